This is an optimization exercise on Yosys and OpenROAD, whose aim is small area and a short achievable clock period, not a production implementation.
At most, simulation tests tie the RTL to the original design; equivalence was not proved.
Order is by start time. A run may have started before the one above it ended, and the first run may already hold edits.
Not every run is shown, and edits may drop behaviour that the tests do not exercise.
For runs 2 to 7, 14, 17, 18 and 34, only the layout was checked, not whether the RTL still works.
Power is estimated from default activity; no workload was simulated.

File: design/flow/design.v
package mjdc_pkg;
    localparam int unsigned DATE_LAT = 8;
    localparam logic [15:0] MJD_FLOOR   = 16'd15078;
    localparam logic [15:0] MJD_DEFAULT = 16'd53371;
    localparam logic [19:0] YEAR_BIAS  = 20'd301564;
    localparam logic [11:0] YEAR_RECIP = 12'd2296;       
    localparam logic [20:0] YEAR_DIV   = 21'd7305;
    localparam logic [16:0] WEEK_OFFSET = 17'd2;
    localparam logic [16:0] WEEK_RECIP  = 17'd74898;     
    localparam logic [16:0] WEEK_DIV    = 17'd7;
    localparam logic [16:0] YEAR_DAYS = 17'd365;
    localparam logic [19:0] MONTH_BIAS  = 20'd149561;
    localparam logic [23:0] MONTH_RECIP = 24'd14035794;  
    localparam logic [23:0] MONTH_DIV   = 24'd306001;
    localparam logic [23:0] MONTH_SCALE = 24'd1000;
    localparam logic [7:0]  DAY_BIAS8 = 8'd108;
    localparam logic [10:0] YEAR_BASE = 11'd1900;
    typedef struct packed {
        logic [10:0] year;
        logic [3:0]  month;
        logic [4:0]  day;
        logic [2:0]  weekday;
    } t_date;
endpackage
import mjdc_pkg::*;
module mjdc_date (
    input  logic        i_clk,
    input  logic        i_rst_n,
    input  logic        i_valid,
    input  logic [15:0] i_mjd,
    output logic        o_valid,
    output logic [22:0] o_date
);
    function automatic [8:0] month_day_offset(input [3:0] m);
        logic [8:0] q;
        case (m)
            4'd0:    q = 9'd0;
            4'd1:    q = 9'd30;
            4'd2:    q = 9'd61;
            4'd3:    q = 9'd91;
            4'd4:    q = 9'd122;
            4'd5:    q = 9'd153;
            4'd6:    q = 9'd183;
            4'd7:    q = 9'd214;
            4'd8:    q = 9'd244;
            4'd9:    q = 9'd275;
            4'd10:   q = 9'd306;
            4'd11:   q = 9'd336;
            4'd12:   q = 9'd367;
            4'd13:   q = 9'd397;
            4'd14:   q = 9'd428;
            4'd15:   q = 9'd459;
            default: q = 9'd0;
        endcase
        month_day_offset = q;
    endfunction
    logic [15:0] n_s1_mjd;
    logic [20:0] w_ny_full;
    logic [19:0] n_s1_ny;
    logic [16:0] n_s1_nw;
    always_comb begin
        n_s1_mjd  = (i_mjd <= MJD_FLOOR) ? MJD_DEFAULT : i_mjd;
        w_ny_full = {1'b0, n_s1_mjd, 4'b0} + {3'b0, n_s1_mjd, 2'b0} - {1'b0, YEAR_BIAS};
        n_s1_ny   = w_ny_full[19:0];
        n_s1_nw   = {1'b0, n_s1_mjd} + WEEK_OFFSET;
    end
    logic        r_s1_valid;
    logic [15:0] r_s1_mjd;
    logic [19:0] r_s1_ny;
    logic [16:0] r_s1_nw;
    always_ff @(posedge i_clk) begin
        if (!i_rst_n) begin
            r_s1_valid <= 1'b0;
        end else begin
            r_s1_valid <= i_valid;
        end
        r_s1_mjd <= n_s1_mjd;
        r_s1_ny  <= n_s1_ny;
        r_s1_nw  <= n_s1_nw;
    end
    logic [31:0] w_y_prod;
    logic [33:0] w_w_prod;
    logic [7:0]  n_s2_yest;
    logic [13:0] n_s2_west;
    always_comb begin
        w_y_prod  = {12'b0, r_s1_ny} * {20'b0, YEAR_RECIP};
        w_w_prod  = {17'b0, r_s1_nw} * {17'b0, WEEK_RECIP};
        n_s2_yest = w_y_prod[31:24];
        n_s2_west = w_w_prod[32:19];
    end
    logic        r_s2_valid;
    logic [15:0] r_s2_mjd;
    logic [19:0] r_s2_ny;
    logic [16:0] r_s2_nw;
    logic [7:0]  r_s2_yest;
    logic [13:0] r_s2_west;
    always_ff @(posedge i_clk) begin
        if (!i_rst_n) begin
            r_s2_valid <= 1'b0;
        end else begin
            r_s2_valid <= r_s1_valid;
        end
        r_s2_mjd  <= r_s1_mjd;
        r_s2_ny   <= r_s1_ny;
        r_s2_nw   <= r_s1_nw;
        r_s2_yest <= n_s2_yest;
        r_s2_west <= n_s2_west;
    end
    logic [20:0] w_ry;
    logic [16:0] w_rw;
    logic [2:0]  w_wd_rem;
    logic [7:0]  n_s3_y;
    logic [2:0]  n_s3_wd;
    always_comb begin
        w_ry     = {1'b0, r_s2_ny} - ({13'b0, r_s2_yest} * YEAR_DIV);
        n_s3_y   = r_s2_yest + {7'b0, (w_ry >= YEAR_DIV)};
        w_rw     = r_s2_nw - ({3'b0, r_s2_west} * WEEK_DIV);
        w_wd_rem = (w_rw >= WEEK_DIV) ? w_rw[2:0] - WEEK_DIV[2:0] : w_rw[2:0];
        n_s3_wd  = w_wd_rem + 3'd1;
    end
    logic        r_s3_valid;
    logic [15:0] r_s3_mjd;
    logic [7:0]  r_s3_y;
    logic [2:0]  r_s3_wd;
    always_ff @(posedge i_clk) begin
        if (!i_rst_n) begin
            r_s3_valid <= 1'b0;
        end else begin
            r_s3_valid <= r_s2_valid;
        end
        r_s3_mjd <= r_s2_mjd;
        r_s3_y   <= n_s3_y;
        r_s3_wd  <= n_s3_wd;
    end
    logic [16:0] w_yy_full;
    logic [15:0] n_s4_yy;
    always_comb begin
        w_yy_full = ({9'b0, r_s3_y} * YEAR_DAYS) + {11'b0, r_s3_y[7:2]};
        n_s4_yy   = w_yy_full[15:0];
    end
    logic        r_s4_valid;
    logic [15:0] r_s4_mjd;
    logic [7:0]  r_s4_y;
    logic [2:0]  r_s4_wd;
    logic [15:0] r_s4_yy;
    always_ff @(posedge i_clk) begin
        if (!i_rst_n) begin
            r_s4_valid <= 1'b0;
        end else begin
            r_s4_valid <= r_s3_valid;
        end
        r_s4_mjd <= r_s3_mjd;
        r_s4_y   <= r_s3_y;
        r_s4_wd  <= r_s3_wd;
        r_s4_yy  <= n_s4_yy;
    end
    logic [15:0] w_diff;
    logic [19:0] w_v_full;
    logic [12:0] n_s5_v;
    logic [7:0]  n_s5_d8;
    always_comb begin
        w_diff   = r_s4_mjd - r_s4_yy;
        w_v_full = ({4'b0, w_diff} * 20'd10) - MONTH_BIAS;
        n_s5_v   = w_v_full[12:0];
        n_s5_d8  = w_diff[7:0] - DAY_BIAS8;
    end
    logic        r_s5_valid;
    logic [7:0]  r_s5_y;
    logic [2:0]  r_s5_wd;
    logic [12:0] r_s5_v;
    logic [7:0]  r_s5_d8;
    always_ff @(posedge i_clk) begin
        if (!i_rst_n) begin
            r_s5_valid <= 1'b0;
        end else begin
            r_s5_valid <= r_s4_valid;
        end
        r_s5_y  <= r_s4_y;
        r_s5_wd <= r_s4_wd;
        r_s5_v  <= n_s5_v;
        r_s5_d8 <= n_s5_d8;
    end
    logic [36:0] w_m_prod;
    logic [3:0]  n_s6_mest;
    always_comb begin
        w_m_prod  = {24'b0, r_s5_v} * {13'b0, MONTH_RECIP};
        n_s6_mest = w_m_prod[35:32];
    end
    logic        r_s6_valid;
    logic [7:0]  r_s6_y;
    logic [2:0]  r_s6_wd;
    logic [12:0] r_s6_v;
    logic [7:0]  r_s6_d8;
    logic [3:0]  r_s6_mest;
    always_ff @(posedge i_clk) begin
        if (!i_rst_n) begin
            r_s6_valid <= 1'b0;
        end else begin
            r_s6_valid <= r_s5_valid;
        end
        r_s6_y    <= r_s5_y;
        r_s6_wd   <= r_s5_wd;
        r_s6_v    <= r_s5_v;
        r_s6_d8   <= r_s5_d8;
        r_s6_mest <= n_s6_mest;
    end
    logic [23:0] w_v1000;
    logic [23:0] w_rm;
    logic [3:0]  n_s7_m;
    always_comb begin
        w_v1000 = {11'b0, r_s6_v} * MONTH_SCALE;
        w_rm    = w_v1000 - ({20'b0, r_s6_mest} * MONTH_DIV);
        n_s7_m  = r_s6_mest + {3'b0, (w_rm >= MONTH_DIV)};
    end
    logic        r_s7_valid;
    logic [7:0]  r_s7_y;
    logic [2:0]  r_s7_wd;
    logic [7:0]  r_s7_d8;
    logic [3:0]  r_s7_m;
    always_ff @(posedge i_clk) begin
        if (!i_rst_n) begin
            r_s7_valid <= 1'b0;
        end else begin
            r_s7_valid <= r_s6_valid;
        end
        r_s7_y  <= r_s6_y;
        r_s7_wd <= r_s6_wd;
        r_s7_d8 <= r_s6_d8;
        r_s7_m  <= n_s7_m;
    end
    logic        w_k;
    logic [7:0]  w_mo8;
    logic [8:0]  w_doff;
    logic [7:0]  w_day8;
    mjdc_pkg::t_date       n_date;
    always_comb begin
        w_k          = (r_s7_m == 4'd14) || (r_s7_m == 4'd15);
        w_doff       = month_day_offset(r_s7_m);
        w_mo8        = {4'b0, r_s7_m} - 8'd1 - (w_k ? 8'd12 : 8'd0);
        w_day8       = r_s7_d8 - w_doff[7:0];
        n_date.year  = {3'b0, r_s7_y} + YEAR_BASE + {10'b0, w_k};
        n_date.month = (w_mo8 > 8'd12) ? 4'd1 : w_mo8[3:0];
        n_date.day   = (w_day8 > 8'd31) ? 5'd1 : w_day8[4:0];
        n_date.weekday = r_s7_wd;
    end
    logic  r_out_valid;
    mjdc_pkg::t_date r_out_date;
    always_ff @(posedge i_clk) begin
        if (!i_rst_n) begin
            r_out_valid <= 1'b0;
        end else begin
            r_out_valid <= r_s7_valid;
        end
        r_out_date <= n_date;
    end
    assign o_valid = r_out_valid;
    assign o_date  = r_out_date;
endmodule
import mjdc_pkg::*;
module mjd_bcd_to_calendar_time (
    input  logic        i_clk,
    input  logic        i_rst_n,
    input  logic        start,
    output logic        busy,
    input  logic [15:0] i_mjd,
    input  logic [7:0]  i_hour_bcd,
    input  logic [7:0]  i_minute_bcd,
    input  logic [7:0]  i_second_bcd,
    output logic        o_valid,
    output logic [10:0] o_year,
    output logic [3:0]  o_month_num,
    output logic [4:0]  o_day_of_month,
    output logic [2:0]  o_weekday,
    output logic [7:0]  o_hour_bin,
    output logic [7:0]  o_minute_bin,
    output logic [7:0]  o_second_bin
);
    typedef struct packed {
        logic [7:0] hour;
        logic [7:0] minute;
        logic [7:0] second;
    } t_hms;
    function automatic logic [7:0] bcd_to_bin(input logic [7:0] b);
        logic [7:0] tens;
        tens = {4'b0, b[7:4]};
        bcd_to_bin = (tens << 3) + (tens << 1) + {4'b0, b[3:0]};
    endfunction
    logic  w_accept;
    t_hms  n_hms;
    assign busy     = !i_rst_n;
    assign w_accept = start && !busy;
    always_comb begin
        n_hms.hour   = bcd_to_bin(i_hour_bcd);
        n_hms.minute = bcd_to_bin(i_minute_bcd);
        n_hms.second = bcd_to_bin(i_second_bcd);
    end
    logic  w_date_valid;
    mjdc_pkg::t_date w_date;
    mjdc_date u_date (
        .i_clk   (i_clk),
        .i_rst_n (i_rst_n),
        .i_valid (w_accept),
        .i_mjd   (i_mjd),
        .o_valid (w_date_valid),
        .o_date  (w_date)
    );
    logic [24*DATE_LAT-1:0] r_hms_pipe;
    always_ff @(posedge i_clk) begin
        r_hms_pipe <= {r_hms_pipe[24*(DATE_LAT-1)-1:0], n_hms};
    end
    assign o_valid        = w_date_valid;
    assign o_year         = w_date.year;
    assign o_month_num    = w_date.month;
    assign o_day_of_month = w_date.day;
    assign o_weekday      = w_date.weekday;
    assign o_hour_bin     = r_hms_pipe[24*DATE_LAT-1 -: 8];
    assign o_minute_bin   = r_hms_pipe[24*DATE_LAT-9 -: 8];
    assign o_second_bin   = r_hms_pipe[24*DATE_LAT-17 -: 8];
endmodule
File: design/flow/run.sh
#!/bin/bash
# synth_recipe.tcl (not shown) runs the flow's synth.tcl, then flattens the netlist and writes it again
# the make line also repeats each setting of config.mk as NAME=value (left out here)
make -C /OpenROAD-flow-scripts/flow DESIGN_CONFIG=/design/flow/config.mk WORK_HOME=/design/flow/orfs CLKGATE_MAP_FILE= SYNTH_SCRIPT=/design/flow/synth_recipe.tcl finish
File: design/flow/config.mk
export PLATFORM = sky130hd
export DESIGN_NAME = mjd_bcd_to_calendar_time
export DESIGN_NICKNAME = mjd_bcd_to_calendar_time
export VERILOG_FILES = /design/flow/design.v
export SDC_FILE = /design/flow/constraint.sdc
export NUM_CORES = 4
export LEC_CHECK = 0
export CAP_MARGIN = 20
export CORE_MARGIN = 2
export CORE_UTILIZATION = 40
export SLEW_MARGIN = 20
File: design/flow/constraint.sdc
create_clock -name core_clock -period 7.5 [get_ports {i_clk}]
set_input_delay 1.5000 -clock core_clock [delete_from_list [all_inputs] [get_ports {i_clk}]]
set_output_delay 1.5000 -clock core_clock [all_outputs]
set_load 0.01 [all_outputs]
==> results of run 1 <==
## routing by layer
| metal | up-vias | routed length, um |
|---|---|---|
| met3 | 87 | 1330 |
| li1 | 10300 | - |
| met1 | 9357 | 28300 |
| met5 | - | 0 |
| met4 | 0 | 1240 |
| met2 | 192 | 27300 |
## layout make-up
type | count | area share
multi-input cells | 1941 | 0.557
inverters | 597 | 0.0614
flip-flops and latches | 492 | 0.270
clock buffers | 63 | 0.0370
well taps | 1060 | 0.0364
clock inverters | 29 | 0.0108
repair buffers | 104 | 0.0276
## worst min-delay path by stage
stage                                 to
4_1_cts        u_date.r_s4_wd[2]$_DFF_P_
6_report        u_date.r_s7_y[7]$_DFF_P_
2_1_floorplan    r_hms_pipe[100]$_DFF_P_
3_3_place_gp     r_hms_pipe[134]$_DFF_P_
5_1_grt           r_hms_pipe[77]$_DFF_P_
3_5_place_dp     r_hms_pipe[129]$_DFF_P_
## flip-flops by register name, indices dropped and copies added, names as in the netlist, 12 cells and up
signal,flops
u_date.r_s4_mjd,12
u_date.r_s2_ny,18
u_date.r_s2_nw,16
u_date.r_s2_mjd,12
u_date.r_s1_nw,16
u_date.r_s3_mjd,12
u_date.r_s4_yy,12
u_date.r_s1_mjd,12
u_date.r_out_date,23
u_date.r_s1_ny,18
r_hms_pipe,192
u_date.r_s2_west,14
u_date.r_s5_v,12
u_date.r_s6_v,12
## repair_timing
| item | in CTS | in global routing |
|---|---|---|
| setup endpoints to repair | 6 | 9 |
| setup buffers | 0 | 3 |
| endpoints found under the hold margin | 0 | 0 |
| gates resized for setup | 1 | 31 |
| pin swaps | 0 | 5 |
## cells in the final DEF (no fill, tap or decap), drive strengths merged, types with 21 or more instances in the layout
cell type	instances
nand2b	23
o21bai	26
dfxtp	492
clkbuf	63
a211oi	22
nand3	41
and2	21
nor2	123
xor2	51
clkdlybuf4s50	91
xnor2	132
fa	306
a21o	42
inv	602
o21ai	77
nand2	91
nor3	40
a21oi	110
ha	597
## critical path, delay by kind of cell, from the launching register on
family                   cells  cell delay (ns)
AO/OA/AOI/OAI                8             1.14
XOR/XNOR                     1             0.12
adder cells (fa/ha/maj)      8             3.25
buffers and inverters        7             0.68
flip-flops                   1             0.37
AND/OR/NAND/NOR              8             1.36
## cells by family (layout without fill, tap and decap cells)
kind of cell | count (synthesis) | after routing | synth area share
fa+ha+maj | 905 | 905 | 0.419
xor+xnor | 184 | 184 | 0.0500
simple gates | 424 | 424 | 0.0630
flops | 492 | 492 | 0.303
compound gates | 421 | 421 | 0.0874
mux | 7 | 7 | 0.00239
buf+inv | 630 | 793 | 0.0755
## stage by stage
stage	utilization	setup TNS [ns]	hold WS (ns)
floorplan	-	0	0.310
global placement	0.430	-0.260	0.309
detailed placement	0.430	-0.0248	0.312
CTS	0.451	0	0.302
global route	0.453	0	0.295
finish	0.453	0	0.303
==> notes.md, run 1 <==
number of DRC markers in iteration 0 655; FFs w/ async S/R, synth 0; Post-Syn Area per Cell 10.6 sq um; first-pass GRT wire length 98600 um; FMAX 0.142 GHz; diode count 0; fin cells 4286; register area 9850 sq um; Fill cells 7495; sequential element share of the synthesized area 0.303; Hold Vio Cnt, Final 0; total wire length 58200 um; placed cells 4191; GRT Max-Usage Layer met2; fin area 36500 sq um; outcome finished clean; CP endpoint kind flop; critical path class reg -> reg; number of H-tree levels 2; P&R area growth vs syn 12.2%; Final Critical Period 7.03 ns; gr usage total 0.145; #FFs+latches synth 492; Critical path origin u_date.r_s6_v[6]$_DFF_P_; Crit-path slowest cell fa_1; clk latency of the worst-skew pair 0.61 ns; largest net degree at the start of global routing 16; Root Driver clkbuf_16; die height 289 um; Synth warnings 2; Hold-fix buffers, CTS 0; Placer Congestion 0.837; clk slew on worst S/H paths 0.06 ns; # clock sinks 492; Rel. slew slack 0.529; RR Startpoint u_date.r_s6_v[6]$_DFF_P_; Die W 289 um; mean routed wirelength per cell 13.6 um; initial antenna violation count 1; cts bufs inserted 49; remaining routing DRC violations 0; cells on worst reg2reg path 32; CTS tree built; Die ar. 83600 sq um; Min-Delay Path Depth 0; met3 usage 0.0161; DR vias/cell 4.64; M2 GR Usage 0.247; Top FF cell, synth dfxtp_1; RSZ-0062 raised after global routing false; post-place setup slack -0.0219 ns; Hold WC Path Type reg -> reg; Setup-failing EPs final 0; max cap viols 0; vias in the first global route 20200; Mapped Cells 3063; post-synth top area share 0.303; HP Start u_date.r_s6_y[7]$_DFF_P_; Critical Path Fanout Max 7; Worst EP required 7.99 ns; Final WS setup 0.474 ns; Overflow after GRT 0; multi-input logic area 20300 sq um; Tightest Pin Transition 0.698 ns; synthesized area 32500 sq um; final period utilization 0.937; num rows 104; Initial Util 0.404; placed cell areas 34600 sq um; max-slew violation count 0; post-DP HPWL 48700 um; slowest stage delay, CP 0.52 ns; Synth area leader dfxtp_1; WP data arrival 7.51 ns; DR vias 19900; DRT Pass-1 Iters 5; CP startpoint kind flop; Clock Skew 0.0427 ns; core area 80500 sq um; worst-case clock buffer depth 3; Post-synth top cells ha_1 (597), inv_1 (597), dfxtp_1 (492), fa_1 (306), xnor2_1 (132); number of flops mapped to enable cells by yosys 0; Final #Nets 4131; ratio of cells with drive above 1 in the final layout 0.0496; # IOs 92; ANT nets after route 0; GRT met1 Usage 0.196; IO Port Bufs 91; reg2reg end u_date.w_doff[2]$_DFF_P_; largest cells by area after synthesis dfxtp_1 (30%), ha_1 (23%), fa_1 (19%), inv_1 (6.9%), xnor2_1 (3.6%); R2R setup slack 0.47 ns; Yosys cell types 74; Setup crit end u_date.w_doff[2]$_DFF_P_
Power of run 1 is left out: the tool's default activity adds up to more than one toggle a clock period on the data nets, which glitch-free logic cannot reach.
==> run 2, diff against run 1 <==
==> design/flow/design.v (replaced) <==
package mjdc_pkg;
    localparam bit CUT0 = 1'b0;
    localparam bit CUT1 = 1'b1;
    localparam bit CUT2 = 1'b1;
    localparam bit CUT3 = 1'b0;
    localparam int unsigned DATE_LAT = int'(CUT0) + int'(CUT1) + int'(CUT2) + int'(CUT3);
    localparam bit BCD_LATE = 1'b0;
    localparam logic [15:0] MJD_FIRST   = 16'd15079;    
    localparam logic [15:0] MJD_DEFAULT = 16'd53371;    
endpackage
import mjdc_pkg::*;
module mjdc_date (
    input  logic        i_clk,
    input  logic        i_rst_n,
    input  logic        i_valid,
    input  logic [15:0] i_mjd,
    output logic        o_valid,
    output logic [10:0] o_year,
    output logic [3:0]  o_month,
    output logic [4:0]  o_day,
    output logic [2:0]  o_weekday
);
    logic [15:0] a_mjd;
    logic [8:0]  ybase;    
    logic [10:0] rh;       
    logic [11:0] a_r1;     
    logic [5:0]  ws;
    logic [3:0]  wt;
    logic [2:0]  a_wd;
    always_comb begin
        a_mjd = (i_mjd < MJD_FIRST) ? MJD_DEFAULT : i_mjd;
        case (a_mjd[15:11])
            5'd0: begin ybase = 9'd0; rh = 11'd0; end
            5'd1: begin ybase = 9'd0; rh = 11'd0; end
            5'd2: begin ybase = 9'd0; rh = 11'd0; end
            5'd3: begin ybase = 9'd0; rh = 11'd0; end
            5'd4: begin ybase = 9'd0; rh = 11'd0; end
            5'd5: begin ybase = 9'd0; rh = 11'd0; end
            5'd6: begin ybase = 9'd0; rh = 11'd0; end
            5'd7: begin ybase = 9'd474; rh = 11'd718; end
            5'd8: begin ybase = 9'd475; rh = 11'd1305; end
            5'd9: begin ybase = 9'd477; rh = 11'd431; end
            5'd10: begin ybase = 9'd478; rh = 11'd1018; end
            5'd11: begin ybase = 9'd480; rh = 11'd144; end
            5'd12: begin ybase = 9'd481; rh = 11'd731; end
            5'd13: begin ybase = 9'd482; rh = 11'd1318; end
            5'd14: begin ybase = 9'd484; rh = 11'd444; end
            5'd15: begin ybase = 9'd485; rh = 11'd1031; end
            5'd16: begin ybase = 9'd487; rh = 11'd157; end
            5'd17: begin ybase = 9'd488; rh = 11'd744; end
            5'd18: begin ybase = 9'd489; rh = 11'd1331; end
            5'd19: begin ybase = 9'd491; rh = 11'd457; end
            5'd20: begin ybase = 9'd492; rh = 11'd1044; end
            5'd21: begin ybase = 9'd494; rh = 11'd170; end
            5'd22: begin ybase = 9'd495; rh = 11'd757; end
            5'd23: begin ybase = 9'd496; rh = 11'd1344; end
            5'd24: begin ybase = 9'd498; rh = 11'd470; end
            5'd25: begin ybase = 9'd499; rh = 11'd1057; end
            5'd26: begin ybase = 9'd501; rh = 11'd183; end
            5'd27: begin ybase = 9'd502; rh = 11'd770; end
            5'd28: begin ybase = 9'd503; rh = 11'd1357; end
            5'd29: begin ybase = 9'd505; rh = 11'd483; end
            5'd30: begin ybase = 9'd506; rh = 11'd1070; end
            5'd31: begin ybase = 9'd508; rh = 11'd196; end
            default: begin ybase = 9'd0; rh = 11'd0; end
        endcase
        a_r1 = {1'b0, rh} + {1'b0, a_mjd[10:0]};
        ws   = {3'b0, a_mjd[2:0]} + {3'b0, a_mjd[5:3]} + {3'b0, a_mjd[8:6]} + {3'b0, a_mjd[11:9]}
             + {3'b0, a_mjd[14:12]} + {5'b0, a_mjd[15]} + 6'd2;
        wt   = {1'b0, ws[2:0]} + {1'b0, ws[5:3]};
        a_wd = ((wt >= 4'd7) ? 3'(wt - 4'd7) : wt[2:0]) + 3'd1;
    end
    logic        b_valid;
    logic [11:0] b_r1;
    logic [8:0]  b_ybase;
    logic [2:0]  b_wd;
    generate if (CUT1) begin : g_cut1
        always_ff @(posedge i_clk) begin
            if (!i_rst_n) b_valid <= 1'b0;
            else          b_valid <= i_valid;
            b_r1    <= a_r1;
            b_ybase <= ybase;
            b_wd    <= a_wd;
        end
    end else begin : g_nocut1
        assign b_valid = i_valid;
        assign b_r1    = a_r1;
        assign b_ybase = ybase;
        assign b_wd    = a_wd;
    end endgenerate
    logic [3:0]  yc;       
    logic [11:0] ystart;   
    logic [8:0]  b_doy;    
    always_comb begin
        if      (b_r1 >= 12'd3287) begin yc = 4'd9; ystart = 12'd3287; end
        else if (b_r1 >= 12'd2922) begin yc = 4'd8; ystart = 12'd2922; end
        else if (b_r1 >= 12'd2556) begin yc = 4'd7; ystart = 12'd2556; end
        else if (b_r1 >= 12'd2191) begin yc = 4'd6; ystart = 12'd2191; end
        else if (b_r1 >= 12'd1826) begin yc = 4'd5; ystart = 12'd1826; end
        else if (b_r1 >= 12'd1461) begin yc = 4'd4; ystart = 12'd1461; end
        else if (b_r1 >= 12'd1095) begin yc = 4'd3; ystart = 12'd1095; end
        else if (b_r1 >= 12'd730)  begin yc = 4'd2; ystart = 12'd730;  end
        else if (b_r1 >= 12'd365)  begin yc = 4'd1; ystart = 12'd365;  end
        else                       begin yc = 4'd0; ystart = 12'd0;    end
        b_doy = 9'(b_r1 - ystart);
    end
    logic        c_valid;
    logic [8:0]  c_doy;
    logic [10:0] c_y0;
    logic [2:0]  c_wd;
    generate if (CUT2) begin : g_cut2
        always_ff @(posedge i_clk) begin
            if (!i_rst_n) c_valid <= 1'b0;
            else          c_valid <= b_valid;
            c_doy <= b_doy;
            c_y0  <= {b_ybase, 2'b00} + {7'b0, yc};
            c_wd  <= b_wd;
        end
    end else begin : g_nocut2
        assign c_valid = b_valid;
        assign c_doy   = b_doy;
        assign c_y0    = {b_ybase, 2'b00} + {7'b0, yc};
        assign c_wd    = b_wd;
    end endgenerate
    logic [3:0]  month;
    logic [8:0]  moff;
    logic        k;
    logic [10:0] c_year;
    logic [4:0]  c_day;
    always_comb begin
        if      (c_doy >= 9'd337) begin month = 4'd2;  moff = 9'd337; end
        else if (c_doy >= 9'd306) begin month = 4'd1;  moff = 9'd306; end
        else if (c_doy >= 9'd275) begin month = 4'd12; moff = 9'd275; end
        else if (c_doy >= 9'd245) begin month = 4'd11; moff = 9'd245; end
        else if (c_doy >= 9'd214) begin month = 4'd10; moff = 9'd214; end
        else if (c_doy >= 9'd184) begin month = 4'd9;  moff = 9'd184; end
        else if (c_doy >= 9'd153) begin month = 4'd8;  moff = 9'd153; end
        else if (c_doy >= 9'd122) begin month = 4'd7;  moff = 9'd122; end
        else if (c_doy >= 9'd92)  begin month = 4'd6;  moff = 9'd92;  end
        else if (c_doy >= 9'd61)  begin month = 4'd5;  moff = 9'd61;  end
        else if (c_doy >= 9'd31)  begin month = 4'd4;  moff = 9'd31;  end
        else                      begin month = 4'd3;  moff = 9'd0;   end
        k      = c_doy >= 9'd306;
        c_year = c_y0 + {10'b0, k};
        c_day  = 5'(c_doy - moff) + 5'd1;
    end
    generate if (CUT3) begin : g_cut3
        always_ff @(posedge i_clk) begin
            if (!i_rst_n) o_valid <= 1'b0;
            else          o_valid <= c_valid;
            o_year    <= c_year;
            o_month   <= month;
            o_day     <= c_day;
            o_weekday <= c_wd;
        end
    end else begin : g_nocut3
        assign o_valid   = c_valid;
        assign o_year    = c_year;
        assign o_month   = month;
        assign o_day     = c_day;
        assign o_weekday = c_wd;
    end endgenerate
endmodule
import mjdc_pkg::*;
module mjd_bcd_to_calendar_time (
    input  logic        i_clk,
    input  logic        i_rst_n,
    input  logic        start,
    output logic        busy,
    input  logic [15:0] i_mjd,
    input  logic [7:0]  i_hour_bcd,
    input  logic [7:0]  i_minute_bcd,
    input  logic [7:0]  i_second_bcd,
    output logic        o_valid,
    output logic [10:0] o_year,
    output logic [3:0]  o_month_num,
    output logic [4:0]  o_day_of_month,
    output logic [2:0]  o_weekday,
    output logic [7:0]  o_hour_bin,
    output logic [7:0]  o_minute_bin,
    output logic [7:0]  o_second_bin
);
    function automatic logic [7:0] bcd_to_bin(input logic [7:0] b);
        bcd_to_bin = {1'b0, b[7:4], 3'b0} + {3'b0, b[7:4], 1'b0} + {4'b0, b[3:0]};
    endfunction
    assign busy = !i_rst_n;
    logic        s_valid;
    logic [15:0] s_mjd;
    logic [23:0] s_hms;
    generate if (CUT0) begin : g_cut0
        always_ff @(posedge i_clk) begin
            if (!i_rst_n) s_valid <= 1'b0;
            else          s_valid <= start;
            s_mjd <= i_mjd;
            s_hms <= {i_hour_bcd, i_minute_bcd, i_second_bcd};
        end
    end else begin : g_nocut0
        assign s_valid = start;
        assign s_mjd   = i_mjd;
        assign s_hms   = {i_hour_bcd, i_minute_bcd, i_second_bcd};
    end endgenerate
    mjdc_date u_date (
        .i_clk     (i_clk),
        .i_rst_n   (i_rst_n),
        .i_valid   (s_valid),
        .i_mjd     (s_mjd),
        .o_valid   (o_valid),
        .o_year    (o_year),
        .o_month   (o_month_num),
        .o_day     (o_day_of_month),
        .o_weekday (o_weekday)
    );
    localparam int unsigned HMS_LAT = DATE_LAT - int'(CUT0);
    logic [23:0] n_hms, q_hms;
    assign n_hms = BCD_LATE ? s_hms
                            : {bcd_to_bin(s_hms[23:16]), bcd_to_bin(s_hms[15:8]), bcd_to_bin(s_hms[7:0])};
    generate if (HMS_LAT == 0) begin : g_hms0
        assign q_hms = n_hms;
    end else begin : g_hms
        logic [24*HMS_LAT-1:0] r_hms_pipe;
        if (HMS_LAT == 1) begin : g_one
            always_ff @(posedge i_clk) r_hms_pipe <= n_hms;
        end else begin : g_many
            always_ff @(posedge i_clk) r_hms_pipe <= {r_hms_pipe[24*(HMS_LAT-1)-1:0], n_hms};
        end
        assign q_hms = r_hms_pipe[24*HMS_LAT-1 -: 24];
    end endgenerate
    assign o_hour_bin   = BCD_LATE ? bcd_to_bin(q_hms[23:16]) : q_hms[23:16];
    assign o_minute_bin = BCD_LATE ? bcd_to_bin(q_hms[15:8])  : q_hms[15:8];
    assign o_second_bin = BCD_LATE ? bcd_to_bin(q_hms[7:0])   : q_hms[7:0];
endmodule
==> run 2 against run 1 <==
Synthesized area shrank 81%. Register-to-register slack better by 3.8 ns. Sequential cell count fell by 397.
==> notes.md, run 2 <==
outcome finished clean (unchanged); number of flip-flops in the largest register 48 (was 192); diode count 0 (unchanged); Synth warnings 2 (unchanged); Worst EP required 7.73 ns (was 7.99 ns); ratio of cells with drive above 1 in the final layout 0.0505 (was 0.0496); number of flops mapped to enable cells by yosys 0 (unchanged); Hold WC Path Type reg -> reg (unchanged); critical path, cell by cell clkdlybuf4s50_1, nand4_1, o21ai_0, nand2b_1, nand2_1, nand2b_1, ha_1, fa_1, inv_1, fa_1, fa_1, fa_1, inv_1, a21o_1, a21oi_1, xnor2_1, fa_1, ha_1, a21oi_1, mux2_2, ha_1, xor2_1; placed cells 925 (was 4191); Rel. slew slack 0.455 (was 0.529); post-synth top area share 0.306 (was 0.303); vias in the first global route 4743 (was 20200); worst-case clock buffer depth 2 (was 3); # clock sinks 95 (was 492); Yosys cell types 62 (was 74); total negative slack 0 ns (unchanged); slowest stage delay, CP 0.51 ns (was 0.52 ns); max cap viols 0 (unchanged); Post-Syn Area per Cell 8.99 sq um (was 10.6 sq um); top-count cell post-synth dfxtp_1; DRT Pass-1 Iters 5 (unchanged); commonest non-fill, non-tap cell in the layout dfxtp_1 (was ha_1); Final Critical Period 6.94 ns (was 7.03 ns); biggest regs g_hms.r_hms_pipe x48, u_date.b_r1 x12, u_date.c_y0 x11 (was r_hms_pipe x192, u_date.r_out_date x23); first-pass GRT wire length 22400 um (was 98600 um); hold slack 0.322 ns (was 0.303 ns); Lkg Pwr 3.21 nW; combinational power share 0.597; power per cell area 425 nW/um^2; critical path class in -> reg (was reg -> reg); Critical Path Fanout Max 9 (was 7); core area 15200 sq um (was 80500 sq um); sequential element share of the synthesized area 0.306 (was 0.303); #FFs+latches synth 95 (was 492); Placer Congestion 0.905 (was 0.837); Sw Ratio 0.403; Final Util 0.488 (was 0.453); WP data arrival 7.17 ns (was 7.51 ns); Setup-failing EPs final 0 (unchanged); Root Driver clkbuf_16 (unchanged); cell mode on critical path fa_1; clk slew on worst S/H paths 0.07 ns (was 0.06 ns); gr usage total 0.166 (was 0.145); Final #Nets 880 (was 4131); clock power share 0.137; Synth area leader dfxtp_1 (unchanged); part of the power in registers 0.266; Initial Util 0.409 (was 0.404); DR vias/cell 5.36 (was 4.64); Tightest Pin Transition 0.797 ns (was 0.698 ns); postcts setup bufs 0 (unchanged); cts bufs inserted 9 (was 49); Top FF cell, synth dfxtp_1 (unchanged); total wire length 13300 um (was 58200 um); RSZ-0062 raised after global routing false (unchanged); Hold-fix buffers, CTS 0 (unchanged); maximum vdd drop 0.405 mV; Crit-path slowest cell clkdlybuf4s50_1 (was fa_1); post-DP HPWL 10600 um (was 48700 um); Post-synth top cells dfxtp_1 (95), ha_1 (70), a21oi_1 (52), inv_1 (43), o21ai_0 (40) (was ha_1 (597), inv_1 (597), dfxtp_1 (492), fa_1 (306), xnor2_1 (132)); # IOs 92 (unchanged); remaining routing DRC violations 0 (unchanged); Clock Skew 0.00588 ns (was 0.0427 ns); max-slew violation count 0 (unchanged); Post-CTS Resized 0 (was 1); IO Port Bufs 91 (unchanged); ANT nets after route 0 (unchanged); number of H-tree levels 3 (was 2); fin cells 941 (was 4286); Top reg by flops g_hms.r_hms_pipe (was r_hms_pipe); commonest cells after routing, fill and taps aside dfxtp_1 (95), clkdlybuf4s50_1 (91), ha_1 (70), a21oi_1 (52), inv_1 (43) (was ha_1 (592), inv_1 (591), dfxtp_1 (488), fa_1 (305), xnor2_1 (130)); synthesized area 6220 sq um (was 32500 sq um); CP startpoint kind input port (was flop); Die W 129 um (was 289 um); switching pwr 1.27 mW; largest net degree at the start of global routing 47 (was 16); P&R area growth vs syn 19.1% (was 12.2%); initial antenna violation count 0 (was 1); mean routed wirelength per cell 14.2 um (was 13.6 um); die height 129 um (was 289 um); DR vias 5040 (was 19900); FFs w/ async S/R, synth 0 (unchanged); clk latency of the worst-skew pair 0.34 ns (was 0.61 ns); Die ar. 16600 sq um (was 83600 sq um); internal power 1.88 mW; FMAX 0.144 GHz (was 0.142 GHz); Mapped Cells 692 (was 3063); CP endpoint kind flop (unchanged); Hold Vio Cnt, Final 0 (unchanged); final period utilization 0.926 (was 0.937); CTS tree built (unchanged); largest cells by area after synthesis dfxtp_1 (31%), ha_1 (14%), fa_1 (6.1%), xnor2_1 (4.6%), a21oi_1 (4.2%) (was dfxtp_1 (30%), ha_1 (23%), fa_1 (19%), inv_1 (6.9%), xnor2_1 (3.6%)); number of DRC markers in iteration 0 313 (was 655); Overflow after GRT 0 (unchanged); num rows 45 (was 104)
run 2: cell count changes after synthesis, moves of 56 or more:
| cell | delta |
|---|---|
| a21oi_1 | -56 |
| nand2_1 | -58 |
| xnor2_1 | -99 |
| fa_1 | -287 |
| inv_1 | -554 |
| ha_1 | -527 |
| nor2_1 | -84 |
| dfxtp_1 | -397 |
run 2: metrics by stage:
stage	area, sq um	total power, mW	setup WS, ns
after detailed placement	7120	2.74	0.158
after floorplan	6220	2.16	0.717
final	7410	3.15	0.557
after global routing	7410	3.46	0.155
after CTS	7410	3.19	0.534
after global placement	7120	2.68	0.373
run 2: cells by family after synthesis:
kind of cell / share of synthesized area
and+or+nand+nor: 0.130
buffers and inverters: 0.0772
xor gates and xnor gates: 0.0732
DFF: 0.306
adders and majority gates: 0.202
AOI/OAI and AO/OA: 0.205
muxes: 0.00663
run 2: per-layer routing:
metal / track usage / share of wire / vias to the layer above
met3: 0.0316 / 0.053 / 15
met1: 0.220 / 0.46 / 2339
met2: 0.270 / 0.47 / 156
met4: 0.0607 / 0.018 / 0
met5: 0 / 0 / -
li1: - / - / 2530
run 2: power by group through the flow:
stage	Sequential, mW	Clock [mW]	Combinational [mW]
6_report	0.837	0.432	1.88
5_1_grt	0.859	0.471	2.13
4_1_cts	0.833	0.450	1.91
3_5_place_dp	0.844	0	1.90
3_3_place_gp	0.836	0	1.84
2_1_floorplan	0.741	0	1.42
run 2: worst max-delay path: cells and delay by family:
kind	cells	cell delay, ns
AOI/OAI and AO/OA	4	0.63
xor gates and xnor gates	2	0.44
adders and majority gates	8	3.05
buffers and inverters	3	0.63
muxes	1	0.37
and+or+nand+nor	4	0.56
run 2: path summary, 6_finish.rpt:
path              depth (start not counted)                   startpoint                      endpoint  slack [ns]
setup reg to reg                         12       u_date.b_r1[1]$_DFF_P_       u_date.c_doy[8]$_DFF_P_        4.23
setup / recovery                         22                     i_mjd[9]        u_date.b_wd[2]$_DFF_P_        0.56
hold reg to reg                           0  g_hms.r_hms_pipe[5]$_DFF_P_  g_hms.r_hms_pipe[29]$_DFF_P_        0.32
hold / removal                            0  g_hms.r_hms_pipe[5]$_DFF_P_  g_hms.r_hms_pipe[29]$_DFF_P_        0.32
run 2: layout make-up:
type,count,area [sq um]
Clock buffer,9,225
Clock inverter,7,67.6
Fill cell,1447,7790
Inverter,44,165
Multi-Input combinational cell,498,3840
Sequential cell,95,1900
Tap cell,188,235
Timing Repair Buffer,100,978
==> run 3, diff against run 2 <==
--- a/design/flow/config.mk
+++ b/design/flow/config.mk
@@ -7,2 +7,3 @@
 export LEC_CHECK = 0
+export ABC_AREA = 1
 export CAP_MARGIN = 20
==> run 3 against run 2 <==
Final cell count increased by 17%. Die area increased by 1.5%. Via count increased by 3.4%. Critical path type unchanged.
==> notes.md, run 3 <==
outcome finished clean (unchanged); Hold Vio Cnt, Final 0 (unchanged); Post-synth top cells nand2_1 (179), inv_1 (110), dfxtp_1 (95), ha_1 (70), nand3_1 (61) (was dfxtp_1 (95), ha_1 (70), a21oi_1 (52), inv_1 (43), o21ai_0 (40)); Critical Path Fanout Max 4 (was 9); ANT nets after route 0 (unchanged); Overflow after GRT 0 (unchanged); cell mode on critical path ha_1 (was fa_1); Tightest Pin Transition 0.465 ns (was 0.797 ns); diode count 0 (unchanged); biggest regs g_hms.r_hms_pipe x48, u_date.b_r1 x12, u_date.c_y0 x11 (unchanged); Top FF cell, synth dfxtp_1 (unchanged); Yosys cell types 43 (was 62); met3 usage 0.0306 (was 0.0316); Worst EP required 7.73 ns (about the same); M2 GR Usage 0.247 (was 0.270); Die ar. 16800 sq um (was 16600 sq um); combinational power share 0.610 (was 0.597); largest cells by area after synthesis dfxtp_1 (30%), ha_1 (14%), nand2_1 (11%), inv_1 (6.5%), fa_1 (6.0%) (was dfxtp_1 (31%), ha_1 (14%), fa_1 (6.1%), xnor2_1 (4.6%), a21oi_1 (4.2%)); sequential element share of the synthesized area 0.301 (was 0.306); Clock Skew 0.00879 ns (was 0.00588 ns); core area 15300 sq um (was 15200 sq um); CP endpoint kind flop (unchanged); largest net degree at the start of global routing 24 (was 47); max-slew violation count 0 (unchanged); IO Port Bufs 91 (unchanged); cts bufs inserted 9 (unchanged); top-count cell post-synth nand2_1 (was dfxtp_1); die height 130 um (was 129 um); # IOs 92 (unchanged); Post-Syn Area per Cell 7.77 sq um (was 8.99 sq um); Synth area leader dfxtp_1 (unchanged); postcts setup bufs 0 (unchanged); placed cell areas 7270 sq um (was 7120 sq um); #FFs+latches synth 95 (unchanged); Sw Ratio 0.415 (was 0.403); Setup-failing EPs final 0 (unchanged); CTS tree built (unchanged); FMAX 0.143 GHz (was 0.144 GHz); part of the power in registers 0.244 (was 0.266); number of H-tree levels 3 (unchanged); DRT Pass-1 Iters 6 (was 5); total negative slack 0 ns (unchanged); vias in the first global route 4735 (was 4743); FFs w/ async S/R, synth 0 (unchanged); commonest cells after routing, fill and taps aside nand2_1 (179), inv_1 (110), dfxtp_1 (95), clkdlybuf4s50_1 (91), ha_1 (70) (was dfxtp_1 (95), clkdlybuf4s50_1 (91), ha_1 (70), a21oi_1 (52), inv_1 (43)); Post-CTS Resized 0 (unchanged); # clock sinks 95 (unchanged); GRT met1 Usage 0.207 (was 0.220); worst-case clock buffer depth 2 (unchanged); Crit-path slowest cell fa_1 (was clkdlybuf4s50_1); clock power share 0.146 (was 0.137); Rel. slew slack 0.686 (was 0.455); Final WS setup 0.524 ns (was 0.557 ns); number of DRC markers in iteration 0 290 (was 313); power per cell area 420 nW/um^2 (was 425 nW/um^2); Placer Congestion 0.893 (was 0.905); CP startpoint kind input port (unchanged); ratio of cells with drive above 1 in the final layout 0.0459 (was 0.0505); Mapped Cells 813 (was 692); maximum vdd drop 0.305 mV (was 0.405 mV); internal power 1.86 mW (was 1.88 mW); initial antenna violation count 0 (unchanged); DR vias 5209 (was 5040); RSZ-0062 raised after global routing false (unchanged); final period utilization 0.930 (was 0.926); Initial Util 0.413 (was 0.409); Root Driver clkbuf_16 (unchanged); post-place setup slack 0.125 ns (was 0.158 ns); post-DP HPWL 10200 um (was 10600 um); mean routed wirelength per cell 11.1 um (was 14.2 um); Final Critical Period 6.98 ns (was 6.94 ns); number of flip-flops in the largest register 48 (unchanged); total wire length 12300 um (was 13300 um); Die W 130 um (was 129 um); num rows 45 (unchanged); WP data arrival 7.21 ns (was 7.17 ns); Top reg by flops g_hms.r_hms_pipe (unchanged); fin area 7580 sq um (was 7410 sq um); hold slack 0.324 ns (was 0.322 ns); slowest stage delay, CP 0.51 ns (about the same); GRT Max-Usage Layer met2 (unchanged); max cap viols 0 (unchanged); clk slew on worst S/H paths 0.07 ns (about the same); Synth warnings 2 (unchanged); P&R area growth vs syn 20.0% (was 19.1%); commonest non-fill, non-tap cell in the layout nand2_1 (was dfxtp_1); gr usage total 0.153 (was 0.166); post-synth top area share 0.301 (was 0.306); clk latency of the worst-skew pair 0.34 ns (about the same); remaining routing DRC violations 0 (unchanged); Final #Nets 1020 (was 880); critical path class in -> reg (unchanged); Hold WC Path Type reg -> reg (unchanged); Lkg Pwr 3.77 nW (was 3.21 nW); switching pwr 1.32 mW (was 1.27 mW); first-pass GRT wire length 21100 um (was 22400 um); synthesized area 6320 sq um (was 6220 sq um); number of flops mapped to enable cells by yosys 0 (unchanged); DR vias/cell 4.72 (was 5.36); Hold-fix buffers, CTS 0 (unchanged)
run 3: power by group through the flow:
stage | Clock, mW | Sequential (mW) | Combinational [mW]
floorplan | 0 | 0.761 | 1.41
global placement | 0 | 0.790 | 1.95
detailed placement | 0 | 0.788 | 1.96
CTS | 0.483 | 0.777 | 1.97
global route | 0.501 | 0.799 | 2.26
finish | 0.465 | 0.777 | 1.94
run 3: cell type report:
| cell class | instances | area [sq um] |
|---|---|---|
| Tap cell | 211 | 264 |
| Inverter | 114 | 432 |
| Clock inverter | 7 | 88.8 |
| Fill cell | 1540 | 7730 |
| Multi-Input combinational cell | 572 | 3720 |
| Sequential cell | 95 | 1900 |
| Timing Repair Buffer | 96 | 948 |
| Clock buffer | 9 | 225 |
run 3: stage by stage:
| step | instances | utilization | total power [mW] |
|---|---|---|---|
| after floorplan | 813 | - | 2.17 |
| after global placement | 1088 | 0.475 | 2.74 |
| after detailed placement | 1088 | 0.475 | 2.75 |
| after CTS | 1104 | 0.495 | 3.23 |
| after global routing | 1104 | 0.495 | 3.56 |
| final | 1104 | 0.495 | 3.18 |
run 3: cell families after synthesis:
family,count (synthesis),synth area share
AND/OR/NAND/NOR,334,0.230
buffers and inverters,146,0.110
AO/OA/AOI/OAI,99,0.0911
flip-flops,95,0.301
adder cells (fa/ha/maj),89,0.199
XOR/XNOR,49,0.0679
multiplexers,1,0.00178
run 3: path summary, 6_finish.rpt:
| path | cells past startpoint | slack [ns] | to | startpoint |
|---|---|---|---|---|
| worst max-delay path | 26 | 0.52 | u_date.b_wd[2]$_DFF_P_ | i_mjd[11] |
| worst min-delay path | 0 | 0.32 | g_hms.r_hms_pipe[47]$_DFF_P_ | g_hms.r_hms_pipe[23]$_DFF_P_ |
| worst max register to register | 17 | 4.62 | u_date.c_doy[8]$_DFF_P_ | u_date.b_r1[1]$_DFF_P_ |
| worst min register to register | 0 | 0.32 | g_hms.r_hms_pipe[47]$_DFF_P_ | g_hms.r_hms_pipe[23]$_DFF_P_ |
run 3: routing by layer:
| layer | up-vias | part of all wire |
|---|---|---|
| li1 | 2759 | - |
| met4 | 0 | 0.015 |
| met1 | 2283 | 0.48 |
| met3 | 14 | 0.051 |
| met2 | 153 | 0.46 |
| met5 | - | 0 |
run 3: worst max-delay path: cells and delay by family:
| kind | cells | cell delay, ns |
|---|---|---|
| multiplexers | 1 | 0.34 |
| buffers and inverters | 5 | 0.74 |
| adder cells (fa/ha/maj) | 9 | 2.88 |
| XOR/XNOR | 3 | 0.51 |
| AND/OR/NAND/NOR | 6 | 0.77 |
| AO/OA/AOI/OAI | 2 | 0.49 |
==> run 4, diff against run 3 <==
--- a/design/flow/design.v
+++ b/design/flow/design.v
@@ -22,51 +22,57 @@
 );
-    logic [15:0] a_mjd;
-    logic [8:0]  ybase;    
+    logic        early;
+    logic [5:0]  qp;       
     logic [10:0] rh;       
-    logic [11:0] a_r1;     
+    logic [11:0] r1;
     logic [5:0]  ws;
     logic [3:0]  wt;
+    logic [2:0]  wd;
+    logic [11:0] a_r1;     
+    logic [5:0]  a_qp;
     logic [2:0]  a_wd;
     always_comb begin
-        a_mjd = (i_mjd < MJD_FIRST) ? MJD_DEFAULT : i_mjd;
-        case (a_mjd[15:11])
-            5'd0: begin ybase = 9'd0; rh = 11'd0; end
-            5'd1: begin ybase = 9'd0; rh = 11'd0; end
-            5'd2: begin ybase = 9'd0; rh = 11'd0; end
-            5'd3: begin ybase = 9'd0; rh = 11'd0; end
-            5'd4: begin ybase = 9'd0; rh = 11'd0; end
-            5'd5: begin ybase = 9'd0; rh = 11'd0; end
-            5'd6: begin ybase = 9'd0; rh = 11'd0; end
-            5'd7: begin ybase = 9'd474; rh = 11'd718; end
-            5'd8: begin ybase = 9'd475; rh = 11'd1305; end
-            5'd9: begin ybase = 9'd477; rh = 11'd431; end
-            5'd10: begin ybase = 9'd478; rh = 11'd1018; end
-            5'd11: begin ybase = 9'd480; rh = 11'd144; end
-            5'd12: begin ybase = 9'd481; rh = 11'd731; end
-            5'd13: begin ybase = 9'd482; rh = 11'd1318; end
-            5'd14: begin ybase = 9'd484; rh = 11'd444; end
-            5'd15: begin ybase = 9'd485; rh = 11'd1031; end
-            5'd16: begin ybase = 9'd487; rh = 11'd157; end
-            5'd17: begin ybase = 9'd488; rh = 11'd744; end
-            5'd18: begin ybase = 9'd489; rh = 11'd1331; end
-            5'd19: begin ybase = 9'd491; rh = 11'd457; end
-            5'd20: begin ybase = 9'd492; rh = 11'd1044; end
-            5'd21: begin ybase = 9'd494; rh = 11'd170; end
-            5'd22: begin ybase = 9'd495; rh = 11'd757; end
-            5'd23: begin ybase = 9'd496; rh = 11'd1344; end
-            5'd24: begin ybase = 9'd498; rh = 11'd470; end
-            5'd25: begin ybase = 9'd499; rh = 11'd1057; end
-            5'd26: begin ybase = 9'd501; rh = 11'd183; end
-            5'd27: begin ybase = 9'd502; rh = 11'd770; end
-            5'd28: begin ybase = 9'd503; rh = 11'd1357; end
-            5'd29: begin ybase = 9'd505; rh = 11'd483; end
-            5'd30: begin ybase = 9'd506; rh = 11'd1070; end
-            5'd31: begin ybase = 9'd508; rh = 11'd196; end
-            default: begin ybase = 9'd0; rh = 11'd0; end
+        early = i_mjd < MJD_FIRST;
+        case (i_mjd[15:11])
+            5'd0: begin qp = 6'd0; rh = 11'd0; end
+            5'd1: begin qp = 6'd0; rh = 11'd0; end
+            5'd2: begin qp = 6'd0; rh = 11'd0; end
+            5'd3: begin qp = 6'd0; rh = 11'd0; end
+            5'd4: begin qp = 6'd0; rh = 11'd0; end
+            5'd5: begin qp = 6'd0; rh = 11'd0; end
+            5'd6: begin qp = 6'd0; rh = 11'd0; end
+            5'd7: begin qp = 6'd0; rh = 11'd718; end
+            5'd8: begin qp = 6'd1; rh = 11'd1305; end
+            5'd9: begin qp = 6'd3; rh = 11'd431; end
+            5'd10: begin qp = 6'd4; rh = 11'd1018; end
+            5'd11: begin qp = 6'd6; rh = 11'd144; end
+            5'd12: begin qp = 6'd7; rh = 11'd731; end
+            5'd13: begin qp = 6'd8; rh = 11'd1318; end
+            5'd14: begin qp = 6'd10; rh = 11'd444; end
+            5'd15: begin qp = 6'd11; rh = 11'd1031; end
+            5'd16: begin qp = 6'd13; rh = 11'd157; end
+            5'd17: begin qp = 6'd14; rh = 11'd744; end
+            5'd18: begin qp = 6'd15; rh = 11'd1331; end
+            5'd19: begin qp = 6'd17; rh = 11'd457; end
+            5'd20: begin qp = 6'd18; rh = 11'd1044; end
+            5'd21: begin qp = 6'd20; rh = 11'd170; end
+            5'd22: begin qp = 6'd21; rh = 11'd757; end
+            5'd23: begin qp = 6'd22; rh = 11'd1344; end
+            5'd24: begin qp = 6'd24; rh = 11'd470; end
+            5'd25: begin qp = 6'd25; rh = 11'd1057; end
+            5'd26: begin qp = 6'd27; rh = 11'd183; end
+            5'd27: begin qp = 6'd28; rh = 11'd770; end
+            5'd28: begin qp = 6'd29; rh = 11'd1357; end
+            5'd29: begin qp = 6'd31; rh = 11'd483; end
+            5'd30: begin qp = 6'd32; rh = 11'd1070; end
+            5'd31: begin qp = 6'd34; rh = 11'd196; end
+            default: begin qp = 6'd0; rh = 11'd0; end
         endcase
-        a_r1 = {1'b0, rh} + {1'b0, a_mjd[10:0]};
-        ws   = {3'b0, a_mjd[2:0]} + {3'b0, a_mjd[5:3]} + {3'b0, a_mjd[8:6]} + {3'b0, a_mjd[11:9]}
-             + {3'b0, a_mjd[14:12]} + {5'b0, a_mjd[15]} + 6'd2;
-        wt   = {1'b0, ws[2:0]} + {1'b0, ws[5:3]};
-        a_wd = ((wt >= 4'd7) ? 3'(wt - 4'd7) : wt[2:0]) + 3'd1;
+        r1 = {1'b0, rh} + {1'b0, i_mjd[10:0]};
+        ws = {3'b0, i_mjd[2:0]} + {3'b0, i_mjd[5:3]} + {3'b0, i_mjd[8:6]} + {3'b0, i_mjd[11:9]}
+           + {3'b0, i_mjd[14:12]} + {5'b0, i_mjd[15]} + 6'd2;
+        wt = {1'b0, ws[2:0]} + {1'b0, ws[5:3]};
+        wd = ((wt >= 4'd7) ? 3'(wt - 4'd7) : wt[2:0]) + 3'd1;
+        a_r1 = early ? 12'd306 : r1;
+        a_qp = early ? 6'd27   : qp;
+        a_wd = early ? 3'd6    : wd;
     end
@@ -74,3 +80,3 @@
     logic [11:0] b_r1;
-    logic [8:0]  b_ybase;
+    logic [5:0]  b_qp;
     logic [2:0]  b_wd;
@@ -81,3 +87,3 @@
             b_r1    <= a_r1;
-            b_ybase <= ybase;
+            b_qp    <= a_qp;
             b_wd    <= a_wd;
@@ -87,3 +93,3 @@
         assign b_r1    = a_r1;
-        assign b_ybase = ybase;
+        assign b_qp    = a_qp;
         assign b_wd    = a_wd;
@@ -108,3 +114,3 @@
     logic [8:0]  c_doy;
-    logic [10:0] c_y0;
+    logic [7:0]  c_y0;     
     logic [2:0]  c_wd;
@@ -115,3 +121,3 @@
             c_doy <= b_doy;
-            c_y0  <= {b_ybase, 2'b00} + {7'b0, yc};
+            c_y0  <= {b_qp, 2'b00} + {4'b0, yc};
             c_wd  <= b_wd;
@@ -121,3 +127,3 @@
         assign c_doy   = b_doy;
-        assign c_y0    = {b_ybase, 2'b00} + {7'b0, yc};
+        assign c_y0    = {b_qp, 2'b00} + {4'b0, yc};
         assign c_wd    = b_wd;
@@ -143,3 +149,3 @@
         k      = c_doy >= 9'd306;
-        c_year = c_y0 + {10'b0, k};
+        c_year = 11'd1896 + {3'b0, c_y0} + {10'b0, k};
         c_day  = 5'(c_doy - moff) + 5'd1;
--- a/design/flow/config.mk
+++ b/design/flow/config.mk
@@ -7,3 +7,3 @@
 export LEC_CHECK = 0
-export ABC_AREA = 1
+export ABC_CLOCK_PERIOD_IN_PS = 4500
 export CAP_MARGIN = 20
@@ -11,2 +11,3 @@
 export CORE_UTILIZATION = 40
+export SETUP_SLACK_MARGIN = 3.0
 export SLEW_MARGIN = 20
==> run 4 against run 3 <==
Power up 11%. Clock power hardly changed. Count of clock-buffer cells in the layout did not move. Final cell count shrank 13%. Critical path depth shrank 4. Design area increased by 4.7%. Die area is 3.1% lower. Routed wire length is 18% higher. Sequential share of layout area down 1.8 points. Utilization grew 3.1 points.
==> notes.md, run 4 <==
outcome finished clean (unchanged); Rel. slew slack 0.420 (was 0.686); critical path, cell by cell buf_8, ha_4, fa_2, inv_2, ha_4, fa_1, inv_1, ha_1, nor2b_4, o21ai_2, nand2b_1, xor2_2, ha_2, fa_2, ha_4, a21oi_4, buf_6, buf_6, xnor2_4, ha_4, xnor2_1, nand2_1; Yosys cell types 65 (was 43); Crit-path slowest cell fa_2 (was fa_1); number of H-tree levels 3 (unchanged); Final #Nets 904 (was 1020); largest cells by area after synthesis dfxtp_1 (30%), ha_1 (15%), fa_1 (6.2%), xnor2_1 (4.3%), a21oi_1 (3.7%) (was dfxtp_1 (30%), ha_1 (14%), nand2_1 (11%), inv_1 (6.5%), fa_1 (6.0%)); Initial Util 0.405 (was 0.413); Hold-fix buffers, CTS 0 (unchanged); biggest regs g_hms.r_hms_pipe x48, u_date.b_r1 x12, u_date.c_doy x9 (was g_hms.r_hms_pipe x48, u_date.b_r1 x12, u_date.c_y0 x11); clk slew on worst S/H paths 0.07 ns (about the same); overall power 3.54 mW (was 3.18 mW); Hold Vio Cnt, Final 0 (unchanged); maximum vdd drop 0.502 mV (was 0.305 mV); ratio of cells with drive above 1 in the final layout 0.183 (was 0.0459); top layer in use met4 (unchanged); Top reg by flops g_hms.r_hms_pipe (unchanged); commonest non-fill, non-tap cell in the layout dfxtp_1 (was nand2_1); Tightest Pin Transition 0.863 ns (was 0.465 ns); gr usage total 0.175 (was 0.153); Min-Delay Path Depth 0 (unchanged); total negative slack 0 ns (unchanged); number of DRC markers in iteration 0 310 (was 290); Synth warnings 2 (unchanged); die height 128 um (was 130 um); Final Critical Period 5.53 ns (was 6.98 ns); Top FF cell, synth dfxtp_1 (unchanged); register area 1850 sq um (was 1900 sq um); largest net degree at the start of global routing 36 (was 24); Hold WC Path Type reg -> reg (unchanged); core area 15100 sq um (was 15300 sq um); met2 wire len 7270 um (was 5580 um); Buf+Inv Stages, Crit Path 5 (unchanged); number of flops mapped to enable cells by yosys 0 (unchanged); multi-input logic area 4170 sq um (was 3720 sq um); RSZ-0062 raised after global routing true (was false); worst-case clock buffer depth 2 (unchanged); remaining routing DRC violations 0 (unchanged); WP data arrival 5.75 ns (was 7.21 ns); clk latency of the worst-skew pair 0.34 ns (about the same); Synth area leader dfxtp_1 (unchanged); Final Util 0.526 (was 0.495); FFs w/ async S/R, synth 0 (unchanged); critical path class in -> reg (unchanged); initial antenna violation count 0 (unchanged); Critical Path Stages 22 (was 26); Post-Syn Area per Cell 8.94 sq um (was 7.77 sq um); post-synth top area share 0.298 (was 0.301); P&R area growth vs syn 29.8% (was 20.0%); #FFs+latches synth 91 (was 95); Fill cells 1381 (was 1540); Placer Congestion 0.843 (was 0.893); metal1 wirelength 6290 um (was 5860 um); synthesized area 6120 sq um (was 6320 sq um); Critical Path Fanout Max 2 (was 4); commonest cells after routing, fill and taps aside dfxtp_1 (83), clkdlybuf4s50_1 (73), ha_1 (58), nand2_1 (47), nor2_1 (47) (was nand2_1 (179), inv_1 (110), dfxtp_1 (95), clkdlybuf4s50_1 (91), ha_1 (70)); cell mode on critical path ha_4 (was ha_1); diode count 0 (unchanged); mean routed wirelength per cell 15.0 um (was 11.1 um); first-pass GRT wire length 23500 um (was 21100 um); CTS tree built (unchanged); Setup-failing EPs final 0 (unchanged); number of flip-flops in the largest register 48 (unchanged); slowest stage delay, CP 0.58 ns (was 0.51 ns); power per cell area 446 nW/um^2 (was 420 nW/um^2); DRT Pass-1 Iters 5 (was 6); sequential element share of the synthesized area 0.298 (was 0.301); DR vias/cell 5.30 (was 4.72); FMAX 0.181 GHz (was 0.143 GHz); Die W 128 um (was 130 um); DR vias 5108 (was 5209); CP endpoint kind flop (unchanged); IO Port Bufs 91 (unchanged); ANT nets after route 0 (unchanged); num rows 45 (unchanged); Root Driver clkbuf_16 (unchanged); max-slew violation count 0 (unchanged); top-count cell post-synth dfxtp_1 (was nand2_1); Overflow after GRT 0 (unchanged); Clock Skew 0.00411 ns (was 0.00879 ns); # IOs 92 (unchanged); Mapped Cells 684 (was 813); post-DP HPWL 10600 um (was 10200 um); CP startpoint kind input port (unchanged); Routed met3 length 601 um (was 627 um); total wire length 14400 um (was 12300 um); cts bufs inserted 9 (unchanged); Die ar. 16300 sq um (was 16800 sq um); Post-synth top cells dfxtp_1 (91), ha_1 (71), nor2_1 (51), nand2_1 (47), a21oi_1 (45) (was nand2_1 (179), inv_1 (110), dfxtp_1 (95), ha_1 (70), nand3_1 (61)); Lkg Pwr 3.41 nW (was 3.77 nW); # clock sinks 91 (was 95); cells on worst reg2reg path 13 (was 17); delay-heaviest family, CP adder cells (unchanged); vias in the first global route 5032 (was 4735); Worst EP required 7.71 ns (was 7.73 ns); final period utilization 0.738 (was 0.930); max cap viols 0 (unchanged)
-- run 4: changes by cell type in the layout (fill, tap and decap cells not counted), moves of 13 or more --
cell	delta
nand3_1	-49
a21o_1	+17
clkdlybuf4s50_1	-18
nand2_1	-132
inv_1	-78
xor2_1	-16
buf_4	+24
nor2b_1	+13
-- run 4: cell type report --
| cell class | instances | area share |
|---|---|---|
| Inverter | 41 | 0.0210 |
| Sequential cell | 91 | 0.233 |
| Clock inverter | 7 | 0.0113 |
| Tap cell | 188 | 0.0296 |
| Multi-Input combinational cell | 502 | 0.526 |
| Timing Repair Buffer | 126 | 0.152 |
| Clock buffer | 9 | 0.0284 |
-- run 4: worst paths after layout --
| kind | start | end | slack, ns |
|---|---|---|---|
| min reg2reg | g_hms.r_hms_pipe[17]$_DFF_P_ | g_hms.r_hms_pipe[41]$_DFF_P_ | 0.33 |
| min | g_hms.r_hms_pipe[17]$_DFF_P_ | g_hms.r_hms_pipe[41]$_DFF_P_ | 0.33 |
| max | i_mjd[0] | u_date.b_wd[2]$_SDFF_PP1_ | 1.97 |
| max reg2reg | u_date.b_r1[8]$_SDFF_PP1_ | u_date.c_doy[8]$_DFF_P_ | 4.19 |
-- run 4: worst register-to-register path: cells and delay by family (launching register included) --
family	cells	cell delay, ns
simple gates	5	1.02
fa+ha+maj	2	0.63
compound gates	4	0.79
xor+xnor	2	0.30
flops	1	0.46
-- run 4: report_power, final --
part | internal, mW | switching [mW] | total (mW)
logic | 1.25 | 1.04 | 2.30
clock network | 0.268 | 0.197 | 0.465
registers | 0.632 | 0.144 | 0.776
total | 2.15 | 1.39 | 3.54
-- run 4: cell families (layout without fill, tap and decap cells) --
kind of cell,Yosys count,in the layout,synth area share
fa+ha+maj,90,90,0.207
buf+inv,91,183,0.0769
mux,4,4,0.00716
compound gates,195,195,0.216
flops,91,91,0.298
simple gates,165,165,0.127
xor+xnor,48,48,0.0687
-- run 4: through the flow --
stage	hold WS [ns]	std cells	worst slack (ns)	area, sq um
after detailed placement	0.312	916	1.06	7020
after floorplan	0.310	684	1.90	6170
final	0.326	964	1.97	7940
after global placement	0.311	916	1.21	7020
after CTS	0.328	950	2.04	7700
after global routing	0.335	964	1.87	7940
-- run 4: timing repair --
item                                    CTS  global route
setup buffers                            18            13
endpoints found under the setup margin   18            15
gates resized for setup                  96            45
gates cloned                              0             0
hold endpoints to repair                  0             0
pin swaps                                24            18
-- run 4: per-layer routing --
metal	track usage	vias up
li1	-	2567
met1	0.217	2393
met2	0.307	133
met3	0.0259	15
met4	0.0672	0
met5	0	-
==> run 5, diff against run 4 <==
--- a/design/flow/design.v
+++ b/design/flow/design.v
@@ -4,3 +4,3 @@
     localparam bit CUT2 = 1'b1;
-    localparam bit CUT3 = 1'b0;
+    localparam bit CUT3 = 1'b1;
     localparam int unsigned DATE_LAT = int'(CUT0) + int'(CUT1) + int'(CUT2) + int'(CUT3);
--- a/design/flow/config.mk
+++ b/design/flow/config.mk
@@ -7,3 +7,3 @@
 export LEC_CHECK = 0
-export ABC_CLOCK_PERIOD_IN_PS = 4500
+export ABC_CLOCK_PERIOD_IN_PS = 3500
 export CAP_MARGIN = 20
@@ -11,3 +11,3 @@
 export CORE_UTILIZATION = 40
-export SETUP_SLACK_MARGIN = 3.0
+export SETUP_SLACK_MARGIN = 4.0
 export SLEW_MARGIN = 20
==> run 5 against run 4 <==
Design area rose by 18%. Critical path depth fell by 2. Sequential share of layout area rose by 6.4 points. Largest power group unchanged. Via count rose by 6.5%. Highest routed layer unchanged. Largest cell class unchanged. Maximum frequency rose by 3.5%. Still clean on timing, DRC and antenna. Sequential cell count rose by 48. Critical path type unchanged. Die area rose by 16%. Synthesized area rose by 16%. Worst setup slack improved by 0.19 ns. Sequential power rose by 43%. Combinational power fell by about 20%.
==> notes.md, run 5 <==
Worst EP required 7.76 ns (was 7.71 ns); fin cells 1079 (was 964); largest cells by area after synthesis dfxtp_1 (39%), ha_1 (13%), fa_1 (5.4%), xnor2_1 (3.5%), a21oi_1 (3.0%) (was dfxtp_1 (30%), ha_1 (15%), fa_1 (6.2%), xnor2_1 (4.3%), a21oi_1 (3.7%)); Mapped Cells 740 (was 684); ANT nets after route 0 (unchanged); CTS tree built (unchanged); max-slew violation count 0 (unchanged); synthesized area 7100 sq um (was 6120 sq um); mean routed wirelength per cell 14.0 um (was 15.0 um); number of flip-flops in the largest register 72 (was 48); Top reg by flops g_hms.r_hms_pipe (unchanged); cts bufs inserted 17 (was 9); cells on worst reg2reg path 12 (was 13); Hold-fix buffers, CTS 0 (unchanged); Fill cells 1535 (was 1381); CP startpoint kind input port (unchanged); DRT Pass-1 Iters 5 (unchanged); post-synthesis simple-gate area fraction 0.121 (was 0.127); number of H-tree levels 4 (was 3); multi-input logic area 4150 sq um (was 4170 sq um); largest net degree at the start of global routing 17 (was 36); post-DP HPWL 10700 um (was 10600 um); RSZ-0062 raised after global routing true (unchanged); #FFs+latches synth 139 (was 91); clk latency of the worst-skew pair 0.41 ns (was 0.34 ns); largest family of logic cells by synthesized area adder cells (was compound AO/OA/AOI/OAI gates); Rel. slew slack 0.331 (was 0.420); sequential element share of the synthesized area 0.392 (was 0.298); Final #Nets 975 (was 904); outcome finished clean (unchanged); max cap viols 0 (unchanged); P&R area growth vs syn 32.0% (was 29.8%); HP Start g_hms.r_hms_pipe[9]$_DFF_P_ (was g_hms.r_hms_pipe[17]$_DFF_P_); Post-Syn Area per Cell 9.60 sq um (was 8.94 sq um); Synth warnings 2 (unchanged); RR Startpoint u_date.b_r1[10]$_SDFF_PP0_ (was u_date.b_r1[8]$_SDFF_PP1_); XOR/XNOR Fraction of Synth Area 0.0579 (was 0.0687); placed cells 1012 (was 916); power per cell area 407 nW/um^2 (was 446 nW/um^2); FMAX 0.187 GHz (was 0.181 GHz); Worst Hold Endpoint g_hms.r_hms_pipe[33]$_DFF_P_ (was g_hms.r_hms_pipe[41]$_DFF_P_); Setup-failing EPs final 0 (unchanged); Lkg Pwr 4.10 nW (was 3.41 nW); commonest cells after routing, fill and taps aside dfxtp_1 (139), clkdlybuf4s50_1 (76), ha_1 (60), nand2_1 (52), nor2_1 (42) (was dfxtp_1 (83), clkdlybuf4s50_1 (73), ha_1 (58), nand2_1 (47), nor2_1 (47)); initial antenna violation count 0 (unchanged); Final Util 0.540 (was 0.526); Hold Vio Cnt, Final 0 (unchanged); register area 2780 sq um (was 1850 sq um); R2R setup slack 4.40 ns (was 4.19 ns); die height 137 um (was 128 um); CP endpoint kind flop (unchanged); top-count cell post-synth dfxtp_1 (unchanged); num rows 48 (was 45); biggest regs g_hms.r_hms_pipe x72, u_date.b_r1 x12, u_date.o_year x11 (was g_hms.r_hms_pipe x48, u_date.b_r1 x12, u_date.c_doy x9); commonest non-fill, non-tap cell in the layout dfxtp_1 (unchanged); Tightest Pin Transition 0.997 ns (was 0.863 ns); hold slack 0.321 ns (was 0.326 ns); worst-case clock buffer depth 2 (unchanged); gr usage total 0.169 (was 0.175); Root Driver clkbuf_16 (unchanged); total wire length 15100 um (was 14400 um); Post-synth top cells dfxtp_1 (139), ha_1 (72), nand2_1 (53), inv_1 (47), nor2_1 (45) (was dfxtp_1 (91), ha_1 (71), nor2_1 (51), nand2_1 (47), a21oi_1 (45)); vias in the first global route 5483 (was 5032); maximum vdd drop 0.308 mV (was 0.502 mV); Critical Path Fanout Max 2 (unchanged); # clock sinks 139 (was 91); DR vias/cell 5.04 (was 5.30); number of DRC markers in iteration 0 197 (was 310); WP data arrival 5.61 ns (was 5.75 ns); diode count 0 (unchanged); final period utilization 0.713 (was 0.738); remaining routing DRC violations 0 (unchanged); FFs w/ async S/R, synth 0 (unchanged); Yosys cell types 70 (was 65); # IOs 92 (unchanged); ratio of cells with drive above 1 in the final layout 0.184 (was 0.183); Hold WC Path Type reg -> reg (unchanged); first-pass GRT wire length 25200 um (was 23500 um); multiplexer area fraction after synthesis 0.00599 (was 0.00716); DR vias 5438 (was 5108); post-synthesis adder-cell area fraction 0.183 (was 0.207); Initial Util 0.409 (was 0.405); total negative slack 0 ns (unchanged); Clock Skew 0.00603 ns (was 0.00411 ns); Min-Delay Path Depth 0 (unchanged); Top FF cell, synth dfxtp_1 (unchanged); Placer Congestion 0.908 (was 0.843); IO Port Bufs 91 (unchanged); Final Critical Period 5.35 ns (was 5.53 ns); number of flops mapped to enable cells by yosys 0 (unchanged); Overflow after GRT 0 (unchanged); Die ar. 18800 sq um (was 16300 sq um); Synth area leader dfxtp_1 (unchanged); core area 17400 sq um (was 15100 sq um); critical path class in -> reg (unchanged); reg2reg end u_date.c_doy[5]$_DFF_P_ (was u_date.c_doy[8]$_DFF_P_); complex-gate fraction of the synthesized area 0.172 (was 0.216); Die W 137 um (was 128 um); post-synth top area share 0.392 (was 0.298); clk slew on worst S/H paths 0.06 ns (was 0.07 ns)
==> run 5: cell types whose count changed after synthesis, sizes merged, moves of 4 or more <==
cell and change:
a211oi -10, a221oi +4, a31o -6, buf +5, clkbuf -7, dfxtp +48, inv +8, nand2 +7
nor2 -6, o21a -5, o21ai +10
==> run 5: worst max-delay path: stages <==
cell	delay, ns
buf_8	0.10
ha_4	0.15
fa_2	0.51
inv_1	0.04
ha_1	0.30
fa_1	0.46
buf_4	0.16
fa_2	0.41
inv_2	0.07
a21o_1	0.12
a21oi_2	0.06
xnor2_1	0.14
buf_4	0.14
fa_2	0.46
ha_4	0.19
a21oi_4	0.16
mux2_4	0.33
ha_4	0.16
xnor2_2	0.10
nand2_1	0.06
==> run 5: layout make-up <==
| cell class | instances | share of cell area |
|---|---|---|
| Inverter | 48 | 0.0215 |
| Timing Repair Buffer | 130 | 0.142 |
| Clock inverter | 15 | 0.0213 |
| Tap cell | 225 | 0.0300 |
| Sequential cell | 139 | 0.297 |
| Clock buffer | 17 | 0.0454 |
| Multi-Input combinational cell | 505 | 0.443 |
==> run 5: worst max-delay path by stage <==
stage | from | end | slack (ns) | cells past startpoint
finish | i_mjd[3] | u_date.b_wd[2]$_SDFF_PP1_ | 2.15 | 20
global route | i_mjd[0] | u_date.b_wd[2]$_SDFF_PP1_ | 1.97 | 19
CTS | i_mjd[0] | u_date.b_wd[2]$_SDFF_PP1_ | 2.10 | 20
detailed placement | i_mjd[0] | u_date.b_wd[1]$_SDFF_PP1_ | 1.11 | 20
global placement | i_mjd[0] | u_date.b_wd[1]$_SDFF_PP1_ | 1.25 | 20
floorplan | i_mjd[0] | u_date.b_wd[1]$_SDFF_PP1_ | 1.91 | 18
==> run 5: logic make-up after synthesis <==
kind of cell,count (synthesis)
AO/OA/AOI/OAI,181
AND/OR/NAND/NOR,180
flip-flops,139
buffers and inverters,96
adder cells (fa/ha/maj),93
XOR/XNOR,47
multiplexers,4
==> run 5: per-layer routing <==
metal / global-route usage / part of all wire / up-vias
li1: - / - / 2751
met4: 0.0745 / 0.025 / 0
met2: 0.287 / 0.50 / 161
met1: 0.201 / 0.44 / 2499
met5: 0 / 0 / -
met3: 0.0438 / 0.043 / 27
==> run 5: where the power goes <==
group	switching (mW)	internal, mW
combinational	0.847	0.985
sequential	0.145	0.963
clock	0.339	0.538
total	1.33	2.49
==> run 5: per-stage QoR <==
stage,area (sq um),power [mW],worst slack [ns]
floorplan,7270,2.27,1.91
global placement,8150,2.60,1.25
detailed placement,8150,2.66,1.11
CTS,9310,3.80,2.10
global route,9380,4.14,1.97
finish,9380,3.82,2.15
==> run 5: timing repair <==
item,CTS,global route
gates resized for setup,120,17
setup endpoints to repair,16,10
pin swaps,35,30
cloned,3,0
setup buffers,27,5
==> run 6, diff against run 5 <==
--- a/design/flow/design.v
+++ b/design/flow/design.v
@@ -26,8 +26,4 @@
     logic [11:0] r1;
-    logic [5:0]  ws;
-    logic [3:0]  wt;
-    logic [2:0]  wd;
     logic [11:0] a_r1;     
     logic [5:0]  a_qp;
-    logic [2:0]  a_wd;
     always_comb begin
@@ -70,9 +66,4 @@
         r1 = {1'b0, rh} + {1'b0, i_mjd[10:0]};
-        ws = {3'b0, i_mjd[2:0]} + {3'b0, i_mjd[5:3]} + {3'b0, i_mjd[8:6]} + {3'b0, i_mjd[11:9]}
-           + {3'b0, i_mjd[14:12]} + {5'b0, i_mjd[15]} + 6'd2;
-        wt = {1'b0, ws[2:0]} + {1'b0, ws[5:3]};
-        wd = ((wt >= 4'd7) ? 3'(wt - 4'd7) : wt[2:0]) + 3'd1;
         a_r1 = early ? 12'd306 : r1;
         a_qp = early ? 6'd27   : qp;
-        a_wd = early ? 3'd6    : wd;
     end
@@ -81,3 +72,2 @@
     logic [5:0]  b_qp;
-    logic [2:0]  b_wd;
     generate if (CUT1) begin : g_cut1
@@ -88,3 +78,2 @@
             b_qp    <= a_qp;
-            b_wd    <= a_wd;
         end
@@ -94,3 +83,2 @@
         assign b_qp    = a_qp;
-        assign b_wd    = a_wd;
     end endgenerate
@@ -99,2 +87,6 @@
     logic [8:0]  b_doy;    
+    logic [5:0]  ws;
+    logic [3:0]  wt;
+    logic [2:0]  wu;
+    logic [2:0]  b_wd;
     always_comb begin
@@ -111,2 +103,7 @@
         b_doy = 9'(b_r1 - ystart);
+        ws = {3'b0, b_r1[2:0]} + {3'b0, b_r1[5:3]} + {3'b0, b_r1[8:6]} + {3'b0, b_r1[11:9]}
+           + {3'b0, ~{b_qp[1:0], b_qp[2]}} + {3'b0, ~{b_qp[4:3], b_qp[5]}} + 6'd5;
+        wt = {1'b0, ws[2:0]} + {1'b0, ws[5:3]};
+        wu = wt[2:0] + {2'b0, wt[3]};
+        b_wd = (wu == 3'd7) ? 3'd1 : wu + 3'd1;
     end
==> run 6 against run 5 <==
Worst setup slack improved by 0.39 ns. Utilization fell by 0.43 points. Register-to-register slack got worse by 1.9 ns. Sequential share of layout area fell by 0.24 points. Still clean. Via count rose by 1.3%. Count of clock-buffer cells in the layout rose by 2. Highest routed layer unchanged. Final cell count fell by 1.7%. First-iteration DRC count fell by 7.1%. Die area rose by 0.27%.
==> notes.md, run 6 <==
outcome finished clean (unchanged); FMAX 0.202 GHz (was 0.187 GHz); multi-input logic area 4160 sq um (was 4150 sq um); critical path, cell by cell ha_4, inv_2, fa_1, inv_1, fa_1, inv_1, fa_2, inv_2, fa_2, ha_4, fa_2, xor2_2, ha_1, a21o_1, a21o_1, ha_4, ha_4, xor2_2, xnor2_1, ha_2, nor2b_1 (was buf_8, ha_4, fa_2, inv_1, ha_1, fa_1, buf_4, fa_2, inv_2, a21o_1, a21oi_2, xnor2_1, buf_4, fa_2, ha_4, a21oi_4, mux2_4, ha_4, xnor2_2, nand2_1); synthesized area 7120 sq um (was 7100 sq um); die height 137 um (about the same); Placer Congestion 0.865 (was 0.908); RSZ-0062 raised after global routing true (unchanged); max cap viols 0 (unchanged); number of flops mapped to enable cells by yosys 0 (unchanged); # clock sinks 136 (was 139); Buf+Inv Stages, Crit Path 4 (was 5); DR vias/cell 5.19 (was 5.04); Worst EP required 7.81 ns (was 7.76 ns); Synth warnings 2 (unchanged); CTS tree built (unchanged); Die W 137 um (about the same); vias in the first global route 5428 (was 5483); Critical Path Fanout Max 2 (unchanged); Setup-failing EPs final 0 (unchanged); largest net degree at the start of global routing 21 (was 17); commonest cells after routing, fill and taps aside dfxtp_1 (131), clkdlybuf4s50_1 (84), ha_1 (64), inv_1 (43), a21oi_1 (39) (was dfxtp_1 (139), clkdlybuf4s50_1 (76), ha_1 (60), nand2_1 (52), nor2_1 (42)); Die ar. 18900 sq um (was 18800 sq um); commonest non-fill, non-tap cell in the layout dfxtp_1 (unchanged); num rows 48 (unchanged); initial antenna violation count 0 (unchanged); final period utilization 0.661 (was 0.713); # IOs 92 (unchanged); delay-heaviest family, CP adder cells (unchanged); ratio of cells with drive above 1 in the final layout 0.179 (was 0.184); Yosys cell types 68 (was 70); WP data arrival 5.27 ns (was 5.61 ns); largest cells by area after synthesis dfxtp_1 (38%), ha_1 (14%), fa_1 (5.9%), xnor2_1 (3.4%), a21oi_1 (2.9%) (was dfxtp_1 (39%), ha_1 (13%), fa_1 (5.4%), xnor2_1 (3.5%), a21oi_1 (3.0%)); CP endpoint kind flop (unchanged); diode count 0 (unchanged); Final #Nets 964 (was 975); FFs w/ async S/R, synth 0 (unchanged); number of flip-flops in the largest register 72 (unchanged); clk slew on worst S/H paths 0.06 ns (about the same); remaining routing DRC violations 0 (unchanged); Hold WC Path Type reg -> reg (unchanged); Top reg by flops g_hms.r_hms_pipe (unchanged); core area 17400 sq um (unchanged); DRT Pass-1 Iters 5 (unchanged); Initial Util 0.410 (was 0.409); Crit-path slowest cell fa_2 (unchanged); Hold-fix buffers, CTS 0 (unchanged); biggest regs g_hms.r_hms_pipe x72, u_date.b_r1 x12, u_date.o_year x11 (unchanged); Hold Vio Cnt, Final 0 (unchanged); sequential element share of the synthesized area 0.382 (was 0.392); Clock Skew 0.00753 ns (was 0.00603 ns); critical path class reg -> reg (was in -> reg); cell mode on critical path ha_4; clk latency of the worst-skew pair 0.42 ns (was 0.41 ns); Rel. slew slack 0.438 (was 0.331); register area 2740 sq um (was 2780 sq um); total negative slack 0 ns (unchanged); P&R area growth vs syn 30.6% (was 32.0%); Fill cells 1503 (was 1535); total wire length 15300 um (was 15100 um); Post-Syn Area per Cell 9.81 sq um (was 9.60 sq um); post-DP HPWL 10600 um (was 10700 um); number of H-tree levels 4 (unchanged); max-slew violation count 0 (unchanged); DR vias 5506 (was 5438); worst-case clock buffer depth 2 (unchanged); Final Critical Period 4.96 ns (was 5.35 ns); Overflow after GRT 0 (unchanged); mean routed wirelength per cell 14.4 um (was 14.0 um); slowest stage delay, CP 0.53 ns (was 0.51 ns); number of DRC markers in iteration 0 183 (was 197); Mapped Cells 726 (was 740); Top FF cell, synth dfxtp_1 (unchanged); IO Port Bufs 91 (unchanged); Synth area leader dfxtp_1 (unchanged); first-pass GRT wire length 25300 um (was 25200 um); ANT nets after route 0 (unchanged); gr usage total 0.169 (about the same); Tightest Pin Transition 0.836 ns (was 0.997 ns); CP startpoint kind flop (was input port); Root Driver clkbuf_16 (unchanged); Post-synth top cells dfxtp_1 (136), ha_1 (77), inv_1 (50), a21oi_1 (41), nor2_1 (40) (was dfxtp_1 (139), ha_1 (72), nand2_1 (53), inv_1 (47), nor2_1 (45)); cts bufs inserted 17 (unchanged); post-synth top area share 0.382 (was 0.392); top-count cell post-synth dfxtp_1 (unchanged); #FFs+latches synth 136 (was 139)
[run 6: cell count changes after synthesis, sizes merged, moves of 4 or more]
| cell | delta |
|---|---|
| nor3 | +7 |
| o21ai | -16 |
| nor2 | -5 |
| nor2b | -4 |
| a211oi | +4 |
| nand2 | -17 |
| ha | +5 |
| o21a | +4 |
| inv | +4 |
[run 6: metrics by stage]
| step | cells | util | worst slack [ns] | hold WS, ns | area [sq um] |
|---|---|---|---|---|---|
| finish | 1061 | 0.536 | 2.54 | 0.321 | 9300 |
| global route | 1061 | 0.536 | 2.40 | 0.325 | 9300 |
| CTS | 1052 | 0.528 | 2.51 | 0.322 | 9160 |
| detailed placement | 992 | 0.469 | 2.49 | 0.312 | 8140 |
| global placement | 992 | 0.469 | 2.61 | 0.310 | 8140 |
| floorplan | 726 | - | 2.70 | 0.310 | 7250 |
[run 6: path summary, 6_finish.rpt]
check / start / to / slack, ns / cells after the start
worst max-delay path: u_date.b_r1[3]$_SDFF_PP0_ / u_date.c_wd[2]$_SDFF_PN0_ / 2.54 / 21
worst min-delay path: g_hms.r_hms_pipe[23]$_DFF_P_ / g_hms.r_hms_pipe[47]$_DFF_P_ / 0.32 / 0
worst max register to register: u_date.b_r1[3]$_SDFF_PP0_ / u_date.c_wd[2]$_SDFF_PN0_ / 2.54 / 21
worst min register to register: g_hms.r_hms_pipe[23]$_DFF_P_ / g_hms.r_hms_pipe[47]$_DFF_P_ / 0.32 / 0
[run 6: layer usage]
layer,part of all wire,global-route usage,vias to the layer above
li1,-,-,2699
met5,0,0,-
met4,0.040,0.0911,0
met2,0.49,0.281,197
met3,0.058,0.0423,49
met1,0.42,0.201,2561
[run 6: final cells by class]
cell class,count,area share
clock inverter,13,0.0148
tap,225,0.0303
multi-input combinational,485,0.447
clock buffer,19,0.0476
timing repair buffer,131,0.144
inverter,52,0.0222
sequential,136,0.294
[run 6: logic make-up after synthesis]
family / after synthesis / synth area share
xor+xnor: 46 / 0.0566
mux: 5 / 0.00878
flops: 136 / 0.382
fa+ha+maj: 98 / 0.194
buf+inv: 105 / 0.0727
compound gates: 170 / 0.166
simple gates: 166 / 0.119
[run 6: what timing repair did]
item | 4_1_cts | 5_1_grt
endpoints found under the setup margin | 15 | 12
resized for setup | 60 | 22
setup buffers | 25 | 9
gates cloned | 3 | 0
pin swaps | 21 | 16
Power of run 6 is not shown: the default activity estimate is doubtful for this run.
==> run 7, diff against run 6 <==
--- a/design/flow/design.v
+++ b/design/flow/design.v
@@ -4,3 +4,3 @@
     localparam bit CUT2 = 1'b1;
-    localparam bit CUT3 = 1'b1;
+    localparam bit CUT3 = 1'b0;
     localparam int unsigned DATE_LAT = int'(CUT0) + int'(CUT1) + int'(CUT2) + int'(CUT3);
--- a/design/flow/config.mk
+++ b/design/flow/config.mk
@@ -7,3 +7,3 @@
 export LEC_CHECK = 0
-export ABC_CLOCK_PERIOD_IN_PS = 3500
+export ABC_CLOCK_PERIOD_IN_PS = 4500
 export CAP_MARGIN = 20
@@ -11,3 +11,3 @@
 export CORE_UTILIZATION = 40
-export SETUP_SLACK_MARGIN = 4.0
+export SETUP_SLACK_MARGIN = 3.0
 export SLEW_MARGIN = 20
==> run 7 against run 6 <==
Still clean. Maximum frequency grew 2.9%. Non-clock buffer count is 23 lower. Utilization shrank 3.4 points. Via count decreased by 8.8%. Global-route usage is 0.61 points higher. Critical endpoint unchanged. Highest routed layer unchanged.
==> notes.md, run 7 <==
DR vias/cell 5.40 (was 5.19); number of DRC markers in iteration 0 171 (was 183); largest net degree at the start of global routing 33 (was 21); Post-Syn Area per Cell 9.11 sq um (was 9.81 sq um); biggest regs g_hms.r_hms_pipe x48, u_date.b_r1 x12, u_date.c_doy x9 (was g_hms.r_hms_pipe x72, u_date.b_r1 x12, u_date.o_year x11); Buf+Inv Stages, Crit Path 3 (was 4); #FFs+latches synth 88 (was 136); Initial Util 0.407 (was 0.410); cts bufs inserted 9 (was 17); commonest cells after routing, fill and taps aside clkdlybuf4s50_1 (80), dfxtp_1 (75), ha_1 (68), nor2_1 (40), inv_1 (38) (was dfxtp_1 (131), clkdlybuf4s50_1 (84), ha_1 (64), inv_1 (43), a21oi_1 (39)); initial antenna violation count 0 (unchanged); worst-case clock buffer depth 2 (unchanged); Clock Skew 0.00787 ns (was 0.00753 ns); synthesized area 6140 sq um (was 7120 sq um); critical path class reg -> reg (unchanged); WP data arrival 5.06 ns (was 5.27 ns); RSZ-0062 raised after global routing true (unchanged); gr usage total 0.175 (was 0.169); mean routed wirelength per cell 15.0 um (was 14.4 um); Synth area leader dfxtp_1 (unchanged); total wire length 13900 um (was 15300 um); Root Driver clkbuf_16 (unchanged); slowest stage delay, CP 0.54 ns (was 0.53 ns); IO Port Bufs 91 (unchanged); post-DP HPWL 10600 um (about the same); num rows 45 (was 48); Tightest Pin Transition 0.721 ns (was 0.836 ns); Crit-path slowest cell fa_1 (was fa_2); FMAX 0.207 GHz (was 0.202 GHz); vias in the first global route 4944 (was 5428); CP startpoint kind flop (unchanged); outcome finished clean (unchanged); Post-synth top cells dfxtp_1 (88), ha_1 (76), inv_1 (45), nor2_1 (41), a21oi_1 (36) (was dfxtp_1 (136), ha_1 (77), inv_1 (50), a21oi_1 (41), nor2_1 (40)); Yosys cell types 70 (was 68); # IOs 92 (unchanged); largest cells by area after synthesis dfxtp_1 (29%), ha_1 (15%), fa_1 (6.9%), xnor2_1 (3.4%), a21oi_1 (2.9%) (was dfxtp_1 (38%), ha_1 (14%), fa_1 (5.9%), xnor2_1 (3.4%), a21oi_1 (2.9%)); max-slew violation count 0 (unchanged); Top reg by flops g_hms.r_hms_pipe (unchanged); die height 128 um (was 137 um); max cap viols 0 (unchanged); number of flops mapped to enable cells by yosys 0 (unchanged); Final Critical Period 4.82 ns (was 4.96 ns); final period utilization 0.643 (was 0.661); diode count 0 (unchanged); top-count cell post-synth dfxtp_1 (unchanged); Die ar. 16300 sq um (was 18900 sq um); Critical Path Fanout Max 2 (unchanged); Top FF cell, synth dfxtp_1 (unchanged); Synth warnings 2 (unchanged); P&R area growth vs syn 23.5% (was 30.6%); Hold Vio Cnt, Final 0 (unchanged); FFs w/ async S/R, synth 0 (unchanged); sequential element share of the synthesized area 0.287 (was 0.382); clk latency of the worst-skew pair 0.34 ns (was 0.42 ns); Final #Nets 877 (was 964); cell mode on critical path ha_4 (unchanged); core area 15100 sq um (was 17400 sq um); total negative slack 0 ns (unchanged); Setup-failing EPs final 0 (unchanged); Mapped Cells 674 (was 726); remaining routing DRC violations 0 (unchanged); commonest non-fill, non-tap cell in the layout clkdlybuf4s50_1 (was dfxtp_1); ratio of cells with drive above 1 in the final layout 0.132 (was 0.179); Worst EP required 7.74 ns (was 7.81 ns); critical path, cell by cell ha_4, fa_2, fa_2, inv_2, fa_1, inv_2, fa_1, ha_4, inv_2, fa_2, xnor2_2, ha_1, a21o_1, a21o_1, ha_4, ha_4, xnor2_2, xnor2_1, ha_1, nor2b_1 (was ha_4, inv_2, fa_1, inv_1, fa_1, inv_1, fa_2, inv_2, fa_2, ha_4, fa_2, xor2_2, ha_1, a21o_1, a21o_1, ha_4, ha_4, xor2_2, xnor2_1, ha_2, nor2b_1); first-pass GRT wire length 23200 um (was 25300 um); DR vias 5023 (was 5506); Overflow after GRT 0 (unchanged); CTS tree built (unchanged); DRT Pass-1 Iters 5 (unchanged); Die W 128 um (was 137 um); CP endpoint kind flop (unchanged); clk slew on worst S/H paths 0.07 ns (was 0.06 ns); ANT nets after route 0 (unchanged); delay-heaviest family, CP adder cells (unchanged); Hold WC Path Type reg -> reg (unchanged); post-synth top area share 0.287 (was 0.382); Rel. slew slack 0.519 (was 0.438); Placer Congestion 0.850 (was 0.865); number of H-tree levels 3 (was 4); number of flip-flops in the largest register 48 (was 72); # clock sinks 88 (was 136)
==> run 7: per-stage QoR <==
step | util | hold WS, ns | std cells | setup slack, ns | instance area [sq um]
after detailed placement | 0.467 | 0.312 | 900 | 2.17 | 7050
after global routing | 0.502 | 0.326 | 930 | 2.53 | 7580
after floorplan | - | 0.310 | 674 | 2.81 | 6210
final | 0.502 | 0.317 | 930 | 2.68 | 7580
after CTS | 0.498 | 0.321 | 927 | 2.67 | 7510
after global placement | 0.467 | 0.310 | 900 | 2.30 | 7050
==> run 7: layout make-up <==
type | count | area, sq um
clock buffer | 10 | 239
clock inverter | 6 | 76.3
fill | 1397 | 7510
inverter | 47 | 180
multi-input combinational | 483 | 4020
sequential | 88 | 1800
tap | 188 | 235
timing repair buffer | 108 | 1030
==> run 7: final timing paths <==
| check | start | to | slack [ns] | cells past startpoint |
|---|---|---|---|---|
| worst max register to register | u_date.b_r1[3]$_SDFF_PP0_ | u_date.c_wd[2]$_SDFF_PN0_ | 2.68 | 20 |
| worst max-delay path | u_date.b_r1[3]$_SDFF_PP0_ | u_date.c_wd[2]$_SDFF_PN0_ | 2.68 | 20 |
| worst min register to register | g_hms.r_hms_pipe[20]$_DFF_P_ | g_hms.r_hms_pipe[44]$_DFF_P_ | 0.32 | 0 |
| worst min-delay path | g_hms.r_hms_pipe[20]$_DFF_P_ | g_hms.r_hms_pipe[44]$_DFF_P_ | 0.32 | 0 |
==> run 7: routing by layer <==
| metal | global-route usage | vias to the layer above | share of wire |
|---|---|---|---|
| li1 | - | 2505 | - |
| met1 | 0.214 | 2351 | 0.42 |
| met2 | 0.304 | 149 | 0.50 |
| met3 | 0.0367 | 18 | 0.048 |
| met4 | 0.0646 | 0 | 0.024 |
| met5 | 0 | - | 0 |
==> run 7: cells by family (layout without fill, tap and decap cells) <==
| group | count (synthesis) | in the layout | synth area share |
|---|---|---|---|
| AOI/OAI and AO/OA | 187 | 187 | 0.216 |
| muxes | 4 | 4 | 0.00714 |
| buffers and inverters | 103 | 171 | 0.0820 |
| and+or+nand+nor | 152 | 152 | 0.121 |
| adders and majority gates | 97 | 97 | 0.223 |
| xor gates and xnor gates | 43 | 43 | 0.0636 |
| DFF | 88 | 88 | 0.287 |
==> run 7: timing repair <==
item	in CTS	in global routing
endpoints found under the setup margin	18	15
gates resized for setup	48	28
endpoints found under the hold margin	0	0
setup buffers	11	3
pin swaps	7	8
hold buffers	0	0
Power of run 7 is not shown: the default activity estimate is doubtful for this run.
==> run 8, diff against run 7 <==
--- a/design/flow/design.v
+++ b/design/flow/design.v
@@ -4,5 +4,5 @@
     localparam bit CUT2 = 1'b1;
-    localparam bit CUT3 = 1'b0;
+    localparam bit CUT3 = 1'b1;
     localparam int unsigned DATE_LAT = int'(CUT0) + int'(CUT1) + int'(CUT2) + int'(CUT3);
-    localparam bit BCD_LATE = 1'b0;
+    localparam int unsigned BCD_AT = 1;
     localparam logic [15:0] MJD_FIRST   = 16'd15079;    
@@ -22,2 +22,29 @@
 );
+    function automatic logic [12:0] add12(input logic [11:0] a, input logic [11:0] b, input logic ci);
+        logic c;
+        c = ci;
+        for (int i = 0; i < 12; i++) begin
+            add12[i] = a[i] ^ b[i] ^ c;
+            c        = (a[i] & b[i]) | (c & (a[i] ^ b[i]));
+        end
+        add12[12] = c;
+    endfunction
+    function automatic logic ge16(input logic [15:0] x, input logic [15:0] k);
+        logic g;
+        g = 1'b1;
+        for (int i = 0; i < 16; i++) g = k[i] ? (x[i] & g) : (x[i] | g);
+        ge16 = g;
+    endfunction
+    function automatic logic ge12(input logic [11:0] x, input logic [11:0] k);
+        ge12 = ge16({4'b0, x}, {4'b0, k});
+    endfunction
+    function automatic logic ge9(input logic [8:0] x, input logic [8:0] k);
+        ge9 = ge16({7'b0, x}, {7'b0, k});
+    endfunction
+    function automatic logic [5:0] csa7(input logic [2:0] a, input logic [2:0] b, input logic [2:0] c);
+        logic [2:0] s, cy;
+        s  = a ^ b ^ c;
+        cy = (a & b) | (c & (a ^ b));
+        csa7 = {cy[1:0], cy[2], s};
+    endfunction
     logic        early;
@@ -25,3 +52,3 @@
     logic [10:0] rh;       
-    logic [11:0] r1;
+    logic [12:0] r1;
     logic [11:0] a_r1;     
@@ -29,3 +56,3 @@
     always_comb begin
-        early = i_mjd < MJD_FIRST;
+        early = !ge16(i_mjd, MJD_FIRST);
         case (i_mjd[15:11])
@@ -65,4 +92,4 @@
         endcase
-        r1 = {1'b0, rh} + {1'b0, i_mjd[10:0]};
-        a_r1 = early ? 12'd306 : r1;
+        r1 = {2'b0, rh} + {2'b0, i_mjd[10:0]};
+        a_r1 = early ? 12'd306 : r1[11:0];
         a_qp = early ? 6'd27   : qp;
@@ -76,4 +103,4 @@
             else          b_valid <= i_valid;
-            b_r1    <= a_r1;
-            b_qp    <= a_qp;
+            b_r1 <= a_r1;
+            b_qp <= a_qp;
         end
@@ -85,25 +112,42 @@
     logic [3:0]  yc;       
-    logic [11:0] ystart;   
+    logic [8:0]  ystart;   
+    logic [12:0] doy_s;
+    logic [12:0] y0_s;
     logic [8:0]  b_doy;    
-    logic [5:0]  ws;
-    logic [3:0]  wt;
-    logic [2:0]  wu;
+    logic [7:0]  b_y0;     
+    logic [5:0]  w1, w2, w3, w4;
+    logic [3:0]  wsum;
+    logic [2:0]  wres;
     logic [2:0]  b_wd;
     always_comb begin
-        if      (b_r1 >= 12'd3287) begin yc = 4'd9; ystart = 12'd3287; end
-        else if (b_r1 >= 12'd2922) begin yc = 4'd8; ystart = 12'd2922; end
-        else if (b_r1 >= 12'd2556) begin yc = 4'd7; ystart = 12'd2556; end
-        else if (b_r1 >= 12'd2191) begin yc = 4'd6; ystart = 12'd2191; end
-        else if (b_r1 >= 12'd1826) begin yc = 4'd5; ystart = 12'd1826; end
-        else if (b_r1 >= 12'd1461) begin yc = 4'd4; ystart = 12'd1461; end
-        else if (b_r1 >= 12'd1095) begin yc = 4'd3; ystart = 12'd1095; end
-        else if (b_r1 >= 12'd730)  begin yc = 4'd2; ystart = 12'd730;  end
-        else if (b_r1 >= 12'd365)  begin yc = 4'd1; ystart = 12'd365;  end
-        else                       begin yc = 4'd0; ystart = 12'd0;    end
-        b_doy = 9'(b_r1 - ystart);
-        ws = {3'b0, b_r1[2:0]} + {3'b0, b_r1[5:3]} + {3'b0, b_r1[8:6]} + {3'b0, b_r1[11:9]}
-           + {3'b0, ~{b_qp[1:0], b_qp[2]}} + {3'b0, ~{b_qp[4:3], b_qp[5]}} + 6'd5;
-        wt = {1'b0, ws[2:0]} + {1'b0, ws[5:3]};
-        wu = wt[2:0] + {2'b0, wt[3]};
-        b_wd = (wu == 3'd7) ? 3'd1 : wu + 3'd1;
+        if      (ge12(b_r1, 12'd3287)) begin yc = 4'd9; ystart = 9'd215; end
+        else if (ge12(b_r1, 12'd2922)) begin yc = 4'd8; ystart = 9'd362; end
+        else if (ge12(b_r1, 12'd2556)) begin yc = 4'd7; ystart = 9'd508; end
+        else if (ge12(b_r1, 12'd2191)) begin yc = 4'd6; ystart = 9'd143; end
+        else if (ge12(b_r1, 12'd1826)) begin yc = 4'd5; ystart = 9'd290; end
+        else if (ge12(b_r1, 12'd1461)) begin yc = 4'd4; ystart = 9'd437; end
+        else if (ge12(b_r1, 12'd1095)) begin yc = 4'd3; ystart = 9'd71; end
+        else if (ge12(b_r1, 12'd730)) begin yc = 4'd2; ystart = 9'd218; end
+        else if (ge12(b_r1, 12'd365)) begin yc = 4'd1; ystart = 9'd365; end
+        else                             begin yc = 4'd0; ystart = 9'd0; end
+        doy_s = {4'b0, b_r1[8:0]} - {4'b0, ystart};
+        b_doy = doy_s[8:0];
+        y0_s  = add12({4'b0, b_qp, 2'b00}, {8'b0, yc}, 1'b0);
+        b_y0  = y0_s[7:0];
+        w1   = csa7(b_r1[2:0], b_r1[5:3], b_r1[8:6]);
+        w2   = csa7(b_r1[11:9], ~{b_qp[1:0], b_qp[2]}, ~{b_qp[4:3], b_qp[5]});
+        w3   = csa7(w1[2:0], w1[5:3], w2[2:0]);
+        w4   = csa7(w3[2:0], w3[5:3], w2[5:3]);
+        wsum = {1'b0, w4[2:0]} + {1'b0, w4[5:3]};
+        wres = wsum[2:0] + {2'b0, wsum[3]};
+        case (wres)
+            3'd0:    b_wd = 3'd6;
+            3'd1:    b_wd = 3'd7;
+            3'd2:    b_wd = 3'd1;
+            3'd3:    b_wd = 3'd2;
+            3'd4:    b_wd = 3'd3;
+            3'd5:    b_wd = 3'd4;
+            3'd6:    b_wd = 3'd5;
+            default: b_wd = 3'd6;
+        endcase
     end
@@ -111,3 +155,3 @@
     logic [8:0]  c_doy;
-    logic [7:0]  c_y0;     
+    logic [7:0]  c_y0;
     logic [2:0]  c_wd;
@@ -118,3 +162,3 @@
             c_doy <= b_doy;
-            c_y0  <= {b_qp, 2'b00} + {4'b0, yc};
+            c_y0  <= b_y0;
             c_wd  <= b_wd;
@@ -124,3 +168,3 @@
         assign c_doy   = b_doy;
-        assign c_y0    = {b_qp, 2'b00} + {4'b0, yc};
+        assign c_y0    = b_y0;
         assign c_wd    = b_wd;
@@ -128,4 +172,6 @@
     logic [3:0]  month;
-    logic [8:0]  moff;
-    logic        k;
+    logic [4:0]  dadd;     
+    logic        k;        
+    logic [12:0] year_s;
+    logic [12:0] day_s;
     logic [10:0] c_year;
@@ -133,17 +179,19 @@
     always_comb begin
-        if      (c_doy >= 9'd337) begin month = 4'd2;  moff = 9'd337; end
-        else if (c_doy >= 9'd306) begin month = 4'd1;  moff = 9'd306; end
-        else if (c_doy >= 9'd275) begin month = 4'd12; moff = 9'd275; end
-        else if (c_doy >= 9'd245) begin month = 4'd11; moff = 9'd245; end
-        else if (c_doy >= 9'd214) begin month = 4'd10; moff = 9'd214; end
-        else if (c_doy >= 9'd184) begin month = 4'd9;  moff = 9'd184; end
-        else if (c_doy >= 9'd153) begin month = 4'd8;  moff = 9'd153; end
-        else if (c_doy >= 9'd122) begin month = 4'd7;  moff = 9'd122; end
-        else if (c_doy >= 9'd92)  begin month = 4'd6;  moff = 9'd92;  end
-        else if (c_doy >= 9'd61)  begin month = 4'd5;  moff = 9'd61;  end
-        else if (c_doy >= 9'd31)  begin month = 4'd4;  moff = 9'd31;  end
-        else                      begin month = 4'd3;  moff = 9'd0;   end
-        k      = c_doy >= 9'd306;
-        c_year = 11'd1896 + {3'b0, c_y0} + {10'b0, k};
-        c_day  = 5'(c_doy - moff) + 5'd1;
+        if      (ge9(c_doy, 9'd337)) begin month = 4'd2; dadd = 5'd16; end
+        else if (ge9(c_doy, 9'd306)) begin month = 4'd1; dadd = 5'd15; end
+        else if (ge9(c_doy, 9'd275)) begin month = 4'd12; dadd = 5'd14; end
+        else if (ge9(c_doy, 9'd245)) begin month = 4'd11; dadd = 5'd12; end
+        else if (ge9(c_doy, 9'd214)) begin month = 4'd10; dadd = 5'd11; end
+        else if (ge9(c_doy, 9'd184)) begin month = 4'd9; dadd = 5'd9; end
+        else if (ge9(c_doy, 9'd153)) begin month = 4'd8; dadd = 5'd8; end
+        else if (ge9(c_doy, 9'd122)) begin month = 4'd7; dadd = 5'd7; end
+        else if (ge9(c_doy, 9'd92)) begin month = 4'd6; dadd = 5'd5; end
+        else if (ge9(c_doy, 9'd61)) begin month = 4'd5; dadd = 5'd4; end
+        else if (ge9(c_doy, 9'd31)) begin month = 4'd4; dadd = 5'd2; end
+        else                           begin month = 4'd3; dadd = 5'd1; end
+        k      = ge9(c_doy, 9'd306);
+        year_s = add12({4'b0, c_y0}, 12'd1896, k);
+        c_year = year_s[10:0];
+        day_s  = add12({7'b0, c_doy[4:0]}, {7'b0, dadd}, 1'b0);
+        c_day  = day_s[4:0];
     end
@@ -186,3 +234,25 @@
     function automatic logic [7:0] bcd_to_bin(input logic [7:0] b);
-        bcd_to_bin = {1'b0, b[7:4], 3'b0} + {3'b0, b[7:4], 1'b0} + {4'b0, b[3:0]};
+        logic [3:0] t;
+        logic [2:0] v;
+        logic [4:0] x;
+        logic [6:0] h;
+        logic       c;
+        t = b[7:4];
+        v = b[3:1];
+        c = 1'b0;
+        for (int i = 0; i < 3; i++) begin
+            x[i] = t[i] ^ v[i] ^ c;
+            c    = (t[i] & v[i]) | (c & (t[i] ^ v[i]));
+        end
+        x[3] = t[3] ^ c;
+        x[4] = t[3] & c;
+        h[1:0] = x[1:0];
+        c = 1'b0;
+        for (int i = 2; i < 5; i++) begin
+            h[i] = x[i] ^ t[i-2] ^ c;
+            c    = (x[i] & t[i-2]) | (c & (x[i] ^ t[i-2]));
+        end
+        h[5] = t[3] ^ c;
+        h[6] = t[3] & c;
+        bcd_to_bin = {h, b[0]};
     endfunction
@@ -216,19 +286,15 @@
     localparam int unsigned HMS_LAT = DATE_LAT - int'(CUT0);
-    logic [23:0] n_hms, q_hms;
-    assign n_hms = BCD_LATE ? s_hms
-                            : {bcd_to_bin(s_hms[23:16]), bcd_to_bin(s_hms[15:8]), bcd_to_bin(s_hms[7:0])};
-    generate if (HMS_LAT == 0) begin : g_hms0
-        assign q_hms = n_hms;
-    end else begin : g_hms
-        logic [24*HMS_LAT-1:0] r_hms_pipe;
-        if (HMS_LAT == 1) begin : g_one
-            always_ff @(posedge i_clk) r_hms_pipe <= n_hms;
-        end else begin : g_many
-            always_ff @(posedge i_clk) r_hms_pipe <= {r_hms_pipe[24*(HMS_LAT-1)-1:0], n_hms};
-        end
-        assign q_hms = r_hms_pipe[24*HMS_LAT-1 -: 24];
-    end endgenerate
-    assign o_hour_bin   = BCD_LATE ? bcd_to_bin(q_hms[23:16]) : q_hms[23:16];
-    assign o_minute_bin = BCD_LATE ? bcd_to_bin(q_hms[15:8])  : q_hms[15:8];
-    assign o_second_bin = BCD_LATE ? bcd_to_bin(q_hms[7:0])   : q_hms[7:0];
+    logic [23:0] hms_d [0:HMS_LAT];     
+    function automatic logic [23:0] hms_to_bin(input logic [23:0] h);
+        hms_to_bin = {bcd_to_bin(h[23:16]), bcd_to_bin(h[15:8]), bcd_to_bin(h[7:0])};
+    endfunction
+    assign hms_d[0] = (BCD_AT == 0) ? hms_to_bin(s_hms) : s_hms;
+    for (genvar i = 0; i < HMS_LAT; i++) begin : g_hms
+        logic [23:0] r_hms;
+        always_ff @(posedge i_clk) r_hms <= hms_d[i];
+        assign hms_d[i+1] = (BCD_AT == i + 1) ? hms_to_bin(r_hms) : r_hms;
+    end
+    assign o_hour_bin   = hms_d[HMS_LAT][23:16];
+    assign o_minute_bin = hms_d[HMS_LAT][15:8];
+    assign o_second_bin = hms_d[HMS_LAT][7:0];
 endmodule
--- a/design/flow/config.mk
+++ b/design/flow/config.mk
@@ -7,3 +7,3 @@
 export LEC_CHECK = 0
-export ABC_CLOCK_PERIOD_IN_PS = 4500
+export ABC_CLOCK_PERIOD_IN_PS = 3500
 export CAP_MARGIN = 20
@@ -11,3 +11,3 @@
 export CORE_UTILIZATION = 40
-export SETUP_SLACK_MARGIN = 3.0
+export SETUP_SLACK_MARGIN = 3.9
 export SLEW_MARGIN = 20
==> run 8 against run 7 <==
Register-to-register slack improved by 1.2 ns. Synthesized area up 0.77%. Design area is 6.8% higher. First-iteration DRC count grew 27%. Final cell count fell by 1.2%. Sequential share of layout area increased by 9.7 points. Die area increased by 0.75%. Critical path depth decreased by 5. Largest cell class unchanged.
==> notes.md, run 8 <==
Rel. slew slack 0.457 (was 0.519); part of the power in registers 0.284; # IOs 92 (unchanged); ANT nets after route 0 (unchanged); DR vias 4708 (was 5023); outcome finished clean (unchanged); Final Util 0.535 (was 0.502); ratio of cells with drive above 1 in the final layout 0.123 (was 0.132); Hold WC Path Type reg -> reg (unchanged); number of DRC markers in iteration 0 217 (was 171); max cap viols 0 (unchanged); Placer Congestion 0.890 (was 0.850); largest cells by area after synthesis dfxtp_1 (43%), ha_1 (11%), fa_1 (10%), a21oi_1 (3.0%), o21ai_0 (2.9%) (was dfxtp_1 (29%), ha_1 (15%), fa_1 (6.9%), xnor2_1 (3.4%), a21oi_1 (2.9%)); Tightest Pin Transition 0.809 ns (was 0.721 ns); maximum vdd drop 0.286 mV; CP endpoint kind flop (unchanged); critical path, cell by cell buf_12, inv_8, ha_4, nor2b_4, a21oi_2, a21oi_2, a21o_1, ha_4, fa_2, a21oi_2, o211ai_1, o41ai_2, o21ai_1, xnor2_1, nor2_1 (was ha_4, fa_2, fa_2, inv_2, fa_1, inv_2, fa_1, ha_4, inv_2, fa_2, xnor2_2, ha_1, a21o_1, a21o_1, ha_4, ha_4, xnor2_2, xnor2_1, ha_1, nor2b_1); post-DP HPWL 9970 um (was 10600 um); Post-synth top cells dfxtp_1 (134), ha_1 (54), inv_1 (47), nor2_1 (47), nand2_1 (43) (was dfxtp_1 (88), ha_1 (76), inv_1 (45), nor2_1 (41), a21oi_1 (36)); worst-case clock buffer depth 2 (unchanged); switching pwr 1.41 mW; die height 128 um (about the same); hold slack 0.324 ns (was 0.317 ns); gr usage total 0.169 (was 0.175); Yosys cell types 59 (was 70); Synth warnings 3 (was 2); Min-Delay Path Depth 0 (unchanged); placed cells 874 (was 900); mean routed wirelength per cell 14.4 um (was 15.0 um); Hold Vio Cnt, Final 0 (unchanged); Setup-failing EPs final 0 (unchanged); CTS tree built (unchanged); biggest regs g_hms.r_hms x72, u_date.b_r1 x12 (was g_hms.r_hms_pipe x48, u_date.b_r1 x12, u_date.c_doy x9); total negative slack 0 ns (unchanged); Initial Util 0.408 (was 0.407); Worst Hold Endpoint g_hms[2].r_hms[5]$_DFF_P_ (was g_hms.r_hms_pipe[44]$_DFF_P_); RR Startpoint u_date.b_r1[10]$_SDFF_PP0_ (was u_date.b_r1[3]$_SDFF_PP0_); remaining routing DRC violations 0 (unchanged); post-synth top area share 0.434 (was 0.287); commonest non-fill, non-tap cell in the layout dfxtp_1 (was clkdlybuf4s50_1); Die ar. 16500 sq um (was 16300 sq um); commonest cells after routing, fill and taps aside dfxtp_1 (123), clkdlybuf4s50_1 (84), ha_1 (50), inv_1 (45), nor2_1 (45) (was clkdlybuf4s50_1 (80), dfxtp_1 (75), ha_1 (68), nor2_1 (40), inv_1 (38)); WP data arrival 4.02 ns (was 5.06 ns); Overflow after GRT 0 (unchanged); final period utilization 0.496 (was 0.643); Final Critical Period 3.72 ns (was 4.82 ns); Sw Ratio 0.372; max-slew violation count 0 (unchanged); cells on worst reg2reg path 13 (was 20); top-count cell post-synth dfxtp_1 (unchanged); P&R area growth vs syn 30.9% (was 23.5%); number of flops mapped to enable cells by yosys 0 (unchanged); cell mode on critical path a21oi_2 (was ha_4); DR vias/cell 5.12 (was 5.40); reg2reg end u_date.c_wd[0]$_DFF_P_ (was u_date.c_wd[2]$_SDFF_PN0_); DRT Pass-1 Iters 5 (unchanged); Top reg by flops g_hms.r_hms (was g_hms.r_hms_pipe); Final #Nets 846 (was 877); core area 15100 sq um (about the same); combinational power share 0.505; Critical Path Fanout Max 10 (was 2); synthesized area 6180 sq um (was 6140 sq um); internal power 2.39 mW; sequential element share of the synthesized area 0.434 (was 0.287); num rows 45 (unchanged); total wire length 13200 um (was 13900 um); first-pass GRT wire length 21900 um (was 23200 um); Final WS setup 3.78 ns (was 2.68 ns); Crit-path slowest cell fa_2 (was fa_1); R2R setup slack 3.88 ns (was 2.68 ns); largest net degree at the start of global routing 29 (was 33); power per cell area 469 nW/um^2; # clock sinks 134 (was 88); IO Port Bufs 91 (unchanged); #FFs+latches synth 134 (was 88); Post-Syn Area per Cell 10.0 sq um (was 9.11 sq um); Critical Path Stages 15 (was 20); FMAX 0.269 GHz (was 0.207 GHz); fin cells 919 (was 930); slowest stage delay, CP 0.40 ns (was 0.54 ns); cts bufs inserted 17 (was 9); delay-heaviest family, CP compound AO/OA/AOI/OAI gates (was adder cells); Die W 128 um (about the same); Root Driver clkbuf_16 (unchanged); initial antenna violation count 0 (unchanged); Lkg Pwr 3.49 nW; critical path class in -> reg (was reg -> reg); fin area 8100 sq um (was 7580 sq um); number of flip-flops in the largest register 72 (was 48); clk slew on worst S/H paths 0.06 ns (was 0.07 ns); Mapped Cells 617 (was 674); HP Start g_hms[1].r_hms[5]$_DFF_P_ (was g_hms.r_hms_pipe[20]$_DFF_P_); Worst EP required 7.80 ns (was 7.74 ns); FFs w/ async S/R, synth 0 (unchanged); clock power share 0.211; overall power 3.80 mW; Synth area leader dfxtp_1 (unchanged); vias in the first global route 4630 (was 4944); diode count 0 (unchanged); post-place setup slack 2.40 ns (was 2.17 ns); RSZ-0062 raised after global routing true (unchanged); placed cell areas 7290 sq um (was 7050 sq um); Buf+Inv Stages, Crit Path 2 (was 3); CP startpoint kind input port (was flop); clk latency of the worst-skew pair 0.41 ns (was 0.34 ns); number of H-tree levels 4 (was 3); Top FF cell, synth dfxtp_1 (unchanged); Fill cells 1294 (was 1397); Clock Skew 0.00779 ns (was 0.00787 ns)
run 8: changes by cell type in the layout (fill, tap and decap cells not counted), sizes merged, moves of 5 or more:
cell,delta
dfxtp,+46
ha,-22
a21o,-14
xnor2,-12
fa,+10
xor2,-9
nand2,+8
clkbuf,+6
nor2,+6
inv,+5
o21ai,+5
run 8: per-layer routing:
metal | share of wire | global-route usage | wire [um] | vias to the layer above
met1 | 0.46 | 0.210 | 6050 | 2199
met5 | 0 | 0 | 0 | -
met4 | 0.021 | 0.0692 | 278 | 0
li1 | - | - | - | 2325
met2 | 0.46 | 0.282 | 6080 | 162
met3 | 0.060 | 0.0407 | 791 | 22
run 8: layout make-up:
class                   instances  area [sq um]  area share
multi-input cells             412          3310       0.409
flip-flops and latches        134          2700       0.334
repair buffers                105          1070       0.133
clock buffers                  18           429      0.0530
well taps                     188           235      0.0290
inverters                      48           199      0.0246
clock inverters                14           148      0.0182
run 8: kinds of logic (layout without fill, tap and decap cells):
group / after synthesis / after routing / synth area share
AO/OA/AOI/OAI: 150 / 150 / 0.160
XOR/XNOR: 21 / 21 / 0.0297
adder cells (fa/ha/maj): 85 / 85 / 0.210
buffers and inverters: 71 / 185 / 0.0467
flip-flops: 134 / 134 / 0.434
multiplexers: 3 / 3 / 0.00486
AND/OR/NAND/NOR: 153 / 153 / 0.115
run 8: worst max-delay path by stage:
stage                     startpoint                         end
after CTS                  i_mjd[13]  u_date.b_r1[10]$_SDFF_PP0_
after global placement     i_mjd[14]  u_date.b_r1[10]$_SDFF_PP0_
after detailed placement   i_mjd[14]  u_date.b_r1[10]$_SDFF_PP0_
final                      i_mjd[12]  u_date.b_r1[10]$_SDFF_PP0_
after global routing       i_mjd[12]  u_date.b_r1[10]$_SDFF_PP0_
after floorplan            i_mjd[12]  u_date.b_r1[10]$_SDFF_PP0_
run 8: power groups by stage:
stage	combinational, mW	clock, mW	sequential, mW
6_report	1.92	0.803	1.08
3_5_place_dp	1.83	0	1.09
4_1_cts	1.94	0.822	1.08
5_1_grt	2.17	0.854	1.10
2_1_floorplan	1.34	0	1.07
3_3_place_gp	1.77	0	1.08
run 8: what timing repair did:
action,in CTS,in global routing
cloned,2,0
resized for setup,50,19
pin swaps,10,11
setup buffers,9,2
endpoints found under the setup margin,15,10
hold buffers,0,0
==> run 9, diff against run 8 <==
--- a/design/flow/config.mk
+++ b/design/flow/config.mk
@@ -11,2 +11,5 @@
 export CORE_UTILIZATION = 40
+export CTS_BUF_LIST = sky130_fd_sc_hd__clkbuf_4
+export CTS_CLUSTER_DIAMETER = 100
+export CTS_CLUSTER_SIZE = 30
 export SETUP_SLACK_MARGIN = 3.9
==> run 9 against run 8 <==
Still clean. Register-to-register slack is essentially flat. Synthesized cell count unchanged. Clock skew is 0.0084 ns higher.
==> notes.md, run 9 <==
# IOs 92 (unchanged); post-DP HPWL 9970 um (unchanged); Synth warnings 3 (unchanged); # clock sinks 134 (unchanged); worst-case clock buffer depth 2 (unchanged); WP data arrival 4.05 ns (was 4.02 ns); biggest regs g_hms.r_hms x72, u_date.b_r1 x12 (unchanged); ratio of cells with drive above 1 in the final layout 0.138 (was 0.123); Hold Vio Cnt, Final 0 (unchanged); Tightest Pin Transition 0.792 ns (was 0.809 ns); HP Start g_hms[1].r_hms[9]$_DFF_P_ (was g_hms[1].r_hms[5]$_DFF_P_); first-pass GRT wire length 21600 um (was 21900 um); GRT met1 Usage 0.208 (was 0.210); Clock Skew 0.0162 ns (was 0.00779 ns); ANT nets after route 0 (unchanged); Die ar. 16500 sq um (unchanged); Crit-path slowest cell fa_2 (unchanged); Critical path origin i_mjd[12] (unchanged); post-synth top area share 0.434 (unchanged); number of H-tree levels 4 (unchanged); die height 128 um (unchanged); FFs w/ async S/R, synth 0 (unchanged); Worst EP required 7.88 ns (was 7.80 ns); max cap viols 0 (unchanged); gr usage total 0.167 (was 0.169); Rel. slew slack 0.469 (was 0.457); vias in the first global route 4583 (was 4630); final period utilization 0.488 (was 0.496); total negative slack 0 ns (unchanged); commonest non-fill, non-tap cell in the layout dfxtp_1 (unchanged); overall power 3.86 mW (was 3.80 mW); Final Util 0.521 (was 0.535); M2 GR Usage 0.277 (was 0.282); GRT Max-Usage Layer met2 (unchanged); clk slew on worst S/H paths 0.12 ns (was 0.06 ns); cell mode on critical path a21oi_2 (unchanged); clk latency of the worst-skew pair 0.52 ns (was 0.41 ns); IO Port Bufs 91 (unchanged); commonest cells after routing, fill and taps aside dfxtp_1 (122), clkdlybuf4s50_1 (84), ha_1 (48), nor2_1 (46), inv_1 (44) (was dfxtp_1 (123), clkdlybuf4s50_1 (84), ha_1 (50), inv_1 (45), nor2_1 (45)); DR vias/cell 5.14 (was 5.12); max-slew violation count 0 (unchanged); Root Driver clkbuf_4 (was clkbuf_16); critical path class in -> reg (unchanged); number of DRC markers in iteration 0 246 (was 217); Die W 128 um (unchanged); total wire length 13300 um (was 13200 um); Yosys cell types 59 (unchanged); Final Critical Period 3.66 ns (was 3.72 ns); initial antenna violation count 1 (was 0); Lkg Pwr 3.40 nW (was 3.49 nW); maximum vdd drop 0.313 mV (was 0.286 mV); P&R area growth vs syn 27.5% (was 30.9%); Synth area leader dfxtp_1 (unchanged); num rows 45 (unchanged); DR vias 4763 (was 4708); sequential element share of the synthesized area 0.434 (unchanged); Top FF cell, synth dfxtp_1 (unchanged); power per cell area 490 nW/um^2 (was 469 nW/um^2); top-count cell post-synth dfxtp_1 (unchanged); met3 usage 0.0437 (was 0.0407); RR Startpoint u_date.b_r1[10]$_SDFF_PP0_ (unchanged); synthesized area 6180 sq um (unchanged); remaining routing DRC violations 0 (unchanged); number of flip-flops in the largest register 72 (unchanged); mean routed wirelength per cell 14.3 um (was 14.4 um); #FFs+latches synth 134 (unchanged); Top reg by flops g_hms.r_hms (unchanged); placed cell areas 7290 sq um (unchanged); Mapped Cells 617 (unchanged); Setup-failing EPs final 0 (unchanged); post-place setup slack 2.40 ns (unchanged); Final WS setup 3.84 ns (was 3.78 ns); Critical Path Fanout Max 10 (unchanged); cts bufs inserted 17 (unchanged); CP endpoint kind flop (unchanged); critical path, cell by cell buf_12, inv_8, ha_4, nor2b_4, a21oi_2, a21oi_2, a21o_1, ha_4, fa_2, a21oi_2, o211ai_1, o41ai_2, buf_4, xor2_1, nand2_1 (was buf_12, inv_8, ha_4, nor2b_4, a21oi_2, a21oi_2, a21o_1, ha_4, fa_2, a21oi_2, o211ai_1, o41ai_2, o21ai_1, xnor2_1, nor2_1); Hold WC Path Type reg -> reg (unchanged); DRT Pass-1 Iters 5 (unchanged); FMAX 0.273 GHz (was 0.269 GHz); Final #Nets 853 (was 846); core area 15100 sq um (unchanged); Initial Util 0.408 (unchanged); fin area 7890 sq um (was 8100 sq um); CP startpoint kind input port (unchanged); outcome finished clean (unchanged); number of flops mapped to enable cells by yosys 0 (unchanged); Placer Congestion 0.890 (unchanged); slowest stage delay, CP 0.36 ns (was 0.40 ns); Post-synth top cells dfxtp_1 (134), ha_1 (54), inv_1 (47), nor2_1 (47), nand2_1 (43) (unchanged); largest cells by area after synthesis dfxtp_1 (43%), ha_1 (11%), fa_1 (10%), a21oi_1 (3.0%), o21ai_0 (2.9%) (unchanged); largest net degree at the start of global routing 29 (unchanged); Overflow after GRT 0 (unchanged); CTS tree built (unchanged); RSZ-0062 raised after global routing true (unchanged); Post-Syn Area per Cell 10.0 sq um (unchanged)
==> run 9: cells by family (layout without fill, tap and decap cells) <==
| group | Yosys count | count (layout) | synth area share |
|---|---|---|---|
| other | 0 | 1 | 0 |
| buffers and inverters | 71 | 192 | 0.0467 |
| adder cells (fa/ha/maj) | 85 | 85 | 0.210 |
| multiplexers | 3 | 3 | 0.00486 |
| AND/OR/NAND/NOR | 153 | 153 | 0.115 |
| XOR/XNOR | 21 | 21 | 0.0297 |
| AO/OA/AOI/OAI | 150 | 150 | 0.160 |
| flip-flops | 134 | 134 | 0.434 |
==> run 9: metal layers <==
layer | up-vias | wire [um]
li1 | 2346 | -
met1 | 2224 | 6020
met2 | 164 | 6160
met3 | 29 | 757
met4 | 0 | 330
met5 | - | 0
==> run 9: area by class of cell <==
cell class	count	area (sq um)
inverter	48	201
multi-input combinational	412	3330
tap	188	235
fill	1331	7260
clock buffer	18	135
timing repair buffer	112	1120
antenna	1	2.50
sequential	134	2710
clock inverter	14	148
==> run 9: timing repair <==
action                     in CTS  in global routing
setup buffers                   5                 13
pin swaps                       5                 21
gates cloned                    1                  1
resized for setup              50                 26
hold buffers                    0                  0
setup endpoints to repair      15                 10
==> run 9: critical path: cells and delay by family <==
kind / cells / cell delay [ns]
and+or+nand+nor: 2 / 0.20
buffers and inverters: 3 / 0.36
adders and majority gates: 3 / 0.75
AOI/OAI and AO/OA: 6 / 1.10
xor gates and xnor gates: 1 / 0.14
==> run 9: worst paths after layout <==
path | depth (start not counted) | slack [ns] | endpoint
min | 0 | 0.33 | g_hms[2].r_hms[9]$_DFF_P_
max reg2reg | 14 | 3.89 | u_date.c_wd[1]$_DFF_P_
max | 15 | 3.84 | u_date.b_r1[8]$_SDFF_PP1_
min reg2reg | 0 | 0.33 | g_hms[2].r_hms[9]$_DFF_P_
==> run 9: through the flow <==
stage / std cells / hold WS (ns)
after global placement: 874 / 0.310
after floorplan: 617 / 0.310
after global routing: 927 / 0.338
final: 927 / 0.332
after CTS: 912 / 0.340
after detailed placement: 874 / 0.312
==> run 9: power by group <==
group,total [mW],switching (mW),internal (mW)
clock network,0.467,0.262,0.205
logic,2.32,1.09,1.23
registers,1.07,0.140,0.934
==> run 10, diff against run 9 <==
==> design/flow/flow/run.sh (new file) <==
#!/bin/bash
# layout flow: the standard flow, with the port buffers as plain buf_1 cells
# instead of the cell buffer_ports picks by default; each tool's output goes to
# the standard flow's own logs, and the make output to standard_run.log
export BUFFER_PORTS_ARGS="-buffer_cell sky130_fd_sc_hd__buf_1"
bash standard.sh > standard_run.log 2>&1
==> design/flow/standard.sh (new file) <==
#!/bin/bash
# synth_recipe.tcl (not shown) runs the flow's synth.tcl, then flattens the netlist and writes it again
# the make line also repeats each setting of config.mk as NAME=value (left out here)
make -C /OpenROAD-flow-scripts/flow DESIGN_CONFIG=/design/flow/config.mk WORK_HOME=/design/flow/orfs CLKGATE_MAP_FILE= SYNTH_SCRIPT=/design/flow/synth_recipe.tcl "${@:-finish}"
--- a/design/flow/config.mk
+++ b/design/flow/config.mk
@@ -10,6 +10,6 @@
 export CORE_MARGIN = 2
-export CORE_UTILIZATION = 40
-export CTS_BUF_LIST = sky130_fd_sc_hd__clkbuf_4
-export CTS_CLUSTER_DIAMETER = 100
-export CTS_CLUSTER_SIZE = 30
+export CORE_UTILIZATION = 60
+export CTS_BUF_LIST = sky130_fd_sc_hd__clkbuf_8
+export CTS_CLUSTER_DIAMETER = 60
+export CTS_CLUSTER_SIZE = 20
 export SETUP_SLACK_MARGIN = 3.9
removed: design/flow/run.sh
==> run 10 against run 9 <==
Still clean. Combinational power shrank 12%. Die area shrank 32%. Global-route usage grew 5.1 points. Worst setup slack lost 0.065 ns. Final cell count shrank 5.6%. Synthesized area is the same. Via count shrank 0.73%. Maximum frequency shrank 1.7%. Utilization grew 20 points. Register-to-register slack gained 0.11 ns. Count of clock-buffer cells in the layout grew 1. Synthesized cell count is the same. Largest power group unchanged. Highest routed layer unchanged.
==> notes.md, run 10 <==
# clock sinks 134 (unchanged); internal power 2.24 mW (was 2.37 mW); Synth area leader dfxtp_1 (unchanged); FMAX 0.268 GHz (was 0.273 GHz); maximum vdd drop 0.565 mV (was 0.313 mV); CP startpoint kind input port (unchanged); outcome finished clean (unchanged); num rows 37 (was 45); post-synth top area share 0.434 (unchanged); Top FF cell, synth dfxtp_1 (unchanged); Post-synth top cells dfxtp_1 (134), ha_1 (54), inv_1 (47), nor2_1 (47), nand2_1 (43) (unchanged); number of flip-flops in the largest register 72 (unchanged); Clock Skew 0.0117 ns (was 0.0162 ns); first-pass GRT wire length 19500 um (was 21600 um); critical path class in -> reg (unchanged); DRT Pass-1 Iters 4 (was 5); part of the power in registers 0.292 (was 0.278); sequential element share of the synthesized area 0.434 (unchanged); WP data arrival 4.05 ns (about the same); RR Startpoint u_date.b_r1[10]$_SDFF_PP0_ (unchanged); max-slew violation count 0 (unchanged); synthesized area 6180 sq um (unchanged); mean routed wirelength per cell 13.4 um (was 14.3 um); reg2reg end u_date.c_wd[0]$_DFF_P_ (was u_date.c_wd[1]$_DFF_P_); Final Critical Period 3.73 ns (was 3.66 ns); Initial Util 0.607 (was 0.408); overall power 3.67 mW (was 3.86 mW); post-DP HPWL 8490 um (was 9970 um); Lkg Pwr 3.19 nW (was 3.40 nW); initial antenna violation count 0 (was 1); ANT nets after route 0 (unchanged); Placer Congestion 0.903 (was 0.890); Tightest Pin Transition 0.800 ns (was 0.792 ns); clock power share 0.149 (was 0.121); total wire length 11700 um (was 13300 um); # IOs 92 (unchanged); clk slew on worst S/H paths 0.08 ns (was 0.12 ns); remaining routing DRC violations 0 (unchanged); number of flops mapped to enable cells by yosys 0 (unchanged); Synth warnings 3 (unchanged); largest cells by area after synthesis dfxtp_1 (43%), ha_1 (11%), fa_1 (10%), a21oi_1 (3.0%), o21ai_0 (2.9%) (unchanged); Hold-fix buffers, CTS 0 (unchanged); Die ar. 11100 sq um (was 16500 sq um); Post-Syn Area per Cell 10.0 sq um (unchanged); total negative slack 0 ns (unchanged); max cap viols 0 (unchanged); HP Start g_hms[1].r_hms[8]$_DFF_P_ (was g_hms[1].r_hms[9]$_DFF_P_); commonest cells after routing, fill and taps aside dfxtp_1 (122), buf_1 (87), ha_1 (47) (was dfxtp_1 (122), clkdlybuf4s50_1 (84), ha_1 (48), nor2_1 (46), inv_1 (44)); DR vias/cell 5.40 (was 5.14); DR vias 4728 (was 4763); IO Port Bufs 91 (unchanged); final period utilization 0.497 (was 0.488); Hold Vio Cnt, Final 0 (unchanged); die height 106 um (was 128 um); #FFs+latches synth 134 (unchanged); commonest non-fill, non-tap cell in the layout dfxtp_1 (unchanged); top-count cell post-synth dfxtp_1 (unchanged); P&R area growth vs syn 19.5% (was 27.5%); gr usage total 0.218 (was 0.167); worst-case clock buffer depth 2 (unchanged); core area 10200 sq um (was 15100 sq um); Critical path origin i_mjd[13] (was i_mjd[12]); Root Driver clkbuf_8 (was clkbuf_4); Final #Nets 854 (was 853); biggest regs g_hms.r_hms x72, u_date.b_r1 x12 (unchanged); Mapped Cells 617 (unchanged); Hold WC Path Type reg -> reg (unchanged); Top reg by flops g_hms.r_hms (unchanged); switching pwr 1.43 mW (was 1.49 mW); cts bufs inserted 17 (unchanged); Overflow after GRT 0 (unchanged); diode count 0 (was 1); FFs w/ async S/R, synth 0 (unchanged); Worst EP required 7.82 ns (was 7.88 ns); CTS tree built (unchanged); vias in the first global route 4404 (was 4583); RSZ-0062 raised after global routing true (unchanged); ratio of cells with drive above 1 in the final layout 0.147 (was 0.138); CP endpoint kind flop (unchanged); clk latency of the worst-skew pair 0.43 ns (was 0.52 ns); Setup crit end u_date.b_r1[10]$_SDFF_PP0_ (was u_date.b_r1[8]$_SDFF_PP1_); combinational power share 0.559 (was 0.601); number of DRC markers in iteration 0 328 (was 246); cells on worst reg2reg path 13 (was 14); Die W 106 um (was 128 um); power per cell area 496 nW/um^2 (was 490 nW/um^2); number of H-tree levels 4 (unchanged); Critical Path Fanout Max 43 (was 10); largest net degree at the start of global routing 44 (was 29); Rel. slew slack 0.463 (was 0.469); Setup-failing EPs final 0 (unchanged); R2R setup slack 4.00 ns (was 3.89 ns); Sw Ratio 0.390 (was 0.387); Yosys cell types 59 (unchanged)
[run 10: cell counts after synthesis]
Identical to the previous run, type by type.
[run 10: final cells by class]
cell class                 count  area [sq um]
sequential                   134          2710
inverter                      48           204
tap                          136           170
timing repair buffer         113           578
clock inverter                13           115
multi-input combinational    412          3350
fill                         764          2800
clock buffer                  19           262
[run 10: critical path, cell delays in order]
cell and delay [ns]:
buf_1 0.10, buf_12 0.18, nor2b_1 0.18, a21oi_1 0.06, nor2_1 0.11, a21oi_2 0.04, a21o_1 0.24, ha_4 0.18
fa_2 0.40, a21oi_2 0.16, o211ai_1 0.13, o41ai_2 0.41, o21ai_1 0.12, xnor2_1 0.15, nor2_1 0.07
[run 10: worst min-delay path by stage]
stage	slack, ns	depth (start not counted)	to
after global routing	0.33	0	g_hms[2].r_hms[8]$_DFF_P_
final	0.33	0	g_hms[2].r_hms[8]$_DFF_P_
after floorplan	0.31	0	g_hms[1].r_hms[0]$_DFF_P_
after CTS	0.33	0	g_hms[2].r_hms[8]$_DFF_P_
after detailed placement	0.31	0	g_hms[2].r_hms[5]$_DFF_P_
after global placement	0.31	0	g_hms[1].r_hms[16]$_DFF_P_
[run 10: routing by layer]
layer  GRT usage  share of wire  up-vias
li1            -              -     2346
met1       0.273           0.44     2201
met2       0.365           0.50      169
met3      0.0575          0.054       12
met4      0.0808          0.010        0
met5           0              0        -
[run 10: power groups by stage]
| stage | logic [mW] | clock network, mW | registers [mW] |
|---|---|---|---|
| after floorplan | 1.34 | 0 | 1.07 |
| after global placement | 1.61 | 0 | 1.08 |
| after detailed placement | 1.65 | 0 | 1.08 |
| after CTS | 1.72 | 0.564 | 1.07 |
| after global routing | 2.34 | 0.593 | 1.10 |
| final | 2.05 | 0.546 | 1.07 |
[run 10: kinds of logic (layout without fill, tap and decap cells)]
family / count (synthesis) / after routing / synth area share
muxes: 3 / 3 / 0.00486
and+or+nand+nor: 153 / 153 / 0.115
DFF: 134 / 134 / 0.434
AOI/OAI and AO/OA: 150 / 150 / 0.160
xor gates and xnor gates: 21 / 21 / 0.0297
buffers and inverters: 71 / 193 / 0.0467
adders and majority gates: 85 / 85 / 0.210
[run 10: what timing repair did]
item | CTS | global route
gates cloned | 0 | 1
setup buffers | 5 | 15
pin swaps | 9 | 22
resized for setup | 31 | 41
setup endpoints to repair | 13 | 10
[run 10: stage by stage]
stage	cell area [sq um]	instances	worst slack (ns)	hold slack, ns	utilization
floorplan	6280	617	3.42	0.310	-
global placement	6650	822	2.77	0.310	0.653
detailed placement	6650	822	2.65	0.312	0.653
CTS	7140	859	3.83	0.330	0.701
global route	7390	875	3.60	0.329	0.726
finish	7390	875	3.77	0.327	0.726
==> run 11, diff against run 10 <==
--- a/design/flow/config.mk
+++ b/design/flow/config.mk
@@ -11,5 +11,2 @@
 export CORE_UTILIZATION = 60
-export CTS_BUF_LIST = sky130_fd_sc_hd__clkbuf_8
-export CTS_CLUSTER_DIAMETER = 60
-export CTS_CLUSTER_SIZE = 20
 export SETUP_SLACK_MARGIN = 3.9
==> run 11 against run 10 <==
Still clean. Die area unchanged. Count of clock-buffer cells in the layout is the same. Routed wire length is 3.0% higher. First-iteration DRC count is 1.5% lower. Maximum frequency grew 3.0%. Critical path type unchanged. Largest power group unchanged.
==> notes.md, run 11 <==
slowest stage delay, CP 0.41 ns (about the same); overall power 3.71 mW (was 3.67 mW); ANT nets after route 0 (unchanged); num rows 37 (unchanged); number of flip-flops in the largest register 72 (unchanged); biggest regs g_hms.r_hms x72, u_date.b_r1 x12 (unchanged); post-DP HPWL 8490 um (unchanged); Post-Syn Area per Cell 10.0 sq um (unchanged); largest cells by area after synthesis dfxtp_1 (43%), ha_1 (11%), fa_1 (10%), a21oi_1 (3.0%), o21ai_0 (2.9%) (unchanged); FFs w/ async S/R, synth 0 (unchanged); post-synthesis simple-gate area fraction 0.115 (unchanged); Hold-fix buffers, CTS 0 (unchanged); post-place setup slack 2.65 ns (unchanged); commonest non-fill, non-tap cell in the layout dfxtp_1 (unchanged); largest family of logic cells by synthesized area adder cells (unchanged); Hold WC Path Type reg -> reg (unchanged); critical path, cell by cell buf_1, buf_6, nor2b_2, a21oi_1, nor2_1, a21oi_2, a21o_1, ha_4, fa_2, a21oi_2, o211ai_1, o41ai_2, o21ai_1, xnor2_1, nor2_1 (was buf_1, buf_12, nor2b_1, a21oi_1, nor2_1, a21oi_2, a21o_1, ha_4, fa_2, a21oi_2, o211ai_1, o41ai_2, o21ai_1, xnor2_1, nor2_1); clk latency of the worst-skew pair 0.52 ns (was 0.43 ns); gr usage total 0.222 (was 0.218); Placer Congestion 0.903 (unchanged); Clock Skew 0.00776 ns (was 0.0117 ns); synthesized area 6180 sq um (unchanged); number of H-tree levels 4 (unchanged); Final Critical Period 3.62 ns (was 3.73 ns); clk slew on worst S/H paths 0.06 ns (was 0.08 ns); Crit-path slowest cell o41ai_2 (unchanged); hold slack 0.325 ns (was 0.327 ns); Top FF cell, synth dfxtp_1 (unchanged); R2R setup slack 3.95 ns (was 4.00 ns); final period utilization 0.483 (was 0.497); #FFs+latches synth 134 (unchanged); post-synthesis adder-cell area fraction 0.210 (unchanged); CP startpoint kind input port (unchanged); total negative slack 0 ns (unchanged); # clock sinks 134 (unchanged); number of DRC markers in iteration 0 323 (was 328); first-pass GRT wire length 19700 um (was 19500 um); remaining routing DRC violations 0 (unchanged); number of flops mapped to enable cells by yosys 0 (unchanged); Mapped Cells 617 (unchanged); largest net degree at the start of global routing 44 (unchanged); critical path class in -> reg (unchanged); Post-synth top cells dfxtp_1 (134), ha_1 (54), inv_1 (47), nor2_1 (47), nand2_1 (43) (unchanged); Rel. slew slack 0.456 (was 0.463); Hold Vio Cnt, Final 0 (unchanged); XOR/XNOR Fraction of Synth Area 0.0297 (unchanged); DR vias/cell 5.44 (was 5.40); ratio of cells with drive above 1 in the final layout 0.138 (was 0.147); Tightest Pin Transition 0.810 ns (was 0.800 ns); Overflow after GRT 0 (unchanged); FMAX 0.276 GHz (was 0.268 GHz); Final WS setup 3.88 ns (was 3.77 ns); cts bufs inserted 17 (unchanged); DR vias 4758 (was 4728); outcome finished clean (unchanged); Yosys cell types 59 (unchanged); RSZ-0062 raised after global routing true (unchanged); Initial Util 0.607 (unchanged); Root Driver clkbuf_8 (unchanged); worst-case clock buffer depth 2 (unchanged); max cap viols 0 (unchanged); Critical Path Fanout Max 43 (unchanged); Die W 106 um (unchanged); complex-gate fraction of the synthesized area 0.160 (unchanged); WP data arrival 4.02 ns (was 4.05 ns); CTS tree built (unchanged); mean routed wirelength per cell 13.8 um (was 13.4 um); Top reg by flops g_hms.r_hms (unchanged); power per cell area 494 nW/um^2 (was 496 nW/um^2); P&R area growth vs syn 21.5% (was 19.5%); IO Port Bufs 91 (unchanged); core area 10200 sq um (unchanged); total wire length 12100 um (was 11700 um); Lkg Pwr 3.26 nW (was 3.19 nW); diode count 0 (unchanged); multiplexer area fraction after synthesis 0.00486 (unchanged); Die ar. 11100 sq um (unchanged); Worst EP required 7.90 ns (was 7.82 ns); initial antenna violation count 0 (unchanged); commonest cells after routing, fill and taps aside dfxtp_1 (123), buf_1 (87), ha_1 (48), nor2_1 (46) (was dfxtp_1 (122), buf_1 (87), ha_1 (47)); Synth warnings 3 (unchanged); sequential element share of the synthesized area 0.434 (unchanged); top-count cell post-synth dfxtp_1 (unchanged); Final #Nets 853 (was 854); CP endpoint kind flop (unchanged); die height 106 um (unchanged); post-synth top area share 0.434 (unchanged); vias in the first global route 4415 (was 4404); DRT Pass-1 Iters 5 (was 4); Setup-failing EPs final 0 (unchanged); maximum vdd drop 0.362 mV (was 0.565 mV); # IOs 92 (unchanged); Synth area leader dfxtp_1 (unchanged); max-slew violation count 0 (unchanged)
[run 11: worst max-delay path, delay by kind of cell]
kind	cells	cell delay [ns]
xor gates and xnor gates	1	0.15
buffers and inverters	2	0.28
adders and majority gates	2	0.52
and+or+nand+nor	3	0.38
AOI/OAI and AO/OA	7	1.17
[run 11: metrics by stage]
stage / cells / util / instance area, sq um
2_1_floorplan: 617 / - / 6280
3_3_place_gp: 822 / 0.653 / 6650
3_5_place_dp: 822 / 0.653 / 6650
4_1_cts: 859 / 0.718 / 7310
5_1_grt: 874 / 0.738 / 7510
6_report: 874 / 0.738 / 7510
[run 11: cell families (layout without fill, tap and decap cells)]
logic type	Yosys count	after routing
simple gates	153	153
compound gates	150	150
flops	134	134
fa+ha+maj	85	85
buf+inv	71	192
xor+xnor	21	21
mux	3	3
[run 11: layout make-up]
type,instances,area [sq um]
clock buffers,19,442
clock inverters,13,115
fillers,740,2670
inverters,48,204
multi-input cells,412,3310
flip-flops and latches,134,2710
well taps,136,170
repair buffers,112,562
[run 11: routing by layer]
| metal | share of wire | track usage | vias to the layer above |
|---|---|---|---|
| li1 | - | - | 2352 |
| met1 | 0.43 | 0.272 | 2227 |
| met2 | 0.50 | 0.375 | 159 |
| met3 | 0.053 | 0.0550 | 20 |
| met4 | 0.017 | 0.0893 | 0 |
| met5 | 0 | 0 | - |
[run 11: final timing paths]
path	from	endpoint	cells past startpoint
worst max register to register	u_date.b_r1[10]$_SDFF_PP0_	u_date.c_wd[0]$_DFF_P_	13
worst min register to register	g_hms[1].r_hms[12]$_DFF_P_	g_hms[2].r_hms[12]$_DFF_P_	0
worst max-delay path	i_mjd[13]	u_date.b_r1[10]$_SDFF_PP0_	15
worst min-delay path	g_hms[1].r_hms[12]$_DFF_P_	g_hms[2].r_hms[12]$_DFF_P_	0
[run 11: what timing repair did]
action                                  4_1_cts  5_1_grt
endpoints found under the hold margin         0        0
gates cloned                                  0        1
pin swaps                                     7       18
resized for setup                            27       30
endpoints found under the setup margin       12       10
setup buffers                                 5       14
[run 11: where the power goes]
part	switching [mW]	internal (mW)	leakage, nW
Combinational	0.967	0.916	1.86
Sequential	0.137	0.935	1.13
Clock	0.322	0.434	0.266
Total	1.43	2.29	3.26
==> run 12, diff against run 11 <==
--- a/design/flow/config.mk
+++ b/design/flow/config.mk
@@ -11,3 +11,3 @@
 export CORE_UTILIZATION = 60
-export SETUP_SLACK_MARGIN = 3.9
+export SETUP_SLACK_MARGIN = 4.3
 export SLEW_MARGIN = 20
==> run 12 against run 11 <==
Sequential cell count did not move. Worst setup slack worse by 0.060 ns. Critical path type unchanged. Final cell count is 4.0% higher. First-iteration DRC count grew 2.5%. Die area stayed put. Routed wire length up 24%. Largest cell class unchanged.
==> notes.md, run 12 <==
reg2reg end u_date.c_wd[0]$_DFF_P_ (unchanged); top-count cell post-synth dfxtp_1 (unchanged); number of H-tree levels 4 (unchanged); cell mode on critical path a21oi_2; max cap viols 0 (unchanged); gr usage total 0.263 (was 0.222); die height 106 um (unchanged); Rel. slew slack 0.412 (was 0.456); Buf+Inv Stages, Crit Path 2 (unchanged); CP startpoint kind input port (unchanged); DRT Pass-1 Iters 5 (unchanged); placed cell areas 6710 sq um (was 6650 sq um); ratio of cells with drive above 1 in the final layout 0.235 (was 0.138); delay-heaviest family, CP compound AO/OA/AOI/OAI gates (unchanged); outcome finished clean (unchanged); HP Start g_hms[1].r_hms[4]$_DFF_P_ (was g_hms[1].r_hms[12]$_DFF_P_); Post-Syn Area per Cell 10.0 sq um (unchanged); Tightest Pin Transition 0.877 ns (was 0.810 ns); total wire length 15000 um (was 12100 um); largest net degree at the start of global routing 44 (unchanged); Top FF cell, synth dfxtp_1 (unchanged); CTS tree built (unchanged); total negative slack 0 ns (unchanged); RR Startpoint u_date.b_r1[10]$_SDFF_PP0_ (unchanged); Clock Skew 0.00585 ns (was 0.00776 ns); Overflow after GRT 0 (unchanged); Initial Util 0.607 (unchanged); # clock sinks 134 (unchanged); Root Driver clkbuf_8 (unchanged); Worst Hold Endpoint g_hms[2].r_hms[4]$_DFF_P_ (was g_hms[2].r_hms[12]$_DFF_P_); fin area 8190 sq um (was 7510 sq um); CP endpoint kind flop (unchanged); post-DP HPWL 9020 um (was 8490 um); Hold WC Path Type reg -> reg (unchanged); Post-synth top cells dfxtp_1 (134), ha_1 (54), inv_1 (47), nor2_1 (47), nand2_1 (43) (unchanged); Setup-failing EPs final 0 (unchanged); IO Port Bufs 91 (unchanged); Crit-path slowest cell o41ai_2 (unchanged); critical path class in -> reg (unchanged); Mapped Cells 617 (unchanged); Min-Delay Path Depth 0 (unchanged); DR vias/cell 5.72 (was 5.44); clk latency of the worst-skew pair 0.52 ns (about the same); clk slew on worst S/H paths 0.06 ns (about the same); cts bufs inserted 17 (unchanged); commonest non-fill, non-tap cell in the layout dfxtp_1 (unchanged); synthesized area 6180 sq um (unchanged); Yosys cell types 59 (unchanged); Worst EP required 7.90 ns (about the same); Hold Vio Cnt, Final 0 (unchanged); diode count 0 (unchanged); number of DRC markers in iteration 0 331 (was 323); remaining routing DRC violations 0 (unchanged); FMAX 0.272 GHz (was 0.276 GHz); WP data arrival 4.08 ns (was 4.02 ns); Final #Nets 889 (was 853); cells on worst reg2reg path 13 (unchanged); FFs w/ async S/R, synth 0 (unchanged); ANT nets after route 0 (unchanged); first-pass GRT wire length 23100 um (was 19700 um); worst-case clock buffer depth 2 (unchanged); Placer Congestion 0.865 (was 0.903); number of flip-flops in the largest register 72 (unchanged); Critical Path Fanout Max 5 (was 43); commonest cells after routing, fill and taps aside dfxtp_1 (119), buf_1 (84), buf_4 (48), ha_1 (43) (was dfxtp_1 (123), buf_1 (87), ha_1 (48), nor2_1 (46)); vias in the first global route 5060 (was 4415); slowest stage delay, CP 0.42 ns (was 0.41 ns); RSZ-0062 raised after global routing true (unchanged); core area 10200 sq um (unchanged); largest cells by area after synthesis dfxtp_1 (43%), ha_1 (11%), fa_1 (10%), a21oi_1 (3.0%), o21ai_0 (2.9%) (unchanged); # IOs 92 (unchanged); Top reg by flops g_hms.r_hms (unchanged); max-slew violation count 0 (unchanged); critical path, cell by cell buf_12, inv_8, ha_4, nor2b_4, a21oi_2, a21oi_2, a21o_1, ha_4, fa_2, a21oi_2, o211ai_1, o41ai_2, o21ai_1, xnor2_1, nor2_1 (was buf_1, buf_6, nor2b_2, a21oi_1, nor2_1, a21oi_2, a21o_1, ha_4, fa_2, a21oi_2, o211ai_1, o41ai_2, o21ai_1, xnor2_1, nor2_1); Die W 106 um (unchanged); Final Critical Period 3.68 ns (was 3.62 ns); num rows 37 (unchanged); P&R area growth vs syn 32.4% (was 21.5%); biggest regs g_hms.r_hms x72, u_date.b_r1 x12 (unchanged); mean routed wirelength per cell 16.5 um (was 13.8 um); final period utilization 0.491 (was 0.483); R2R setup slack 4.06 ns (was 3.95 ns); Synth warnings 3 (unchanged); DR vias 5199 (was 4758); sequential element share of the synthesized area 0.434 (unchanged); Synth area leader dfxtp_1 (unchanged); #FFs+latches synth 134 (unchanged); Die ar. 11100 sq um (unchanged); number of flops mapped to enable cells by yosys 0 (unchanged); initial antenna violation count 0 (unchanged); post-synth top area share 0.434 (unchanged)
[run 12: logic make-up after synthesis]
| logic type | after synthesis | share of synthesized area |
|---|---|---|
| AND/OR/NAND/NOR | 153 | 0.115 |
| multiplexers | 3 | 0.00486 |
| flip-flops | 134 | 0.434 |
| AO/OA/AOI/OAI | 150 | 0.160 |
| adder cells (fa/ha/maj) | 85 | 0.210 |
| buffers and inverters | 71 | 0.0467 |
| XOR/XNOR | 21 | 0.0297 |
[run 12: layout make-up]
type                       count  area (sq um)
clock inverter                13           173
sequential                   134          2720
multi-input combinational    412          3580
clock buffer                  18           418
inverter                      48           204
tap                          136           170
fill                         651          2000
timing repair buffer         147           917
timing repair inverter         1          5.00
[run 12: stage by stage]
stage	instances	utilization	hold slack (ns)	setup WS (ns)
floorplan	617	-	0.310	3.42
global placement	822	0.658	0.310	2.76
detailed placement	822	0.658	0.312	2.62
CTS	889	0.772	0.326	4.04
global route	909	0.804	0.328	3.70
finish	909	0.804	0.323	3.82
[run 12: what timing repair did]
| item | in CTS | in global routing |
|---|---|---|
| setup endpoints to repair | 15 | 18 |
| setup buffers | 35 | 18 |
| gates cloned | 1 | 2 |
| resized for setup | 92 | 37 |
| pin swaps | 26 | 28 |
| hold buffers | 0 | 0 |
[run 12: worst max-delay path by stage]
| stage | start | slack, ns | to | depth (start not counted) |
|---|---|---|---|---|
| after floorplan | i_mjd[12] | 3.42 | u_date.b_r1[10]$_SDFF_PP0_ | 16 |
| after detailed placement | i_mjd[14] | 2.62 | u_date.b_r1[10]$_SDFF_PP0_ | 13 |
| after CTS | i_mjd[12] | 4.04 | u_date.b_r1[10]$_SDFF_PP0_ | 15 |
| after global routing | i_mjd[11] | 3.70 | u_date.b_r1[10]$_SDFF_PP0_ | 15 |
| after global placement | i_mjd[14] | 2.76 | u_date.b_r1[10]$_SDFF_PP0_ | 13 |
| final | i_mjd[12] | 3.82 | u_date.b_r1[10]$_SDFF_PP0_ | 15 |
[run 12: routing by layer]
layer  GRT usage  wire length, um
met5           0                0
met4       0.109              443
met3      0.0680             1040
met2       0.471             7840
met1       0.296             5640
[run 12: worst reg2reg max path: stages (launching register included)]
cell and delay [ns]:
dfxtp_4 0.36, inv_2 0.05, fa_1 0.47, inv_1 0.05
fa_1 0.48, fa_2 0.60, ha_4 0.20, a21o_1 0.15
a21o_1 0.15, ha_2 0.18, ha_4 0.18, xnor2_4 0.19
nor2b_4 0.18, xnor2_1 0.12
Power of run 12 is not shown: the default activity estimate is doubtful for this run.
==> run 13, diff against run 12 <==
--- a/design/flow/config.mk
+++ b/design/flow/config.mk
@@ -11,3 +11,3 @@
 export CORE_UTILIZATION = 60
-export SETUP_SLACK_MARGIN = 4.3
+export SETUP_SLACK_MARGIN = 3.5
 export SLEW_MARGIN = 20
==> run 13 against run 12 <==
Still clean on timing, DRC and antenna. Maximum frequency shrank 4.1%. Routed wire length shrank 17%. First-iteration DRC count shrank 11%. Synthesized area is the same. Utilization shrank 8.6 points. Count of clock-buffer cells in the layout grew 1. Worst hold slack lost 0.00059 ns. Design area shrank 11%. Synthesized cell count is the same. Critical endpoint is now u_date.b_r1[8]$_SDFF_PP1_. Largest cell class unchanged.
==> notes.md, run 13 <==
outcome finished clean (unchanged); num rows 37 (unchanged); CP startpoint kind input port (unchanged); Setup-failing EPs final 0 (unchanged); #FFs+latches synth 134 (unchanged); FFs w/ async S/R, synth 0 (unchanged); Lkg Pwr 3.18 nW; multi-input logic area 3270 sq um (was 3580 sq um); cells on worst reg2reg path 11 (was 13); WP data arrival 4.20 ns (was 4.08 ns); power per cell area 499 nW/um^2; total negative slack 0 ns (unchanged); Min-Delay Path Depth 0 (unchanged); commonest non-fill, non-tap cell in the layout dfxtp_1 (unchanged); cts bufs inserted 17 (unchanged); number of flip-flops in the largest register 72 (unchanged); number of flops mapped to enable cells by yosys 0 (unchanged); Final WS setup 3.66 ns (was 3.82 ns); IO Port Bufs 91 (unchanged); Final #Nets 838 (was 889); Hold WC Path Type reg -> reg (unchanged); DR vias 4682 (was 5199); maximum vdd drop 0.344 mV; ratio of cells with drive above 1 in the final layout 0.0871 (was 0.235); die height 106 um (unchanged); register area 2690 sq um (was 2720 sq um); diode count 0 (unchanged); post-synth top area share 0.434 (unchanged); Top reg by flops g_hms.r_hms (unchanged); initial antenna violation count 0 (unchanged); Tightest Pin Transition 0.802 ns (was 0.877 ns); RSZ-0062 raised after global routing false (was true); Root Driver clkbuf_8 (unchanged); biggest regs g_hms.r_hms x72, u_date.b_r1 x12 (unchanged); total wire length 12400 um (was 15000 um); largest net degree at the start of global routing 44 (unchanged); Die ar. 11100 sq um (unchanged); critical path, cell by cell clkbuf_4, clkinv_4, ha_4, nor2b_4, a21oi_1, a21oi_1, a21o_1, ha_4, fa_2, a21oi_2, o211ai_1, o41ai_2, buf_4, xor2_1, nand2_1 (was buf_12, inv_8, ha_4, nor2b_4, a21oi_2, a21oi_2, a21o_1, ha_4, fa_2, a21oi_2, o211ai_1, o41ai_2, o21ai_1, xnor2_1, nor2_1); top-count cell post-synth dfxtp_1 (unchanged); DRT Pass-1 Iters 5 (unchanged); CTS tree built (unchanged); Post-synth top cells dfxtp_1 (134), ha_1 (54), inv_1 (47), nor2_1 (47), nand2_1 (43) (unchanged); number of DRC markers in iteration 0 293 (was 331); CP endpoint kind flop (unchanged); Critical Path Fanout Max 10 (was 5); fin area 7320 sq um (was 8190 sq um); Synth area leader dfxtp_1 (unchanged); Final Critical Period 3.84 ns (was 3.68 ns); ANT nets after route 0 (unchanged); multiplexer area fraction after synthesis 0.00486 (unchanged); Critical Path Stages 15 (unchanged); clk slew on worst S/H paths 0.06 ns (about the same); critical path class in -> reg (unchanged); first-pass GRT wire length 20800 um (was 23100 um); Synth warnings 3 (unchanged); complex-gate fraction of the synthesized area 0.160 (unchanged); Top FF cell, synth dfxtp_1 (unchanged); FMAX 0.261 GHz (was 0.272 GHz); largest family of logic cells by synthesized area adder cells (unchanged); max-slew violation count 0 (unchanged); Worst EP required 7.86 ns (was 7.90 ns); Initial Util 0.607 (unchanged); Yosys cell types 59 (unchanged); Clock Skew 0.00651 ns (was 0.00585 ns); P&R area growth vs syn 18.3% (was 32.4%); largest cells by area after synthesis dfxtp_1 (43%), ha_1 (11%), fa_1 (10%), a21oi_1 (3.0%), o21ai_0 (2.9%) (unchanged); overall power 3.65 mW; Hold Vio Cnt, Final 0 (unchanged); # IOs 92 (unchanged); worst-case clock buffer depth 2 (unchanged); Hold-fix buffers, CTS 0 (unchanged); Fill cells 805 (was 651); # clock sinks 134 (unchanged); Rel. slew slack 0.462 (was 0.412); max cap viols 0 (unchanged); DR vias/cell 5.45 (was 5.72); clk latency of the worst-skew pair 0.52 ns (about the same); Final Util 0.718 (was 0.804); Mapped Cells 617 (unchanged); post-DP HPWL 8890 um (was 9020 um); final period utilization 0.512 (was 0.491); vias in the first global route 4590 (was 5060); XOR/XNOR Fraction of Synth Area 0.0297 (unchanged); Crit-path slowest cell fa_2 (was o41ai_2); Buf+Inv Stages, Crit Path 3 (was 2); post-synthesis simple-gate area fraction 0.115 (unchanged); Placer Congestion 0.918 (was 0.865); commonest cells after routing, fill and taps aside dfxtp_1 (132), buf_1 (87), ha_1 (52), nor2_1 (47), inv_1 (45) (was dfxtp_1 (119), buf_1 (84), buf_4 (48), ha_1 (43)); post-synthesis adder-cell area fraction 0.210 (unchanged); Overflow after GRT 0 (unchanged); Post-Syn Area per Cell 10.0 sq um (unchanged); Die W 106 um (unchanged); synthesized area 6180 sq um (unchanged); post-place setup slack 2.64 ns (was 2.62 ns); mean routed wirelength per cell 14.4 um (was 16.5 um); slowest stage delay, CP 0.41 ns (was 0.42 ns); core area 10200 sq um (unchanged); remaining routing DRC violations 0 (unchanged); placed cell areas 6650 sq um (was 6710 sq um); delay-heaviest family, CP compound AO/OA/AOI/OAI gates (unchanged); number of H-tree levels 4 (unchanged); sequential element share of the synthesized area 0.434 (unchanged); gr usage total 0.234 (was 0.263)
==> run 13: metrics by stage <==
stage / cells / hold WS [ns]
2_1_floorplan: 617 / 0.310
3_3_place_gp: 822 / 0.310
3_5_place_dp: 822 / 0.312
4_1_cts: 856 / 0.326
5_1_grt: 859 / 0.328
6_report: 859 / 0.323
==> run 13: timing repair <==
| action | in CTS | in global routing |
|---|---|---|
| gates resized for setup | 7 | 8 |
| setup buffers | 2 | 3 |
| pin swaps | 0 | 1 |
| endpoints found under the setup margin | 6 | 9 |
| gates cloned | 0 | 0 |
| hold endpoints to repair | 0 | 0 |
==> run 13: final timing paths <==
path / end / slack (ns) / start
worst max-delay path: u_date.b_r1[8]$_SDFF_PP1_ / 3.66 / i_mjd[11]
worst min-delay path: g_hms[2].r_hms[21]$_DFF_P_ / 0.32 / g_hms[1].r_hms[21]$_DFF_P_
worst max register to register: u_date.c_wd[0]$_DFF_P_ / 3.71 / u_date.b_r1[1]$_SDFF_PP1_
worst min register to register: g_hms[2].r_hms[21]$_DFF_P_ / 0.32 / g_hms[1].r_hms[21]$_DFF_P_
==> run 13: cells by family (layout without fill, tap and decap cells) <==
kind of cell,after synthesis,after routing
adder cells (fa/ha/maj),85,85
multiplexers,3,3
XOR/XNOR,21,21
AND/OR/NAND/NOR,153,153
buffers and inverters,71,177
flip-flops,134,134
AO/OA/AOI/OAI,150,150
==> run 13: where the power goes <==
part | leakage [nW] | internal, mW | switching, mW | total (mW)
registers | 1.13 | 0.931 | 0.143 | 1.07
clock network | 0.291 | 0.502 | 0.323 | 0.825
logic | 1.76 | 0.815 | 0.935 | 1.75
==> run 13: final cells by class <==
class | count | area share
inverters | 48 | 0.0269
clock buffers | 19 | 0.0604
flip-flops and latches | 134 | 0.367
clock inverters | 13 | 0.0217
well taps | 136 | 0.0233
multi-input cells | 412 | 0.447
repair buffers | 97 | 0.0542
==> run 13: routing by layer <==
layer,share of wire,vias up,track usage
met5,0,-,0
met4,0.011,0,0.0761
met3,0.061,17,0.0649
li1,-,2314,-
met1,0.43,2183,0.287
met2,0.50,168,0.399
==> run 13: worst reg2reg max path, stage by stage (launching register included) <==
cell	delay, ns
dfxtp_1	0.58
fa_1	0.50
fa_1	0.53
fa_1	0.55
ha_1	0.32
a21o_1	0.15
a21o_1	0.17
ha_1	0.19
ha_1	0.21
xnor2_2	0.22
nor2b_1	0.19
xnor2_1	0.13
==> run 14, diff against run 13 <==
--- a/design/flow/design.v
+++ b/design/flow/design.v
@@ -4,3 +4,3 @@
     localparam bit CUT2 = 1'b1;
-    localparam bit CUT3 = 1'b1;
+    localparam bit CUT3 = 1'b0;
     localparam int unsigned DATE_LAT = int'(CUT0) + int'(CUT1) + int'(CUT2) + int'(CUT3);
@@ -52,3 +52,3 @@
     logic [10:0] rh;       
-    logic [12:0] r1;
+    logic [11:0] r1;
     logic [11:0] a_r1;     
@@ -92,5 +92,5 @@
         endcase
-        r1 = {2'b0, rh} + {2'b0, i_mjd[10:0]};
-        a_r1 = early ? 12'd306 : r1[11:0];
-        a_qp = early ? 6'd27   : qp;
+        r1 = 12'(rh) + 12'(i_mjd[10:0]);
+        a_r1 = early ? 12'd306 : r1;
+        a_qp = early ? 6'd27 : qp;
     end
@@ -122,15 +122,15 @@
     always_comb begin
-        if      (ge12(b_r1, 12'd3287)) begin yc = 4'd9; ystart = 9'd215; end
-        else if (ge12(b_r1, 12'd2922)) begin yc = 4'd8; ystart = 9'd362; end
-        else if (ge12(b_r1, 12'd2556)) begin yc = 4'd7; ystart = 9'd508; end
-        else if (ge12(b_r1, 12'd2191)) begin yc = 4'd6; ystart = 9'd143; end
-        else if (ge12(b_r1, 12'd1826)) begin yc = 4'd5; ystart = 9'd290; end
-        else if (ge12(b_r1, 12'd1461)) begin yc = 4'd4; ystart = 9'd437; end
-        else if (ge12(b_r1, 12'd1095)) begin yc = 4'd3; ystart = 9'd71; end
-        else if (ge12(b_r1, 12'd730)) begin yc = 4'd2; ystart = 9'd218; end
-        else if (ge12(b_r1, 12'd365)) begin yc = 4'd1; ystart = 9'd365; end
-        else                             begin yc = 4'd0; ystart = 9'd0; end
+        if      (ge16({4'b0, b_r1}, 16'd3287)) begin yc = 4'd9; ystart = 9'd215; end
+        else if (ge16({4'b0, b_r1}, 16'd2922)) begin yc = 4'd8; ystart = 9'd362; end
+        else if (ge16({4'b0, b_r1}, 16'd2556)) begin yc = 4'd7; ystart = 9'd508; end
+        else if (ge16({4'b0, b_r1}, 16'd2191)) begin yc = 4'd6; ystart = 9'd143; end
+        else if (ge16({4'b0, b_r1}, 16'd1826)) begin yc = 4'd5; ystart = 9'd290; end
+        else if (ge16({4'b0, b_r1}, 16'd1461)) begin yc = 4'd4; ystart = 9'd437; end
+        else if (ge16({4'b0, b_r1}, 16'd1095)) begin yc = 4'd3; ystart = 9'd71; end
+        else if (ge16({4'b0, b_r1}, 16'd730)) begin yc = 4'd2; ystart = 9'd218; end
+        else if (ge16({4'b0, b_r1}, 16'd365)) begin yc = 4'd1; ystart = 9'd365; end
+        else begin yc = 4'd0; ystart = 9'd0; end
         doy_s = {4'b0, b_r1[8:0]} - {4'b0, ystart};
         b_doy = doy_s[8:0];
-        y0_s  = add12({4'b0, b_qp, 2'b00}, {8'b0, yc}, 1'b0);
+        y0_s  = add12({4'b0, b_qp, 2'b00}, 12'(yc), 1'b0);
         b_y0  = y0_s[7:0];
--- a/design/flow/config.mk
+++ b/design/flow/config.mk
@@ -7,3 +7,3 @@
 export LEC_CHECK = 0
-export ABC_CLOCK_PERIOD_IN_PS = 3500
+export ABC_CLOCK_PERIOD_IN_PS = 4400
 export CAP_MARGIN = 20
@@ -11,3 +11,3 @@
 export CORE_UTILIZATION = 60
-export SETUP_SLACK_MARGIN = 3.5
+export SETUP_SLACK_MARGIN = 3.1
 export SLEW_MARGIN = 20
==> run 14 against run 13 <==
Still clean on timing, DRC and antenna. Global-route usage up 1.6 points. Register-to-register slack worse by 0.20 ns. Die area down 13%. Final cell count down 8.4%. Highest routed layer unchanged.
==> notes.md, run 14 <==
ANT nets after route 0 (unchanged); Top reg by flops g_hms.r_hms (unchanged); Yosys cell types 67 (was 59); Synth area leader dfxtp_1 (unchanged); multiplexer area fraction after synthesis 0.0118 (was 0.00486); CP startpoint kind flop (was input port); number of DRC markers in iteration 0 203 (was 293); DR vias 4559 (was 4682); IO Port Bufs 91 (unchanged); number of flip-flops in the largest register 48 (was 72); Crit-path slowest cell fa_2 (unchanged); largest cells by area after synthesis dfxtp_1 (33%), ha_1 (13%), fa_1 (12%), a21oi_1 (3.6%), nand2_1 (3.2%) (was dfxtp_1 (43%), ha_1 (11%), fa_1 (10%), a21oi_1 (3.0%), o21ai_0 (2.9%)); first-pass GRT wire length 19900 um (was 20800 um); post-synthesis adder-cell area fraction 0.245 (was 0.210); max-slew violation count 0 (unchanged); XOR/XNOR Fraction of Synth Area 0.0346 (was 0.0297); largest net degree at the start of global routing 34 (was 44); Rel. slew slack 0.566 (was 0.462); Hold WC Path Type reg -> reg (unchanged); placed cells 744 (was 822); clk slew on worst S/H paths 0.09 ns (was 0.06 ns); final period utilization 0.646 (was 0.512); CP endpoint kind output port (was flop); RSZ-0062 raised after global routing true (was false); clk latency of the worst-skew pair 0.36 ns (was 0.52 ns); biggest regs g_hms.r_hms x48, u_date.b_r1 x12, u_date.c_doy x9 (was g_hms.r_hms x72, u_date.b_r1 x12); FMAX 0.206 GHz (was 0.261 GHz); Critical Path Fanout Max 8 (was 10); post-synthesis simple-gate area fraction 0.123 (was 0.115); largest family of logic cells by synthesized area adder cells (unchanged); Die W 98.2 um (was 106 um); DR vias/cell 5.79 (was 5.45); P&R area growth vs syn 19.5% (was 18.3%); cell mode on critical path fa_2; complex-gate fraction of the synthesized area 0.198 (was 0.160); fin cells 787 (was 859); initial antenna violation count 0 (unchanged); post-synth top area share 0.331 (was 0.434); # IOs 92 (unchanged); fin area 6360 sq um (was 7320 sq um); Hold Vio Cnt, Final 0 (unchanged); vias in the first global route 4450 (was 4590); worst-case clock buffer depth 2 (unchanged); # clock sinks 88 (was 134); die height 98.2 um (was 106 um); Tightest Pin Transition 0.644 ns (was 0.802 ns); remaining routing DRC violations 0 (unchanged); Top FF cell, synth dfxtp_1 (unchanged); delay-heaviest family, CP adder cells (was compound AO/OA/AOI/OAI gates); HP Start g_hms[0].r_hms[16]$_DFF_P_ (was g_hms[1].r_hms[21]$_DFF_P_); top-count cell post-synth dfxtp_1 (unchanged); Overflow after GRT 0 (unchanged); Critical path origin u_date.c_doy[2]$_DFF_P_ (was i_mjd[11]); number of H-tree levels 3 (was 4); critical path class reg -> out (was in -> reg); critical path, cell by cell a31o_4, a21boi_4, a21boi_4, a211oi_2, nor3_2, ha_2, inv_1, fa_2, inv_2, fa_2, fa_2, xnor2_2, xnor2_1, buf_2 (was clkbuf_4, clkinv_4, ha_4, nor2b_4, a21oi_1, a21oi_1, a21o_1, ha_4, fa_2, a21oi_2, o211ai_1, o41ai_2, buf_4, xor2_1, nand2_1); Setup-failing EPs final 0 (unchanged); Placer Congestion 0.955 (was 0.918); DRT Pass-1 Iters 5 (unchanged); synthesized area 5320 sq um (was 6180 sq um); total negative slack 0 ns (unchanged); gr usage total 0.250 (was 0.234); Post-Syn Area per Cell 9.37 sq um (was 10.0 sq um); Buf+Inv Stages, Crit Path 3 (unchanged); WP data arrival 3.34 ns (was 4.20 ns); commonest cells after routing, fill and taps aside buf_1 (83), dfxtp_1 (79), ha_1 (53), nand2_1 (44), inv_1 (43) (was dfxtp_1 (132), buf_1 (87), ha_1 (52), nor2_1 (47), inv_1 (45)); Clock Skew 0.0142 ns (was 0.00651 ns); mean routed wirelength per cell 15.6 um (was 14.4 um); ratio of cells with drive above 1 in the final layout 0.159 (was 0.0871); Post-synth top cells dfxtp_1 (88), ha_1 (54), nand2_1 (46), inv_1 (45), nor2_1 (44) (was dfxtp_1 (134), ha_1 (54), inv_1 (47), nor2_1 (47), nand2_1 (43)); RR Startpoint u_date.b_r1[10]$_SDFF_PP0_ (was u_date.b_r1[1]$_SDFF_PP1_); commonest non-fill, non-tap cell in the layout buf_1 (was dfxtp_1); Final Util 0.733 (was 0.718); core area 8680 sq um (was 10200 sq um); CTS tree built (unchanged); diode count 0 (unchanged); Die ar. 9640 sq um (was 11100 sq um); Final Critical Period 4.84 ns (was 3.84 ns); Initial Util 0.613 (was 0.607); Worst EP required 6.00 ns (was 7.86 ns); num rows 34 (was 37); Hold-fix buffers, CTS 0 (unchanged); Root Driver clkbuf_8 (unchanged); outcome finished clean (unchanged); slowest stage delay, CP 0.42 ns (was 0.41 ns); Mapped Cells 568 (was 617); placed cell areas 5700 sq um (was 6650 sq um); total wire length 12300 um (was 12400 um); sequential element share of the synthesized area 0.331 (was 0.434); post-DP HPWL 8460 um (was 8890 um); #FFs+latches synth 88 (was 134); number of flops mapped to enable cells by yosys 0 (unchanged); Synth warnings 3 (unchanged); cts bufs inserted 9 (was 17); Final #Nets 802 (was 838); max cap viols 0 (unchanged); FFs w/ async S/R, synth 0 (unchanged)
-- run 14: kinds of logic (layout without fill, tap and decap cells) --
group | after synthesis | count (layout)
AND/OR/NAND/NOR | 142 | 142
AO/OA/AOI/OAI | 151 | 151
multiplexers | 6 | 6
buffers and inverters | 74 | 185
flip-flops | 88 | 88
XOR/XNOR | 21 | 21
adder cells (fa/ha/maj) | 86 | 86
-- run 14: timing repair --
| item | CTS | global route |
|---|---|---|
| cloned | 0 | 1 |
| pin swaps | 12 | 16 |
| hold endpoints to repair | 0 | 0 |
| resized for setup | 41 | 25 |
| setup buffers | 15 | 11 |
| endpoints found under the setup margin | 9 | 11 |
-- run 14: layer usage --
metal  wire length (um)  vias up  GRT usage
met5                  0        -          0
met2               6110      175      0.426
li1                   -     2199          -
met1               5080     2144      0.313
met3                686       41     0.0480
met4                435        0      0.103
-- run 14: path summary, 6_finish.rpt --
| check | cells after the start | slack [ns] | end |
|---|---|---|---|
| setup reg to reg | 13 | 3.51 | u_date.c_wd[1]$_DFF_P_ |
| hold / removal | 0 | 0.34 | g_hms[1].r_hms[16]$_DFF_P_ |
| hold reg to reg | 0 | 0.34 | g_hms[1].r_hms[16]$_DFF_P_ |
| setup / recovery | 14 | 2.66 | o_day_of_month[4] |
-- run 14: final cells by class --
| type | instances | area (sq um) |
|---|---|---|
| inverter | 48 | 184 |
| multi-input combinational | 406 | 3420 |
| tap | 108 | 135 |
| timing repair buffer | 120 | 588 |
| sequential | 88 | 1800 |
| fill | 692 | 2320 |
| clock inverter | 6 | 95.1 |
| clock buffer | 10 | 138 |
| timing repair inverter | 1 | 5.00 |
-- run 14: stage by stage --
step           hold slack (ns)  setup WS (ns)
2_1_floorplan            0.310           3.18
3_3_place_gp             0.311           2.75
3_5_place_dp             0.317           2.69
4_1_cts                  0.340           2.88
5_1_grt                  0.349           2.48
6_report                 0.337           2.66
Power of run 14 is not shown: the default activity estimate is doubtful for this run.
==> run 15, diff against run 14 <==
==> design/flow/design.v: back to that of run 8 <==
--- a/design/flow/config.mk
+++ b/design/flow/config.mk
@@ -7,3 +7,3 @@
 export LEC_CHECK = 0
-export ABC_CLOCK_PERIOD_IN_PS = 4400
+export ABC_CLOCK_PERIOD_IN_PS = 3500
 export CAP_MARGIN = 20
@@ -11,3 +11,6 @@
 export CORE_UTILIZATION = 60
-export SETUP_SLACK_MARGIN = 3.1
+export CTS_BUF_LIST = sky130_fd_sc_hd__clkbuf_8
+export CTS_CLUSTER_DIAMETER = 200
+export CTS_CLUSTER_SIZE = 50
+export SETUP_SLACK_MARGIN = 3.9
 export SLEW_MARGIN = 20
==> run 15 against run 14 <==
Still clean on timing, DRC and antenna. Synthesized cell count is 8.6% higher. Critical path depth up 1. Sequential share of layout area rose by 8.4 points. Non-clock buffer count is 7 lower. Final cell count increased by 11%. Die area is 16% higher. Global-route usage fell by 3.2 points. Critical path type is now in -> reg. Critical endpoint is now u_date.b_r1[10]$_SDFF_PP0_.
==> notes.md, run 15 <==
biggest regs g_hms.r_hms x72, u_date.b_r1 x12 (was g_hms.r_hms x48, u_date.b_r1 x12, u_date.c_doy x9); largest cells by area after synthesis dfxtp_1 (43%), ha_1 (11%), fa_1 (10%), a21oi_1 (3.0%), o21ai_0 (2.9%) (was dfxtp_1 (33%), ha_1 (13%), fa_1 (12%), a21oi_1 (3.6%), nand2_1 (3.2%)); Synth area leader dfxtp_1 (unchanged); Top reg by flops g_hms.r_hms (unchanged); max cap viols 0 (unchanged); DR vias/cell 5.40 (was 5.79); Min-Delay Path Depth 0 (unchanged); core area 10200 sq um (was 8680 sq um); Post-Syn Area per Cell 10.0 sq um (was 9.37 sq um); #FFs+latches synth 134 (was 88); Clock Skew 0.0117 ns (was 0.0142 ns); post-DP HPWL 8490 um (was 8460 um); Worst EP required 7.82 ns (was 6.00 ns); internal power 2.24 mW; cells on worst reg2reg path 13 (unchanged); Hold Vio Cnt, Final 0 (unchanged); top-count cell post-synth dfxtp_1 (unchanged); post-synth top area share 0.434 (was 0.331); HP Start g_hms[1].r_hms[8]$_DFF_P_ (was g_hms[0].r_hms[16]$_DFF_P_); Mapped Cells 617 (was 568); clock power share 0.149; Initial Util 0.607 (was 0.613); Final #Nets 854 (was 802); FFs w/ async S/R, synth 0 (unchanged); switching pwr 1.43 mW; ratio of cells with drive above 1 in the final layout 0.147 (was 0.159); Root Driver clkbuf_8 (unchanged); worst-case clock buffer depth 2 (unchanged); P&R area growth vs syn 19.5% (about the same); die height 106 um (was 98.2 um); Placer Congestion 0.903 (was 0.955); first-pass GRT wire length 19500 um (was 19900 um); outcome finished clean (unchanged); # IOs 92 (unchanged); post-place setup slack 2.65 ns (was 2.69 ns); CP endpoint kind flop (was output port); CP startpoint kind input port (was flop); Die ar. 11100 sq um (was 9640 sq um); ANT nets after route 0 (unchanged); Hold-fix buffers, CTS 0 (unchanged); Top FF cell, synth dfxtp_1 (unchanged); R2R setup slack 4.00 ns (was 3.51 ns); FMAX 0.268 GHz (was 0.206 GHz); mean routed wirelength per cell 13.4 um (was 15.6 um); RSZ-0062 raised after global routing true (unchanged); Setup-failing EPs final 0 (unchanged); power per cell area 496 nW/um^2; part of the power in registers 0.292; number of flops mapped to enable cells by yosys 0 (unchanged); Yosys cell types 59 (was 67); number of flip-flops in the largest register 72 (was 48); Post-synth top cells dfxtp_1 (134), ha_1 (54), inv_1 (47), nor2_1 (47), nand2_1 (43) (was dfxtp_1 (88), ha_1 (54), nand2_1 (46), inv_1 (45), nor2_1 (44)); number of DRC markers in iteration 0 328 (was 203); Sw Ratio 0.390; Final WS setup 3.77 ns (was 2.66 ns); largest net degree at the start of global routing 44 (was 34); critical path class in -> reg (was reg -> out); diode count 0 (unchanged); maximum vdd drop 0.565 mV; DR vias 4728 (was 4559); Lkg Pwr 3.19 nW; Worst Hold Endpoint g_hms[2].r_hms[8]$_DFF_P_ (was g_hms[1].r_hms[16]$_DFF_P_); commonest non-fill, non-tap cell in the layout dfxtp_1 (was buf_1); initial antenna violation count 0 (unchanged); number of H-tree levels 4 (was 3); Die W 106 um (was 98.2 um); # clock sinks 134 (was 88); Overflow after GRT 0 (unchanged); Rel. slew slack 0.463 (was 0.566); DRT Pass-1 Iters 4 (was 5); final period utilization 0.497 (was 0.646); CTS tree built (unchanged); total wire length 11700 um (was 12300 um); combinational power share 0.559; Critical Path Fanout Max 43 (was 8); synthesized area 6180 sq um (was 5320 sq um); IO Port Bufs 91 (unchanged); Synth warnings 3 (unchanged); Final Critical Period 3.73 ns (was 4.84 ns); clk latency of the worst-skew pair 0.43 ns (was 0.36 ns); max-slew violation count 0 (unchanged); remaining routing DRC violations 0 (unchanged); cts bufs inserted 17 (was 9); hold slack 0.327 ns (was 0.337 ns); RR Startpoint u_date.b_r1[10]$_SDFF_PP0_ (unchanged); num rows 37 (was 34); WP data arrival 4.05 ns (was 3.34 ns); clk slew on worst S/H paths 0.08 ns (was 0.09 ns); total negative slack 0 ns (unchanged); placed cell areas 6650 sq um (was 5700 sq um); gr usage total 0.218 (was 0.250); reg2reg end u_date.c_wd[0]$_DFF_P_ (was u_date.c_wd[1]$_DFF_P_); Hold WC Path Type reg -> reg (unchanged); sequential element share of the synthesized area 0.434 (was 0.331); fin area 7390 sq um (was 6360 sq um); vias in the first global route 4404 (was 4450); commonest cells after routing, fill and taps aside dfxtp_1 (122), buf_1 (87), ha_1 (47) (was buf_1 (83), dfxtp_1 (79), ha_1 (53), nand2_1 (44), inv_1 (43)); overall power 3.67 mW; Tightest Pin Transition 0.800 ns (was 0.644 ns)
## run 15: cell count changes after synthesis, sizes merged, moves of 3 or more
| cell | before | now |
|---|---|---|
| clkbuf | 11 | 16 |
| dfxtp | 88 | 134 |
| o21ai | 34 | 38 |
| nand2 | 46 | 43 |
| buf | 15 | 7 |
| nor2 | 44 | 47 |
| o22ai | 3 | 0 |
| nor2b | 10 | 14 |
## run 15: cells by family after synthesis
logic type / synth area share
fa+ha+maj: 0.210
xor+xnor: 0.0297
buf+inv: 0.0467
flops: 0.434
mux: 0.00486
compound gates: 0.160
simple gates: 0.115
## run 15: power groups by stage
stage | Sequential, mW | Clock, mW | Combinational [mW]
6_report | 1.07 | 0.546 | 2.05
5_1_grt | 1.10 | 0.593 | 2.34
4_1_cts | 1.07 | 0.564 | 1.72
3_5_place_dp | 1.08 | 0 | 1.65
3_3_place_gp | 1.08 | 0 | 1.61
2_1_floorplan | 1.07 | 0 | 1.34
## run 15: layout make-up
cell class              instances  area, sq um
fillers                       764         2800
clock buffers                  19          262
flip-flops and latches        134         2710
well taps                     136          170
multi-input cells             412         3350
inverters                      48          204
repair buffers                113          578
clock inverters                13          115
## run 15: what timing repair did
item                       in CTS  in global routing
resized for setup              31                 41
setup endpoints to repair      13                 10
cloned                          0                  1
pin swaps                       9                 22
setup buffers                   5                 15
## run 15: worst max-delay path, cell delays in order
cell      delay (ns)
buf_1           0.10
buf_12          0.18
nor2b_1         0.18
a21oi_1         0.06
nor2_1          0.11
a21oi_2         0.04
a21o_1          0.24
ha_4            0.18
fa_2            0.40
a21oi_2         0.16
o211ai_1        0.13
o41ai_2         0.41
o21ai_1         0.12
xnor2_1         0.15
nor2_1          0.07
## run 15: routing by layer
layer,track usage,share of wire,wire (um),up-vias
li1,-,-,-,2346
met1,0.273,0.44,5160,2201
met4,0.0808,0.010,123,0
met5,0,0,0,-
met3,0.0575,0.054,632,12
met2,0.365,0.50,5800,169
## run 15: how the worst max path moves through the flow
stage	start	to	slack, ns	cells after the start
3_3_place_gp	i_mjd[14]	u_date.b_r1[10]$_SDFF_PP0_	2.77	13
6_report	i_mjd[13]	u_date.b_r1[10]$_SDFF_PP0_	3.77	15
3_5_place_dp	i_mjd[14]	u_date.b_r1[10]$_SDFF_PP0_	2.65	13
2_1_floorplan	i_mjd[12]	u_date.b_r1[10]$_SDFF_PP0_	3.42	16
5_1_grt	i_mjd[13]	u_date.b_r1[10]$_SDFF_PP0_	3.60	15
4_1_cts	i_mjd[11]	u_date.b_r1[10]$_SDFF_PP0_	3.83	14
## run 15: stage by stage
stage,util,instances
final,0.726,875
after global routing,0.726,875
after CTS,0.701,859
after detailed placement,0.653,822
after global placement,0.653,822
after floorplan,-,617
==> run 16, diff against run 15 <==
==> design/flow/flow/run.sh (replaced) <==
#!/bin/bash
# layout flow: the standard flow, with the port buffers as plain buf_1 cells
# instead of the cell buffer_ports picks by default, and a clock tree of
# clkbuf_8 cells over larger sink clusters, without dummy balancing loads;
# each tool's output goes to the standard flow's own logs, make's to standard_run.log
export BUFFER_PORTS_ARGS="-buffer_cell sky130_fd_sc_hd__buf_1"
export CTS_ARGS="-sink_clustering_enable -repair_clock_nets -dont_use_dummy_load -buf_list sky130_fd_sc_hd__clkbuf_8 -sink_clustering_size 30 -sink_clustering_max_diameter 100"
bash standard.sh > standard_run.log 2>&1
--- a/design/flow/config.mk
+++ b/design/flow/config.mk
@@ -11,5 +11,2 @@
 export CORE_UTILIZATION = 60
-export CTS_BUF_LIST = sky130_fd_sc_hd__clkbuf_8
-export CTS_CLUSTER_DIAMETER = 200
-export CTS_CLUSTER_SIZE = 50
 export SETUP_SLACK_MARGIN = 3.9
==> run 16 against run 15 <==
Sequential share of layout area grew 0.72 points. Power shrank 3.6%. Still clean. Final cell count shrank 1.7%. Worst setup slack lost 0.016 ns. Synthesized cell count is the same. Maximum frequency shrank 0.42%. Non-clock buffer count is the same. Count of clock-buffer cells in the layout shrank 2. Largest cell class unchanged.
==> notes.md, run 16 <==
post-synthesis simple-gate area fraction 0.115 (unchanged); maximum vdd drop 0.620 mV (was 0.565 mV); max-slew violation count 0 (unchanged); gr usage total 0.217 (was 0.218); initial antenna violation count 0 (unchanged); post-DP HPWL 8490 um (unchanged); CP endpoint kind flop (unchanged); commonest non-fill, non-tap cell in the layout dfxtp_1 (unchanged); top-count cell post-synth dfxtp_1 (unchanged); clk latency of the worst-skew pair 0.44 ns (was 0.43 ns); diode count 0 (unchanged); Placer Congestion 0.903 (unchanged); sequential element share of the synthesized area 0.434 (unchanged); remaining routing DRC violations 0 (unchanged); FMAX 0.267 GHz (was 0.268 GHz); complex-gate fraction of the synthesized area 0.160 (unchanged); Mapped Cells 617 (unchanged); Post-Syn Area per Cell 10.0 sq um (unchanged); Final Critical Period 3.74 ns (was 3.73 ns); DRT Pass-1 Iters 5 (was 4); total wire length 11800 um (was 11700 um); number of flip-flops in the largest register 72 (unchanged); Rel. slew slack 0.461 (was 0.463); DR vias 4719 (was 4728); Crit-path slowest cell o41ai_2 (unchanged); P&R area growth vs syn 17.1% (was 19.5%); biggest regs g_hms.r_hms x72, u_date.b_r1 x12 (unchanged); outcome finished clean (unchanged); ANT nets after route 0 (unchanged); WP data arrival 4.05 ns (about the same); XOR/XNOR Fraction of Synth Area 0.0297 (unchanged); CP startpoint kind input port (unchanged); number of H-tree levels 4 (unchanged); Lkg Pwr 3.12 nW (was 3.19 nW); Root Driver clkbuf_8 (unchanged); # IOs 92 (unchanged); post-synthesis adder-cell area fraction 0.210 (unchanged); Worst EP required 7.80 ns (was 7.82 ns); slowest stage delay, CP 0.41 ns (about the same); #FFs+latches synth 134 (unchanged); multiplexer area fraction after synthesis 0.00486 (unchanged); commonest cells after routing, fill and taps aside dfxtp_1 (122), buf_1 (87), ha_1 (48), nor2_1 (44), nand2_1 (43) (was dfxtp_1 (122), buf_1 (87), ha_1 (47)); first-pass GRT wire length 19400 um (was 19500 um); worst-case clock buffer depth 2 (unchanged); mean routed wirelength per cell 13.7 um (was 13.4 um); Final #Nets 854 (unchanged); vias in the first global route 4390 (was 4404); Initial Util 0.607 (unchanged); multi-input logic area 3350 sq um (about the same); register area 2710 sq um (about the same); cts bufs inserted 17 (unchanged); Top FF cell, synth dfxtp_1 (unchanged); Tightest Pin Transition 0.803 ns (was 0.800 ns); Buf+Inv Stages, Crit Path 2 (unchanged); power per cell area 488 nW/um^2 (was 496 nW/um^2); delay-heaviest family, CP compound AO/OA/AOI/OAI gates (unchanged); Yosys cell types 59 (unchanged); Hold Vio Cnt, Final 0 (unchanged); # clock sinks 134 (unchanged); Hold WC Path Type reg -> reg (unchanged); critical path, cell by cell buf_1, buf_12, nor2b_1, a21oi_1, nor2_1, a21oi_2, a21o_1, ha_4, fa_2, a21oi_2, o211ai_1, o41ai_2, o21ai_1, xnor2_1, nor2_1 (unchanged); die height 106 um (unchanged); number of DRC markers in iteration 0 375 (was 328); largest cells by area after synthesis dfxtp_1 (43%), ha_1 (11%), fa_1 (10%), a21oi_1 (3.0%), o21ai_0 (2.9%) (unchanged); Fill cells 783 (was 764); synthesized area 6180 sq um (unchanged); Clock Skew 0.0268 ns (was 0.0117 ns); post-synth top area share 0.434 (unchanged); DR vias/cell 5.49 (was 5.40); Die ar. 11100 sq um (unchanged); max cap viols 0 (unchanged); Post-synth top cells dfxtp_1 (134), ha_1 (54), inv_1 (47), nor2_1 (47), nand2_1 (43) (unchanged); Die W 106 um (unchanged); largest family of logic cells by synthesized area adder cells (unchanged); fin cells 860 (was 875); IO Port Bufs 91 (unchanged); Hold-fix buffers, CTS 0 (unchanged); number of flops mapped to enable cells by yosys 0 (unchanged); hold slack 0.318 ns (was 0.327 ns); critical path class in -> reg (unchanged); RSZ-0062 raised after global routing true (unchanged); total negative slack 0 ns (unchanged); FFs w/ async S/R, synth 0 (unchanged); Synth warnings 3 (unchanged); largest net degree at the start of global routing 44 (unchanged); core area 10200 sq um (unchanged); final period utilization 0.499 (was 0.497); num rows 37 (unchanged); R2R setup slack 3.98 ns (was 4.00 ns); clk slew on worst S/H paths 0.07 ns (was 0.08 ns); Critical Path Fanout Max 43 (unchanged); Top reg by flops g_hms.r_hms (unchanged); Overflow after GRT 0 (unchanged); Synth area leader dfxtp_1 (unchanged); placed cells 822 (unchanged); Final Util 0.711 (was 0.726); CTS tree built (unchanged); Setup-failing EPs final 0 (unchanged); ratio of cells with drive above 1 in the final layout 0.128 (was 0.147)
-- run 16: changes by cell type in the layout (fill, tap and decap cells not counted), sizes merged --
cell,before,now
inv,52,46
clkinv,5,1
clkbuf,20,18
clkinvlp,4,1
-- run 16: layout make-up --
class	instances	area share
timing repair buffer	113	0.0804
sequential	134	0.374
inverter	48	0.0282
clock buffer	17	0.0323
tap	136	0.0235
multi-input combinational	412	0.462
-- run 16: per-stage QoR --
step | setup slack, ns | power, mW | area, sq um
6_report | 3.76 | 3.54 | 7240
5_1_grt | 3.56 | 3.88 | 7240
4_1_cts | 3.90 | 3.23 | 7020
3_5_place_dp | 2.65 | 2.73 | 6650
3_3_place_gp | 2.77 | 2.69 | 6650
2_1_floorplan | 3.42 | 2.41 | 6280
-- run 16: path summary, 6_finish.rpt --
kind,from,endpoint,cells past startpoint
max,i_mjd[13],u_date.b_r1[10]$_SDFF_PP0_,15
min,g_hms[1].r_hms[6]$_DFF_P_,g_hms[2].r_hms[6]$_DFF_P_,0
max reg2reg,u_date.b_r1[10]$_SDFF_PP0_,u_date.c_wd[0]$_DFF_P_,13
min reg2reg,g_hms[1].r_hms[6]$_DFF_P_,g_hms[2].r_hms[6]$_DFF_P_,0
-- run 16: kinds of logic after synthesis --
kind of cell / after synthesis
AOI/OAI and AO/OA: 150
xor gates and xnor gates: 21
adders and majority gates: 85
buffers and inverters: 71
DFF: 134
muxes: 3
and+or+nand+nor: 153
-- run 16: timing repair --
action                                  in CTS  in global routing
endpoints found under the setup margin      14                 10
setup buffers                                7                 13
gates cloned                                 0                  1
gates resized for setup                     37                 31
pin swaps                                   10                 17
-- run 16: where the power goes --
group,internal [mW],switching [mW]
combinational,1.04,1.01
sequential,0.935,0.138
clock,0.199,0.215
total,2.18,1.36
-- run 16: routing by layer --
metal	global-route usage	share of wire	up-vias
met2	0.369	0.49	162
li1	-	-	2323
met4	0.0865	0.020	0
met1	0.270	0.43	2210
met5	0	0	-
met3	0.0482	0.057	24
-- run 16: worst reg2reg max path: stages, from the launching register on --
cell	delay, ns
dfxtp_4	0.38
inv_2	0.06
fa_1	0.47
inv_1	0.05
fa_1	0.49
fa_1	0.57
ha_1	0.24
a21o_1	0.17
a21o_1	0.19
ha_2	0.20
ha_4	0.18
xnor2_4	0.19
nor2b_4	0.17
xnor2_1	0.10
==> run 17, diff against run 16 <==
--- a/design/flow/design.v
+++ b/design/flow/design.v
@@ -58,35 +58,35 @@
         case (i_mjd[15:11])
-            5'd0: begin qp = 6'd0; rh = 11'd0; end
-            5'd1: begin qp = 6'd0; rh = 11'd0; end
-            5'd2: begin qp = 6'd0; rh = 11'd0; end
-            5'd3: begin qp = 6'd0; rh = 11'd0; end
-            5'd4: begin qp = 6'd0; rh = 11'd0; end
-            5'd5: begin qp = 6'd0; rh = 11'd0; end
-            5'd6: begin qp = 6'd0; rh = 11'd0; end
-            5'd7: begin qp = 6'd0; rh = 11'd718; end
-            5'd8: begin qp = 6'd1; rh = 11'd1305; end
-            5'd9: begin qp = 6'd3; rh = 11'd431; end
-            5'd10: begin qp = 6'd4; rh = 11'd1018; end
-            5'd11: begin qp = 6'd6; rh = 11'd144; end
-            5'd12: begin qp = 6'd7; rh = 11'd731; end
-            5'd13: begin qp = 6'd8; rh = 11'd1318; end
-            5'd14: begin qp = 6'd10; rh = 11'd444; end
-            5'd15: begin qp = 6'd11; rh = 11'd1031; end
-            5'd16: begin qp = 6'd13; rh = 11'd157; end
-            5'd17: begin qp = 6'd14; rh = 11'd744; end
-            5'd18: begin qp = 6'd15; rh = 11'd1331; end
-            5'd19: begin qp = 6'd17; rh = 11'd457; end
-            5'd20: begin qp = 6'd18; rh = 11'd1044; end
-            5'd21: begin qp = 6'd20; rh = 11'd170; end
-            5'd22: begin qp = 6'd21; rh = 11'd757; end
-            5'd23: begin qp = 6'd22; rh = 11'd1344; end
-            5'd24: begin qp = 6'd24; rh = 11'd470; end
-            5'd25: begin qp = 6'd25; rh = 11'd1057; end
-            5'd26: begin qp = 6'd27; rh = 11'd183; end
-            5'd27: begin qp = 6'd28; rh = 11'd770; end
-            5'd28: begin qp = 6'd29; rh = 11'd1357; end
-            5'd29: begin qp = 6'd31; rh = 11'd483; end
-            5'd30: begin qp = 6'd32; rh = 11'd1070; end
-            5'd31: begin qp = 6'd34; rh = 11'd196; end
-            default: begin qp = 6'd0; rh = 11'd0; end
+            5'd0: begin qp = 6'd26; rh = 11'd0; end
+            5'd1: begin qp = 6'd26; rh = 11'd0; end
+            5'd2: begin qp = 6'd26; rh = 11'd0; end
+            5'd3: begin qp = 6'd26; rh = 11'd0; end
+            5'd4: begin qp = 6'd26; rh = 11'd0; end
+            5'd5: begin qp = 6'd26; rh = 11'd0; end
+            5'd6: begin qp = 6'd26; rh = 11'd0; end
+            5'd7: begin qp = 6'd26; rh = 11'd718; end
+            5'd8: begin qp = 6'd27; rh = 11'd1305; end
+            5'd9: begin qp = 6'd29; rh = 11'd431; end
+            5'd10: begin qp = 6'd30; rh = 11'd1018; end
+            5'd11: begin qp = 6'd32; rh = 11'd144; end
+            5'd12: begin qp = 6'd33; rh = 11'd731; end
+            5'd13: begin qp = 6'd34; rh = 11'd1318; end
+            5'd14: begin qp = 6'd36; rh = 11'd444; end
+            5'd15: begin qp = 6'd37; rh = 11'd1031; end
+            5'd16: begin qp = 6'd39; rh = 11'd157; end
+            5'd17: begin qp = 6'd40; rh = 11'd744; end
+            5'd18: begin qp = 6'd41; rh = 11'd1331; end
+            5'd19: begin qp = 6'd43; rh = 11'd457; end
+            5'd20: begin qp = 6'd44; rh = 11'd1044; end
+            5'd21: begin qp = 6'd46; rh = 11'd170; end
+            5'd22: begin qp = 6'd47; rh = 11'd757; end
+            5'd23: begin qp = 6'd48; rh = 11'd1344; end
+            5'd24: begin qp = 6'd50; rh = 11'd470; end
+            5'd25: begin qp = 6'd51; rh = 11'd1057; end
+            5'd26: begin qp = 6'd53; rh = 11'd183; end
+            5'd27: begin qp = 6'd54; rh = 11'd770; end
+            5'd28: begin qp = 6'd55; rh = 11'd1357; end
+            5'd29: begin qp = 6'd57; rh = 11'd483; end
+            5'd30: begin qp = 6'd58; rh = 11'd1070; end
+            5'd31: begin qp = 6'd60; rh = 11'd196; end
+            default: begin qp = 6'd26; rh = 11'd0; end
         endcase
@@ -94,3 +94,3 @@
         a_r1 = early ? 12'd306 : r1[11:0];
-        a_qp = early ? 6'd27   : qp;
+        a_qp = early ? 6'd53   : qp;
     end
@@ -143,10 +143,10 @@
         case (wres)
-            3'd0:    b_wd = 3'd6;
-            3'd1:    b_wd = 3'd7;
-            3'd2:    b_wd = 3'd1;
-            3'd3:    b_wd = 3'd2;
-            3'd4:    b_wd = 3'd3;
-            3'd5:    b_wd = 3'd4;
-            3'd6:    b_wd = 3'd5;
-            default: b_wd = 3'd6;
+            3'd0:    b_wd = 3'd2;
+            3'd1:    b_wd = 3'd3;
+            3'd2:    b_wd = 3'd4;
+            3'd3:    b_wd = 3'd5;
+            3'd4:    b_wd = 3'd6;
+            3'd5:    b_wd = 3'd7;
+            3'd6:    b_wd = 3'd1;
+            default: b_wd = 3'd2;
         endcase
@@ -192,4 +192,4 @@
         k      = ge9(c_doy, 9'd306);
-        year_s = add12({4'b0, c_y0}, 12'd1896, k);
-        c_year = year_s[10:0];
+        year_s = add12({4'b0, c_y0}, 12'd0, k);
+        c_year = {3'b111, year_s[7:0]};
         day_s  = add12({7'b0, c_doy[4:0]}, {7'b0, dadd}, 1'b0);
==> run 17 against run 16 <==
Sequential cell count decreased by 1. Worst setup slack got worse by 0.0081 ns. Sequential power about the same. Utilization increased by 2.7 points. Global-route usage increased by 0.32 points. Final cell count increased by 1.2%. Critical path depth decreased by 1. Combinational power decreased by 2%. Still clean. Routed wire length increased by 8.0%. Clock power decreased by 1%. Design area increased by 3.3%.
==> notes.md, run 17 <==
core area 10100 sq um (was 10200 sq um); first-pass GRT wire length 19500 um (was 19400 um); max-slew violation count 0 (unchanged); Fill cells 763 (was 783); largest cells by area after synthesis dfxtp_1 (43%), ha_1 (11%), fa_1 (10%), nand2_1 (2.8%), o21ai_0 (2.8%) (was dfxtp_1 (43%), ha_1 (11%), fa_1 (10%), a21oi_1 (3.0%), o21ai_0 (2.9%)); DR vias/cell 5.56 (was 5.49); Initial Util 0.609 (was 0.607); Synth area leader dfxtp_1 (unchanged); Worst EP required 7.78 ns (was 7.80 ns); metal1 wirelength 5130 um (was 5060 um); Crit-path slowest cell o41ai_2 (unchanged); CP endpoint kind flop (unchanged); # clock sinks 133 (was 134); ANT nets after route 0 (unchanged); ratio of cells with drive above 1 in the final layout 0.159 (was 0.128); post-synth top area share 0.431 (was 0.434); Hold WC Path Type reg -> reg (unchanged); Final #Nets 862 (was 854); Root Driver clkbuf_8 (unchanged); cell mode on critical path a21oi_2; IO Port Bufs 88 (was 91); Clock Skew 0.0281 ns (was 0.0268 ns); cells on worst reg2reg path 12 (was 13); num rows 37 (unchanged); Buf+Inv Stages, Crit Path 2 (unchanged); Synth warnings 3 (unchanged); Final Critical Period 3.75 ns (was 3.74 ns); met2 wire len 6350 um (was 5820 um); remaining routing DRC violations 0 (unchanged); Sw Ratio 0.394 (was 0.384); Critical Path Fanout Max 8 (was 43); number of flip-flops in the largest register 72 (unchanged); Tightest Pin Transition 0.791 ns (was 0.803 ns); clk latency of the worst-skew pair 0.43 ns (was 0.44 ns); CTS tree built (unchanged); number of H-tree levels 4 (unchanged); clk slew on worst S/H paths 0.07 ns (about the same); worst-case clock buffer depth 2 (unchanged); Die ar. 11100 sq um (about the same); Lkg Pwr 3.25 nW (was 3.12 nW); max cap viols 0 (unchanged); sequential element share of the synthesized area 0.431 (was 0.434); Mapped Cells 616 (was 617); DR vias 4836 (was 4719); Post-Syn Area per Cell 10.0 sq um (about the same); placed cells 817 (was 822); number of DRC markers in iteration 0 294 (was 375); Critical Path Stages 14 (was 15); number of flops mapped to enable cells by yosys 0 (unchanged); placed cell areas 6670 sq um (was 6650 sq um); FMAX 0.267 GHz (about the same); # IOs 92 (unchanged); Yosys cell types 62 (was 59); combinational power share 0.574 (was 0.579); initial antenna violation count 0 (unchanged); post-DP HPWL 8630 um (was 8490 um); critical path, cell by cell buf_12, inv_8, ha_4, nor2_4, a21oi_2, a21o_1, a22o_1, fa_2, a21oi_2, o211ai_1, o41ai_2, o21ai_1, xnor2_1, nor2_1 (was buf_1, buf_12, nor2b_1, a21oi_1, nor2_1, a21oi_2, a21o_1, ha_4, fa_2, a21oi_2, o211ai_1, o41ai_2, o21ai_1, xnor2_1, nor2_1); delay-heaviest family, CP compound AO/OA/AOI/OAI gates (unchanged); diode count 0 (unchanged); Post-synth top cells dfxtp_1 (133), ha_1 (52), nand2_1 (46), nor2_1 (45), inv_1 (42) (was dfxtp_1 (134), ha_1 (54), inv_1 (47), nor2_1 (47), nand2_1 (43)); clock power share 0.117 (about the same); Top reg by flops g_hms.r_hms (unchanged); maximum vdd drop 0.582 mV (was 0.620 mV); part of the power in registers 0.308 (was 0.304); total negative slack 0 ns (unchanged); final period utilization 0.500 (was 0.499); fin cells 870 (was 860); gr usage total 0.221 (was 0.217); switching pwr 1.37 mW (was 1.36 mW); Routed met3 length 869 um (was 676 um); die height 105 um (was 106 um); Rel. slew slack 0.468 (was 0.461); Placer Congestion 0.937 (was 0.903); slowest stage delay, CP 0.46 ns (was 0.41 ns); vias in the first global route 4451 (was 4390); mean routed wirelength per cell 14.6 um (was 13.7 um); largest net degree at the start of global routing 39 (was 44); commonest non-fill, non-tap cell in the layout dfxtp_1 (unchanged); FFs w/ async S/R, synth 0 (unchanged); Top FF cell, synth dfxtp_1 (unchanged); WP data arrival 4.04 ns (was 4.05 ns); outcome finished clean (unchanged); commonest cells after routing, fill and taps aside dfxtp_1 (120), buf_1 (84), nor2_1 (44), nand2_1 (43), ha_1 (43) (was dfxtp_1 (122), buf_1 (87), ha_1 (48), nor2_1 (44), nand2_1 (43)); #FFs+latches synth 133 (was 134); P&R area growth vs syn 21.2% (was 17.1%); internal power 2.11 mW (was 2.18 mW); CP startpoint kind input port (unchanged); Setup-failing EPs final 0 (unchanged); cts bufs inserted 17 (unchanged); biggest regs g_hms.r_hms x72, u_date.b_r1 x12, u_date.c_doy x9 (was g_hms.r_hms x72, u_date.b_r1 x12); Min-Delay Path Depth 0 (unchanged); fin area 7480 sq um (was 7240 sq um); RSZ-0062 raised after global routing true (unchanged); critical path class in -> reg (unchanged); DRT Pass-1 Iters 5 (unchanged); power per cell area 466 nW/um^2 (was 488 nW/um^2); Die W 105 um (was 106 um); synthesized area 6170 sq um (was 6180 sq um); Hold Vio Cnt, Final 0 (unchanged); total wire length 12700 um (was 11800 um); Overflow after GRT 0 (unchanged); top layer in use met4 (unchanged); top-count cell post-synth dfxtp_1 (unchanged)
==> run 17: changes by cell type after synthesis, sizes merged, moves of 4 or more <==
cell,delta
a21boi,+4
a21o,+6
a21oi,-8
clkbuf,+4
inv,-5
nand2b,+5
nor2b,-9
o211ai,-5
xor2,+4
==> run 17: cell type report <==
type,count,area [sq um],share of cell area
tap,136,170,0.0227
timing repair buffer,127,749,0.100
sequential,133,2700,0.361
multi-input combinational,415,3450,0.461
clock buffer,17,234,0.0313
inverter,42,181,0.0243
==> run 17: metal layers <==
layer  global-route usage  up-vias
met5                    0        -
met4                0.105        0
met2                0.371      216
met3               0.0594       34
li1                     -     2336
met1                0.261     2250
==> run 17: stage by stage <==
| step | setup WS, ns | total power [mW] | hold slack (ns) | util |
|---|---|---|---|---|
| 2_1_floorplan | 3.67 | 2.32 | 0.310 | - |
| 3_3_place_gp | 3.01 | 2.61 | 0.310 | 0.658 |
| 3_5_place_dp | 2.92 | 2.70 | 0.312 | 0.658 |
| 4_1_cts | 3.84 | 3.22 | 0.315 | 0.692 |
| 5_1_grt | 3.60 | 3.81 | 0.314 | 0.738 |
| 6_report | 3.75 | 3.48 | 0.316 | 0.738 |
==> run 17: final timing paths <==
check | start | end | slack (ns)
setup / recovery | i_mjd[11] | u_date.b_r1[10]$_SDFF_PN0_ | 3.75
hold / removal | g_hms[1].r_hms[12]$_DFF_P_ | g_hms[2].r_hms[12]$_DFF_P_ | 0.32
hold reg to reg | g_hms[1].r_hms[12]$_DFF_P_ | g_hms[2].r_hms[12]$_DFF_P_ | 0.32
setup reg to reg | u_date.b_r1[4]$_SDFF_PN1_ | u_date.c_wd[2]$_DFF_P_ | 3.82
==> run 17: timing repair <==
| item | 4_1_cts | 5_1_grt |
|---|---|---|
| gates cloned | 0 | 3 |
| setup buffers | 5 | 28 |
| gates resized for setup | 33 | 43 |
| pin swaps | 11 | 34 |
| hold buffers | 0 | 0 |
| setup endpoints to repair | 11 | 10 |
==> run 17: power by group through the flow <==
stage / Combinational [mW] / Sequential, mW / Clock [mW]
after CTS: 1.72 / 1.08 / 0.425
after floorplan: 1.27 / 1.05 / 0
after global placement: 1.52 / 1.08 / 0
after global routing: 2.27 / 1.10 / 0.449
after detailed placement: 1.61 / 1.09 / 0
final: 2.00 / 1.07 / 0.409
==> run 17: cell families (layout without fill, tap and decap cells) <==
family                     Yosys count  after routing  share of synthesized area
AOI/OAI and AO/OA                  147            147                      0.161
DFF                                133            133                      0.431
xor gates and xnor gates            25             25                     0.0355
other                                1              3                   0.000608
adders and majority gates           84             84                      0.208
and+or+nand+nor                    153            153                      0.115
buffers and inverters               70            186                     0.0450
muxes                                3              3                    0.00487
==> run 17: worst reg2reg max path: stages, from the launching register on <==
cell	delay, ns
dfxtp_4	0.37
fa_1	0.51
fa_1	0.53
fa_1	0.54
ha_1	0.32
a21o_1	0.17
a21o_1	0.15
ha_2	0.18
ha_4	0.17
xor2_2	0.19
xnor2_2	0.14
buf_4	0.15
xor2_2	0.17
==> run 18, diff against run 17 <==
==> design/flow/flow/run.sh (replaced) <==
#!/bin/bash
# layout flow: the standard flow, with the port buffers as plain buf_1 cells
# instead of the cell buffer_ports picks by default; each tool's output goes to
# the standard flow's own logs, and the make output to standard_run.log
export BUFFER_PORTS_ARGS="-buffer_cell sky130_fd_sc_hd__buf_1"
bash standard.sh > standard_run.log 2>&1
==> run 18 against run 17 <==
Register-to-register slack about the same. Power up 16%. Clock skew down 0.020 ns. Sequential cell count unchanged.
==> notes.md, run 18 <==
outcome finished clean (unchanged); maximum vdd drop 0.730 mV (was 0.582 mV); Setup-failing EPs final 0 (unchanged); # IOs 92 (unchanged); CP endpoint kind flop (unchanged); Worst EP required 7.89 ns (was 7.78 ns); combinational power share 0.535 (was 0.574); fin area 7840 sq um (was 7480 sq um); DR vias/cell 5.56 (about the same); initial antenna violation count 0 (unchanged); RSZ-0062 raised after global routing true (unchanged); Critical Path Stages 14 (unchanged); number of DRC markers in iteration 0 333 (was 294); Initial Util 0.609 (unchanged); clk slew on worst S/H paths 0.05 ns (was 0.07 ns); final period utilization 0.497 (was 0.500); Root Driver clkbuf_8 (unchanged); Top reg by flops g_hms.r_hms (unchanged); Critical Path Fanout Max 8 (unchanged); IO Port Bufs 88 (unchanged); ratio of cells with drive above 1 in the final layout 0.169 (was 0.159); Post-Syn Area per Cell 10.0 sq um (unchanged); Synth area leader dfxtp_1 (unchanged); num rows 37 (unchanged); FFs w/ async S/R, synth 0 (unchanged); Clock Skew 0.00808 ns (was 0.0281 ns); Buf+Inv Stages, Crit Path 3 (was 2); commonest non-fill, non-tap cell in the layout dfxtp_1 (unchanged); DR vias 4929 (was 4836); FMAX 0.268 GHz (was 0.267 GHz); largest cells by area after synthesis dfxtp_1 (43%), ha_1 (11%), fa_1 (10%), nand2_1 (2.8%), o21ai_0 (2.8%) (unchanged); Placer Congestion 0.937 (unchanged); part of the power in registers 0.267 (was 0.308); DRT Pass-1 Iters 5 (unchanged); # clock sinks 133 (unchanged); Lkg Pwr 3.42 nW (was 3.25 nW); gr usage total 0.230 (was 0.221); multi-input logic area 3430 sq um (was 3450 sq um); die height 105 um (unchanged); Yosys cell types 62 (unchanged); switching pwr 1.52 mW (was 1.37 mW); total wire length 13100 um (was 12700 um); total negative slack 0 ns (unchanged); hold slack 0.324 ns (was 0.316 ns); Final Critical Period 3.73 ns (was 3.75 ns); internal power 2.51 mW (was 2.11 mW); power per cell area 514 nW/um^2 (was 466 nW/um^2); worst-case clock buffer depth 2 (unchanged); sequential element share of the synthesized area 0.431 (unchanged); post-DP HPWL 8630 um (unchanged); largest net degree at the start of global routing 39 (unchanged); Fill cells 700 (was 763); Mapped Cells 616 (unchanged); ANT nets after route 0 (unchanged); Crit-path slowest cell o41ai_2 (unchanged); synthesized area 6170 sq um (unchanged); Final WS setup 3.77 ns (was 3.75 ns); register area 2700 sq um (about the same); remaining routing DRC violations 0 (unchanged); Hold-fix buffers, CTS 0 (unchanged); Post-synth top cells dfxtp_1 (133), ha_1 (52), nand2_1 (46), nor2_1 (45), inv_1 (42) (unchanged); Die ar. 11100 sq um (unchanged); Tightest Pin Transition 0.804 ns (was 0.791 ns); post-place setup slack 2.92 ns (unchanged); Die W 105 um (unchanged); clock power share 0.198 (was 0.117); max cap viols 0 (unchanged); placed cell areas 6670 sq um (unchanged); WP data arrival 4.12 ns (was 4.04 ns); max-slew violation count 0 (unchanged); Rel. slew slack 0.460 (was 0.468); cells on worst reg2reg path 12 (unchanged); biggest regs g_hms.r_hms x72, u_date.b_r1 x12, u_date.c_doy x9 (unchanged); Hold Vio Cnt, Final 0 (unchanged); core area 10100 sq um (unchanged); Min-Delay Path Depth 0 (unchanged); cts bufs inserted 17 (unchanged); Final #Nets 866 (was 862); post-synth top area share 0.431 (unchanged); diode count 0 (unchanged); P&R area growth vs syn 26.9% (was 21.2%); delay-heaviest family, CP compound AO/OA/AOI/OAI gates (unchanged); Final Util 0.773 (was 0.738); critical path, cell by cell buf_12, inv_8, ha_4, nor2_4, a21oi_2, a21o_1, a22o_1, fa_2, a21oi_2, o211ai_1, o41ai_2, buf_4, xor2_1, nand2_1 (was buf_12, inv_8, ha_4, nor2_4, a21oi_2, a21o_1, a22o_1, fa_2, a21oi_2, o211ai_1, o41ai_2, o21ai_1, xnor2_1, nor2_1); CTS tree built (unchanged); cell mode on critical path a21oi_2 (unchanged); commonest cells after routing, fill and taps aside dfxtp_1 (120), buf_1 (84), nand2_1 (45), nor2_1 (44), ha_1 (43) (was dfxtp_1 (120), buf_1 (84), nor2_1 (44), nand2_1 (43), ha_1 (43)); number of flops mapped to enable cells by yosys 0 (unchanged); vias in the first global route 4523 (was 4451); Sw Ratio 0.378 (was 0.394); critical path class in -> reg (unchanged); #FFs+latches synth 133 (unchanged); Hold WC Path Type reg -> reg (unchanged); CP startpoint kind input port (unchanged); slowest stage delay, CP 0.48 ns (was 0.46 ns); number of flip-flops in the largest register 72 (unchanged); top-count cell post-synth dfxtp_1 (unchanged); mean routed wirelength per cell 14.8 um (was 14.6 um); Overflow after GRT 0 (unchanged); clk latency of the worst-skew pair 0.52 ns (was 0.43 ns); Top FF cell, synth dfxtp_1 (unchanged); number of H-tree levels 4 (unchanged); Synth warnings 3 (unchanged); first-pass GRT wire length 20300 um (was 19500 um)
[run 18: cell counts after synthesis]
Identical to the previous run, type by type.
[run 18: what timing repair did]
action	4_1_cts	5_1_grt
resized for setup	34	36
endpoints found under the hold margin	0	0
pin swaps	11	28
cloned	0	3
endpoints found under the setup margin	11	8
setup buffers	6	31
[run 18: layout make-up]
| type | instances | area share |
|---|---|---|
| Inverter | 42 | 0.0235 |
| Tap cell | 136 | 0.0217 |
| Clock inverter | 8 | 0.0160 |
| Sequential cell | 133 | 0.345 |
| Clock buffer | 22 | 0.0578 |
| Timing Repair Buffer | 131 | 0.0981 |
| Multi-Input combinational cell | 415 | 0.438 |
[run 18: power by group through the flow]
stage / logic [mW] / clock network [mW] / registers, mW
floorplan: 1.27 / 0 / 1.05
CTS: 1.73 / 0.812 / 1.08
global route: 2.41 / 0.843 / 1.09
detailed placement: 1.61 / 0 / 1.09
global placement: 1.52 / 0 / 1.08
finish: 2.16 / 0.798 / 1.07
[run 18: metrics by stage]
stage | power, mW | instances
after floorplan | 2.32 | 618
after global placement | 2.61 | 817
after detailed placement | 2.70 | 817
final | 4.03 | 887
after CTS | 3.62 | 853
after global routing | 4.34 | 887
[run 18: kinds of logic (layout without fill, tap and decap cells)]
group / Yosys count / after routing / share of synthesized area
AOI/OAI and AO/OA: 147 / 147 / 0.161
xor gates and xnor gates: 25 / 25 / 0.0355
adders and majority gates: 84 / 84 / 0.208
buffers and inverters: 70 / 203 / 0.0450
DFF: 133 / 133 / 0.431
muxes: 3 / 3 / 0.00487
other: 1 / 3 / 0.000608
and+or+nand+nor: 153 / 153 / 0.115
[run 18: worst paths after layout]
kind / start / end / slack (ns)
setup / recovery: i_mjd[11] / u_date.b_r1[8]$_SDFF_PN1_ / 3.77
hold / removal: g_hms[1].r_hms[9]$_DFF_P_ / g_hms[2].r_hms[9]$_DFF_P_ / 0.32
setup reg to reg: u_date.b_r1[4]$_SDFF_PN1_ / u_date.c_wd[2]$_DFF_P_ / 3.83
hold reg to reg: g_hms[1].r_hms[9]$_DFF_P_ / g_hms[2].r_hms[9]$_DFF_P_ / 0.32
[run 18: routing by layer]
| metal | track usage | vias up | part of all wire |
|---|---|---|---|
| met1 | 0.277 | 2330 | 0.42 |
| met3 | 0.0575 | 40 | 0.054 |
| met5 | 0 | - | 0 |
| li1 | - | 2357 | - |
| met4 | 0.0981 | 0 | 0.025 |
| met2 | 0.391 | 202 | 0.50 |
==> run 19, diff against run 18 <==
--- a/design/flow/design.v
+++ b/design/flow/design.v
@@ -52,3 +52,3 @@
     logic [10:0] rh;       
-    logic [12:0] r1;
+    logic [11:0] r1;
     logic [11:0] a_r1;     
@@ -58,39 +58,39 @@
         case (i_mjd[15:11])
-            5'd0: begin qp = 6'd26; rh = 11'd0; end
-            5'd1: begin qp = 6'd26; rh = 11'd0; end
-            5'd2: begin qp = 6'd26; rh = 11'd0; end
-            5'd3: begin qp = 6'd26; rh = 11'd0; end
-            5'd4: begin qp = 6'd26; rh = 11'd0; end
-            5'd5: begin qp = 6'd26; rh = 11'd0; end
-            5'd6: begin qp = 6'd26; rh = 11'd0; end
-            5'd7: begin qp = 6'd26; rh = 11'd718; end
-            5'd8: begin qp = 6'd27; rh = 11'd1305; end
-            5'd9: begin qp = 6'd29; rh = 11'd431; end
-            5'd10: begin qp = 6'd30; rh = 11'd1018; end
-            5'd11: begin qp = 6'd32; rh = 11'd144; end
-            5'd12: begin qp = 6'd33; rh = 11'd731; end
-            5'd13: begin qp = 6'd34; rh = 11'd1318; end
-            5'd14: begin qp = 6'd36; rh = 11'd444; end
-            5'd15: begin qp = 6'd37; rh = 11'd1031; end
-            5'd16: begin qp = 6'd39; rh = 11'd157; end
-            5'd17: begin qp = 6'd40; rh = 11'd744; end
-            5'd18: begin qp = 6'd41; rh = 11'd1331; end
-            5'd19: begin qp = 6'd43; rh = 11'd457; end
-            5'd20: begin qp = 6'd44; rh = 11'd1044; end
-            5'd21: begin qp = 6'd46; rh = 11'd170; end
-            5'd22: begin qp = 6'd47; rh = 11'd757; end
-            5'd23: begin qp = 6'd48; rh = 11'd1344; end
-            5'd24: begin qp = 6'd50; rh = 11'd470; end
-            5'd25: begin qp = 6'd51; rh = 11'd1057; end
-            5'd26: begin qp = 6'd53; rh = 11'd183; end
-            5'd27: begin qp = 6'd54; rh = 11'd770; end
-            5'd28: begin qp = 6'd55; rh = 11'd1357; end
-            5'd29: begin qp = 6'd57; rh = 11'd483; end
-            5'd30: begin qp = 6'd58; rh = 11'd1070; end
-            5'd31: begin qp = 6'd60; rh = 11'd196; end
-            default: begin qp = 6'd26; rh = 11'd0; end
+            5'd0: begin qp = 6'd0; rh = 11'd0; end
+            5'd1: begin qp = 6'd0; rh = 11'd0; end
+            5'd2: begin qp = 6'd0; rh = 11'd0; end
+            5'd3: begin qp = 6'd0; rh = 11'd0; end
+            5'd4: begin qp = 6'd0; rh = 11'd0; end
+            5'd5: begin qp = 6'd0; rh = 11'd0; end
+            5'd6: begin qp = 6'd0; rh = 11'd0; end
+            5'd7: begin qp = 6'd0; rh = 11'd718; end
+            5'd8: begin qp = 6'd1; rh = 11'd1305; end
+            5'd9: begin qp = 6'd3; rh = 11'd431; end
+            5'd10: begin qp = 6'd4; rh = 11'd1018; end
+            5'd11: begin qp = 6'd6; rh = 11'd144; end
+            5'd12: begin qp = 6'd7; rh = 11'd731; end
+            5'd13: begin qp = 6'd8; rh = 11'd1318; end
+            5'd14: begin qp = 6'd10; rh = 11'd444; end
+            5'd15: begin qp = 6'd11; rh = 11'd1031; end
+            5'd16: begin qp = 6'd13; rh = 11'd157; end
+            5'd17: begin qp = 6'd14; rh = 11'd744; end
+            5'd18: begin qp = 6'd15; rh = 11'd1331; end
+            5'd19: begin qp = 6'd17; rh = 11'd457; end
+            5'd20: begin qp = 6'd18; rh = 11'd1044; end
+            5'd21: begin qp = 6'd20; rh = 11'd170; end
+            5'd22: begin qp = 6'd21; rh = 11'd757; end
+            5'd23: begin qp = 6'd22; rh = 11'd1344; end
+            5'd24: begin qp = 6'd24; rh = 11'd470; end
+            5'd25: begin qp = 6'd25; rh = 11'd1057; end
+            5'd26: begin qp = 6'd27; rh = 11'd183; end
+            5'd27: begin qp = 6'd28; rh = 11'd770; end
+            5'd28: begin qp = 6'd29; rh = 11'd1357; end
+            5'd29: begin qp = 6'd31; rh = 11'd483; end
+            5'd30: begin qp = 6'd32; rh = 11'd1070; end
+            5'd31: begin qp = 6'd34; rh = 11'd196; end
+            default: begin qp = 6'd0; rh = 11'd0; end
         endcase
-        r1 = {2'b0, rh} + {2'b0, i_mjd[10:0]};
-        a_r1 = early ? 12'd306 : r1[11:0];
-        a_qp = early ? 6'd53   : qp;
+        r1 = 12'(rh) + 12'(i_mjd[10:0]);
+        a_r1 = early ? 12'd306 : r1;
+        a_qp = early ? 6'd27 : qp;
     end
@@ -122,15 +122,15 @@
     always_comb begin
-        if      (ge12(b_r1, 12'd3287)) begin yc = 4'd9; ystart = 9'd215; end
-        else if (ge12(b_r1, 12'd2922)) begin yc = 4'd8; ystart = 9'd362; end
-        else if (ge12(b_r1, 12'd2556)) begin yc = 4'd7; ystart = 9'd508; end
-        else if (ge12(b_r1, 12'd2191)) begin yc = 4'd6; ystart = 9'd143; end
-        else if (ge12(b_r1, 12'd1826)) begin yc = 4'd5; ystart = 9'd290; end
-        else if (ge12(b_r1, 12'd1461)) begin yc = 4'd4; ystart = 9'd437; end
-        else if (ge12(b_r1, 12'd1095)) begin yc = 4'd3; ystart = 9'd71; end
-        else if (ge12(b_r1, 12'd730)) begin yc = 4'd2; ystart = 9'd218; end
-        else if (ge12(b_r1, 12'd365)) begin yc = 4'd1; ystart = 9'd365; end
-        else                             begin yc = 4'd0; ystart = 9'd0; end
+        if      (ge16({4'b0, b_r1}, 16'd3287)) begin yc = 4'd9; ystart = 9'd215; end
+        else if (ge16({4'b0, b_r1}, 16'd2922)) begin yc = 4'd8; ystart = 9'd362; end
+        else if (ge16({4'b0, b_r1}, 16'd2556)) begin yc = 4'd7; ystart = 9'd508; end
+        else if (ge16({4'b0, b_r1}, 16'd2191)) begin yc = 4'd6; ystart = 9'd143; end
+        else if (ge16({4'b0, b_r1}, 16'd1826)) begin yc = 4'd5; ystart = 9'd290; end
+        else if (ge16({4'b0, b_r1}, 16'd1461)) begin yc = 4'd4; ystart = 9'd437; end
+        else if (ge16({4'b0, b_r1}, 16'd1095)) begin yc = 4'd3; ystart = 9'd71; end
+        else if (ge16({4'b0, b_r1}, 16'd730)) begin yc = 4'd2; ystart = 9'd218; end
+        else if (ge16({4'b0, b_r1}, 16'd365)) begin yc = 4'd1; ystart = 9'd365; end
+        else begin yc = 4'd0; ystart = 9'd0; end
         doy_s = {4'b0, b_r1[8:0]} - {4'b0, ystart};
         b_doy = doy_s[8:0];
-        y0_s  = add12({4'b0, b_qp, 2'b00}, {8'b0, yc}, 1'b0);
+        y0_s  = add12({4'b0, b_qp, 2'b00}, 12'(yc), 1'b0);
         b_y0  = y0_s[7:0];
@@ -143,10 +143,10 @@
         case (wres)
-            3'd0:    b_wd = 3'd2;
-            3'd1:    b_wd = 3'd3;
-            3'd2:    b_wd = 3'd4;
-            3'd3:    b_wd = 3'd5;
-            3'd4:    b_wd = 3'd6;
-            3'd5:    b_wd = 3'd7;
-            3'd6:    b_wd = 3'd1;
-            default: b_wd = 3'd2;
+            3'd0:    b_wd = 3'd6;
+            3'd1:    b_wd = 3'd7;
+            3'd2:    b_wd = 3'd1;
+            3'd3:    b_wd = 3'd2;
+            3'd4:    b_wd = 3'd3;
+            3'd5:    b_wd = 3'd4;
+            3'd6:    b_wd = 3'd5;
+            default: b_wd = 3'd6;
         endcase
@@ -192,4 +192,4 @@
         k      = ge9(c_doy, 9'd306);
-        year_s = add12({4'b0, c_y0}, 12'd0, k);
-        c_year = {3'b111, year_s[7:0]};
+        year_s = add12({4'b0, c_y0}, 12'd1896, k);
+        c_year = year_s[10:0];
         day_s  = add12({7'b0, c_doy[4:0]}, {7'b0, dadd}, 1'b0);
==> design/flow/flow/run.sh (replaced) <==
#!/bin/bash
# layout flow: the standard synthesis, then its combinational logic re-mapped by
# abc as plain gates (flow/remap.tcl; every register kept with its name and cell),
# then the rest of the standard flow, with the port buffers as plain buf_1 cells
# instead of the cell buffer_ports picks by default.
# each tool's output goes to a log of its own in this folder
set -euo pipefail
export BUFFER_PORTS_ARGS="-buffer_cell sky130_fd_sc_hd__buf_1"
bash standard.sh synth > synth_run.log 2>&1
R=orfs/results/$FLOW_PLATFORM/mjd_bcd_to_calendar_time/base
cp $R/1_2_yosys.v standard_synth.v
REMAP_LIB=$FLOW_HOME/platforms/sky130hd/lib/sky130_fd_sc_hd__tt_025C_1v80.lib \
REMAP_IN=standard_synth.v REMAP_TOP=$FLOW_TOP REMAP_PS=3500 REMAP_OUT=$R/1_2_yosys.v \
    yosys -c flow/remap.tcl > remap.log 2>&1
rm -f $R/1_synth.odb $R/1_synth.sdc
bash standard.sh > standard_run.log 2>&1
==> design/flow/flow/remap.tcl (new file) <==
# re-map the combinational logic of the standard synthesis netlist with abc as
# plain gates (the standard netlist keeps yosys's full/half-adder cells and
# kogge-stone adders), keeping every register instance, its name and its cell
set lib $::env(REMAP_LIB)
yosys read_liberty -ignore_miss_func $lib
yosys read_verilog $::env(REMAP_IN)
yosys hierarchy -top $::env(REMAP_TOP)
yosys blackbox sky130_fd_sc_hd__dfxtp_1 sky130_fd_sc_hd__dfxtp_2 sky130_fd_sc_hd__dfxtp_4
yosys flatten
yosys opt -purge
yosys abc -liberty $lib -dont_use *lpflow* -dont_use *probe* -dont_use *fill* -D $::env(REMAP_PS)
yosys splitnets
yosys opt_clean -purge
yosys hilomap -singleton -hicell sky130_fd_sc_hd__conb_1 HI -locell sky130_fd_sc_hd__conb_1 LO
yosys opt_clean -purge
yosys stat -liberty $lib
yosys select -module $::env(REMAP_TOP)
yosys write_verilog -noattr -nohex -nodec -selected $::env(REMAP_OUT)
==> run 19 against run 18 <==
Critical endpoint is now u_date.b_r1[11]$_SDFF_PP0_. Sequential cell count increased by 1. Critical path type unchanged. Worst hold slack about the same. Via count rose by 5.1%. Worst setup slack improved by 0.23 ns. Largest cell class unchanged. Routed wire length grew 2.7%.
==> notes.md, run 19 <==
Post-Syn Area per Cell 9.04 sq um (was 10.0 sq um); largest net degree at the start of global routing 28 (was 39); Final WS setup 4.01 ns (was 3.77 ns); post-DP HPWL 9370 um (was 8630 um); max-slew violation count 0 (unchanged); maximum vdd drop 0.297 mV (was 0.730 mV); Root Driver clkbuf_8 (unchanged); DRT Pass-1 Iters 5 (unchanged); initial antenna violation count 0 (unchanged); core area 9680 sq um (was 10100 sq um); outcome finished clean (unchanged); post-place setup slack 2.91 ns (was 2.92 ns); synthesized area 5950 sq um (was 6170 sq um); Worst EP required 7.91 ns (was 7.89 ns); DR vias/cell 5.64 (was 5.56); # clock sinks 134 (was 133); cts bufs inserted 17 (unchanged); biggest regs g_hms.r_hms x72, u_date.b_r1 x12 (was g_hms.r_hms x72, u_date.b_r1 x12, u_date.c_doy x9); die height 104 um (was 105 um); overall power 3.36 mW (was 4.03 mW); hold slack 0.324 ns (about the same); Top reg by flops g_hms.r_hms (unchanged); CP startpoint kind input port (unchanged); commonest cells after routing, fill and taps aside dfxtp_1 (134), buf_1 (87), nor2_1 (69), xnor2_1 (57), nand2_1 (55) (was dfxtp_1 (120), buf_1 (84), nand2_1 (45), nor2_1 (44), ha_1 (43)); clk latency of the worst-skew pair 0.52 ns (about the same); internal power 2.11 mW (was 2.51 mW); total negative slack 0 ns (unchanged); commonest non-fill, non-tap cell in the layout dfxtp_1 (unchanged); total wire length 13500 um (was 13100 um); number of DRC markers in iteration 0 394 (was 333); first-pass GRT wire length 22300 um (was 20300 um); Die W 104 um (was 105 um); power per cell area 464 nW/um^2 (was 514 nW/um^2); clock power share 0.248 (was 0.198); Setup-failing EPs final 0 (unchanged); Rel. slew slack 0.389 (was 0.460); Mapped Cells 658 (was 616); part of the power in registers 0.312 (was 0.267); delay-heaviest family, CP compound AO/OA/AOI/OAI gates (unchanged); FMAX 0.286 GHz (was 0.268 GHz); WP data arrival 3.91 ns (was 4.12 ns); ANT nets after route 0 (unchanged); cell mode on critical path o21a_1 (was a21oi_2); Crit-path slowest cell a221o_1 (was o41ai_2); CTS tree built (unchanged); Tightest Pin Transition 0.906 ns (was 0.804 ns); Initial Util 0.614 (was 0.609); Hold WC Path Type reg -> reg (unchanged); Final Util 0.749 (was 0.773); clk slew on worst S/H paths 0.06 ns (was 0.05 ns); Sw Ratio 0.374 (was 0.378); Hold Vio Cnt, Final 0 (unchanged); Overflow after GRT 0 (unchanged); Placer Congestion 0.926 (was 0.937); number of flip-flops in the largest register 72 (unchanged); ratio of cells with drive above 1 in the final layout 0.0675 (was 0.169); Lkg Pwr 2.80 nW (was 3.42 nW); Clock Skew 0.0113 ns (was 0.00808 ns); vias in the first global route 5031 (was 4523); # IOs 92 (unchanged); Die ar. 10700 sq um (was 11100 sq um); Hold-fix buffers, CTS 0 (unchanged); Buf+Inv Stages, Crit Path 1 (was 3); worst-case clock buffer depth 2 (unchanged); switching pwr 1.26 mW (was 1.52 mW); Final #Nets 815 (was 866); IO Port Bufs 91 (was 88); max cap viols 0 (unchanged); P&R area growth vs syn 21.9% (was 26.9%); gr usage total 0.254 (was 0.230); number of H-tree levels 4 (unchanged); CP endpoint kind flop (unchanged); num rows 36 (was 37); diode count 0 (unchanged); Final Critical Period 3.49 ns (was 3.73 ns); slowest stage delay, CP 0.38 ns (was 0.48 ns); mean routed wirelength per cell 14.7 um (was 14.8 um); critical path class in -> reg (unchanged); Critical Path Fanout Max 17 (was 8); combinational power share 0.439 (was 0.535); final period utilization 0.466 (was 0.497); DR vias 5182 (was 4929); Synth warnings 3 (unchanged); critical path, cell by cell clkbuf_4, and2_1, a221o_1, a31oi_4, o31ai_4, a211oi_2, o21ai_2, a311oi_4, nor3_2, o21a_1, o21a_1 (was buf_12, inv_8, ha_4, nor2_4, a21oi_2, a21o_1, a22o_1, fa_2, a21oi_2, o211ai_1, o41ai_2, buf_4, xor2_1, nand2_1); RSZ-0062 raised after global routing false (was true); remaining routing DRC violations 0 (unchanged)
-- run 19: timing repair --
item                       CTS  global route
cloned                       0             1
pin swaps                    0             7
setup endpoints to repair    7             8
setup buffers                0             1
resized for setup            8            30
-- run 19: final timing paths --
kind                                      to                      start  slack, ns  depth (start not counted)
setup / recovery  u_date.b_r1[11]$_SDFF_PP0_                  i_mjd[11]       4.01                         11
hold / removal     g_hms[1].r_hms[0]$_DFF_P_  g_hms[0].r_hms[0]$_DFF_P_       0.32                          0
setup reg to reg      u_date.c_wd[2]$_DFF_P_  u_date.b_r1[3]$_SDFF_PP0_       4.13                         11
hold reg to reg    g_hms[1].r_hms[0]$_DFF_P_  g_hms[0].r_hms[0]$_DFF_P_       0.32                          0
-- run 19: stage by stage --
stage | instances | area (sq um)
finish | 918 | 7250
global route | 918 | 7250
CTS | 916 | 7100
detailed placement | 884 | 6480
floorplan | 658 | 5960
global placement | 884 | 6480
-- run 19: final cells by class --
type | instances | area, sq um
multi-input cells | 504 | 3290
flip-flops and latches | 134 | 2680
fillers | 723 | 2430
clock buffers | 19 | 442
repair buffers | 95 | 422
clock inverters | 13 | 169
well taps | 133 | 166
inverters | 20 | 78.8
-- run 19: power by group through the flow --
stage	Clock, mW	Sequential, mW	Combinational, mW
floorplan	0	1.06	1.12
global placement	0	1.05	1.36
detailed placement	0	1.06	1.43
CTS	0.849	1.05	1.46
global route	0.881	1.07	1.64
finish	0.835	1.05	1.48
-- run 19: routing by layer --
layer | vias up | global-route usage | wire length, um
met1 | 2381 | 0.267 | 5290
met2 | 211 | 0.484 | 7190
met4 | 0 | 0.0965 | 272
met3 | 33 | 0.0629 | 732
met5 | - | 0 | 0
li1 | 2557 | - | -
==> run 20, diff against run 19 <==
--- a/design/flow/flow/run.sh
+++ b/design/flow/flow/run.sh
@@ -4,3 +4,4 @@
 # then the rest of the standard flow, with the port buffers as plain buf_1 cells
-# instead of the cell buffer_ports picks by default.
+# instead of the cell buffer_ports picks by default, and a clock tree over larger
+# sink clusters without dummy balancing loads.
 # each tool's output goes to a log of its own in this folder
@@ -8,2 +9,3 @@
 export BUFFER_PORTS_ARGS="-buffer_cell sky130_fd_sc_hd__buf_1"
+export CTS_ARGS="-sink_clustering_enable -repair_clock_nets -dont_use_dummy_load -buf_list sky130_fd_sc_hd__clkbuf_16 -sink_clustering_size 45 -sink_clustering_max_diameter 150"
 bash standard.sh synth > synth_run.log 2>&1
==> run 20 against run 19 <==
Sequential power hardly changed. Sequential share of layout area up 0.12 points. Clock skew grew 0.0057 ns. Synthesized area is the same. Routed wire length is 0.96% lower. Power down 5.9%. Design area fell by 0.31%. Die area is the same. Highest routed layer unchanged.
==> notes.md, run 20 <==
Critical Path Fanout Max 7 (was 17); max cap viols 0 (unchanged); Rel. slew slack 0.403 (was 0.389); Initial Util 0.614 (unchanged); Overflow after GRT 0 (unchanged); Synth warnings 3 (unchanged); Setup-failing EPs final 0 (unchanged); P&R area growth vs syn 21.5% (was 21.9%); Final Util 0.746 (was 0.749); Placer Congestion 0.926 (unchanged); mean routed wirelength per cell 14.6 um (was 14.7 um); Worst EP required 7.79 ns (was 7.91 ns); Worst Hold Endpoint g_hms[2].r_hms[6]$_DFF_P_ (was g_hms[1].r_hms[0]$_DFF_P_); cells on worst reg2reg path 11 (unchanged); metal1 wirelength 5320 um (was 5290 um); WP data arrival 3.84 ns (was 3.91 ns); CTS tree built (unchanged); first-pass GRT wire length 21700 um (was 22300 um); Mapped Cells 658 (unchanged); vias in the first global route 4930 (was 5031); Root Driver clkbuf_16 (was clkbuf_8); ANT nets after route 0 (unchanged); number of flip-flops in the largest register 72 (unchanged); DR vias/cell 5.64 (about the same); top layer in use met4 (unchanged); total negative slack 0 ns (unchanged); core area 9680 sq um (unchanged); Die ar. 10700 sq um (unchanged); diode count 0 (unchanged); commonest cells after routing, fill and taps aside dfxtp_1 (134), buf_1 (86), nor2_1 (67), xnor2_1 (58), nand2_1 (53) (was dfxtp_1 (134), buf_1 (87), nor2_1 (69), xnor2_1 (57), nand2_1 (55)); # clock sinks 134 (unchanged); Final #Nets 825 (was 815); Clock Skew 0.0170 ns (was 0.0113 ns); cts bufs inserted 17 (unchanged); gr usage total 0.247 (was 0.254); clk slew on worst S/H paths 0.05 ns (was 0.06 ns); CP endpoint kind flop (unchanged); # IOs 92 (unchanged); overall power 3.17 mW (was 3.36 mW); num rows 36 (unchanged); Tightest Pin Transition 0.886 ns (was 0.906 ns); Hold WC Path Type reg -> reg (unchanged); DRT Pass-1 Iters 6 (was 5); reg2reg end u_date.c_wd[2]$_DFF_P_ (unchanged); power per cell area 438 nW/um^2 (was 464 nW/um^2); Min-Delay Path Depth 0 (unchanged); FMAX 0.282 GHz (was 0.286 GHz); commonest non-fill, non-tap cell in the layout dfxtp_1 (unchanged); DR vias 5153 (was 5182); CP startpoint kind input port (unchanged); Fill cells 724 (was 723); critical path class in -> reg (unchanged); max-slew violation count 0 (unchanged); Routed met3 length 746 um (was 732 um); RR Startpoint u_date.b_r1[3]$_SDFF_PP0_ (unchanged); final period utilization 0.473 (was 0.466); clk latency of the worst-skew pair 0.41 ns (was 0.52 ns); Hold-fix buffers, CTS 0 (unchanged); worst-case clock buffer depth 2 (unchanged); HP Start g_hms[1].r_hms[6]$_DFF_P_ (was g_hms[0].r_hms[0]$_DFF_P_); biggest regs g_hms.r_hms x72, u_date.b_r1 x12 (unchanged); synthesized area 5950 sq um (unchanged); ratio of cells with drive above 1 in the final layout 0.0795 (was 0.0675); Die W 104 um (unchanged); outcome finished clean (unchanged); die height 104 um (unchanged); Post-Syn Area per Cell 9.04 sq um (unchanged); maximum vdd drop 0.283 mV (was 0.297 mV); Final Critical Period 3.55 ns (was 3.49 ns); initial antenna violation count 0 (unchanged); Hold Vio Cnt, Final 0 (unchanged); R2R setup slack 4.13 ns (about the same); Lkg Pwr 2.80 nW (about the same); post-DP HPWL 9370 um (unchanged); total wire length 13400 um (was 13500 um); largest net degree at the start of global routing 28 (unchanged); Top reg by flops g_hms.r_hms (unchanged); number of DRC markers in iteration 0 355 (was 394); number of H-tree levels 4 (unchanged); remaining routing DRC violations 0 (unchanged); met2 wire len 7020 um (was 7190 um); RSZ-0062 raised after global routing false (unchanged); IO Port Bufs 91 (unchanged)
## run 20: changes by cell type in the layout (fill, tap and decap cells not counted), moves of 3 or more
cell	delta
buf_4	+6
buf_6	+5
clkinvlp_4	-4
bufinv_16	-3
clkbuf_8	-3
inv_6	-3
## run 20: per-stage QoR
step	hold slack (ns)	instance area [sq um]	setup slack [ns]	std cells
6_report	0.309	7230	3.95	913
2_1_floorplan	0.310	5960	3.91	658
3_3_place_gp	0.310	6480	2.98	884
3_5_place_dp	0.312	6480	2.91	884
5_1_grt	0.321	7230	3.87	913
4_1_cts	0.313	6960	3.89	902
## run 20: repair_timing
item,in CTS,in global routing
gates cloned,0,4
setup buffers,1,7
pin swaps,1,16
gates resized for setup,17,45
setup endpoints to repair,8,8
## run 20: worst max-delay path: stages
cell,delay [ns]
buf_4,0.14
buf_12,0.13
nand2_2,0.07
a221o_1,0.39
nand4_1,0.20
o31ai_4,0.12
a211oi_2,0.26
o21ai_2,0.14
a311oi_4,0.39
nor3_2,0.10
o21a_1,0.22
o21a_1,0.18
## run 20: how the worst max path moves through the flow
stage	to	slack (ns)	from	cells after the start
5_1_grt	u_date.b_r1[10]$_SDFF_PP0_	3.87	i_mjd[12]	12
4_1_cts	u_date.b_r1[11]$_SDFF_PP0_	3.89	i_mjd[13]	12
3_3_place_gp	u_date.b_r1[11]$_SDFF_PP0_	2.98	i_mjd[15]	11
2_1_floorplan	u_date.b_r1[11]$_SDFF_PP0_	3.91	i_mjd[11]	10
6_report	u_date.b_r1[11]$_SDFF_PP0_	3.95	i_mjd[13]	12
3_5_place_dp	u_date.b_r1[11]$_SDFF_PP0_	2.91	i_mjd[15]	11
## run 20: layout make-up
type / instances / area (sq um) / area share
Clock buffer: 17 / 425 / 0.0589
Inverter: 20 / 76.3 / 0.0106
Multi-Input combinational cell: 504 / 3350 / 0.463
Sequential cell: 134 / 2680 / 0.371
Tap cell: 133 / 166 / 0.0230
Timing Repair Buffer: 105 / 527 / 0.0729
## run 20: report_power, final
group	switching [mW]	total, mW	internal [mW]
Combinational	0.798	1.48	0.683
Sequential	0.146	1.05	0.905
Clock	0.245	0.635	0.390
## run 20: layer usage
metal | vias to the layer above | global-route usage
met1 | 2349 | 0.259
li1 | 2564 | -
met5 | - | 0
met3 | 31 | 0.0585
met4 | 0 | 0.0936
met2 | 209 | 0.473
==> run 21, diff against run 20 <==
--- a/design/flow/flow/run.sh
+++ b/design/flow/flow/run.sh
@@ -9,3 +9,3 @@
 export BUFFER_PORTS_ARGS="-buffer_cell sky130_fd_sc_hd__buf_1"
-export CTS_ARGS="-sink_clustering_enable -repair_clock_nets -dont_use_dummy_load -buf_list sky130_fd_sc_hd__clkbuf_16 -sink_clustering_size 45 -sink_clustering_max_diameter 150"
+export CTS_ARGS="-sink_clustering_enable -repair_clock_nets -dont_use_dummy_load -buf_list sky130_fd_sc_hd__clkbuf_8 -sink_clustering_size 30 -sink_clustering_max_diameter 100"
 bash standard.sh synth > synth_run.log 2>&1
==> run 21 against run 20 <==
Still clean. Sequential cell count unchanged. Clock power fell by 35%. Power is 7.6% lower. Final cell count down 0.44%. Clock skew is 0.0023 ns higher. Worst setup slack improved by 0.0076 ns. Critical path depth up 1. Synthesized area unchanged. First-iteration DRC count down 7.3%. Critical path type unchanged. Highest routed layer unchanged.
==> notes.md, run 21 <==
WP data arrival 3.86 ns (was 3.84 ns); Tightest Pin Transition 0.849 ns (was 0.886 ns); power per cell area 423 nW/um^2 (was 438 nW/um^2); Buf+Inv Stages, Crit Path 2 (unchanged); fin area 6920 sq um (was 7230 sq um); Clock Skew 0.0193 ns (was 0.0170 ns); clk latency of the worst-skew pair 0.43 ns (was 0.41 ns); ANT nets after route 0 (unchanged); core area 9680 sq um (unchanged); Final Util 0.715 (was 0.746); critical path, cell by cell clkbuf_2, buf_8, nand2b_2, nand2_1, o21ai_0, a31oi_1, nor2b_1, a211oi_2, o21ai_2, a311oi_4, nor3_2, o21a_1, o21a_1 (was buf_4, buf_12, nand2_2, a221o_1, nand4_1, o31ai_4, a211oi_2, o21ai_2, a311oi_4, nor3_2, o21a_1, o21a_1); Final Critical Period 3.54 ns (was 3.55 ns); Worst EP required 7.82 ns (was 7.79 ns); number of DRC markers in iteration 0 329 (was 355); Setup-failing EPs final 0 (unchanged); Hold WC Path Type reg -> reg (unchanged); post-DP HPWL 9370 um (unchanged); Hold Vio Cnt, Final 0 (unchanged); critical path class in -> reg (unchanged); Critical Path Fanout Max 9 (was 7); Placer Congestion 0.926 (unchanged); Die W 104 um (unchanged); outcome finished clean (unchanged); mean routed wirelength per cell 14.0 um (was 14.6 um); final period utilization 0.472 (was 0.473); RSZ-0062 raised after global routing true (was false); max cap viols 0 (unchanged); Final #Nets 821 (was 825); Mapped Cells 658 (unchanged); total negative slack 0 ns (unchanged); hold slack 0.312 ns (was 0.309 ns); Initial Util 0.614 (unchanged); commonest non-fill, non-tap cell in the layout dfxtp_1 (unchanged); cts bufs inserted 17 (unchanged); IO Port Bufs 91 (unchanged); # IOs 92 (unchanged); total wire length 12700 um (was 13400 um); DR vias 5142 (was 5153); Hold-fix buffers, CTS 0 (unchanged); DRT Pass-1 Iters 6 (unchanged); delay-heaviest family, CP compound AO/OA/AOI/OAI gates (unchanged); max-slew violation count 0 (unchanged); cell mode on critical path o21a_1 (unchanged); Post-Syn Area per Cell 9.04 sq um (unchanged); clk slew on worst S/H paths 0.08 ns (was 0.05 ns); Crit-path slowest cell a311oi_4 (was a221o_1); FMAX 0.282 GHz (about the same); num rows 36 (unchanged); CP endpoint kind flop (unchanged); Root Driver clkbuf_8 (was clkbuf_16); largest net degree at the start of global routing 28 (unchanged); number of flip-flops in the largest register 72 (unchanged); die height 104 um (unchanged); biggest regs g_hms.r_hms x72, u_date.b_r1 x12 (unchanged); Die ar. 10700 sq um (unchanged); # clock sinks 134 (unchanged); Rel. slew slack 0.428 (was 0.403); number of H-tree levels 4 (unchanged); CP startpoint kind input port (unchanged); Fill cells 764 (was 724); Overflow after GRT 0 (unchanged); first-pass GRT wire length 20900 um (was 21700 um); Top reg by flops g_hms.r_hms (unchanged); diode count 0 (unchanged); ratio of cells with drive above 1 in the final layout 0.0619 (was 0.0795); maximum vdd drop 0.282 mV (was 0.283 mV); initial antenna violation count 0 (unchanged); DR vias/cell 5.66 (was 5.64); vias in the first global route 4832 (was 4930); R2R setup slack 4.13 ns (about the same); remaining routing DRC violations 0 (unchanged); placed cell areas 6480 sq um (unchanged); gr usage total 0.237 (was 0.247); synthesized area 5950 sq um (unchanged); slowest stage delay, CP 0.38 ns (was 0.39 ns); CTS tree built (unchanged); P&R area growth vs syn 16.4% (was 21.5%); Synth warnings 3 (unchanged); worst-case clock buffer depth 2 (unchanged); commonest cells after routing, fill and taps aside dfxtp_1 (134), buf_1 (86), nor2_1 (68), xnor2_1 (58), nand2_1 (55) (was dfxtp_1 (134), buf_1 (86), nor2_1 (67), xnor2_1 (58), nand2_1 (53)); Lkg Pwr 2.66 nW (was 2.80 nW)
-- run 21: worst paths after layout --
check                             from                     endpoint  cells past startpoint
min             u_date.c_wd[2]$_DFF_P_  u_date.o_weekday[2]$_DFF_P_                      0
max reg2reg  u_date.b_r1[3]$_SDFF_PP0_       u_date.c_wd[2]$_DFF_P_                     11
max                          i_mjd[14]   u_date.b_r1[11]$_SDFF_PP0_                     13
min reg2reg     u_date.c_wd[2]$_DFF_P_  u_date.o_weekday[2]$_DFF_P_                      0
-- run 21: report_power, final --
group	switching (mW)	internal (mW)	total (mW)
combinational	0.789	0.679	1.47
sequential	0.144	0.903	1.05
clock	0.214	0.198	0.412
total	1.15	1.78	2.93
-- run 21: layer usage --
layer | part of all wire | wire length, um | vias up | global-route usage
li1 | - | - | 2549 | -
met4 | 0.030 | 375 | 0 | 0.0927
met2 | 0.50 | 6410 | 225 | 0.438
met3 | 0.063 | 802 | 41 | 0.0736
met5 | 0 | 0 | - | 0
met1 | 0.40 | 5110 | 2327 | 0.252
-- run 21: final cells by class --
cell class              count  area, sq um  share of cell area
multi-input cells         504         3270               0.473
flip-flops and latches    134         2680               0.387
repair buffers            101          489              0.0707
clock buffers              17          234              0.0338
well taps                 133          166              0.0240
inverters                  20         78.8              0.0114
-- run 21: what timing repair did --
| action | CTS | global route |
|---|---|---|
| setup buffers | 2 | 4 |
| pin swaps | 2 | 8 |
| cloned | 0 | 2 |
| setup endpoints to repair | 7 | 7 |
| resized for setup | 10 | 30 |
-- run 21: metrics by stage --
| stage | power (mW) | instances | setup WS (ns) |
|---|---|---|---|
| global placement | 2.41 | 884 | 2.98 |
| finish | 2.93 | 909 | 3.96 |
| global route | 3.15 | 909 | 3.87 |
| CTS | 2.91 | 903 | 3.90 |
| detailed placement | 2.49 | 884 | 2.91 |
| floorplan | 2.18 | 658 | 3.91 |
==> run 22, diff against run 21 <==
--- a/design/flow/flow/run.sh
+++ b/design/flow/flow/run.sh
@@ -9,3 +9,3 @@
 export BUFFER_PORTS_ARGS="-buffer_cell sky130_fd_sc_hd__buf_1"
-export CTS_ARGS="-sink_clustering_enable -repair_clock_nets -dont_use_dummy_load -buf_list sky130_fd_sc_hd__clkbuf_8 -sink_clustering_size 30 -sink_clustering_max_diameter 100"
+export CTS_ARGS="-sink_clustering_enable -repair_clock_nets -dont_use_dummy_load -buf_list sky130_fd_sc_hd__clkbuf_8 -sink_clustering_size 50 -sink_clustering_max_diameter 150"
 bash standard.sh synth > synth_run.log 2>&1
==> run 22 against run 21 <==
Die area is the same. Sequential cell count is the same. Global-route usage is the same. Synthesized area is the same. Maximum frequency is the same. Via count is the same. Critical path type unchanged. Critical endpoint unchanged.
==> notes.md, run 22 <==
Hold-fix buffers, CTS 0 (unchanged); Post-Syn Area per Cell 9.04 sq um (unchanged); initial antenna violation count 0 (unchanged); Synth warnings 3 (unchanged); Initial Util 0.614 (unchanged); max cap viols 0 (unchanged); CP startpoint kind input port (unchanged); cell mode on critical path o21a_1 (unchanged); die height 104 um (unchanged); Fill cells 764 (unchanged); CP endpoint kind flop (unchanged); delay-heaviest family, CP compound AO/OA/AOI/OAI gates (unchanged); Rel. slew slack 0.428 (unchanged); Root Driver clkbuf_8 (unchanged); mean routed wirelength per cell 14.0 um (unchanged); FMAX 0.282 GHz (unchanged); Crit-path slowest cell a311oi_4 (unchanged); number of flip-flops in the largest register 72 (unchanged); # IOs 92 (unchanged); Overflow after GRT 0 (unchanged); Die W 104 um (unchanged); clk slew on worst S/H paths 0.08 ns (about the same); WP data arrival 3.86 ns (about the same); max-slew violation count 0 (unchanged); Hold Vio Cnt, Final 0 (unchanged); vias in the first global route 4832 (unchanged); total negative slack 0 ns (unchanged); outcome finished clean (unchanged); cts bufs inserted 17 (unchanged); Final Critical Period 3.54 ns (unchanged); Lkg Pwr 2.66 nW (unchanged); hold slack 0.312 ns (unchanged); power per cell area 423 nW/um^2 (unchanged); Clock Skew 0.0193 ns (unchanged); remaining routing DRC violations 0 (unchanged); fin area 6920 sq um (unchanged); clk latency of the worst-skew pair 0.43 ns (about the same); synthesized area 5950 sq um (unchanged); maximum vdd drop 0.282 mV (unchanged); Final #Nets 821 (unchanged); first-pass GRT wire length 20900 um (unchanged); critical path, cell by cell clkbuf_2, buf_8, nand2b_2, nand2_1, o21ai_0, a31oi_1, nor2b_1, a211oi_2, o21ai_2, a311oi_4, nor3_2, o21a_1, o21a_1 (unchanged); num rows 36 (unchanged); number of H-tree levels 4 (unchanged); DRT Pass-1 Iters 6 (unchanged); core area 9680 sq um (unchanged); post-DP HPWL 9370 um (unchanged); P&R area growth vs syn 16.4% (unchanged); final period utilization 0.472 (unchanged); Top reg by flops g_hms.r_hms (unchanged); commonest cells after routing, fill and taps aside dfxtp_1 (134), buf_1 (86), nor2_1 (68), xnor2_1 (58), nand2_1 (55) (unchanged); Mapped Cells 658 (unchanged); largest net degree at the start of global routing 28 (unchanged); Buf+Inv Stages, Crit Path 2 (unchanged); Critical Path Fanout Max 9 (unchanged); total wire length 12700 um (unchanged); Tightest Pin Transition 0.849 ns (unchanged); # clock sinks 134 (unchanged); Die ar. 10700 sq um (unchanged); slowest stage delay, CP 0.38 ns (about the same); Setup-failing EPs final 0 (unchanged); ratio of cells with drive above 1 in the final layout 0.0619 (unchanged); Placer Congestion 0.926 (unchanged); diode count 0 (unchanged); CTS tree built (unchanged); IO Port Bufs 91 (unchanged); critical path class in -> reg (unchanged); DR vias 5142 (unchanged); Hold WC Path Type reg -> reg (unchanged); Worst EP required 7.82 ns (about the same); RSZ-0062 raised after global routing true (unchanged); placed cell areas 6480 sq um (unchanged); worst-case clock buffer depth 2 (unchanged); commonest non-fill, non-tap cell in the layout dfxtp_1 (unchanged); ANT nets after route 0 (unchanged); gr usage total 0.237 (unchanged); biggest regs g_hms.r_hms x72, u_date.b_r1 x12 (unchanged); DR vias/cell 5.66 (unchanged); number of DRC markers in iteration 0 329 (unchanged)
-- run 22: stage by stage --
stage | std cells | total power [mW] | util | setup WS (ns)
after global routing | 909 | 3.15 | 0.715 | 3.87
after global placement | 884 | 2.41 | 0.669 | 2.98
final | 909 | 2.93 | 0.715 | 3.96
after detailed placement | 884 | 2.49 | 0.669 | 2.91
after CTS | 903 | 2.91 | 0.697 | 3.90
after floorplan | 658 | 2.18 | - | 3.91
-- run 22: repair_timing --
action | 4_1_cts | 5_1_grt
endpoints found under the setup margin | 7 | 7
pin swaps | 2 | 8
resized for setup | 10 | 30
gates cloned | 0 | 2
setup buffers | 2 | 4
-- run 22: cell type report --
type | count | area (sq um) | share of cell area
clock buffers | 17 | 234 | 0.0338
inverters | 20 | 78.8 | 0.0114
multi-input cells | 504 | 3270 | 0.473
flip-flops and latches | 134 | 2680 | 0.387
well taps | 133 | 166 | 0.0240
repair buffers | 101 | 489 | 0.0707
-- run 22: layer usage --
layer  share of wire  vias to the layer above  wire, um  GRT usage
li1                -                     2549         -          -
met1            0.40                     2327      5110      0.252
met2            0.50                      225      6410      0.438
met3           0.063                       41       802     0.0736
met4           0.030                        0       375     0.0927
met5               0                        -         0          0
-- run 22: path summary, 6_finish.rpt --
| path | cells past startpoint | slack, ns | endpoint | start |
|---|---|---|---|---|
| worst max-delay path | 13 | 3.96 | u_date.b_r1[11]$_SDFF_PP0_ | i_mjd[14] |
| worst min-delay path | 0 | 0.31 | u_date.o_weekday[2]$_DFF_P_ | u_date.c_wd[2]$_DFF_P_ |
| worst max register to register | 11 | 4.13 | u_date.c_wd[2]$_DFF_P_ | u_date.b_r1[3]$_SDFF_PP0_ |
| worst min register to register | 0 | 0.31 | u_date.o_weekday[2]$_DFF_P_ | u_date.c_wd[2]$_DFF_P_ |
-- run 22: where the power goes --
part / leakage, nW / internal (mW) / switching (mW)
logic: 1.41 / 0.679 / 0.789
registers: 1.13 / 0.903 / 0.144
clock network: 0.122 / 0.198 / 0.214
==> run 23, diff against run 22 <==
--- a/design/flow/flow/run.sh
+++ b/design/flow/flow/run.sh
@@ -9,3 +9,3 @@
 export BUFFER_PORTS_ARGS="-buffer_cell sky130_fd_sc_hd__buf_1"
-export CTS_ARGS="-sink_clustering_enable -repair_clock_nets -dont_use_dummy_load -buf_list sky130_fd_sc_hd__clkbuf_8 -sink_clustering_size 50 -sink_clustering_max_diameter 150"
+export CTS_ARGS="-sink_clustering_enable -repair_clock_nets -dont_use_dummy_load -buf_list sky130_fd_sc_hd__clkbuf_8 -sink_clustering_size 30 -sink_clustering_max_diameter 100"
 bash standard.sh synth > synth_run.log 2>&1
--- a/design/flow/config.mk
+++ b/design/flow/config.mk
@@ -10,3 +10,3 @@
 export CORE_MARGIN = 2
-export CORE_UTILIZATION = 60
+export CORE_UTILIZATION = 75
 export SETUP_SLACK_MARGIN = 3.9
==> run 23 against run 22 <==
Final cell count decreased by 4.3%. Combinational power increased by 5%. Worst hold slack improved by 0.012 ns. Sequential power about the same. Critical endpoint unchanged. Largest power group unchanged.
==> notes.md, run 23 <==
outcome finished clean (unchanged); total wire length 14500 um (was 12700 um); commonest non-fill, non-tap cell in the layout dfxtp_1 (unchanged); worst-case clock buffer depth 2 (unchanged); Placer Congestion 1.08 (was 0.926); final period utilization 0.470 (was 0.472); Synth warnings 3 (unchanged); Die W 93.1 um (was 104 um); number of H-tree levels 4 (unchanged); Setup-failing EPs final 0 (unchanged); Tightest Pin Transition 0.747 ns (was 0.849 ns); IO Port Bufs 91 (unchanged); max cap viols 0 (unchanged); delay-heaviest family, CP compound AO/OA/AOI/OAI gates (unchanged); Mapped Cells 658 (unchanged); Critical path origin i_mjd[13] (was i_mjd[14]); Critical Path Fanout Max 25 (was 9); CP startpoint kind input port (unchanged); total negative slack 0 ns (unchanged); Crit-path slowest cell a221o_1 (was a311oi_4); Buf+Inv Stages, Crit Path 1 (was 2); cell mode on critical path o21a_1 (unchanged); diode count 0 (unchanged); number of DRC markers in iteration 0 597 (was 329); overall power 3.02 mW (was 2.93 mW); critical path class in -> reg (unchanged); ANT nets after route 0 (unchanged); Hold Vio Cnt, Final 0 (unchanged); cts bufs inserted 17 (unchanged); num rows 32 (was 36); R2R setup slack 4.09 ns (was 4.13 ns); clk latency of the worst-skew pair 0.43 ns (about the same); multi-input logic area 3290 sq um (was 3270 sq um); Hold WC Path Type reg -> reg (unchanged); ratio of cells with drive above 1 in the final layout 0.0521 (was 0.0619); DR vias 5348 (was 5142); Post-Syn Area per Cell 9.04 sq um (unchanged); commonest cells after routing, fill and taps aside dfxtp_1 (134), buf_1 (86), nor2_1 (69), xnor2_1 (58), nand2_1 (54) (was dfxtp_1 (134), buf_1 (86), nor2_1 (68), xnor2_1 (58), nand2_1 (55)); DRT Pass-1 Iters 8 (was 6); synthesized area 5950 sq um (unchanged); CTS tree built (unchanged); WP data arrival 3.84 ns (was 3.86 ns); vias in the first global route 4941 (was 4832); Die ar. 8660 sq um (was 10700 sq um); Clock Skew 0.0318 ns (was 0.0193 ns); die height 93.1 um (was 104 um); Worst EP required 7.81 ns (was 7.82 ns); Final Critical Period 3.52 ns (was 3.54 ns); Lkg Pwr 2.61 nW (was 2.66 nW); largest net degree at the start of global routing 28 (unchanged); gr usage total 0.331 (was 0.237); FMAX 0.284 GHz (was 0.282 GHz); Top reg by flops g_hms.r_hms (unchanged); clk slew on worst S/H paths 0.09 ns (was 0.08 ns); Hold-fix buffers, CTS 0 (unchanged); Initial Util 0.774 (was 0.614); initial antenna violation count 0 (unchanged); RR Startpoint u_date.b_r1[7]$_SDFF_PP0_ (was u_date.b_r1[3]$_SDFF_PP0_); post-DP HPWL 9650 um (was 9370 um); Min-Delay Path Depth 0 (unchanged); maximum vdd drop 0.228 mV (was 0.282 mV); HP Start u_date.c_wd[2]$_DFF_P_ (unchanged); Worst Hold Endpoint u_date.o_weekday[2]$_DFF_P_ (unchanged); slowest stage delay, CP 0.43 ns (was 0.38 ns); Root Driver clkbuf_8 (unchanged); # IOs 92 (unchanged); Final #Nets 813 (was 821); P&R area growth vs syn 14.3% (was 16.4%); mean routed wirelength per cell 16.6 um (was 14.0 um); register area 2680 sq um (unchanged); cells on worst reg2reg path 11 (unchanged); # clock sinks 134 (unchanged); Fill cells 382 (was 764); Rel. slew slack 0.499 (was 0.428); biggest regs g_hms.r_hms x72, u_date.b_r1 x12 (unchanged); RSZ-0062 raised after global routing true (unchanged); first-pass GRT wire length 22700 um (was 20900 um); reg2reg end u_date.c_wd[2]$_DFF_P_ (unchanged); remaining routing DRC violations 0 (unchanged); CP endpoint kind flop (unchanged); DR vias/cell 6.15 (was 5.66); core area 7690 sq um (was 9680 sq um); Overflow after GRT 0 (unchanged); number of flip-flops in the largest register 72 (unchanged); power per cell area 444 nW/um^2 (was 423 nW/um^2); max-slew violation count 0 (unchanged); critical path, cell by cell buf_6, nand2_1, a221o_1, a31oi_4, o31ai_4, a211oi_2, o21ai_2, a311oi_2, nor3_1, o21a_1, o21a_1 (was clkbuf_2, buf_8, nand2b_2, nand2_1, o21ai_0, a31oi_1, nor2b_1, a211oi_2, o21ai_2, a311oi_4, nor3_2, o21a_1, o21a_1)
[run 23: per-stage QoR]
| stage | instance area, sq um | utilization | std cells | setup slack (ns) | hold slack (ns) |
|---|---|---|---|---|---|
| 2_1_floorplan | 5960 | - | 658 | 3.91 | 0.310 |
| 3_3_place_gp | 6430 | 0.836 | 851 | 3.00 | 0.310 |
| 3_5_place_dp | 6430 | 0.836 | 851 | 2.84 | 0.312 |
| 4_1_cts | 6710 | 0.873 | 869 | 3.90 | 0.318 |
| 5_1_grt | 6800 | 0.884 | 870 | 3.83 | 0.325 |
| 6_report | 6800 | 0.884 | 870 | 3.98 | 0.323 |
[run 23: per-layer routing]
layer / vias up / share of wire / track usage
met2: 328 / 0.52 / 0.617
met5: - / 0 / 0
met4: 0 / 0.034 / 0.142
met3: 58 / 0.069 / 0.0733
met1: 2422 / 0.37 / 0.359
li1: 2540 / - / -
[run 23: where the power goes]
| part | internal (mW) | total [mW] | switching (mW) |
|---|---|---|---|
| Combinational | 0.674 | 1.54 | 0.867 |
| Clock | 0.199 | 0.422 | 0.223 |
| Sequential | 0.904 | 1.06 | 0.153 |
| Total | 1.78 | 3.02 | 1.24 |
[run 23: layout make-up]
type,instances,area share
tap,102,0.0188
timing repair buffer,93,0.0574
inverter,20,0.0116
clock buffer,17,0.0344
sequential,134,0.395
multi-input combinational,504,0.483
[run 23: what timing repair did]
item	in CTS	in global routing
setup buffers	1	1
hold endpoints to repair	0	0
gates cloned	0	0
resized for setup	23	26
endpoints found under the setup margin	7	10
pin swaps	1	4
[run 23: how the worst max path moves through the flow]
stage                                             to  slack, ns  cells past startpoint
after floorplan           u_date.b_r1[11]$_SDFF_PP0_       3.91                     10
after global placement    u_date.b_r1[11]$_SDFF_PP0_       3.00                     12
after detailed placement  u_date.b_r1[11]$_SDFF_PP0_       2.84                     12
after CTS                 u_date.b_r1[11]$_SDFF_PP0_       3.90                     12
after global routing      u_date.b_r1[11]$_SDFF_PP0_       3.83                     12
final                     u_date.b_r1[11]$_SDFF_PP0_       3.98                     11
==> run 24, diff against run 23 <==
--- a/design/flow/config.mk
+++ b/design/flow/config.mk
@@ -7,7 +7,7 @@
 export LEC_CHECK = 0
-export ABC_CLOCK_PERIOD_IN_PS = 3500
+export ABC_CLOCK_PERIOD_IN_PS = 3200
 export CAP_MARGIN = 20
 export CORE_MARGIN = 2
-export CORE_UTILIZATION = 75
-export SETUP_SLACK_MARGIN = 3.9
+export CORE_UTILIZATION = 60
+export SETUP_SLACK_MARGIN = 4.2
 export SLEW_MARGIN = 20
==> run 24 against run 23 <==
Still clean. Global-route usage down 8.8 points. Die area up 24%. Clock power down 2%. Sequential share of layout area down 1.5 points. Count of clock-buffer cells in the layout unchanged. Synthesized area unchanged. Non-clock buffer count up 13. Worst hold slack worse by 0.018 ns. Combinational power down 4%. Critical endpoint unchanged. Largest power group unchanged.
==> notes.md, run 24 <==
Setup-failing EPs final 0 (unchanged); Mapped Cells 658 (unchanged); core area 9680 sq um (was 7690 sq um); critical path class in -> reg (unchanged); final period utilization 0.463 (was 0.470); Synth warnings 3 (unchanged); # IOs 92 (unchanged); Hold WC Path Type reg -> reg (unchanged); max cap viols 0 (unchanged); Lkg Pwr 2.74 nW (was 2.61 nW); number of DRC markers in iteration 0 353 (was 597); Crit-path slowest cell a311oi_4 (was a221o_1); commonest non-fill, non-tap cell in the layout dfxtp_1 (unchanged); gr usage total 0.243 (was 0.331); IO Port Bufs 91 (unchanged); Overflow after GRT 0 (unchanged); RSZ-0062 raised after global routing true (unchanged); CTS tree built (unchanged); largest net degree at the start of global routing 28 (unchanged); cts bufs inserted 17 (unchanged); CP startpoint kind input port (unchanged); met2 wire len 6680 um (was 7590 um); metal1 wirelength 5160 um (was 5380 um); Final #Nets 826 (was 813); worst-case clock buffer depth 2 (unchanged); DR vias/cell 5.66 (was 6.15); maximum vdd drop 0.257 mV (was 0.228 mV); Post-Syn Area per Cell 9.04 sq um (unchanged); Routed met3 length 927 um (was 993 um); clk slew on worst S/H paths 0.08 ns (was 0.09 ns); post-DP HPWL 9360 um (was 9650 um); Clock Skew 0.0316 ns (was 0.0318 ns); hold slack 0.305 ns (was 0.323 ns); Worst EP required 7.82 ns (was 7.81 ns); biggest regs g_hms.r_hms x72, u_date.b_r1 x12 (unchanged); WP data arrival 3.79 ns (was 3.84 ns); ANT nets after route 0 (unchanged); total wire length 13000 um (was 14500 um); top layer in use met4 (unchanged); max-slew violation count 0 (unchanged); Critical Path Fanout Max 7 (was 25); remaining routing DRC violations 0 (unchanged); Final Critical Period 3.47 ns (was 3.52 ns); commonest cells after routing, fill and taps aside dfxtp_1 (125), buf_1 (84), nor2_1 (66), xnor2_1 (57), nand2_1 (53) (was dfxtp_1 (134), buf_1 (86), nor2_1 (69), xnor2_1 (58), nand2_1 (54)); CP endpoint kind flop (unchanged); Top reg by flops g_hms.r_hms (unchanged); Tightest Pin Transition 0.758 ns (was 0.747 ns); critical path, cell by cell buf_16, and2_4, a221o_1, a31oi_2, o31ai_2, a211oi_2, o21ai_2, a311oi_4, nor3_2, o21a_1, o21a_1 (was buf_6, nand2_1, a221o_1, a31oi_4, o31ai_4, a211oi_2, o21ai_2, a311oi_2, nor3_1, o21a_1, o21a_1); diode count 0 (unchanged); DRT Pass-1 Iters 5 (was 8); die height 104 um (was 93.1 um); number of H-tree levels 4 (unchanged); R2R setup slack 4.35 ns (was 4.09 ns); FMAX 0.288 GHz (was 0.284 GHz); power per cell area 414 nW/um^2 (was 444 nW/um^2); Fill cells 710 (was 382); initial antenna violation count 0 (unchanged); ratio of cells with drive above 1 in the final layout 0.106 (was 0.0521); slowest stage delay, CP 0.37 ns (was 0.43 ns); P&R area growth vs syn 19.4% (was 14.3%); Rel. slew slack 0.491 (was 0.499); total negative slack 0 ns (unchanged); Die ar. 10700 sq um (was 8660 sq um); mean routed wirelength per cell 14.2 um (was 16.6 um); synthesized area 5950 sq um (unchanged); first-pass GRT wire length 21200 um (was 22700 um); clk latency of the worst-skew pair 0.45 ns (was 0.43 ns); overall power 2.94 mW (was 3.02 mW); # clock sinks 134 (unchanged); Die W 104 um (was 93.1 um); num rows 36 (was 32); number of flip-flops in the largest register 72 (unchanged); Placer Congestion 0.958 (was 1.08); outcome finished clean (unchanged); Initial Util 0.614 (was 0.774); Hold Vio Cnt, Final 0 (unchanged); DR vias 5169 (was 5348); Root Driver clkbuf_8 (unchanged); vias in the first global route 4837 (was 4941); cell mode on critical path o21a_1 (unchanged)
[run 24: power breakdown]
group	total (mW)	switching [mW]	internal, mW
logic	1.48	0.790	0.691
clock network	0.415	0.217	0.198
registers	1.05	0.140	0.906
total	2.94	1.15	1.80
[run 24: stage by stage]
| stage | instance area [sq um] | setup WS, ns | cells | util |
|---|---|---|---|---|
| after global routing | 7100 | 4.01 | 914 | 0.733 |
| after detailed placement | 6480 | 2.75 | 883 | 0.670 |
| after floorplan | 5970 | 3.97 | 658 | - |
| after global placement | 6480 | 2.89 | 883 | 0.670 |
| after CTS | 6880 | 4.18 | 906 | 0.710 |
| final | 7100 | 4.03 | 914 | 0.733 |
[run 24: critical path, delay by kind of cell]
family,cells,cell delay [ns]
buffers and inverters,1,0.12
and+or+nand+nor,2,0.28
AOI/OAI and AO/OA,8,1.88
[run 24: layout make-up]
type / count / area (sq um) / share of cell area
multi-input combinational: 504 / 3370 / 0.475
sequential: 134 / 2690 / 0.379
timing repair buffer: 106 / 558 / 0.0786
clock buffer: 17 / 234 / 0.0330
tap: 133 / 166 / 0.0234
inverter: 20 / 76.3 / 0.0108
[run 24: per-layer routing]
metal | vias to the layer above | GRT usage
li1 | 2557 | -
met1 | 2356 | 0.258
met2 | 230 | 0.436
met3 | 26 | 0.0780
met4 | 0 | 0.119
met5 | - | 0
[run 24: final timing paths]
kind | cells past startpoint | end | startpoint
max | 11 | u_date.b_r1[11]$_SDFF_PP0_ | i_mjd[12]
min | 0 | g_hms[2].r_hms[3]$_DFF_P_ | g_hms[1].r_hms[3]$_DFF_P_
max reg2reg | 11 | u_date.c_doy[7]$_DFF_P_ | u_date.b_r1[2]$_SDFF_PP0_
min reg2reg | 0 | g_hms[2].r_hms[3]$_DFF_P_ | g_hms[1].r_hms[3]$_DFF_P_
[run 24: repair_timing]
item                                    in CTS  in global routing
hold buffers                                 0                  0
setup buffers                                4                  7
gates cloned                                 2                  1
gates resized for setup                     42                 40
endpoints found under the setup margin      14                 13
pin swaps                                    9                 18
==> run 25, diff against run 24 <==
--- a/design/flow/config.mk
+++ b/design/flow/config.mk
@@ -7,7 +7,7 @@
 export LEC_CHECK = 0
-export ABC_CLOCK_PERIOD_IN_PS = 3200
+export ABC_CLOCK_PERIOD_IN_PS = 3500
 export CAP_MARGIN = 20
 export CORE_MARGIN = 2
-export CORE_UTILIZATION = 60
-export SETUP_SLACK_MARGIN = 4.2
+export CORE_UTILIZATION = 75
+export SETUP_SLACK_MARGIN = 4.05
 export SLEW_MARGIN = 20
==> run 25 against run 24 <==
Still clean on timing, DRC and antenna. Synthesized area is the same. Global-route usage grew 13 points. Count of clock-buffer cells in the layout is the same. First-iteration DRC count grew 100%. Sequential cell count is the same. Sequential share of layout area grew 1.1 points. Power grew 4.8%. Design area shrank 2.8%. Clock skew grew 0.0057 ns. Worst hold slack gained 0.0045 ns. Maximum frequency shrank 1.5%. Via count grew 11%.
==> notes.md, run 25 <==
Setup crit end u_date.b_r1[10]$_SDFF_PP0_ (was u_date.b_r1[11]$_SDFF_PP0_); Final Critical Period 3.53 ns (was 3.47 ns); initial antenna violation count 0 (unchanged); Setup-failing EPs final 0 (unchanged); R2R setup slack 4.16 ns (was 4.35 ns); final period utilization 0.470 (was 0.463); post-DP HPWL 10700 um (was 9360 um); P&R area growth vs syn 16.0% (was 19.4%); max-slew violation count 0 (unchanged); CP endpoint kind flop (unchanged); power per cell area 447 nW/um^2 (was 414 nW/um^2); synthesized area 5950 sq um (unchanged); Hold WC Path Type reg -> reg (unchanged); FMAX 0.284 GHz (was 0.288 GHz); commonest cells after routing, fill and taps aside dfxtp_1 (127), buf_1 (86), nor2_1 (68), xnor2_1 (57), nand2_1 (55) (was dfxtp_1 (125), buf_1 (84), nor2_1 (66), xnor2_1 (57), nand2_1 (53)); Crit-path slowest cell a221oi_1 (was a311oi_4); total wire length 16300 um (was 13000 um); Tightest Pin Transition 1.13 ns (was 0.758 ns); Hold Vio Cnt, Final 0 (unchanged); largest net degree at the start of global routing 28 (unchanged); # IOs 92 (unchanged); biggest regs g_hms.r_hms x72, u_date.b_r1 x12 (unchanged); Top reg by flops g_hms.r_hms (unchanged); critical path, cell by cell buf_12, nor2b_4, nor3_1, a221oi_1, o21ai_1, xnor2_2, a211oi_2, o21ai_2, a311oi_2, buf_4, o31ai_2, and3_1, nor3_1 (was buf_16, and2_4, a221o_1, a31oi_2, o31ai_2, a211oi_2, o21ai_2, a311oi_4, nor3_2, o21a_1, o21a_1); CP startpoint kind input port (unchanged); cell mode on critical path nor3_1 (was o21a_1); DR vias/cell 6.53 (was 5.66); clk slew on worst S/H paths 0.08 ns (about the same); worst-case clock buffer depth 2 (unchanged); maximum vdd drop 0.194 mV (was 0.257 mV); Critical Path Fanout Max 27 (was 7); Critical path origin i_mjd[14] (was i_mjd[12]); cts bufs inserted 17 (unchanged); slowest stage delay, CP 0.30 ns (was 0.37 ns); Synth warnings 3 (unchanged); fin cells 877 (was 914); remaining routing DRC violations 0 (unchanged); Post-Syn Area per Cell 9.04 sq um (unchanged); DRT Pass-1 Iters 8 (was 5); DR vias 5723 (was 5169); placed cells 851 (was 883); die height 93.1 um (was 104 um); core area 7690 sq um (was 9680 sq um); IO Port Bufs 91 (unchanged); Lkg Pwr 2.66 nW (was 2.74 nW); Root Driver clkbuf_8 (unchanged); number of flip-flops in the largest register 72 (unchanged); Mapped Cells 658 (unchanged); clk latency of the worst-skew pair 0.44 ns (was 0.45 ns); vias in the first global route 5487 (was 4837); Placer Congestion 0.994 (was 0.958); total negative slack 0 ns (unchanged); first-pass GRT wire length 25300 um (was 21200 um); Overflow after GRT 0 (unchanged); Die ar. 8660 sq um (was 10700 sq um); critical path class in -> reg (unchanged); Worst EP required 7.84 ns (was 7.82 ns); WP data arrival 3.86 ns (was 3.79 ns); RR Startpoint u_date.b_r1[0]$_SDFF_PP0_ (was u_date.b_r1[2]$_SDFF_PP0_); Clock Skew 0.0373 ns (was 0.0316 ns); number of DRC markers in iteration 0 707 (was 353); diode count 0 (unchanged); num rows 32 (was 36); Initial Util 0.774 (was 0.614); commonest non-fill, non-tap cell in the layout dfxtp_1 (unchanged); outcome finished clean (unchanged); # clock sinks 134 (unchanged); ratio of cells with drive above 1 in the final layout 0.0748 (was 0.106); gr usage total 0.374 (was 0.243); Rel. slew slack 0.239 (was 0.491); CTS tree built (unchanged); reg2reg end u_date.c_wd[2]$_DFF_P_ (was u_date.c_doy[7]$_DFF_P_); Final #Nets 820 (was 826); max cap viols 0 (unchanged); ANT nets after route 0 (unchanged); number of H-tree levels 4 (unchanged); cells on worst reg2reg path 11 (unchanged); mean routed wirelength per cell 18.6 um (was 14.2 um); RSZ-0062 raised after global routing true (unchanged); Die W 93.1 um (was 104 um)
==> run 25: area by class of cell <==
| type | instances | area [sq um] |
|---|---|---|
| multi-input cells | 504 | 3310 |
| clock buffers | 17 | 234 |
| fillers | 346 | 788 |
| repair buffers | 100 | 459 |
| flip-flops and latches | 134 | 2690 |
| well taps | 102 | 128 |
| inverters | 20 | 76.3 |
==> run 25: repair_timing <==
item / in CTS / in global routing
resized for setup: 38 / 21
setup buffers: 2 / 7
endpoints found under the setup margin: 12 / 11
pin swaps: 3 / 8
hold buffers: 0 / 0
==> run 25: worst min-delay path by stage <==
stage / start / endpoint / slack, ns / depth (start not counted)
after floorplan: g_hms[0].r_hms[0]$_DFF_P_ / g_hms[1].r_hms[0]$_DFF_P_ / 0.31 / 0
after global placement: g_hms[1].r_hms[1]$_DFF_P_ / g_hms[2].r_hms[1]$_DFF_P_ / 0.31 / 0
after detailed placement: g_hms[1].r_hms[9]$_DFF_P_ / g_hms[2].r_hms[9]$_DFF_P_ / 0.31 / 0
after CTS: g_hms[1].r_hms[19]$_DFF_P_ / g_hms[2].r_hms[19]$_DFF_P_ / 0.31 / 0
after global routing: g_hms[1].r_hms[5]$_DFF_P_ / g_hms[2].r_hms[5]$_DFF_P_ / 0.31 / 0
final: g_hms[1].r_hms[19]$_DFF_P_ / g_hms[2].r_hms[19]$_DFF_P_ / 0.31 / 0
==> run 25: worst max-delay path: cells and delay by family <==
family | cells | cell delay (ns)
AOI/OAI and AO/OA | 6 | 1.22
xor gates and xnor gates | 1 | 0.22
buffers and inverters | 2 | 0.30
and+or+nand+nor | 4 | 0.61
==> run 25: where the power goes <==
group,total (mW),internal (mW),switching [mW]
registers,1.07,0.906,0.160
clock network,0.423,0.199,0.224
logic,1.59,0.681,0.913
total,3.08,1.79,1.30
==> run 25: through the flow <==
step	hold slack, ns	area, sq um	worst slack [ns]	power [mW]	utilization
final	0.310	6900	3.97	3.08	0.897
after global routing	0.312	6900	3.86	3.23	0.897
after CTS	0.307	6770	4.09	3.02	0.880
after detailed placement	0.312	6430	2.80	2.53	0.837
after global placement	0.310	6430	2.94	2.39	0.837
after floorplan	0.310	5960	3.97	2.18	-
==> run 25: layer usage <==
layer  wire length [um]  vias to the layer above  global-route usage
li1                   -                     2552                   -
met1               5530                     2563               0.382
met2               8230                      489               0.683
met3               1480                      119              0.0927
met4               1100                        0               0.229
met5                  0                        -                   0
==> run 26, diff against run 25 <==
--- a/design/flow/config.mk
+++ b/design/flow/config.mk
@@ -10,4 +10,4 @@
 export CORE_MARGIN = 2
-export CORE_UTILIZATION = 75
-export SETUP_SLACK_MARGIN = 4.05
+export CORE_UTILIZATION = 70
+export SETUP_SLACK_MARGIN = 3.9
 export SLEW_MARGIN = 20
==> run 26 against run 25 <==
Still clean on timing, DRC and antenna. Combinational power hardly changed. Final cell count is 0.34% higher. Via count is 4.1% lower. Die area is 6.8% higher. Sequential cell count stayed put. Non-clock buffer count stayed put. Clock skew is 0.0025 ns higher. Utilization is 5.6 points lower. Routed wire length is 6.8% lower.
==> notes.md, run 26 <==
die height 96.2 um (was 93.1 um); mean routed wirelength per cell 17.3 um (was 18.6 um); number of DRC markers in iteration 0 440 (was 707); CP endpoint kind flop (unchanged); commonest cells after routing, fill and taps aside dfxtp_1 (133), buf_1 (86), nor2_1 (68), xnor2_1 (58), nand2_1 (54) (was dfxtp_1 (127), buf_1 (86), nor2_1 (68), xnor2_1 (57), nand2_1 (55)); commonest non-fill, non-tap cell in the layout dfxtp_1 (unchanged); worst-case clock buffer depth 2 (unchanged); final period utilization 0.474 (was 0.470); vias in the first global route 4967 (was 5487); initial antenna violation count 0 (unchanged); part of the power in registers 0.343 (was 0.346); maximum vdd drop 0.204 mV (was 0.194 mV); IO Port Bufs 91 (unchanged); cts bufs inserted 17 (unchanged); number of H-tree levels 4 (unchanged); DR vias/cell 6.24 (was 6.53); ANT nets after route 0 (unchanged); post-DP HPWL 10200 um (was 10700 um); Lkg Pwr 2.66 nW (about the same); CTS tree built (unchanged); synthesized area 5950 sq um (unchanged); Critical Path Fanout Max 5 (was 27); Worst EP required 7.80 ns (was 7.84 ns); clock power share 0.136 (was 0.137); Overflow after GRT 0 (unchanged); Root Driver clkbuf_8 (unchanged); power per cell area 446 nW/um^2 (was 447 nW/um^2); Mapped Cells 658 (unchanged); clk latency of the worst-skew pair 0.44 ns (about the same); FMAX 0.281 GHz (was 0.284 GHz); core area 8220 sq um (was 7690 sq um); Tightest Pin Transition 0.639 ns (was 1.13 ns); max-slew violation count 0 (unchanged); DR vias 5488 (was 5723); P&R area growth vs syn 16.3% (was 16.0%); # IOs 92 (unchanged); total wire length 15200 um (was 16300 um); num rows 33 (was 32); Setup-failing EPs final 0 (unchanged); diode count 0 (unchanged); Final Critical Period 3.56 ns (was 3.53 ns); remaining routing DRC violations 0 (unchanged); Placer Congestion 0.936 (was 0.994); Initial Util 0.724 (was 0.774); Die ar. 9250 sq um (was 8660 sq um); Hold Vio Cnt, Final 0 (unchanged); Clock Skew 0.0397 ns (was 0.0373 ns); largest net degree at the start of global routing 28 (unchanged); CP startpoint kind input port (unchanged); Die W 96.2 um (was 93.1 um); Top reg by flops g_hms.r_hms (unchanged); placed cell areas 6440 sq um (was 6430 sq um); total negative slack 0 ns (unchanged); internal power 1.79 mW (about the same); Hold-fix buffers, CTS 0 (unchanged); DRT Pass-1 Iters 6 (was 8); Sw Ratio 0.420 (was 0.421); Final #Nets 820 (unchanged); number of flip-flops in the largest register 72 (unchanged); switching pwr 1.30 mW (about the same); # clock sinks 134 (unchanged); first-pass GRT wire length 23300 um (was 25300 um); Synth warnings 3 (unchanged); Post-Syn Area per Cell 9.04 sq um (unchanged); outcome finished clean (unchanged); biggest regs g_hms.r_hms x72, u_date.b_r1 x12 (unchanged); WP data arrival 3.86 ns (about the same); ratio of cells with drive above 1 in the final layout 0.0645 (was 0.0748); fin area 6920 sq um (was 6900 sq um); hold slack 0.305 ns (was 0.310 ns); gr usage total 0.328 (was 0.374); clk slew on worst S/H paths 0.07 ns (was 0.08 ns); RSZ-0062 raised after global routing false (was true); combinational power share 0.521 (was 0.517); Hold WC Path Type reg -> reg (unchanged); max cap viols 0 (unchanged); Rel. slew slack 0.571 (was 0.239); critical path class in -> reg (unchanged)
## run 26: what timing repair did
| action | 4_1_cts | 5_1_grt |
|---|---|---|
| pin swaps | 1 | 8 |
| gates resized for setup | 16 | 37 |
| setup buffers | 0 | 4 |
| endpoints found under the setup margin | 8 | 9 |
| gates cloned | 0 | 2 |
## run 26: critical path, cell delays in order
cell and delay, ns:
clkbuf_4 0.15, clkbuf_16 0.16, or3_1 0.41, a31oi_2 0.28, o31ai_4 0.13, a211oi_4 0.25
o21ai_2 0.12, a311oi_4 0.36, nor3_2 0.11, o21a_1 0.22, o21a_1 0.18
## run 26: metal layers
metal,up-vias,global-route usage,wire (um)
met5,-,0,0
met4,0,0.161,663
met3,79,0.0924,1180
met2,338,0.591,7900
met1,2517,0.348,5490
li1,2554,-,-
## run 26: final cells by class
type,instances,area (sq um)
fill,468,1300
sequential,134,2680
tap,105,131
inverter,20,78.8
multi-input combinational,504,3300
timing repair buffer,100,485
clock buffer,17,234
## run 26: path summary, 6_finish.rpt
kind | start | end | slack, ns | depth (start not counted)
worst max-delay path | i_mjd[15] | u_date.b_r1[11]$_SDFF_PP0_ | 3.94 | 11
worst min-delay path | g_hms[1].r_hms[7]$_DFF_P_ | g_hms[2].r_hms[7]$_DFF_P_ | 0.31 | 0
worst max register to register | u_date.b_r1[3]$_SDFF_PP0_ | u_date.c_wd[2]$_DFF_P_ | 4.03 | 11
worst min register to register | g_hms[1].r_hms[7]$_DFF_P_ | g_hms[2].r_hms[7]$_DFF_P_ | 0.31 | 0
## run 26: through the flow
stage / utilization / std cells / setup slack (ns) / total power, mW
final: 0.842 / 880 / 3.94 / 3.09
after CTS: 0.815 / 873 / 3.88 / 3.01
after global routing: 0.842 / 880 / 3.85 / 3.27
after global placement: 0.784 / 855 / 2.90 / 2.39
after detailed placement: 0.784 / 856 / 2.81 / 2.52
after floorplan: - / 658 / 3.91 / 2.18
## run 26: power by group through the flow
stage	logic (mW)	registers, mW	clock network (mW)
6_report	1.61	1.06	0.421
5_1_grt	1.74	1.08	0.447
4_1_cts	1.53	1.05	0.424
3_5_place_dp	1.46	1.06	0
3_3_place_gp	1.34	1.05	0
2_1_floorplan	1.12	1.06	0
==> run 27, diff against run 26 <==
--- a/design/flow/flow/run.sh
+++ b/design/flow/flow/run.sh
@@ -2,3 +2,4 @@
 # layout flow: the standard synthesis, then its combinational logic re-mapped by
-# abc as plain gates (flow/remap.tcl; every register kept with its name and cell),
+# abc as plain gates (flow/remap.tcl; every register kept with its name and cell;
+# the logic before the first registers mapped for delay),
 # then the rest of the standard flow, with the port buffers as plain buf_1 cells
--- a/design/flow/flow/remap.tcl
+++ b/design/flow/flow/remap.tcl
@@ -2,4 +2,7 @@
 # plain gates (the standard netlist keeps yosys's full/half-adder cells and
-# kogge-stone adders), keeping every register instance, its name and its cell
+# kogge-stone adders), keeping every register instance, its name and its cell.
+# the logic from the inputs to the first pipeline registers (it also carries the
+# input delay) is mapped first, for delay; the rest for area.
 set lib $::env(REMAP_LIB)
+set abcargs [list -liberty $lib -dont_use *lpflow* -dont_use *probe* -dont_use *fill*]
 yosys read_liberty -ignore_miss_func $lib
@@ -10,3 +13,8 @@
 yosys opt -purge
-yosys abc -liberty $lib -dont_use *lpflow* -dont_use *probe* -dont_use *fill* -D $::env(REMAP_PS)
+yosys cd $::env(REMAP_TOP)
+yosys select -set first {c:u_date.b_r1*} {c:u_date.b_qp*} %u {%ci*:-sky130_fd_sc_hd__dfxtp_1[Q]}
+yosys abc {*}$abcargs -D 1200 -script {+strash;dc2;dch,-f;map,-D,1200;topo} @first
+yosys select -clear
+yosys cd
+yosys abc {*}$abcargs -D 3500
 yosys splitnets
--- a/design/flow/config.mk
+++ b/design/flow/config.mk
@@ -10,3 +10,3 @@
 export CORE_MARGIN = 2
-export CORE_UTILIZATION = 70
+export CORE_UTILIZATION = 60
 export SETUP_SLACK_MARGIN = 3.9
==> run 27 against run 26 <==
Synthesized area rose by 1.4%. Critical path depth is 3 higher. Synthesized cell count increased by 6.7%. Utilization decreased by 14 points. Via count decreased by 0.93%. Count of clock-buffer cells in the layout stayed put.
==> notes.md, run 27 <==
RSZ-0062 raised after global routing false (unchanged); GRT Max-Usage Layer met2 (unchanged); worst-case clock buffer depth 2 (unchanged); commonest cells after routing, fill and taps aside dfxtp_1 (126), buf_1 (86), nor2_1 (80), nand2_1 (76), xnor2_1 (55) (was dfxtp_1 (133), buf_1 (86), nor2_1 (68), xnor2_1 (58), nand2_1 (54)); number of DRC markers in iteration 0 398 (was 440); Critical Path Fanout Max 15 (was 5); M2 GR Usage 0.460 (was 0.591); IO Port Bufs 91 (unchanged); DR vias/cell 5.74 (was 6.24); num rows 36 (was 33); critical path class in -> reg (unchanged); GRT met1 Usage 0.265 (was 0.348); Initial Util 0.617 (was 0.724); clk slew on worst S/H paths 0.08 ns (was 0.07 ns); commonest non-fill, non-tap cell in the layout dfxtp_1 (unchanged); gr usage total 0.251 (was 0.328); maximum vdd drop 0.276 mV (was 0.204 mV); Clock Skew 0.0276 ns (was 0.0397 ns); Hold Vio Cnt, Final 0 (unchanged); # clock sinks 134 (unchanged); initial antenna violation count 0 (unchanged); clk latency of the worst-skew pair 0.44 ns (about the same); Synth warnings 3 (unchanged); WP data arrival 3.73 ns (was 3.86 ns); DRT Pass-1 Iters 7 (was 6); Final #Nets 859 (was 820); Placer Congestion 0.959 (was 0.936); placed cells 926 (was 856); Root Driver clkbuf_8 (unchanged); CP startpoint kind input port (unchanged); Hold-fix buffers, CTS 0 (unchanged); Post-Syn Area per Cell 8.59 sq um (was 9.04 sq um); total negative slack 0 ns (unchanged); Hold WC Path Type reg -> reg (unchanged); Die ar. 10900 sq um (was 9250 sq um); Tightest Pin Transition 0.712 ns (was 0.639 ns); largest net degree at the start of global routing 19 (was 28); cts bufs inserted 17 (unchanged); number of H-tree levels 4 (unchanged); Lkg Pwr 2.64 nW (was 2.66 nW); Setup-failing EPs final 0 (unchanged); total wire length 13600 um (was 15200 um); FMAX 0.293 GHz (was 0.281 GHz); die height 104 um (was 96.2 um); CP endpoint kind flop (unchanged); core area 9770 sq um (was 8220 sq um); DR vias 5437 (was 5488); P&R area growth vs syn 14.3% (was 16.3%); met3 usage 0.0608 (was 0.0924); fin cells 947 (was 880); Overflow after GRT 0 (unchanged); Die W 104 um (was 96.2 um); Rel. slew slack 0.519 (was 0.571); outcome finished clean (unchanged); Final Critical Period 3.41 ns (was 3.56 ns); final period utilization 0.454 (was 0.474); post-DP HPWL 10200 um (about the same); CTS tree built (unchanged); max-slew violation count 0 (unchanged); power per cell area 416 nW/um^2 (was 446 nW/um^2); number of flip-flops in the largest register 72 (unchanged); biggest regs g_hms.r_hms x72, u_date.b_r1 x12 (unchanged); max cap viols 0 (unchanged); ratio of cells with drive above 1 in the final layout 0.0700 (was 0.0645); Top reg by flops g_hms.r_hms (unchanged); vias in the first global route 5135 (was 4967); Mapped Cells 702 (was 658); first-pass GRT wire length 22200 um (was 23300 um); remaining routing DRC violations 0 (unchanged); overall power 2.87 mW (was 3.09 mW); # IOs 92 (unchanged); diode count 0 (unchanged); Worst EP required 7.82 ns (was 7.80 ns); ANT nets after route 0 (unchanged); synthesized area 6030 sq um (was 5950 sq um); mean routed wirelength per cell 14.3 um (was 17.3 um)
## run 27: critical path: stages
cell	delay [ns]
clkbuf_4	0.23
a21boi_0	0.33
o211ai_1	0.24
a31o_2	0.32
nand3_1	0.13
o2bb2ai_1	0.15
nand3_1	0.12
nand3_1	0.09
nand3_1	0.11
nand3_1	0.11
nand3_1	0.09
nand3_1	0.10
nand2_1	0.06
nor2_1	0.15
## run 27: area by class of cell
type | count | area [sq um]
Multi-Input combinational cell | 527 | 3240
Clock buffer | 17 | 234
Inverter | 41 | 170
Timing Repair inverter | 1 | 5.00
Timing Repair Buffer | 94 | 380
Fill cell | 762 | 2880
Tap cell | 133 | 166
Sequential cell | 134 | 2690
## run 27: routing by layer
metal	wire length, um	vias to the layer above
li1	-	2683
met1	5210	2436
met2	6960	257
met3	862	61
met4	557	0
met5	0	-
## run 27: path summary, 6_finish.rpt
kind	from	to	slack, ns	cells past startpoint
worst max register to register	u_date.b_r1[9]$_SDFF_PP0_	u_date.c_doy[8]$_DFF_P_	4.11	11
worst min-delay path	g_hms[1].r_hms[12]$_DFF_P_	g_hms[2].r_hms[12]$_DFF_P_	0.30	0
worst min register to register	g_hms[1].r_hms[12]$_DFF_P_	g_hms[2].r_hms[12]$_DFF_P_	0.30	0
worst max-delay path	i_mjd[11]	u_date.b_r1[9]$_SDFF_PP0_	4.09	14
## run 27: through the flow
step	setup slack [ns]	hold WS, ns	instance area (sq um)	util
after floorplan	4.14	0.310	6030	-
after global placement	2.97	0.310	6540	0.669
after detailed placement	2.95	0.312	6540	0.669
after CTS	3.89	0.304	6780	0.694
after global routing	3.87	0.322	6890	0.705
final	4.09	0.303	6890	0.705
## run 27: repair_timing
item	4_1_cts	5_1_grt
gates resized for setup	6	34
endpoints found under the setup margin	7	10
setup buffers	0	3
pin swaps	0	2
cloned	0	1
## run 27: report_power, final
group          leakage, nW  switching, mW  internal, mW  total [mW]
combinational         1.39          0.783         0.625        1.41
clock                0.122          0.215         0.198       0.413
sequential            1.13          0.147         0.898        1.05
==> run 28, diff against run 27 <==
--- a/design/flow/flow/remap.tcl
+++ b/design/flow/flow/remap.tcl
@@ -4,3 +4,4 @@
 # the logic from the inputs to the first pipeline registers (it also carries the
-# input delay) is mapped first, for delay; the rest for area.
+# input delay) is mapped first, for delay; the rest for area, except the
+# time-of-day bcd conversion, whose full and half adder cells are kept.
 set lib $::env(REMAP_LIB)
@@ -11,2 +12,8 @@
 yosys blackbox sky130_fd_sc_hd__dfxtp_1 sky130_fd_sc_hd__dfxtp_2 sky130_fd_sc_hd__dfxtp_4
+yosys cd $::env(REMAP_TOP)
+yosys select -set bcd {c:g_hms[1].*} {%ci*:-sky130_fd_sc_hd__dfxtp_1[Q]}
+yosys select -set keepfa t:sky130_fd_sc_hd__fa_* t:sky130_fd_sc_hd__ha_* %u @bcd %i
+yosys setattr -set keep_hierarchy 1 @keepfa
+yosys select -clear
+yosys cd
 yosys flatten
@@ -22,3 +29,3 @@
 yosys hilomap -singleton -hicell sky130_fd_sc_hd__conb_1 HI -locell sky130_fd_sc_hd__conb_1 LO
-yosys opt_clean -purge
+# left out here: clean up, clear keep_hierarchy
 yosys stat -liberty $lib
==> run 28 against run 27 <==
Still clean on timing, DRC and antenna. Utilization down 0.49 points. Critical path depth rose by 2. Power fell by 0.48%. Design area is 2.1% lower. Sequential power is essentially flat. Non-clock buffer count unchanged. Critical path type unchanged. Largest cell class unchanged. Largest power group unchanged. Highest routed layer unchanged.
==> notes.md, run 28 <==
outcome finished clean (unchanged); post-place setup slack 2.97 ns (was 2.95 ns); Critical Path Fanout Max 11 (was 15); # clock sinks 134 (unchanged); initial antenna violation count 0 (unchanged); Worst EP required 7.82 ns (about the same); Mapped Cells 644 (was 702); number of flip-flops in the largest register 72 (unchanged); core area 9640 sq um (was 9770 sq um); first-pass GRT wire length 21700 um (was 22200 um); Final Util 0.700 (was 0.705); final period utilization 0.462 (was 0.454); Tightest Pin Transition 0.724 ns (was 0.712 ns); # IOs 92 (unchanged); Min-Delay Path Depth 0 (unchanged); CTS tree built (unchanged); Final WS setup 4.03 ns (was 4.09 ns); Die ar. 10600 sq um (was 10900 sq um); commonest non-fill, non-tap cell in the layout dfxtp_1 (unchanged); critical path class in -> reg (unchanged); maximum vdd drop 0.197 mV (was 0.276 mV); Hold WC Path Type reg -> reg (unchanged); synthesized area 5890 sq um (was 6030 sq um); Initial Util 0.611 (was 0.617); Final Critical Period 3.47 ns (was 3.41 ns); vias in the first global route 4860 (was 5135); combinational power share 0.487 (was 0.491); DR vias/cell 5.71 (was 5.74); WP data arrival 3.78 ns (was 3.73 ns); FMAX 0.289 GHz (was 0.293 GHz); Placer Congestion 0.922 (was 0.959); largest net degree at the start of global routing 19 (unchanged); Post-Syn Area per Cell 9.15 sq um (was 8.59 sq um); part of the power in registers 0.370 (was 0.365); overall power 2.85 mW (was 2.87 mW); worst-case clock buffer depth 2 (unchanged); fin cells 888 (was 947); Lkg Pwr 2.67 nW (was 2.64 nW); RSZ-0062 raised after global routing false (unchanged); ratio of cells with drive above 1 in the final layout 0.0728 (was 0.0700); P&R area growth vs syn 14.6% (was 14.3%); fin area 6750 sq um (was 6890 sq um); switching pwr 1.15 mW (was 1.14 mW); max cap viols 0 (unchanged); CP endpoint kind flop (unchanged); total wire length 13700 um (was 13600 um); power per cell area 423 nW/um^2 (was 416 nW/um^2); ANT nets after route 0 (unchanged); DRT Pass-1 Iters 5 (was 7); Top reg by flops g_hms.r_hms (unchanged); clk slew on worst S/H paths 0.06 ns (was 0.08 ns); placed cell areas 6400 sq um (was 6540 sq um); gr usage total 0.266 (was 0.251); Clock Skew 0.0325 ns (was 0.0276 ns); commonest cells after routing, fill and taps aside dfxtp_1 (129), buf_1 (86), nand2_1 (68), nor2_1 (66), o21ai_0 (44) (was dfxtp_1 (126), buf_1 (86), nor2_1 (80), nand2_1 (76), xnor2_1 (55)); remaining routing DRC violations 0 (unchanged); max-slew violation count 0 (unchanged); Die W 103 um (was 104 um); Hold-fix buffers, CTS 0 (unchanged); Rel. slew slack 0.511 (was 0.519); Setup-failing EPs final 0 (unchanged); number of DRC markers in iteration 0 210 (was 398); hold slack 0.313 ns (was 0.303 ns); IO Port Bufs 91 (unchanged); Final #Nets 824 (was 859); num rows 36 (unchanged); number of H-tree levels 4 (unchanged); diode count 0 (unchanged); Overflow after GRT 0 (unchanged); Synth warnings 3 (unchanged); mean routed wirelength per cell 15.4 um (was 14.3 um); cts bufs inserted 17 (unchanged); clock power share 0.143 (was 0.144); Root Driver clkbuf_8 (unchanged); Sw Ratio 0.402 (was 0.399); biggest regs g_hms.r_hms x72, u_date.b_r1 x12 (unchanged); placed cells 869 (was 926); die height 103 um (was 104 um); Hold Vio Cnt, Final 0 (unchanged); DR vias 5073 (was 5437); CP startpoint kind input port (unchanged); clk latency of the worst-skew pair 0.43 ns (was 0.44 ns); internal power 1.71 mW (was 1.72 mW); total negative slack 0 ns (unchanged); post-DP HPWL 10300 um (was 10200 um); cells on worst reg2reg path 10 (was 11)
## run 28: area by class of cell
| cell class | count | area, sq um |
|---|---|---|
| multi-input cells | 472 | 3130 |
| fillers | 735 | 2890 |
| flip-flops and latches | 134 | 2690 |
| repair buffers | 94 | 378 |
| clock buffers | 17 | 234 |
| well taps | 133 | 166 |
| inverters | 38 | 156 |
## run 28: per-layer routing
layer,global-route usage,up-vias,share of wire
met1,0.278,2359,0.38
met3,0.0712,35,0.057
met2,0.488,223,0.54
met4,0.133,0,0.029
met5,0,-,0
li1,-,2456,-
## run 28: path summary, 6_finish.rpt
| check | from | endpoint | slack (ns) |
|---|---|---|---|
| min | g_hms[1].r_hms[3]$_DFF_P_ | g_hms[2].r_hms[3]$_DFF_P_ | 0.31 |
| max | i_mjd[14] | u_date.b_r1[11]$_SDFF_PP0_ | 4.03 |
| min reg2reg | g_hms[1].r_hms[3]$_DFF_P_ | g_hms[2].r_hms[3]$_DFF_P_ | 0.31 |
| max reg2reg | u_date.b_r1[3]$_SDFF_PP0_ | u_date.c_wd[2]$_DFF_P_ | 4.12 |
## run 28: critical path, stage by stage
cell       delay [ns]
clkbuf_4         0.18
or2b_4           0.30
o2bb2ai_1        0.12
o211ai_1         0.17
nand3_1          0.15
nand2_2          0.12
nand2_1          0.09
nand3_2          0.08
nand3_1          0.07
nand3_1          0.12
nand3_2          0.11
nand3_2          0.09
nand3_1          0.08
a21oi_2          0.18
o22ai_1          0.11
a311oi_1         0.31
## run 28: power by group through the flow
stage	registers, mW	clock network [mW]	logic [mW]
6_report	1.05	0.408	1.39
5_1_grt	1.08	0.448	1.54
4_1_cts	1.05	0.422	1.37
3_5_place_dp	1.06	0	1.33
3_3_place_gp	1.05	0	1.25
2_1_floorplan	1.07	0	1.02
## run 28: timing repair
item / in CTS / in global routing
cloned: 0 / 0
gates resized for setup: 11 / 31
setup buffers: 0 / 2
pin swaps: 0 / 6
endpoints found under the setup margin: 9 / 9
==> run 29, diff against run 28 <==
--- a/design/flow/config.mk
+++ b/design/flow/config.mk
@@ -10,3 +10,3 @@
 export CORE_MARGIN = 2
-export CORE_UTILIZATION = 60
+export CORE_UTILIZATION = 75
 export SETUP_SLACK_MARGIN = 3.9
==> run 29 against run 28 <==
Critical path depth is 5 lower. Largest power group unchanged. Count of clock-buffer cells in the layout stayed put. Via count is 14% higher. Global-route usage is 15 points higher. Routed wire length is 29% higher. Utilization is 18 points higher. Still clean.
==> notes.md, run 29 <==
clk slew on worst S/H paths 0.07 ns (was 0.06 ns); Root Driver clkbuf_8 (unchanged); FMAX 0.269 GHz (was 0.289 GHz); Worst EP required 7.79 ns (was 7.82 ns); clk latency of the worst-skew pair 0.44 ns (was 0.43 ns); cts bufs inserted 17 (unchanged); Top reg by flops g_hms.r_hms (unchanged); worst-case clock buffer depth 2 (unchanged); Hold WC Path Type reg -> reg (unchanged); largest net degree at the start of global routing 19 (unchanged); number of flip-flops in the largest register 72 (unchanged); final period utilization 0.496 (was 0.462); commonest non-fill, non-tap cell in the layout dfxtp_1 (unchanged); Initial Util 0.770 (was 0.611); Hold-fix buffers, CTS 0 (unchanged); WP data arrival 4.02 ns (was 3.78 ns); critical path class reg -> reg (was in -> reg); core area 7650 sq um (was 9640 sq um); ANT nets after route 0 (unchanged); outcome finished clean (unchanged); Critical Path Fanout Max 10 (was 11); diode count 0 (unchanged); Clock Skew 0.0316 ns (was 0.0325 ns); power per cell area 459 nW/um^2 (was 423 nW/um^2); Tightest Pin Transition 0.804 ns (was 0.724 ns); CP endpoint kind flop (unchanged); Fill cells 370 (was 735); P&R area growth vs syn 14.0% (was 14.6%); Overflow after GRT 0 (unchanged); initial antenna violation count 0 (unchanged); post-DP HPWL 11300 um (was 10300 um); overall power 3.08 mW (was 2.85 mW); Setup-failing EPs final 0 (unchanged); maximum vdd drop 0.195 mV (was 0.197 mV); Synth warnings 3 (unchanged); gr usage total 0.413 (was 0.266); max-slew violation count 0 (unchanged); commonest cells after routing, fill and taps aside dfxtp_1 (127), buf_1 (86), nand2_1 (68), nor2_1 (66), o21ai_0 (45) (was dfxtp_1 (129), buf_1 (86), nand2_1 (68), nor2_1 (66), o21ai_0 (44)); Final Critical Period 3.72 ns (was 3.47 ns); # IOs 92 (unchanged); total negative slack 0 ns (unchanged); Die ar. 8580 sq um (was 10600 sq um); Hold Vio Cnt, Final 0 (unchanged); ratio of cells with drive above 1 in the final layout 0.0754 (was 0.0728); Placer Congestion 0.967 (was 0.922); IO Port Bufs 91 (unchanged); DRT Pass-1 Iters 9 (was 5); Final Util 0.878 (was 0.700); max cap viols 0 (unchanged); synthesized area 5890 sq um (unchanged); Final #Nets 825 (was 824); DR vias 5782 (was 5073); remaining routing DRC violations 0 (unchanged); num rows 32 (was 36); first-pass GRT wire length 27300 um (was 21700 um); total wire length 17600 um (was 13700 um); number of H-tree levels 4 (unchanged); mean routed wirelength per cell 20.5 um (was 15.4 um); RSZ-0062 raised after global routing true (was false); CTS tree built (unchanged); CP startpoint kind flop (was input port); DR vias/cell 6.74 (was 5.71); Lkg Pwr 2.67 nW (about the same); Die W 92.6 um (was 103 um); Post-Syn Area per Cell 9.15 sq um (unchanged); number of DRC markers in iteration 0 778 (was 210); Rel. slew slack 0.457 (was 0.511); vias in the first global route 5570 (was 4860); die height 92.6 um (was 103 um); biggest regs g_hms.r_hms x72, u_date.b_r1 x12 (unchanged); # clock sinks 134 (unchanged); Mapped Cells 644 (unchanged)
[run 29: routing by layer]
layer,up-vias,GRT usage,share of wire
met2,492,0.750,0.51
met4,0,0.260,0.070
met5,-,0,0
met1,2645,0.420,0.32
li1,2474,-,-
met3,171,0.104,0.093
[run 29: worst paths after layout]
kind,startpoint,end,slack (ns),depth (start not counted)
setup / recovery,u_date.b_r1[1]$_SDFF_PP1_,u_date.c_doy[7]$_DFF_P_,3.78,11
hold / removal,g_hms[1].r_hms[18]$_DFF_P_,g_hms[2].r_hms[18]$_DFF_P_,0.31,0
setup reg to reg,u_date.b_r1[1]$_SDFF_PP1_,u_date.c_doy[7]$_DFF_P_,3.78,11
hold reg to reg,g_hms[1].r_hms[18]$_DFF_P_,g_hms[2].r_hms[18]$_DFF_P_,0.31,0
[run 29: through the flow]
step	cell area, sq um	setup WS [ns]	cells	hold slack [ns]
after global routing	6710	3.71	858	0.313
final	6710	3.78	858	0.311
after detailed placement	6360	3.03	837	0.312
after floorplan	5890	4.03	644	0.310
after global placement	6360	3.18	837	0.310
after CTS	6620	3.95	854	0.315
[run 29: what timing repair did]
action / CTS / global route
resized for setup: 14 / 26
endpoints found under the setup margin: 13 / 11
setup buffers: 0 / 4
pin swaps: 0 / 5
[run 29: cell type report]
| class | instances | area [sq um] | area share |
|---|---|---|---|
| inverter | 38 | 153 | 0.0227 |
| tap | 102 | 128 | 0.0190 |
| clock buffer | 17 | 234 | 0.0349 |
| sequential | 134 | 2690 | 0.401 |
| multi-input combinational | 472 | 3120 | 0.465 |
| timing repair buffer | 95 | 385 | 0.0574 |
[run 29: critical path: stages, from the launching register on]
cell and delay [ns]:
dfxtp_1 0.60, o21ai_0 0.20, nor2b_1 0.20, o311ai_2 0.50
a21oi_1 0.20, or2_0 0.27, maj3_1 0.40, a211oi_1 0.44
o31ai_2 0.15, a211oi_1 0.34, nor2_1 0.14, xor2_1 0.17
[run 29: power breakdown]
group	switching (mW)	internal [mW]
clock network	0.229	0.199
logic	0.968	0.604
registers	0.172	0.910
total	1.37	1.71
==> run 30, diff against run 29 <==
--- a/design/flow/config.mk
+++ b/design/flow/config.mk
@@ -10,4 +10,4 @@
 export CORE_MARGIN = 2
-export CORE_UTILIZATION = 75
-export SETUP_SLACK_MARGIN = 3.9
+export CORE_UTILIZATION = 60
+export SETUP_SLACK_MARGIN = 4.1
 export SLEW_MARGIN = 20
==> run 30 against run 29 <==
Still clean on timing, DRC and antenna. Worst setup slack improved by 0.39 ns. Final cell count increased by 4.0%. Clock power decreased by 3%.
==> notes.md, run 30 <==
outcome finished clean (unchanged); max-slew violation count 0 (unchanged); CP endpoint kind output port (was flop); fin area 6930 sq um (was 6710 sq um); Sw Ratio 0.401 (was 0.444); CP startpoint kind input port (was flop); diode count 0 (unchanged); DRT Pass-1 Iters 5 (was 9); Rel. slew slack 0.350 (was 0.457); vias in the first global route 4620 (was 5570); WP data arrival 1.84 ns (was 4.02 ns); Clock Skew 0.0265 ns (was 0.0316 ns); mean routed wirelength per cell 14.8 um (was 20.5 um); Final #Nets 828 (was 825); clk slew on worst S/H paths 0.08 ns (was 0.07 ns); critical path class in -> out (was reg -> reg); Synth warnings 3 (unchanged); clk latency of the worst-skew pair 0.42 ns (was 0.44 ns); gr usage total 0.253 (was 0.413); ratio of cells with drive above 1 in the final layout 0.107 (was 0.0754); Post-Syn Area per Cell 9.15 sq um (unchanged); commonest cells after routing, fill and taps aside dfxtp_1 (127), buf_1 (86), nand2_1 (68), nor2_1 (65), o21ai_0 (44) (was dfxtp_1 (127), buf_1 (86), nand2_1 (68), nor2_1 (66), o21ai_0 (45)); FMAX 0.300 GHz (was 0.269 GHz); Die W 103 um (was 92.6 um); first-pass GRT wire length 20900 um (was 27300 um); ANT nets after route 0 (unchanged); internal power 1.73 mW (was 1.71 mW); Hold Vio Cnt, Final 0 (unchanged); Lkg Pwr 2.74 nW (was 2.67 nW); P&R area growth vs syn 17.7% (was 14.0%); DR vias/cell 5.62 (was 6.74); clock power share 0.143 (was 0.139); total wire length 13200 um (was 17600 um); post-place setup slack 3.00 ns (was 3.03 ns); Top reg by flops g_hms.r_hms (unchanged); number of flip-flops in the largest register 72 (unchanged); Final WS setup 4.16 ns (was 3.78 ns); Worst EP required 6.00 ns (was 7.79 ns); placed cells 868 (was 837); # IOs 92 (unchanged); die height 103 um (was 92.6 um); placed cell areas 6400 sq um (was 6360 sq um); Root Driver clkbuf_8 (unchanged); Critical Path Fanout Max 4 (was 10); switching pwr 1.16 mW (was 1.37 mW); DR vias 5014 (was 5782); synthesized area 5890 sq um (unchanged); Setup-failing EPs final 0 (unchanged); number of H-tree levels 4 (unchanged); total negative slack 0 ns (unchanged); IO Port Bufs 91 (unchanged); number of DRC markers in iteration 0 274 (was 778); maximum vdd drop 0.224 mV (was 0.195 mV); part of the power in registers 0.365 (was 0.351); RSZ-0062 raised after global routing true (unchanged); # clock sinks 134 (unchanged); post-DP HPWL 9750 um (was 11300 um); power per cell area 418 nW/um^2 (was 459 nW/um^2); cts bufs inserted 17 (unchanged); final period utilization 0.445 (was 0.496); Placer Congestion 0.952 (was 0.967); fin cells 892 (was 858); Die ar. 10600 sq um (was 8580 sq um); Final Critical Period 3.34 ns (was 3.72 ns); commonest non-fill, non-tap cell in the layout dfxtp_1 (unchanged); num rows 36 (was 32); Initial Util 0.611 (was 0.770); largest net degree at the start of global routing 19 (unchanged); combinational power share 0.492 (was 0.510); core area 9640 sq um (was 7650 sq um); Overflow after GRT 0 (unchanged); CTS tree built (unchanged); remaining routing DRC violations 0 (unchanged); worst-case clock buffer depth 2 (unchanged); biggest regs g_hms.r_hms x72, u_date.b_r1 x12 (unchanged); Tightest Pin Transition 0.962 ns (was 0.804 ns); Mapped Cells 644 (unchanged); max cap viols 0 (unchanged); Hold WC Path Type reg -> reg (unchanged); initial antenna violation count 0 (unchanged)
-- run 30: power groups by stage --
stage | sequential [mW] | clock, mW | combinational [mW]
after global routing | 1.08 | 0.450 | 1.59
after detailed placement | 1.06 | 0 | 1.33
after CTS | 1.05 | 0.424 | 1.35
after floorplan | 1.07 | 0 | 1.02
after global placement | 1.05 | 0 | 1.25
final | 1.06 | 0.414 | 1.42
-- run 30: path summary, 6_finish.rpt --
check / from / end / slack (ns) / depth (start not counted)
hold reg to reg: u_date.c_wd[1]$_DFF_P_ / u_date.o_weekday[1]$_DFF_P_ / 0.31 / 0
setup reg to reg: u_date.b_r1[2]$_SDFF_PP0_ / u_date.c_wd[2]$_DFF_P_ / 4.20 / 10
setup / recovery: i_rst_n / busy / 4.16 / 3
hold / removal: u_date.c_wd[1]$_DFF_P_ / u_date.o_weekday[1]$_DFF_P_ / 0.31 / 0
-- run 30: final cells by class --
cell class	count	area [sq um]
flip-flops and latches	134	2690
well taps	133	166
repair buffers	98	428
multi-input cells	472	3250
inverters	38	164
clock buffers	17	234
fillers	723	2710
-- run 30: worst max-delay path, stage by stage --
cell	delay (ns)
buf_1	0.13
clkinv_1	0.08
buf_1	0.12
-- run 30: metrics by stage --
stage                     hold slack (ns)  total power, mW   util
final                               0.311             2.90  0.719
after global routing                0.311             3.12  0.719
after CTS                           0.306             2.83  0.696
after detailed placement            0.312             2.39  0.664
after global placement              0.310             2.31  0.664
after floorplan                     0.310             2.09      -
-- run 30: routing by layer --
| metal | GRT usage | routed length, um |
|---|---|---|
| met1 | 0.288 | 5250 |
| met5 | 0 | 0 |
| met2 | 0.459 | 7060 |
| met3 | 0.0644 | 709 |
| met4 | 0.0891 | 189 |
-- run 30: repair_timing --
item,4_1_cts,5_1_grt
resized for setup,28,46
hold buffers,0,0
setup buffers,0,7
setup endpoints to repair,14,12
pin swaps,1,8
gates cloned,0,0
==> run 31, diff against run 30 <==
--- a/design/flow/design.v
+++ b/design/flow/design.v
@@ -65,27 +65,27 @@
             5'd6: begin qp = 6'd0; rh = 11'd0; end
-            5'd7: begin qp = 6'd0; rh = 11'd718; end
-            5'd8: begin qp = 6'd1; rh = 11'd1305; end
-            5'd9: begin qp = 6'd3; rh = 11'd431; end
-            5'd10: begin qp = 6'd4; rh = 11'd1018; end
-            5'd11: begin qp = 6'd6; rh = 11'd144; end
-            5'd12: begin qp = 6'd7; rh = 11'd731; end
-            5'd13: begin qp = 6'd8; rh = 11'd1318; end
-            5'd14: begin qp = 6'd10; rh = 11'd444; end
-            5'd15: begin qp = 6'd11; rh = 11'd1031; end
-            5'd16: begin qp = 6'd13; rh = 11'd157; end
-            5'd17: begin qp = 6'd14; rh = 11'd744; end
-            5'd18: begin qp = 6'd15; rh = 11'd1331; end
-            5'd19: begin qp = 6'd17; rh = 11'd457; end
-            5'd20: begin qp = 6'd18; rh = 11'd1044; end
-            5'd21: begin qp = 6'd20; rh = 11'd170; end
-            5'd22: begin qp = 6'd21; rh = 11'd757; end
-            5'd23: begin qp = 6'd22; rh = 11'd1344; end
-            5'd24: begin qp = 6'd24; rh = 11'd470; end
-            5'd25: begin qp = 6'd25; rh = 11'd1057; end
-            5'd26: begin qp = 6'd27; rh = 11'd183; end
-            5'd27: begin qp = 6'd28; rh = 11'd770; end
-            5'd28: begin qp = 6'd29; rh = 11'd1357; end
-            5'd29: begin qp = 6'd31; rh = 11'd483; end
-            5'd30: begin qp = 6'd32; rh = 11'd1070; end
-            5'd31: begin qp = 6'd34; rh = 11'd196; end
+            5'd7: begin qp = 6'd0; rh = 11'd673; end
+            5'd8: begin qp = 6'd1; rh = 11'd1260; end
+            5'd9: begin qp = 6'd3; rh = 11'd386; end
+            5'd10: begin qp = 6'd4; rh = 11'd973; end
+            5'd11: begin qp = 6'd6; rh = 11'd99; end
+            5'd12: begin qp = 6'd7; rh = 11'd686; end
+            5'd13: begin qp = 6'd8; rh = 11'd1273; end
+            5'd14: begin qp = 6'd10; rh = 11'd399; end
+            5'd15: begin qp = 6'd11; rh = 11'd986; end
+            5'd16: begin qp = 6'd13; rh = 11'd112; end
+            5'd17: begin qp = 6'd14; rh = 11'd699; end
+            5'd18: begin qp = 6'd15; rh = 11'd1286; end
+            5'd19: begin qp = 6'd17; rh = 11'd412; end
+            5'd20: begin qp = 6'd18; rh = 11'd999; end
+            5'd21: begin qp = 6'd20; rh = 11'd125; end
+            5'd22: begin qp = 6'd21; rh = 11'd712; end
+            5'd23: begin qp = 6'd22; rh = 11'd1299; end
+            5'd24: begin qp = 6'd24; rh = 11'd425; end
+            5'd25: begin qp = 6'd25; rh = 11'd1012; end
+            5'd26: begin qp = 6'd27; rh = 11'd138; end
+            5'd27: begin qp = 6'd28; rh = 11'd725; end
+            5'd28: begin qp = 6'd29; rh = 11'd1312; end
+            5'd29: begin qp = 6'd31; rh = 11'd438; end
+            5'd30: begin qp = 6'd32; rh = 11'd1025; end
+            5'd31: begin qp = 6'd34; rh = 11'd151; end
             default: begin qp = 6'd0; rh = 11'd0; end
@@ -93,3 +93,3 @@
         r1 = 12'(rh) + 12'(i_mjd[10:0]);
-        a_r1 = early ? 12'd306 : r1;
+        a_r1 = early ? 12'd261 : r1;
         a_qp = early ? 6'd27 : qp;
@@ -122,12 +122,12 @@
     always_comb begin
-        if      (ge16({4'b0, b_r1}, 16'd3287)) begin yc = 4'd9; ystart = 9'd215; end
-        else if (ge16({4'b0, b_r1}, 16'd2922)) begin yc = 4'd8; ystart = 9'd362; end
-        else if (ge16({4'b0, b_r1}, 16'd2556)) begin yc = 4'd7; ystart = 9'd508; end
-        else if (ge16({4'b0, b_r1}, 16'd2191)) begin yc = 4'd6; ystart = 9'd143; end
-        else if (ge16({4'b0, b_r1}, 16'd1826)) begin yc = 4'd5; ystart = 9'd290; end
-        else if (ge16({4'b0, b_r1}, 16'd1461)) begin yc = 4'd4; ystart = 9'd437; end
-        else if (ge16({4'b0, b_r1}, 16'd1095)) begin yc = 4'd3; ystart = 9'd71; end
-        else if (ge16({4'b0, b_r1}, 16'd730)) begin yc = 4'd2; ystart = 9'd218; end
-        else if (ge16({4'b0, b_r1}, 16'd365)) begin yc = 4'd1; ystart = 9'd365; end
-        else begin yc = 4'd0; ystart = 9'd0; end
+        if      (ge16({4'b0, b_r1}, 16'd3242)) begin yc = 4'd9; ystart = 9'd170; end
+        else if (ge16({4'b0, b_r1}, 16'd2877)) begin yc = 4'd8; ystart = 9'd317; end
+        else if (ge16({4'b0, b_r1}, 16'd2511)) begin yc = 4'd7; ystart = 9'd463; end
+        else if (ge16({4'b0, b_r1}, 16'd2146)) begin yc = 4'd6; ystart = 9'd98; end
+        else if (ge16({4'b0, b_r1}, 16'd1781)) begin yc = 4'd5; ystart = 9'd245; end
+        else if (ge16({4'b0, b_r1}, 16'd1416)) begin yc = 4'd4; ystart = 9'd392; end
+        else if (ge16({4'b0, b_r1}, 16'd1050)) begin yc = 4'd3; ystart = 9'd26; end
+        else if (ge16({4'b0, b_r1}, 16'd685)) begin yc = 4'd2; ystart = 9'd173; end
+        else if (ge16({4'b0, b_r1}, 16'd320)) begin yc = 4'd1; ystart = 9'd320; end
+        else begin yc = 4'd0; ystart = 9'd467; end
         doy_s = {4'b0, b_r1[8:0]} - {4'b0, ystart};
@@ -143,10 +143,10 @@
         case (wres)
-            3'd0:    b_wd = 3'd6;
-            3'd1:    b_wd = 3'd7;
-            3'd2:    b_wd = 3'd1;
-            3'd3:    b_wd = 3'd2;
-            3'd4:    b_wd = 3'd3;
-            3'd5:    b_wd = 3'd4;
-            3'd6:    b_wd = 3'd5;
-            default: b_wd = 3'd6;
+            3'd0:    b_wd = 3'd2;
+            3'd1:    b_wd = 3'd3;
+            3'd2:    b_wd = 3'd4;
+            3'd3:    b_wd = 3'd5;
+            3'd4:    b_wd = 3'd6;
+            3'd5:    b_wd = 3'd7;
+            3'd6:    b_wd = 3'd1;
+            default: b_wd = 3'd2;
         endcase
==> run 31 against run 30 <==
Still clean on timing, DRC and antenna. Clock skew fell by 0.0014 ns. Power fell by 4.8%. Non-clock buffer count down 3. Register-to-register slack improved by 0.07 ns. Final cell count fell by 0.90%. First-iteration DRC count rose by 28%. Sequential share of layout area up 1.1 points. Worst hold slack improved by 0.0085 ns. Worst setup slack better by 0.014 ns. Synthesized cell count shrank 0.78%. Critical path depth unchanged. Critical path type unchanged. Largest power group unchanged. Highest routed layer unchanged.
==> notes.md, run 31 <==
outcome finished clean (unchanged); worst-case clock buffer depth 2 (unchanged); CTS tree built (unchanged); DR vias/cell 5.58 (was 5.62); RSZ-0062 raised after global routing false (was true); fin cells 884 (was 892); diode count 0 (unchanged); IO Port Bufs 91 (unchanged); core area 9640 sq um (unchanged); clock power share 0.151 (was 0.143); ANT nets after route 0 (unchanged); biggest regs g_hms.r_hms x72, u_date.b_r1 x12 (unchanged); clk slew on worst S/H paths 0.06 ns (was 0.08 ns); delay-heaviest family, CP buffers and inverters (unchanged); largest net degree at the start of global routing 17 (was 19); Final #Nets 820 (was 828); Placer Congestion 0.900 (was 0.952); placed cells 863 (was 868); total wire length 12700 um (was 13200 um); switching pwr 1.08 mW (was 1.16 mW); Post-Syn Area per Cell 9.23 sq um (was 9.15 sq um); num rows 36 (unchanged); critical path, cell by cell buf_1, clkinv_1, buf_1 (unchanged); commonest non-fill, non-tap cell in the layout dfxtp_1 (unchanged); CP startpoint kind input port (unchanged); Root Driver clkbuf_8 (unchanged); Top reg by flops g_hms.r_hms (unchanged); Mapped Cells 639 (was 644); Final Critical Period 3.32 ns (was 3.34 ns); part of the power in registers 0.382 (was 0.365); Overflow after GRT 0 (unchanged); Hold WC Path Type reg -> reg (unchanged); Synth warnings 3 (unchanged); max cap viols 0 (unchanged); Sw Ratio 0.391 (was 0.401); synthesized area 5900 sq um (was 5890 sq um); first-pass GRT wire length 20300 um (was 20900 um); Die ar. 10600 sq um (about the same); max-slew violation count 0 (unchanged); WP data arrival 1.82 ns (was 1.84 ns); die height 103 um (about the same); cts bufs inserted 17 (unchanged); internal power 1.68 mW (was 1.73 mW); Worst EP required 6.00 ns (about the same); Hold Vio Cnt, Final 0 (unchanged); Initial Util 0.612 (was 0.611); gr usage total 0.244 (was 0.253); initial antenna violation count 0 (unchanged); Hold-fix buffers, CTS 0 (unchanged); total negative slack 0 ns (unchanged); vias in the first global route 4619 (was 4620); DR vias 4931 (was 5014); combinational power share 0.467 (was 0.492); cell mode on critical path buf_1 (unchanged); FMAX 0.301 GHz (was 0.300 GHz); Rel. slew slack 0.556 (was 0.350); Lkg Pwr 2.74 nW (about the same); Clock Skew 0.0251 ns (was 0.0265 ns); commonest cells after routing, fill and taps aside dfxtp_1 (124), buf_1 (86), nand2_1 (81), nor2_1 (54), a21oi_1 (40) (was dfxtp_1 (127), buf_1 (86), nand2_1 (68), nor2_1 (65), o21ai_0 (44)); Crit-path slowest cell buf_1 (unchanged); Setup-failing EPs final 0 (unchanged); clk latency of the worst-skew pair 0.41 ns (was 0.42 ns); maximum vdd drop 0.195 mV (was 0.224 mV); critical path class in -> out (unchanged); DRT Pass-1 Iters 6 (was 5); P&R area growth vs syn 14.9% (was 17.7%); Die W 103 um (about the same); remaining routing DRC violations 0 (unchanged); # IOs 92 (unchanged); Critical Path Fanout Max 4 (unchanged); Tightest Pin Transition 0.657 ns (was 0.962 ns); power per cell area 407 nW/um^2 (was 418 nW/um^2); final period utilization 0.443 (was 0.445); ratio of cells with drive above 1 in the final layout 0.0839 (was 0.107); CP endpoint kind output port (unchanged); # clock sinks 134 (unchanged); mean routed wirelength per cell 14.3 um (was 14.8 um); post-DP HPWL 9530 um (was 9750 um); Buf+Inv Stages, Crit Path 3 (unchanged); number of DRC markers in iteration 0 350 (was 274); number of flip-flops in the largest register 72 (unchanged); slowest stage delay, CP 0.13 ns (about the same); number of H-tree levels 4 (unchanged)
## run 31: stage by stage
step / power [mW] / utilization / instance area, sq um / hold WS, ns / worst slack [ns]
2_1_floorplan: 2.01 / - / 5900 / 0.310 / 4.31
3_3_place_gp: 2.23 / 0.664 / 6400 / 0.310 / 3.38
3_5_place_dp: 2.30 / 0.664 / 6400 / 0.312 / 3.37
4_1_cts: 2.72 / 0.690 / 6650 / 0.321 / 4.06
5_1_grt: 2.98 / 0.703 / 6770 / 0.323 / 4.09
6_report: 2.76 / 0.703 / 6770 / 0.320 / 4.18
## run 31: final cells by class
cell class,instances,area [sq um]
inverters,38,155
fillers,773,2870
flip-flops and latches,134,2700
clock buffers,17,234
well taps,133,166
repair buffers,95,380
multi-input cells,467,3130
## run 31: worst paths after layout
check | startpoint | endpoint | slack (ns) | cells after the start
max reg2reg | u_date.b_r1[2]$_SDFF_PP1_ | u_date.c_wd[0]$_DFF_P_ | 4.27 | 11
max | i_rst_n | busy | 4.18 | 3
min reg2reg | g_hms[1].r_hms[18]$_DFF_P_ | g_hms[2].r_hms[18]$_DFF_P_ | 0.32 | 0
min | g_hms[1].r_hms[18]$_DFF_P_ | g_hms[2].r_hms[18]$_DFF_P_ | 0.32 | 0
## run 31: what timing repair did
item,4_1_cts,5_1_grt
resized for setup,10,34
setup endpoints to repair,11,10
pin swaps,0,1
setup buffers,0,4
## run 31: power groups by stage
stage          clock (mW)  sequential, mW  combinational (mW)
6_report            0.416            1.05                1.29
5_1_grt             0.457            1.08                1.44
4_1_cts             0.429            1.05                1.24
3_5_place_dp            0            1.06                1.23
3_3_place_gp            0            1.06                1.18
2_1_floorplan           0            1.07               0.943
## run 31: routing by layer
| layer | vias up | GRT usage | wire [um] | share of wire |
|---|---|---|---|---|
| met5 | - | 0 | 0 | 0 |
| met4 | 0 | 0.0951 | 189 | 0.015 |
| met3 | 16 | 0.0542 | 674 | 0.053 |
| li1 | 2440 | - | - | - |
| met2 | 172 | 0.453 | 6830 | 0.54 |
| met1 | 2303 | 0.271 | 4960 | 0.39 |
==> run 32, diff against run 31 <==
--- a/design/flow/config.mk
+++ b/design/flow/config.mk
@@ -11,3 +11,3 @@
 export CORE_UTILIZATION = 60
-export SETUP_SLACK_MARGIN = 4.1
+export SETUP_SLACK_MARGIN = 4.3
 export SLEW_MARGIN = 20
==> run 32 against run 31 <==
Sequential power about the same. Register-to-register slack improved by 0.07 ns. Largest cell class unchanged. Design area grew 3.1%. Critical path type unchanged.
==> notes.md, run 32 <==
outcome finished clean (unchanged); Final #Nets 825 (was 820); clk slew on worst S/H paths 0.06 ns (about the same); Setup-failing EPs final 0 (unchanged); Crit-path slowest cell buf_6 (was buf_1); Initial Util 0.612 (unchanged); DR vias/cell 5.63 (was 5.58); Final WS setup 4.28 ns (was 4.18 ns); DRT Pass-1 Iters 5 (was 6); Clock Skew 0.0267 ns (was 0.0251 ns); Mapped Cells 639 (unchanged); CTS tree built (unchanged); post-place setup slack 3.37 ns (unchanged); number of H-tree levels 4 (unchanged); multi-input logic area 3270 sq um (was 3130 sq um); Worst EP required 6.00 ns (about the same); ratio of cells with drive above 1 in the final layout 0.130 (was 0.0839); placed cell areas 6400 sq um (unchanged); cells on worst reg2reg path 11 (unchanged); # IOs 92 (unchanged); initial antenna violation count 0 (unchanged); IO Port Bufs 91 (unchanged); gr usage total 0.247 (was 0.244); total negative slack 0 ns (unchanged); P&R area growth vs syn 18.4% (was 14.9%); Hold WC Path Type reg -> reg (unchanged); CP endpoint kind output port (unchanged); cts bufs inserted 17 (unchanged); number of flip-flops in the largest register 72 (unchanged); maximum vdd drop 0.236 mV (was 0.195 mV); biggest regs g_hms.r_hms x72, u_date.b_r1 x12 (unchanged); Buf+Inv Stages, Crit Path 3 (unchanged); first-pass GRT wire length 20600 um (was 20300 um); commonest cells after routing, fill and taps aside dfxtp_1 (121), buf_1 (84), nand2_1 (81), nor2_1 (49), a21oi_1 (37) (was dfxtp_1 (124), buf_1 (86), nand2_1 (81), nor2_1 (54), a21oi_1 (40)); register area 2710 sq um (was 2700 sq um); mean routed wirelength per cell 14.6 um (was 14.3 um); critical path class in -> out (unchanged); clk latency of the worst-skew pair 0.41 ns (about the same); Min-Delay Path Depth 0 (unchanged); Rel. slew slack 0.568 (was 0.556); ANT nets after route 0 (unchanged); Tightest Pin Transition 0.646 ns (was 0.657 ns); Die W 103 um (unchanged); commonest non-fill, non-tap cell in the layout dfxtp_1 (unchanged); WP data arrival 1.72 ns (was 1.82 ns); Fill cells 735 (was 773); worst-case clock buffer depth 2 (unchanged); Overflow after GRT 0 (unchanged); num rows 36 (unchanged); post-DP HPWL 9530 um (unchanged); vias in the first global route 4685 (was 4619); max cap viols 0 (unchanged); core area 9640 sq um (unchanged); number of DRC markers in iteration 0 258 (was 350); total wire length 13000 um (was 12700 um); slowest stage delay, CP 0.10 ns (was 0.13 ns); Placer Congestion 0.900 (unchanged); Hold-fix buffers, CTS 0 (unchanged); Post-Syn Area per Cell 9.23 sq um (unchanged); # clock sinks 134 (unchanged); CP startpoint kind input port (unchanged); Root Driver clkbuf_8 (unchanged); Critical Path Fanout Max 2 (was 4); Top reg by flops g_hms.r_hms (unchanged); RSZ-0062 raised after global routing true (was false); Lkg Pwr 2.82 nW (was 2.74 nW); Synth warnings 3 (unchanged); final period utilization 0.429 (was 0.443); Final Util 0.724 (was 0.703); DR vias 5006 (was 4931); Hold Vio Cnt, Final 0 (unchanged); power per cell area 420 nW/um^2 (was 407 nW/um^2); delay-heaviest family, CP buffers and inverters (unchanged); synthesized area 5900 sq um (unchanged); critical path, cell by cell buf_8, clkinv_4, buf_6 (was buf_1, clkinv_1, buf_1); diode count 0 (unchanged); Die ar. 10600 sq um (unchanged); FMAX 0.311 GHz (was 0.301 GHz); remaining routing DRC violations 0 (unchanged); die height 103 um (unchanged); max-slew violation count 0 (unchanged); Critical Path Stages 3 (unchanged); fin area 6980 sq um (was 6770 sq um); largest net degree at the start of global routing 17 (unchanged); Final Critical Period 3.22 ns (was 3.32 ns)
[run 32: changes by cell type in the layout (fill, tap and decap cells not counted), sizes merged]
cell	delta
buf	+5
clkinvlp	-2
clkinv	+1
inv	+1
[run 32: final cells by class]
cell class / count / area share
clock buffers: 17 / 0.0335
flip-flops and latches: 134 / 0.388
repair buffers: 100 / 0.0642
well taps: 133 / 0.0238
inverters: 38 / 0.0228
multi-input cells: 467 / 0.468
[run 32: worst paths after layout]
check / from / to / slack (ns)
max reg2reg: u_date.b_r1[6]$_SDFF_PP0_ / u_date.c_wd[1]$_DFF_P_ / 4.34
max: i_rst_n / busy / 4.28
min: g_hms[1].r_hms[18]$_DFF_P_ / g_hms[2].r_hms[18]$_DFF_P_ / 0.32
min reg2reg: g_hms[1].r_hms[18]$_DFF_P_ / g_hms[2].r_hms[18]$_DFF_P_ / 0.32
[run 32: per-layer routing]
layer / vias to the layer above / wire [um] / track usage
met4: 0 / 315 / 0.0982
met2: 179 / 6930 / 0.457
li1: 2464 / - / -
met3: 30 / 648 / 0.0556
met1: 2333 / 5100 / 0.273
met5: - / 0 / 0
[run 32: power by group]
part / internal [mW] / switching, mW
sequential: 0.912 / 0.143
clock: 0.199 / 0.219
combinational: 0.673 / 0.789
total: 1.78 / 1.15
[run 32: metrics by stage]
| step | std cells | power (mW) | hold slack [ns] |
|---|---|---|---|
| after global placement | 863 | 2.23 | 0.310 |
| after floorplan | 639 | 2.01 | 0.310 |
| after detailed placement | 863 | 2.30 | 0.312 |
| final | 889 | 2.93 | 0.320 |
| after global routing | 889 | 3.15 | 0.323 |
| after CTS | 881 | 2.74 | 0.321 |
[run 32: timing repair]
item	4_1_cts	5_1_grt
pin swaps	2	14
resized for setup	39	55
endpoints found under the setup margin	15	14
hold endpoints to repair	0	0
setup buffers	1	8
==> run 33, diff against run 32 <==
--- a/design/flow/config.mk
+++ b/design/flow/config.mk
@@ -11,3 +11,3 @@
 export CORE_UTILIZATION = 60
-export SETUP_SLACK_MARGIN = 4.3
+export SETUP_SLACK_MARGIN = 4.2
 export SLEW_MARGIN = 20
==> run 33 against run 32 <==
Die area stayed put. Routed wire length is 1.7% lower. First-iteration DRC count is 6.6% higher. Utilization is 1.3 points lower. Final cell count is 0.34% lower. Synthesized cell count stayed put. Critical path depth stayed put. Count of clock-buffer cells in the layout stayed put. Clock power hardly changed. Power is 5.2% lower. Combinational power is about 10% lower. Worst hold slack hardly changed. Critical path type unchanged.
==> notes.md, run 33 <==
biggest regs g_hms.r_hms x72, u_date.b_r1 x12 (unchanged); Placer Congestion 0.900 (unchanged); internal power 1.69 mW (was 1.78 mW); Final WS setup 4.22 ns (was 4.28 ns); part of the power in registers 0.379 (was 0.359); Lkg Pwr 2.77 nW (was 2.82 nW); IO Port Bufs 91 (unchanged); Overflow after GRT 0 (unchanged); Worst Hold Endpoint g_hms[2].r_hms[18]$_DFF_P_ (unchanged); P&R area growth vs syn 16.3% (was 18.4%); gr usage total 0.246 (was 0.247); WP data arrival 1.78 ns (was 1.72 ns); CP endpoint kind output port (unchanged); Root Driver clkbuf_8 (unchanged); FMAX 0.305 GHz (was 0.311 GHz); remaining routing DRC violations 0 (unchanged); core area 9640 sq um (unchanged); hold slack 0.320 ns (about the same); cells on worst reg2reg path 11 (unchanged); maximum vdd drop 0.196 mV (was 0.236 mV); CP startpoint kind input port (unchanged); final period utilization 0.437 (was 0.429); post-DP HPWL 9530 um (unchanged); CTS tree built (unchanged); Final Critical Period 3.28 ns (was 3.22 ns); number of flip-flops in the largest register 72 (unchanged); Mapped Cells 639 (unchanged); max cap viols 0 (unchanged); DR vias 4960 (was 5006); mean routed wirelength per cell 14.4 um (was 14.6 um); max-slew violation count 0 (unchanged); # IOs 92 (unchanged); ANT nets after route 0 (unchanged); clock power share 0.151 (was 0.142); Critical Path Fanout Max 4 (was 2); Top reg by flops g_hms.r_hms (unchanged); RSZ-0062 raised after global routing true (unchanged); Hold WC Path Type reg -> reg (unchanged); vias in the first global route 4681 (was 4685); fin cells 886 (was 889); largest net degree at the start of global routing 17 (unchanged); die height 103 um (unchanged); placed cell areas 6400 sq um (unchanged); overall power 2.78 mW (was 2.93 mW); commonest non-fill, non-tap cell in the layout dfxtp_1 (unchanged); clk slew on worst S/H paths 0.06 ns (about the same); Setup-failing EPs final 0 (unchanged); outcome finished clean (unchanged); Initial Util 0.612 (unchanged); RR Startpoint u_date.b_r1[2]$_SDFF_PP1_ (was u_date.b_r1[6]$_SDFF_PP0_); Min-Delay Path Depth 0 (unchanged); number of DRC markers in iteration 0 275 (was 258); post-place setup slack 3.37 ns (unchanged); Die W 103 um (unchanged); total negative slack 0 ns (unchanged); ratio of cells with drive above 1 in the final layout 0.102 (was 0.130); num rows 36 (unchanged); HP Start g_hms[1].r_hms[18]$_DFF_P_ (unchanged); Die ar. 10600 sq um (unchanged); critical path class in -> out (unchanged); Synth warnings 3 (unchanged); power per cell area 406 nW/um^2 (was 420 nW/um^2); # clock sinks 134 (unchanged); combinational power share 0.471 (was 0.498); fin area 6860 sq um (was 6980 sq um); total wire length 12800 um (was 13000 um); DR vias/cell 5.60 (was 5.63); Rel. slew slack 0.570 (was 0.568); reg2reg end u_date.c_wd[0]$_DFF_P_ (was u_date.c_wd[1]$_DFF_P_); cts bufs inserted 17 (unchanged); Hold Vio Cnt, Final 0 (unchanged); Sw Ratio 0.392 (about the same); Hold-fix buffers, CTS 0 (unchanged); DRT Pass-1 Iters 6 (was 5); Worst EP required 6.00 ns (about the same); Clock Skew 0.0254 ns (was 0.0267 ns); number of H-tree levels 4 (unchanged); Post-Syn Area per Cell 9.23 sq um (unchanged); worst-case clock buffer depth 2 (unchanged); Final Util 0.711 (was 0.724); Critical path origin i_rst_n (unchanged); placed cells 863 (unchanged); clk latency of the worst-skew pair 0.41 ns (about the same); initial antenna violation count 0 (unchanged); diode count 0 (unchanged); commonest cells after routing, fill and taps aside dfxtp_1 (124), buf_1 (84), nand2_1 (81), nor2_1 (51), a21oi_1 (39) (was dfxtp_1 (121), buf_1 (84), nand2_1 (81), nor2_1 (49), a21oi_1 (37)); Final #Nets 822 (was 825); R2R setup slack 4.33 ns (was 4.34 ns); first-pass GRT wire length 20500 um (was 20600 um); Tightest Pin Transition 0.637 ns (was 0.646 ns); synthesized area 5900 sq um (unchanged); switching pwr 1.09 mW (was 1.15 mW)
run 33: cell types whose count changed in the layout (fill, tap and decap cells not counted), sizes merged:
cell,before,now
clkinv,34,33
clkinvlp,0,1
buf,99,94
clkbuf,18,20
run 33: worst max-delay path by stage:
| stage | end | slack (ns) | depth (start not counted) |
|---|---|---|---|
| final | busy | 4.22 | 3 |
| after global placement | u_date.b_r1[10]$_SDFF_PP0_ | 3.38 | 14 |
| after floorplan | u_date.b_r1[10]$_SDFF_PP0_ | 4.31 | 13 |
| after global routing | u_date.c_doy[8]$_DFF_P_ | 4.19 | 10 |
| after CTS | busy | 4.21 | 3 |
| after detailed placement | u_date.b_r1[10]$_SDFF_PP0_ | 3.37 | 14 |
run 33: cell type report:
type,instances,area [sq um]
clock buffers,17,234
fillers,757,2780
inverters,38,154
multi-input cells,467,3190
flip-flops and latches,134,2700
well taps,133,166
repair buffers,97,408
run 33: per-layer routing:
| layer | wire [um] | vias to the layer above | track usage | part of all wire |
|---|---|---|---|---|
| met2 | 6690 | 204 | 0.454 | 0.52 |
| met5 | 0 | - | 0 | 0 |
| met1 | 5030 | 2259 | 0.270 | 0.39 |
| li1 | - | 2458 | - | - |
| met3 | 732 | 39 | 0.0556 | 0.057 |
| met4 | 327 | 0 | 0.103 | 0.026 |
run 33: power by group through the flow:
stage	logic [mW]	clock network, mW	registers, mW
2_1_floorplan	0.943	0	1.07
3_3_place_gp	1.18	0	1.06
3_5_place_dp	1.23	0	1.06
4_1_cts	1.24	0.429	1.05
5_1_grt	1.46	0.458	1.08
6_report	1.31	0.420	1.05
run 33: repair_timing:
action	4_1_cts	5_1_grt
gates resized for setup	21	47
pin swaps	2	8
endpoints found under the setup margin	14	11
setup buffers	0	6
run 33: critical path, cell delays in order:
cell,delay [ns]
buf_4,0.09
clkinv_1,0.05
buf_2,0.13
==> run 34, diff against run 33 <==
--- a/design/flow/design.v
+++ b/design/flow/design.v
@@ -192,4 +192,4 @@
         k      = ge9(c_doy, 9'd306);
-        year_s = add12({4'b0, c_y0}, 12'd1896, k);
-        c_year = year_s[10:0];
+        year_s = add12({4'b0, c_y0}, 12'd104, k);
+        c_year = {3'b111, year_s[7:0]};
         day_s  = add12({7'b0, c_doy[4:0]}, {7'b0, dadd}, 1'b0);
--- a/design/flow/config.mk
+++ b/design/flow/config.mk
@@ -11,3 +11,3 @@
 export CORE_UTILIZATION = 60
-export SETUP_SLACK_MARGIN = 4.2
+export SETUP_SLACK_MARGIN = 4.1
 export SLEW_MARGIN = 20
==> run 34 against run 33 <==
Still clean on timing, DRC and antenna. Combinational power increased by 8%. Global-route usage fell by 1.0 points. Via count down 1.9%. First-iteration DRC count decreased by 13%. Critical path depth unchanged. Maximum frequency down 1.1%. Final cell count down 1.8%. Worst hold slack lost 0.0057 ns. Critical endpoint unchanged.
==> notes.md, run 34 <==
final period utilization 0.442 (was 0.437); synthesized area 5920 sq um (was 5900 sq um); first-pass GRT wire length 19400 um (was 20500 um); Rel. slew slack 0.425 (was 0.570); core area 9680 sq um (was 9640 sq um); Hold Vio Cnt, Final 0 (unchanged); DR vias/cell 5.59 (was 5.60); num rows 36 (unchanged); max cap viols 0 (unchanged); internal power 1.77 mW (was 1.69 mW); Final Critical Period 3.32 ns (was 3.28 ns); IO Port Bufs 88 (was 91); Placer Congestion 0.904 (was 0.900); diode count 0 (unchanged); gr usage total 0.235 (was 0.246); part of the power in registers 0.364 (was 0.379); die height 103 um (about the same); Final #Nets 806 (was 822); Mapped Cells 623 (was 639); CTS tree built (unchanged); DRT Pass-1 Iters 5 (was 6); Initial Util 0.611 (was 0.612); number of H-tree levels 4 (unchanged); CP startpoint kind input port (unchanged); # clock sinks 133 (was 134); fin area 6840 sq um (was 6860 sq um); commonest non-fill, non-tap cell in the layout dfxtp_1 (unchanged); Tightest Pin Transition 0.854 ns (was 0.637 ns); Hold WC Path Type reg -> reg (unchanged); total wire length 12200 um (was 12800 um); outcome finished clean (unchanged); switching pwr 1.10 mW (was 1.09 mW); Post-Syn Area per Cell 9.50 sq um (was 9.23 sq um); Die ar. 10700 sq um (was 10600 sq um); Setup-failing EPs final 0 (unchanged); ratio of cells with drive above 1 in the final layout 0.0882 (was 0.102); CP endpoint kind output port (unchanged); Critical Path Fanout Max 4 (unchanged); Sw Ratio 0.383 (was 0.392); Top reg by flops g_hms.r_hms (unchanged); Die W 103 um (about the same); vias in the first global route 4447 (was 4681); DR vias 4865 (was 4960); clock power share 0.141 (was 0.151); number of flip-flops in the largest register 72 (unchanged); WP data arrival 1.82 ns (was 1.78 ns); mean routed wirelength per cell 14.0 um (was 14.4 um); combinational power share 0.495 (was 0.471); FMAX 0.302 GHz (was 0.305 GHz); clk latency of the worst-skew pair 0.42 ns (was 0.41 ns); R2R setup slack 4.27 ns (was 4.33 ns); cts bufs inserted 17 (unchanged); critical path class in -> out (unchanged); worst-case clock buffer depth 2 (unchanged); number of DRC markers in iteration 0 240 (was 275); hold slack 0.314 ns (was 0.320 ns); max-slew violation count 0 (unchanged); total negative slack 0 ns (unchanged); Overflow after GRT 0 (unchanged); Worst EP required 6.00 ns (about the same); Synth warnings 3 (unchanged); post-DP HPWL 9140 um (was 9530 um); Clock Skew 0.0290 ns (was 0.0254 ns); maximum vdd drop 0.228 mV (was 0.196 mV); ANT nets after route 0 (unchanged); biggest regs g_hms.r_hms x72, u_date.b_r1 x12, u_date.c_doy x9 (was g_hms.r_hms x72, u_date.b_r1 x12); initial antenna violation count 0 (unchanged); power per cell area 420 nW/um^2 (was 406 nW/um^2); Lkg Pwr 2.78 nW (was 2.77 nW); commonest cells after routing, fill and taps aside dfxtp_1 (126), buf_1 (83), nand2_1 (80), nor2_1 (40), o21ai_0 (32) (was dfxtp_1 (124), buf_1 (84), nand2_1 (81), nor2_1 (51), a21oi_1 (39)); P&R area growth vs syn 15.5% (was 16.3%); Root Driver clkbuf_8 (unchanged); largest net degree at the start of global routing 19 (was 17); clk slew on worst S/H paths 0.07 ns (was 0.06 ns); placed cell areas 6420 sq um (was 6400 sq um); remaining routing DRC violations 0 (unchanged); RSZ-0062 raised after global routing true (unchanged); # IOs 92 (unchanged)
==> run 34: worst paths after layout <==
kind                        startpoint                         to  cells after the start
max                            i_rst_n                       busy                      3
min          g_hms[1].r_hms[3]$_DFF_P_  g_hms[2].r_hms[3]$_DFF_P_                      0
max reg2reg  u_date.b_r1[7]$_SDFF_PP0_     u_date.c_wd[0]$_DFF_P_                     10
min reg2reg  g_hms[1].r_hms[3]$_DFF_P_  g_hms[2].r_hms[3]$_DFF_P_                      0
==> run 34: power groups by stage <==
stage	clock network (mW)	logic, mW	registers, mW
after floorplan	0	1.06	1.06
after global placement	0	1.30	1.05
after detailed placement	0	1.35	1.06
after CTS	0.420	1.36	1.04
after global routing	0.449	1.58	1.07
final	0.404	1.42	1.05
==> run 34: final cells by class <==
type	count	area, sq um
multi-input combinational	458	3210
fill	768	2850
clock buffer	17	234
timing repair buffer	95	409
tap	133	166
sequential	133	2680
inverter	34	139
==> run 34: metrics by stage <==
stage	util	cells	setup slack, ns	power [mW]
after floorplan	-	625	4.25	2.12
after global placement	0.663	846	3.25	2.35
after detailed placement	0.663	846	3.17	2.41
after CTS	0.689	863	4.08	2.83
after global routing	0.706	870	4.06	3.10
final	0.706	870	4.18	2.88
==> run 34: per-layer routing <==
| layer | share of wire | GRT usage | up-vias |
|---|---|---|---|
| met3 | 0.060 | 0.0719 | 19 |
| met4 | 0.016 | 0.0931 | 0 |
| met5 | 0 | 0 | - |
| met1 | 0.41 | 0.269 | 2232 |
| met2 | 0.52 | 0.412 | 181 |
| li1 | - | - | 2433 |
==> run 34: critical path, cell delays in order <==
cell      delay [ns]
buf_1           0.12
clkinv_1        0.07
buf_1           0.12
==> run 34: what timing repair did <==
item                       4_1_cts  5_1_grt
setup buffers                    0        7
gates resized for setup         12       41
hold buffers                     0        0
gates cloned                     0        0
pin swaps                        1        9
setup endpoints to repair       12       11
==> run 35, diff against run 34 <==
--- a/design/flow/design.v
+++ b/design/flow/design.v
@@ -192,4 +192,4 @@
         k      = ge9(c_doy, 9'd306);
-        year_s = add12({4'b0, c_y0}, 12'd104, k);
-        c_year = {3'b111, year_s[7:0]};
+        year_s = add12({4'b0, c_y0}, 12'd1896, k);
+        c_year = year_s[10:0];
         day_s  = add12({7'b0, c_doy[4:0]}, {7'b0, dadd}, 1'b0);
--- a/design/flow/flow/remap.tcl
+++ b/design/flow/flow/remap.tcl
@@ -4,3 +4,3 @@
 # the logic from the inputs to the first pipeline registers (it also carries the
-# input delay) is mapped first, for delay; the rest for area, except the
+# input delay) is mapped first, for delay; the rest for area (abc's amap), except the
 # time-of-day bcd conversion, whose full and half adder cells are kept.
@@ -25,3 +25,3 @@
 yosys cd
-yosys abc {*}$abcargs -D 3500
+yosys abc {*}$abcargs -D 3500 -script {+strash;&get,-n;&fraig,-x;&put;scorr;dc2;dretime;strash;dch,-f;amap;topo}
 yosys splitnets
==> run 35 against run 34 <==
Final cell count is 13% higher. Largest power group unchanged. Utilization is 4.9 points higher. Die area is 2.8% lower. Still clean on timing, DRC and antenna.
==> notes.md, run 35 <==
CTS tree built (unchanged); mean routed wirelength per cell 16.4 um (was 14.0 um); post-DP HPWL 11200 um (was 9140 um); Buf+Inv Stages, Crit Path 3 (unchanged); Post-Syn Area per Cell 7.93 sq um (was 9.50 sq um); # clock sinks 134 (was 133); total negative slack 0 ns (unchanged); register area 2710 sq um (was 2680 sq um); delay-heaviest family, CP compound AO/OA/AOI/OAI gates (was buffers and inverters); max-slew violation count 0 (unchanged); Top reg by flops g_hms.r_hms (unchanged); Crit-path slowest cell dfxtp_1 (was buf_1); fin area 7010 sq um (was 6840 sq um); RSZ-0062 raised after global routing true (unchanged); slowest stage delay, CP 0.39 ns (was 0.12 ns); reg2reg end u_date.c_wd[0]$_DFF_P_ (unchanged); clk slew on worst S/H paths 0.07 ns (about the same); Critical path origin u_date.b_qp[3]$_SDFF_PP1_ (was i_rst_n); final period utilization 0.462 (was 0.442); internal power 1.53 mW (was 1.77 mW); initial antenna violation count 0 (unchanged); Overflow after GRT 0 (unchanged); commonest cells after routing, fill and taps aside dfxtp_1 (125), nand2_1 (109), nor2_1 (107), buf_1 (86), a21oi_1 (51) (was dfxtp_1 (126), buf_1 (83), nand2_1 (80), nor2_1 (40), o21ai_0 (32)); Sw Ratio 0.424 (was 0.383); max cap viols 0 (unchanged); first-pass GRT wire length 23200 um (was 19400 um); power per cell area 378 nW/um^2 (was 420 nW/um^2); Hold WC Path Type reg -> reg (unchanged); Setup crit end u_date.c_wd[0]$_DFF_P_ (was busy); Placer Congestion 0.950 (was 0.904); Fill cells 673 (was 768); Final #Nets 923 (was 806); outcome finished clean (unchanged); number of DRC markers in iteration 0 436 (was 240); Mapped Cells 724 (was 623); Lkg Pwr 2.85 nW (was 2.78 nW); Die ar. 10400 sq um (was 10700 sq um); Worst EP required 7.82 ns (was 6.00 ns); DRT Pass-1 Iters 7 (was 5); worst-case clock buffer depth 2 (unchanged); commonest non-fill, non-tap cell in the layout dfxtp_1 (unchanged); CP endpoint kind flop (was output port); Root Driver clkbuf_8 (unchanged); Final Critical Period 3.47 ns (was 3.32 ns); FMAX 0.289 GHz (was 0.302 GHz); # IOs 92 (unchanged); ANT nets after route 0 (unchanged); diode count 0 (unchanged); Setup-failing EPs final 0 (unchanged); cells on worst reg2reg path 21 (was 10); R2R setup slack 4.03 ns (was 4.27 ns); switching pwr 1.12 mW (was 1.10 mW); Critical Path Stages 21 (was 3); cts bufs inserted 17 (unchanged); number of H-tree levels 4 (unchanged); Tightest Pin Transition 0.701 ns (was 0.854 ns); critical path, cell by cell clkinv_1, nor2_1, nor2_1, a21oi_1, clkinv_1, o22ai_1, nor2_1, a21oi_2, nor2_1, a21oi_2, nand2_2, o21ai_4, o21ai_2, o21ai_2, nor2_1, inv_2, nand2_1, a21oi_2, nor2_2, nand2_1, o21ai_0 (was buf_1, clkinv_1, buf_1); critical path class reg -> reg (was in -> out); Die W 102 um (was 103 um); part of the power in registers 0.377 (was 0.364); biggest regs g_hms.r_hms x72, u_date.b_r1 x12 (was g_hms.r_hms x72, u_date.b_r1 x12, u_date.c_doy x9); core area 9280 sq um (was 9680 sq um); DR vias 5810 (was 4865); maximum vdd drop 0.163 mV (was 0.228 mV); Initial Util 0.619 (was 0.611); placed cell areas 6250 sq um (was 6420 sq um); cell mode on critical path nor2_1 (was buf_1); vias in the first global route 5150 (was 4447); largest net degree at the start of global routing 17 (was 19); DR vias/cell 5.91 (was 5.59); IO Port Bufs 91 (was 88); num rows 35 (was 36); die height 102 um (was 103 um); Clock Skew 0.0337 ns (was 0.0290 ns); clk latency of the worst-skew pair 0.46 ns (was 0.42 ns); clock power share 0.159 (was 0.141); Rel. slew slack 0.531 (was 0.425); combinational power share 0.464 (was 0.495); multi-input logic area 3080 sq um (was 3210 sq um); gr usage total 0.295 (was 0.235); total wire length 16100 um (was 12200 um); CP startpoint kind flop (was input port); number of flip-flops in the largest register 72 (unchanged); Critical Path Fanout Max 4 (unchanged); WP data arrival 3.78 ns (was 1.82 ns); P&R area growth vs syn 22.0% (was 15.5%); synthesized area 5740 sq um (was 5920 sq um); ratio of cells with drive above 1 in the final layout 0.169 (was 0.0882); Hold Vio Cnt, Final 0 (unchanged); RR Startpoint u_date.b_qp[3]$_SDFF_PP1_ (was u_date.b_r1[7]$_SDFF_PP0_); Synth warnings 3 (unchanged); remaining routing DRC violations 0 (unchanged)
run 35: through the flow:
stage               instances  power, mW  hold WS, ns   util  worst slack [ns]
global route              983       2.82        0.306  0.755              3.83
global placement          945       1.90        0.310  0.674              3.36
floorplan                 724       1.69        0.310      -              4.31
detailed placement        945       1.96        0.312  0.674              3.29
finish                    983       2.65        0.310  0.755              4.03
CTS                       966       2.42        0.311  0.708              4.01
run 35: cell type report:
cell class,instances,share of cell area
Sequential cell,134,0.387
Clock buffer,17,0.0334
Timing Repair inverter,1,0.000714
Inverter,73,0.0436
Timing Repair Buffer,112,0.0732
Multi-Input combinational cell,517,0.439
Tap cell,129,0.0230
run 35: routing by layer:
layer	GRT usage	routed length, um
met5	0	0
met1	0.295	5690
met4	0.160	1060
met2	0.557	8340
met3	0.0698	1030
run 35: how the worst min path moves through the flow:
stage	start	endpoint	slack, ns	cells after the start
after floorplan	g_hms[0].r_hms[0]$_DFF_P_	g_hms[1].r_hms[0]$_DFF_P_	0.31	0
after global placement	g_hms[1].r_hms[8]$_DFF_P_	g_hms[2].r_hms[8]$_DFF_P_	0.31	0
after detailed placement	g_hms[1].r_hms[9]$_DFF_P_	g_hms[2].r_hms[9]$_DFF_P_	0.31	0
after CTS	g_hms[1].r_hms[5]$_DFF_P_	g_hms[2].r_hms[5]$_DFF_P_	0.31	0
after global routing	g_hms[1].r_hms[16]$_DFF_P_	g_hms[2].r_hms[16]$_DFF_P_	0.31	0
final	g_hms[1].r_hms[5]$_DFF_P_	g_hms[2].r_hms[5]$_DFF_P_	0.31	0
run 35: repair_timing:
action,in CTS,in global routing
setup endpoints to repair,12,12
cloned,0,1
setup buffers,4,16
resized for setup,30,110
hold buffers,0,0
pin swaps,3,13
run 35: power by group through the flow:
| stage | clock (mW) | combinational, mW | sequential, mW |
|---|---|---|---|
| after floorplan | 0 | 0.676 | 1.01 |
| after global placement | 0 | 0.911 | 0.991 |
| after detailed placement | 0 | 0.961 | 1.00 |
| after CTS | 0.424 | 1.01 | 0.993 |
| after global routing | 0.454 | 1.35 | 1.02 |
| final | 0.421 | 1.23 | 0.999 |
==> run 36, diff against run 35 <==
--- a/design/flow/flow/remap.tcl
+++ b/design/flow/flow/remap.tcl
@@ -4,3 +4,3 @@
 # the logic from the inputs to the first pipeline registers (it also carries the
-# input delay) is mapped first, for delay; the rest for area (abc's amap), except the
+# input delay) is mapped first, for delay; the rest for area, except the
 # time-of-day bcd conversion, whose full and half adder cells are kept.
@@ -25,3 +25,3 @@
 yosys cd
-yosys abc {*}$abcargs -D 3500 -script {+strash;&get,-n;&fraig,-x;&put;scorr;dc2;dretime;strash;dch,-f;amap;topo}
+yosys abc {*}$abcargs -D 3500
 yosys splitnets
--- a/design/flow/config.mk
+++ b/design/flow/config.mk
@@ -11,3 +11,3 @@
 export CORE_UTILIZATION = 60
-export SETUP_SLACK_MARGIN = 4.1
+export SETUP_SLACK_MARGIN = 4.45
 export SLEW_MARGIN = 20
==> run 36 against run 35 <==
Critical path depth fell by 18. Global-route usage shrank 5.6 points. Synthesized area rose by 2.6%. Die area rose by 2.5%. Register-to-register slack improved by 0.46 ns. Sequential power grew 5%. Count of clock-buffer cells in the layout unchanged. First-iteration DRC count down 43%. Clock power down 1%. Critical endpoint is now busy.
==> notes.md, run 36 <==
Top reg by flops g_hms.r_hms (unchanged); total negative slack 0 ns (unchanged); number of H-tree levels 4 (unchanged); Final WS setup 4.28 ns (was 4.03 ns); DRT Pass-1 Iters 6 (was 7); Hold WC Path Type reg -> reg (unchanged); Placer Congestion 0.908 (was 0.950); Fill cells 684 (was 673); mean routed wirelength per cell 14.5 um (was 16.4 um); fin area 7340 sq um (was 7010 sq um); Synth warnings 3 (unchanged); commonest non-fill, non-tap cell in the layout dfxtp_1 (unchanged); cells on worst reg2reg path 12 (was 21); DR vias 5111 (was 5810); DR vias/cell 5.65 (was 5.91); P&R area growth vs syn 24.6% (was 22.0%); core area 9640 sq um (was 9280 sq um); Mapped Cells 639 (was 724); Root Driver clkbuf_8 (unchanged); post-DP HPWL 9350 um (was 11200 um); Tightest Pin Transition 0.655 ns (was 0.701 ns); post-place setup slack 3.34 ns (was 3.29 ns); clk latency of the worst-skew pair 0.42 ns (was 0.46 ns); diode count 0 (unchanged); number of flip-flops in the largest register 72 (unchanged); gr usage total 0.238 (was 0.295); Critical Path Fanout Max 2 (was 4); synthesized area 5900 sq um (was 5740 sq um); Final Critical Period 3.22 ns (was 3.47 ns); # IOs 92 (unchanged); remaining routing DRC violations 0 (unchanged); first-pass GRT wire length 19800 um (was 23200 um); Critical Path Stages 3 (was 21); slowest stage delay, CP 0.11 ns (was 0.39 ns); Die ar. 10600 sq um (was 10400 sq um); Min-Delay Path Depth 0 (unchanged); RSZ-0062 raised after global routing true (unchanged); outcome finished clean (unchanged); Worst EP required 6.00 ns (was 7.82 ns); cts bufs inserted 17 (unchanged); Buf+Inv Stages, Crit Path 3 (unchanged); Initial Util 0.612 (was 0.619); Lkg Pwr 2.96 nW (was 2.85 nW); Final #Nets 841 (was 923); max cap viols 0 (unchanged); # clock sinks 134 (unchanged); worst-case clock buffer depth 2 (unchanged); Overflow after GRT 0 (unchanged); IO Port Bufs 91 (unchanged); RR Startpoint u_date.b_r1[7]$_SDFF_PP0_ (was u_date.b_qp[3]$_SDFF_PP1_); vias in the first global route 4551 (was 5150); critical path, cell by cell buf_8, clkinv_4, buf_6 (was clkinv_1, nor2_1, nor2_1, a21oi_1, clkinv_1, o22ai_1, nor2_1, a21oi_2, nor2_1, a21oi_2, nand2_2, o21ai_4, o21ai_2, o21ai_2, nor2_1, inv_2, nand2_1, a21oi_2, nor2_2, nand2_1, o21ai_0); Clock Skew 0.0263 ns (was 0.0337 ns); ANT nets after route 0 (unchanged); HP Start g_hms[1].r_hms[13]$_DFF_P_ (was g_hms[1].r_hms[5]$_DFF_P_); number of DRC markers in iteration 0 250 (was 436); total wire length 13100 um (was 16100 um); Die W 103 um (was 102 um); CP startpoint kind input port (was flop); initial antenna violation count 0 (unchanged); clk slew on worst S/H paths 0.07 ns (about the same); maximum vdd drop 0.220 mV (was 0.163 mV); Rel. slew slack 0.558 (was 0.531); delay-heaviest family, CP buffers and inverters (was compound AO/OA/AOI/OAI gates); final period utilization 0.430 (was 0.462); biggest regs g_hms.r_hms x72, u_date.b_r1 x12 (unchanged); largest net degree at the start of global routing 17 (unchanged); Post-Syn Area per Cell 9.23 sq um (was 7.93 sq um); Setup-failing EPs final 0 (unchanged); Crit-path slowest cell buf_6 (was dfxtp_1); FMAX 0.310 GHz (was 0.289 GHz); Critical path origin i_rst_n (was u_date.b_qp[3]$_SDFF_PP1_); ratio of cells with drive above 1 in the final layout 0.190 (was 0.169); Hold Vio Cnt, Final 0 (unchanged); Final Util 0.762 (was 0.755); CP endpoint kind output port (was flop); max-slew violation count 0 (unchanged); commonest cells after routing, fill and taps aside dfxtp_1 (117), buf_1 (84), nand2_1 (78), nor2_1 (44) (was dfxtp_1 (125), nand2_1 (109), nor2_1 (107), buf_1 (86), a21oi_1 (51)); placed cell areas 6500 sq um (was 6250 sq um); WP data arrival 1.72 ns (was 3.78 ns); critical path class in -> out (was reg -> reg); CTS tree built (unchanged); num rows 36 (was 35); power per cell area 414 nW/um^2 (was 378 nW/um^2); die height 103 um (was 102 um)
## run 36: area by class of cell
type	instances	area [sq um]	area share
Clock buffer	17	234	0.0319
Tap cell	133	166	0.0227
Timing Repair Buffer	116	608	0.0828
Sequential cell	134	2730	0.371
Multi-Input combinational cell	467	3440	0.468
Inverter	38	171	0.0233
## run 36: path summary, 6_finish.rpt
path | end | slack (ns)
hold reg to reg | g_hms[2].r_hms[13]$_DFF_P_ | 0.31
setup reg to reg | u_date.c_wd[0]$_DFF_P_ | 4.49
hold / removal | g_hms[2].r_hms[13]$_DFF_P_ | 0.31
setup / recovery | busy | 4.28
## run 36: repair_timing
item / CTS / global route
resized for setup: 47 / 78
setup buffers: 5 / 20
setup endpoints to repair: 17 / 13
hold buffers: 0 / 0
pin swaps: 5 / 34
## run 36: layer usage
| metal | part of all wire | GRT usage |
|---|---|---|
| met1 | 0.39 | 0.258 |
| met2 | 0.52 | 0.432 |
| met3 | 0.060 | 0.0617 |
| met4 | 0.030 | 0.113 |
| met5 | 0 | 0 |
## run 36: worst reg2reg max path, cell delays in order (launching register included)
cell and delay [ns]:
dfxtp_4 0.39, xor3_1 0.46, xnor2_1 0.16, xnor2_1 0.26, xor3_1 0.42, nor2_2 0.16
nand3b_1 0.17, a311oi_2 0.13, buf_4 0.16, a21oi_2 0.11, xor2_1 0.22, nand2_1 0.10
xor2_1 0.17
## run 36: metrics by stage
stage / cells / hold slack (ns) / total power, mW
floorplan: 639 / 0.310 / 2.02
global placement: 863 / 0.311 / 2.24
detailed placement: 863 / 0.313 / 2.29
CTS: 885 / 0.315 / 2.78
global route: 905 / 0.325 / 3.27
finish: 905 / 0.315 / 3.04
## run 36: power breakdown
part           switching (mW)  internal, mW  total (mW)
combinational           0.830         0.743        1.57
sequential              0.137         0.915        1.05
clock                   0.216         0.199       0.415
total                    1.18          1.86        3.04

port drivers added, routing unchanged:
In the flow no input, the clock included, has a driving cell. The finished layouts below were timed again as built, in two steps.
Step 1, drivers: a clkbuf_16 drives i_clk and a buf_2 each remaining input, both assumed.
Step 2 also shifts input and output timing later by t, the mid clock arrival at the registers, as if the neighbouring blocks saw the same clock.
a / b / c = no drivers / after step 1 / after step 2; a / b = the first two.
run	t (ns)	setup WS [ns]	worst hold slack (ns)	worst setup path at the end
run 1	0.645	0.474 / 0.474 / 0.474	0.303 / 0.303 / 0.303	register to register
run 2	0.379	0.557 / 0.576 / 0.197	0.322 / 0.322 / 0.322	input to register
run 3	0.375	0.524 / 0.539 / 0.164	0.324 / 0.324 / 0.324	input to register
run 4	0.381	1.965 / 1.968 / 1.588	0.326 / 0.326 / 0.326	input to register
run 5	0.448	2.153 / 2.153 / 1.706	0.321 / 0.321 / 0.321	input to register
run 6	0.450	2.540 / 2.540 / 2.540	0.321 / 0.321 / 0.321	register to register
run 7	0.382	2.681 / 2.681 / 2.681	0.317 / 0.317 / 0.317	register to register
run 8	0.448	3.777 / 3.757 / 3.310	0.324 / 0.324 / 0.324	input to register
run 9	0.542	3.837 / 3.811 / 3.269	0.332 / 0.332 / 0.332	input to register
run 10	0.459	3.772 / 3.723 / 3.264	0.327 / 0.327 / 0.327	input to register
run 11	0.546	3.881 / 3.851 / 3.306	0.325 / 0.325 / 0.325	input to register
run 12	0.549	3.820 / 3.725 / 3.176	0.323 / 0.323 / 0.323	input to register
run 13	0.548	3.663 / 3.674 / 3.125	0.323 / 0.323 / 0.323	input to register
run 14	0.385	2.657 / 2.626 / 2.874	0.337 / 0.337 / 0.337	input to register
run 15	0.459	3.772 / 3.723 / 3.264	0.327 / 0.327 / 0.327	input to register
run 16	0.453	3.756 / 3.712 / 3.259	0.318 / 0.318 / 0.318	input to register
run 17	0.448	3.748 / 3.692 / 3.244	0.316 / 0.316 / 0.316	input to register
run 18	0.546	3.773 / 3.723 / 3.177	0.324 / 0.324 / 0.324	input to register
run 19	0.550	4.005 / 4.018 / 3.469	0.324 / 0.324 / 0.324	input to register
run 20	0.443	3.951 / 3.963 / 3.520	0.309 / 0.309 / 0.309	input to register
run 21	0.463	3.958 / 3.973 / 3.510	0.312 / 0.312 / 0.312	input to register
run 22	0.463	3.958 / 3.973 / 3.510	0.312 / 0.312 / 0.312	input to register
run 23	0.449	3.976 / 3.968 / 3.519	0.323 / 0.323 / 0.323	input to register
run 24	0.470	4.028 / 3.976 / 3.506	0.305 / 0.305 / 0.305	input to register
run 25	0.451	3.974 / 3.946 / 3.495	0.310 / 0.310 / 0.310	input to register
run 26	0.449	3.943 / 3.951 / 3.502	0.305 / 0.305 / 0.305	input to register
run 27	0.454	4.093 / 4.103 / 3.649	0.303 / 0.303 / 0.303	input to register
run 28	0.452	4.035 / 4.046 / 3.594	0.313 / 0.313 / 0.313	input to register
run 29	0.458	3.777 / 3.777 / 3.513	0.311 / 0.311 / 0.311	input to register
run 30	0.452	4.162 / 4.139 / 3.734	0.311 / 0.311 / 0.311	input to register
run 31	0.432	4.177 / 4.151 / 3.810	0.320 / 0.320 / 0.320	input to register
run 32	0.433	4.282 / 4.229 / 3.967	0.320 / 0.320 / 0.320	input to register
run 33	0.440	4.219 / 4.190 / 3.889	0.320 / 0.320 / 0.320	input to register
run 34	0.447	4.184 / 4.160 / 3.818	0.314 / 0.314 / 0.314	input to register
run 35	0.473	4.034 / 4.034 / 3.814	0.310 / 0.310 / 0.310	input to register
run 36	0.445	4.275 / 4.214 / 4.062	0.315 / 0.315 / 0.315	input to register
After both steps setup and hold are still met in every run listed. The setup slack of run 12, which loses most, moves by -0.095 ns with the drivers and by -0.644 ns with both steps.
